From an optimization exercise on the open Yosys and OpenROAD flow, aimed at small area, a short achievable clock period and few clock cycles; shortcuts taken in it are not production practice. RTL that was checked went through simulation tests only; none was proved equivalent to the original. The runs stand in the order in which they began. Some may have run side by side, so a run need not build on the results above it, and the first need not be the original design. Not every run is shown, and edits may drop behaviour that the tests do not exercise. The RTL of runs 2 to 7, 23, 37 and 42 was laid out without a check of its function. Power is estimated from default activity; no workload was simulated.

<file path="flow/run.sh">
#!/bin/bash
# synth_recipe.tcl (not shown) runs the flow's synth.tcl, then flattens the netlist and writes it again
# the make line also repeats each setting of config.mk as NAME=value (left out here)
make -C /OpenROAD-flow-scripts/flow DESIGN_CONFIG=/design/flow/config.mk WORK_HOME=/design/flow/orfs CLKGATE_MAP_FILE= SYNTH_SCRIPT=/design/flow/synth_recipe.tcl finish
</file>
<file path="flow/config.mk">
export PLATFORM = sky130hd
export DESIGN_NAME = rt_frag_stream
export DESIGN_NICKNAME = rt_frag_stream
export VERILOG_FILES = /design/flow/design.v
export SDC_FILE = /design/flow/constraint.sdc
export NUM_CORES = 4
export LEC_CHECK = 0
export CAP_MARGIN = 20
export CORE_MARGIN = 2
export CORE_UTILIZATION = 40
export SLEW_MARGIN = 20
</file>
<file path="flow/constraint.sdc">
create_clock -name core_clock -period 10.0 [get_ports {clk}]
set_input_delay 2.0000 -clock core_clock [delete_from_list [all_inputs] [get_ports {clk}]]
set_output_delay 2.0000 -clock core_clock [all_outputs]
set_load 0.01 [all_outputs]
</file>
<file path="flow/design.v">
package rt_pkg;
    localparam int unsigned CAMERA_IW = 16;
    localparam int unsigned CAMERA_QW = 16;
    localparam int unsigned CAMERA_WL = CAMERA_IW + CAMERA_QW;
    typedef logic [1:0] rt_frag_state_t;
    localparam rt_frag_state_t StIdle  = 2'd0;
    localparam rt_frag_state_t StRun   = 2'd1;
    localparam rt_frag_state_t StDrain = 2'd2;
    typedef struct packed {
        logic [31:0]          data;
        logic                 last;
    } rt_frag_t;
endpackage
module rt_rgu #(
    parameter int unsigned IW = rt_pkg::CAMERA_IW,
    parameter int unsigned WL = rt_pkg::CAMERA_WL
) (
    input  logic [IW-1:0] pixel_x,
    input  logic [IW-1:0] pixel_y,
    input  logic [WL-1:0] camera_center_x,
    input  logic [WL-1:0] camera_center_y,
    input  logic [WL-1:0] camera_center_z,
    input  logic [WL-1:0] pixel_delta_u_x,
    input  logic [WL-1:0] pixel_delta_u_y,
    input  logic [WL-1:0] pixel_delta_u_z,
    input  logic [WL-1:0] pixel_delta_v_x,
    input  logic [WL-1:0] pixel_delta_v_y,
    input  logic [WL-1:0] pixel_delta_v_z,
    input  logic [WL-1:0] pixel_00_loc_x,
    input  logic [WL-1:0] pixel_00_loc_y,
    input  logic [WL-1:0] pixel_00_loc_z,
    output logic [WL-1:0] ray_direction_x,
    output logic [WL-1:0] ray_direction_y,
    output logic [WL-1:0] ray_direction_z
);
    logic [WL-1:0] px;
    logic [WL-1:0] py;
    assign px = WL'(pixel_x);
    assign py = WL'(pixel_y);
    assign ray_direction_x = pixel_00_loc_x + px * pixel_delta_u_x + py * pixel_delta_v_x
                             - camera_center_x;
    assign ray_direction_y = pixel_00_loc_y + px * pixel_delta_u_y + py * pixel_delta_v_y
                             - camera_center_y;
    assign ray_direction_z = pixel_00_loc_z + px * pixel_delta_u_z + py * pixel_delta_v_z
                             - camera_center_z;
endmodule
module rt_frag_fifo #(
    parameter int unsigned Width = 33,
    parameter int unsigned Depth = 4,
    localparam int unsigned AW = $clog2(Depth),
    localparam int unsigned CW = $clog2(Depth + 1)
) (
    input  logic             clk,
    input  logic             resetn,
    input  logic             flush,
    input  logic             push,
    input  logic [Width-1:0] wdata,
    input  logic             pop,
    output logic [Width-1:0] rdata,
    output logic [CW-1:0]    count,
    output logic             empty,
    output logic             full
);
    logic [Width-1:0] mem_q [Depth];
    logic [AW-1:0]    wr_ptr_q;
    logic [AW-1:0]    rd_ptr_q;
    logic [CW-1:0]    count_q;
    logic             do_push;
    logic             do_pop;
    assign empty   = (count_q == '0);
    assign full    = (count_q == CW'(Depth));
    assign do_pop  = pop & ~empty;
    assign do_push = push & (~full | do_pop);
    always_ff @(posedge clk or negedge resetn) begin
        if (!resetn) begin
            wr_ptr_q <= '0;
            rd_ptr_q <= '0;
            count_q  <= '0;
        end else if (flush) begin
            wr_ptr_q <= '0;
            rd_ptr_q <= '0;
            count_q  <= '0;
        end else begin
            if (do_push) begin
                wr_ptr_q <= wr_ptr_q + AW'(1);
            end
            if (do_pop) begin
                rd_ptr_q <= rd_ptr_q + AW'(1);
            end
            if (do_push && !do_pop) begin
                count_q <= count_q + CW'(1);
            end else if (!do_push && do_pop) begin
                count_q <= count_q - CW'(1);
            end
        end
    end
    always_ff @(posedge clk) begin
        if (do_push) begin
            mem_q[wr_ptr_q] <= wdata;
        end
    end
    assign rdata = mem_q[rd_ptr_q];
    assign count = count_q;
endmodule
module rt_frag_stream #(
    parameter int unsigned IW         = rt_pkg::CAMERA_IW,
    parameter int unsigned QW         = rt_pkg::CAMERA_QW,
    parameter int unsigned LAT        = 3,
    parameter int unsigned FIFO_DEPTH = 4
) (
    input  logic          clk,
    input  logic          resetn,
    input  logic          start,
    input  logic          abort,
    output logic          busy,
    output logic          done,
    input  logic [31:0]   image_width,
    input  logic [31:0]   image_height,
    input  logic [31:0]   camera_center_x,
    input  logic [31:0]   camera_center_y,
    input  logic [31:0]   camera_center_z,
    input  logic [31:0]   pixel_delta_u_x,
    input  logic [31:0]   pixel_delta_u_y,
    input  logic [31:0]   pixel_delta_u_z,
    input  logic [31:0]   pixel_delta_v_x,
    input  logic [31:0]   pixel_delta_v_y,
    input  logic [31:0]   pixel_delta_v_z,
    input  logic [31:0]   pixel_00_loc_x,
    input  logic [31:0]   pixel_00_loc_y,
    input  logic [31:0]   pixel_00_loc_z,
    output logic          m_valid,
    input  logic          m_ready,
    output logic [31:0]   m_data,
    output logic          m_last
);
    localparam int unsigned WL = IW + QW;
    localparam int unsigned FW = 33;
    localparam int unsigned CW = $clog2(FIFO_DEPTH + 1);
    localparam int unsigned OW = $clog2(FIFO_DEPTH + LAT + 2);
    rt_pkg::rt_frag_state_t state_q, state_d;
    logic [IW-1:0]  w_q, w_d, h_q, h_d;
    logic [IW-1:0]  x_q, x_d, y_q, y_d;
    logic [IW-1:0]  img_w, img_h;
    logic           done_q, done_d;
    logic           issue, issue_last, can_issue, pop;
    logic [OW-1:0]  inflight;
    logic [WL-1:0]  ray_x, ray_y, ray_z;
    logic [31:0]    ray_data;
    rt_pkg::rt_frag_t       issue_frag, head;
    logic [FW-1:0]  pipe_q [LAT];
    logic [LAT-1:0] pipe_valid_q;
    logic [FW-1:0]  fifo_rdata;
    logic [CW-1:0]  fifo_count;
    logic           fifo_empty, fifo_full;
    logic           unused_bits;
    assign img_w = image_width[QW +: IW];
    assign img_h = image_height[QW +: IW];
    assign unused_bits = ^{image_width, image_height, ray_y, ray_z, fifo_full};
    rt_rgu #(
        .IW (IW),
        .WL (WL)
    ) u_rgu (
        .pixel_x         (x_q),
        .pixel_y         (y_q),
        .camera_center_x (camera_center_x[WL-1:0]),
        .camera_center_y (camera_center_y[WL-1:0]),
        .camera_center_z (camera_center_z[WL-1:0]),
        .pixel_delta_u_x (pixel_delta_u_x[WL-1:0]),
        .pixel_delta_u_y (pixel_delta_u_y[WL-1:0]),
        .pixel_delta_u_z (pixel_delta_u_z[WL-1:0]),
        .pixel_delta_v_x (pixel_delta_v_x[WL-1:0]),
        .pixel_delta_v_y (pixel_delta_v_y[WL-1:0]),
        .pixel_delta_v_z (pixel_delta_v_z[WL-1:0]),
        .pixel_00_loc_x  (pixel_00_loc_x[WL-1:0]),
        .pixel_00_loc_y  (pixel_00_loc_y[WL-1:0]),
        .pixel_00_loc_z  (pixel_00_loc_z[WL-1:0]),
        .ray_direction_x (ray_x),
        .ray_direction_y (ray_y),
        .ray_direction_z (ray_z)
    );
    if (WL >= 32) begin : g_trunc
        assign ray_data = ray_x[31:0];
    end else begin : g_sext
        assign ray_data = {{(32 - WL){ray_x[WL-1]}}, ray_x};
    end
    always_comb begin
        inflight = '0;
        for (int i = 0; i < LAT; i++) begin
            inflight = inflight + OW'(pipe_valid_q[i]);
        end
    end
    assign pop        = ~fifo_empty & m_ready;
    assign can_issue  = (OW'(fifo_count) + inflight) < (OW'(FIFO_DEPTH) + OW'(pop));
    assign issue      = (state_q == rt_pkg::StRun) & ~abort & can_issue;
    assign issue_last = (x_q == w_q - IW'(1)) & (y_q == h_q - IW'(1));
    always_comb begin
        issue_frag      = '0;
        issue_frag.data = ray_data;
        issue_frag.last = issue_last;
    end
    always_ff @(posedge clk or negedge resetn) begin
        if (!resetn) begin
            pipe_valid_q <= '0;
            for (int i = 0; i < LAT; i++) begin
                pipe_q[i] <= '0;
            end
        end else begin
            pipe_valid_q[0] <= issue;
            pipe_q[0]       <= issue_frag;
            for (int i = 1; i < LAT; i++) begin
                pipe_valid_q[i] <= pipe_valid_q[i-1] & ~abort;
                pipe_q[i]       <= pipe_q[i-1];
            end
        end
    end
    rt_frag_fifo #(
        .Width (FW),
        .Depth (FIFO_DEPTH)
    ) u_fifo (
        .clk    (clk),
        .resetn (resetn),
        .flush  (abort),
        .push   (pipe_valid_q[LAT-1]),
        .wdata  (pipe_q[LAT-1]),
        .pop    (pop),
        .rdata  (fifo_rdata),
        .count  (fifo_count),
        .empty  (fifo_empty),
        .full   (fifo_full)
    );
    assign head = fifo_rdata;
    always_comb begin
        state_d = state_q;
        w_d     = w_q;
        h_d     = h_q;
        x_d     = x_q;
        y_d     = y_q;
        done_d  = 1'b0;
        if (abort) begin
            state_d = rt_pkg::StIdle;
        end else begin
            case (state_q)
                rt_pkg::StIdle: begin
                    if (start) begin
                        w_d = img_w;
                        h_d = img_h;
                        x_d = '0;
                        y_d = '0;
                        if (img_w != '0 && img_h != '0) begin
                            state_d = rt_pkg::StRun;
                        end else begin
                            done_d = 1'b1;
                        end
                    end
                end
                rt_pkg::StRun: begin
                    if (issue) begin
                        if (issue_last) begin
                            state_d = rt_pkg::StDrain;
                        end else if (x_q == w_q - IW'(1)) begin
                            x_d = '0;
                            y_d = y_q + IW'(1);
                        end else begin
                            x_d = x_q + IW'(1);
                        end
                    end
                end
                rt_pkg::StDrain: begin
                    if (pop && head.last) begin
                        done_d  = 1'b1;
                        state_d = rt_pkg::StIdle;
                    end
                end
                default: state_d = rt_pkg::StIdle;
            endcase
        end
    end
    always_ff @(posedge clk or negedge resetn) begin
        if (!resetn) begin
            state_q <= rt_pkg::StIdle;
            w_q     <= '0;
            h_q     <= '0;
            x_q     <= '0;
            y_q     <= '0;
            done_q  <= 1'b0;
        end else begin
            state_q <= state_d;
            w_q     <= w_d;
            h_q     <= h_d;
            x_q     <= x_d;
            y_q     <= y_d;
            done_q  <= done_d;
        end
    end
    assign busy    = (state_q != rt_pkg::StIdle);
    assign done    = done_q;
    assign m_valid = ~fifo_empty;
    assign m_data  = fifo_empty ? '0 : head.data;
    assign m_last  = ~fifo_empty & head.last;
endmodule
</file>
==> summary.txt, run 1 <==
RSZ-0062 raised after global routing no; Die X ~310 µm; DRC Markers 0; CTS clk-pin slew, worst paths 70 ps; Total GRT Usage about a fifth; CTS tree done; area delta synth->final 13.1%; WP data required 10,500 ps; TNS Setup 0 ps; WHS roughly 330 ps; I/O Buffers 200; initial antenna violation count 5; hold-critical path depth 0; drt initial violations 1,238; maximum vdd drop around 0.25 mV; initial core utilization between 40% and 50%; Achievable Freq 0.107 GHz; Final GP Congestion 0.887; Final Non-Filler Cells ~5.1k; R2R depth 26; crit-path max FO 3; Final ANT Viol Nets 0; Pwr Density 204 mW/mm²; Max Cap Viol 0; Chip Height between 300 and 400 µm; type of the worst setup path in -> reg; CP most frequent cell fa_1; Setup WS post-layout 654 ps; worst clock skew 27.5 ps; top-area cell type share of the netlist area between 30% and 40%; Post-synth ARST share 57.1%; Bufs on Longest Clock Path 3; leak pwr 18.7 nW; CTS Sinks 308; DP Worst Slack 68.2 ps; GR Overflow Total 0; dpl cells 5,040; global-route wire length before repair between 100,000 and 150,000 µm; Netlist cell types just under 70; FILL cells 8,849; top post-synthesis cells by area fa_1, dfrtp_1, edfxtp_1, inv_1, and2_1; slowest stage delay, CP 570 ps; Storage cell area 0.00837 mm²; cells resized by post-CTS repair 0; ratio of cells with drive above 1 in the final layout under 10%; Finish-stage setup viols 0; CTS root buffer clkbuf_16; slew margin rel. 28.3%; Worst Setup End Kind flop; fraction of the cycle the final worst path needs between 90% and 100%; drt wl/cell around 18 µm; Ys Warns 4; HP Class reg -> reg; nets 5,128; final hold vios 0; Tmin final 9350 ps; Worst-Skew Late Latency roughly 590 ps; largest net degree at the start of global routing 71; ys flop type dfrtp_1; Routed WL 91,300 µm; FF+latch count, synth 308; overall power 8.59 mW; TritonRoute pass-1 iters 5; setup bufs post-CTS 0; slowest CP cell clkdlybuf4s50_1; Syn Area/Cell 10.2 µm²; Max Transition Viols Final 0; critical path data arrival time 9850 ps; DR vias 24.4k; status complete, no violations; area of the core 0.0929 mm²; Synth area leader fa_1; DIE AREA 0.0958 mm²; Post-synth EDFFs 132; area of the multi-input gates 0.0253 mm²; Worst setup SP type input pin; I/O pin count 489; # rows approximately 110; vias in the first global route 26.3k; Seq/Total Area, Yosys between 20% and 30%; hold buffer count at cts 0; Detailed Place HPWL 76,600 µm; CTS Buf Count 30; H-tree levels 1; Post-Synthesis Cells between 3k and 4k; Vias per Instance 4.79; Post-Syn Area 0.0373 mm²; Slew @ Worst Pin 1080 ps
stage by stage:
stage          utilization (%)  area, µm²
3_5_place_dp              44.3      41200
6_report                  45.4      42200
5_1_grt                   45.4      42200
2_1_floorplan                -      37300
4_1_cts                   45.4      42200
3_3_place_gp              44.3      41200
cell usage after synthesis, drive strengths merged (5+ instances only):
| cell type | number |
|---|---|
| inv | 802 |
| fa | 727 |
| nand2 | 527 |
| and2 | 432 |
| dfrtp | 176 |
| clkbuf | 164 |
| edfxtp | 132 |
| ha | 130 |
| xnor2 | 106 |
| nor2 | 41 |
| o21ai | 35 |
| xor2 | 34 |
| a21oi | 33 |
| mux4 | 33 |
| nor3 | 28 |
| nor4 | 21 |
| a21o | 17 |
| nand3 | 17 |
| buf | 16 |
| nand2b | 16 |
| nand4 | 16 |
| mux2i | 12 |
| nor2b | 9 |
| or2 | 9 |
| or4 | 9 |
| or3 | 8 |
| nor4b | 7 |
| o211ai | 7 |
| o21bai | 7 |
| o31ai | 7 |
| a21boi | 6 |
| and3 | 6 |
| nand3b | 6 |
| o21a | 6 |
| a211oi | 5 |
| o2111ai | 5 |
worst paths after layout:
check / startpoint / to / slack [ps]
worst max-delay path: pixel_delta_v_x[13] / pipe_q[0][30] / 650
worst max register to register: x_q[2] / pipe_q[0][30] / 1780
min in group asynchronous: resetn / u_fifo.rd_ptr_q[0] / 1370
worst min-delay path: pipe_q[0][18] / pipe_q[1][18] / 330
max in group asynchronous: resetn / w_q[13] / 6650
worst min register to register: pipe_q[0][18] / pipe_q[1][18] / 330
cells by family after synthesis:
group                    synth area share, %
AO/OA/AOI/OAI                           2.70
multiplexers                            2.43
XOR/XNOR                                3.28
flip-flops                              22.4
AND/OR/NAND/NOR                         15.8
adder cells (fa/ha/maj)                 43.3
buffers and inverters                   9.99
worst max-delay path: cells and delay by family:
family	cells	cell delay, ps
AOI/OAI and AO/OA	5	890
xor gates and xnor gates	1	200
adders and majority gates	9	4320
buffers and inverters	10	1430
and+or+nand+nor	5	980
where the power goes:
part           total [mW]  internal, mW  switching [mW]  leakage (nW)
Clock                1.17         0.668           0.503         0.504
Sequential           1.89          1.70           0.186          3.37
Combinational        5.53          2.51            3.02          14.8
Total                8.59          4.89            3.71          18.7
layer usage:
layer  part of all wire (%)  vias to the layer above  track usage, %
met1                     41                    12700            25.4
li1                       -                    11200               -
met4                    3.1                        6            5.69
met3                    4.1                      117            2.17
met2                     52                      499            36.1
met5                  0.044                        -               0
sequential cells by signal, summed over array words and instances, names as in the netlist:
signal	count
state_q	2
u_fifo.mem_q	132
y_q	16
done_q	1
h_q	16
u_fifo.count_q	3
u_fifo.wr_ptr_q	2
x_q	16
u_fifo.rd_ptr_q	2
pipe_valid_q	3
w_q	16
pipe_q	99
cell usage in the layout, fill, tap and decap left out, types with 33 or more instances in the layout:
cell type,netlist,layout
inv_1,802,802
xor2_1,34,34
clkdlybuf4s50_1,0,199
a21oi_1,33,33
mux4_2,33,33
edfxtp_1,132,132
buf_4,1,115
ha_1,130,130
xnor2_1,106,106
and2_1,431,431
o21ai_0,34,34
nor2_1,40,39
nand2_1,526,526
fa_1,727,727
dfrtp_1,176,174
area by class of cell:
| class | count | area share [%] |
|---|---|---|
| antenna | 1 | 0.00593 |
| clock buffer | 40 | 1.96 |
| clock inverter | 16 | 0.495 |
| inverter | 802 | 7.13 |
| multi-input combinational | 2356 | 59.8 |
| sequential | 308 | 19.8 |
| tap | 1254 | 3.72 |
| timing repair buffer | 320 | 7.03 |
Testbench counts, summed over its fixed seeds: cycles 26,316.
==> run 2, diff against run 1 <==
==> flow/design.v (replaced) <==
package rt_pkg;
    localparam int unsigned CAMERA_IW = 16;
    localparam int unsigned CAMERA_QW = 16;
    localparam int unsigned CAMERA_WL = CAMERA_IW + CAMERA_QW;
endpackage
module rt_rgu #(
    parameter int unsigned WL = rt_pkg::CAMERA_WL
) (
    input  logic [WL-1:0] base,
    input  logic [WL-1:0] delta,
    input  logic          cin,
    output logic [WL-1:0] next
);
    assign next = base + delta + WL'(cin);
endmodule
module rt_frag_stream #(
    parameter int unsigned IW = rt_pkg::CAMERA_IW,
    parameter int unsigned QW = rt_pkg::CAMERA_QW
) (
    input  logic          clk,
    input  logic          resetn,
    input  logic          start,
    input  logic          abort,
    output logic          busy,
    output logic          done,
    input  logic [31:0]   image_width,
    input  logic [31:0]   image_height,
    input  logic [31:0]   camera_center_x,
    input  logic [31:0]   camera_center_y,
    input  logic [31:0]   camera_center_z,
    input  logic [31:0]   pixel_delta_u_x,
    input  logic [31:0]   pixel_delta_u_y,
    input  logic [31:0]   pixel_delta_u_z,
    input  logic [31:0]   pixel_delta_v_x,
    input  logic [31:0]   pixel_delta_v_y,
    input  logic [31:0]   pixel_delta_v_z,
    input  logic [31:0]   pixel_00_loc_x,
    input  logic [31:0]   pixel_00_loc_y,
    input  logic [31:0]   pixel_00_loc_z,
    output logic          m_valid,
    input  logic          m_ready,
    output logic [31:0]   m_data,
    output logic          m_last
);
    logic [IW-1:0] img_w, img_h;
    logic          unused_bits;
    logic busy_q, init_q, valid_q, done_q;
    logic          lc_q, lr_q, last_q, w1_q;
    logic [IW-1:0] xrem_q, yrem_q, wm1_q;
    logic [31:0]   acc_q, row_q, step_q;
    logic          hs, adv, row_start, lc_d, lr_d;
    logic [IW-1:0] xdec, ydec;
    logic [31:0]   sum;
    assign img_w = image_width[QW +: IW];
    assign img_h = image_height[QW +: IW];
    assign unused_bits = ^{image_width[QW-1:0], image_height[QW-1:0],
                           camera_center_y, camera_center_z,
                           pixel_delta_u_y, pixel_delta_u_z,
                           pixel_delta_v_y, pixel_delta_v_z,
                           pixel_00_loc_y, pixel_00_loc_z};
    assign hs        = valid_q & m_ready;
    assign adv       = init_q | hs;
    assign row_start = init_q | lc_q;
    assign xdec      = xrem_q - IW'(1);
    assign ydec      = yrem_q - IW'(1);
    rt_rgu #(
        .WL (32)
    ) u_rgu (
        .base  (lc_q & ~init_q ? row_q : acc_q),
        .delta (step_q),
        .cin   (init_q),
        .next  (sum)
    );
    always_comb begin
        lc_d = lc_q;
        lr_d = lr_q;
        if (init_q) begin
            lc_d = (xrem_q == IW'(1));
            lr_d = (yrem_q == IW'(1));
        end else if (hs) begin
            if (lc_q) begin
                lc_d = w1_q;
                lr_d = (yrem_q == IW'(1));
            end else begin
                lc_d = (xrem_q == IW'(1));
            end
        end
    end
    always_ff @(posedge clk or negedge resetn) begin
        if (!resetn) begin
            busy_q  <= 1'b0;
            init_q  <= 1'b0;
            valid_q <= 1'b0;
            done_q  <= 1'b0;
        end else begin
            done_q <= 1'b0;
            init_q <= 1'b0;
            if (abort) begin
                busy_q  <= 1'b0;
                valid_q <= 1'b0;
            end else if (!busy_q) begin
                if (start) begin
                    if (img_w != '0 && img_h != '0) begin
                        busy_q <= 1'b1;
                        init_q <= 1'b1;
                    end else begin
                        done_q <= 1'b1;
                    end
                end
            end else if (init_q) begin
                valid_q <= 1'b1;
            end else if (hs && last_q) begin
                busy_q  <= 1'b0;
                valid_q <= 1'b0;
                done_q  <= 1'b1;
            end
        end
    end
    always_ff @(posedge clk) begin
        step_q <= !busy_q ? ~camera_center_x
                : (lc_d ? pixel_delta_v_x : pixel_delta_u_x);
        if (!busy_q) begin
            acc_q  <= pixel_00_loc_x;
            row_q  <= pixel_00_loc_x;
            xrem_q <= img_w;
            yrem_q <= img_h;
        end else if (adv) begin
            acc_q  <= sum;
            lc_q   <= lc_d;
            lr_q   <= lr_d;
            last_q <= lc_d & lr_d;
            if (row_start) begin
                row_q  <= sum;
                yrem_q <= ydec;
            end
            if (init_q) begin
                xrem_q <= xdec;
                wm1_q  <= xdec;
                w1_q   <= (xrem_q == IW'(1));
            end else if (lc_q) begin
                xrem_q <= wm1_q;
            end else begin
                xrem_q <= xdec;
            end
        end
    end
    assign busy    = busy_q;
    assign done    = done_q;
    assign m_valid = valid_q;
    assign m_data  = acc_q;
    assign m_last  = last_q;
endmodule
==> run 2 against run 1 <==
Register-to-register slack better by 3600 ps. Sequential share of layout area up 17 points. Non-clock buffer count fell by 114. Critical endpoint is now row_q[21]. Cell count down 75%. Sequential power down 54%. Critical path depth fell by 19. Largest cell class unchanged. Sequential cell count down 156. Combinational power fell by 86%. Final area fell by 73%. Maximum frequency rose by 100%. Area after synthesis fell by 77%. First-iteration DRC count decreased by 74%.
==> summary.txt, run 2 <==
status complete, no violations; Pwr Density 197 mW/mm² (-3.1%); initial core utilization 41.0% (+0.84 points); Final ANT Viol Nets 0 (unchanged); global-route wire length before repair 33,700 µm (-77%); largest registers acc_q x32, row_q x32, step_q x32; top-count cell post-synth edfxtp_1; TritonRoute pass-1 iters 5 (unchanged); Post-Synthesis Cells 773 (-79%); DRC Markers 0 (unchanged); I/O pin count 489 (unchanged); Post-Syn Area 0.00871 mm² (-77%); worst min-delay path endpoint busy_q; fraction of the cycle the final worst path needs 45.7% (-48 points); critical-path cell list and2b_2, buf_4, mux2_2, ha_1, nand2_1, nor2_1, nand4_1, nor3_1, nor2_1, xnor2_1, mux2_2; most frequent cells after synthesis edfxtp_1, mux2i_1, nor2_1, mux2_2, a21oi_1; overall power 2.27 mW (-74%); Tmin final 4570 ps (-4780 ps); Logic pwr share 34.3% (-30 points); slowest stage delay, CP 780 ps (+210 ps); # rows 53 (-53%); drt initial violations 324 (-74%); Worst-Skew Late Latency 420 ps (-170 ps); ratio of cells with drive above 1 in the final layout 11.1% (+4.9 points); internal power 1.57 mW (-68%); r2r endpoint row_q[21]; Ys Warns 1 (-3); CTS Sinks 152 (-51%); area of the core 0.0212 mm² (-77%); CTS tree done; Total GRT Usage 19.2% (-0.78 points); cells resized by post-CTS repair 0 (unchanged); Synth area leader edfxtp_1; switching share of power 31.0% (-12 points); slowest CP cell and2b_2; top post-synthesis cells by area edfxtp_1, mux2i_1, mux2_2, dfxtp_1, ha_1; routed length on met1 9720 µm (-74%); hold_sp last_q; DR vias 6,598 (-73%); top sig layer met4; nets 1,454 (-72%); Routed WL 21,700 µm (-76%); CTS clk-pin slew, worst paths 60 ps (about the same); Netlist cell types 69 (+1.5%); Critical R2R Launch init_q; Post-synth ARST share 2.63% (-55 points); setup bufs post-CTS 0 (unchanged); slew margin rel. 38.6% (+10 points); hold-critical path depth 1 (+1); Detailed Place HPWL 15,900 µm (-79%); GR Overflow Total 0 (unchanged); r2r setup slk 5430 ps (+3650 ps); FILL cells 1,923 (-78%); maximum vdd drop 0.0951 mV (-61%); Chip Height 152 µm (-51%); final hold vios 0 (unchanged); Vias per Instance 5.27 (+10%); Max Cap Viol 0 (unchanged); routed length on met2 10,100 µm (-79%); total net switching power 0.703 mW (-81%); leak pwr 4.22 nW (-77%); Ant. Diodes 0 (-1); critical path data arrival time 4740 ps (-5110 ps); Finish-stage setup viols 0 (unchanged); WP data required 10,170 ps (-330 ps); H-tree levels 4 (+3); largest net degree at the start of global routing 59 (-17%); Storage cell area 0.00423 mm² (-49%); crit-path max FO 37 (+34); Final GP Congestion 0.901 (+1.6%); initial antenna violation count 0 (-5); area delta synth->final 32.1%; metal3 WL 1520 µm (-59%); vias in the first global route 6,536 (-75%); Syn Area/Cell 11.3 µm² (+10%); Seq/Total Area, Yosys 48.5% (+26 points); FF+latch count, synth 152 (-51%); Clk pwr share 27.6% (+14 points); worst clock skew 10.4 ps (-17.1 ps); hold buffer count at cts 0 (unchanged); R2R depth 11 (-58%); Post-synth EDFFs 116 (-12%); Worst Setup End Kind flop; I/O Buffers 200 (unchanged); Slew @ Worst Pin 920 ps (-155 ps); drt wl/cell 17.3 µm (-3.5%); CTS root buffer clkbuf_16; Achievable Freq 0.219 GHz (+100%); area of the multi-input gates 0.00425 mm² (-83%); DIE AREA 0.0230 mm² (-76%); ys flop type edfxtp_1; Worst setup SP type flop; top-area cell type share of the netlist area 40.0% (+1.0 points); sequential share of power 38.1% (+16 points); Bufs on Longest Clock Path 2 (-1); TNS Setup 0 ps (unchanged); most frequent cells in the layout clkdlybuf4s50_1, edfxtp_1, mux2i_1; CTS Buf Count 17 (-43%); Die X 152 µm (-51%); commonest non-fill, non-tap cell in the layout clkdlybuf4s50_1; HP Class reg -> reg; RSZ-0062 raised after global routing no; Max Transition Viols Final 0 (unchanged); type of the worst setup path reg -> reg
[run 2: cell type report]
| cell class | count | area share [%] |
|---|---|---|
| inverters | 17 | 0.555 |
| multi-input cells | 571 | 36.9 |
| repair buffers | 206 | 17.8 |
| flip-flops and latches | 152 | 36.8 |
| well taps | 275 | 2.99 |
| clock buffers | 19 | 3.85 |
| clock inverters | 12 | 1.11 |
[run 2: critical path, delay by kind of cell (launching register included)]
family / cells / cell delay [ps]
adder cells (fa/ha/maj): 1 / 400
AND/OR/NAND/NOR: 6 / 2150
buffers and inverters: 1 / 460
flip-flops: 1 / 420
XOR/XNOR: 1 / 190
multiplexers: 2 / 690
[run 2: stage by stage]
stage / hold WS (ps) / utilization, % / instances / area (µm²) / worst slack (ps)
2_1_floorplan: 519 / - / 773 / 8710 / 6140
3_3_place_gp: 542 / 51.5 / 1221 / 10900 / 5340
3_5_place_dp: 545 / 51.5 / 1221 / 10900 / 5410
4_1_cts: 546 / 54.2 / 1252 / 11500 / 5410
5_1_grt: 588 / 54.2 / 1252 / 11500 / 5100
6_report: 548 / 54.2 / 1252 / 11500 / 5430
[run 2: cells by family (layout without fill, tap and decap cells)]
kind of cell,count (synthesis),in the layout,synth area share [%]
flip-flops,152,152,48.5
multiplexers,129,129,15.7
AO/OA/AOI/OAI,154,154,11.4
adder cells (fa/ha/maj),36,36,5.35
AND/OR/NAND/NOR,206,206,11.7
buffers and inverters,50,254,2.80
XOR/XNOR,46,46,4.63
[run 2: per-layer routing]
| metal | vias to the layer above | track usage (%) |
|---|---|---|
| met5 | - | 0 |
| met4 | 0 | 4.63 |
| met3 | 19 | 5.90 |
| met2 | 189 | 31.3 |
| met1 | 3103 | 25.2 |
| li1 | 3287 | - |
[run 2: power by group through the flow]
stage / registers [mW] / logic [mW] / clock network [mW]
detailed placement: 0.878 / 0.774 / 0
finish: 0.864 / 0.778 / 0.626
CTS: 0.866 / 0.781 / 0.642
global route: 0.878 / 0.863 / 0.667
global placement: 0.875 / 0.773 / 0
floorplan: 0.881 / 0.492 / 0
[run 2: worst max-delay path by stage]
stage | startpoint | to | slack, ps
6_report | init_q | row_q[21] | 5430
4_1_cts | init_q | row_q[26] | 5410
5_1_grt | init_q | acc_q[26] | 5100
3_3_place_gp | init_q | row_q[26] | 5340
3_5_place_dp | init_q | row_q[26] | 5410
2_1_floorplan | init_q | acc_q[31] | 6140
==> run 3, diff against run 2 <==
--- a/flow/design.v
+++ b/flow/design.v
@@ -48,7 +48,7 @@
     logic          lc_q, lr_q, last_q, w1_q;
     logic [IW-1:0] xrem_q, yrem_q, wm1_q;
     logic [31:0]   acc_q, row_q, step_q;
-    logic          hs, adv, row_start, lc_d, lr_d;
+    logic          idle, hs, adv, row_start, lc_a, lr_a;
     logic [IW-1:0] xdec, ydec;
     logic [31:0]   sum;
     assign img_w = image_width[QW +: IW];
@@ -58,6 +58,7 @@
                            pixel_delta_u_y, pixel_delta_u_z,
                            pixel_delta_v_y, pixel_delta_v_z,
                            pixel_00_loc_y, pixel_00_loc_z};
+    assign idle      = ~(init_q | valid_q);
     assign hs        = valid_q & m_ready;
     assign adv       = init_q | hs;
     assign row_start = init_q | lc_q;
@@ -66,24 +67,19 @@
     rt_rgu #(
         .WL (32)
     ) u_rgu (
-        .base  (lc_q & ~init_q ? row_q : acc_q),
+        .base  (lc_q ? row_q : acc_q),
         .delta (step_q),
         .cin   (init_q),
         .next  (sum)
     );
     always_comb begin
-        lc_d = lc_q;
-        lr_d = lr_q;
-        if (init_q) begin
-            lc_d = (xrem_q == IW'(1));
-            lr_d = (yrem_q == IW'(1));
-        end else if (hs) begin
-            if (lc_q) begin
-                lc_d = w1_q;
-                lr_d = (yrem_q == IW'(1));
-            end else begin
-                lc_d = (xrem_q == IW'(1));
-            end
+        lc_a = (xrem_q == IW'(1));
+        lr_a = lr_q;
+        if (row_start) begin
+            lr_a = (yrem_q == IW'(1));
+        end
+        if (lc_q) begin
+            lc_a = w1_q;
         end
     end
     always_ff @(posedge clk or negedge resetn) begin
@@ -117,18 +113,19 @@
         end
     end
     always_ff @(posedge clk) begin
-        step_q <= !busy_q ? ~camera_center_x
-                : (lc_d ? pixel_delta_v_x : pixel_delta_u_x);
-        if (!busy_q) begin
+        if (idle) begin
+            step_q <= ~camera_center_x;
             acc_q  <= pixel_00_loc_x;
             row_q  <= pixel_00_loc_x;
             xrem_q <= img_w;
             yrem_q <= img_h;
+            lc_q   <= 1'b0;
         end else if (adv) begin
+            step_q <= lc_a ? pixel_delta_v_x : pixel_delta_u_x;
             acc_q  <= sum;
-            lc_q   <= lc_d;
-            lr_q   <= lr_d;
-            last_q <= lc_d & lr_d;
+            lc_q   <= lc_a;
+            lr_q   <= lr_a;
+            last_q <= lc_a & lr_a;
             if (row_start) begin
                 row_q  <= sum;
                 yrem_q <= ydec;
==> run 3 against run 2 <==
Non-clock buffer count increased by 1. Utilization shrank 0.28 points. Sequential share of layout area is 1.5 points higher. Largest power group unchanged. Highest routed layer is now met5. Sequential power shrank 1%. Synthesized cell count increased by 7.4%. Maximum frequency rose by 19%. Via count up 7.1%. First-iteration DRC count grew 12%. Register-to-register slack gained 720 ps. Setup slack improved by 720 ps.
==> summary.txt, run 3 <==
slew margin rel. 36.7% (-1.9 points); overall power 2.15 mW (-5.0%); drt wl/cell 18.3 µm (+5.9%); ys flop type edfxtp_1; Area after DPL 0.0112 mm² (+2.5%); Final ANT Viol Nets 0 (unchanged); Routed WL 24,100 µm (+11%); area delta synth->final 31.6%; critical path data arrival time 4140 ps (-600 ps); Vias per Instance 5.38 (+2.0%); Post-synth EDFFs 147 (+27%); status complete, no violations; initial core utilization 41.0% (-0.052 points); largest registers acc_q x32, row_q x32, step_q x32; Synth area leader edfxtp_1; HP Class reg -> reg; most frequent cells after synthesis edfxtp_1, nand2_1, a21oi_1, o21ai_0, nor2_1; Finish-stage setup viols 0 (unchanged); RSZ-0062 raised after global routing no; TritonRoute pass-1 iters 6 (+1); I/O pin count 489 (unchanged); Achievable Freq 0.260 GHz (+19%); FILL cells 1,975 (+2.7%); DR vias 7,066 (+7.1%); GR Overflow Total 0 (unchanged); Seq/Total Area, Yosys 50.4% (+1.9 points); top-area cell type share of the netlist area 49.1% (+9.0 points); Chip Height 154 µm (+1.6%); WP data required 10,290 ps (+120 ps); Max Cap Viol 0 (unchanged); nets 1,509 (+3.8%); drt initial violations 362 (+12%); ratio of cells with drive above 1 in the final layout 9.39% (-1.7 points); CTS Sinks 152 (unchanged); Final GP Congestion 0.849 (-5.8%); type of the worst setup path reg -> reg; CTS root buffer clkbuf_16; commonest non-fill, non-tap cell in the layout clkdlybuf4s50_1; Slew @ Worst Pin 950 ps (+29.4 ps); Post-Synthesis Cells 830 (+7.4%); Pwr Density 182 mW/mm² (-7.7%); Total GRT Usage 20.3% (+1.0 points); Post-synth ARST share 2.63% (unchanged); Syn Area/Cell 10.8 µm² (-3.7%); FF+latch count, synth 152 (unchanged); Detailed Place HPWL 17,300 µm (+8.7%); Post-Syn Area 0.00900 mm² (+3.3%); DIE AREA 0.0237 mm² (+3.3%); top post-synthesis cells by area edfxtp_1, ha_1, mux2_2, nand2_1, a21oi_1; DRC Markers 0 (unchanged); Die X 154 µm (+1.6%); CTS Buf Count 17 (unchanged); H-tree levels 4 (unchanged); CTS tree done; area of the core 0.0220 mm² (+3.5%); leak pwr 4.49 nW (+6.3%); setup bufs post-CTS 0 (unchanged); Ys Warns 1 (unchanged); # rows 54 (+1.9%); area of the multi-input gates 0.00422 mm² (-0.62%); Bufs on Longest Clock Path 2 (unchanged); top-count cell post-synth edfxtp_1; Worst-Skew Late Latency 440 ps (+20 ps); TNS Setup 0 ps (unchanged); global-route wire length before repair 36,800 µm (+9.4%); cells resized by post-CTS repair 0 (unchanged); initial antenna violation count 5 (+5); most frequent cells in the layout clkdlybuf4s50_1, edfxtp_1, nand2_1; final hold vios 0 (unchanged); Max Transition Viols Final 0 (unchanged); crit-path max FO 25 (-32%); maximum vdd drop 0.0894 mV (-6.0%); CTS clk-pin slew, worst paths 70 ps (about the same); Worst Setup End Kind flop; Setup WS post-layout 6150 ps (+720 ps); worst clock skew 12.4 ps (+2.03 ps); final instance area 0.0118 mm² (+2.9%); DP Worst Slack 5830 ps (+422 ps); I/O Buffers 200 (unchanged); Tmin final 3850 ps (-720 ps); Storage cell area 0.00454 mm² (+7.3%); vias in the first global route 7,072 (+8.2%); Worst setup SP type flop; largest net degree at the start of global routing 92 (+56%); fraction of the cycle the final worst path needs 38.5% (-7.2 points); Netlist cell types 61 (-12%); hold buffer count at cts 0 (unchanged)
-- run 3: changes by cell type after synthesis, sizes merged, moves of 10 or more --
cell and change:
dfxtp -31, edfxtp +31, nor2b -10, xor2 +11, nand2 +59, mux2i -55
o21ai +49, a21oi +17
-- run 3: logic make-up (layout without fill, tap and decap cells) --
group           Yosys count  after routing  synth area share [%]
mux                      80             80                  10.2
xor+xnor                 49             49                  4.77
buf+inv                  49            252                  2.91
fa+ha+maj                36             36                  5.17
flops                   152            152                  50.4
simple gates            251            251                  12.8
other cells               0              1                     0
compound gates          213            213                  13.7
-- run 3: worst max-delay path, cell delays in order, from the launching register on --
cell	delay (ps)
dfxtp_2	560
buf_4	440
mux2_2	390
ha_1	370
o21ai_0	100
o21ai_0	270
a311oi_1	190
a211oi_1	610
a221oi_1	220
or4_1	420
nand3_1	120
-- run 3: path summary, 6_finish.rpt --
kind	startpoint	to	slack (ps)	depth (start not counted)
setup / recovery	lc_q	acc_q[30]	6150	10
hold / removal	busy_q	init_q	540	1
setup reg to reg	lc_q	acc_q[30]	6150	10
hold reg to reg	busy_q	init_q	540	1
max in group asynchronous	resetn	init_q	8070	1
min in group asynchronous	resetn	busy_q	1760	1
-- run 3: per-layer routing --
layer	global-route usage, %	routed length (µm)	vias to the layer above
met5	0	11	-
met4	6.32	406	2
met1	25.3	10900	3375
li1	-	-	3485
met2	34.6	11600	175
met3	5.02	1160	29
-- run 3: layout make-up --
type | instances | area share (%)
tap | 280 | 2.96
timing repair buffer | 207 | 17.4
antenna | 1 | 0.0211
clock inverter | 15 | 1.67
clock buffer | 17 | 3.59
sequential | 152 | 38.3
multi-input combinational | 629 | 35.7
inverter | 13 | 0.412
-- run 3: per-stage QoR --
step                      utilization [%]  hold WS, ps  cells
after floorplan                         -          519    830
after global placement               51.0          516   1280
after detailed placement             51.0          515   1280
after CTS                            53.9          531   1312
after global routing                 53.9          550   1314
final                                53.9          536   1314
-- run 3: report_power, final --
group          total [mW]  internal (mW)  switching, mW
combinational       0.618          0.292          0.325
clock               0.684          0.384          0.301
sequential          0.853          0.809         0.0438
==> run 4, diff against run 3 <==
--- a/flow/config.mk
+++ b/flow/config.mk
@@ -5,7 +5,9 @@
 export SDC_FILE = /design/flow/constraint.sdc
 export NUM_CORES = 4
 export LEC_CHECK = 0
+export ABC_CLOCK_PERIOD_IN_PS = 2000
 export CAP_MARGIN = 20
 export CORE_MARGIN = 2
 export CORE_UTILIZATION = 40
+export CTS_BUF_LIST = sky130_fd_sc_hd__clkbuf_4 sky130_fd_sc_hd__clkbuf_8
 export SLEW_MARGIN = 20
==> run 4 against run 3 <==
Global-route usage shrank 0.21 points. Highest routed layer unchanged. Count of clock-buffer cells in the layout stayed put. Area after synthesis did not move. Critical path type unchanged. Sequential share of layout area increased by 0.65 points. Setup slack lost 19 ps. Routed wire length down 0.47%.
==> summary.txt, run 4 <==
status complete, no violations; CTS root buffer clkbuf_8; hold-critical path depth 1 (unchanged); Die X 154 µm (unchanged); leak pwr 4.40 nW (-2.1%); drt initial violations 396 (+9.4%); Slew @ Worst Pin 936 ps (-13.6 ps); global-route wire length before repair 36,600 µm (-0.55%); overall power 1.98 mW (-7.9%); r2r setup slk 6130 ps (-20 ps); final instance area 0.0116 mm² (-1.7%); Vias per Instance 5.38 (about the same); Max Transition Viols Final 0 (unchanged); type of the worst setup path reg -> reg; Clk pwr share 25.9% (-5.9 points); nets 1,508 (-0.066%); HP Class reg -> reg; Final GP Congestion 0.849 (unchanged); Routed WL 24,000 µm (-0.47%); DIE AREA 0.0237 mm² (unchanged); top post-synthesis cells by area edfxtp_1, ha_1, mux2_2, nand2_1, a21oi_1; vias in the first global route 7,061 (-0.16%); hold buffer count at cts 0 (unchanged); initial core utilization 41.0% (unchanged); # rows 54 (unchanged); Syn Area/Cell 10.8 µm² (unchanged); Setup WS post-layout 6130 ps (-18.7 ps); CTS tree done; Finish-stage setup viols 0 (unchanged); final core occ 53.0% (-0.90 points); H-tree levels 4 (unchanged); critical-path cell list buf_4, mux2_2, ha_1, o21ai_0, o21ai_0, a311oi_1, a211oi_1, a221oi_1, or4_1, nand3_1; drt wl/cell 18.2 µm (-0.47%); CP most frequent cell o21ai_0; TNS Setup 0 ps (unchanged); area of the core 0.0220 mm² (unchanged); largest net degree at the start of global routing 92 (unchanged); internal power 1.34 mW (-9.9%); Achievable Freq 0.258 GHz (-0.48%); FF+latch count, synth 152 (unchanged); slew margin rel. 37.6% (+0.90 points); CTS clk-pin slew, worst paths 100 ps (+30 ps); largest registers acc_q x32, row_q x32, step_q x32; Ys Warns 1 (unchanged); DRC Markers 0 (unchanged); Netlist cell types 61 (unchanged); setup bufs post-CTS 0 (unchanged); most frequent cells in the layout clkdlybuf4s50_1, edfxtp_1, nand2_1; Pwr Density 170 mW/mm² (-6.4%); Logic pwr share 31.1% (+2.4 points); ys flop type edfxtp_1; switching share of power 32.5% (+1.5 points); slowest stage delay, CP 600 ps (about the same); Final ANT Viol Nets 0 (unchanged); WP buf/inv 1 (unchanged); Worst-Skew Late Latency 470 ps (+30 ps); Worst setup SP type flop; Post-synth EDFFs 147 (unchanged); commonest non-fill, non-tap cell in the layout clkdlybuf4s50_1; CTS Sinks 152 (unchanged); Worst Setup End Kind flop; top-area cell type share of the netlist area 49.1% (unchanged); worst clock skew 16.5 ps (+4.12 ps); WP data required 10,320 ps (+30 ps); Total GRT Usage 20.0% (-0.21 points); cells resized by post-CTS repair 0 (unchanged); TritonRoute pass-1 iters 4 (-2); final hold vios 0 (unchanged); top-count cell post-synth edfxtp_1; Synth area leader edfxtp_1; initial antenna violation count 5 (unchanged); crit-path max FO 25 (unchanged); Post-Synthesis Cells 830 (unchanged); Bufs on Longest Clock Path 2 (unchanged); slowest CP cell a211oi_1; Tmin final 3870 ps (+18.7 ps); FILL cells 2,013 (+1.9%); maximum vdd drop 0.0848 mV (-5.1%); CP delay by family, top compound AO/OA/AOI/OAI gates; I/O pin count 489 (unchanged); most frequent cells after synthesis edfxtp_1, nand2_1, a21oi_1, o21ai_0, nor2_1; DR vias 7,063 (-0.042%); DP Worst Slack 5830 ps (unchanged); Post-synth ARST share 2.63% (unchanged); Area after DPL 0.0112 mm² (unchanged); ratio of cells with drive above 1 in the final layout 9.40% (about the same); RSZ-0062 raised after global routing no; sequential share of power 43.0% (+3.4 points); I/O Buffers 200 (unchanged); Chip Height 154 µm (unchanged); Worst path depth 10 (unchanged); total net switching power 0.646 mW (-3.6%); critical path data arrival time 4190 ps (+50 ps); CTS Buf Count 17 (unchanged); Max Cap Viol 0 (unchanged); area delta synth->final 29.4%; Post-Syn Area 0.00900 mm² (unchanged); R2R depth 10 (unchanged); Seq/Total Area, Yosys 50.4% (unchanged); GR Overflow Total 0 (unchanged); Detailed Place HPWL 17,300 µm (unchanged); fraction of the cycle the final worst path needs 38.7% (+0.19 points)
[run 4: cell types whose count changed in the layout (fill, tap and decap cells not counted)]
cell,previous run,this run
nand2b_1,4,3
clkbuf_8,0,17
diode_2,1,2
nand2b_2,0,1
buf_6,1,0
clkbuf_16,17,0
[run 4: kinds of logic (layout without fill, tap and decap cells)]
family	Yosys count	count (layout)	synth area share (%)
AO/OA/AOI/OAI	213	213	13.7
adder cells (fa/ha/maj)	36	36	5.17
multiplexers	80	80	10.2
other	0	2	0
XOR/XNOR	49	49	4.77
AND/OR/NAND/NOR	251	251	12.8
buffers and inverters	49	251	2.91
flip-flops	152	152	50.4
[run 4: cell type report]
cell class	instances	area [µm²]	area share (%)
antenna	2	5.00	0.0430
clock buffer	17	234	2.01
clock inverter	15	198	1.70
inverter	13	48.8	0.419
multi-input combinational	629	4220	36.3
sequential	152	4540	39.0
tap	280	350	3.01
timing repair buffer	206	2050	17.6
[run 4: per-layer routing]
metal	vias to the layer above	track usage [%]	routed length, µm
li1	3488	-	-
met1	3373	25.2	10800
met2	177	34.4	11600
met3	23	4.85	1200
met4	2	5.65	374
met5	-	0	11
[run 4: worst paths after layout]
kind                        start        end
max                          lc_q  acc_q[30]
min                        busy_q     init_q
max reg2reg                  lc_q  acc_q[30]
min reg2reg                busy_q     init_q
max in group asynchronous  resetn     init_q
min in group asynchronous  resetn     busy_q
[run 4: per-stage QoR]
stage               std cells  hold slack [ps]
global placement         1280              516
CTS                      1312              535
detailed placement       1280              515
finish                   1314              541
floorplan                 830              519
global route             1313              554
[run 4: power groups by stage]
stage | Sequential (mW) | Clock (mW) | Combinational [mW]
2_1_floorplan | 0.867 | 0 | 0.382
3_3_place_gp | 0.864 | 0 | 0.611
3_5_place_dp | 0.866 | 0 | 0.615
4_1_cts | 0.853 | 0.527 | 0.619
5_1_grt | 0.861 | 0.551 | 0.682
6_report | 0.852 | 0.514 | 0.617
==> run 5, diff against run 4 <==
==> flow/flow/run.sh (new file) <==
#!/bin/bash
# Standard ORFS layout, with small fast port buffers and a tighter setup
# target for the resizer's timing repair. Full tool logs stay under orfs/logs;
# make's own output goes to standard_make.log.
set -euo pipefail
export BUFFER_PORTS_ARGS="-buffer_cell sky130_fd_sc_hd__buf_1"
bash standard.sh BUFFER_PORTS_ARGS="$BUFFER_PORTS_ARGS" SETUP_SLACK_MARGIN=6.5 finish > standard_make.log 2>&1
==> flow/standard.sh (new file) <==
#!/bin/bash
# synth_recipe.tcl (not shown) runs the flow's synth.tcl, then flattens the netlist and writes it again
# the make line also repeats each setting of config.mk as NAME=value (left out here)
make -C /OpenROAD-flow-scripts/flow DESIGN_CONFIG=/design/flow/config.mk WORK_HOME=/design/flow/orfs CLKGATE_MAP_FILE= SYNTH_SCRIPT=/design/flow/synth_recipe.tcl "${@:-finish}"
==> flow/config.mk (replaced) <==
export PLATFORM = sky130hd
export DESIGN_NAME = rt_frag_stream
export DESIGN_NICKNAME = rt_frag_stream
export VERILOG_FILES = /design/flow/design.v
export SDC_FILE = /design/flow/constraint.sdc
export NUM_CORES = 4
export LEC_CHECK = 0
export CAP_MARGIN = 20
export CORE_MARGIN = 2
export CORE_UTILIZATION = 40
export SLEW_MARGIN = 20
removed: flow/run.sh
==> run 5 against run 4 <==
Critical path depth grew 1. Area after synthesis is the same. Largest cell class unchanged. Power grew 5.1%. Largest power group unchanged. Synthesized cell count is the same. Sequential share of layout area grew 3.6 points. Highest routed layer unchanged. Clock power grew about 30%. Cell count is essentially flat. Hold slack lost 9.1 ps. Setup slack gained 540 ps. Routed wire length shrank 1.5%.
==> summary.txt, run 5 <==
Final GP Congestion 0.827 (-2.6%); post-synthesis simple-gate area fraction 12.8% (unchanged); Post-synth EDFFs 147 (unchanged); Post-Syn Area 0.00900 mm² (unchanged); top-area cell type share of the netlist area 49.1% (unchanged); mux contribution to synthesized area 10.2% (unchanged); Detailed Place HPWL 17,000 µm (-1.7%); compound-cell area share of the yosys netlist 13.7% (unchanged); top-count cell post-synth edfxtp_1; Pwr Density 196 mW/mm² (+15%); most frequent cells after synthesis edfxtp_1, nand2_1, a21oi_1, o21ai_0, nor2_1; Post-Synthesis Cells 830 (unchanged); Synth area leader edfxtp_1; Post-synth ARST share 2.63% (unchanged); FF+latch count, synth 152 (unchanged); most frequent cells in the layout buf_1, edfxtp_1, nand2_1; Routed WL 23,600 µm (-1.5%); # rows 54 (unchanged); Die X 154 µm (unchanged); GR Overflow Total 0 (unchanged); nets 1,510 (+0.13%); Netlist cell types 61 (unchanged); initial core utilization 41.0% (unchanged); Bufs on Longest Clock Path 2 (unchanged); RSZ-0062 raised after global routing no; type of the worst setup path reg -> reg; DR vias 7,053 (-0.14%); CTS root buffer clkbuf_16; largest registers acc_q x32, row_q x32, step_q x32; WHS 531 ps (-9.09 ps); area delta synth->final 18.4%; Finish-stage setup viols 0 (unchanged); Ys Warns 1 (unchanged); Slew @ Worst Pin 987 ps (+51.2 ps); HP Class reg -> reg; H-tree levels 4 (unchanged); final hold vios 0 (unchanged); TritonRoute pass-1 iters 4 (unchanged); Total GRT Usage 19.8% (-0.26 points); area of the core 0.0220 mm² (unchanged); slew margin rel. 34.2% (-3.4 points); final instance area 0.0107 mm² (-8.5%); DIE AREA 0.0237 mm² (unchanged); Tmin final 3320 ps (-545 ps); crit-path max FO 5 (-80%); area share of fa/ha/maj cells after synthesis 5.17% (unchanged); TNS Setup 0 ps (unchanged); post-synthesis xor/xnor area fraction 4.77% (unchanged); drt wl/cell 17.9 µm (-1.6%); I/O pin count 489 (unchanged); drt initial violations 459 (+16%); ratio of cells with drive above 1 in the final layout 10.2% (+0.76 points); Max Cap Viol 0 (unchanged); global-route wire length before repair 36,200 µm (-1.2%); initial antenna violation count 4 (-1); DP Worst Slack 6190 ps (+356 ps); vias in the first global route 6,930 (-1.9%); ys flop type edfxtp_1; Worst Setup End Kind flop; leak pwr 3.94 nW (-10%); Final ANT Viol Nets 0 (unchanged); worst clock skew 14.6 ps (-1.98 ps); Seq/Total Area, Yosys 50.4% (unchanged); CTS Sinks 152 (unchanged); Vias per Instance 5.36 (-0.22%); Worst setup SP type flop; hold buffer count at cts 0 (unchanged); Chip Height 154 µm (unchanged); largest family of logic cells by synthesized area compound AO/OA/AOI/OAI gates; Setup WS post-layout 6680 ps (+545 ps); CTS Buf Count 17 (unchanged); I/O Buffers 200 (unchanged); DRC Markers 0 (unchanged); commonest non-fill, non-tap cell in the layout buf_1; maximum vdd drop 0.0889 mV (+4.9%); Achievable Freq 0.301 GHz (+16%); final core occ 48.5% (-4.5 points); top post-synthesis cells by area edfxtp_1, ha_1, mux2_2, nand2_1, a21oi_1; fraction of the cycle the final worst path needs 33.2% (-5.4 points); CTS clk-pin slew, worst paths 70 ps (-30 ps); Worst-Skew Late Latency 430 ps (-40 ps); CTS tree done; Max Transition Viols Final 0 (unchanged); largest net degree at the start of global routing 96 (+4.3%); Syn Area/Cell 10.8 µm² (unchanged); Area after DPL 0.00995 mm² (-11%); WP data required 10,160 ps (-160 ps); status complete, no violations; critical path data arrival time 3490 ps (-700 ps)
## run 5: cell counts after synthesis
No cell type changed its count.
## run 5: final timing paths
path | startpoint | to | slack (ps) | depth (start not counted)
setup reg to reg | acc_q[0] | acc_q[24] | 6680 | 11
hold reg to reg | busy_q | init_q | 530 | 1
setup / recovery | acc_q[0] | acc_q[24] | 6680 | 11
hold / removal | busy_q | init_q | 530 | 1
min in group asynchronous | resetn | done_q | 1390 | 1
max in group asynchronous | resetn | init_q | 8420 | 1
## run 5: area by class of cell
type                       count  area [µm²]
antenna                        1        2.50
timing repair buffer         208         831
clock buffer                  18         429
tap                          280         350
sequential                   152        4540
fill                        2103       11300
multi-input combinational    629        4270
inverter                      13        48.8
clock inverter                14         181
## run 5: power breakdown
part	switching, mW	internal (mW)
sequential	0.0434	0.809
combinational	0.336	0.226
clock	0.289	0.380
## run 5: timing repair
action                                  CTS  global route
cloned                                    0             0
resized for setup                         4             9
pin swaps                                 1             2
endpoints found under the setup margin   20            24
setup buffers                             0             1
## run 5: worst max-delay path, cell delays in order, from the launching register on
cell	delay, ps
edfxtp_1	430
mux2_2	300
fa_2	380
fa_1	430
a21o_1	230
a31o_2	300
a31oi_2	180
a21oi_2	140
a41oi_2	290
buf_4	160
o211ai_1	60
nor3b_1	170
## run 5: metrics by stage
step                cells  total power [mW]
CTS                  1312              2.09
floorplan             830              1.25
global placement     1280              1.40
detailed placement   1280              1.41
global route         1315              2.20
finish               1315              2.08
## run 5: per-layer routing
metal / up-vias / GRT usage [%] / wire (µm)
met1: 3315 / 25.3 / 10400
met3: 25 / 4.65 / 1260
met5: - / 0 / 16
met4: 2 / 6.50 / 458
met2: 217 / 33.2 / 11500
li1: 3494 / - / -
## run 5: kinds of logic after synthesis
family                     count (synthesis)
and+or+nand+nor                          251
AOI/OAI and AO/OA                        213
DFF                                      152
muxes                                     80
xor gates and xnor gates                  49
buffers and inverters                     49
adders and majority gates                 36
==> run 6, diff against run 5 <==
==> flow/flow/run.sh (replaced) <==
#!/bin/bash
# Standard ORFS layout, with small fast port buffers and a tighter setup
# target for the resizer's timing repair. Full tool logs stay under orfs/logs;
# make's own output goes to standard_make.log.
set -euo pipefail
export BUFFER_PORTS_ARGS="-buffer_cell sky130_fd_sc_hd__buf_1"
bash standard.sh BUFFER_PORTS_ARGS="$BUFFER_PORTS_ARGS" SETUP_SLACK_MARGIN=7.2 finish > standard_make.log 2>&1
==> run 6 against run 5 <==
Highest routed layer is now met4. Sequential share of layout area fell by 6.7 points. Hold slack better by 36 ps. Combinational power rose by 55%. Still clean on timing, DRC and antenna. Die area did not move.
==> summary.txt, run 6 <==
status complete, no violations; Routed WL 27,200 µm (+15%); WP data required 8000 ps (-2160 ps); Achievable Freq 0.323 GHz (+7.5%); Post-synth EDFFs 147 (unchanged); Max Cap Viol 0 (unchanged); ratio of cells with drive above 1 in the final layout 33.5% (+23 points); Chip Height 154 µm (unchanged); top-area cell type share of the netlist area 49.1% (unchanged); crit-path max FO 2 (-3); Detailed Place HPWL 17,200 µm (+1.1%); largest registers acc_q x32, row_q x32, step_q x32; slew margin rel. 15.9% (-18 points); Synth area leader edfxtp_1; Post-Synthesis Cells 830 (unchanged); CTS Buf Count 17 (unchanged); Worst setup SP type flop; overall power 2.38 mW (+14%); CTS Sinks 152 (unchanged); hold buffer count at cts 0 (unchanged); # rows 54 (unchanged); Final ANT Viol Nets 0 (unchanged); WHS 568 ps (+36.3 ps); Post-synth ARST share 2.63% (unchanged); Die X 154 µm (unchanged); DR vias 7,478 (+6.0%); nets 1,585 (+5.0%); Syn Area/Cell 10.8 µm² (unchanged); drt initial violations 434 (-5.4%); Bufs on Longest Clock Path 2 (unchanged); I/O pin count 489 (unchanged); leak pwr 4.77 nW (+21%); RSZ-0062 raised after global routing yes; Vias per Instance 5.38 (+0.30%); H-tree levels 4 (unchanged); fraction of the cycle the final worst path needs 30.9% (-2.3 points); HP Class reg -> reg; initial antenna violation count 1 (-3); Seq/Total Area, Yosys 50.4% (unchanged); top post-synthesis cells by area edfxtp_1, ha_1, mux2_2, nand2_1, a21oi_1; Post-Syn Area 0.00900 mm² (unchanged); global-route wire length before repair 41,100 µm (+13%); largest net degree at the start of global routing 78 (-19%); DRC Markers 0 (unchanged); CTS clk-pin slew, worst paths 70 ps (about the same); I/O Buffers 200 (unchanged); critical path data arrival time 1090 ps (-2400 ps); Tmin final 3090 ps (-231 ps); FF+latch count, synth 152 (unchanged); type of the worst setup path reg -> out; DIE AREA 0.0237 mm² (unchanged); Ys Warns 1 (unchanged); most frequent cells after synthesis edfxtp_1, nand2_1, a21oi_1, o21ai_0, nor2_1; Finish-stage setup viols 0 (unchanged); drt wl/cell 19.6 µm (+9.1%); Final GP Congestion 0.820 (-0.87%); GR Overflow Total 0 (unchanged); Netlist cell types 61 (unchanged); initial core utilization 41.0% (unchanged); Worst-Skew Late Latency 440 ps (about the same); top-count cell post-synth edfxtp_1; CTS tree done; TritonRoute pass-1 iters 5 (+1); ys flop type edfxtp_1; Total GRT Usage 22.8% (+3.0 points); Worst Setup End Kind primary output; Slew @ Worst Pin 1260 ps (+272 ps); area of the core 0.0220 mm² (unchanged); Max Transition Viols Final 0 (unchanged); maximum vdd drop 0.0953 mV (+7.2%); most frequent cells in the layout buf_1, edfxtp_1, nand2_1; Pwr Density 188 mW/mm² (-3.8%); CTS root buffer clkbuf_16; TNS Setup 0 ps (unchanged); worst clock skew 16.4 ps (+1.85 ps); final hold vios 0 (unchanged); commonest non-fill, non-tap cell in the layout buf_1; area delta synth->final 40.7%; vias in the first global route 7,511 (+8.4%)
==> run 6: cell type report <==
cell class / instances / area, µm²
antenna: 1 / 2.50
clock buffer: 17 / 425
clock inverter: 15 / 179
fill: 1868 / 9300
inverter: 13 / 48.8
multi-input combinational: 635 / 5500
sequential: 152 / 4540
tap: 280 / 350
timing repair buffer: 277 / 1620
==> run 6: repair_timing <==
item | in CTS | in global routing
setup buffers | 49 | 22
endpoints found under the setup margin | 181 | 224
gates cloned | 6 | 1
resized for setup | 201 | 111
pin swaps | 53 | 33
==> run 6: worst paths after layout <==
check                          from        end  slack [ps]  cells past startpoint
setup / recovery           acc_q[0]  m_data[0]        6910                      2
hold / removal                 lr_q       lr_q         570                      2
setup reg to reg               lc_q  acc_q[19]        6910                     12
hold reg to reg                lr_q       lr_q         570                      2
max in group asynchronous    resetn    valid_q        8420                      1
min in group asynchronous    resetn     done_q        1380                      1
==> run 6: where the power goes <==
part           internal [mW]  leakage, nW  switching [mW]  total, mW
logic                  0.414         2.89           0.459      0.873
clock network          0.338        0.288           0.313      0.650
registers              0.809         1.59          0.0498      0.859
total                   1.56         4.77           0.821       2.38
==> run 6: stage by stage <==
stage / util, % / instance area [µm²] / worst slack, ps / cells
final: 57.7 / 12700 / 6910 / 1390
after global routing: 57.6 / 12700 / 6830 / 1389
after CTS: 55.3 / 12100 / 6900 / 1366
after detailed placement: 46.0 / 10100 / 6190 / 1279
after global placement: 46.0 / 10100 / 6200 / 1279
after floorplan: - / 9190 / 6990 / 830
==> run 6: cells by family after synthesis <==
kind of cell	after synthesis	share of synthesized area, %
AND/OR/NAND/NOR	251	12.8
multiplexers	80	10.2
XOR/XNOR	49	4.77
AO/OA/AOI/OAI	213	13.7
adder cells (fa/ha/maj)	36	5.17
buffers and inverters	49	2.91
flip-flops	152	50.4
==> run 6: critical path: stages (launching register included) <==
cell and delay (ps):
edfxtp_1 410, buf_6 140, buf_6 110
==> run 6: per-layer routing <==
layer	wire length [µm]	GRT usage, %	vias to the layer above	share of wire (%)
li1	-	-	3656	-
met1	11400	29.1	3552	42
met2	13500	38.7	238	50
met3	1600	4.28	32	5.9
met4	703	8.41	0	2.6
met5	0	0	-	0
==> run 7, diff against run 6 <==
--- a/flow/design.v
+++ b/flow/design.v
@@ -78,7 +78,7 @@
         if (row_start) begin
             lr_a = (yrem_q == IW'(1));
         end
-        if (lc_q) begin
+        if (lc_q && !init_q) begin
             lc_a = w1_q;
         end
     end
@@ -115,14 +115,16 @@
     always_ff @(posedge clk) begin
         if (idle) begin
             step_q <= ~camera_center_x;
-            acc_q  <= pixel_00_loc_x;
             row_q  <= pixel_00_loc_x;
             xrem_q <= img_w;
             yrem_q <= img_h;
-            lc_q   <= 1'b0;
-        end else if (adv) begin
+            lc_q   <= 1'b1;
+        end
+        if (adv) begin
+            acc_q  <= sum;
+        end
+        if (!idle && adv) begin
             step_q <= lc_a ? pixel_delta_v_x : pixel_delta_u_x;
-            acc_q  <= sum;
             lc_q   <= lc_a;
             lr_q   <= lr_a;
             last_q <= lc_a & lr_a;
==> flow/flow/run.sh (replaced) <==
#!/bin/bash
# Standard ORFS layout, with small fast port buffers and a tighter setup
# target for the resizer's timing repair. Full tool logs stay under orfs/logs;
# make's own output goes to standard_make.log.
set -euo pipefail
export BUFFER_PORTS_ARGS="-buffer_cell sky130_fd_sc_hd__buf_1"
bash standard.sh BUFFER_PORTS_ARGS="$BUFFER_PORTS_ARGS" SETUP_SLACK_MARGIN=7.0 finish > standard_make.log 2>&1
--- a/flow/config.mk
+++ b/flow/config.mk
@@ -8,4 +8,5 @@
 export CAP_MARGIN = 20
 export CORE_MARGIN = 2
 export CORE_UTILIZATION = 40
+export CTS_BUF_LIST = sky130_fd_sc_hd__clkbuf_4 sky130_fd_sc_hd__clkbuf_8
 export SLEW_MARGIN = 20
==> run 7 against run 6 <==
Maximum frequency increased by 0.49%. First-iteration DRC count rose by 39%. Register-to-register slack about the same. Largest power group unchanged. Still clean on timing, DRC and antenna. Routed wire length shrank 1.0%. Highest routed layer is now met5.
==> summary.txt, run 7 <==
WP buf/inv 2 (unchanged); Total GRT Usage 21.6% (-1.2 points); # rows 55 (+1.9%); CTS tree done; Final ANT Viol Nets 0 (unchanged); HP Class reg -> reg; fraction of the cycle the final worst path needs 30.8% (-0.15 points); maximum vdd drop 0.0840 mV (-12%); commonest non-fill, non-tap cell in the layout buf_1; DR vias 8,037 (+7.5%); DP Worst Slack 6010 ps (-176 ps); hold-critical path depth 2 (unchanged); CP delay by family, top compound AO/OA/AOI/OAI gates; switching share of power 36.2% (+1.7 points); CTS Buf Count 17 (unchanged); TritonRoute pass-1 iters 6 (+1); FF+latch count, synth 152 (unchanged); Worst path depth 12 (+10); Bufs on Longest Clock Path 2 (unchanged); RSZ-0062 raised after global routing yes; top-count cell post-synth nand2_1; ratio of cells with drive above 1 in the final layout 22.0% (-12 points); Netlist cell types 65 (+6.6%); sequential share of power 37.0% (+0.9 points); Pwr Density 200 mW/mm² (+6.3%); I/O Buffers 200 (unchanged); DIE AREA 0.0241 mm² (+1.8%); Die X 155 µm (+0.89%); Slew @ Worst Pin 811 ps (-449 ps); most frequent cells after synthesis nand2_1, edfxtp_1, nor2_1, mux2i_1, a21oi_1; drt initial violations 603 (+39%); Detailed Place HPWL 18,300 µm (+6.7%); CTS Sinks 152 (unchanged); most frequent cells in the layout buf_1, nand2_1, edfxtp_1; nets 1,654 (+4.4%); CTS root buffer clkbuf_8; crit-path max FO 4 (+2); Logic pwr share 41.6% (+5.0 points); Post-synth EDFFs 100 (-32%); CTS clk-pin slew, worst paths 80 ps (about the same); WP data required 10,410 ps (+2410 ps); Chip Height 155 µm (+0.89%); status complete, no violations; Post-Synthesis Cells 930 (+12%); Finish-stage setup viols 0 (unchanged); Vias per Instance 5.49 (+2.0%); Synth area leader edfxtp_1; Final Non-Filler Cells 1,465 (+5.4%); Worst setup SP type flop; Post-Syn Area 0.00916 mm² (+1.8%); slowest stage delay, CP 440 ps (+30 ps); area of the multi-input gates 0.00531 mm² (-3.4%); Worst Setup End Kind flop; slew margin rel. 45.5% (+30 points); area of the core 0.0226 mm² (+2.8%); largest net degree at the start of global routing 68 (-13%); final instance area 0.0116 mm² (-8.3%); Max Cap Viol 0 (unchanged); final hold vios 0 (unchanged); top-area cell type share of the netlist area 32.8% (-16 points); initial core utilization 40.6% (-0.38 points); Tmin final 3080 ps (-14.9 ps); R2R depth 12 (unchanged); Area after DPL 0.0102 mm² (+0.94%); total net switching power 0.840 mW (+2.3%); global-route wire length before repair 40,700 µm (-0.86%); ys flop type edfxtp_1; critical-path cell list buf_6, mux2_2, fa_2, fa_2, a211oi_2, o21ai_2, buf_4, and2_1, a32oi_1, o211ai_1, xor2_1, a21o_1; Clk pwr share 21.4% (-5.9 points); critical path data arrival time 3490 ps (+2400 ps); dpl cells 1,379 (+7.8%); initial antenna violation count 4 (+3); Setup WS post-layout 6920 ps (+14.9 ps); CP most frequent cell fa_2; worst clock skew 11.3 ps (-5.10 ps); FILL cells 2,126 (+14%); H-tree levels 4 (unchanged); vias in the first global route 7,568 (+0.76%); Worst-Skew Late Latency 460 ps (+20 ps); hold buffer count at cts 0 (unchanged); overall power 2.32 mW (-2.6%); Ys Warns 1 (unchanged); top post-synthesis cells by area edfxtp_1, dfxtp_1, mux2i_1, nand2_1, ha_1; Storage cell area 0.00407 mm² (-10%); Final GP Congestion 0.909 (+11%); drt wl/cell 18.4 µm (-6.1%); leak pwr 4.46 nW (-6.4%); TNS Setup 0 ps (unchanged); GR Overflow Total 0 (unchanged); type of the worst setup path reg -> reg; Achievable Freq 0.325 GHz (+0.49%); DRC Markers 0 (unchanged); slowest CP cell edfxtp_1; Max Transition Viols Final 0 (unchanged); WHS 478 ps (-90.0 ps); internal power 1.48 mW (-5.1%); Seq/Total Area, Yosys 44.4% (-6.0 points); Routed WL 26,900 µm (-1.0%); area delta synth->final 26.7%; I/O pin count 489 (unchanged); largest registers acc_q x32, row_q x32, step_q x32; final core occ 51.4% (-6.2 points); Post-synth ARST share 2.63% (unchanged); Syn Area/Cell 9.85 µm² (-9.1%)
==> run 7: changes by cell type in the layout (fill, tap and decap cells not counted), moves of 16 or more <==
cell and delta:
mux2i_1 +65, mux2_4 -49, dfxtp_1 +48, edfxtp_1 -47, nand2_1 +32, o21ai_1 -24, nor2_1 +20, nand2_2 -18
clkbuf_8 +17, clkbuf_16 -16
==> run 7: timing repair <==
action / in CTS / in global routing
setup endpoints to repair: 148 / 89
endpoints found under the hold margin: 0 / 0
setup buffers: 25 / 24
gates resized for setup: 60 / 98
cloned: 2 / 1
pin swaps: 12 / 23
==> run 7: final timing paths <==
check                           startpoint  slack [ps]   endpoint
worst max-delay path                  lc_q        6920  row_q[28]
worst max register to register        lc_q        6920  row_q[28]
worst min-delay path             row_q[22]         480  row_q[22]
max in group asynchronous           resetn        8420    valid_q
worst min register to register   row_q[22]         480  row_q[22]
min in group asynchronous           resetn        1360     init_q
==> run 7: layer usage <==
metal	vias to the layer above	part of all wire, %	routed length (µm)	track usage [%]
met2	266	46	12300	34.0
met5	-	0.085	23	0
met1	3801	46	12300	30.1
met3	48	6.3	1700	4.48
met4	4	2.2	585	6.47
li1	3918	-	-	-
==> run 7: area by class of cell <==
type,instances,area share (%)
multi-input combinational,715,45.7
sequential,152,35.0
timing repair buffer,261,12.1
tap,285,3.07
clock buffer,19,2.15
clock inverter,13,1.33
inverter,18,0.582
antenna,2,0.0431
==> run 7: logic make-up after synthesis <==
group | after synthesis | synth area share (%)
flops | 152 | 44.4
simple gates | 309 | 15.8
xor+xnor | 40 | 3.99
compound gates | 215 | 15.0
mux | 114 | 12.9
buf+inv | 64 | 2.95
fa+ha+maj | 36 | 5.08
==> run 7: worst min-delay path: cells and delay by family, from the launching register on <==
family / cells / cell delay, ps
AOI/OAI and AO/OA: 1 / 70
DFF: 1 / 320
and+or+nand+nor: 1 / 50
==> run 7: power groups by stage <==
stage,logic [mW],clock network (mW),registers (mW)
after floorplan,0.562,0,0.865
after global placement,0.759,0,0.870
after detailed placement,0.763,0,0.872
after CTS,0.843,0.504,0.856
after global routing,1.05,0.532,0.870
final,0.966,0.496,0.859
==> run 8, diff against run 7 <==
--- a/flow/design.v
+++ b/flow/design.v
@@ -11,7 +11,30 @@
     input  logic          cin,
     output logic [WL-1:0] next
 );
-    assign next = base + delta + WL'(cin);
+    localparam int unsigned LV = $clog2(WL);
+    logic [(LV+1)*WL-1:0] g, p;
+    logic [WL-1:0]        hp;
+    assign hp = base ^ delta;
+    always_comb begin
+        g = '0;
+        p = '0;
+        g[WL-1:0] = base & delta;
+        p[WL-1:0] = hp;
+        g[0] = (base[0] & delta[0]) | (hp[0] & cin);
+        for (int l = 0; l < LV; l++) begin
+            for (int i = 0; i < WL; i++) begin
+                if (((i >> l) & 1) == 1) begin
+                    g[(l+1)*WL + i] = g[l*WL + i]
+                                    | (p[l*WL + i] & g[l*WL + ((i >> l) << l) - 1]);
+                    p[(l+1)*WL + i] = p[l*WL + i] & p[l*WL + ((i >> l) << l) - 1];
+                end else begin
+                    g[(l+1)*WL + i] = g[l*WL + i];
+                    p[(l+1)*WL + i] = p[l*WL + i];
+                end
+            end
+        end
+        next = hp ^ {g[LV*WL +: WL-1], cin};
+    end
 endmodule
 module rt_frag_stream #(
     parameter int unsigned IW = rt_pkg::CAMERA_IW,
==> run 8 against run 7 <==
Area after synthesis down 6.9%. Power down 5.2%. Non-clock buffer count up 6. Sequential power about the same. Setup slack worse by 96 ps. Final area down 3.1%. Routed wire length down 6.0%. Via count down 5.6%. Largest power group is now registers. Highest routed layer unchanged.
==> summary.txt, run 8 <==
global-route wire length before repair 37,400 µm (-8.2%); worst min-delay path endpoint row_q[16]; Slew @ Worst Pin 1110 ps (+296 ps); TritonRoute pass-1 iters 4 (-2); Achievable Freq 0.315 GHz (-3.0%); WHS 476 ps (-1.84 ps); Post-synth ARST share 2.63% (unchanged); R2R depth 11 (-1); CP delay by family, top compound AO/OA/AOI/OAI gates; Worst Setup End Kind flop; final core occ 53.7% (+2.3 points); CTS Sinks 152 (unchanged); DR vias 7,584 (-5.6%); RSZ-0062 raised after global routing yes; Bufs on Longest Clock Path 2 (unchanged); Ys Warns 2 (+1); overall power 2.20 mW (-5.2%); vias in the first global route 7,050 (-6.8%); initial antenna violation count 5 (+1); FILL cells 1,979 (-6.9%); commonest non-fill, non-tap cell in the layout buf_1; largest net degree at the start of global routing 66 (-2.9%); dpl cells 1,330 (-3.6%); Max Transition Viols Final 0 (unchanged); Routed WL 25,300 µm (-6.0%); initial core utilization 40.7% (+0.098 points); FF+latch count, synth 152 (unchanged); H-tree levels 4 (unchanged); ratio of cells with drive above 1 in the final layout 20.8% (-1.1 points); slew margin rel. 26.2% (-19 points); Worst setup SP type flop; CTS root buffer clkbuf_8; maximum vdd drop 0.0910 mV (+8.3%); drt wl/cell 17.8 µm (-3.4%); area of the multi-input gates 0.00468 mm² (-12%); slowest CP cell edfxtp_1; Final ANT Viol Nets 0 (unchanged); Chip Height 150 µm (-3.4%); Post-Synthesis Cells 893 (-4.0%); WP buf/inv 2 (unchanged); CTS tree done; Die X 150 µm (-3.4%); type of the worst setup path reg -> reg; hold-critical path depth 2 (unchanged); Max Cap Viol 0 (unchanged); hold_sp row_q[16]; DP Worst Slack 5390 ps (-622 ps); Final Non-Filler Cells 1,425 (-2.7%); Critical R2R Launch lc_q; status complete, no violations; most frequent cells after synthesis nand2_1, nor2_1, edfxtp_1, a21oi_1; Seq/Total Area, Yosys 47.7% (+3.3 points); Netlist cell types 63 (-3.1%); Setup WS post-layout 6830 ps (-96.1 ps); drt initial violations 448 (-26%); GR Overflow Total 0 (unchanged); crit-path max FO 5 (+1); most frequent cells in the layout buf_1, nand2_1, edfxtp_1; HP Class reg -> reg; Post-synth EDFFs 100 (unchanged); largest registers acc_q x32, row_q x32, step_q x32; critical-path cell list buf_6, buf_12, mux2_2, ha_4, and2_4, a221o_1, a221o_1, a211oi_4, o2bb2ai_4, a21oi_2, o311ai_1; r2r endpoint acc_q[31]; ys flop type edfxtp_1; area delta synth->final 31.9%; final hold vios 0 (unchanged); # rows 53 (-3.6%); fraction of the cycle the final worst path needs 31.7% (+0.96 points); critical path data arrival time 3350 ps (-140 ps); CTS clk-pin slew, worst paths 90 ps (about the same); Pwr Density 196 mW/mm² (-2.1%); Finish-stage setup viols 0 (unchanged); top post-synthesis cells by area edfxtp_1, dfxtp_1, nand2_1, ha_1, nor2_1; DRC Markers 0 (unchanged); top-area cell type share of the netlist area 35.2% (+2.4 points); r2r setup slk 6830 ps (-100 ps); slowest stage delay, CP 430 ps (about the same); worst clock skew 15.9 ps (+4.59 ps); Detailed Place HPWL 16,100 µm (-12%); leak pwr 4.33 nW (-3.0%); WP data required 10,170 ps (-240 ps); I/O Buffers 200 (unchanged); Area after DPL 0.00957 mm² (-6.1%); Worst-Skew Late Latency 450 ps (about the same); DIE AREA 0.0225 mm² (-6.8%); Vias per Instance 5.32 (-3.0%); CP most frequent cell a221o_1; hold buffer count at cts 0 (unchanged); Final GP Congestion 0.829 (-8.8%); top-count cell post-synth nand2_1; Total GRT Usage 21.7% (+0.056 points); Post-Syn Area 0.00853 mm² (-6.9%); I/O pin count 489 (unchanged); nets 1,626 (-1.7%); TNS Setup 0 ps (unchanged); Storage cell area 0.00407 mm² (unchanged); Tmin final 3170 ps (+96.1 ps); area of the core 0.0210 mm² (-7.2%); Synth area leader edfxtp_1; final instance area 0.0112 mm² (-3.1%); Syn Area/Cell 9.55 µm² (-3.1%); CTS Buf Count 17 (unchanged)
run 8: changes by cell type in the layout (fill, tap and decap cells not counted), moves of 8 or more:
cell,change
ha_2,-12
a21oi_2,-10
inv_1,+17
ha_1,+10
a31oi_1,+31
nor2_1,+18
nand2_1,+10
o21ai_0,+15
nand4_1,-8
mux2i_1,-64
run 8: kinds of logic after synthesis:
logic type                 after synthesis  share of synthesized area [%]
muxes                                   48                           6.05
DFF                                    152                           47.7
AOI/OAI and AO/OA                      226                           16.4
adders and majority gates               39                           6.25
xor gates and xnor gates                37                           3.80
buffers and inverters                   83                           3.77
and+or+nand+nor                        308                           16.1
run 8: layer usage:
metal / global-route usage, % / vias up / wire [µm]
li1: - / 3733 / -
met1: 28.9 / 3598 / 11300
met5: 0 / - / 22
met2: 35.1 / 215 / 12000
met3: 5.12 / 34 / 1550
met4: 6.46 / 4 / 442
run 8: cell type report:
| type | count | area share, % |
|---|---|---|
| clock buffers | 20 | 2.28 |
| inverters | 36 | 1.35 |
| diodes | 3 | 0.0667 |
| repair buffers | 267 | 14.0 |
| flip-flops and latches | 152 | 36.1 |
| repair inverters | 2 | 0.178 |
| clock inverters | 12 | 1.32 |
| multi-input cells | 658 | 41.6 |
| well taps | 275 | 3.06 |
run 8: report_power, final:
| group | internal (mW) | switching (mW) | total (mW) |
|---|---|---|---|
| combinational | 0.401 | 0.444 | 0.844 |
| clock | 0.255 | 0.245 | 0.499 |
| sequential | 0.801 | 0.0568 | 0.858 |
| total | 1.46 | 0.745 | 2.20 |
run 8: repair_timing:
item                       4_1_cts  5_1_grt
gates resized for setup         90       64
pin swaps                       35       27
setup endpoints to repair      172      169
setup buffers                   38       14
gates cloned                     6        1
run 8: worst max path at each step:
stage,startpoint,end,slack [ps],cells past startpoint
final,lc_q,acc_q[31],6830,11
after global routing,lc_q,row_q[22],6720,16
after CTS,lc_q,acc_q[26],6830,12
after detailed placement,m_ready,yrem_q[8],5390,8
after global placement,m_ready,yrem_q[8],5370,8
after floorplan,m_ready,step_q[25],6870,8
run 8: worst reg2reg max path, stage by stage (launching register included):
cell and delay, ps:
edfxtp_1 430, buf_6 150, buf_12 120, mux2_2 290
ha_4 240, and2_4 170, a221o_1 320, a221o_1 400
a211oi_4 340, o2bb2ai_4 120, a21oi_2 200, o311ai_1 130
Testbench counts for the RTL of run 8, summed over its fixed seeds: cycles 25,740.
==> run 9, diff against run 8 <==
==> flow/flow/run.sh (replaced) <==
#!/bin/bash
# Standard ORFS layout with small port buffers, a compact clock tree and a
# tighter setup target for the resizer's timing repair. Each ORFS step keeps
# its full log under orfs/logs; make's own output goes to standard_make.log.
set -euo pipefail
export BUFFER_PORTS_ARGS="-buffer_cell sky130_fd_sc_hd__buf_1"
export CTS_ARGS="-sink_clustering_enable -repair_clock_nets -buf_list {sky130_fd_sc_hd__clkbuf_8 sky130_fd_sc_hd__clkbuf_16} -sink_clustering_size 30 -sink_clustering_max_diameter 100 -dont_use_dummy_load"
bash standard.sh BUFFER_PORTS_ARGS="$BUFFER_PORTS_ARGS" CTS_ARGS="$CTS_ARGS" SETUP_SLACK_MARGIN=6.5 finish > standard_make.log 2>&1
--- a/flow/config.mk
+++ b/flow/config.mk
@@ -7,6 +7,5 @@
 export LEC_CHECK = 0
 export CAP_MARGIN = 20
 export CORE_MARGIN = 2
-export CORE_UTILIZATION = 40
-export CTS_BUF_LIST = sky130_fd_sc_hd__clkbuf_4 sky130_fd_sc_hd__clkbuf_8
+export CORE_UTILIZATION = 65
 export SLEW_MARGIN = 20
==> run 9 against run 8 <==
The flow now stops in I/O pin placement. Area after synthesis unchanged. Synthesized cell count stayed put.
==> summary.txt, run 9 <==
status aborted with a tool error; Fail Step I/O pin placement; Error [ERROR PPL-0024] Number of IO pins (489) exceeds maximum number of available positions (420). Increase the die perimeter from 474.14um to 665.04um.; most frequent cells after synthesis nand2_1, nor2_1, edfxtp_1, a21oi_1; Post-synth ARST share 2.63% (unchanged); Chip Height 119 µm (-21%); top post-synthesis cells by area edfxtp_1, dfxtp_1, nand2_1, ha_1, nor2_1; Post-Synthesis Cells 893 (unchanged); Synth area leader edfxtp_1; Netlist cell types 63 (unchanged); Syn Area/Cell 9.55 µm² (unchanged); # rows 41 (-23%); top-count cell post-synth nand2_1; Post-synth EDFFs 100 (unchanged); Ys Warns 2 (unchanged); Post-Syn Area 0.00853 mm² (unchanged); top-area cell type share of the netlist area 35.2% (unchanged); FF+latch count, synth 152 (unchanged); Die X 119 µm (-21%); initial core utilization 67.0% (+26 points); Seq/Total Area, Yosys 47.7% (unchanged); ys flop type edfxtp_1
==> run 9: cell counts after synthesis <==
Identical to the previous run, type by type.
==> run 9: logic make-up after synthesis <==
logic type | count (synthesis) | share of synthesized area [%]
and+or+nand+nor | 308 | 16.1
adders and majority gates | 39 | 6.25
buffers and inverters | 83 | 3.77
muxes | 48 | 6.05
DFF | 152 | 47.7
AOI/OAI and AO/OA | 226 | 16.4
xor gates and xnor gates | 37 | 3.80
==> run 10, diff against run 9 <==
==> flow/flow/run.sh (replaced) <==
#!/bin/bash
# Standard ORFS layout with small port buffers, a compact clock tree and a
# tighter setup target for the resizer's timing repair. Each ORFS step keeps
# its full log under orfs/logs; make's own output goes to standard_make.log.
set -euo pipefail
export BUFFER_PORTS_ARGS="-buffer_cell sky130_fd_sc_hd__buf_1"
export CTS_ARGS="-sink_clustering_enable -repair_clock_nets -buf_list {sky130_fd_sc_hd__clkbuf_4 sky130_fd_sc_hd__clkbuf_8} -sink_clustering_size 30 -sink_clustering_max_diameter 100 -dont_use_dummy_load"
bash standard.sh BUFFER_PORTS_ARGS="$BUFFER_PORTS_ARGS" CTS_ARGS="$CTS_ARGS" SETUP_SLACK_MARGIN=6.5 finish > standard_make.log 2>&1
--- a/flow/config.mk
+++ b/flow/config.mk
@@ -7,5 +7,5 @@
 export LEC_CHECK = 0
 export CAP_MARGIN = 20
 export CORE_MARGIN = 2
-export CORE_UTILIZATION = 65
+export CORE_UTILIZATION = 40
 export SLEW_MARGIN = 20
==> run 10 against run 9 <==
The run now finishes clean. Synthesized cell count is the same. Area after synthesis stayed put.
==> summary.txt, run 10 <==
final hold vios 0; CTS tree done; Slew @ Worst Pin 720 ps; top post-synthesis cells by area edfxtp_1, dfxtp_1, nand2_1, ha_1, nor2_1; Area after DPL 0.00956 mm²; Total GRT Usage 20.4%; Syn Area/Cell 9.55 µm² (unchanged); CTS root buffer clkbuf_8; Achievable Freq 0.288 GHz; largest registers acc_q x32, row_q x32, step_q x32; Pwr Density 184 mW/mm²; initial core utilization 40.7% (-26 points); Worst setup SP type input pin; critical path data arrival time 3770 ps; Max Cap Viol 0; Seq/Total Area, Yosys 47.7% (unchanged); top-area cell type share of the netlist area 35.2% (unchanged); # rows 53 (+29%); Max Transition Viols Final 0; WHS 471 ps; Chip Height 150 µm (+27%); dpl cells about 1.3k; largest net degree at the start of global routing 66; Post-synth ARST share 2.63% (unchanged); sequential share of power between 40% and 50%; drt initial violations 413; RSZ-0062 raised after global routing yes; vias in the first global route 6,662; Synth area leader edfxtp_1; Final GP Congestion approximately 0.86; Final ANT Viol Nets 0; nets 1,580; Clk pwr share between 10% and 20%; leak pwr 3.76 nW; internal power 1.22 mW; top-count cell post-synth nand2_1; Final Non-Filler Cells 1,365; Worst Setup End Kind flop; HP Class reg -> reg; crit-path max FO 57; area delta synth->final 17.8%; Ys Warns 2 (unchanged); I/O pin count just under 500; Post-synth EDFFs 100 (unchanged); Bufs on Longest Clock Path 2; DRC Markers 0; maximum vdd drop 0.0835 mV; CTS Buf Count 17; Worst-Skew Late Latency 450 ps; most frequent cells in the layout buf_1, nand2_1, nor2_1; area of the core 0.0210 mm²; DIE AREA 0.0225 mm²; ratio of cells with drive above 1 in the final layout 9.02%; Detailed Place HPWL 16,000 µm; slew margin rel. slightly above 50%; I/O Buffers 200; drt wl/cell 17.1 µm; Post-Syn Area 0.00853 mm² (unchanged); total net switching power a little over 0.6 mW; CTS Sinks 152; global-route wire length before repair 35,100 µm; most frequent cells after synthesis nand2_1, nor2_1, edfxtp_1, a21oi_1; final instance area between 0.01 and 0.015 mm²; TritonRoute pass-1 iters 5; Tmin final 3470 ps; type of the worst setup path in -> reg; fraction of the cycle the final worst path needs 34.7%; Post-Synthesis Cells 893 (unchanged); H-tree levels 4; DR vias 7,259; Finish-stage setup viols 0; ys flop type edfxtp_1; final core occ 47.9%; WP data required 10,300 ps; status complete, no violations; TNS Setup 0 ps; initial antenna violation count 4; Netlist cell types 63 (unchanged); Logic pwr share 34.5%; worst clock skew 31.8 ps; FF+latch count, synth 152 (unchanged); Routed WL 23,400 µm; GR Overflow Total 0; commonest non-fill, non-tap cell in the layout buf_1; Vias per Instance 5.32; switching share of power between 30 and 40%; CTS clk-pin slew, worst paths 70 ps; Die X 150 µm (+27%)
-- run 10: cell counts after synthesis --
Identical to the previous run, type by type.
-- run 10: through the flow --
step	setup slack, ps	power (mW)
4_1_cts	6520	1.85
3_3_place_gp	5200	1.46
3_5_place_dp	5270	1.47
2_1_floorplan	6470	1.30
6_report	6530	1.84
5_1_grt	6420	1.97
-- run 10: critical path: stages --
cell and delay, ps:
buf_1 120, a21oi_2 130, bufinv_16 350, buf_16 230, o21ai_4 220, or3_1 400, a211oi_1 230, a211oi_1 70
-- run 10: logic make-up (layout without fill, tap and decap cells) --
| kind of cell | count (synthesis) | count (layout) | share of synthesized area (%) |
|---|---|---|---|
| other | 0 | 4 | 0 |
| AND/OR/NAND/NOR | 308 | 308 | 16.1 |
| buffers and inverters | 83 | 276 | 3.77 |
| flip-flops | 152 | 152 | 47.7 |
| multiplexers | 48 | 48 | 6.05 |
| AO/OA/AOI/OAI | 226 | 226 | 16.4 |
| XOR/XNOR | 37 | 37 | 3.80 |
| adder cells (fa/ha/maj) | 39 | 39 | 6.25 |
-- run 10: path summary, 6_finish.rpt --
kind / slack [ps] / cells after the start / startpoint / endpoint
max: 6530 / 8 / m_ready / row_q[31]
min: 470 / 2 / row_q[1] / row_q[1]
max reg2reg: 6590 / 12 / init_q / acc_q[31]
min reg2reg: 470 / 2 / row_q[1] / row_q[1]
max in group asynchronous: 8440 / 1 / resetn / valid_q
min in group asynchronous: 1370 / 1 / resetn / done_q
-- run 10: final cells by class --
cell class	instances	area [µm²]
Fill cell	2065	10900
Tap cell	275	344
Sequential cell	152	4060
Timing Repair Buffer	223	1020
Multi-Input combinational cell	658	4210
Antenna cell	4	10.0
Clock buffer	17	234
Inverter	36	161
-- run 10: power by group through the flow --
stage / Clock, mW / Combinational, mW / Sequential [mW]
6_report: 0.353 / 0.636 / 0.854
5_1_grt: 0.391 / 0.711 / 0.866
4_1_cts: 0.366 / 0.625 / 0.854
3_5_place_dp: 0 / 0.600 / 0.869
3_3_place_gp: 0 / 0.591 / 0.866
2_1_floorplan: 0 / 0.438 / 0.866
-- run 10: layer usage --
layer	GRT usage, %	part of all wire, %	vias to the layer above
met4	6.42	2.0	0
met1	28.2	47	3410
met2	31.8	45	189
met5	0	0	-
met3	4.79	6.0	28
li1	-	-	3632
-- run 10: timing repair --
item	in CTS	in global routing
pin swaps	2	6
setup buffers	4	6
hold buffers	0	0
endpoints found under the setup margin	93	27
resized for setup	18	6
gates cloned	1	1
==> run 11, diff against run 10 <==
==> flow/flow/run.sh (replaced) <==
#!/bin/bash
# Standard ORFS layout with small port buffers, a compact clock tree and a
# tighter setup target for the resizer's timing repair. Each ORFS step keeps
# its full log under orfs/logs; make's own output goes to standard_make.log.
set -euo pipefail
export BUFFER_PORTS_ARGS="-buffer_cell sky130_fd_sc_hd__buf_1"
export CTS_ARGS="-sink_clustering_enable -repair_clock_nets -buf_list {sky130_fd_sc_hd__clkbuf_8 sky130_fd_sc_hd__clkbuf_16} -sink_clustering_size 30 -sink_clustering_max_diameter 100 -dont_use_dummy_load"
bash standard.sh BUFFER_PORTS_ARGS="$BUFFER_PORTS_ARGS" CTS_ARGS="$CTS_ARGS" SETUP_SLACK_MARGIN=6.5 finish > standard_make.log 2>&1
==> run 11 against run 10 <==
Still clean on timing, DRC and antenna. Sequential cell count unchanged. Count of clock-buffer cells in the layout unchanged. Hold slack worse by 1.6 ps. Synthesized cell count unchanged. Power up 8.9%. Sequential share of layout area down 0.85 points. Register-to-register slack better by 70 ps. Critical path type unchanged. Largest cell class unchanged.
==> summary.txt, run 11 <==
status complete, no violations; area of the core 0.0210 mm² (unchanged); Ys Warns 2 (unchanged); top-count cell post-synth nand2_1; most frequent cells after synthesis nand2_1, nor2_1, edfxtp_1, a21oi_1; top post-synthesis cells by area edfxtp_1, dfxtp_1, nand2_1, ha_1, nor2_1; area delta synth->final 20.3%; slew margin rel. 52.1% (+0.075 points); compound-cell area share of the yosys netlist 16.4% (unchanged); TNS Setup 0 ps (unchanged); Setup WS post-layout 6630 ps (+101 ps); dpl cells 1,332 (unchanged); Slew @ Worst Pin 719 ps (-1.12 ps); global-route wire length before repair 34,900 µm (-0.39%); most frequent cells in the layout buf_1, nand2_1, nor2_1; met2 usage 31.7% (-0.046 points); GR Overflow Total 0 (unchanged); Chip Height 150 µm (unchanged); Bufs on Longest Clock Path 2 (unchanged); leak pwr 3.85 nW (+2.6%); ys flop type edfxtp_1; hold buffer count at cts 0 (unchanged); FF+latch count, synth 152 (unchanged); largest family of logic cells by synthesized area compound AO/OA/AOI/OAI gates; CTS clk-pin slew, worst paths 50 ps (-20 ps); met1 global-route usage 28.2% (about the same); Worst-Skew Late Latency 420 ps (-30 ps); largest registers acc_q x32, row_q x32, step_q x32; Final ANT Viol Nets 0 (unchanged); worst clock skew 23.2 ps (-8.55 ps); initial core utilization 40.7% (unchanged); Finish-stage setup viols 0 (unchanged); CTS tree done; commonest non-fill, non-tap cell in the layout buf_1; nets 1,583 (+0.19%); Synth area leader edfxtp_1; DIE AREA 0.0225 mm² (unchanged); drt wl/cell 16.9 µm (-1.2%); CTS Sinks 152 (unchanged); largest net degree at the start of global routing 66 (unchanged); I/O pin count 489 (unchanged); CTS Buf Count 17 (unchanged); type of the worst setup path in -> reg; final core occ 49.0% (+1.0 points); RSZ-0062 raised after global routing yes; Total GRT Usage 20.3% (-0.11 points); Syn Area/Cell 9.55 µm² (unchanged); TritonRoute pass-1 iters 4 (-1); Post-Synthesis Cells 893 (unchanged); post-synthesis xor/xnor area fraction 3.80% (unchanged); H-tree levels 4 (unchanged); CTS root buffer clkbuf_16; # rows 53 (unchanged); Vias per Instance 5.26 (-1.0%); Post-synth EDFFs 100 (unchanged); Netlist cell types 63 (unchanged); HP Class reg -> reg; met3 Usage GRT 4.66% (-0.12 points); hold-critical path depth 2 (unchanged); maximum vdd drop 0.0907 mV (+8.7%); final hold vios 0 (unchanged); I/O Buffers 200 (unchanged); crit-path max FO 39 (-32%); Worst setup SP type input pin; Detailed Place HPWL 16,000 µm (unchanged); mux contribution to synthesized area 6.05% (unchanged); Routed WL 23,200 µm (-0.99%); Final GP Congestion 0.858 (unchanged); DP Worst Slack 5270 ps (unchanged); vias in the first global route 6,586 (-1.1%); Post-Syn Area 0.00853 mm² (unchanged); Worst Setup End Kind flop; Max Cap Viol 0 (unchanged); area share of fa/ha/maj cells after synthesis 6.25% (unchanged); Pwr Density 196 mW/mm² (+6.6%); Final Non-Filler Cells 1,368 (+0.22%); post-synthesis simple-gate area fraction 16.1% (unchanged); GRT busiest layer met2; initial antenna violation count 4 (unchanged); drt initial violations 398 (-3.6%); DR vias 7,202 (-0.79%); Max Transition Viols Final 0 (unchanged); Die X 150 µm (unchanged); Seq/Total Area, Yosys 47.7% (unchanged); WHS 470 ps (-1.56 ps); WP data required 10,270 ps (-30 ps); critical path data arrival time 3640 ps (-130 ps); ratio of cells with drive above 1 in the final layout 9.37% (+0.34 points); Tmin final 3370 ps (-101 ps); R2R depth 11 (-1); Achievable Freq 0.297 GHz (+3.0%); top-area cell type share of the netlist area 35.2% (unchanged); FILL cells 2,035 (-1.5%); Post-synth ARST share 2.63% (unchanged); fraction of the cycle the final worst path needs 33.7% (-1.0 points); DRC Markers 0 (unchanged)
[run 11: cell counts after synthesis]
Identical to the previous run, type by type.
[run 11: worst max-delay path, cell delays in order]
cell and delay, ps:
buf_1 150, a21oi_4 90, bufinv_16 270, buf_16 200
o21ai_4 210, or3_1 390, a211oi_1 230, a211oi_1 70
[run 11: what timing repair did]
item,CTS,global route
resized for setup,18,9
gates cloned,1,1
endpoints found under the setup margin,94,35
pin swaps,2,6
setup buffers,3,10
[run 11: logic make-up (layout without fill, tap and decap cells)]
| logic type | count (synthesis) | count (layout) |
|---|---|---|
| AOI/OAI and AO/OA | 226 | 226 |
| buffers and inverters | 83 | 279 |
| muxes | 48 | 48 |
| xor gates and xnor gates | 37 | 37 |
| DFF | 152 | 152 |
| adders and majority gates | 39 | 39 |
| other | 0 | 4 |
| and+or+nand+nor | 308 | 308 |
[run 11: power by group]
group	switching [mW]	total, mW	internal, mW
sequential	0.0531	0.856	0.803
combinational	0.362	0.634	0.272
clock	0.223	0.517	0.295
[run 11: worst paths after layout]
path | from | endpoint | slack, ps
min in group asynchronous | resetn | init_q | 1410
hold reg to reg | row_q[1] | row_q[1] | 470
setup / recovery | m_ready | row_q[31] | 6630
hold / removal | row_q[1] | row_q[1] | 470
setup reg to reg | lc_q | acc_q[31] | 6660
max in group asynchronous | resetn | valid_q | 8400
[run 11: layout make-up]
type                            instances  area [µm²]  area share (%)
Antenna cell                            4        10.0          0.0976
Clock buffer                           17         425            4.15
Inverter                               36         161            1.57
Multi-Input combinational cell        658        4230            41.2
Sequential cell                       152        4060            39.6
Tap cell                              275         344            3.35
Timing Repair Buffer                  225        1020            9.94
Timing Repair inverter                  1        8.76          0.0854
[run 11: per-layer routing]
layer,routed length (µm),up-vias
met5,0,-
met2,10500,170
met4,296,0
met1,11000,3381
met3,1330,14
li1,-,3637
[run 11: through the flow]
stage | cell area, µm² | power, mW
after global placement | 9560 | 1.46
after global routing | 10300 | 2.13
after detailed placement | 9560 | 1.47
after floorplan | 8530 | 1.30
after CTS | 10100 | 2.01
final | 10300 | 2.01
==> run 12, diff against run 11 <==
--- a/flow/config.mk
+++ b/flow/config.mk
@@ -5,6 +5,7 @@
 export SDC_FILE = /design/flow/constraint.sdc
 export NUM_CORES = 4
 export LEC_CHECK = 0
+export ABC_AREA = 1
 export CAP_MARGIN = 20
 export CORE_MARGIN = 2
 export CORE_UTILIZATION = 40
==> run 12 against run 11 <==
Hold slack better by 27 ps. Critical path depth rose by 2. Sequential cell count did not move. Power is 4.5% higher. Non-clock buffer count is 14 lower. Area after synthesis grew 7.1%. Maximum frequency shrank 1.6%. Sequential share of layout area decreased by 1.3 points. Routed wire length up 13%. Die area increased by 6.9%. Utilization decreased by 1.8 points. Setup slack got worse by 56 ps. Critical path type unchanged. Largest power group unchanged.
==> summary.txt, run 12 <==
Bufs on Longest Clock Path 2 (unchanged); Slew @ Worst Pin 902 ps (+183 ps); Max Cap Viol 0 (unchanged); I/O Buffers 200 (unchanged); DR vias 8,350 (+16%); Logic pwr share 33.7% (+2.1 points); drt wl/cell 15.9 µm (-6.2%); Chip Height 155 µm (+3.4%); RSZ-0062 raised after global routing no; internal power 1.37 mW (-0.10%); Routed WL 26,100 µm (+13%); Post-synth EDFFs 100 (unchanged); total net switching power 0.730 mW (+14%); sequential share of power 41.3% (-1.3 points); hold buffer count at cts 0 (unchanged); final hold vios 0 (unchanged); worst clock skew 24.6 ps (+1.34 ps); area delta synth->final 16.3%; I/O pin count 489 (unchanged); largest registers acc_q x32, row_q x32, step_q x32; Vias per Instance 5.08 (-3.5%); Post-Synthesis Cells 1,174 (+31%); Seq/Total Area, Yosys 44.5% (-3.2 points); crit-path max FO 41 (+5.1%); TritonRoute pass-1 iters 7 (+3); top-area cell type share of the netlist area 32.9% (-2.3 points); fraction of the cycle the final worst path needs 34.2% (+0.56 points); Die X 155 µm (+3.4%); vias in the first global route 7,985 (+21%); area of the core 0.0225 mm² (+7.4%); status complete, no violations; Syn Area/Cell 7.78 µm² (-19%); Final ANT Viol Nets 0 (unchanged); most frequent cells in the layout nand2_1, buf_1, inv_1; critical path data arrival time 3600 ps (-40 ps); FILL cells 2,297 (+13%); # rows 55 (+3.8%); Post-synth ARST share 2.63% (unchanged); WP data required 10,170 ps (-100 ps); Worst setup SP type input pin; Tmin final 3420 ps (+56.0 ps); R2R depth 13 (+2); leak pwr 4.62 nW (+20%); Ys Warns 2 (unchanged); DP Worst Slack 5350 ps (+81.6 ps); TNS Setup 0 ps (unchanged); commonest non-fill, non-tap cell in the layout nand2_1; Critical R2R Launch lc_q; r2r endpoint row_q[17]; HP Class reg -> reg; Critical Path Source m_ready; Worst-Skew Late Latency 430 ps (about the same); DIE AREA 0.0241 mm² (+6.9%); CP endpoint step_q[31]; most frequent cells after synthesis nand2_1, inv_1, o21ai_0, edfxtp_1, a21oi_1; ys flop type edfxtp_1; Setup WS post-layout 6580 ps (-56.0 ps); type of the worst setup path in -> reg; CTS Sinks 152 (unchanged); CTS root buffer clkbuf_16; switching share of power 34.8% (+3.0 points); Total GRT Usage 22.2% (+1.9 points); Netlist cell types 44 (-30%); largest net degree at the start of global routing 61 (-7.6%); Max Transition Viols Final 0 (unchanged); initial core utilization 40.6% (-0.11 points); Post-Syn Area 0.00913 mm² (+7.1%); top post-synthesis cells by area edfxtp_1, nand2_1, dfxtp_1, o21ai_0, inv_1; CTS clk-pin slew, worst paths 50 ps (about the same); maximum vdd drop 0.117 mV (+29%); FF+latch count, synth 152 (unchanged); top-count cell post-synth nand2_1; Detailed Place HPWL 17,800 µm (+11%); Final GP Congestion 0.846 (-1.5%); CTS tree done; Pwr Density 198 mW/mm² (+1.0%); ratio of cells with drive above 1 in the final layout 3.99% (-5.4 points); drt initial violations 436 (+9.5%); slew margin rel. 39.8% (-12 points); DRC Markers 0 (unchanged); global-route wire length before repair 41,300 µm (+18%); r2r setup slk 6840 ps (+180 ps); CTS Buf Count 17 (unchanged); Worst Setup End Kind flop; Synth area leader edfxtp_1; Achievable Freq 0.292 GHz (-1.6%); initial antenna violation count 4 (unchanged); Finish-stage setup viols 0 (unchanged); Clk pwr share 25.1% (-0.7 points); H-tree levels 4 (unchanged); nets 1,847 (+17%); GR Overflow Total 0 (unchanged)
-- run 12: cell types whose count changed after synthesis, moves of 11 or more --
cell | previous run | this run
nand2_1 | 121 | 331
o21ai_0 | 53 | 101
mux2_2 | 28 | 0
nor2_1 | 103 | 66
a31oi_1 | 53 | 7
and2_1 | 1 | 17
nand3_1 | 17 | 82
inv_1 | 35 | 129
nor3_1 | 19 | 8
mux2i_1 | 20 | 5
a21oi_1 | 59 | 89
-- run 12: power groups by stage --
stage / sequential, mW / clock (mW) / combinational [mW]
after detailed placement: 0.878 / 0 / 0.695
after CTS: 0.867 / 0.538 / 0.701
after global routing: 0.877 / 0.556 / 0.815
after floorplan: 0.876 / 0 / 0.519
after global placement: 0.876 / 0 / 0.682
final: 0.866 / 0.526 / 0.706
-- run 12: worst min path at each step --
| stage | startpoint | end | depth (start not counted) |
|---|---|---|---|
| finish | row_q[4] | row_q[4] | 2 |
| global placement | yrem_q[0] | yrem_q[0] | 1 |
| global route | yrem_q[0] | yrem_q[0] | 1 |
| floorplan | yrem_q[0] | yrem_q[0] | 1 |
| detailed placement | row_q[4] | row_q[4] | 2 |
| CTS | row_q[4] | row_q[4] | 2 |
-- run 12: critical path, stage by stage --
cell and delay, ps:
buf_1 70, nand2_1 70, inv_2 90, nor2_4 170
buf_4 290, inv_4 170, buf_8 230, nand2_1 100
a21oi_1 40, a21oi_1 340
-- run 12: per-stage QoR --
stage / hold WS, ps / power, mW / instance area (µm²) / cells / utilization [%]
floorplan: 455 / 1.40 / 9140 / 1174 / -
global placement: 480 / 1.56 / 10100 / 1617 / 44.8
detailed placement: 488 / 1.57 / 10100 / 1617 / 44.8
CTS: 495 / 2.11 / 10500 / 1636 / 46.8
global route: 530 / 2.25 / 10600 / 1642 / 47.2
finish: 497 / 2.10 / 10600 / 1643 / 47.2
-- run 12: final cells by class --
| type | instances | area [µm²] | area share [%] |
|---|---|---|---|
| Clock buffer | 17 | 425 | 4.01 |
| Multi-Input combinational cell | 838 | 4370 | 41.2 |
| Tap cell | 285 | 357 | 3.36 |
| Inverter | 135 | 512 | 4.82 |
| Timing Repair Buffer | 211 | 877 | 8.26 |
| Sequential cell | 152 | 4060 | 38.3 |
| Antenna cell | 5 | 12.5 | 0.118 |
-- run 12: repair_timing --
| action | CTS | global route |
|---|---|---|
| resized for setup | 5 | 3 |
| pin swaps | 1 | 0 |
| setup buffers | 1 | 1 |
| cloned | 1 | 0 |
| setup endpoints to repair | 143 | 25 |
-- run 12: routing by layer --
layer	global-route usage [%]	share of wire (%)	wire length, µm	up-vias
met2	36.4	47	12200	231
met3	3.84	4.7	1220	31
li1	-	-	-	4248
met1	29.7	46	11900	3840
met4	7.58	2.9	761	0
met5	0	0	0	-
-- run 12: cells by family (layout without fill, tap and decap cells) --
family	count (synthesis)	after routing	share of synthesized area, %
AOI/OAI and AO/OA	228	228	13.3
xor gates and xnor gates	29	29	2.78
adders and majority gates	39	39	5.84
buffers and inverters	185	363	8.11
DFF	152	152	44.5
muxes	5	5	0.548
other	0	5	0
and+or+nand+nor	536	537	24.9
==> run 13, diff against run 12 <==
--- a/flow/flow/run.sh
+++ b/flow/flow/run.sh
@@ -5,4 +5,4 @@
 set -euo pipefail
 export BUFFER_PORTS_ARGS="-buffer_cell sky130_fd_sc_hd__buf_1"
 export CTS_ARGS="-sink_clustering_enable -repair_clock_nets -buf_list {sky130_fd_sc_hd__clkbuf_8 sky130_fd_sc_hd__clkbuf_16} -sink_clustering_size 30 -sink_clustering_max_diameter 100 -dont_use_dummy_load"
-bash standard.sh BUFFER_PORTS_ARGS="$BUFFER_PORTS_ARGS" CTS_ARGS="$CTS_ARGS" SETUP_SLACK_MARGIN=6.5 finish > standard_make.log 2>&1
+bash standard.sh BUFFER_PORTS_ARGS="$BUFFER_PORTS_ARGS" CTS_ARGS="$CTS_ARGS" SETUP_SLACK_MARGIN=6.3 finish > standard_make.log 2>&1
--- a/flow/config.mk
+++ b/flow/config.mk
@@ -5,7 +5,6 @@
 export SDC_FILE = /design/flow/constraint.sdc
 export NUM_CORES = 4
 export LEC_CHECK = 0
-export ABC_AREA = 1
 export CAP_MARGIN = 20
 export CORE_MARGIN = 2
 export CORE_UTILIZATION = 40
==> run 13 against run 12 <==
Still clean on timing, DRC and antenna. Combinational power fell by 13%. Clock skew fell by 2.4 ps. Sequential power fell by 1%. Critical path depth did not move. Sequential share of layout area rose by 1.9 points. Utilization rose by 1.1 points. Critical endpoint is now acc_q[31]. Largest cell class unchanged. Largest power group unchanged. Highest routed layer is now met5.
==> summary.txt, run 13 <==
status complete, no violations; vias in the first global route 6,625 (-17%); Critical R2R Launch lc_q; area delta synth->final 18.7%; R2R depth 10 (-3); TNS Setup 0 ps (unchanged); top-area cell type share of the netlist area 35.2% (+2.3 points); critical path data arrival time 3720 ps (+120 ps); hold_sp row_q[7]; largest net degree at the start of global routing 74 (+21%); Storage cell area 0.00407 mm² (about the same); global-route wire length before repair 34,800 µm (-16%); Final ANT Viol Nets 0 (unchanged); Chip Height 150 µm (-3.3%); crit-path max FO 23 (-44%); I/O pin count 489 (unchanged); Max Cap Viol 0 (unchanged); slowest CP cell a221o_1; final instance area 0.0101 mm² (-4.6%); Slew @ Worst Pin 813 ps (-89.7 ps); Post-synth EDFFs 100 (unchanged); Final GP Congestion 0.821 (-2.9%); Post-synth ARST share 2.63% (unchanged); Detailed Place HPWL 16,100 µm (-9.9%); worst min-delay path endpoint row_q[7]; RSZ-0062 raised after global routing yes; CTS Sinks 152 (unchanged); HP Class reg -> reg; DRC Markers 0 (unchanged); top-count cell post-synth nand2_1; most frequent cells in the layout buf_1, nand2_1, nor2_1; Die X 150 µm (-3.3%); Max Transition Viols Final 0 (unchanged); Area after DPL 0.00955 mm² (-5.3%); WP data required 10,120 ps (-50 ps); Setup WS post-layout 6400 ps (-179 ps); ratio of cells with drive above 1 in the final layout 8.06% (+4.1 points); fraction of the cycle the final worst path needs 36.0% (+1.8 points); WHS 473 ps (-24.2 ps); area of the core 0.0210 mm² (-6.9%); slowest stage delay, CP 410 ps (+70 ps); FF+latch count, synth 152 (unchanged); commonest non-fill, non-tap cell in the layout buf_1; most frequent cells after synthesis nand2_1, nor2_1, edfxtp_1, a21oi_1; TritonRoute pass-1 iters 5 (-2); final hold vios 0 (unchanged); Routed WL 22,900 µm (-12%); H-tree levels 4 (unchanged); hold-critical path depth 2 (unchanged); Tmin final 3600 ps (+179 ps); Worst Setup End Kind flop; CP delay by family, top compound AO/OA/AOI/OAI gates; CTS clk-pin slew, worst paths 60 ps (about the same); Vias per Instance 5.29 (+4.1%); Post-Synthesis Cells 893 (-24%); # rows 53 (-3.6%); FILL cells 2,049 (-11%); Finish-stage setup viols 0 (unchanged); Worst-Skew Late Latency 420 ps (about the same); nets 1,573 (-15%); r2r endpoint acc_q[31]; critical-path cell list buf_6, mux2_2, ha_1, and2_4, a221o_1, a221o_1, a211oi_2, o2bb2ai_1, a21oi_1, o311ai_0; drt wl/cell 16.9 µm (+6.0%); drt initial violations 385 (-12%); Synth area leader edfxtp_1; CTS root buffer clkbuf_16; Achievable Freq 0.278 GHz (-5.0%); DR vias 7,176 (-14%); Syn Area/Cell 9.55 µm² (+23%); CP most frequent cell a221o_1; Ys Warns 2 (unchanged); I/O Buffers 200 (unchanged); r2r setup slk 6400 ps (-440 ps); Post-Syn Area 0.00853 mm² (-6.6%); worst clock skew 22.2 ps (-2.43 ps); Worst setup SP type flop; slew margin rel. 45.8% (+6.0 points); DP Worst Slack 5260 ps (-87.0 ps); area of the multi-input gates 0.00421 mm² (-3.7%); Netlist cell types 63 (+43%); Total GRT Usage 20.2% (-2.0 points); type of the worst setup path reg -> reg; CTS Buf Count 17 (unchanged); DIE AREA 0.0225 mm² (-6.4%); top post-synthesis cells by area edfxtp_1, dfxtp_1, nand2_1, ha_1, nor2_1; maximum vdd drop 0.0942 mV (-20%); ys flop type edfxtp_1; initial antenna violation count 3 (-1); leak pwr 3.79 nW (-18%); Seq/Total Area, Yosys 47.7% (+3.2 points); largest registers acc_q x32, row_q x32, step_q x32; Pwr Density 197 mW/mm² (-0.54%); Bufs on Longest Clock Path 2 (unchanged); Critical Path Source lc_q; initial core utilization 40.7% (+0.11 points); GR Overflow Total 0 (unchanged); CTS tree done; WP buf/inv 1 (-4)
-- run 13: worst max-delay path by stage --
stage	end	slack, ps	cells after the start
2_1_floorplan	row_q[1]	6450	6
3_3_place_gp	yrem_q[8]	5280	8
3_5_place_dp	yrem_q[9]	5260	8
4_1_cts	acc_q[31]	6300	12
5_1_grt	acc_q[31]	6270	12
6_report	acc_q[31]	6400	10
-- run 13: final cells by class --
class	instances	share of cell area, %
multi-input combinational	659	41.6
sequential	152	40.2
timing repair buffer	215	9.00
clock buffer	17	4.20
tap	275	3.40
inverter	36	1.59
antenna	3	0.0742
-- run 13: stage by stage --
stage	utilization, %	power (mW)	instances
after global routing	48.3	2.12	1355
final	48.3	1.99	1357
after CTS	48.0	2.00	1351
after detailed placement	45.6	1.47	1331
after global placement	45.6	1.46	1331
after floorplan	-	1.30	893
-- run 13: cell families after synthesis --
family	synth area share [%]
DFF	47.7
and+or+nand+nor	16.1
AOI/OAI and AO/OA	16.4
buffers and inverters	3.77
muxes	6.05
adders and majority gates	6.25
xor gates and xnor gates	3.80
-- run 13: metal layers --
metal	GRT usage (%)	wire, µm	up-vias
met5	0	13	-
met4	6.13	348	2
met3	4.85	1430	24
met2	31.5	10500	177
met1	27.8	10600	3358
li1	-	-	3615
-- run 13: worst register-to-register path, stage by stage, from the launching register on --
cell and delay (ps):
edfxtp_1 370, buf_6 270, mux2_2 420, ha_1 320, and2_4 180, a221o_1 330, a221o_1 410, a211oi_2 330
o2bb2ai_1 220, a21oi_1 270, o311ai_0 190
-- run 13: where the power goes --
group | switching (mW) | total (mW) | internal, mW
logic | 0.356 | 0.616 | 0.260
registers | 0.0532 | 0.856 | 0.803
clock network | 0.223 | 0.518 | 0.295
total | 0.632 | 1.99 | 1.36
-- run 13: repair_timing --
action                     4_1_cts  5_1_grt
gates cloned                     0        1
setup buffers                    3        1
resized for setup                9        4
hold buffers                     0        0
setup endpoints to repair       54       13
pin swaps                        1        2
==> run 14, diff against run 13 <==
--- a/flow/flow/run.sh
+++ b/flow/flow/run.sh
@@ -5,4 +5,4 @@
 set -euo pipefail
 export BUFFER_PORTS_ARGS="-buffer_cell sky130_fd_sc_hd__buf_1"
 export CTS_ARGS="-sink_clustering_enable -repair_clock_nets -buf_list {sky130_fd_sc_hd__clkbuf_8 sky130_fd_sc_hd__clkbuf_16} -sink_clustering_size 30 -sink_clustering_max_diameter 100 -dont_use_dummy_load"
-bash standard.sh BUFFER_PORTS_ARGS="$BUFFER_PORTS_ARGS" CTS_ARGS="$CTS_ARGS" SETUP_SLACK_MARGIN=6.3 finish > standard_make.log 2>&1
+bash standard.sh BUFFER_PORTS_ARGS="$BUFFER_PORTS_ARGS" CTS_ARGS="$CTS_ARGS" SETUP_SLACK_MARGIN=6.0 finish > standard_make.log 2>&1
==> run 14 against run 13 <==
Maximum frequency decreased by 3.0%. Combinational power decreased by 1%. Final area decreased by 0.99%. Power decreased by 0.39%. First-iteration DRC count increased by 4.9%. Sequential power about the same. Global-route usage decreased by 0.29 points. Setup slack got worse by 110 ps. Area after synthesis unchanged. Critical path type unchanged. Die area unchanged. Utilization decreased by 0.48 points. Non-clock buffer count decreased by 4.
==> summary.txt, run 14 <==
largest family of logic cells by synthesized area compound AO/OA/AOI/OAI gates; most frequent cells in the layout buf_1, nand2_1, nor2_1; Clk pwr share 26.0% (about the same); WP data required 10,130 ps (about the same); # rows 53 (unchanged); Post-Synthesis Cells 893 (unchanged); Tmin final 3710 ps (+113 ps); area delta synth->final 17.5%; initial antenna violation count 3 (unchanged); vias in the first global route 6,493 (-2.0%); Bufs on Longest Clock Path 2 (unchanged); Syn Area/Cell 9.55 µm² (unchanged); TNS Setup 0 ps (unchanged); Area after DPL 0.00955 mm² (unchanged); Max Transition Viols Final 0 (unchanged); mux contribution to synthesized area 6.05% (unchanged); nets 1,568 (-0.32%); DRC Markers 0 (unchanged); Chip Height 150 µm (unchanged); sequential share of power 43.2% (+0.2 points); Worst-Skew Late Latency 420 ps (about the same); post-synthesis simple-gate area fraction 16.1% (unchanged); Routed WL 22,500 µm (-1.6%); Vias per Instance 5.27 (-0.28%); crit-path max FO 32 (+39%); CTS clk-pin slew, worst paths 70 ps (about the same); Slew @ Worst Pin 726 ps (-86.8 ps); RSZ-0062 raised after global routing no; top-area cell type share of the netlist area 35.2% (unchanged); post-synthesis xor/xnor area fraction 3.80% (unchanged); area of the core 0.0210 mm² (unchanged); drt initial violations 404 (+4.9%); critical path data arrival time 3840 ps (+120 ps); CTS Buf Count 17 (unchanged); final hold vios 0 (unchanged); switching share of power 31.8% (about the same); CTS root buffer clkbuf_16; ys flop type edfxtp_1; top post-synthesis cells by area edfxtp_1, dfxtp_1, nand2_1, ha_1, nor2_1; Achievable Freq 0.269 GHz (-3.0%); Worst Setup End Kind flop; maximum vdd drop 0.102 mV (+7.8%); Netlist cell types 63 (unchanged); fraction of the cycle the final worst path needs 37.1% (+1.1 points); Post-synth ARST share 2.63% (unchanged); Post-synth EDFFs 100 (unchanged); largest registers acc_q x32, row_q x32, step_q x32; FF+latch count, synth 152 (unchanged); compound-cell area share of the yosys netlist 16.4% (unchanged); leak pwr 3.75 nW (-1.0%); internal power 1.35 mW (-0.37%); Detailed Place HPWL 15,900 µm (-0.93%); I/O pin count 489 (unchanged); final instance area 0.0100 mm² (-0.99%); R2R depth 10 (unchanged); H-tree levels 4 (unchanged); Total GRT Usage 19.9% (-0.29 points); Ys Warns 2 (unchanged); Max Cap Viol 0 (unchanged); largest net degree at the start of global routing 77 (+4.1%); top-count cell post-synth nand2_1; GR Overflow Total 0 (unchanged); initial core utilization 40.7% (unchanged); CP endpoint acc_q[31]; area share of fa/ha/maj cells after synthesis 6.25% (unchanged); CTS tree done; r2r setup slk 6290 ps (-110 ps); slew margin rel. 51.5% (+5.7 points); Seq/Total Area, Yosys 47.7% (unchanged); r2r endpoint acc_q[31]; most frequent cells after synthesis nand2_1, nor2_1, edfxtp_1, a21oi_1; TritonRoute pass-1 iters 5 (unchanged); global-route wire length before repair 34,400 µm (-0.95%); I/O Buffers 200 (unchanged); Finish-stage setup viols 0 (unchanged); HP Class reg -> reg; DIE AREA 0.0225 mm² (unchanged); CTS Sinks 152 (unchanged); Pwr Density 198 mW/mm² (+0.61%); overall power 1.98 mW (-0.39%); Logic pwr share 30.8% (-0.2 points); Final ANT Viol Nets 0 (unchanged); Die X 150 µm (unchanged); DR vias 7,119 (-0.79%); Post-Syn Area 0.00853 mm² (unchanged); total net switching power 0.630 mW (-0.41%); Final GP Congestion 0.830 (+1.2%); hold buffer count at cts 0 (unchanged); drt wl/cell 16.7 µm (-1.1%); worst clock skew 23.9 ps (+1.71 ps); status complete, no violations; type of the worst setup path reg -> reg; Critical Path Source lc_q; Critical R2R Launch lc_q; Worst setup SP type flop; commonest non-fill, non-tap cell in the layout buf_1; ratio of cells with drive above 1 in the final layout 7.45% (-0.61 points); Synth area leader edfxtp_1
[run 14: worst min-delay path by stage]
stage | from | to | slack (ps) | cells past startpoint
floorplan | yrem_q[13] | yrem_q[13] | 440 | 1
detailed placement | yrem_q[13] | yrem_q[13] | 460 | 1
CTS | row_q[9] | row_q[9] | 470 | 2
finish | row_q[6] | row_q[6] | 470 | 2
global placement | row_q[21] | row_q[21] | 460 | 2
global route | row_q[5] | row_q[5] | 490 | 2
[run 14: power groups by stage]
stage	combinational [mW]	sequential (mW)	clock, mW
floorplan	0.438	0.866	0
global placement	0.592	0.865	0
detailed placement	0.603	0.867	0
CTS	0.608	0.855	0.528
global route	0.688	0.867	0.553
finish	0.610	0.856	0.516
[run 14: worst max-delay path: stages (launching register included)]
cell and delay, ps:
edfxtp_1 430, buf_6 380, mux2_2 400, ha_1 320
and2_4 180, a221o_1 340, a221o_1 410, a211oi_2 300
o2bb2ai_1 180, a21oi_1 260, o311ai_0 180
[run 14: cell type report]
cell class / instances / area [µm²]
fillers: 2082 / 10900
multi-input cells: 658 / 4190
flip-flops and latches: 152 / 4060
repair buffers: 211 / 857
clock buffers: 17 / 425
well taps: 275 / 344
inverters: 36 / 138
diodes: 1 / 2.50
[run 14: layer usage]
layer / vias to the layer above / part of all wire (%) / global-route usage (%)
met3: 22 / 6.5 / 4.48
met1: 3323 / 46 / 28.0
li1: 3597 / - / -
met2: 173 / 46 / 31.1
met5: - / 0.098 / 0
met4: 4 / 1.1 / 4.95
[run 14: timing repair]
action / CTS / global route
endpoints found under the setup margin: 0 / 18
resized for setup: 0 / 4
setup buffers: 0 / 0
[run 14: stage by stage]
stage / instances / util, % / hold WS (ps) / worst slack [ps]
after floorplan: 893 / - / 437 / 6260
after global placement: 1331 / 45.6 / 458 / 5670
after detailed placement: 1331 / 45.6 / 460 / 5670
after CTS: 1348 / 47.6 / 472 / 6100
after global routing: 1349 / 47.8 / 488 / 6020
final: 1350 / 47.8 / 471 / 6290
[run 14: kinds of logic after synthesis]
group | Yosys count
AOI/OAI and AO/OA | 226
xor gates and xnor gates | 37
adders and majority gates | 39
buffers and inverters | 83
DFF | 152
muxes | 48
and+or+nand+nor | 308
==> run 15, diff against run 14 <==
--- a/flow/flow/run.sh
+++ b/flow/flow/run.sh
@@ -5,4 +5,4 @@
 set -euo pipefail
 export BUFFER_PORTS_ARGS="-buffer_cell sky130_fd_sc_hd__buf_1"
 export CTS_ARGS="-sink_clustering_enable -repair_clock_nets -buf_list {sky130_fd_sc_hd__clkbuf_8 sky130_fd_sc_hd__clkbuf_16} -sink_clustering_size 30 -sink_clustering_max_diameter 100 -dont_use_dummy_load"
-bash standard.sh BUFFER_PORTS_ARGS="$BUFFER_PORTS_ARGS" CTS_ARGS="$CTS_ARGS" SETUP_SLACK_MARGIN=6.0 finish > standard_make.log 2>&1
+bash standard.sh BUFFER_PORTS_ARGS="$BUFFER_PORTS_ARGS" CTS_ARGS="$CTS_ARGS" SETUP_SLACK_MARGIN=6.9 finish > standard_make.log 2>&1
==> run 15 against run 14 <==
Still clean on timing, DRC and antenna. Final area up 6.8%. Area after synthesis unchanged. Sequential share of layout area down 2.6 points. Largest cell class unchanged.
==> summary.txt, run 15 <==
Max Cap Viol 0 (unchanged); critical path data arrival time 3500 ps (-340 ps); leak pwr 4.04 nW (+7.6%); CTS tree done; Slew @ Worst Pin 1100 ps (+375 ps); DRC Markers 0 (unchanged); area of the core 0.0210 mm² (unchanged); TNS Setup 0 ps (unchanged); top post-synthesis cells by area edfxtp_1, dfxtp_1, nand2_1, ha_1, nor2_1; Chip Height 150 µm (unchanged); status complete, no violations; HP Class reg -> reg; hold buffer count at cts 0 (unchanged); type of the worst setup path reg -> reg; Die X 150 µm (unchanged); RSZ-0062 raised after global routing yes; Critical R2R Launch lc_q; WP data required 10,300 ps (+170 ps); Worst setup SP type flop; I/O Buffers 200 (unchanged); hold-critical path depth 2 (unchanged); ratio of cells with drive above 1 in the final layout 14.0% (+6.6 points); hold_sp row_q[1]; initial antenna violation count 6 (+3); Tmin final 3200 ps (-512 ps); drt initial violations 435 (+7.7%); I/O pin count 489 (unchanged); Netlist cell types 63 (unchanged); drt wl/cell 17.3 µm (+3.8%); global-route wire length before repair 36,500 µm (+6.1%); Seq/Total Area, Yosys 47.7% (unchanged); r2r endpoint row_q[22]; commonest non-fill, non-tap cell in the layout buf_1; CTS Buf Count 17 (unchanged); r2r setup slk 6800 ps (+510 ps); Max Transition Viols Final 0 (unchanged); H-tree levels 4 (unchanged); final hold vios 0 (unchanged); Detailed Place HPWL 15,900 µm (+0.19%); fraction of the cycle the final worst path needs 32.0% (-5.1 points); largest registers acc_q x32, row_q x32, step_q x32; nets 1,605 (+2.4%); crit-path max FO 16 (-50%); DIE AREA 0.0225 mm² (unchanged); Post-Syn Area 0.00853 mm² (unchanged); worst clock skew 30.8 ps (+6.89 ps); Vias per Instance 5.32 (+0.86%); Final GP Congestion 0.890 (+7.2%); initial core utilization 40.7% (unchanged); most frequent cells in the layout buf_1, nand2_1, edfxtp_1; dpl cells 1,331 (unchanged); ys flop type edfxtp_1; Routed WL 24,100 µm (+6.9%); worst min-delay path endpoint row_q[1]; Total GRT Usage 21.2% (+1.3 points); Worst Setup End Kind flop; Final ANT Viol Nets 0 (unchanged); vias in the first global route 6,781 (+4.4%); most frequent cells after synthesis nand2_1, nor2_1, edfxtp_1, a21oi_1; Post-synth EDFFs 100 (unchanged); Bufs on Longest Clock Path 2 (unchanged); R2R depth 13 (+3); GR Overflow Total 0 (unchanged); area delta synth->final 25.6%; Finish-stage setup viols 0 (unchanged); top-area cell type share of the netlist area 35.2% (unchanged); CTS root buffer clkbuf_16; Final Non-Filler Cells 1,391 (+3.0%); Post-Synthesis Cells 893 (unchanged); FILL cells 2,006 (-3.7%); Syn Area/Cell 9.55 µm² (unchanged); Synth area leader edfxtp_1; slew margin rel. 26.6% (-25 points); maximum vdd drop 0.0791 mV (-22%); DR vias 7,398 (+3.9%); Worst-Skew Late Latency 430 ps (about the same); largest net degree at the start of global routing 59 (-23%); top-count cell post-synth nand2_1; CTS Sinks 152 (unchanged); FF+latch count, synth 152 (unchanged); # rows 53 (unchanged); Pwr Density 198 mW/mm² (-0.12%); CTS clk-pin slew, worst paths 70 ps (about the same); TritonRoute pass-1 iters 5 (unchanged); Ys Warns 2 (unchanged); Post-synth ARST share 2.63% (unchanged); Achievable Freq 0.312 GHz (+16%)
==> run 15: cell type report <==
type / instances / area, µm² / share of cell area (%)
Sequential cell: 152 / 4070 / 38.0
Timing Repair inverter: 3 / 33.8 / 0.315
Tap cell: 275 / 344 / 3.21
Antenna cell: 5 / 12.5 / 0.117
Timing Repair Buffer: 244 / 1190 / 11.2
Clock buffer: 17 / 425 / 3.97
Multi-Input combinational cell: 659 / 4480 / 41.9
Inverter: 36 / 148 / 1.38
==> run 15: routing by layer <==
layer	track usage [%]	part of all wire, %	vias to the layer above
met5	0	0.054	-
met4	7.08	2.1	2
met3	5.24	6.8	28
met2	32.3	45	213
met1	29.5	46	3471
li1	-	-	3684
==> run 15: logic make-up (layout without fill, tap and decap cells) <==
kind of cell,after synthesis,in the layout,share of synthesized area [%]
AOI/OAI and AO/OA,226,227,16.4
xor gates and xnor gates,37,37,3.80
other,0,5,0
adders and majority gates,39,39,6.25
buffers and inverters,83,300,3.77
and+or+nand+nor,308,308,16.1
muxes,48,48,6.05
DFF,152,152,47.7
==> run 15: worst max-delay path by stage <==
stage	startpoint	end	slack [ps]
6_report	lc_q	row_q[22]	6800
5_1_grt	lc_q	row_q[22]	6630
3_3_place_gp	m_ready	yrem_q[8]	5000
4_1_cts	lc_q	row_q[16]	6770
3_5_place_dp	m_ready	yrem_q[9]	5030
2_1_floorplan	m_ready	step_q[25]	6870
==> run 15: worst max-delay path, stage by stage (launching register included) <==
cell and delay [ps]:
edfxtp_1 440, buf_8 220, mux2_2 360, ha_1 370
and3_1 200, nor4bb_2 250, buf_4 160, buf_4 90
a22oi_2 80, buf_4 200, o221ai_2 240, a21oi_1 130
xnor2_1 160, o21a_1 180
==> run 15: power by group <==
part / internal, mW / leakage, nW / switching [mW]
Clock: 0.294 / 0.210 / 0.221
Combinational: 0.334 / 2.38 / 0.407
Sequential: 0.803 / 1.44 / 0.0558
==> run 15: what timing repair did <==
action | CTS | global route
gates resized for setup | 58 | 23
setup endpoints to repair | 129 | 80
setup buffers | 25 | 8
pin swaps | 24 | 19
cloned | 5 | 0
==> run 15: through the flow <==
step                      total power, mW  hold WS [ps]  util, %  setup WS, ps  instance area [µm²]
after global routing                 2.24           487     51.1          6630                10700
after detailed placement             1.47           461     45.7          5030                 9570
after floorplan                      1.31           437        -          6870                 8600
final                                2.12           471     51.1          6800                10700
after CTS                            2.08           473     50.2          6770                10500
after global placement               1.46           457     45.7          5000                 9570
==> run 16, diff against run 15 <==
--- a/flow/flow/run.sh
+++ b/flow/flow/run.sh
@@ -5,4 +5,4 @@
 set -euo pipefail
 export BUFFER_PORTS_ARGS="-buffer_cell sky130_fd_sc_hd__buf_1"
 export CTS_ARGS="-sink_clustering_enable -repair_clock_nets -buf_list {sky130_fd_sc_hd__clkbuf_8 sky130_fd_sc_hd__clkbuf_16} -sink_clustering_size 30 -sink_clustering_max_diameter 100 -dont_use_dummy_load"
-bash standard.sh BUFFER_PORTS_ARGS="$BUFFER_PORTS_ARGS" CTS_ARGS="$CTS_ARGS" SETUP_SLACK_MARGIN=6.9 finish > standard_make.log 2>&1
+bash standard.sh BUFFER_PORTS_ARGS="$BUFFER_PORTS_ARGS" CTS_ARGS="$CTS_ARGS" SETUP_SLACK_MARGIN=6.7 finish > standard_make.log 2>&1
==> run 16 against run 15 <==
Synthesized cell count is the same. Non-clock buffer count shrank 19. Setup slack lost 65 ps. Clock skew shrank 9.6 ps.
==> summary.txt, run 16 <==
top post-synthesis cells by area edfxtp_1, dfxtp_1, nand2_1, ha_1, nor2_1; FILL cells 2,015 (+0.45%); Post-synth EDFFs 100 (unchanged); maximum vdd drop 0.108 mV (+37%); nets 1,584 (-1.3%); Max Cap Viol 0 (unchanged); Worst setup SP type flop; Synth area leader edfxtp_1; area of the core 0.0210 mm² (unchanged); CTS root buffer clkbuf_16; slew margin rel. 31.3% (+4.7 points); DR vias 7,240 (-2.1%); routed length on met2 10,900 µm (-0.20%); Logic pwr share 33.0% (-2.0 points); FF+latch count, synth 152 (unchanged); HP Class reg -> reg; total net switching power 0.663 mW (-3.1%); mux contribution to synthesized area 6.05% (unchanged); area share of fa/ha/maj cells after synthesis 6.25% (unchanged); CTS tree done; DRC Markers 0 (unchanged); global-route wire length before repair 35,100 µm (-3.9%); top sig layer met5; TritonRoute pass-1 iters 5 (unchanged); Storage cell area 0.00406 mm² (about the same); Die X 150 µm (unchanged); Total GRT Usage 20.6% (-0.59 points); Final Non-Filler Cells 1,369 (-1.6%); Pwr Density 197 mW/mm² (-0.16%); I/O pin count 489 (unchanged); sequential share of power 41.7% (+1.1 points); status complete, no violations; switching share of power 32.2% (-0.11 points); leak pwr 3.89 nW (-3.6%); Detailed Place HPWL 16,000 µm (+0.22%); Bufs on Longest Clock Path 2 (unchanged); TNS Setup 0 ps (unchanged); internal power 1.39 mW (-2.6%); area of the multi-input gates 0.00441 mm² (-1.7%); RSZ-0062 raised after global routing yes; largest registers acc_q x32, row_q x32, step_q x32; routed length on met1 10,800 µm (-1.8%); initial core utilization 40.7% (unchanged); CP most frequent cell buf_4; initial antenna violation count 5 (-1); ys flop type edfxtp_1; Netlist cell types 63 (unchanged); top-count cell post-synth nand2_1; critical-path cell list buf_4, buf_6, buf_4, buf_4, mux2_2, ha_1, a21oi_1, o21bai_1, a21o_1, a211oi_4, o2bb2ai_4, a21oi_2, o311ai_1; worst clock skew 21.2 ps (-9.57 ps); ratio of cells with drive above 1 in the final layout 10.8% (-3.2 points); vias in the first global route 6,588 (-2.8%); Chip Height 150 µm (unchanged); Vias per Instance 5.29 (-0.56%); top-area cell type share of the netlist area 35.2% (unchanged); post-synthesis xor/xnor area fraction 3.80% (unchanged); Final GP Congestion 0.838 (-5.9%); CP delay by family, top compound AO/OA/AOI/OAI gates; H-tree levels 4 (unchanged); crit-path max FO 6 (-10); Worst-Skew Late Latency 420 ps (about the same); CTS Buf Count 17 (unchanged); Setup WS post-layout 6730 ps (-65.5 ps); CTS clk-pin slew, worst paths 50 ps (-20 ps); hold buffer count at cts 0 (unchanged); final hold vios 0 (unchanged); drt wl/cell 17.2 µm (-0.55%); Achievable Freq 0.306 GHz (-2.0%); slowest stage delay, CP 450 ps (about the same); Worst Setup End Kind flop; DP Worst Slack 5590 ps (+560 ps); Post-Syn Area 0.00853 mm² (unchanged); largest family of logic cells by synthesized area compound AO/OA/AOI/OAI gates; Slew @ Worst Pin 1030 ps (-70.2 ps); # rows 53 (unchanged); Tmin final 3270 ps (+65.5 ps); Final ANT Viol Nets 0 (unchanged); most frequent cells in the layout buf_1, nand2_1, nor2_1; dpl cells 1,330 (-0.075%); Routed WL 23,600 µm (-2.1%); fraction of the cycle the final worst path needs 32.7% (+0.65 points); Ys Warns 2 (unchanged); slowest CP cell edfxtp_1; Syn Area/Cell 9.55 µm² (unchanged); GR Overflow Total 0 (unchanged); I/O Buffers 200 (unchanged); WP data required 10,140 ps (-160 ps); largest net degree at the start of global routing 71 (+20%); compound-cell area share of the yosys netlist 16.4% (unchanged); Seq/Total Area, Yosys 47.7% (unchanged); CTS Sinks 152 (unchanged); metal3 WL 1430 µm (-12%); critical path data arrival time 3400 ps (-100 ps); most frequent cells after synthesis nand2_1, nor2_1, edfxtp_1, a21oi_1; post-synthesis simple-gate area fraction 16.1% (unchanged); drt initial violations 400 (-8.0%); Finish-stage setup viols 0 (unchanged); Post-Synthesis Cells 893 (unchanged); Clk pwr share 25.3% (+0.9 points); DIE AREA 0.0225 mm² (unchanged); type of the worst setup path reg -> reg; area delta synth->final 22.3%; WP buf/inv 4 (unchanged); commonest non-fill, non-tap cell in the layout buf_1; Max Transition Viols Final 0 (unchanged); Post-synth ARST share 2.63% (unchanged)
-- run 16: changes by cell type in the layout (fill, tap and decap cells not counted), sizes merged --
cell    before  now
buf        243  224
clkinv       4    0
bufinv       0    1
diode        5    4
inv         35   36
-- run 16: final timing paths --
| check | slack [ps] | cells after the start | from | end |
|---|---|---|---|---|
| min | 480 | 2 | row_q[3] | row_q[3] |
| min in group asynchronous | 1400 | 1 | resetn | init_q |
| max in group asynchronous | 8410 | 1 | resetn | valid_q |
| max reg2reg | 6730 | 13 | lc_q | acc_q[31] |
| max | 6730 | 13 | lc_q | acc_q[31] |
| min reg2reg | 480 | 2 | row_q[3] | row_q[3] |
-- run 16: final cells by class --
type	instances	share of cell area, %
multi-input combinational	659	42.3
antenna	4	0.0960
sequential	152	39.0
clock buffer	17	4.08
timing repair inverter	1	0.0840
tap	275	3.30
timing repair buffer	225	9.66
inverter	36	1.55
-- run 16: per-stage QoR --
step	power (mW)	area, µm²	util [%]	hold slack (ps)
after floorplan	1.31	8560	-	437
after global placement	1.46	9550	45.6	459
after detailed placement	1.47	9550	45.6	462
after CTS	2.02	10200	48.8	474
after global routing	2.18	10400	49.7	495
final	2.06	10400	49.8	477
-- run 16: tightest hold or removal path, stage by stage (launching register included) --
cell	delay, ps
dfxtp_1	310
nand2_1	50
a31oi_1	70
-- run 16: cells by family (layout without fill, tap and decap cells) --
family | after synthesis | after routing
AND/OR/NAND/NOR | 308 | 308
AO/OA/AOI/OAI | 226 | 227
flip-flops | 152 | 152
buffers and inverters | 83 | 279
multiplexers | 48 | 48
adder cells (fa/ha/maj) | 39 | 39
XOR/XNOR | 37 | 37
other | 0 | 4
-- run 16: repair_timing --
action                                  in CTS  in global routing
setup buffers                               13                  2
gates cloned                                 3                  0
endpoints found under the setup margin      97                 62
resized for setup                           20                 31
pin swaps                                    9                 10
endpoints found under the hold margin        0                  0
-- run 16: power groups by stage --
stage	clock network, mW	registers, mW	logic [mW]
2_1_floorplan	0	0.866	0.441
3_3_place_gp	0	0.866	0.592
3_5_place_dp	0	0.868	0.602
4_1_cts	0.532	0.856	0.633
5_1_grt	0.558	0.869	0.751
6_report	0.520	0.858	0.679
-- run 16: per-layer routing --
layer,up-vias,GRT usage [%]
met3,25,4.79
li1,3634,-
met4,2,6.27
met2,189,32.4
met1,3390,28.2
met5,-,0
==> run 17, diff against run 16 <==
--- a/flow/config.mk
+++ b/flow/config.mk
@@ -9,3 +9,4 @@
 export CORE_MARGIN = 2
 export CORE_UTILIZATION = 40
 export SLEW_MARGIN = 20
+export TNS_END_PERCENT = 0
==> run 17 against run 16 <==
Still clean on timing, DRC and antenna. Power is 0.61% lower. Count of clock-buffer cells in the layout unchanged. Routed wire length is 0.79% lower. Via count grew 0.18%. Critical path type is now in -> reg. Largest cell class unchanged.
==> summary.txt, run 17 <==
status complete, no violations; CTS root buffer clkbuf_16; dpl cells 1,331 (+0.075%); WHS 471 ps (-5.95 ps); worst clock skew 17.3 ps (-3.88 ps); drt wl/cell 17.1 µm (-0.72%); HP Class reg -> reg; maximum vdd drop 0.0953 mV (-12%); Die X 150 µm (unchanged); vias in the first global route 6,685 (+1.5%); slowest stage delay, CP 340 ps (-110 ps); initial core utilization 40.7% (unchanged); Finish-stage setup viols 0 (unchanged); I/O pin count 489 (unchanged); ratio of cells with drive above 1 in the final layout 10.1% (-0.74 points); type of the worst setup path in -> reg; Achievable Freq 0.300 GHz (-2.0%); FF+latch count, synth 152 (unchanged); global-route wire length before repair 35,300 µm (+0.61%); fraction of the cycle the final worst path needs 33.4% (+0.67 points); Final Non-Filler Cells 1,368 (-0.073%); CTS Buf Count 17 (unchanged); DRC Markers 0 (unchanged); top-area cell type share of the netlist area 35.2% (unchanged); WP buf/inv 3 (-1); Slew @ Worst Pin 834 ps (-197 ps); slowest CP cell bufinv_16; critical path data arrival time 3640 ps (+240 ps); Seq/Total Area, Yosys 47.7% (unchanged); TritonRoute pass-1 iters 5 (unchanged); Worst-Skew Late Latency 420 ps (about the same); Post-Synthesis Cells 893 (unchanged); Post-synth ARST share 2.63% (unchanged); DR vias 7,253 (+0.18%); RSZ-0062 raised after global routing yes; Vias per Instance 5.30 (+0.25%); H-tree levels 4 (unchanged); WP data required 10,300 ps (+160 ps); CTS tree done; Routed WL 23,400 µm (-0.79%); Synth area leader edfxtp_1; slew margin rel. 44.4% (+13 points); Final GP Congestion 0.821 (-2.1%); Post-Syn Area 0.00853 mm² (unchanged); top-count cell post-synth nand2_1; GR Overflow Total 0 (unchanged); critical-path cell list buf_1, a21oi_4, bufinv_16, o21ai_4, buf_8, nand2_1, o21ai_0, a221o_1; initial antenna violation count 3 (-2); CTS Sinks 152 (unchanged); largest registers acc_q x32, row_q x32, step_q x32; CTS clk-pin slew, worst paths 60 ps (about the same); Worst setup SP type input pin; Bufs on Longest Clock Path 2 (unchanged); Ys Warns 2 (unchanged); Final ANT Viol Nets 0 (unchanged); overall power 2.04 mW (-0.61%); hold buffer count at cts 0 (unchanged); Max Transition Viols Final 0 (unchanged); most frequent cells in the layout buf_1, nand2_1, nor2_1; final hold vios 0 (unchanged); I/O Buffers 200 (unchanged); Syn Area/Cell 9.55 µm² (unchanged); nets 1,585 (+0.063%); top post-synthesis cells by area edfxtp_1, dfxtp_1, nand2_1, ha_1, nor2_1; largest net degree at the start of global routing 75 (+5.6%); Detailed Place HPWL 16,100 µm (+0.52%); Chip Height 150 µm (unchanged); drt initial violations 358 (-11%); commonest non-fill, non-tap cell in the layout buf_1; Worst Setup End Kind flop; TNS Setup 0 ps (unchanged); # rows 53 (unchanged); Tmin final 3340 ps (+66.7 ps); Total GRT Usage 20.5% (-0.066 points); leak pwr 3.90 nW (+0.22%); area delta synth->final 21.5%; most frequent cells after synthesis nand2_1, nor2_1, edfxtp_1, a21oi_1; area of the core 0.0210 mm² (unchanged); crit-path max FO 74 (+68); ys flop type edfxtp_1; Netlist cell types 63 (unchanged); Post-synth EDFFs 100 (unchanged); Pwr Density 197 mW/mm² (about the same); DIE AREA 0.0225 mm² (unchanged); final core occ 49.5% (-0.32 points); CP delay by family, top buffers and inverters; Max Cap Viol 0 (unchanged)
==> run 17: changes by cell type in the layout (fill, tap and decap cells not counted), moves of 2 or more <==
cell     delta
ha_1        +4
ha_4        -4
diode_2     -2
nor3_1      +2
o21ai_0     +2
o21ai_1     -2
==> run 17: cells by family after synthesis <==
logic type / count (synthesis) / share of synthesized area [%]
buffers and inverters: 83 / 3.77
adder cells (fa/ha/maj): 39 / 6.25
XOR/XNOR: 37 / 3.80
multiplexers: 48 / 6.05
AO/OA/AOI/OAI: 226 / 16.4
flip-flops: 152 / 47.7
AND/OR/NAND/NOR: 308 / 16.1
==> run 17: path summary, 6_finish.rpt <==
check                      startpoint         to  slack (ps)  cells past startpoint
max                           m_ready  yrem_q[8]        6660                      8
max in group asynchronous      resetn     init_q        8400                      1
max reg2reg                      lc_q  acc_q[31]        6670                     10
min                          row_q[7]   row_q[7]         470                      2
min in group asynchronous      resetn     init_q        1400                      1
min reg2reg                  row_q[7]   row_q[7]         470                      2
==> run 17: timing repair <==
| item | in CTS | in global routing |
|---|---|---|
| pin swaps | 5 | 13 |
| resized for setup | 19 | 20 |
| hold endpoints to repair | 0 | 0 |
| cloned | 1 | 1 |
| setup endpoints to repair | 113 | 37 |
| setup buffers | 7 | 8 |
==> run 17: worst min-delay path: stages, from the launching register on <==
cell and delay, ps:
dfxtp_1 310, nand2_1 50, a31oi_1 70
==> run 17: where the power goes <==
part	switching (mW)	internal, mW	leakage (nW)
registers	0.0541	0.803	1.45
logic	0.378	0.291	2.25
clock network	0.224	0.295	0.210
==> run 17: final cells by class <==
type	instances	area, µm²
Fill cell	2041	10600
Multi-Input combinational cell	659	4320
Sequential cell	152	4070
Timing Repair Buffer	227	1040
Clock buffer	17	425
Tap cell	275	344
Inverter	36	161
Antenna cell	2	5.00
==> run 17: through the flow <==
| step | cell area [µm²] | setup slack [ps] |
|---|---|---|
| floorplan | 8530 | 6450 |
| global placement | 9550 | 5280 |
| detailed placement | 9550 | 5260 |
| CTS | 10100 | 6620 |
| global route | 10400 | 6540 |
| finish | 10400 | 6660 |
==> run 17: routing by layer <==
metal	part of all wire, %	wire [µm]	global-route usage, %	up-vias
met4	1.5	340	6.13	2
met1	46	10600	28.3	3404
li1	-	-	-	3636
met3	6.5	1510	4.85	24
met2	47	10900	32.1	187
met5	0.034	8	0	-
==> run 18, diff against run 17 <==
--- a/flow/flow/run.sh
+++ b/flow/flow/run.sh
@@ -5,4 +5,4 @@
 set -euo pipefail
 export BUFFER_PORTS_ARGS="-buffer_cell sky130_fd_sc_hd__buf_1"
 export CTS_ARGS="-sink_clustering_enable -repair_clock_nets -buf_list {sky130_fd_sc_hd__clkbuf_8 sky130_fd_sc_hd__clkbuf_16} -sink_clustering_size 30 -sink_clustering_max_diameter 100 -dont_use_dummy_load"
-bash standard.sh BUFFER_PORTS_ARGS="$BUFFER_PORTS_ARGS" CTS_ARGS="$CTS_ARGS" SETUP_SLACK_MARGIN=6.7 finish > standard_make.log 2>&1
+bash standard.sh BUFFER_PORTS_ARGS="$BUFFER_PORTS_ARGS" CTS_ARGS="$CTS_ARGS" SETUP_SLACK_MARGIN=7.0 finish > standard_make.log 2>&1
==> run 18 against run 17 <==
Still clean. Routed wire length is 2.6% higher. Clock skew is 6.3 ps higher. Maximum frequency is 3.9% higher. Largest cell class unchanged. Register-to-register slack better by 120 ps.
==> summary.txt, run 18 <==
RSZ-0062 raised after global routing yes; top-area cell type share of the netlist area 35.2% (unchanged); CTS tree done; Final ANT Viol Nets 0 (unchanged); Syn Area/Cell 9.55 µm² (unchanged); critical-path cell list buf_6, buf_12, mux2i_4, fa_2, inv_2, fa_2, a211oi_2, o211ai_1, buf_4, a22o_4, a22o_4, o2bb2ai_4, a21oi_4, o311ai_2; area share of fa/ha/maj cells after synthesis 6.25% (unchanged); type of the worst setup path reg -> reg; drt wl/cell 17.3 µm (+1.5%); CTS root buffer clkbuf_16; DR vias 7,296 (+0.59%); internal power 1.41 mW (+1.8%); Finish-stage setup viols 0 (unchanged); most frequent cells in the layout buf_1, nand2_1, nor2_1, edfxtp_1, a21oi_1; DIE AREA 0.0225 mm² (unchanged); H-tree levels 4 (unchanged); ys flop type edfxtp_1; post-synthesis xor/xnor area fraction 3.80% (unchanged); vias in the first global route 6,673 (-0.18%); TritonRoute pass-1 iters 5 (unchanged); DP Worst Slack 4970 ps (-296 ps); mux contribution to synthesized area 6.05% (unchanged); Worst Setup End Kind flop; CP delay by family, top compound AO/OA/AOI/OAI gates; largest net degree at the start of global routing 60 (-20%); slowest CP cell edfxtp_1; nets 1,595 (+0.63%); Synth area leader edfxtp_1; crit-path max FO 4 (-95%); drt initial violations 470 (+31%); worst clock skew 23.6 ps (+6.35 ps); compound-cell area share of the yosys netlist 16.4% (unchanged); FF+latch count, synth 152 (unchanged); Routed WL 24,000 µm (+2.6%); # rows 53 (unchanged); Clk pwr share 24.8% (-0.6 points); Slew @ Worst Pin 1070 ps (+237 ps); switching share of power 32.3% (+0.18 points); Worst setup SP type flop; dpl cells 1,330 (-0.075%); WP data required 10,140 ps (-160 ps); Die X 150 µm (unchanged); Detailed Place HPWL 16,000 µm (-0.63%); top-count cell post-synth nand2_1; fraction of the cycle the final worst path needs 32.1% (-1.3 points); Pwr Density 197 mW/mm² (-0.25%); Setup WS post-layout 6790 ps (+125 ps); I/O pin count 489 (unchanged); sequential share of power 41.2% (-0.7 points); I/O Buffers 200 (unchanged); Chip Height 150 µm (unchanged); Total GRT Usage 20.9% (+0.41 points); top post-synthesis cells by area edfxtp_1, dfxtp_1, nand2_1, ha_1, nor2_1; Post-synth ARST share 2.63% (unchanged); area of the core 0.0210 mm² (unchanged); WP buf/inv 4 (+1); Final GP Congestion 0.837 (+1.9%); Achievable Freq 0.312 GHz (+3.9%); overall power 2.09 mW (+2.1%); Logic pwr share 34.0% (+1.3 points); total net switching power 0.673 mW (+2.6%); global-route wire length before repair 36,000 µm (+1.8%); Vias per Instance 5.28 (-0.43%); Max Cap Viol 0 (unchanged); CTS Sinks 152 (unchanged); ratio of cells with drive above 1 in the final layout 12.1% (+2.0 points); HP Class reg -> reg; largest family of logic cells by synthesized area compound AO/OA/AOI/OAI gates; Seq/Total Area, Yosys 47.7% (unchanged); Ys Warns 2 (unchanged); TNS Setup 0 ps (unchanged); critical path data arrival time 3350 ps (-290 ps); Post-synth EDFFs 100 (unchanged); Worst-Skew Late Latency 430 ps (about the same); final hold vios 0 (unchanged); Post-Syn Area 0.00853 mm² (unchanged); commonest non-fill, non-tap cell in the layout buf_1; CTS Buf Count 17 (unchanged); GR Overflow Total 0 (unchanged); hold buffer count at cts 0 (unchanged); slew margin rel. 28.6% (-16 points); Bufs on Longest Clock Path 2 (unchanged); Post-Synthesis Cells 893 (unchanged); slowest stage delay, CP 400 ps (+60 ps); most frequent cells after synthesis nand2_1, nor2_1, edfxtp_1, a21oi_1; CTS clk-pin slew, worst paths 50 ps (about the same); Tmin final 3210 ps (-125 ps); DRC Markers 0 (unchanged); status complete, no violations; largest registers acc_q x32, row_q x32, step_q x32; leak pwr 3.96 nW (+1.4%); Netlist cell types 63 (unchanged); initial core utilization 40.7% (unchanged); post-synthesis simple-gate area fraction 16.1% (unchanged); maximum vdd drop 0.100 mV (+5.0%); Max Transition Viols Final 0 (unchanged); area delta synth->final 24.4%; Final Non-Filler Cells 1,382 (+1.0%); initial antenna violation count 7 (+4)
[run 18: cell counts after synthesis]
Identical to the previous run, type by type.
[run 18: final timing paths]
check                      startpoint   endpoint  slack (ps)  cells past startpoint
max reg2reg                      lc_q  acc_q[31]        6790                     14
min                         row_q[12]  row_q[12]         470                      2
min reg2reg                 row_q[12]  row_q[12]         470                      2
max in group asynchronous      resetn     init_q        8380                      1
min in group asynchronous      resetn     busy_q        1400                      1
max                              lc_q  acc_q[31]        6790                     14
[run 18: logic make-up (layout without fill, tap and decap cells)]
logic type / Yosys count / after routing
buffers and inverters: 83 / 290
multiplexers: 48 / 48
other: 0 / 6
XOR/XNOR: 37 / 37
flip-flops: 152 / 152
AND/OR/NAND/NOR: 308 / 308
AO/OA/AOI/OAI: 226 / 227
adder cells (fa/ha/maj): 39 / 39
[run 18: metrics by stage]
step / hold WS, ps / util, % / area (µm²)
final: 474 / 50.6 / 10600
after global routing: 489 / 50.6 / 10600
after CTS: 474 / 49.6 / 10400
after detailed placement: 463 / 45.6 / 9560
after global placement: 459 / 45.6 / 9560
after floorplan: 437 / - / 8600
[run 18: layout make-up]
cell class,instances,area [µm²]
fill,1999,10300
multi-input combinational,659,4440
sequential,152,4070
timing repair buffer,235,1150
clock buffer,17,425
tap,275,344
inverter,36,148
timing repair inverter,2,17.5
antenna,6,15.0
[run 18: power groups by stage]
stage	clock network, mW	registers [mW]	logic [mW]
finish	0.518	0.859	0.709
global route	0.555	0.870	0.788
CTS	0.533	0.857	0.663
detailed placement	0	0.869	0.602
global placement	0	0.866	0.593
floorplan	0	0.866	0.443
[run 18: metal layers]
layer	routed length [µm]	up-vias	part of all wire, %	GRT usage (%)
li1	-	3672	-	-
met1	10900	3397	46	28.9
met2	11100	203	46	31.8
met3	1550	22	6.5	5.49
met4	404	2	1.7	7.08
met5	8	-	0.033	0
[run 18: worst min-delay path: cells and delay by family, from the launching register on]
family          cells  cell delay [ps]
simple gates        1               50
compound gates      1               70
flops               1              300
[run 18: what timing repair did]
action / 4_1_cts / 5_1_grt
endpoints found under the setup margin: 132 / 174
pin swaps: 21 / 12
setup buffers: 19 / 5
gates cloned: 3 / 1
gates resized for setup: 48 / 18
==> run 19, diff against run 18 <==
--- a/flow/design.v
+++ b/flow/design.v
@@ -69,7 +69,7 @@
     logic          unused_bits;
     logic busy_q, init_q, valid_q, done_q;
     logic          lc_q, lr_q, last_q, w1_q;
-    logic [IW-1:0] xrem_q, yrem_q, wm1_q;
+    logic [IW-1:0] xrem_q, yrem_q, w_q;
     logic [31:0]   acc_q, row_q, step_q;
     logic          idle, hs, adv, row_start, lc_a, lr_a;
     logic [IW-1:0] xdec, ydec;
@@ -96,14 +96,8 @@
         .next  (sum)
     );
     always_comb begin
-        lc_a = (xrem_q == IW'(1));
-        lr_a = lr_q;
-        if (row_start) begin
-            lr_a = (yrem_q == IW'(1));
-        end
-        if (lc_q && !init_q) begin
-            lc_a = w1_q;
-        end
+        lc_a = lc_q ? w1_q : (xrem_q == IW'(2));
+        lr_a = row_start ? (yrem_q == IW'(1)) : lr_q;
     end
     always_ff @(posedge clk or negedge resetn) begin
         if (!resetn) begin
@@ -136,33 +130,26 @@
         end
     end
     always_ff @(posedge clk) begin
+        step_q <= idle ? ~camera_center_x
+                : ((adv ? lc_a : lc_q) ? pixel_delta_v_x : pixel_delta_u_x);
         if (idle) begin
-            step_q <= ~camera_center_x;
             row_q  <= pixel_00_loc_x;
-            xrem_q <= img_w;
+            w_q    <= img_w;
+            w1_q   <= (img_w == IW'(1));
             yrem_q <= img_h;
             lc_q   <= 1'b1;
         end
         if (adv) begin
             acc_q  <= sum;
+            xrem_q <= lc_q ? w_q : xdec;
         end
         if (!idle && adv) begin
-            step_q <= lc_a ? pixel_delta_v_x : pixel_delta_u_x;
             lc_q   <= lc_a;
             lr_q   <= lr_a;
             last_q <= lc_a & lr_a;
             if (row_start) begin
                 row_q  <= sum;
                 yrem_q <= ydec;
-            end
-            if (init_q) begin
-                xrem_q <= xdec;
-                wm1_q  <= xdec;
-                w1_q   <= (xrem_q == IW'(1));
-            end else if (lc_q) begin
-                xrem_q <= wm1_q;
-            end else begin
-                xrem_q <= xdec;
             end
         end
     end
==> run 19 against run 18 <==
Die area shrank 5.3%. Critical path type unchanged. Still clean. Count of clock-buffer cells in the layout did not move. Area after synthesis shrank 5.4%.
==> summary.txt, run 19 <==
status complete, no violations; Syn Area/Cell 10.3 µm² (+7.9%); TNS Setup 0 ps (unchanged); area of the core 0.0197 mm² (-6.2%); Pwr Density 202 mW/mm² (+2.9%); RSZ-0062 raised after global routing yes; area delta synth->final 21.0%; Routed WL 21,100 µm (-12%); Worst setup SP type flop; drt wl/cell 16.7 µm (-3.4%); Worst Setup End Kind flop; Vias per Instance 5.21 (-1.3%); CTS tree done; slew margin rel. 45.1% (+16 points); most frequent cells in the layout buf_1, nand2_1, dfxtp_1; r2r setup slk 6610 ps (-180 ps); hold_sp row_q[17]; most frequent cells after synthesis nand2_1, dfxtp_1, mux2i_1, edfxtp_1, nor2_1; Final Non-Filler Cells 1,259 (-8.9%); ratio of cells with drive above 1 in the final layout 9.48% (-2.6 points); Final GP Congestion 0.799 (-4.6%); Total GRT Usage 19.2% (-1.7 points); dpl cells 1,221 (-8.2%); DRC Markers 0 (unchanged); CTS Sinks 152 (unchanged); R2R depth 13 (-1); I/O Buffers 200 (unchanged); I/O pin count 489 (unchanged); ys flop type dfxtp_1; largest net degree at the start of global routing 58 (-3.3%); TritonRoute pass-1 iters 5 (unchanged); hold-critical path depth 2 (unchanged); worst clock skew 23.7 ps (+0.0180 ps); initial antenna violation count 4 (-3); vias in the first global route 6,374 (-4.5%); Chip Height 146 µm (-2.7%); Detailed Place HPWL 14,200 µm (-11%); Bufs on Longest Clock Path 2 (unchanged); nets 1,486 (-6.8%); GR Overflow Total 0 (unchanged); Post-Synthesis Cells 783 (-12%); HP Class reg -> reg; Max Cap Viol 0 (unchanged); DR vias 6,558 (-10%); Synth area leader edfxtp_1; slowest stage delay, CP 490 ps (+90 ps); top post-synthesis cells by area edfxtp_1, dfxtp_1, mux2i_1, ha_1, nand2_1; Final ANT Viol Nets 0 (unchanged); Tmin final 3390 ps (+184 ps); critical path data arrival time 3710 ps (+360 ps); Post-synth ARST share 2.63% (unchanged); Worst-Skew Late Latency 430 ps (about the same); FF+latch count, synth 152 (unchanged); Slew @ Worst Pin 824 ps (-247 ps); worst min-delay path endpoint row_q[17]; CP delay by family, top compound AO/OA/AOI/OAI gates; top-area cell type share of the netlist area 25.3% (-9.9 points); global-route wire length before repair 32,500 µm (-9.7%); leak pwr 3.90 nW (-1.4%); critical-path cell list buf_4, buf_12, mux2i_2, fa_1, inv_1, fa_2, a211oi_2, o211a_1, a2bb2oi_4, o2111ai_4, a41o_1, or4_1, and4_1; Post-Syn Area 0.00807 mm² (-5.4%); Die X 146 µm (-2.7%); final hold vios 0 (unchanged); Critical R2R Launch lc_q; H-tree levels 4 (unchanged); drt initial violations 327 (-30%); CTS clk-pin slew, worst paths 60 ps (about the same); largest registers acc_q x32, row_q x32, step_q x32; commonest non-fill, non-tap cell in the layout buf_1; CTS root buffer clkbuf_16; maximum vdd drop 0.0881 mV (-12%); Seq/Total Area, Yosys 46.4% (-1.2 points); Netlist cell types 66 (+4.8%); Finish-stage setup viols 0 (unchanged); crit-path max FO 5 (+1); initial core utilization 41.0% (+0.34 points); top-count cell post-synth nand2_1; # rows 51 (-3.8%); r2r endpoint row_q[31]; fraction of the cycle the final worst path needs 33.9% (+1.8 points); Ys Warns 2 (unchanged); WP buf/inv 3 (-1); Max Transition Viols Final 0 (unchanged); Post-synth EDFFs 68 (-32%); WP data required 10,320 ps (+180 ps); CTS Buf Count 17 (unchanged); slowest CP cell or4_1; type of the worst setup path reg -> reg; Achievable Freq 0.295 GHz (-5.4%); DIE AREA 0.0213 mm² (-5.3%)
[run 19: cell types whose count changed after synthesis, sizes merged, moves of 11 or more]
| cell | change |
|---|---|
| a21oi | -28 |
| a31oi | -28 |
| clkbuf | -11 |
| dfxtp | +32 |
| edfxtp | -32 |
| mux2i | +49 |
| nand2 | -18 |
| nor2 | -55 |
| o21ai | -19 |
[run 19: worst max path at each step]
stage                     from         to  cells after the start
after floorplan           lc_q  row_q[31]                     14
after global placement    lc_q  row_q[31]                     12
after detailed placement  lc_q  row_q[31]                     12
after CTS                 lc_q  row_q[31]                     12
after global routing      lc_q  row_q[31]                     13
final                     lc_q  row_q[31]                     13
[run 19: routing by layer]
metal  GRT usage [%]  part of all wire, %
met2            31.4                   46
met1            24.9                   46
met3            5.89                  6.9
met5               0                0.057
met4            4.71                 0.81
[run 19: where the power goes]
| group | internal (mW) | switching, mW |
|---|---|---|
| registers | 0.777 | 0.0515 |
| clock network | 0.294 | 0.222 |
| logic | 0.281 | 0.349 |
[run 19: tightest hold or removal path: cells and delay by family, from the launching register on]
kind,cells,cell delay [ps]
flops,1,300
compound gates,1,60
simple gates,1,50
[run 19: layout make-up]
cell class | instances | area (µm²)
diodes | 2 | 5.00
clock buffers | 17 | 425
fillers | 1901 | 9900
inverters | 30 | 116
multi-input cells | 569 | 4120
flip-flops and latches | 152 | 3740
well taps | 265 | 332
repair buffers | 224 | 1010
[run 19: logic make-up (layout without fill, tap and decap cells)]
kind of cell               after synthesis  count (layout)  share of synthesized area (%)
muxes                                   97              97                           12.5
other                                    0               2                              0
buffers and inverters                   64             271                           3.89
and+or+nand+nor                        236             236                           13.5
AOI/OAI and AO/OA                      158             160                           13.1
adders and majority gates               39              39                           6.61
xor gates and xnor gates                37              37                           4.02
DFF                                    152             152                           46.4
[run 19: per-stage QoR]
stage	utilization (%)	hold WS (ps)	setup slack [ps]	instance area (µm²)	total power, mW
2_1_floorplan	-	436	6720	8120	1.28
3_3_place_gp	46.0	457	5930	9040	1.42
3_5_place_dp	46.0	460	5920	9040	1.43
4_1_cts	48.8	472	6540	9590	1.97
5_1_grt	49.6	489	6470	9750	2.10
6_report	49.6	466	6610	9760	1.97
[run 19: what timing repair did]
action / in CTS / in global routing
pin swaps: 2 / 2
endpoints found under the hold margin: 0 / 0
hold buffers: 0 / 0
resized for setup: 7 / 8
cloned: 1 / 3
setup buffers: 7 / 8
endpoints found under the setup margin: 149 / 158
Testbench counts for the RTL of run 19, summed over its fixed seeds: cycles 25,740.
==> run 20, diff against run 19 <==
--- a/flow/flow/run.sh
+++ b/flow/flow/run.sh
@@ -5,4 +5,4 @@
 set -euo pipefail
 export BUFFER_PORTS_ARGS="-buffer_cell sky130_fd_sc_hd__buf_1"
 export CTS_ARGS="-sink_clustering_enable -repair_clock_nets -buf_list {sky130_fd_sc_hd__clkbuf_8 sky130_fd_sc_hd__clkbuf_16} -sink_clustering_size 30 -sink_clustering_max_diameter 100 -dont_use_dummy_load"
-bash standard.sh BUFFER_PORTS_ARGS="$BUFFER_PORTS_ARGS" CTS_ARGS="$CTS_ARGS" SETUP_SLACK_MARGIN=7.0 finish > standard_make.log 2>&1
+bash standard.sh BUFFER_PORTS_ARGS="$BUFFER_PORTS_ARGS" CTS_ARGS="$CTS_ARGS" SETUP_SLACK_MARGIN=6.7 finish > standard_make.log 2>&1
--- a/flow/config.mk
+++ b/flow/config.mk
@@ -9,4 +9,3 @@
 export CORE_MARGIN = 2
 export CORE_UTILIZATION = 40
 export SLEW_MARGIN = 20
-export TNS_END_PERCENT = 0
==> run 20 against run 19 <==
Area after synthesis did not move. Routed wire length rose by 2.2%. Count of clock-buffer cells in the layout did not move.
==> summary.txt, run 20 <==
status complete, no violations; Routed WL 21,600 µm (+2.2%); r2r setup slk 6660 ps (+60 ps); Seq/Total Area, Yosys 46.4% (unchanged); Area after DPL 0.00904 mm² (about the same); hold-critical path depth 2 (unchanged); GR Overflow Total 0 (unchanged); Finish-stage setup viols 0 (unchanged); worst clock skew 19.1 ps (-4.59 ps); RSZ-0062 raised after global routing yes; Vias per Instance 5.17 (-0.68%); Post-Synthesis Cells 783 (unchanged); Syn Area/Cell 10.3 µm² (unchanged); type of the worst setup path reg -> reg; largest registers acc_q x32, row_q x32, step_q x32; Netlist cell types 66 (unchanged); final instance area 0.00993 mm² (+1.8%); WP data required 10,310 ps (about the same); ys flop type dfxtp_1; Final GP Congestion 0.804 (+0.70%); Total GRT Usage 19.3% (+0.046 points); CTS root buffer clkbuf_16; initial antenna violation count 3 (-1); Post-Syn Area 0.00807 mm² (unchanged); critical path data arrival time 3650 ps (-60 ps); top-count cell post-synth nand2_1; R2R depth 11 (-2); vias in the first global route 6,382 (+0.13%); H-tree levels 4 (unchanged); fraction of the cycle the final worst path needs 33.4% (-0.56 points); Bufs on Longest Clock Path 2 (unchanged); DRC Markers 0 (unchanged); top-area cell type share of the netlist area 25.3% (unchanged); area of the multi-input gates 0.00422 mm² (+2.5%); largest net degree at the start of global routing 58 (unchanged); DIE AREA 0.0213 mm² (unchanged); most frequent cells after synthesis nand2_1, dfxtp_1, mux2i_1, edfxtp_1, nor2_1; maximum vdd drop 0.0973 mV (+10%); Worst-Skew Late Latency 420 ps (about the same); Max Transition Viols Final 0 (unchanged); CTS Buf Count 17 (unchanged); drt wl/cell 17.0 µm (+1.5%); Post-synth EDFFs 68 (unchanged); HP Class reg -> reg; Worst setup SP type flop; ratio of cells with drive above 1 in the final layout 12.1% (+2.6 points); Setup WS post-layout 6660 ps (+55.6 ps); crit-path max FO 8 (+3); most frequent cells in the layout buf_1, nand2_1, dfxtp_1; Die X 146 µm (unchanged); drt initial violations 329 (+0.61%); leak pwr 3.95 nW (+1.3%); Slew @ Worst Pin 813 ps (-11.1 ps); CTS clk-pin slew, worst paths 50 ps (about the same); initial core utilization 41.0% (unchanged); final core occ 50.5% (+0.87 points); commonest non-fill, non-tap cell in the layout buf_1; FILL cells 1,922 (+1.1%); DP Worst Slack 5600 ps (-325 ps); top post-synthesis cells by area edfxtp_1, dfxtp_1, mux2i_1, ha_1, nand2_1; Detailed Place HPWL 14,200 µm (about the same); slew margin rel. 45.8% (+0.74 points); Achievable Freq 0.300 GHz (+1.7%); Tmin final 3340 ps (-55.6 ps); Post-synth ARST share 2.63% (unchanged); TritonRoute pass-1 iters 5 (unchanged); Pwr Density 204 mW/mm² (+1.0%); I/O pin count 489 (unchanged); WHS 467 ps (+0.950 ps); final hold vios 0 (unchanged); Final Non-Filler Cells 1,268 (+0.71%); # rows 51 (unchanged); CTS tree done; dpl cells 1,220 (-0.082%); area delta synth->final 23.1%; Ys Warns 2 (unchanged); global-route wire length before repair 32,300 µm (-0.76%); CTS Sinks 152 (unchanged); nets 1,494 (+0.54%); area of the core 0.0197 mm² (unchanged); Storage cell area 0.00374 mm² (unchanged); TNS Setup 0 ps (unchanged); Final ANT Viol Nets 0 (unchanged); I/O Buffers 200 (unchanged); overall power 2.03 mW (+2.8%); DR vias 6,560 (+0.030%); Worst Setup End Kind flop; hold buffer count at cts 0 (unchanged); Synth area leader edfxtp_1; Max Cap Viol 0 (unchanged); Chip Height 146 µm (unchanged); FF+latch count, synth 152 (unchanged)
-- run 20: cell count changes in the layout (fill, tap and decap cells not counted), moves of 2 or more --
cell     delta
xor2_1      -2
a21oi_1     -2
fa_2        +2
fa_1        -2
buf_4       +7
xor2_2      +2
o21ai_0     -2
inv_1       -2
a31oi_2     +2
-- run 20: critical path, stage by stage, from the launching register on --
cell and delay (ps):
edfxtp_1 490, buf_12 180, buf_4 130, mux2_2 330
ha_1 320, o211ai_1 250, o211a_1 280, a2bb2oi_4 240
o2111ai_4 140, a41o_1 250, or4_1 490, and4_1 160
-- run 20: layer usage --
layer	vias up	GRT usage (%)	wire, µm
met5	-	0	16
met4	2	5.19	180
met3	21	5.83	1460
met2	204	31.6	10100
met1	3031	24.8	9830
li1	3302	-	-
-- run 20: what timing repair did --
| item | CTS | global route |
|---|---|---|
| endpoints found under the setup margin | 60 | 78 |
| gates cloned | 1 | 3 |
| pin swaps | 8 | 11 |
| setup buffers | 11 | 13 |
| gates resized for setup | 20 | 22 |
-- run 20: report_power, final --
group / internal (mW) / total, mW / switching (mW)
Clock: 0.294 / 0.515 / 0.221
Sequential: 0.777 / 0.830 / 0.0524
Combinational: 0.313 / 0.685 / 0.372
-- run 20: final cells by class --
cell class                      instances  area share, %
Tap cell                              265           3.34
Multi-Input combinational cell        569           42.5
Antenna cell                            3         0.0756
Clock buffer                           17           4.28
Inverter                               30           1.21
Sequential cell                       152           37.7
Timing Repair Buffer                  232           10.9
-- run 20: cells by family after synthesis --
logic type,Yosys count,synth area share (%)
compound gates,158,13.1
xor+xnor,37,4.02
fa+ha+maj,39,6.61
buf+inv,64,3.89
flops,152,46.4
mux,97,12.5
simple gates,236,13.5
-- run 20: path summary, 6_finish.rpt --
path	start	end
worst max-delay path	lc_q	row_q[31]
worst min-delay path	row_q[9]	row_q[9]
worst max register to register	lc_q	row_q[31]
worst min register to register	row_q[9]	row_q[9]
max in group asynchronous	resetn	busy_q
min in group asynchronous	resetn	init_q
==> run 21, diff against run 20 <==
--- a/flow/flow/run.sh
+++ b/flow/flow/run.sh
@@ -5,4 +5,4 @@
 set -euo pipefail
 export BUFFER_PORTS_ARGS="-buffer_cell sky130_fd_sc_hd__buf_1"
 export CTS_ARGS="-sink_clustering_enable -repair_clock_nets -buf_list {sky130_fd_sc_hd__clkbuf_8 sky130_fd_sc_hd__clkbuf_16} -sink_clustering_size 30 -sink_clustering_max_diameter 100 -dont_use_dummy_load"
-bash standard.sh BUFFER_PORTS_ARGS="$BUFFER_PORTS_ARGS" CTS_ARGS="$CTS_ARGS" SETUP_SLACK_MARGIN=6.7 finish > standard_make.log 2>&1
+bash standard.sh BUFFER_PORTS_ARGS="$BUFFER_PORTS_ARGS" CTS_ARGS="$CTS_ARGS" SETUP_SLACK_MARGIN=6.85 finish > standard_make.log 2>&1
--- a/flow/config.mk
+++ b/flow/config.mk
@@ -9,3 +9,4 @@
 export CORE_MARGIN = 2
 export CORE_UTILIZATION = 40
 export SLEW_MARGIN = 20
+export TNS_END_PERCENT = 0
==> run 21 against run 20 <==
Non-clock buffer count shrank 8. Sequential cell count is the same. Sequential power is essentially flat. Clock power is essentially flat. Register-to-register slack lost 60 ps. Global-route usage is essentially flat.
==> summary.txt, run 21 <==
Slew @ Worst Pin 824 ps (+11.1 ps); final hold vios 0 (unchanged); TritonRoute pass-1 iters 5 (unchanged); TNS Setup 0 ps (unchanged); Syn Area/Cell 10.3 µm² (unchanged); Achievable Freq 0.295 GHz (-1.6%); type of the worst setup path reg -> reg; CTS root buffer clkbuf_16; Max Cap Viol 0 (unchanged); Seq/Total Area, Yosys 46.4% (unchanged); most frequent cells in the layout buf_1, nand2_1, dfxtp_1; HP Class reg -> reg; DIE AREA 0.0213 mm² (unchanged); commonest non-fill, non-tap cell in the layout buf_1; H-tree levels 4 (unchanged); area of the core 0.0197 mm² (unchanged); r2r setup slk 6610 ps (-60 ps); CTS Sinks 152 (unchanged); top-count cell post-synth nand2_1; I/O Buffers 200 (unchanged); CTS Buf Count 17 (unchanged); slowest stage delay, CP 490 ps (about the same); worst clock skew 23.7 ps (+4.59 ps); hold buffer count at cts 0 (unchanged); critical-path cell list buf_4, buf_12, mux2i_2, fa_1, inv_1, fa_2, a211oi_2, o211a_1, a2bb2oi_4, o2111ai_4, a41o_1, or4_1, and4_1; global-route wire length before repair 32,500 µm (+0.77%); most frequent cells after synthesis nand2_1, dfxtp_1, mux2i_1, edfxtp_1, nor2_1; r2r endpoint row_q[31]; Worst setup SP type flop; slew margin rel. 45.1% (-0.74 points); I/O pin count 489 (unchanged); # rows 51 (unchanged); CTS clk-pin slew, worst paths 60 ps (about the same); Storage cell area 0.00374 mm² (unchanged); WP data required 10,320 ps (about the same); critical path data arrival time 3710 ps (+60 ps); Tmin final 3390 ps (+55.6 ps); leak pwr 3.90 nW (-1.3%); worst min-delay path endpoint row_q[17]; GR Overflow Total 0 (unchanged); Final GP Congestion 0.799 (-0.70%); Chip Height 146 µm (unchanged); final core occ 49.6% (-0.87 points); Worst Setup End Kind flop; nets 1,486 (-0.54%); Finish-stage setup viols 0 (unchanged); ratio of cells with drive above 1 in the final layout 9.48% (-2.6 points); slowest CP cell or4_1; largest net degree at the start of global routing 58 (unchanged); R2R depth 13 (+2); Pwr Density 202 mW/mm² (-0.99%); Critical R2R Launch lc_q; top-area cell type share of the netlist area 25.3% (unchanged); WP buf/inv 3 (+1); Area after DPL 0.00904 mm² (about the same); DR vias 6,558 (-0.030%); Die X 146 µm (unchanged); area delta synth->final 21.0%; hold_sp row_q[17]; RSZ-0062 raised after global routing yes; Post-synth ARST share 2.63% (unchanged); Netlist cell types 66 (unchanged); Routed WL 21,100 µm (-2.2%); area of the multi-input gates 0.00412 mm² (-2.4%); maximum vdd drop 0.0881 mV (-9.5%); fraction of the cycle the final worst path needs 33.9% (+0.56 points); Bufs on Longest Clock Path 2 (unchanged); Post-Syn Area 0.00807 mm² (unchanged); initial core utilization 41.0% (unchanged); Max Transition Viols Final 0 (unchanged); status complete, no violations; vias in the first global route 6,374 (-0.13%); top post-synthesis cells by area edfxtp_1, dfxtp_1, mux2i_1, ha_1, nand2_1; drt wl/cell 16.7 µm (-1.5%); Worst-Skew Late Latency 430 ps (about the same); Post-Synthesis Cells 783 (unchanged); CP delay by family, top compound AO/OA/AOI/OAI gates; ys flop type dfxtp_1; hold-critical path depth 2 (unchanged); CTS tree done; drt initial violations 327 (-0.61%); Ys Warns 2 (unchanged); FILL cells 1,901 (-1.1%); crit-path max FO 5 (-3); Synth area leader edfxtp_1; FF+latch count, synth 152 (unchanged); largest registers acc_q x32, row_q x32, step_q x32; DRC Markers 0 (unchanged); Post-synth EDFFs 68 (unchanged); Final ANT Viol Nets 0 (unchanged); final instance area 0.00976 mm² (-1.7%); Detailed Place HPWL 14,200 µm (about the same); Vias per Instance 5.21 (+0.68%); initial antenna violation count 4 (+1); Total GRT Usage 19.2% (-0.046 points)
run 21: cell count changes in the layout (fill, tap and decap cells not counted), sizes merged:
cell / change
inv: +1
buf: -8
diode: -1
clkinvlp: -1
run 21: cell type report:
class,instances,share of cell area (%)
multi-input combinational,569,42.2
sequential,152,38.4
timing repair buffer,224,10.4
inverter,30,1.19
clock buffer,17,4.36
tap,265,3.40
antenna,2,0.0513
run 21: worst max path at each step:
stage                     startpoint        end  slack (ps)  depth (start not counted)
after floorplan                 lc_q  row_q[31]        6720                         14
after global placement          lc_q  row_q[31]        5930                         12
after detailed placement        lc_q  row_q[31]        5920                         12
after CTS                       lc_q  row_q[31]        6540                         12
after global routing            lc_q  row_q[31]        6470                         13
final                           lc_q  row_q[31]        6610                         13
run 21: stage by stage:
step | hold WS, ps | total power, mW | instances | setup WS (ps)
global placement | 457 | 1.42 | 1221 | 5930
floorplan | 436 | 1.28 | 783 | 6720
global route | 489 | 2.10 | 1257 | 6470
finish | 466 | 1.97 | 1259 | 6610
CTS | 472 | 1.97 | 1246 | 6540
detailed placement | 460 | 1.43 | 1221 | 5920
run 21: repair_timing:
item,4_1_cts,5_1_grt
setup buffers,7,8
endpoints found under the hold margin,0,0
pin swaps,2,2
gates cloned,1,3
endpoints found under the setup margin,126,127
gates resized for setup,7,8
run 21: power breakdown:
group	total (mW)	switching [mW]	internal [mW]
Sequential	0.829	0.0515	0.777
Clock	0.516	0.222	0.294
Combinational	0.630	0.349	0.281
Total	1.97	0.622	1.35
run 21: kinds of logic after synthesis:
kind of cell,Yosys count,synth area share (%)
simple gates,236,13.5
compound gates,158,13.1
flops,152,46.4
mux,97,12.5
buf+inv,64,3.89
fa+ha+maj,39,6.61
xor+xnor,37,4.02
run 21: layer usage:
metal  GRT usage [%]  part of all wire, %
met1            24.9                   46
met2            31.4                   46
met3            5.89                  6.9
met4            4.71                 0.81
met5               0                0.057
run 21: worst min-delay path, stage by stage, from the launching register on:
cell     delay [ps]
dfxtp_1         300
nand2_1          50
a31oi_1          60
==> run 22, diff against run 21 <==
==> flow/flow/run.sh (replaced) <==
#!/bin/bash
# Standard ORFS layout with small port buffers, a compact clock tree and a
# tighter setup target for the resizer's timing repair. Each ORFS step keeps
# its full log under orfs/logs; make's own output goes to standard_make.log.
set -euo pipefail
export BUFFER_PORTS_ARGS="-buffer_cell sky130_fd_sc_hd__buf_1"
export CTS_ARGS="-sink_clustering_enable -repair_clock_nets -buf_list {sky130_fd_sc_hd__clkbuf_4 sky130_fd_sc_hd__clkbuf_8} -sink_clustering_size 30 -sink_clustering_max_diameter 100 -dont_use_dummy_load"
bash standard.sh BUFFER_PORTS_ARGS="$BUFFER_PORTS_ARGS" CTS_ARGS="$CTS_ARGS" SETUP_SLACK_MARGIN=7.0 finish > standard_make.log 2>&1
==> run 22 against run 21 <==
Still clean on timing, DRC and antenna. Maximum frequency is 0.11% lower. Area after synthesis stayed put. Sequential share of layout area is 0.97 points higher. Power is 9.2% lower. Count of clock-buffer cells in the layout stayed put. Setup slack worse by 3.8 ps. Die area stayed put. Clock skew is 2.3 ps higher. Global-route usage is 0.15 points lower. Critical path type is now in -> reg. Largest cell class unchanged.
==> summary.txt, run 22 <==
status complete, no violations; most frequent cells after synthesis nand2_1, dfxtp_1, mux2i_1, edfxtp_1, nor2_1; Seq/Total Area, Yosys 46.4% (unchanged); RSZ-0062 raised after global routing yes; worst clock skew 26.0 ps (+2.29 ps); drt wl/cell 16.1 µm (-4.1%); HP Class reg -> reg; Worst-Skew Late Latency 450 ps (+20 ps); Synth area leader edfxtp_1; type of the worst setup path in -> reg; overall power 1.79 mW (-9.2%); Total GRT Usage 19.1% (-0.15 points); slowest CP cell o21a_4; Routed WL 20,200 µm (-4.3%); final hold vios 0 (unchanged); top-area cell type share of the netlist area 25.3% (unchanged); slowest stage delay, CP 520 ps (+30 ps); TNS Setup 0 ps (unchanged); Achievable Freq 0.294 GHz (-0.11%); Post-synth ARST share 2.63% (unchanged); Netlist cell types 66 (unchanged); ratio of cells with drive above 1 in the final layout 9.11% (-0.37 points); I/O Buffers 200 (unchanged); Worst Setup End Kind flop; CP most frequent cell mux2i_1; global-route wire length before repair 32,200 µm (-1.1%); FF+latch count, synth 152 (unchanged); Post-synth EDFFs 68 (unchanged); WP buf/inv 2 (-1); Storage cell area 0.00374 mm² (unchanged); Ys Warns 2 (unchanged); critical-path cell list buf_1, a21oi_4, inv_1, nand2_2, o21a_4, mux2i_1, mux2i_1; leak pwr 3.79 nW (-2.8%); Tmin final 3400 ps (+3.85 ps); CP delay by family, top compound AO/OA/AOI/OAI gates; Detailed Place HPWL 14,200 µm (unchanged); maximum vdd drop 0.0792 mV (-10%); CTS Sinks 152 (unchanged); largest net degree at the start of global routing 58 (unchanged); Slew @ Worst Pin 913 ps (+88.9 ps); initial core utilization 41.0% (unchanged); Worst setup SP type input pin; crit-path max FO 32 (+27); WP data required 10,310 ps (about the same); CTS Buf Count 17 (unchanged); slew margin rel. 38.9% (-6.2 points); Bufs on Longest Clock Path 2 (unchanged); Max Cap Viol 0 (unchanged); Final GP Congestion 0.799 (unchanged); commonest non-fill, non-tap cell in the layout buf_1; Syn Area/Cell 10.3 µm² (unchanged); Die X 146 µm (unchanged); DRC Markers 0 (unchanged); top-count cell post-synth nand2_1; Finish-stage setup viols 0 (unchanged); area delta synth->final 18.0%; H-tree levels 4 (unchanged); DIE AREA 0.0213 mm² (unchanged); I/O pin count 489 (unchanged); Max Transition Viols Final 0 (unchanged); most frequent cells in the layout buf_1, nand2_1, dfxtp_1; area of the core 0.0197 mm² (unchanged); initial antenna violation count 4 (unchanged); Pwr Density 188 mW/mm² (-6.9%); FILL cells 1,921 (+1.1%); drt initial violations 280 (-14%); area of the multi-input gates 0.00410 mm² (-0.58%); largest registers acc_q x32, row_q x32, step_q x32; CTS clk-pin slew, worst paths 80 ps (+20 ps); ys flop type dfxtp_1; TritonRoute pass-1 iters 5 (unchanged); CTS root buffer clkbuf_8; Post-Synthesis Cells 783 (unchanged); CTS tree done; fraction of the cycle the final worst path needs 34.0% (+0.038 points); Chip Height 146 µm (unchanged); nets 1,482 (-0.27%); critical path data arrival time 3710 ps (about the same); Post-Syn Area 0.00807 mm² (unchanged); Vias per Instance 5.18 (-0.51%); DR vias 6,509 (-0.75%); Final ANT Viol Nets 0 (unchanged); vias in the first global route 6,329 (-0.71%); GR Overflow Total 0 (unchanged); # rows 51 (unchanged); top post-synthesis cells by area edfxtp_1, dfxtp_1, mux2i_1, ha_1, nand2_1
-- run 22: power by group --
group | switching, mW | leakage (nW) | internal [mW]
clock | 0.199 | 0.122 | 0.150
combinational | 0.341 | 2.29 | 0.277
sequential | 0.0516 | 1.38 | 0.776
-- run 22: final cells by class --
cell class | count | share of cell area (%)
inverters | 30 | 1.22
well taps | 265 | 3.48
repair buffers | 222 | 10.4
multi-input cells | 567 | 43.0
diodes | 3 | 0.0789
clock buffers | 17 | 2.46
flip-flops and latches | 152 | 39.3
-- run 22: per-layer routing --
metal	global-route usage, %	vias up	share of wire (%)
met5	0	-	0.059
met4	5.15	2	1.0
met3	5.99	15	6.6
met2	30.9	179	46
met1	24.7	3051	46
li1	-	3262	-
-- run 22: final timing paths --
kind / startpoint / to / slack, ps / cells after the start
max in group asynchronous: resetn / valid_q / 8410 / 1
worst max-delay path: m_ready / step_q[28] / 6600 / 7
worst min register to register: row_q[17] / row_q[17] / 470 / 2
worst min-delay path: row_q[17] / row_q[17] / 470 / 2
worst max register to register: lc_q / row_q[31] / 6600 / 12
min in group asynchronous: resetn / init_q / 1400 / 1
-- run 22: logic make-up (layout without fill, tap and decap cells) --
group                    Yosys count  in the layout  share of synthesized area [%]
buffers and inverters             64            269                           3.89
flip-flops                       152            152                           46.4
AND/OR/NAND/NOR                  236            236                           13.5
adder cells (fa/ha/maj)           39             39                           6.61
other                              0              3                              0
multiplexers                      97             97                           12.5
AO/OA/AOI/OAI                    158            158                           13.1
XOR/XNOR                          37             37                           4.02
-- run 22: repair_timing --
action	4_1_cts	5_1_grt
pin swaps	2	6
setup endpoints to repair	171	167
cloned	1	1
gates resized for setup	7	7
hold buffers	0	0
setup buffers	7	6
-- run 22: per-stage QoR --
stage | util (%) | instances | hold slack (ps) | cell area [µm²] | setup WS [ps]
4_1_cts | 47.8 | 1246 | 474 | 9400 | 6550
2_1_floorplan | - | 783 | 436 | 8120 | 6720
6_report | 48.4 | 1256 | 469 | 9520 | 6600
3_3_place_gp | 46.0 | 1221 | 457 | 9040 | 5930
3_5_place_dp | 46.0 | 1221 | 460 | 9040 | 5920
5_1_grt | 48.4 | 1253 | 493 | 9510 | 6480
-- run 22: worst reg2reg max path: stages (launching register included) --
cell	delay, ps
edfxtp_1	380
buf_6	160
buf_12	140
buf_4	120
mux2_2	280
fa_2	390
a211oi_2	250
o211a_1	250
a2bb2oi_4	250
o2111ai_4	180
a41o_1	260
or4_1	500
and4_1	160
==> run 23, diff against run 22 <==
--- a/flow/design.v
+++ b/flow/design.v
@@ -71,7 +71,7 @@
     logic          lc_q, lr_q, last_q, w1_q;
     logic [IW-1:0] xrem_q, yrem_q, w_q;
     logic [31:0]   acc_q, row_q, step_q;
-    logic          idle, hs, adv, row_start, lc_a, lr_a;
+    logic          idle, hs, adv, row_start, row_en, lc_a, lr_a;
     logic [IW-1:0] xdec, ydec;
     logic [31:0]   sum;
     assign img_w = image_width[QW +: IW];
@@ -129,28 +129,26 @@
             end
         end
     end
+    assign row_en = idle | (adv & row_start);
     always_ff @(posedge clk) begin
         step_q <= idle ? ~camera_center_x
                 : ((adv ? lc_a : lc_q) ? pixel_delta_v_x : pixel_delta_u_x);
+        if (row_en) begin
+            row_q  <= idle ? pixel_00_loc_x : sum;
+            yrem_q <= idle ? img_h : ydec;
+        end
         if (idle) begin
-            row_q  <= pixel_00_loc_x;
             w_q    <= img_w;
             w1_q   <= (img_w == IW'(1));
-            yrem_q <= img_h;
-            lc_q   <= 1'b1;
+        end
+        if (idle | adv) begin
+            lc_q   <= idle | lc_a;
         end
         if (adv) begin
             acc_q  <= sum;
             xrem_q <= lc_q ? w_q : xdec;
-        end
-        if (!idle && adv) begin
-            lc_q   <= lc_a;
             lr_q   <= lr_a;
             last_q <= lc_a & lr_a;
-            if (row_start) begin
-                row_q  <= sum;
-                yrem_q <= ydec;
-            end
         end
     end
     assign busy    = busy_q;
==> flow/flow/run.sh (replaced) <==
#!/bin/bash
# Standard ORFS layout with small port buffers, a compact clock tree and a
# tighter setup target for the resizer's timing repair. Each ORFS step keeps
# its full log under orfs/logs; make's own output goes to standard_make.log.
set -euo pipefail
export BUFFER_PORTS_ARGS="-buffer_cell sky130_fd_sc_hd__buf_1"
export CTS_ARGS="-sink_clustering_enable -repair_clock_nets -buf_list {sky130_fd_sc_hd__clkbuf_8} -sink_clustering_size 30 -sink_clustering_max_diameter 100 -dont_use_dummy_load"
bash standard.sh BUFFER_PORTS_ARGS="$BUFFER_PORTS_ARGS" CTS_ARGS="$CTS_ARGS" SETUP_SLACK_MARGIN=7.0 finish > standard_make.log 2>&1
==> run 23 against run 22 <==
First-iteration DRC count fell by 11%. Die area rose by 2.5%. Via count fell by 6.7%. Cell count fell by 3.3%. Still clean. Sequential share of layout area rose by 3.1 points. Critical path type is now reg -> reg. Sequential power rose by 2.4%. Synthesized cell count fell by 6.4%. Non-clock buffer count did not move. Power rose by 2.2%. Area after synthesis rose by 2.6%. Routed wire length fell by 3.1%.
==> summary.txt, run 23 <==
ys flop type edfxtp_1; area delta synth->final 20.2%; Storage cell area 0.00422 mm² (+13%); critical path data arrival time 3700 ps (about the same); worst min-delay path endpoint xrem_q[0]; drt wl/cell 16.1 µm (+0.12%); most frequent cells after synthesis edfxtp_1, nand2_1, nor2_1, o21ai_0, mux2_2; Syn Area/Cell 11.3 µm² (+9.6%); vias in the first global route 5,992 (-5.3%); compound-cell area share of the yosys netlist 10.9% (-2.2 points); DR vias 6,070 (-6.7%); Worst-Skew Late Latency 450 ps (about the same); Ys Warns 2 (unchanged); commonest non-fill, non-tap cell in the layout buf_1; slew margin rel. 48.2% (+9.3 points); Final GP Congestion 0.784 (-1.8%); Area after DPL 0.00928 mm² (+2.6%); CTS Sinks 152 (unchanged); top-count cell post-synth edfxtp_1; leak pwr 3.72 nW (-2.0%); Tmin final 3510 ps (+115 ps); R2R depth 13 (+1); final instance area 0.00995 mm² (+4.5%); Total GRT Usage 18.2% (-0.85 points); Die X 148 µm (+1.3%); r2r setup slk 6490 ps (-110 ps); Netlist cell types 62 (-6.1%); Final ANT Viol Nets 0 (unchanged); Max Transition Viols Final 0 (unchanged); GR Overflow Total 0 (unchanged); Ant. Diodes 0 (-3); I/O pin count 489 (unchanged); Routed WL 19,500 µm (-3.1%); Post-Synthesis Cells 733 (-6.4%); Critical R2R Launch lc_q; post-synthesis xor/xnor area fraction 4.34% (+0.32 points); Post-synth EDFFs 116 (+71%); fraction of the cycle the final worst path needs 35.1% (+1.1 points); I/O Buffers 200 (unchanged); CTS tree done; type of the worst setup path reg -> reg; most frequent cells in the layout buf_1, edfxtp_1, nand2_1; Synth area leader edfxtp_1; area of the multi-input gates 0.00402 mm² (-1.8%); # rows 52 (+2.0%); r2r endpoint row_q[30]; Bufs on Longest Clock Path 2 (unchanged); largest registers acc_q x32, row_q x32, step_q x32; WP data required 10,190 ps (-120 ps); Finish-stage setup viols 0 (unchanged); HP Class reg -> reg; hold-critical path depth 2 (unchanged); nets 1,439 (-2.9%); DIE AREA 0.0219 mm² (+2.5%); CTS Buf Count 17 (unchanged); Worst Setup End Kind flop; crit-path max FO 7 (-78%); FILL cells 1,961 (+2.1%); TritonRoute pass-1 iters 5 (unchanged); Post-synth ARST share 2.63% (unchanged); status complete, no violations; Pwr Density 184 mW/mm² (-2.2%); Post-Syn Area 0.00828 mm² (+2.6%); top post-synthesis cells by area edfxtp_1, dfxtp_1, mux2_4, mux2_2, nand2_1; mux contribution to synthesized area 11.4% (-1.1 points); CTS root buffer clkbuf_8; area share of fa/ha/maj cells after synthesis 6.44% (-0.17 points); DRC Markers 0 (unchanged); largest net degree at the start of global routing 71 (+22%); ratio of cells with drive above 1 in the final layout 16.5% (+7.4 points); TNS Setup 0 ps (unchanged); FF+latch count, synth 152 (unchanged); Vias per Instance 5.00 (-3.6%); initial core utilization 40.8% (-0.27 points); H-tree levels 4 (unchanged); worst clock skew 29.8 ps (+3.88 ps); final hold vios 0 (unchanged); initial antenna violation count 0 (-4); Seq/Total Area, Yosys 51.0% (+4.6 points); Chip Height 148 µm (+1.3%); drt initial violations 249 (-11%); post-synthesis simple-gate area fraction 12.7% (-0.81 points); area of the core 0.0203 mm² (+3.3%); RSZ-0062 raised after global routing yes; top-area cell type share of the netlist area 42.1% (+17 points); maximum vdd drop 0.0671 mV (-15%); Detailed Place HPWL 13,800 µm (-2.4%); hold_sp w_q[0]; global-route wire length before repair 30,600 µm (-4.7%); Worst setup SP type flop; largest family of logic cells by synthesized area simple AND/OR/NAND/NOR gates; Achievable Freq 0.285 GHz (-3.3%); Max Cap Viol 0 (unchanged); Slew @ Worst Pin 777 ps (-136 ps); CTS clk-pin slew, worst paths 80 ps (about the same)
[run 23: cell families (layout without fill, tap and decap cells)]
family / Yosys count / in the layout
AOI/OAI and AO/OA: 146 / 146
xor gates and xnor gates: 41 / 41
adders and majority gates: 39 / 39
buffers and inverters: 56 / 268
DFF: 152 / 152
muxes: 74 / 74
and+or+nand+nor: 225 / 225
[run 23: stage by stage]
step                hold WS [ps]  power (mW)  worst slack [ps]  std cells  util [%]
floorplan                    499        1.27              5950        733         -
global placement             501        1.40              5810       1182      45.7
detailed placement           514        1.41              5790       1182      45.7
CTS                          525        1.81              6450       1210      48.3
global route                 566        1.96              6360       1215      49.0
finish                       525        1.83              6490       1215      49.0
[run 23: layer usage]
layer	GRT usage, %	share of wire, %
met1	24.5	46
met2	29.8	47
met3	4.32	5.5
met4	4.52	0.72
met5	0	0
[run 23: how the worst max path moves through the flow]
| stage | start | end | slack, ps | cells past startpoint |
|---|---|---|---|---|
| after detailed placement | lc_q | row_q[31] | 5790 | 12 |
| after floorplan | m_ready | step_q[10] | 5950 | 7 |
| after global routing | lc_q | row_q[28] | 6360 | 13 |
| final | lc_q | row_q[30] | 6490 | 13 |
| after global placement | lc_q | row_q[17] | 5810 | 15 |
| after CTS | lc_q | row_q[17] | 6450 | 15 |
[run 23: worst max-delay path, stage by stage, from the launching register on]
cell and delay (ps):
edfxtp_1 480, buf_12 180, buf_12 120, buf_12 130
mux2_4 310, ha_4 280, o211ai_1 100, o211ai_1 470
a21oi_4 170, a2111oi_4 350, buf_6 190, o31ai_4 70
xnor2_2 170, mux2_4 260
[run 23: final cells by class]
class                   instances  area share (%)
multi-input cells             525            40.4
clock buffers                  17            2.35
well taps                     270            3.40
repair buffers                222            10.2
flip-flops and latches        152            42.5
inverters                      29            1.13
[run 23: where the power goes]
group          leakage, nW  switching, mW  internal, mW
sequential            1.48         0.0412         0.807
clock                0.122          0.197         0.150
combinational         2.11          0.344         0.294
[run 23: what timing repair did]
| action | CTS | global route |
|---|---|---|
| hold buffers | 0 | 0 |
| setup endpoints to repair | 118 | 130 |
| endpoints found under the hold margin | 0 | 0 |
| gates resized for setup | 27 | 22 |
| cloned | 1 | 0 |
| pin swaps | 13 | 22 |
| setup buffers | 10 | 5 |
==> run 24, diff against run 23 <==
--- a/flow/design.v
+++ b/flow/design.v
@@ -71,7 +71,7 @@
     logic          lc_q, lr_q, last_q, w1_q;
     logic [IW-1:0] xrem_q, yrem_q, w_q;
     logic [31:0]   acc_q, row_q, step_q;
-    logic          idle, hs, adv, row_start, row_en, lc_a, lr_a;
+    logic          idle, hs, adv, row_start, lc_a, lr_a;
     logic [IW-1:0] xdec, ydec;
     logic [31:0]   sum;
     assign img_w = image_width[QW +: IW];
@@ -129,26 +129,28 @@
             end
         end
     end
-    assign row_en = idle | (adv & row_start);
     always_ff @(posedge clk) begin
         step_q <= idle ? ~camera_center_x
                 : ((adv ? lc_a : lc_q) ? pixel_delta_v_x : pixel_delta_u_x);
-        if (row_en) begin
-            row_q  <= idle ? pixel_00_loc_x : sum;
-            yrem_q <= idle ? img_h : ydec;
-        end
         if (idle) begin
+            row_q  <= pixel_00_loc_x;
             w_q    <= img_w;
             w1_q   <= (img_w == IW'(1));
-        end
-        if (idle | adv) begin
-            lc_q   <= idle | lc_a;
+            yrem_q <= img_h;
+            lc_q   <= 1'b1;
         end
         if (adv) begin
             acc_q  <= sum;
             xrem_q <= lc_q ? w_q : xdec;
+        end
+        if (!idle && adv) begin
+            lc_q   <= lc_a;
             lr_q   <= lr_a;
             last_q <= lc_a & lr_a;
+            if (row_start) begin
+                row_q  <= sum;
+                yrem_q <= ydec;
+            end
         end
     end
     assign busy    = busy_q;
==> run 24 against run 23 <==
Die area is 2.5% lower. Sequential power is 2.4% lower. Critical path depth is 6 lower. Count of clock-buffer cells in the layout stayed put. Routed wire length is 3.2% higher. Sequential share of layout area is 3.1 points lower. Sequential cell count stayed put. Critical path type is now in -> reg. Cell count is 3.4% higher. Final area is 4.4% lower. Clock power hardly changed. Non-clock buffer count stayed put. Via count is 7.2% higher.
==> summary.txt, run 24 <==
Final GP Congestion 0.799 (+1.8%); DP Worst Slack 5920 ps (+136 ps); Achievable Freq 0.294 GHz (+3.4%); ys flop type dfxtp_1; Final ANT Viol Nets 0 (unchanged); Finish-stage setup viols 0 (unchanged); I/O Buffers 200 (unchanged); drt initial violations 280 (+12%); slew margin rel. 38.9% (-9.3 points); Post-Syn Area 0.00807 mm² (-2.5%); I/O pin count 489 (unchanged); crit-path max FO 32 (+25); drt wl/cell 16.1 µm (-0.12%); area of the core 0.0197 mm² (-3.2%); Worst-Skew Late Latency 450 ps (about the same); CTS root buffer clkbuf_8; fraction of the cycle the final worst path needs 34.0% (-1.1 points); most frequent cells after synthesis nand2_1, dfxtp_1, mux2i_1, edfxtp_1, nor2_1; final hold vios 0 (unchanged); Chip Height 146 µm (-1.2%); Synth area leader edfxtp_1; leak pwr 3.79 nW (+2.0%); Max Transition Viols Final 0 (unchanged); commonest non-fill, non-tap cell in the layout buf_1; Detailed Place HPWL 14,200 µm (+2.5%); Worst setup SP type input pin; WP data required 10,310 ps (+120 ps); CTS clk-pin slew, worst paths 80 ps (about the same); Max Cap Viol 0 (unchanged); top-count cell post-synth nand2_1; GR Overflow Total 0 (unchanged); Setup WS post-layout 6600 ps (+115 ps); overall power 1.79 mW (-2.2%); nets 1,482 (+3.0%); Die X 146 µm (-1.2%); largest registers acc_q x32, row_q x32, step_q x32; CTS Buf Count 17 (unchanged); Post-synth ARST share 2.63% (unchanged); Post-Synthesis Cells 783 (+6.8%); FF+latch count, synth 152 (unchanged); maximum vdd drop 0.0792 mV (+18%); global-route wire length before repair 32,200 µm (+5.0%); Worst Setup End Kind flop; HP Class reg -> reg; RSZ-0062 raised after global routing yes; top post-synthesis cells by area edfxtp_1, dfxtp_1, mux2i_1, ha_1, nand2_1; Slew @ Worst Pin 913 ps (+136 ps); critical path data arrival time 3710 ps (about the same); TritonRoute pass-1 iters 5 (unchanged); DRC Markers 0 (unchanged); initial core utilization 41.0% (+0.27 points); Netlist cell types 66 (+6.5%); DR vias 6,509 (+7.2%); status complete, no violations; CTS tree done; Pwr Density 188 mW/mm² (+2.3%); Vias per Instance 5.18 (+3.7%); Routed WL 20,200 µm (+3.2%); FILL cells 1,921 (-2.0%); DIE AREA 0.0213 mm² (-2.5%); largest net degree at the start of global routing 58 (-18%); Post-synth EDFFs 68 (-41%); top-area cell type share of the netlist area 25.3% (-17 points); ratio of cells with drive above 1 in the final layout 9.11% (-7.4 points); most frequent cells in the layout buf_1, nand2_1, dfxtp_1; Ys Warns 2 (unchanged); vias in the first global route 6,329 (+5.6%); TNS Setup 0 ps (unchanged); area delta synth->final 18.0%; Tmin final 3400 ps (-115 ps); CTS Sinks 152 (unchanged); Syn Area/Cell 10.3 µm² (-8.8%); Seq/Total Area, Yosys 46.4% (-4.6 points); type of the worst setup path in -> reg; worst clock skew 26.0 ps (-3.88 ps); H-tree levels 4 (unchanged); # rows 51 (-1.9%); Bufs on Longest Clock Path 2 (unchanged); initial antenna violation count 4 (+4); Total GRT Usage 19.1% (+0.85 points)
[run 24: worst max-delay path, cell delays in order]
cell	delay, ps
buf_1	130
a21oi_4	250
inv_1	190
nand2_2	110
o21a_4	520
mux2i_1	360
mux2i_1	120
[run 24: per-stage QoR]
stage                     cell area [µm²]  instances  hold slack (ps)  util (%)
after global placement               9040       1221              457      46.0
after global routing                 9510       1253              493      48.4
final                                9520       1256              469      48.4
after CTS                            9400       1246              474      47.8
after floorplan                      8120        783              436         -
after detailed placement             9040       1221              460      46.0
[run 24: metal layers]
layer  GRT usage, %  share of wire, %
met3           5.99               6.6
met5              0             0.059
met1           24.7                46
met4           5.15               1.0
met2           30.9                46
[run 24: logic make-up after synthesis]
logic type,Yosys count,synth area share [%]
and+or+nand+nor,236,13.5
AOI/OAI and AO/OA,158,13.1
DFF,152,46.4
muxes,97,12.5
buffers and inverters,64,3.89
adders and majority gates,39,6.61
xor gates and xnor gates,37,4.02
[run 24: repair_timing]
| action | CTS | global route |
|---|---|---|
| setup buffers | 7 | 6 |
| pin swaps | 2 | 6 |
| resized for setup | 7 | 7 |
| hold buffers | 0 | 0 |
| setup endpoints to repair | 171 | 167 |
| gates cloned | 1 | 1 |
[run 24: area by class of cell]
cell class                 instances  area (µm²)  area share, %
inverter                          30         116           1.22
antenna                            3        7.51         0.0789
multi-input combinational        567        4100           43.0
sequential                       152        3740           39.3
clock buffer                      17         234           2.46
timing repair buffer             222         987           10.4
tap                              265         332           3.48
[run 24: final timing paths]
kind | from | endpoint | slack, ps | cells past startpoint
max | m_ready | step_q[28] | 6600 | 7
min reg2reg | row_q[17] | row_q[17] | 470 | 2
max reg2reg | lc_q | row_q[31] | 6600 | 12
max in group asynchronous | resetn | valid_q | 8410 | 1
min in group asynchronous | resetn | init_q | 1400 | 1
min | row_q[17] | row_q[17] | 470 | 2
[run 24: power by group]
| group | internal [mW] | leakage, nW | total [mW] | switching [mW] |
|---|---|---|---|---|
| Clock | 0.150 | 0.122 | 0.348 | 0.199 |
| Sequential | 0.776 | 1.38 | 0.828 | 0.0516 |
| Combinational | 0.277 | 2.29 | 0.618 | 0.341 |
Testbench counts for the RTL of run 24, summed over its fixed seeds: cycles 25,740.
==> run 25, diff against run 24 <==
--- a/flow/design.v
+++ b/flow/design.v
@@ -71,7 +71,7 @@
     logic          lc_q, lr_q, last_q, w1_q;
     logic [IW-1:0] xrem_q, yrem_q, w_q;
     logic [31:0]   acc_q, row_q, step_q;
-    logic          idle, hs, adv, row_start, lc_a, lr_a;
+    logic          idle, hs, adv, row_start, row_adv, lc_a, lr_a, lc_d;
     logic [IW-1:0] xdec, ydec;
     logic [31:0]   sum;
     assign img_w = image_width[QW +: IW];
@@ -129,28 +129,22 @@
             end
         end
     end
+    assign row_adv = adv & row_start;
+    assign lc_d    = idle | (adv ? lc_a : lc_q);
     always_ff @(posedge clk) begin
-        step_q <= idle ? ~camera_center_x
-                : ((adv ? lc_a : lc_q) ? pixel_delta_v_x : pixel_delta_u_x);
+        step_q <= lc_d ? (idle ? ~camera_center_x : pixel_delta_v_x) : pixel_delta_u_x;
+        row_q  <= row_adv ? sum : (idle ? pixel_00_loc_x : row_q);
+        yrem_q <= row_adv ? ydec : (idle ? img_h : yrem_q);
+        lc_q   <= lc_d;
         if (idle) begin
-            row_q  <= pixel_00_loc_x;
             w_q    <= img_w;
             w1_q   <= (img_w == IW'(1));
-            yrem_q <= img_h;
-            lc_q   <= 1'b1;
         end
         if (adv) begin
             acc_q  <= sum;
             xrem_q <= lc_q ? w_q : xdec;
-        end
-        if (!idle && adv) begin
-            lc_q   <= lc_a;
             lr_q   <= lr_a;
             last_q <= lc_a & lr_a;
-            if (row_start) begin
-                row_q  <= sum;
-                yrem_q <= ydec;
-            end
         end
     end
     assign busy    = busy_q;
--- a/flow/flow/run.sh
+++ b/flow/flow/run.sh
@@ -5,4 +5,4 @@
 set -euo pipefail
 export BUFFER_PORTS_ARGS="-buffer_cell sky130_fd_sc_hd__buf_1"
 export CTS_ARGS="-sink_clustering_enable -repair_clock_nets -buf_list {sky130_fd_sc_hd__clkbuf_8} -sink_clustering_size 30 -sink_clustering_max_diameter 100 -dont_use_dummy_load"
-bash standard.sh BUFFER_PORTS_ARGS="$BUFFER_PORTS_ARGS" CTS_ARGS="$CTS_ARGS" SETUP_SLACK_MARGIN=7.0 finish > standard_make.log 2>&1
+bash standard.sh BUFFER_PORTS_ARGS="$BUFFER_PORTS_ARGS" CTS_ARGS="$CTS_ARGS" SETUP_SLACK_MARGIN=6.7 finish > standard_make.log 2>&1
==> run 25 against run 24 <==
Still clean on timing, DRC and antenna. Count of clock-buffer cells in the layout did not move. Global-route usage rose by 1.4 points. Sequential cell count did not move. Register-to-register slack barely moved. Cell count fell by 4.6%. Combinational power fell by 4.4%. Critical endpoint is now row_q[16]. Critical path type is now reg -> reg. Die area fell by 0.39%. Utilization rose by 0.46 points. Power rose by 0.69%. Via count fell by 7.0%. Area after synthesis fell by 0.40%.
==> summary.txt, run 25 <==
Final ANT Viol Nets 0 (unchanged); RSZ-0062 raised after global routing yes; Die X 146 µm (-0.20%); worst min-delay path endpoint xrem_q[11]; Achievable Freq 0.295 GHz (+0.14%); Total GRT Usage 20.5% (+1.4 points); Post-synth ARST share 2.63% (unchanged); Max Transition Viols Final 0 (unchanged); hold buffer count at cts 0 (unchanged); I/O Buffers 200 (unchanged); CTS Buf Count 17 (unchanged); final core occ 48.9% (+0.46 points); area delta synth->final 19.2%; met3 Usage GRT 4.73% (-1.3 points); hold_sp w_q[11]; CTS Sinks 152 (unchanged); TNS Setup 0 ps (unchanged); CTS clk-pin slew, worst paths 80 ps (about the same); R2R depth 12 (unchanged); FILL cells 1,878 (-2.2%); Critical Path Source lc_q; initial antenna violation count 4 (unchanged); CTS root buffer clkbuf_8; CTS tree done; Detailed Place HPWL 15,200 µm (+7.4%); # rows 51 (unchanged); ys flop type edfxtp_1; r2r endpoint row_q[16]; type of the worst setup path reg -> reg; r2r setup slk 6610 ps (about the same); Chip Height 146 µm (-0.20%); Worst-Skew Late Latency 450 ps (about the same); drt initial violations 215 (-23%); TritonRoute pass-1 iters 4 (-1); Post-Syn Area 0.00803 mm² (-0.40%); Vias per Instance 5.06 (-2.5%); drt wl/cell 18.1 µm (+13%); most frequent cells after synthesis edfxtp_1, nor2_1, a21oi_1, mux2_2, nand2_1; Finish-stage setup viols 0 (unchanged); Final GP Congestion 0.845 (+5.8%); FF+latch count, synth 152 (unchanged); fraction of the cycle the final worst path needs 33.9% (-0.047 points); largest net degree at the start of global routing 69 (+19%); Max Cap Viol 0 (unchanged); Syn Area/Cell 11.1 µm² (+7.9%); global-route wire length before repair 33,000 µm (+2.7%); top-area cell type share of the netlist area 43.0% (+18 points); worst clock skew 32.1 ps (+6.18 ps); Slew @ Worst Pin 788 ps (-125 ps); Tmin final 3390 ps (-4.67 ps); status complete, no violations; Netlist cell types 59 (-11%); DIE AREA 0.0212 mm² (-0.39%); initial core utilization 41.0% (about the same); largest registers acc_q x32, row_q x32, step_q x32; Routed WL 21,700 µm (+7.8%); top-count cell post-synth edfxtp_1; GR Overflow Total 0 (unchanged); most frequent cells in the layout buf_1, edfxtp_1, nor2_1; DR vias 6,056 (-7.0%); ratio of cells with drive above 1 in the final layout 13.1% (+4.0 points); Seq/Total Area, Yosys 52.5% (+6.0 points); Post-synth EDFFs 115 (+69%); Worst setup SP type flop; maximum vdd drop 0.0662 mV (-16%); slew margin rel. 47.5% (+8.6 points); final hold vios 0 (unchanged); top post-synthesis cells by area edfxtp_1, dfxtp_1, mux2_2, ha_1, a21oi_1; Synth area leader edfxtp_1; Worst Setup End Kind flop; Bufs on Longest Clock Path 2 (unchanged); DRC Markers 0 (unchanged); crit-path max FO 7 (-78%); met1 global-route usage 26.3% (+1.6 points); Pwr Density 189 mW/mm² (about the same); met2 usage 34.9% (+4.0 points); critical path data arrival time 3560 ps (-150 ps); leak pwr 3.57 nW (-5.9%); Post-Synthesis Cells 723 (-7.7%); vias in the first global route 6,009 (-5.1%); Ys Warns 2 (unchanged); Critical R2R Launch lc_q; GRT busiest layer met2; commonest non-fill, non-tap cell in the layout buf_1; I/O pin count 489 (unchanged); H-tree levels 4 (unchanged); hold-critical path depth 2 (unchanged); HP Class reg -> reg; nets 1,424 (-3.9%); WP data required 10,170 ps (-140 ps); area of the core 0.0196 mm² (-0.32%)
==> run 25: critical path: stages, from the launching register on <==
cell and delay, ps:
dfxtp_4 370, buf_16 140, mux2i_4 180, fa_1 350, inv_1 70, fa_2 240
a211oi_4 80, o211a_4 280, buf_4 140, o311a_4 320, a21boi_1 200, fa_1 470
mux2_2 270
==> run 25: per-stage QoR <==
step / setup WS [ps] / std cells / hold slack [ps] / total power, mW / instance area (µm²)
2_1_floorplan: 6700 / 723 / 499 / 1.29 / 8120
3_3_place_gp: 5640 / 1162 / 504 / 1.43 / 9060
3_5_place_dp: 5650 / 1162 / 522 / 1.44 / 9060
4_1_cts: 6600 / 1187 / 540 / 1.81 / 9480
5_1_grt: 6500 / 1196 / 570 / 1.92 / 9570
6_report: 6610 / 1198 / 537 / 1.81 / 9580
==> run 25: area by class of cell <==
cell class                 count  area [µm²]  share of cell area, %
antenna                        3        7.51                 0.0784
clock buffer                  17         234                   2.44
inverter                      27         105                   1.10
multi-input combinational    518        3730                   39.0
sequential                   152        4220                   44.1
tap                          265         332                   3.46
timing repair buffer         216         948                   9.90
==> run 25: power breakdown <==
group / total (mW) / leakage (nW) / switching [mW] / internal (mW)
registers: 0.861 / 1.47 / 0.0433 / 0.818
logic: 0.591 / 1.98 / 0.325 / 0.266
clock network: 0.354 / 0.122 / 0.204 / 0.150
total: 1.81 / 3.57 / 0.572 / 1.23
==> run 25: layer usage <==
metal / share of wire, % / up-vias
li1: - / 3027
met1: 45 / 2808
met2: 48 / 201
met3: 5.9 / 20
met4: 1.5 / 0
met5: 0 / -
==> run 25: logic make-up (layout without fill, tap and decap cells) <==
kind of cell,count (synthesis),count (layout),synth area share (%)
simple gates,200,203,11.3
flops,152,152,52.5
xor+xnor,49,49,5.44
fa+ha+maj,39,39,6.64
compound gates,166,166,12.9
mux,61,61,8.47
other cells,0,3,0
buf+inv,56,260,2.82
==> run 25: worst max path at each step <==
stage | endpoint | slack [ps] | depth (start not counted)
finish | row_q[16] | 6610 | 12
global route | row_q[30] | 6500 | 13
detailed placement | row_q[7] | 5650 | 5
global placement | yrem_q[6] | 5640 | 5
CTS | row_q[30] | 6600 | 12
floorplan | row_q[17] | 6700 | 13
==> run 25: repair_timing <==
action	4_1_cts	5_1_grt
setup endpoints to repair	148	29
pin swaps	7	6
setup buffers	3	8
gates resized for setup	12	5
gates cloned	5	0
Testbench counts for the RTL of run 25, summed over its fixed seeds: cycles 25,740.
==> run 26, diff against run 25 <==
--- a/flow/flow/run.sh
+++ b/flow/flow/run.sh
@@ -5,4 +5,4 @@
 set -euo pipefail
 export BUFFER_PORTS_ARGS="-buffer_cell sky130_fd_sc_hd__buf_1"
 export CTS_ARGS="-sink_clustering_enable -repair_clock_nets -buf_list {sky130_fd_sc_hd__clkbuf_8} -sink_clustering_size 30 -sink_clustering_max_diameter 100 -dont_use_dummy_load"
-bash standard.sh BUFFER_PORTS_ARGS="$BUFFER_PORTS_ARGS" CTS_ARGS="$CTS_ARGS" SETUP_SLACK_MARGIN=6.7 finish > standard_make.log 2>&1
+bash standard.sh BUFFER_PORTS_ARGS="$BUFFER_PORTS_ARGS" CTS_ARGS="$CTS_ARGS" SETUP_SLACK_MARGIN=7.3 finish > standard_make.log 2>&1
==> run 26 against run 25 <==
Die area unchanged. Cell count is 0.33% lower. Count of clock-buffer cells in the layout is the same. Final area grew 0.12%. Critical path depth did not move. Sequential share of layout area shrank 0.065 points. Register-to-register slack gained 160 ps. Sequential power barely moved. Clock power is essentially flat. Critical endpoint is now row_q[30]. Largest power group unchanged. Highest routed layer unchanged.
==> summary.txt, run 26 <==
leak pwr 3.55 nW (-0.62%); Vias per Instance 5.10 (+0.87%); CTS root buffer clkbuf_8; ys flop type edfxtp_1; vias in the first global route 6,050 (+0.68%); Worst setup SP type flop; WHS 517 ps (-20.1 ps); largest registers acc_q x32, row_q x32, step_q x32; largest net degree at the start of global routing 69 (unchanged); top-area cell type share of the netlist area 43.0% (unchanged); H-tree levels 4 (unchanged); FILL cells 1,871 (-0.37%); DRC Markers 0 (unchanged); Post-synth ARST share 2.63% (unchanged); final core occ 48.9% (+0.058 points); Final Non-Filler Cells 1,194 (-0.33%); drt initial violations 285 (+33%); global-route wire length before repair 32,900 µm (-0.46%); slowest stage delay, CP 420 ps (-50 ps); critical path data arrival time 3420 ps (-140 ps); CTS tree done; hold buffer count at cts 0 (unchanged); area of the core 0.0196 mm² (unchanged); FF+latch count, synth 152 (unchanged); Tmin final 3230 ps (-162 ps); slew margin rel. 48.8% (+1.3 points); Max Cap Viol 0 (unchanged); Die X 146 µm (unchanged); I/O Buffers 200 (unchanged); fraction of the cycle the final worst path needs 32.3% (-1.6 points); Post-Syn Area 0.00803 mm² (unchanged); Finish-stage setup viols 0 (unchanged); Synth area leader edfxtp_1; Post-Synthesis Cells 723 (unchanged); slowest CP cell dfxtp_4; critical-path cell list mux2i_4, fa_2, inv_2, fa_2, a211oi_4, o211a_4, o311ai_4, o211ai_2, nand2_2, a311oi_2, xnor2_1, mux2_2; Detailed Place HPWL 14,900 µm (-1.9%); nets 1,421 (-0.21%); DIE AREA 0.0212 mm² (unchanged); Max Transition Viols Final 0 (unchanged); TritonRoute pass-1 iters 5 (+1); Post-synth EDFFs 115 (unchanged); Worst Setup End Kind flop; most frequent cells after synthesis edfxtp_1, nor2_1, a21oi_1, mux2_2, nand2_1; HP Class reg -> reg; overall power 1.81 mW (+0.34%); area delta synth->final 19.3%; top post-synthesis cells by area edfxtp_1, dfxtp_1, mux2_2, ha_1, a21oi_1; TNS Setup 0 ps (unchanged); ratio of cells with drive above 1 in the final layout 13.3% (+0.15 points); initial antenna violation count 2 (-2); Worst-Skew Late Latency 450 ps (about the same); WP buf/inv 1 (-2); CP delay by family, top compound AO/OA/AOI/OAI gates; maximum vdd drop 0.0798 mV (+21%); DR vias 6,088 (+0.53%); crit-path max FO 6 (-1); Pwr Density 189 mW/mm² (+0.23%); dpl cells 1,162 (unchanged); Syn Area/Cell 11.1 µm² (unchanged); Netlist cell types 59 (unchanged); Chip Height 146 µm (unchanged); CTS Sinks 152 (unchanged); initial core utilization 41.0% (unchanged); I/O pin count 489 (unchanged); most frequent cells in the layout buf_1, edfxtp_1, nor2_1; Achievable Freq 0.309 GHz (+5.0%); Final GP Congestion 0.814 (-3.7%); Ys Warns 2 (unchanged); Bufs on Longest Clock Path 2 (unchanged); Storage cell area 0.00422 mm² (about the same); final hold vios 0 (unchanged); GR Overflow Total 0 (unchanged); worst clock skew 32.2 ps (+0.0846 ps); CTS clk-pin slew, worst paths 80 ps (about the same); type of the worst setup path reg -> reg; RSZ-0062 raised after global routing yes; # rows 51 (unchanged); WP data required 10,190 ps (+20 ps); top-count cell post-synth edfxtp_1; Routed WL 21,200 µm (-2.6%); CP most frequent cell fa_2; status complete, no violations; area of the multi-input gates 0.00379 mm² (+1.6%); drt wl/cell 17.7 µm (-2.3%); commonest non-fill, non-tap cell in the layout buf_1; Slew @ Worst Pin 768 ps (-19.9 ps); CTS Buf Count 17 (unchanged); Total GRT Usage 20.3% (-0.14 points); Final ANT Viol Nets 0 (unchanged); Seq/Total Area, Yosys 52.5% (unchanged)
## run 26: cell counts after synthesis
No cell type changed its count.
## run 26: final timing paths
| path | from | endpoint | slack, ps | cells past startpoint |
|---|---|---|---|---|
| min reg2reg | w_q[11] | xrem_q[11] | 520 | 2 |
| min in group asynchronous | resetn | busy_q | 1400 | 1 |
| min | w_q[11] | xrem_q[11] | 520 | 2 |
| max in group asynchronous | resetn | valid_q | 8410 | 1 |
| max | lc_q | row_q[30] | 6770 | 12 |
| max reg2reg | lc_q | row_q[30] | 6770 | 12 |
## run 26: kinds of logic (layout without fill, tap and decap cells)
logic type                 after synthesis  count (layout)  share of synthesized area, %
and+or+nand+nor                        200             203                          11.3
AOI/OAI and AO/OA                      166             166                          12.9
DFF                                    152             152                          52.5
muxes                                   61              61                          8.47
buffers and inverters                   56             257                          2.82
xor gates and xnor gates                49              49                          5.44
adders and majority gates               39              39                          6.64
other                                    0               2                             0
## run 26: worst min-delay path, delay by kind of cell (launching register included)
| family | cells | cell delay [ps] |
|---|---|---|
| flops | 1 | 320 |
| compound gates | 1 | 60 |
| simple gates | 1 | 40 |
## run 26: cell type report
cell class	count	share of cell area, %
Clock buffer	17	2.44
Timing Repair Buffer	213	9.45
Antenna cell	2	0.0522
Sequential cell	152	44.0
Inverter	27	1.08
Multi-Input combinational cell	518	39.5
Tap cell	265	3.46
## run 26: repair_timing
action                     4_1_cts  5_1_grt
gates cloned                     4        0
setup endpoints to repair      196      190
pin swaps                       14        3
setup buffers                    9        0
gates resized for setup         20        1
## run 26: through the flow
stage               cell area [µm²]  worst slack (ps)
detailed placement             9100              5720
finish                         9590              6770
global placement               9100              5710
floorplan                      8170              6750
CTS                            9570              6760
global route                   9590              6610
## run 26: routing by layer
metal	wire length, µm	up-vias	track usage, %
met1	9360	2820	26.6
met5	0	-	0
li1	-	3032	-
met3	1240	18	4.36
met2	10200	218	33.5
met4	371	0	7.01
## run 26: where the power goes
part | total [mW] | internal (mW) | switching [mW]
logic | 0.599 | 0.273 | 0.326
registers | 0.862 | 0.818 | 0.0448
clock network | 0.351 | 0.150 | 0.201
==> run 27, diff against run 26 <==
--- a/flow/config.mk
+++ b/flow/config.mk
@@ -9,4 +9,3 @@
 export CORE_MARGIN = 2
 export CORE_UTILIZATION = 40
 export SLEW_MARGIN = 20
-export TNS_END_PERCENT = 0
==> run 27 against run 26 <==
Routed wire length up 11%. Critical path type unchanged. Largest power group unchanged. Clock skew fell by 2.7 ps. Register-to-register slack worse by 50 ps. Non-clock buffer count up 53.
==> summary.txt, run 27 <==
status complete, no violations; Worst-Skew Late Latency 450 ps (about the same); largest registers acc_q x32, row_q x32, step_q x32; TNS Setup 0 ps (unchanged); Die X 146 µm (unchanged); CTS Sinks 152 (unchanged); Max Transition Viols Final 0 (unchanged); TritonRoute pass-1 iters 4 (-1); global-route wire length before repair 35,500 µm (+8.0%); leak pwr 4.29 nW (+21%); critical path data arrival time 3480 ps (+60 ps); initial core utilization 41.0% (unchanged); critical-path cell list buf_16, mux2i_4, fa_2, inv_2, fa_2, a211oi_2, o211a_4, o311ai_4, o211ai_2, buf_4, and3b_4, o21bai_4, xor2_2, mux2_2; FILL cells 1,724 (-7.9%); commonest non-fill, non-tap cell in the layout buf_1; Routed WL 23,500 µm (+11%); Syn Area/Cell 11.1 µm² (unchanged); Tmin final 3280 ps (+49.5 ps); Vias per Instance 5.14 (+0.81%); Ys Warns 2 (unchanged); top-area cell type share of the netlist area 43.0% (unchanged); Netlist cell types 59 (unchanged); Total GRT Usage 22.2% (+1.8 points); most frequent cells in the layout buf_1, edfxtp_1, a21oi_1; ys flop type edfxtp_1; largest net degree at the start of global routing 73 (+5.8%); slew margin rel. 27.8% (-21 points); Slew @ Worst Pin 1080 ps (+315 ps); DIE AREA 0.0212 mm² (unchanged); slowest stage delay, CP 380 ps (-40 ps); nets 1,485 (+4.5%); dpl cells 1,162 (unchanged); Max Cap Viol 0 (unchanged); final hold vios 0 (unchanged); Synth area leader edfxtp_1; Post-Synthesis Cells 723 (unchanged); Worst Setup End Kind flop; Achievable Freq 0.305 GHz (-1.5%); WP data required 10,200 ps (about the same); Pwr Density 178 mW/mm² (-5.8%); initial antenna violation count 3 (+1); Post-Syn Area 0.00803 mm² (unchanged); RSZ-0062 raised after global routing yes; drt wl/cell 18.7 µm (+5.6%); top-count cell post-synth edfxtp_1; hold buffer count at cts 0 (unchanged); Seq/Total Area, Yosys 52.5% (unchanged); FF+latch count, synth 152 (unchanged); Detailed Place HPWL 13,500 µm (-9.4%); H-tree levels 4 (unchanged); vias in the first global route 6,364 (+5.2%); CTS root buffer clkbuf_8; Chip Height 146 µm (unchanged); Worst setup SP type flop; drt initial violations 250 (-12%); ratio of cells with drive above 1 in the final layout 32.8% (+20 points); I/O Buffers 200 (unchanged); Final GP Congestion 0.811 (-0.39%); area of the core 0.0196 mm² (unchanged); Post-synth ARST share 2.63% (unchanged); fraction of the cycle the final worst path needs 32.8% (+0.50 points); area delta synth->final 42.0%; Final Non-Filler Cells 1,257 (+5.3%); Post-synth EDFFs 115 (unchanged); DRC Markers 0 (unchanged); CTS Buf Count 17 (unchanged); maximum vdd drop 0.0737 mV (-7.7%); crit-path max FO 5 (-1); CP most frequent cell fa_2; HP Class reg -> reg; Finish-stage setup viols 0 (unchanged); slowest CP cell dfxtp_4; DR vias 6,461 (+6.1%); most frequent cells after synthesis edfxtp_1, nor2_1, a21oi_1, mux2_2, nand2_1; Bufs on Longest Clock Path 2 (unchanged); CTS clk-pin slew, worst paths 90 ps (about the same); Final ANT Viol Nets 0 (unchanged); top post-synthesis cells by area edfxtp_1, dfxtp_1, mux2_2, ha_1, a21oi_1; type of the worst setup path reg -> reg; worst clock skew 29.5 ps (-2.69 ps); I/O pin count 489 (unchanged); GR Overflow Total 0 (unchanged); # rows 51 (unchanged); CTS tree done
-- run 27: cell counts after synthesis --
Identical to the previous run, type by type.
-- run 27: cell type report --
class | count | area [µm²] | area share (%)
Multi-Input combinational cell | 529 | 4700 | 41.3
Sequential cell | 152 | 4220 | 37.0
Timing Repair Buffer | 266 | 1810 | 15.9
Tap cell | 265 | 332 | 2.91
Clock buffer | 17 | 234 | 2.05
Inverter | 27 | 101 | 0.889
Antenna cell | 1 | 2.50 | 0.0219
-- run 27: routing by layer --
metal | share of wire (%) | GRT usage, % | vias to the layer above
met4 | 1.1 | 5.34 | 4
li1 | - | - | 3180
met1 | 43 | 28.1 | 3042
met3 | 6.0 | 6.36 | 18
met5 | 0.13 | 0 | -
met2 | 50 | 37.5 | 217
-- run 27: kinds of logic (layout without fill, tap and decap cells) --
logic type,after synthesis,after routing,synth area share (%)
buffers and inverters,56,310,2.82
AOI/OAI and AO/OA,166,166,12.9
other,0,1,0
adders and majority gates,39,39,6.64
xor gates and xnor gates,49,49,5.44
muxes,61,61,8.47
DFF,152,152,52.5
and+or+nand+nor,200,214,11.3
-- run 27: final timing paths --
kind                         from   endpoint  slack [ps]  cells past startpoint
hold / removal             w_q[8]  xrem_q[8]         520                      2
hold reg to reg            w_q[8]  xrem_q[8]         520                      2
setup / recovery             lc_q  row_q[26]        6720                     14
min in group asynchronous  resetn     busy_q        1390                      1
max in group asynchronous  resetn    valid_q        8400                      1
setup reg to reg             lc_q  row_q[26]        6720                     14
-- run 27: repair_timing --
action,in CTS,in global routing
setup buffers,45,8
pin swaps,32,20
endpoints found under the setup margin,197,174
gates cloned,21,3
gates resized for setup,166,93
-- run 27: through the flow --
step / setup slack (ps) / power [mW] / utilization (%) / cell area [µm²] / hold slack, ps
final: 6720 / 2.03 / 58.2 / 11400 / 523
after global placement: 5690 / 1.46 / 47.1 / 9230 / 502
after global routing: 6570 / 2.15 / 58.2 / 11400 / 563
after CTS: 6680 / 1.96 / 56.0 / 11000 / 528
after detailed placement: 5620 / 1.46 / 47.1 / 9230 / 515
after floorplan: 6750 / 1.32 / - / 8350 / 499
-- run 27: power breakdown --
part	internal [mW]	total [mW]	switching [mW]	leakage (nW)
logic	0.407	0.818	0.410	2.71
clock network	0.150	0.349	0.199	0.122
registers	0.818	0.864	0.0460	1.47
-- run 27: worst max-delay path, delay by kind of cell (launching register included) --
| kind | cells | cell delay, ps |
|---|---|---|
| AOI/OAI and AO/OA | 5 | 920 |
| adders and majority gates | 2 | 570 |
| muxes | 2 | 480 |
| DFF | 1 | 380 |
| buffers and inverters | 3 | 330 |
| and+or+nand+nor | 1 | 220 |
| xor gates and xnor gates | 1 | 150 |
==> run 28, diff against run 27 <==
--- a/flow/flow/run.sh
+++ b/flow/flow/run.sh
@@ -5,4 +5,4 @@
 set -euo pipefail
 export BUFFER_PORTS_ARGS="-buffer_cell sky130_fd_sc_hd__buf_1"
 export CTS_ARGS="-sink_clustering_enable -repair_clock_nets -buf_list {sky130_fd_sc_hd__clkbuf_8} -sink_clustering_size 30 -sink_clustering_max_diameter 100 -dont_use_dummy_load"
-bash standard.sh BUFFER_PORTS_ARGS="$BUFFER_PORTS_ARGS" CTS_ARGS="$CTS_ARGS" SETUP_SLACK_MARGIN=7.3 finish > standard_make.log 2>&1
+bash standard.sh BUFFER_PORTS_ARGS="$BUFFER_PORTS_ARGS" CTS_ARGS="$CTS_ARGS" SETUP_SLACK_MARGIN=7.0 REMOVE_ABC_BUFFERS=1 finish > standard_make.log 2>&1
--- a/flow/config.mk
+++ b/flow/config.mk
@@ -9,3 +9,4 @@
 export CORE_MARGIN = 2
 export CORE_UTILIZATION = 40
 export SLEW_MARGIN = 20
+export TNS_END_PERCENT = 0
==> run 28 against run 27 <==
Still clean. Setup slack better by 55 ps. Final area is 16% lower. Count of clock-buffer cells in the layout stayed put. Sequential share of layout area is 6.9 points higher. Routed wire length is 18% lower. Cell count is 4.9% lower. Critical path type unchanged. Critical endpoint unchanged. Largest cell class is now flip-flops and latches.
==> summary.txt, run 28 <==
status complete, no violations; largest registers acc_q x32, row_q x32, step_q x32; Chip Height 146 µm (unchanged); drt initial violations 328 (+31%); ratio of cells with drive above 1 in the final layout 13.2% (-20 points); Logic pwr share 33.0% (-7.3 points); H-tree levels 4 (unchanged); Post-synth EDFFs 115 (unchanged); DRC Markers 0 (unchanged); internal power 1.24 mW (-9.6%); Vias per Instance 5.04 (-1.9%); commonest non-fill, non-tap cell in the layout buf_1; I/O pin count 489 (unchanged); Setup WS post-layout 6770 ps (+54.6 ps); CTS clk-pin slew, worst paths 80 ps (about the same); Final GP Congestion 0.776 (-4.3%); Final ANT Viol Nets 0 (unchanged); vias in the first global route 5,992 (-5.8%); Syn Area/Cell 11.1 µm² (unchanged); WHS 532 ps (+9.16 ps); Max Transition Viols Final 0 (unchanged); Pwr Density 188 mW/mm² (+5.3%); top-area cell type share of the netlist area 43.0% (unchanged); TNS Setup 0 ps (unchanged); DR vias 6,023 (-6.8%); sequential share of power 47.8% (+5.2 points); Bufs on Longest Clock Path 2 (unchanged); HP Class reg -> reg; CTS Sinks 152 (unchanged); Worst-Skew Late Latency 440 ps (about the same); Max Cap Viol 0 (unchanged); Netlist cell types 59 (unchanged); Worst setup SP type flop; CTS root buffer clkbuf_8; dpl cells 1,165 (+0.26%); critical-path cell list buf_16, mux2i_2, fa_1, inv_1, fa_2, a211oi_4, o211a_4, o311ai_4, o211ai_2, buf_4, and3b_4, o21bai_4, xor2_2, mux2_2; Total GRT Usage 18.3% (-3.8 points); Seq/Total Area, Yosys 52.5% (unchanged); FF+latch count, synth 152 (unchanged); most frequent cells in the layout buf_1, edfxtp_1, nor2_1; Detailed Place HPWL 13,200 µm (-2.5%); initial antenna violation count 3 (unchanged); Clk pwr share 19.2% (+2.0 points); hold-critical path depth 1 (-1); CTS tree done; DP Worst Slack 5700 ps (+72.3 ps); critical path data arrival time 3400 ps (-80 ps); Post-Syn Area 0.00803 mm² (unchanged); final hold vios 0 (unchanged); Achievable Freq 0.310 GHz (+1.7%); I/O Buffers 200 (unchanged); Post-synth ARST share 2.63% (unchanged); fraction of the cycle the final worst path needs 32.3% (-0.55 points); largest net degree at the start of global routing 68 (-6.8%); WP data required 10,180 ps (-20 ps); Worst Setup End Kind flop; initial core utilization 41.0% (unchanged); total net switching power 0.558 mW (-15%); R2R depth 14 (unchanged); switching share of power 31.0% (-1.3 points); most frequent cells after synthesis edfxtp_1, nor2_1, a21oi_1, mux2_2, nand2_1; top post-synthesis cells by area edfxtp_1, dfxtp_1, mux2_2, ha_1, a21oi_1; DIE AREA 0.0212 mm² (unchanged); Routed WL 19,300 µm (-18%); global-route wire length before repair 30,500 µm (-14%); Tmin final 3230 ps (-54.6 ps); maximum vdd drop 0.0904 mV (+23%); TritonRoute pass-1 iters 4 (unchanged); ys flop type edfxtp_1; slowest stage delay, CP 380 ps (about the same); Die X 146 µm (unchanged); Final Non-Filler Cells 1,195 (-4.9%); Finish-stage setup viols 0 (unchanged); Post-Synthesis Cells 723 (unchanged); drt wl/cell 16.1 µm (-14%); slew margin rel. 52.6% (+25 points); area of the core 0.0196 mm² (unchanged); GR Overflow Total 0 (unchanged); CTS Buf Count 17 (unchanged); RSZ-0062 raised after global routing yes; Synth area leader edfxtp_1; top-count cell post-synth edfxtp_1; worst clock skew 30.2 ps (+0.682 ps); Ys Warns 2 (unchanged); nets 1,423 (-4.2%); leak pwr 3.59 nW (-16%); FILL cells 1,847 (+7.1%); slowest CP cell dfxtp_4; type of the worst setup path reg -> reg; crit-path max FO 4 (-1); Slew @ Worst Pin 711 ps (-372 ps); final core occ 49.0% (-9.2 points); # rows 51 (unchanged); area delta synth->final 19.6%
## run 28: changes by cell type in the layout (fill, tap and decap cells not counted), moves of 8 or more
cell	previous run	this run
nor2_4	32	0
nor2_1	50	85
buf_6	26	1
mux2_2	44	56
a21oi_1	51	78
a21oi_2	22	2
clkbuf_2	22	0
nand2_8	15	0
buf_16	9	1
mux2_4	12	0
buf_4	24	8
buf_1	161	200
buf_12	10	2
## run 28: area by class of cell
type | count | area, µm² | share of cell area (%)
repair buffers | 218 | 1020 | 10.7
clock buffers | 17 | 234 | 2.44
diodes | 1 | 2.50 | 0.0260
flip-flops and latches | 152 | 4220 | 43.9
well taps | 265 | 332 | 3.45
multi-input cells | 515 | 3700 | 38.5
inverters | 27 | 101 | 1.05
## run 28: worst paths after layout
check	from	to	slack, ps
max reg2reg	lc_q	row_q[26]	6770
min reg2reg	w_q[7]	xrem_q[7]	530
max in group asynchronous	resetn	busy_q	8410
min in group asynchronous	resetn	init_q	1400
min	w_q[7]	xrem_q[7]	530
max	lc_q	row_q[26]	6770
## run 28: kinds of logic after synthesis
group                      after synthesis  synth area share [%]
muxes                                   61                  8.47
AOI/OAI and AO/OA                      166                  12.9
xor gates and xnor gates                49                  5.44
and+or+nand+nor                        200                  11.3
adders and majority gates               39                  6.64
buffers and inverters                   56                  2.82
DFF                                    152                  52.5
## run 28: power groups by stage
stage / Combinational [mW] / Clock [mW] / Sequential [mW]
finish: 0.595 / 0.346 / 0.861
global route: 0.675 / 0.383 / 0.871
CTS: 0.579 / 0.361 / 0.860
detailed placement: 0.559 / 0 / 0.875
global placement: 0.554 / 0 / 0.872
floorplan: 0.408 / 0 / 0.878
## run 28: routing by layer
metal | share of wire, % | track usage, % | up-vias
met2 | 47 | 30.5 | 169
li1 | - | - | 3031
met1 | 45 | 23.1 | 2810
met5 | 0.15 | 0 | -
met4 | 0.57 | 3.28 | 4
met3 | 7.4 | 6.90 | 9
## run 28: critical path: cells and delay by family, from the launching register on
family | cells | cell delay (ps)
compound gates | 5 | 890
xor+xnor | 1 | 150
fa+ha+maj | 2 | 550
buf+inv | 3 | 310
flops | 1 | 380
mux | 2 | 470
simple gates | 1 | 220
## run 28: through the flow
step,instance area (µm²),total power [mW]
floorplan,7910,1.29
global route,9610,1.93
global placement,9050,1.43
CTS,9480,1.80
detailed placement,9050,1.43
finish,9610,1.80
## run 28: repair_timing
action | in CTS | in global routing
pin swaps | 7 | 9
gates cloned | 2 | 1
setup buffers | 7 | 2
resized for setup | 15 | 17
hold buffers | 0 | 0
setup endpoints to repair | 170 | 149
==> run 29, diff against run 28 <==
--- a/flow/flow/run.sh
+++ b/flow/flow/run.sh
@@ -5,4 +5,4 @@
 set -euo pipefail
 export BUFFER_PORTS_ARGS="-buffer_cell sky130_fd_sc_hd__buf_1"
 export CTS_ARGS="-sink_clustering_enable -repair_clock_nets -buf_list {sky130_fd_sc_hd__clkbuf_8} -sink_clustering_size 30 -sink_clustering_max_diameter 100 -dont_use_dummy_load"
-bash standard.sh BUFFER_PORTS_ARGS="$BUFFER_PORTS_ARGS" CTS_ARGS="$CTS_ARGS" SETUP_SLACK_MARGIN=7.0 REMOVE_ABC_BUFFERS=1 finish > standard_make.log 2>&1
+bash standard.sh BUFFER_PORTS_ARGS="$BUFFER_PORTS_ARGS" CTS_ARGS="$CTS_ARGS" SETUP_SLACK_MARGIN=7.0 finish > standard_make.log 2>&1
==> run 29 against run 28 <==
Routed wire length rose by 9.9%. Setup slack lost 5.1 ps. Count of clock-buffer cells in the layout unchanged. Clock power grew 1%. Global-route usage increased by 2.0 points. Combinational power grew 0.7%. Hold slack lost 15 ps. First-iteration DRC count down 13%. Register-to-register slack about the same. Die area did not move. Non-clock buffer count shrank 5. Critical path type unchanged. Largest cell class unchanged. Largest power group unchanged. Highest routed layer is now met4.
==> summary.txt, run 29 <==
Final ANT Viol Nets 0 (unchanged); area delta synth->final 19.3%; dpl cells 1,162 (-0.26%); largest net degree at the start of global routing 69 (+1.5%); nets 1,421 (-0.14%); Post-synth EDFFs 115 (unchanged); Chip Height 146 µm (unchanged); Die X 146 µm (unchanged); final core occ 48.9% (-0.11 points); critical path data arrival time 3420 ps (+20 ps); WHS 517 ps (-15.0 ps); slowest CP cell dfxtp_4; Syn Area/Cell 11.1 µm² (unchanged); DP Worst Slack 5720 ps (+21.0 ps); Post-Syn Area 0.00803 mm² (unchanged); overall power 1.81 mW (+0.60%); ys flop type edfxtp_1; Worst setup SP type flop; hold buffer count at cts 0 (unchanged); Synth area leader edfxtp_1; Worst-Skew Late Latency 450 ps (about the same); DIE AREA 0.0212 mm² (unchanged); CP most frequent cell fa_2; Pwr Density 189 mW/mm² (+0.82%); Max Cap Viol 0 (unchanged); CTS tree done; DRC Markers 0 (unchanged); Worst Setup End Kind flop; CTS Sinks 152 (unchanged); initial core utilization 41.0% (unchanged); Detailed Place HPWL 14,900 µm (+13%); area of the core 0.0196 mm² (unchanged); top-count cell post-synth edfxtp_1; CTS Buf Count 17 (unchanged); I/O Buffers 200 (unchanged); Routed WL 21,200 µm (+9.9%); final instance area 0.00959 mm² (-0.22%); Post-Synthesis Cells 723 (unchanged); I/O pin count 489 (unchanged); drt initial violations 285 (-13%); WP data required 10,190 ps (about the same); Seq/Total Area, Yosys 52.5% (unchanged); Achievable Freq 0.309 GHz (-0.16%); slowest stage delay, CP 420 ps (+40 ps); Bufs on Longest Clock Path 2 (unchanged); # rows 51 (unchanged); DR vias 6,088 (+1.1%); initial antenna violation count 2 (-1); Max Transition Viols Final 0 (unchanged); Vias per Instance 5.10 (+1.2%); Ys Warns 2 (unchanged); Area after DPL 0.00910 mm² (+0.55%); FILL cells 1,871 (+1.3%); Tmin final 3230 ps (+5.06 ps); top-area cell type share of the netlist area 43.0% (unchanged); Post-synth ARST share 2.63% (unchanged); FF+latch count, synth 152 (unchanged); critical-path cell list mux2i_4, fa_2, inv_2, fa_2, a211oi_4, o211a_4, o311ai_4, o211ai_2, nand2_2, a311oi_2, xnor2_1, mux2_2; global-route wire length before repair 32,900 µm (+7.9%); TNS Setup 0 ps (unchanged); final hold vios 0 (unchanged); r2r setup slk 6770 ps (about the same); CTS root buffer clkbuf_8; largest registers acc_q x32, row_q x32, step_q x32; CTS clk-pin slew, worst paths 80 ps (about the same); crit-path max FO 6 (+2); slew margin rel. 48.8% (-3.8 points); Final GP Congestion 0.814 (+4.9%); Total GRT Usage 20.3% (+2.0 points); status complete, no violations; ratio of cells with drive above 1 in the final layout 13.3% (+0.029 points); most frequent cells after synthesis edfxtp_1, nor2_1, a21oi_1, mux2_2, nand2_1; commonest non-fill, non-tap cell in the layout buf_1; top post-synthesis cells by area edfxtp_1, dfxtp_1, mux2_2, ha_1, a21oi_1; area of the multi-input gates 0.00379 mm² (+2.5%); worst clock skew 32.2 ps (+2.01 ps); RSZ-0062 raised after global routing yes; TritonRoute pass-1 iters 5 (+1); vias in the first global route 6,050 (+0.97%); Storage cell area 0.00422 mm² (unchanged); Netlist cell types 59 (unchanged); fraction of the cycle the final worst path needs 32.3% (+0.051 points); type of the worst setup path reg -> reg; most frequent cells in the layout buf_1, edfxtp_1, nor2_1; Finish-stage setup viols 0 (unchanged); maximum vdd drop 0.0798 mV (-12%); HP Class reg -> reg; H-tree levels 4 (unchanged); leak pwr 3.55 nW (-1.0%); GR Overflow Total 0 (unchanged); Setup WS post-layout 6770 ps (-5.06 ps); drt wl/cell 17.7 µm (+9.9%); Slew @ Worst Pin 768 ps (+57.3 ps); Final Non-Filler Cells 1,194 (-0.084%)
[run 29: changes by cell type in the layout (fill, tap and decap cells not counted), sizes merged]
cell / previous run / this run
diode: 1 / 2
buf: 215 / 212
nand2: 52 / 55
clkbuf: 18 / 17
bufbuf: 2 / 1
[run 29: per-layer routing]
metal  GRT usage, %  vias up  routed length (µm)
li1               -     3032                   -
met1           26.6     2820                9360
met2           33.5      218               10200
met3           4.36       18                1240
met4           7.01        0                 371
met5              0        -                   0
[run 29: repair_timing]
item	in CTS	in global routing
endpoints found under the hold margin	0	0
gates resized for setup	20	1
setup endpoints to repair	184	164
gates cloned	4	0
setup buffers	9	0
pin swaps	14	3
[run 29: cell families (layout without fill, tap and decap cells)]
family,Yosys count,in the layout,share of synthesized area [%]
fa+ha+maj,39,39,6.64
other cells,0,2,0
mux,61,61,8.47
buf+inv,56,257,2.82
simple gates,200,203,11.3
flops,152,152,52.5
compound gates,166,166,12.9
xor+xnor,49,49,5.44
[run 29: layout make-up]
type / count / area share [%]
Clock buffer: 17 / 2.44
Inverter: 27 / 1.08
Tap cell: 265 / 3.46
Antenna cell: 2 / 0.0522
Multi-Input combinational cell: 518 / 39.5
Sequential cell: 152 / 44.0
Timing Repair Buffer: 213 / 9.45
[run 29: final timing paths]
path	startpoint	cells after the start	endpoint
worst max-delay path	lc_q	12	row_q[30]
worst min register to register	w_q[11]	2	xrem_q[11]
max in group asynchronous	resetn	1	valid_q
worst max register to register	lc_q	12	row_q[30]
min in group asynchronous	resetn	1	busy_q
worst min-delay path	w_q[11]	2	xrem_q[11]
[run 29: report_power, final]
part / total (mW) / switching (mW) / internal [mW] / leakage [nW]
clock network: 0.351 / 0.201 / 0.150 / 0.122
registers: 0.862 / 0.0448 / 0.818 / 1.47
logic: 0.599 / 0.326 / 0.273 / 1.96
[run 29: critical path, delay by kind of cell, from the launching register on]
kind	cells	cell delay [ps]
AO/OA/AOI/OAI	5	1150
adder cells (fa/ha/maj)	2	600
multiplexers	2	510
flip-flops	1	420
AND/OR/NAND/NOR	1	150
XOR/XNOR	1	120
buffers and inverters	1	40
==> run 30, diff against run 29 <==
--- a/flow/flow/run.sh
+++ b/flow/flow/run.sh
@@ -5,4 +5,4 @@
 set -euo pipefail
 export BUFFER_PORTS_ARGS="-buffer_cell sky130_fd_sc_hd__buf_1"
 export CTS_ARGS="-sink_clustering_enable -repair_clock_nets -buf_list {sky130_fd_sc_hd__clkbuf_8} -sink_clustering_size 30 -sink_clustering_max_diameter 100 -dont_use_dummy_load"
-bash standard.sh BUFFER_PORTS_ARGS="$BUFFER_PORTS_ARGS" CTS_ARGS="$CTS_ARGS" SETUP_SLACK_MARGIN=7.0 finish > standard_make.log 2>&1
+bash standard.sh BUFFER_PORTS_ARGS="$BUFFER_PORTS_ARGS" CTS_ARGS="$CTS_ARGS" SETUP_SLACK_MARGIN=7.3 MATCH_CELL_FOOTPRINT=0 finish > standard_make.log 2>&1
==> run 30 against run 29 <==
Sequential share of layout area grew 0.12 points. Critical path depth down 2. Highest routed layer is now met5. Still clean. Sequential cell count unchanged.
==> summary.txt, run 30 <==
Max Transition Viols Final 0 (unchanged); initial antenna violation count 2 (unchanged); R2R depth 10 (-2); Synth area leader edfxtp_1; CTS tree done; Finish-stage setup viols 0 (unchanged); top post-synthesis cells by area edfxtp_1, dfxtp_1, mux2_2, ha_1, a21oi_1; DIE AREA 0.0212 mm² (unchanged); I/O Buffers 200 (unchanged); Netlist cell types 59 (unchanged); CTS Sinks 152 (unchanged); Total GRT Usage 18.8% (-1.5 points); Final Non-Filler Cells 1,191 (-0.25%); Routed WL 19,800 µm (-6.6%); Final GP Congestion 0.792 (-2.7%); fraction of the cycle the final worst path needs 32.2% (-0.13 points); Post-synth EDFFs 115 (unchanged); commonest non-fill, non-tap cell in the layout buf_1; DRC Markers 0 (unchanged); Worst setup SP type flop; top-count cell post-synth edfxtp_1; mux contribution to synthesized area 8.47% (unchanged); H-tree levels 4 (unchanged); Post-Syn Area 0.00803 mm² (unchanged); largest net degree at the start of global routing 70 (+1.4%); # rows 51 (unchanged); largest family of logic cells by synthesized area compound AO/OA/AOI/OAI gates; FF+latch count, synth 152 (unchanged); r2r setup slk 6780 ps (about the same); dpl cells 1,161 (-0.086%); CTS root buffer clkbuf_8; Syn Area/Cell 11.1 µm² (unchanged); Post-Synthesis Cells 723 (unchanged); RSZ-0062 raised after global routing yes; DR vias 5,998 (-1.5%); drt wl/cell 16.6 µm (-6.4%); Max Cap Viol 0 (unchanged); Ys Warns 2 (unchanged); Achievable Freq 0.311 GHz (+0.41%); ys flop type edfxtp_1; I/O pin count 489 (unchanged); Slew @ Worst Pin 815 ps (+46.6 ps); TritonRoute pass-1 iters 4 (-1); Worst Setup End Kind flop; TNS Setup 0 ps (unchanged); ratio of cells with drive above 1 in the final layout 13.3% (+0.029 points); most frequent cells in the layout buf_1, edfxtp_1, nor2_1; Tmin final 3220 ps (-13.1 ps); Detailed Place HPWL 13,200 µm (-11%); CTS clk-pin slew, worst paths 70 ps (about the same); crit-path max FO 28 (+22); CTS Buf Count 17 (unchanged); global-route wire length before repair 31,100 µm (-5.5%); leak pwr 3.53 nW (-0.50%); maximum vdd drop 0.0767 mV (-3.9%); Final ANT Viol Nets 0 (unchanged); largest registers acc_q x32, row_q x32, step_q x32; status complete, no violations; final core occ 48.8% (-0.12 points); CP endpoint row_q[28]; compound-cell area share of the yosys netlist 12.9% (unchanged); Worst-Skew Late Latency 450 ps (about the same); drt initial violations 227 (-20%); area delta synth->final 19.1%; top-area cell type share of the netlist area 43.0% (unchanged); nets 1,419 (-0.14%); hold-critical path depth 2 (unchanged); hold buffer count at cts 0 (unchanged); area of the core 0.0196 mm² (unchanged); Seq/Total Area, Yosys 52.5% (unchanged); area share of fa/ha/maj cells after synthesis 6.64% (unchanged); type of the worst setup path reg -> reg; WHS 527 ps (+10.5 ps); Post-synth ARST share 2.63% (unchanged); most frequent cells after synthesis edfxtp_1, nor2_1, a21oi_1, mux2_2, nand2_1; Pwr Density 188 mW/mm² (-0.64%); post-synthesis xor/xnor area fraction 5.44% (unchanged); WP data required 10,170 ps (-20 ps); Area after DPL 0.00909 mm² (about the same); final hold vios 0 (unchanged); vias in the first global route 5,993 (-0.94%); worst clock skew 38.4 ps (+6.19 ps); Die X 146 µm (unchanged); Chip Height 146 µm (unchanged); r2r endpoint row_q[28]; GR Overflow Total 0 (unchanged); Bufs on Longest Clock Path 2 (unchanged); HP Class reg -> reg; Critical Path Source lc_q; Vias per Instance 5.04 (-1.2%); critical path data arrival time 3390 ps (-30 ps); slew margin rel. 45.7% (-3.1 points); final instance area 0.00956 mm² (-0.23%); Critical R2R Launch lc_q; post-synthesis simple-gate area fraction 11.3% (unchanged); initial core utilization 41.0% (unchanged)
[run 30: cell counts after synthesis]
Identical to the previous run, type by type.
[run 30: cell families after synthesis]
group	after synthesis
simple gates	200
compound gates	166
flops	152
mux	61
buf+inv	56
xor+xnor	49
fa+ha+maj	39
[run 30: report_power, final]
| group | total (mW) | internal, mW | switching [mW] | leakage [nW] |
|---|---|---|---|---|
| Clock | 0.344 | 0.150 | 0.193 | 0.122 |
| Sequential | 0.862 | 0.818 | 0.0446 | 1.47 |
| Combinational | 0.591 | 0.265 | 0.326 | 1.94 |
| Total | 1.80 | 1.23 | 0.564 | 3.53 |
[run 30: area by class of cell]
cell class,instances,area (µm²)
Antenna cell,1,2.50
Timing Repair Buffer,209,872
Multi-Input combinational cell,520,3800
Fill cell,1894,10000
Tap cell,265,332
Inverter,27,105
Sequential cell,152,4220
Clock buffer,17,234
[run 30: worst min path at each step]
| stage | startpoint | end | slack, ps |
|---|---|---|---|
| finish | w_q[9] | xrem_q[9] | 530 |
| global placement | w_q[0] | xrem_q[0] | 500 |
| global route | w_q[11] | xrem_q[11] | 560 |
| CTS | w_q[0] | xrem_q[0] | 530 |
| detailed placement | w_q[0] | xrem_q[0] | 510 |
| floorplan | w_q[7] | xrem_q[7] | 500 |
[run 30: through the flow]
| step | power [mW] | setup slack [ps] |
|---|---|---|
| floorplan | 1.30 | 6770 |
| global placement | 1.44 | 5720 |
| detailed placement | 1.45 | 5650 |
| CTS | 1.82 | 6780 |
| global route | 1.91 | 6630 |
| finish | 1.80 | 6780 |
[run 30: repair_timing]
item / 4_1_cts / 5_1_grt
endpoints found under the setup margin: 191 / 191
gates resized for setup: 20 / 0
setup buffers: 6 / 0
endpoints found under the hold margin: 0 / 0
cloned: 6 / 0
pin swaps: 8 / 0
[run 30: routing by layer]
layer,vias to the layer above,share of wire (%),track usage (%)
met5,-,0.071,0
met4,2,1.1,5.34
met3,15,5.8,4.67
met2,184,48,32.0
met1,2769,45,23.8
li1,3028,-,-
[run 30: critical path, cell delays in order, from the launching register on]
cell and delay, ps:
dfxtp_4 410, buf_16 210, mux2_2 380, ha_1 340
a211oi_1 290, o21ai_0 230, o211ai_2 290, nand2_2 150
a41oi_1 270, xnor2_1 110, mux2_2 270
==> run 31, diff against run 30 <==
--- a/flow/flow/run.sh
+++ b/flow/flow/run.sh
@@ -5,4 +5,4 @@
 set -euo pipefail
 export BUFFER_PORTS_ARGS="-buffer_cell sky130_fd_sc_hd__buf_1"
 export CTS_ARGS="-sink_clustering_enable -repair_clock_nets -buf_list {sky130_fd_sc_hd__clkbuf_8} -sink_clustering_size 30 -sink_clustering_max_diameter 100 -dont_use_dummy_load"
-bash standard.sh BUFFER_PORTS_ARGS="$BUFFER_PORTS_ARGS" CTS_ARGS="$CTS_ARGS" SETUP_SLACK_MARGIN=7.3 MATCH_CELL_FOOTPRINT=0 finish > standard_make.log 2>&1
+bash standard.sh BUFFER_PORTS_ARGS="$BUFFER_PORTS_ARGS" CTS_ARGS="$CTS_ARGS" SETUP_SLACK_MARGIN=7.0 finish > standard_make.log 2>&1
--- a/flow/config.mk
+++ b/flow/config.mk
@@ -8,5 +8,6 @@
 export CAP_MARGIN = 20
 export CORE_MARGIN = 2
 export CORE_UTILIZATION = 40
+export PLACE_DENSITY = 0.7
 export SLEW_MARGIN = 20
 export TNS_END_PERCENT = 0
==> run 31 against run 30 <==
Still clean. Cell count about the same. Clock skew decreased by 13 ps. First-iteration DRC count increased by 15%. Final area increased by 0.12%. Sequential cell count unchanged. Hold slack got worse by 11 ps. Critical path depth decreased by 2. Maximum frequency decreased by 0.17%.
==> summary.txt, run 31 <==
I/O pin count 489 (unchanged); Syn Area/Cell 11.1 µm² (unchanged); Netlist cell types 59 (unchanged); type of the worst setup path in -> reg; Routed WL 19,700 µm (-0.14%); Bufs on Longest Clock Path 2 (unchanged); Ys Warns 2 (unchanged); Finish-stage setup viols 0 (unchanged); slowest stage delay, CP 300 ps (-110 ps); fraction of the cycle the final worst path needs 32.2% (+0.056 points); Total GRT Usage 18.9% (+0.082 points); Die X 146 µm (unchanged); CP delay by family, top simple AND/OR/NAND/NOR gates; maximum vdd drop 0.0724 mV (-5.6%); Post-synth EDFFs 115 (unchanged); hold buffer count at cts 0 (unchanged); # rows 51 (unchanged); area of the core 0.0196 mm² (unchanged); Detailed Place HPWL 13,400 µm (+1.4%); most frequent cells in the layout buf_1, edfxtp_1, nor2_1; status complete, no violations; vias in the first global route 5,991 (-0.033%); CTS root buffer clkbuf_8; ys flop type edfxtp_1; Achievable Freq 0.310 GHz (-0.17%); WP buf/inv 2 (+1); Seq/Total Area, Yosys 52.5% (unchanged); slowest CP cell clkbuf_8; GR Overflow Total 0 (unchanged); Slew @ Worst Pin 768 ps (-47.0 ps); Vias per Instance 5.05 (+0.20%); Worst Setup End Kind flop; largest net degree at the start of global routing 69 (-1.4%); H-tree levels 4 (unchanged); Tmin final 3220 ps (+5.56 ps); commonest non-fill, non-tap cell in the layout buf_1; TritonRoute pass-1 iters 4 (unchanged); Post-Syn Area 0.00803 mm² (unchanged); Worst-Skew Late Latency 440 ps (about the same); CP most frequent cell nand2_8; initial antenna violation count 2 (unchanged); most frequent cells after synthesis edfxtp_1, nor2_1, a21oi_1, mux2_2, nand2_1; Max Cap Viol 0 (unchanged); DRC Markers 0 (unchanged); HP Class reg -> reg; largest registers acc_q x32, row_q x32, step_q x32; initial core utilization 41.0% (unchanged); top-area cell type share of the netlist area 43.0% (unchanged); Worst setup SP type input pin; nets 1,418 (-0.070%); FF+latch count, synth 152 (unchanged); CTS Buf Count 17 (unchanged); drt initial violations 260 (+15%); slew margin rel. 48.8% (+3.1 points); ratio of cells with drive above 1 in the final layout 13.4% (+0.12 points); final hold vios 0 (unchanged); Post-synth ARST share 2.63% (unchanged); critical path data arrival time 3520 ps (+130 ps); CTS tree done; TNS Setup 0 ps (unchanged); Pwr Density 189 mW/mm² (+0.72%); critical-path cell list buf_1, nand2_8, nand2_8, mux2i_1, nand2_2, clkbuf_8, nor2_1, a21oi_1; Max Transition Viols Final 0 (unchanged); Final ANT Viol Nets 0 (unchanged); DIE AREA 0.0212 mm² (unchanged); I/O Buffers 200 (unchanged); Final GP Congestion 0.785 (-0.92%); WHS 516 ps (-10.9 ps); CTS Sinks 152 (unchanged); drt wl/cell 16.6 µm (about the same); WP data required 10,300 ps (+130 ps); RSZ-0062 raised after global routing yes; global-route wire length before repair 30,900 µm (-0.40%); DR vias 6,005 (+0.12%); area delta synth->final 19.2%; Synth area leader edfxtp_1; Chip Height 146 µm (unchanged); leak pwr 3.54 nW (+0.13%); worst clock skew 25.5 ps (-12.9 ps); crit-path max FO 65 (+130%); Post-Synthesis Cells 723 (unchanged); top-count cell post-synth edfxtp_1; top post-synthesis cells by area edfxtp_1, dfxtp_1, mux2_2, ha_1, a21oi_1; CTS clk-pin slew, worst paths 80 ps (about the same)
[run 31: cell type report]
type / instances / area, µm²
well taps: 265 / 332
multi-input cells: 518 / 3800
clock buffers: 17 / 234
flip-flops and latches: 152 / 4220
inverters: 27 / 104
repair buffers: 210 / 885
diodes: 1 / 2.50
fillers: 1851 / 10000
[run 31: kinds of logic (layout without fill, tap and decap cells)]
kind of cell               count (synthesis)  after routing  share of synthesized area (%)
buffers and inverters                     56            254                           2.82
xor gates and xnor gates                  49             49                           5.44
adders and majority gates                 39             39                           6.64
DFF                                      152            152                           52.5
other                                      0              1                              0
AOI/OAI and AO/OA                        166            166                           12.9
muxes                                     61             61                           8.47
and+or+nand+nor                          200            203                           11.3
[run 31: report_power, final]
group	internal, mW	total [mW]	switching (mW)
Clock	0.150	0.350	0.199
Sequential	0.818	0.863	0.0457
Combinational	0.271	0.598	0.327
[run 31: worst reg2reg max path, cell delays in order, from the launching register on]
cell and delay [ps]:
dfxtp_4 420, buf_6 170, mux2_2 360, ha_1 350
o211ai_2 120, o21ai_0 310, a21oi_1 180, inv_1 100
a21oi_1 90, fa_1 440, xnor2_1 170, mux2_2 270
[run 31: path summary, 6_finish.rpt]
path	start	to	slack, ps	cells after the start
min in group asynchronous	resetn	done_q	1390	1
hold / removal	w_q[15]	xrem_q[15]	520	2
hold reg to reg	w_q[15]	xrem_q[15]	520	2
max in group asynchronous	resetn	init_q	8420	1
setup / recovery	m_ready	step_q[11]	6780	8
setup reg to reg	lc_q	row_q[9]	6790	11
[run 31: per-stage QoR]
step                      power [mW]  utilization, %  std cells  instance area, µm²  worst slack (ps)
after floorplan                 1.30               -        723                8170              6750
after global placement          1.43            46.4       1162                9100              5710
after detailed placement        1.44            46.4       1162                9100              5680
after CTS                       1.83            48.8       1189                9560              6770
after global routing            1.93            48.9       1189                9570              6620
final                           1.81            48.9       1190                9580              6780
[run 31: timing repair]
action / in CTS / in global routing
setup buffers: 6 / 0
pin swaps: 10 / 2
endpoints found under the setup margin: 181 / 166
gates resized for setup: 23 / 4
cloned: 4 / 0
[run 31: layer usage]
| metal | routed length [µm] | track usage, % | vias to the layer above |
|---|---|---|---|
| met1 | 9050 | 25.0 | 2771 |
| li1 | - | - | 3015 |
| met3 | 1350 | 5.45 | 23 |
| met2 | 9010 | 30.2 | 194 |
| met4 | 339 | 5.64 | 2 |
| met5 | 8 | 0 | - |
==> run 32, diff against run 31 <==
--- a/flow/config.mk
+++ b/flow/config.mk
@@ -8,6 +8,5 @@
 export CAP_MARGIN = 20
 export CORE_MARGIN = 2
 export CORE_UTILIZATION = 40
-export PLACE_DENSITY = 0.7
 export SLEW_MARGIN = 20
-export TNS_END_PERCENT = 0
+export TNS_END_PERCENT = 10
==> run 32 against run 31 <==
Still clean. Sequential share of layout area decreased by 0.21 points. Utilization increased by 0.24 points. Register-to-register slack got worse by 50 ps. Power increased by 0.39%. Cell count increased by 0.50%. Critical path type unchanged. Largest power group unchanged.
==> summary.txt, run 32 <==
status complete, no violations; Finish-stage setup viols 0 (unchanged); Vias per Instance 5.09 (+0.91%); sequential share of power 47.4% (-0.3 points); Clk pwr share 19.2% (about the same); Post-synth ARST share 2.63% (unchanged); drt wl/cell 18.0 µm (+8.3%); global-route wire length before repair 33,300 µm (+7.7%); most frequent cells after synthesis edfxtp_1, nor2_1, a21oi_1, mux2_2, nand2_1; slew margin rel. 47.4% (-1.5 points); CTS tree done; Seq/Total Area, Yosys 52.5% (unchanged); critical-path cell list buf_1, nand2_8, nand2_8, mux2i_1, nand2_2, buf_6, nor2_1, a21oi_1; CP delay by family, top simple AND/OR/NAND/NOR gates; most frequent cells in the layout buf_1, edfxtp_1, nor2_1; RSZ-0062 raised after global routing yes; nets 1,423 (+0.35%); ys flop type edfxtp_1; WHS 522 ps (+5.77 ps); H-tree levels 4 (unchanged); internal power 1.24 mW (+0.26%); Max Cap Viol 0 (unchanged); Max Transition Viols Final 0 (unchanged); Chip Height 146 µm (unchanged); GR Overflow Total 0 (unchanged); type of the worst setup path in -> reg; ratio of cells with drive above 1 in the final layout 13.8% (+0.36 points); leak pwr 3.56 nW (+0.66%); top post-synthesis cells by area edfxtp_1, dfxtp_1, mux2_2, ha_1, a21oi_1; DR vias 6,090 (+1.4%); I/O pin count 489 (unchanged); CTS Sinks 152 (unchanged); slowest stage delay, CP 380 ps (+80 ps); final hold vios 0 (unchanged); DRC Markers 0 (unchanged); FF+latch count, synth 152 (unchanged); Pwr Density 189 mW/mm² (about the same); FILL cells 1,869 (+0.97%); HP Class reg -> reg; Die X 146 µm (unchanged); I/O Buffers 200 (unchanged); Post-Syn Area 0.00803 mm² (unchanged); largest registers acc_q x32, row_q x32, step_q x32; Total GRT Usage 20.7% (+1.8 points); Achievable Freq 0.305 GHz (-1.6%); Post-synth EDFFs 115 (unchanged); total net switching power 0.576 mW (+0.66%); slowest CP cell buf_6; area of the multi-input gates 0.00382 mm² (+0.59%); Worst Setup End Kind flop; commonest non-fill, non-tap cell in the layout buf_1; Post-Synthesis Cells 723 (unchanged); critical path data arrival time 3590 ps (+70 ps); initial antenna violation count 2 (unchanged); DIE AREA 0.0212 mm² (unchanged); Final GP Congestion 0.814 (+3.7%); # rows 51 (unchanged); Worst setup SP type input pin; CTS Buf Count 17 (unchanged); area delta synth->final 19.8%; CTS root buffer clkbuf_8; top-count cell post-synth edfxtp_1; Detailed Place HPWL 14,900 µm (+11%); TNS Setup 0 ps (unchanged); worst clock skew 30.7 ps (+5.15 ps); Slew @ Worst Pin 789 ps (+21.9 ps); TritonRoute pass-1 iters 5 (+1); final core occ 49.1% (+0.24 points); Storage cell area 0.00422 mm² (unchanged); Final ANT Viol Nets 0 (unchanged); Worst-Skew Late Latency 450 ps (about the same); maximum vdd drop 0.0808 mV (+12%); fraction of the cycle the final worst path needs 32.8% (+0.53 points); CTS clk-pin slew, worst paths 80 ps (about the same); area of the core 0.0196 mm² (unchanged); top-area cell type share of the netlist area 43.0% (unchanged); initial core utilization 41.0% (unchanged); Syn Area/Cell 11.1 µm² (unchanged); crit-path max FO 65 (unchanged); Tmin final 3280 ps (+52.7 ps); Netlist cell types 59 (unchanged); Routed WL 21,500 µm (+8.9%); CP most frequent cell nand2_8; Ys Warns 2 (unchanged); Logic pwr share 33.3% (+0.3 points); WP buf/inv 2 (unchanged); Bufs on Longest Clock Path 2 (unchanged); switching share of power 31.7% (+0.087 points); WP data required 10,310 ps (about the same); vias in the first global route 6,072 (+1.4%); largest net degree at the start of global routing 70 (+1.4%); drt initial violations 284 (+9.2%); Synth area leader edfxtp_1
run 32: cell counts after synthesis:
Identical to the previous run, type by type.
run 32: area by class of cell:
cell class	instances	share of cell area [%]
flip-flops and latches	152	43.8
multi-input cells	520	39.7
repair buffers	213	9.41
well taps	265	3.45
clock buffers	17	2.43
inverters	27	1.08
diodes	2	0.0520
run 32: final timing paths:
check	startpoint	end	slack, ps	cells after the start
max	m_ready	step_q[31]	6720	8
min	w_q[11]	xrem_q[11]	520	2
max reg2reg	lc_q	row_q[31]	6740	12
min reg2reg	w_q[11]	xrem_q[11]	520	2
max in group asynchronous	resetn	valid_q	8410	1
min in group asynchronous	resetn	busy_q	1400	1
run 32: stage by stage:
stage | setup WS [ps] | total power, mW | std cells | instance area, µm²
CTS | 6760 | 1.83 | 1194 | 9600
global placement | 5710 | 1.44 | 1162 | 9100
global route | 6600 | 1.94 | 1196 | 9620
detailed placement | 5720 | 1.45 | 1162 | 9100
floorplan | 6750 | 1.30 | 723 | 8170
finish | 6720 | 1.82 | 1196 | 9620
run 32: what timing repair did:
item                                    in CTS  in global routing
hold buffers                                 0                  0
gates resized for setup                     20                  4
gates cloned                                 6                  0
endpoints found under the setup margin     184                163
setup buffers                                9                  0
pin swaps                                   14                  4
run 32: cells by family after synthesis:
family                   share of synthesized area [%]
AO/OA/AOI/OAI                                     12.9
AND/OR/NAND/NOR                                   11.3
buffers and inverters                             2.82
flip-flops                                        52.5
multiplexers                                      8.47
XOR/XNOR                                          5.44
adder cells (fa/ha/maj)                           6.64
run 32: power by group through the flow:
stage | Combinational [mW] | Clock (mW) | Sequential, mW
finish | 0.606 | 0.350 | 0.863
global route | 0.678 | 0.384 | 0.874
CTS | 0.605 | 0.363 | 0.863
detailed placement | 0.572 | 0 | 0.877
global placement | 0.568 | 0 | 0.873
floorplan | 0.424 | 0 | 0.875
run 32: per-layer routing:
| layer | track usage, % | vias up | part of all wire, % |
|---|---|---|---|
| li1 | - | 3037 | - |
| met1 | 27.2 | 2818 | 44 |
| met2 | 34.1 | 217 | 48 |
| met3 | 4.36 | 18 | 5.9 |
| met4 | 7.01 | 0 | 1.8 |
| met5 | 0 | - | 0 |
run 32: worst min-delay path: cells and delay by family, from the launching register on:
family	cells	cell delay (ps)
AOI/OAI and AO/OA	1	60
DFF	1	320
and+or+nand+nor	1	40
==> run 33, diff against run 32 <==
==> flow/flow/run.sh (replaced) <==
#!/bin/bash
# Standard ORFS layout with small port buffers, a compact clock tree and a
# tighter setup target for the resizer's timing repair. Each ORFS step keeps
# its full log under orfs/logs; make's own output goes to standard_make.log.
set -euo pipefail
export BUFFER_PORTS_ARGS="-buffer_cell sky130_fd_sc_hd__buf_1"
export CTS_ARGS="-sink_clustering_enable -repair_clock_nets -buf_list {sky130_fd_sc_hd__clkbuf_8} -sink_clustering_size 60 -sink_clustering_max_diameter 300 -sink_clustering_levels 1 -dont_use_dummy_load"
bash standard.sh BUFFER_PORTS_ARGS="$BUFFER_PORTS_ARGS" CTS_ARGS="$CTS_ARGS" SETUP_SLACK_MARGIN=7.0 finish > standard_make.log 2>&1
--- a/flow/config.mk
+++ b/flow/config.mk
@@ -9,4 +9,4 @@
 export CORE_MARGIN = 2
 export CORE_UTILIZATION = 40
 export SLEW_MARGIN = 20
-export TNS_END_PERCENT = 10
+export TNS_END_PERCENT = 0
==> run 33 against run 32 <==
Power down 0.34%. Routed wire length is 1.5% lower. Maximum frequency grew 1.4%. Via count about the same. Count of clock-buffer cells in the layout unchanged. Sequential power about the same. Non-clock buffer count unchanged. Cell count decreased by 0.17%. Final area down 0.36%. Critical path type is now reg -> reg. Largest cell class unchanged. Largest power group unchanged. Highest routed layer unchanged.
==> summary.txt, run 33 <==
status complete, no violations; compound-cell area share of the yosys netlist 12.9% (unchanged); Pwr Density 189 mW/mm² (about the same); largest registers acc_q x32, row_q x32, step_q x32; area of the core 0.0196 mm² (unchanged); Tmin final 3230 ps (-45.1 ps); Ys Warns 2 (unchanged); dpl cells 1,162 (unchanged); vias in the first global route 6,050 (-0.36%); Post-synth ARST share 2.63% (unchanged); WP data required 10,190 ps (-120 ps); nets 1,421 (-0.14%); ratio of cells with drive above 1 in the final layout 13.3% (-0.51 points); Bufs on Longest Clock Path 2 (unchanged); drt initial violations 285 (+0.35%); hold-critical path depth 2 (unchanged); Final Non-Filler Cells 1,194 (-0.17%); CTS Sinks 152 (unchanged); mux contribution to synthesized area 8.47% (unchanged); Routed WL 21,200 µm (-1.5%); ys flop type edfxtp_1; area delta synth->final 19.3%; TNS Setup 0 ps (unchanged); commonest non-fill, non-tap cell in the layout buf_1; Synth area leader edfxtp_1; DR vias 6,088 (-0.033%); r2r endpoint row_q[30]; Post-Synthesis Cells 723 (unchanged); R2R depth 12 (unchanged); Slew @ Worst Pin 768 ps (-21.5 ps); r2r setup slk 6770 ps (+30 ps); Syn Area/Cell 11.1 µm² (unchanged); largest net degree at the start of global routing 69 (-1.4%); Achievable Freq 0.309 GHz (+1.4%); maximum vdd drop 0.0798 mV (-1.2%); Seq/Total Area, Yosys 52.5% (unchanged); critical path data arrival time 3420 ps (-170 ps); Die X 146 µm (unchanged); TritonRoute pass-1 iters 5 (unchanged); most frequent cells in the layout buf_1, edfxtp_1, nor2_1; H-tree levels 4 (unchanged); Total GRT Usage 20.3% (-0.35 points); Max Transition Viols Final 0 (unchanged); Critical Path Source lc_q; Final ANT Viol Nets 0 (unchanged); final hold vios 0 (unchanged); Worst Setup End Kind flop; top-area cell type share of the netlist area 43.0% (unchanged); Critical R2R Launch lc_q; largest family of logic cells by synthesized area compound AO/OA/AOI/OAI gates; CTS clk-pin slew, worst paths 80 ps (about the same); Final GP Congestion 0.814 (unchanged); I/O pin count 489 (unchanged); slew margin rel. 48.8% (+1.4 points); CTS Buf Count 17 (unchanged); DIE AREA 0.0212 mm² (unchanged); GR Overflow Total 0 (unchanged); top-count cell post-synth edfxtp_1; initial core utilization 41.0% (unchanged); crit-path max FO 6 (-91%); initial antenna violation count 2 (unchanged); top post-synthesis cells by area edfxtp_1, dfxtp_1, mux2_2, ha_1, a21oi_1; Finish-stage setup viols 0 (unchanged); Netlist cell types 59 (unchanged); Max Cap Viol 0 (unchanged); type of the worst setup path reg -> reg; # rows 51 (unchanged); worst clock skew 32.2 ps (+1.55 ps); global-route wire length before repair 32,900 µm (-1.4%); Worst-Skew Late Latency 450 ps (about the same); drt wl/cell 17.7 µm (-1.4%); post-synthesis xor/xnor area fraction 5.44% (unchanged); area share of fa/ha/maj cells after synthesis 6.64% (unchanged); leak pwr 3.55 nW (-0.28%); Detailed Place HPWL 14,900 µm (unchanged); Chip Height 146 µm (unchanged); fraction of the cycle the final worst path needs 32.3% (-0.45 points); DRC Markers 0 (unchanged); Vias per Instance 5.10 (+0.13%); HP Class reg -> reg; Worst setup SP type flop; RSZ-0062 raised after global routing yes; FF+latch count, synth 152 (unchanged); Post-Syn Area 0.00803 mm² (unchanged); CTS tree done; CTS root buffer clkbuf_8; Post-synth EDFFs 115 (unchanged); I/O Buffers 200 (unchanged); CP endpoint row_q[30]; most frequent cells after synthesis edfxtp_1, nor2_1, a21oi_1, mux2_2, nand2_1; post-synthesis simple-gate area fraction 11.3% (unchanged)
run 33: cell counts after synthesis:
Identical to the previous run, type by type.
run 33: repair_timing:
item / in CTS / in global routing
pin swaps: 14 / 3
hold buffers: 0 / 0
endpoints found under the hold margin: 0 / 0
endpoints found under the setup margin: 184 / 164
resized for setup: 20 / 1
cloned: 4 / 0
setup buffers: 9 / 0
run 33: worst max-delay path, cell delays in order (launching register included):
cell	delay [ps]
dfxtp_4	420
mux2i_4	240
fa_2	220
inv_2	40
fa_2	380
a211oi_4	250
o211a_4	220
o311ai_4	110
o211ai_2	280
nand2_2	150
a311oi_2	290
xnor2_1	120
mux2_2	270
run 33: area by class of cell:
| type | count | area (µm²) |
|---|---|---|
| fill | 1871 | 10000 |
| antenna | 2 | 5.00 |
| clock buffer | 17 | 234 |
| tap | 265 | 332 |
| timing repair buffer | 213 | 906 |
| inverter | 27 | 104 |
| multi-input combinational | 518 | 3790 |
| sequential | 152 | 4220 |
run 33: how the worst min path moves through the flow:
stage	startpoint	to	slack (ps)
after detailed placement	w_q[2]	xrem_q[2]	510
after CTS	w_q[11]	xrem_q[11]	520
after floorplan	w_q[7]	xrem_q[7]	500
after global placement	w_q[0]	xrem_q[0]	500
after global routing	w_q[10]	xrem_q[10]	560
final	w_q[11]	xrem_q[11]	520
run 33: power breakdown:
group | total (mW) | internal, mW | switching [mW]
Combinational | 0.599 | 0.273 | 0.326
Sequential | 0.862 | 0.818 | 0.0448
Clock | 0.351 | 0.150 | 0.201
Total | 1.81 | 1.24 | 0.571
run 33: logic make-up (layout without fill, tap and decap cells):
group | count (synthesis) | in the layout
multiplexers | 61 | 61
AO/OA/AOI/OAI | 166 | 166
XOR/XNOR | 49 | 49
other | 0 | 2
buffers and inverters | 56 | 257
adder cells (fa/ha/maj) | 39 | 39
AND/OR/NAND/NOR | 200 | 203
flip-flops | 152 | 152
run 33: metrics by stage:
stage	total power [mW]	util [%]	hold slack [ps]	worst slack [ps]	area, µm²
after floorplan	1.30	-	499	6750	8170
after global placement	1.44	46.4	503	5710	9100
after detailed placement	1.45	46.4	513	5720	9100
after CTS	1.83	48.9	524	6760	9570
after global routing	1.93	48.9	557	6610	9590
final	1.81	48.9	517	6770	9590
run 33: per-layer routing:
| metal | GRT usage, % | part of all wire (%) | vias to the layer above |
|---|---|---|---|
| li1 | - | - | 3032 |
| met5 | 0 | 0 | - |
| met2 | 33.5 | 48 | 218 |
| met3 | 4.36 | 5.9 | 18 |
| met4 | 7.01 | 1.8 | 0 |
| met1 | 26.6 | 44 | 2820 |
==> run 34, diff against run 33 <==
==> flow/flow/run.sh (replaced) <==
#!/bin/bash
# Standard ORFS layout with small port buffers, a compact clock tree and a
# tighter setup target for the resizer's timing repair. Each ORFS step keeps
# its full log under orfs/logs; make's own output goes to standard_make.log.
set -euo pipefail
export BUFFER_PORTS_ARGS="-buffer_cell sky130_fd_sc_hd__buf_1"
export CTS_ARGS="-repair_clock_nets -buf_list {sky130_fd_sc_hd__clkbuf_8} -dont_use_dummy_load"
bash standard.sh BUFFER_PORTS_ARGS="$BUFFER_PORTS_ARGS" CTS_ARGS="$CTS_ARGS" SETUP_SLACK_MARGIN=7.0 finish > standard_make.log 2>&1
==> run 34 against run 33 <==
Still clean on timing, DRC and antenna. Global-route usage unchanged. Utilization stayed put. Critical path type unchanged. Non-clock buffer count unchanged. Area after synthesis stayed put. Cell count did not move. Critical endpoint unchanged.
==> summary.txt, run 34 <==
status complete, no violations; maximum vdd drop 0.0798 mV (unchanged); hold-critical path depth 2 (unchanged); met3 Usage GRT 4.36% (unchanged); GR Overflow Total 0 (unchanged); Worst Setup End Kind flop; area delta synth->final 19.3% (unchanged); CTS root buffer clkbuf_8; vias in the first global route 6,050 (unchanged); r2r endpoint row_q[30]; ys flop type edfxtp_1; slew margin rel. 48.8% (unchanged); FILL cells 1,871 (unchanged); nets 1,421 (unchanged); critical-path cell list mux2i_4, fa_2, inv_2, fa_2, a211oi_4, o211a_4, o311ai_4, o211ai_2, nand2_2, a311oi_2, xnor2_1, mux2_2; WHS 517 ps (unchanged); fraction of the cycle the final worst path needs 32.3% (unchanged); post-synthesis xor/xnor area fraction 5.44% (unchanged); slowest stage delay, CP 420 ps (about the same); Worst-Skew Late Latency 450 ps (about the same); Ys Warns 2 (unchanged); top-count cell post-synth edfxtp_1; Post-Synthesis Cells 723 (unchanged); Final ANT Viol Nets 0 (unchanged); WP data required 10,190 ps (about the same); Total GRT Usage 20.3% (unchanged); Chip Height 146 µm (unchanged); DR vias 6,088 (unchanged); drt initial violations 285 (unchanged); R2R depth 12 (unchanged); worst min-delay path endpoint xrem_q[11]; GRT busiest layer met2; CTS Sinks 152 (unchanged); H-tree levels 4 (unchanged); # rows 51 (unchanged); ratio of cells with drive above 1 in the final layout 13.3% (unchanged); RSZ-0062 raised after global routing yes; mux contribution to synthesized area 8.47% (unchanged); hold buffer count at cts 0 (unchanged); Max Transition Viols Final 0 (unchanged); Final Non-Filler Cells 1,194 (unchanged); WP buf/inv 1 (unchanged); CP most frequent cell fa_2; CP delay by family, top compound AO/OA/AOI/OAI gates; met2 usage 33.5% (unchanged); Routed WL 21,200 µm (unchanged); CTS tree done; commonest non-fill, non-tap cell in the layout buf_1; TritonRoute pass-1 iters 5 (unchanged); type of the worst setup path reg -> reg; post-synthesis simple-gate area fraction 11.3% (unchanged); final hold vios 0 (unchanged); DRC Markers 0 (unchanged); drt wl/cell 17.7 µm (unchanged); crit-path max FO 6 (unchanged); Tmin final 3230 ps (unchanged); Max Cap Viol 0 (unchanged); Netlist cell types 59 (unchanged); critical path data arrival time 3420 ps (about the same); Die X 146 µm (unchanged); CTS clk-pin slew, worst paths 80 ps (about the same); Post-synth EDFFs 115 (unchanged); Detailed Place HPWL 14,900 µm (unchanged); largest registers acc_q x32, row_q x32, step_q x32; I/O pin count 489 (unchanged); Bufs on Longest Clock Path 2 (unchanged); Slew @ Worst Pin 768 ps (unchanged); Post-Syn Area 0.00803 mm² (unchanged); final core occ 48.9% (unchanged); Vias per Instance 5.10 (unchanged); compound-cell area share of the yosys netlist 12.9% (unchanged); largest net degree at the start of global routing 69 (unchanged); Finish-stage setup viols 0 (unchanged); leak pwr 3.55 nW (unchanged); initial antenna violation count 2 (unchanged); top post-synthesis cells by area edfxtp_1, dfxtp_1, mux2_2, ha_1, a21oi_1; met1 global-route usage 26.6% (unchanged); area of the core 0.0196 mm² (unchanged); Critical R2R Launch lc_q; global-route wire length before repair 32,900 µm (unchanged); Pwr Density 189 mW/mm² (unchanged); dpl cells 1,162 (unchanged); TNS Setup 0 ps (unchanged); hold_sp w_q[11]; most frequent cells after synthesis edfxtp_1, nor2_1, a21oi_1, mux2_2, nand2_1; DIE AREA 0.0212 mm² (unchanged); r2r setup slk 6770 ps (about the same); CTS Buf Count 17 (unchanged); Achievable Freq 0.309 GHz (unchanged); FF+latch count, synth 152 (unchanged); top-area cell type share of the netlist area 43.0% (unchanged); Syn Area/Cell 11.1 µm² (unchanged); initial core utilization 41.0% (unchanged); Post-synth ARST share 2.63% (unchanged); slowest CP cell dfxtp_4; I/O Buffers 200 (unchanged); area share of fa/ha/maj cells after synthesis 6.64% (unchanged); largest family of logic cells by synthesized area compound AO/OA/AOI/OAI gates; Synth area leader edfxtp_1; Final GP Congestion 0.814 (unchanged); Worst setup SP type flop; Seq/Total Area, Yosys 52.5% (unchanged); HP Class reg -> reg; most frequent cells in the layout buf_1, edfxtp_1, nor2_1; worst clock skew 32.2 ps (unchanged)
run 34: cell counts after synthesis:
Identical to the previous run, type by type.
run 34: routing by layer:
metal	routed length, µm	share of wire [%]
met4	371	1.8
met5	0	0
met3	1240	5.9
met1	9360	44
met2	10200	48
run 34: cell families after synthesis:
family	count (synthesis)
flops	152
fa+ha+maj	39
compound gates	166
xor+xnor	49
buf+inv	56
simple gates	200
mux	61
run 34: worst max-delay path by stage:
stage	slack [ps]	startpoint	cells past startpoint	to
after floorplan	6750	m_ready	6	row_q[0]
after global placement	5710	m_ready	5	row_q[11]
final	6770	lc_q	12	row_q[30]
after CTS	6760	lc_q	12	row_q[30]
after detailed placement	5720	m_ready	5	row_q[17]
after global routing	6610	lc_q	12	row_q[30]
run 34: metrics by stage:
| stage | instance area, µm² | power (mW) | setup slack, ps |
|---|---|---|---|
| after floorplan | 8170 | 1.30 | 6750 |
| after global placement | 9100 | 1.44 | 5710 |
| after detailed placement | 9100 | 1.45 | 5720 |
| after CTS | 9570 | 1.83 | 6760 |
| after global routing | 9590 | 1.93 | 6610 |
| final | 9590 | 1.81 | 6770 |
run 34: cell type report:
cell class	instances	area, µm²	area share, %
multi-input cells	518	3790	39.5
flip-flops and latches	152	4220	44.0
clock buffers	17	234	2.44
well taps	265	332	3.46
diodes	2	5.00	0.0522
repair buffers	213	906	9.45
inverters	27	104	1.08
run 34: worst reg2reg max path, cell delays in order, from the launching register on:
cell      delay (ps)
dfxtp_4          420
mux2i_4          250
fa_2             220
inv_2             40
fa_2             380
a211oi_4         250
o211a_4          220
o311ai_4         110
o211ai_2         280
nand2_2          150
a311oi_2         290
xnor2_1          120
mux2_2           270
run 34: report_power, final:
group | internal [mW] | switching (mW) | total (mW)
clock network | 0.150 | 0.201 | 0.351
registers | 0.818 | 0.0448 | 0.862
logic | 0.273 | 0.326 | 0.599
run 34: what timing repair did:
action	in CTS	in global routing
pin swaps	14	3
cloned	4	0
resized for setup	20	1
setup endpoints to repair	184	164
setup buffers	9	0
==> run 35, diff against run 34 <==
==> flow/flow/run.sh (replaced) <==
#!/bin/bash
# Standard ORFS layout with small port buffers, a compact clock tree and a
# tighter setup target for the resizer's timing repair. Each ORFS step keeps
# its full log under orfs/logs; make's own output goes to standard_make.log.
set -euo pipefail
export BUFFER_PORTS_ARGS="-buffer_cell sky130_fd_sc_hd__buf_1"
export CTS_ARGS="-sink_clustering_enable -repair_clock_nets -buf_list {sky130_fd_sc_hd__clkbuf_8} -sink_clustering_size 30 -sink_clustering_max_diameter 100 -dont_use_dummy_load"
bash standard.sh BUFFER_PORTS_ARGS="$BUFFER_PORTS_ARGS" CTS_ARGS="$CTS_ARGS" SETUP_SLACK_MARGIN=7.0 finish > standard_make.log 2>&1
--- a/flow/config.mk
+++ b/flow/config.mk
@@ -8,5 +8,6 @@
 export CAP_MARGIN = 20
 export CORE_MARGIN = 2
 export CORE_UTILIZATION = 40
+export GPL_TIMING_DRIVEN = 0
 export SLEW_MARGIN = 20
 export TNS_END_PERCENT = 0
==> run 35 against run 34 <==
Non-clock buffer count grew 22. Sequential share of layout area shrank 0.057 points. Hold slack gained 17 ps. Clock skew shrank 2.2 ps. First-iteration DRC count shrank 15%. Sequential power is essentially flat. Die area is the same. Largest cell class unchanged.
==> summary.txt, run 35 <==
I/O Buffers 200 (unchanged); Worst Setup End Kind flop; GR Overflow Total 0 (unchanged); global-route wire length before repair 33,300 µm (+1.1%); Die X 146 µm (unchanged); I/O pin count 489 (unchanged); area delta synth->final 19.5%; vias in the first global route 6,009 (-0.68%); Max Transition Viols Final 0 (unchanged); Routed WL 21,900 µm (+3.2%); type of the worst setup path reg -> reg; leak pwr 3.58 nW (+0.86%); sequential share of power 47.9% (+0.3 points); Final ANT Viol Nets 0 (unchanged); commonest non-fill, non-tap cell in the layout buf_1; Worst setup SP type flop; Clk pwr share 19.2% (-0.2 points); WHS 534 ps (+16.8 ps); Detailed Place HPWL 16,900 µm (+13%); top-count cell post-synth edfxtp_1; DR vias 6,158 (+1.1%); Netlist cell types 59 (unchanged); FF+latch count, synth 152 (unchanged); Achievable Freq 0.297 GHz (-3.9%); Final Non-Filler Cells 1,212 (+1.5%); total net switching power 0.566 mW (-0.98%); Synth area leader edfxtp_1; Slew @ Worst Pin 1010 ps (+238 ps); Syn Area/Cell 11.1 µm² (unchanged); # rows 51 (unchanged); top-area cell type share of the netlist area 43.0% (unchanged); ratio of cells with drive above 1 in the final layout 13.2% (-0.069 points); critical path data arrival time 3540 ps (+120 ps); DRC Markers 0 (unchanged); most frequent cells after synthesis edfxtp_1, nor2_1, a21oi_1, mux2_2, nand2_1; fraction of the cycle the final worst path needs 33.6% (+1.3 points); slew margin rel. 33.0% (-16 points); Pwr Density 187 mW/mm² (-0.82%); CTS Sinks 152 (unchanged); FILL cells 1,908 (+2.0%); Logic pwr share 32.9% (-0.2 points); R2R depth 14 (+2); Finish-stage setup viols 0 (unchanged); Ys Warns 2 (unchanged); area of the multi-input gates 0.00369 mm² (-2.5%); most frequent cells in the layout buf_1, edfxtp_1, nor2_1; Vias per Instance 5.08 (-0.35%); hold buffer count at cts 0 (unchanged); initial core utilization 41.0% (unchanged); worst clock skew 30.1 ps (-2.16 ps); RSZ-0062 raised after global routing yes; Post-synth ARST share 2.63% (unchanged); CTS tree done; CTS root buffer clkbuf_8; H-tree levels 4 (unchanged); WP data required 10,180 ps (about the same); top post-synthesis cells by area edfxtp_1, dfxtp_1, mux2_2, ha_1, a21oi_1; drt initial violations 242 (-15%); ys flop type edfxtp_1; hold-critical path depth 2 (unchanged); initial antenna violation count 0 (-2); Tmin final 3360 ps (+133 ps); internal power 1.23 mW (-0.57%); largest registers acc_q x32, row_q x32, step_q x32; switching share of power 31.4% (-0.089 points); CTS Buf Count 17 (unchanged); Storage cell area 0.00422 mm² (unchanged); drt wl/cell 18.0 µm (+1.7%); area of the core 0.0196 mm² (unchanged); Ant. Diodes 0 (-2); final core occ 49.0% (+0.064 points); Max Cap Viol 0 (unchanged); dpl cells 1,188 (+2.2%); final hold vios 0 (unchanged); Worst-Skew Late Latency 450 ps (about the same); DIE AREA 0.0212 mm² (unchanged); status complete, no violations; HP Class reg -> reg; maximum vdd drop 0.0804 mV (+0.81%); Post-synth EDFFs 115 (unchanged); nets 1,441 (+1.4%); CTS clk-pin slew, worst paths 60 ps (-20 ps); Post-Synthesis Cells 723 (unchanged); Chip Height 146 µm (unchanged); largest net degree at the start of global routing 49 (-29%); Post-Syn Area 0.00803 mm² (unchanged); TritonRoute pass-1 iters 4 (-1); TNS Setup 0 ps (unchanged); crit-path max FO 8 (+2); Bufs on Longest Clock Path 2 (unchanged); Final GP Congestion 0.840 (+3.2%); Total GRT Usage 20.7% (+0.35 points); Seq/Total Area, Yosys 52.5% (unchanged)
==> run 35: logic make-up (layout without fill, tap and decap cells) <==
logic type / count (synthesis) / count (layout) / synth area share (%)
AOI/OAI and AO/OA: 166 / 166 / 12.9
xor gates and xnor gates: 49 / 49 / 5.44
adders and majority gates: 39 / 39 / 6.64
buffers and inverters: 56 / 279 / 2.82
DFF: 152 / 152 / 52.5
muxes: 61 / 61 / 8.47
and+or+nand+nor: 200 / 201 / 11.3
==> run 35: metrics by stage <==
stage	setup slack (ps)	cell area (µm²)	power (mW)
2_1_floorplan	6750	8170	1.30
3_3_place_gp	6090	9250	1.45
3_5_place_dp	6090	9250	1.46
4_1_cts	6620	9600	1.82
5_1_grt	6510	9600	1.92
6_report	6640	9600	1.80
==> run 35: repair_timing <==
item	in CTS	in global routing
pin swaps	10	0
cloned	1	0
setup endpoints to repair	206	198
gates resized for setup	10	0
setup buffers	6	0
==> run 35: path summary, 6_finish.rpt <==
kind	slack, ps	from	endpoint
min in group asynchronous	1400	resetn	done_q
max in group asynchronous	8400	resetn	valid_q
worst max-delay path	6640	lc_q	row_q[30]
worst min register to register	530	w_q[9]	xrem_q[9]
worst max register to register	6640	lc_q	row_q[30]
worst min-delay path	530	w_q[9]	xrem_q[9]
==> run 35: worst max-delay path: stages, from the launching register on <==
cell	delay (ps)
dfxtp_4	370
clkbuf_16	160
buf_12	120
mux2i_4	210
fa_2	220
inv_2	40
fa_2	360
a211oi_2	260
o211a_4	230
o311ai_4	110
o211ai_2	220
nand2_2	140
a311oi_2	310
xnor2_1	110
mux2_2	260
==> run 35: power groups by stage <==
stage | logic, mW | clock network [mW] | registers, mW
finish | 0.592 | 0.345 | 0.863
global route | 0.661 | 0.381 | 0.873
CTS | 0.597 | 0.356 | 0.863
detailed placement | 0.585 | 0 | 0.876
global placement | 0.579 | 0 | 0.875
floorplan | 0.424 | 0 | 0.875
==> run 35: metal layers <==
| metal | GRT usage, % | share of wire, % | vias up |
|---|---|---|---|
| met1 | 27.3 | 45 | 2868 |
| met3 | 4.39 | 5.5 | 22 |
| met4 | 6.96 | 1.8 | 0 |
| met2 | 34.0 | 48 | 211 |
| met5 | 0 | 0 | - |
| li1 | - | - | 3057 |
==> run 35: area by class of cell <==
class                      instances  area share [%]
tap                              265            3.45
inverter                          27            1.06
sequential                       152            43.9
multi-input combinational        516            38.5
timing repair buffer             206            8.29
buffer                            29            2.36
clock buffer                      17            2.44
==> run 36, diff against run 35 <==
--- a/flow/config.mk
+++ b/flow/config.mk
@@ -8,6 +8,6 @@
 export CAP_MARGIN = 20
 export CORE_MARGIN = 2
 export CORE_UTILIZATION = 40
-export GPL_TIMING_DRIVEN = 0
+export GPL_ROUTABILITY_DRIVEN = 0
 export SLEW_MARGIN = 20
 export TNS_END_PERCENT = 0
==> run 36 against run 35 <==
Still clean. First-iteration DRC count grew 18%. Cell count shrank 1.5%. Clock skew grew 2.2 ps. Register-to-register slack gained 130 ps. Global-route usage shrank 0.35 points. Power grew 0.70%. Area after synthesis is the same. Count of clock-buffer cells in the layout is the same. Critical path type unchanged. Largest cell class unchanged. Highest routed layer unchanged.
==> summary.txt, run 36 <==
compound-cell area share of the yosys netlist 12.9% (unchanged); Worst Setup End Kind flop; nets 1,421 (-1.4%); Post-Synthesis Cells 723 (unchanged); final core occ 48.9% (-0.064 points); type of the worst setup path reg -> reg; Logic pwr share 33.1% (+0.2 points); HP Class reg -> reg; critical-path cell list mux2i_4, fa_2, inv_2, fa_2, a211oi_4, o211a_4, o311ai_4, o211ai_2, nand2_2, a311oi_2, xnor2_1, mux2_2; crit-path max FO 6 (-2); Area after DPL 0.00910 mm² (-1.7%); r2r setup slk 6770 ps (+130 ps); vias in the first global route 6,050 (+0.68%); maximum vdd drop 0.0798 mV (-0.80%); leak pwr 3.55 nW (-0.86%); area delta synth->final 19.3%; final hold vios 0 (unchanged); most frequent cells in the layout buf_1, edfxtp_1, nor2_1; slowest CP cell dfxtp_4; Slew @ Worst Pin 768 ps (-238 ps); Post-Syn Area 0.00803 mm² (unchanged); CTS Buf Count 17 (unchanged); Max Cap Viol 0 (unchanged); largest net degree at the start of global routing 69 (+41%); DRC Markers 0 (unchanged); area share of fa/ha/maj cells after synthesis 6.64% (unchanged); CP delay by family, top compound AO/OA/AOI/OAI gates; Final ANT Viol Nets 0 (unchanged); CP most frequent cell fa_2; Detailed Place HPWL 14,900 µm (-12%); CTS tree done; Bufs on Longest Clock Path 2 (unchanged); Routed WL 21,200 µm (-3.1%); DR vias 6,088 (-1.1%); Netlist cell types 59 (unchanged); Post-synth ARST share 2.63% (unchanged); fraction of the cycle the final worst path needs 32.3% (-1.3 points); drt wl/cell 17.7 µm (-1.6%); Synth area leader edfxtp_1; Post-synth EDFFs 115 (unchanged); RSZ-0062 raised after global routing yes; final instance area 0.00959 mm² (-0.13%); worst clock skew 32.2 ps (+2.16 ps); Chip Height 146 µm (unchanged); TNS Setup 0 ps (unchanged); Die X 146 µm (unchanged); slowest stage delay, CP 420 ps (+50 ps); hold_sp w_q[11]; TritonRoute pass-1 iters 5 (+1); internal power 1.24 mW (+0.57%); initial core utilization 41.0% (unchanged); Critical R2R Launch lc_q; dpl cells 1,162 (-2.2%); mux contribution to synthesized area 8.47% (unchanged); area of the core 0.0196 mm² (unchanged); # rows 51 (unchanged); WP buf/inv 1 (-2); critical path data arrival time 3420 ps (-120 ps); sequential share of power 47.6% (-0.3 points); ratio of cells with drive above 1 in the final layout 13.3% (+0.069 points); status complete, no violations; commonest non-fill, non-tap cell in the layout buf_1; post-synthesis xor/xnor area fraction 5.44% (unchanged); Seq/Total Area, Yosys 52.5% (unchanged); Final Non-Filler Cells 1,194 (-1.5%); Finish-stage setup viols 0 (unchanged); global-route wire length before repair 32,900 µm (-1.1%); top post-synthesis cells by area edfxtp_1, dfxtp_1, mux2_2, ha_1, a21oi_1; top-count cell post-synth edfxtp_1; Worst setup SP type flop; Clk pwr share 19.4% (+0.2 points); post-synthesis simple-gate area fraction 11.3% (unchanged); top-area cell type share of the netlist area 43.0% (unchanged); largest family of logic cells by synthesized area compound AO/OA/AOI/OAI gates; H-tree levels 4 (unchanged); WP data required 10,190 ps (about the same); Critical Path Source lc_q; slew margin rel. 48.8% (+16 points); CTS root buffer clkbuf_8; Max Transition Viols Final 0 (unchanged); switching share of power 31.5% (+0.089 points); I/O pin count 489 (unchanged); Pwr Density 189 mW/mm² (+0.83%); drt initial violations 285 (+18%); FF+latch count, synth 152 (unchanged); Achievable Freq 0.309 GHz (+4.1%); largest registers acc_q x32, row_q x32, step_q x32; Ys Warns 2 (unchanged); initial antenna violation count 2 (+2); Syn Area/Cell 11.1 µm² (unchanged); total net switching power 0.571 mW (+0.99%); overall power 1.81 mW (+0.70%); CTS clk-pin slew, worst paths 80 ps (+20 ps); hold buffer count at cts 0 (unchanged); Vias per Instance 5.10 (+0.35%); Tmin final 3230 ps (-133 ps); DIE AREA 0.0212 mm² (unchanged); I/O Buffers 200 (unchanged); CTS Sinks 152 (unchanged); Total GRT Usage 20.3% (-0.35 points); GR Overflow Total 0 (unchanged); ys flop type edfxtp_1; most frequent cells after synthesis edfxtp_1, nor2_1, a21oi_1, mux2_2, nand2_1; Worst-Skew Late Latency 450 ps (about the same)
run 36: cell counts after synthesis:
No cell type changed its count.
run 36: through the flow:
| stage | setup slack [ps] | hold slack (ps) |
|---|---|---|
| detailed placement | 5720 | 513 |
| global route | 6610 | 557 |
| floorplan | 6750 | 499 |
| finish | 6770 | 517 |
| global placement | 5710 | 503 |
| CTS | 6760 | 524 |
run 36: layout make-up:
class	count	area [µm²]
multi-input cells	518	3790
diodes	2	5.00
repair buffers	213	906
well taps	265	332
fillers	1871	10000
clock buffers	17	234
inverters	27	104
flip-flops and latches	152	4220
run 36: worst register-to-register path, stage by stage (launching register included):
cell	delay, ps
dfxtp_4	420
mux2i_4	250
fa_2	220
inv_2	40
fa_2	380
a211oi_4	250
o211a_4	220
o311ai_4	110
o211ai_2	280
nand2_2	150
a311oi_2	290
xnor2_1	120
mux2_2	270
run 36: layer usage:
layer / vias to the layer above / track usage [%] / part of all wire [%]
met2: 218 / 33.5 / 48
met4: 0 / 7.01 / 1.8
met1: 2820 / 26.6 / 44
li1: 3032 / - / -
met3: 18 / 4.36 / 5.9
met5: - / 0 / 0
run 36: cells by family (layout without fill, tap and decap cells):
logic type	count (synthesis)	after routing
mux	61	61
simple gates	200	203
buf+inv	56	257
fa+ha+maj	39	39
flops	152	152
compound gates	166	166
other cells	0	2
xor+xnor	49	49
run 36: power by group through the flow:
stage                     Clock, mW  Combinational [mW]  Sequential (mW)
final                         0.351               0.599            0.862
after global routing          0.384               0.673            0.874
after CTS                     0.363               0.602            0.863
after detailed placement          0               0.572            0.877
after global placement            0               0.568            0.873
after floorplan                   0               0.424            0.875
run 36: what timing repair did:
item | 4_1_cts | 5_1_grt
setup buffers | 9 | 0
setup endpoints to repair | 184 | 164
pin swaps | 14 | 3
gates cloned | 4 | 0
gates resized for setup | 20 | 1
run 36: final timing paths:
kind,cells past startpoint,to
worst min register to register,2,xrem_q[11]
worst max register to register,12,row_q[30]
worst max-delay path,12,row_q[30]
worst min-delay path,2,xrem_q[11]
min in group asynchronous,1,busy_q
max in group asynchronous,1,valid_q
==> run 37, diff against run 36 <==
--- a/flow/design.v
+++ b/flow/design.v
@@ -68,7 +68,7 @@
     logic [IW-1:0] img_w, img_h;
     logic          unused_bits;
     logic busy_q, init_q, valid_q, done_q;
-    logic          lc_q, lr_q, last_q, w1_q;
+    logic          lc_q, lr_q, last_q;
     logic [IW-1:0] xrem_q, yrem_q, w_q;
     logic [31:0]   acc_q, row_q, step_q;
     logic          idle, hs, adv, row_start, row_adv, lc_a, lr_a, lc_d;
@@ -96,7 +96,7 @@
         .next  (sum)
     );
     always_comb begin
-        lc_a = lc_q ? w1_q : (xrem_q == IW'(2));
+        lc_a = lc_q ? (w_q == IW'(1)) : (xrem_q == IW'(2));
         lr_a = row_start ? (yrem_q == IW'(1)) : lr_q;
     end
     always_ff @(posedge clk or negedge resetn) begin
@@ -138,7 +138,6 @@
         lc_q   <= lc_d;
         if (idle) begin
             w_q    <= img_w;
-            w1_q   <= (img_w == IW'(1));
         end
         if (adv) begin
             acc_q  <= sum;
--- a/flow/config.mk
+++ b/flow/config.mk
@@ -8,6 +8,5 @@
 export CAP_MARGIN = 20
 export CORE_MARGIN = 2
 export CORE_UTILIZATION = 40
-export GPL_ROUTABILITY_DRIVEN = 0
 export SLEW_MARGIN = 20
 export TNS_END_PERCENT = 0
==> run 37 against run 36 <==
Hold slack improved by 50 ps. First-iteration DRC count decreased by 18%. Critical path type unchanged. Still clean on timing, DRC and antenna. Clock skew grew 9.6 ps.
==> summary.txt, run 37 <==
status complete, no violations; met1 global-route usage 25.0% (-1.6 points); vias in the first global route 5,780 (-4.5%); Finish-stage setup viols 0 (unchanged); r2r endpoint row_q[31]; type of the worst setup path reg -> reg; Max Cap Viol 0 (unchanged); Final ANT Viol Nets 0 (unchanged); Worst-Skew Late Latency 450 ps (about the same); CTS root buffer clkbuf_8; largest registers acc_q x32, row_q x32, step_q x32; Post-Syn Area 0.00821 mm² (+2.2%); Final GP Congestion around 0.79; leak pwr 3.63 nW (+2.4%); Chip Height 147 µm (+1.0%); Post-synth EDFFs 114 (-0.87%); CTS Buf Count 17 (unchanged); drt wl/cell 17.0 µm (-4.0%); ratio of cells with drive above 1 in the final layout 16.2% (+3.0 points); Die X 147 µm (+1.0%); worst clock skew 41.8 ps (+9.61 ps); top-count cell post-synth edfxtp_1; initial core utilization 40.7% (-0.32 points); crit-path max FO 6 (unchanged); Critical R2R Launch lc_q; slew margin rel. 56.3% (+7.5 points); top post-synthesis cells by area edfxtp_1, dfxtp_1, mux2_2, mux2_4, ha_1; most frequent cells in the layout buf_1, edfxtp_1, nand2_1; I/O pin count 489 (unchanged); most frequent cells after synthesis edfxtp_1, nand2_1, o21ai_0, mux2_2; WP data required 10,180 ps (about the same); area of the core 0.0202 mm² (+3.0%); Ys Warns 2 (unchanged); Worst setup SP type flop; R2R depth 11 (-1); I/O Buffers 200 (unchanged); Max Transition Viols Final 0 (unchanged); r2r setup slk 6510 ps (-260 ps); DR vias 5,962 (-2.1%); final instance area 0.00964 mm² (+0.59%); DIE AREA 0.0217 mm² (+2.1%); nets 1,399 (-1.5%); TNS Setup 0 ps (unchanged); Netlist cell types 62 (+5.1%); Detailed Place HPWL 14,100 µm (-5.4%); Slew @ Worst Pin 650 ps (-118 ps); Ant. Diodes 0 (-2); TritonRoute pass-1 iters 4 (-1); Seq/Total Area, Yosys 51.0% (-1.5 points); CTS Sinks 151 (-0.66%); Area after DPL 0.00922 mm² (+1.4%); GRT busiest layer met2; RSZ-0062 raised after global routing yes; FF+latch count, synth 151 (-0.66%); DRC Markers 0 (unchanged); CP endpoint row_q[31]; ys flop type edfxtp_1; final core occ 47.8% (-1.1 points); met2 usage 30.2% (-3.4 points); Post-synth ARST share 2.65% (+0.017 points); Syn Area/Cell 11.8 µm² (+5.8%); H-tree levels 4 (unchanged); # rows 52 (+2.0%); Post-Synthesis Cells 698 (-3.5%); global-route wire length before repair 30,900 µm (-6.2%); DP Worst Slack 5700 ps (-22.9 ps); met3 Usage GRT 5.47% (+1.1 points); drt initial violations 234 (-18%); final hold vios 0 (unchanged); Pwr Density 180 mW/mm² (-4.7%); Vias per Instance 5.07 (-0.49%); Achievable Freq 0.287 GHz (-7.4%); largest net degree at the start of global routing 66 (-4.3%); fraction of the cycle the final worst path needs 34.9% (+2.6 points); maximum vdd drop 0.0914 mV (+14%); Tmin final 3490 ps (+259 ps); hold buffer count at cts 0 (unchanged); CTS tree done; Worst Setup End Kind flop; Routed WL 20,000 µm (-5.6%); Setup WS post-layout 6510 ps (-259 ps); area delta synth->final 17.5%; Synth area leader edfxtp_1; Critical Path Source lc_q; HP Class reg -> reg; initial antenna violation count 0 (-2); GR Overflow Total 0 (unchanged); critical path data arrival time 3670 ps (+250 ps); Total GRT Usage 18.7% (-1.7 points); Bufs on Longest Clock Path 2 (unchanged); top-area cell type share of the netlist area 41.7% (-1.3 points); commonest non-fill, non-tap cell in the layout buf_1; CTS clk-pin slew, worst paths 70 ps (about the same)
## run 37: cells by family after synthesis
| logic type | synth area share (%) |
|---|---|
| buffers and inverters | 3.11 |
| multiplexers | 13.2 |
| adder cells (fa/ha/maj) | 6.49 |
| AND/OR/NAND/NOR | 11.1 |
| flip-flops | 51.0 |
| AO/OA/AOI/OAI | 10.4 |
| XOR/XNOR | 4.70 |
## run 37: layer usage
layer / vias to the layer above / wire length (µm)
li1: 2987 / -
met1: 2781 / 9290
met2: 184 / 9300
met4: 0 / 163
met3: 10 / 1250
met5: - / 0
## run 37: layout make-up
| class | count | area [µm²] |
|---|---|---|
| clock buffer | 17 | 234 |
| fill | 1936 | 10500 |
| sequential | 151 | 4190 |
| inverter | 24 | 93.8 |
| tap | 270 | 338 |
| timing repair buffer | 215 | 875 |
| multi-input combinational | 498 | 3910 |
## run 37: critical path: stages, from the launching register on
cell and delay, ps:
dfxtp_4 420, buf_4 190, mux2_2 350, ha_1 350, a21oi_2 160, o21ai_0 130, a211oi_2 370, a21oi_2 140
o211ai_2 320, a211oi_4 130, or3_4 400, a311o_1 270
## run 37: repair_timing
| action | CTS | global route |
|---|---|---|
| cloned | 1 | 0 |
| gates resized for setup | 13 | 4 |
| setup buffers | 9 | 2 |
| pin swaps | 10 | 7 |
| endpoints found under the setup margin | 133 | 164 |
## run 37: worst min path at each step
stage	start	endpoint	slack, ps	depth (start not counted)
final	busy_q	init_q	570	1
after floorplan	lr_q	lr_q	520	2
after global routing	busy_q	init_q	590	1
after global placement	busy_q	init_q	550	1
after CTS	busy_q	init_q	560	1
after detailed placement	w_q[0]	xrem_q[0]	540	2
## run 37: power by group
part           leakage, nW  internal (mW)  switching [mW]
logic                 2.05          0.242           0.297
registers             1.46          0.807          0.0445
clock network        0.122          0.150           0.196
total                 3.63           1.20           0.538
## run 37: through the flow
stage	power, mW	hold slack (ps)	std cells
3_3_place_gp	1.37	546	1146
2_1_floorplan	1.24	519	698
5_1_grt	1.85	594	1175
3_5_place_dp	1.38	541	1146
6_report	1.74	567	1175
4_1_cts	1.74	564	1173
==> run 38, diff against run 37 <==
--- a/flow/design.v
+++ b/flow/design.v
@@ -68,7 +68,7 @@
     logic [IW-1:0] img_w, img_h;
     logic          unused_bits;
     logic busy_q, init_q, valid_q, done_q;
-    logic          lc_q, lr_q, last_q;
+    logic          lc_q, lr_q, last_q, w1_q;
     logic [IW-1:0] xrem_q, yrem_q, w_q;
     logic [31:0]   acc_q, row_q, step_q;
     logic          idle, hs, adv, row_start, row_adv, lc_a, lr_a, lc_d;
@@ -96,7 +96,7 @@
         .next  (sum)
     );
     always_comb begin
-        lc_a = lc_q ? (w_q == IW'(1)) : (xrem_q == IW'(2));
+        lc_a = lc_q ? w1_q : (xrem_q == IW'(2));
         lr_a = row_start ? (yrem_q == IW'(1)) : lr_q;
     end
     always_ff @(posedge clk or negedge resetn) begin
@@ -138,6 +138,7 @@
         lc_q   <= lc_d;
         if (idle) begin
             w_q    <= img_w;
+            w1_q   <= (img_w == IW'(1));
         end
         if (adv) begin
             acc_q  <= sum;
--- a/flow/config.mk
+++ b/flow/config.mk
@@ -5,8 +5,8 @@
 export SDC_FILE = /design/flow/constraint.sdc
 export NUM_CORES = 4
 export LEC_CHECK = 0
-export CAP_MARGIN = 20
+export CAP_MARGIN = 0
 export CORE_MARGIN = 2
 export CORE_UTILIZATION = 40
-export SLEW_MARGIN = 20
+export SLEW_MARGIN = 0
 export TNS_END_PERCENT = 0
==> run 38 against run 37 <==
Still clean. Register-to-register slack gained 260 ps. Final area decreased by 0.58%. Area after synthesis decreased by 2.1%. Die area decreased by 2.1%. Power up 4.4%. Via count rose by 2.1%. Combinational power increased by 11%. Global-route usage is 1.7 points higher. Clock skew shrank 9.6 ps. Clock power is 1% higher. Critical path type unchanged. Critical endpoint is now row_q[30]. Largest cell class unchanged.
==> summary.txt, run 38 <==
I/O Buffers 200 (unchanged); Finish-stage setup viols 0 (unchanged); top-count cell post-synth edfxtp_1; Post-Synthesis Cells 723 (+3.6%); Post-synth EDFFs 115 (+0.88%); TritonRoute pass-1 iters 5 (+1); TNS Setup 0 ps (unchanged); DR vias 6,088 (+2.1%); vias in the first global route 6,050 (+4.7%); Total GRT Usage 20.3% (+1.7 points); overall power 1.81 mW (+4.4%); Routed WL 21,200 µm (+5.9%); Worst setup SP type flop; area of the core 0.0196 mm² (-2.9%); status complete, no violations; ratio of cells with drive above 1 in the final layout 13.3% (-3.0 points); initial core utilization 41.0% (+0.32 points); Post-synth ARST share 2.63% (-0.017 points); most frequent cells after synthesis edfxtp_1, nor2_1, a21oi_1, mux2_2, nand2_1; Post-Syn Area 0.00803 mm² (-2.1%); Ys Warns 2 (unchanged); DIE AREA 0.0212 mm² (-2.1%); GR Overflow Total 0 (unchanged); CTS clk-pin slew, worst paths 80 ps (about the same); Chip Height 146 µm (-1.0%); slew margin rel. 48.8% (-7.5 points); Netlist cell types 59 (-4.8%); WP data required 10,190 ps (about the same); most frequent cells in the layout buf_1, edfxtp_1, nor2_1; Worst Setup End Kind flop; top-area cell type share of the netlist area 43.0% (+1.3 points); Synth area leader edfxtp_1; worst clock skew 32.2 ps (-9.61 ps); Bufs on Longest Clock Path 2 (unchanged); Max Transition Viols Final 0 (unchanged); Worst-Skew Late Latency 450 ps (about the same); initial antenna violation count 2 (+2); Max Cap Viol 0 (unchanged); fraction of the cycle the final worst path needs 32.3% (-2.6 points); RSZ-0062 raised after global routing yes; hold buffer count at cts 0 (unchanged); drt initial violations 285 (+22%); commonest non-fill, non-tap cell in the layout buf_1; # rows 51 (-1.9%); CTS Sinks 152 (+0.66%); Detailed Place HPWL 14,900 µm (+5.7%); Pwr Density 189 mW/mm² (+5.0%); crit-path max FO 6 (unchanged); Achievable Freq 0.309 GHz (+8.0%); Slew @ Worst Pin 768 ps (+118 ps); DP Worst Slack 5720 ps (+22.9 ps); ys flop type edfxtp_1; H-tree levels 4 (unchanged); Syn Area/Cell 11.1 µm² (-5.5%); CTS Buf Count 17 (unchanged); final hold vios 0 (unchanged); Final GP Congestion 0.814 (+3.1%); CTS tree done; type of the worst setup path reg -> reg; Tmin final 3230 ps (-259 ps); nets 1,421 (+1.6%); critical path data arrival time 3420 ps (-250 ps); area delta synth->final 19.3%; CTS root buffer clkbuf_8; Setup WS post-layout 6770 ps (+259 ps); HP Class reg -> reg; maximum vdd drop 0.0798 mV (-13%); drt wl/cell 17.7 µm (+4.2%); largest registers acc_q x32, row_q x32, step_q x32; FF+latch count, synth 152 (+0.66%); leak pwr 3.55 nW (-2.3%); Die X 146 µm (-1.0%); largest net degree at the start of global routing 69 (+4.5%); top post-synthesis cells by area edfxtp_1, dfxtp_1, mux2_2, ha_1, a21oi_1; Final ANT Viol Nets 0 (unchanged); global-route wire length before repair 32,900 µm (+6.6%); Seq/Total Area, Yosys 52.5% (+1.5 points); r2r setup slk 6770 ps (+260 ps); I/O pin count 489 (unchanged); DRC Markers 0 (unchanged); Vias per Instance 5.10 (+0.49%)
==> run 38: worst paths after layout <==
check | from | end | depth (start not counted)
hold reg to reg | w_q[11] | xrem_q[11] | 2
max in group asynchronous | resetn | valid_q | 1
min in group asynchronous | resetn | busy_q | 1
hold / removal | w_q[11] | xrem_q[11] | 2
setup reg to reg | lc_q | row_q[30] | 12
setup / recovery | lc_q | row_q[30] | 12
==> run 38: area by class of cell <==
| type | count | area [µm²] |
|---|---|---|
| antenna | 2 | 5.00 |
| tap | 265 | 332 |
| timing repair buffer | 213 | 906 |
| clock buffer | 17 | 234 |
| sequential | 152 | 4220 |
| inverter | 27 | 104 |
| multi-input combinational | 518 | 3790 |
| fill | 1871 | 10000 |
==> run 38: power breakdown <==
| group | internal (mW) | switching, mW | total (mW) |
|---|---|---|---|
| Sequential | 0.818 | 0.0448 | 0.862 |
| Clock | 0.150 | 0.201 | 0.351 |
| Combinational | 0.273 | 0.326 | 0.599 |
| Total | 1.24 | 0.571 | 1.81 |
==> run 38: through the flow <==
step | hold WS (ps) | cell area (µm²) | std cells | utilization, %
floorplan | 499 | 8170 | 723 | -
global route | 557 | 9590 | 1194 | 48.9
finish | 517 | 9590 | 1194 | 48.9
global placement | 503 | 9100 | 1162 | 46.4
CTS | 524 | 9570 | 1192 | 48.9
detailed placement | 513 | 9100 | 1162 | 46.4
==> run 38: what timing repair did <==
item / 4_1_cts / 5_1_grt
pin swaps: 14 / 3
endpoints found under the setup margin: 184 / 164
cloned: 4 / 0
setup buffers: 9 / 0
gates resized for setup: 20 / 1
==> run 38: worst max-delay path, stage by stage (launching register included) <==
cell and delay (ps):
dfxtp_4 420, mux2i_4 240, fa_2 220, inv_2 40
fa_2 380, a211oi_4 250, o211a_4 220, o311ai_4 110
o211ai_2 280, nand2_2 150, a311oi_2 290, xnor2_1 120
mux2_2 270
==> run 38: cells by family after synthesis <==
group                    count (synthesis)  synth area share (%)
adder cells (fa/ha/maj)                 39                  6.64
AND/OR/NAND/NOR                        200                  11.3
flip-flops                             152                  52.5
XOR/XNOR                                49                  5.44
AO/OA/AOI/OAI                          166                  12.9
buffers and inverters                   56                  2.82
multiplexers                            61                  8.47
==> run 38: routing by layer <==
layer / track usage (%) / share of wire (%) / vias up
met5: 0 / 0 / -
met4: 7.01 / 1.8 / 0
met3: 4.36 / 5.9 / 18
met2: 33.5 / 48 / 218
met1: 26.6 / 44 / 2820
li1: - / - / 3032
Testbench counts for the RTL of run 38, summed over its fixed seeds: cycles 25,740.
==> run 39, diff against run 38 <==
--- a/flow/config.mk
+++ b/flow/config.mk
@@ -5,8 +5,8 @@
 export SDC_FILE = /design/flow/constraint.sdc
 export NUM_CORES = 4
 export LEC_CHECK = 0
-export CAP_MARGIN = 0
+export CAP_MARGIN = 50
 export CORE_MARGIN = 2
 export CORE_UTILIZATION = 40
-export SLEW_MARGIN = 0
+export SLEW_MARGIN = 50
 export TNS_END_PERCENT = 0
==> run 39 against run 38 <==
Combinational power is essentially flat. Critical path depth is the same. Maximum frequency shrank 1.0%. Sequential power is essentially flat. Power grew 0.20%. Critical path type unchanged. Global-route usage shrank 0.19 points. Sequential share of layout area shrank 0.090 points. Routed wire length is essentially flat. Synthesized cell count is the same. Count of clock-buffer cells in the layout is the same. Clock power is essentially flat. Non-clock buffer count is the same.
==> summary.txt, run 39 <==
Post-Synthesis Cells 723 (unchanged); TNS Setup 0 ps (unchanged); Routed WL 21,200 µm (about the same); FF+latch count, synth 152 (unchanged); Storage cell area 0.00422 mm² (about the same); H-tree levels 4 (unchanged); global-route wire length before repair 32,600 µm (-0.80%); WP data required 10,180 ps (about the same); top-count cell post-synth edfxtp_1; nets 1,421 (unchanged); Post-synth EDFFs 115 (unchanged); Total GRT Usage 20.2% (-0.19 points); largest net degree at the start of global routing 69 (unchanged); ratio of cells with drive above 1 in the final layout 13.9% (+0.65 points); final hold vios 0 (unchanged); Seq/Total Area, Yosys 52.5% (unchanged); Ys Warns 2 (unchanged); largest registers acc_q x32, row_q x32, step_q x32; vias in the first global route 5,994 (-0.93%); Final Non-Filler Cells 1,193 (-0.084%); status complete, no violations; I/O Buffers 200 (unchanged); dpl cells 1,162 (unchanged); top-area cell type share of the netlist area 43.0% (unchanged); DRC Markers 0 (unchanged); CTS Buf Count 17 (unchanged); Syn Area/Cell 11.1 µm² (unchanged); area of the multi-input gates 0.00380 mm² (+0.23%); slew margin rel. 58.8% (+10 points); initial core utilization 41.0% (unchanged); area delta synth->final 19.6%; Area after DPL 0.00910 mm² (about the same); Die X 146 µm (unchanged); Worst setup SP type flop; CTS root buffer clkbuf_8; most frequent cells in the layout buf_1, edfxtp_1, nor2_1; hold buffer count at cts 0 (unchanged); Max Transition Viols Final 0 (unchanged); Setup WS post-layout 6740 ps (-33.0 ps); DIE AREA 0.0212 mm² (unchanged); initial antenna violation count 1 (-1); fraction of the cycle the final worst path needs 32.6% (+0.33 points); Worst-Skew Late Latency 450 ps (about the same); CTS Sinks 152 (unchanged); Netlist cell types 59 (unchanged); Post-synth ARST share 2.63% (unchanged); Max Cap Viol 0 (unchanged); commonest non-fill, non-tap cell in the layout buf_1; DR vias 6,099 (+0.18%); most frequent cells after synthesis edfxtp_1, nor2_1, a21oi_1, mux2_2, nand2_1; top post-synthesis cells by area edfxtp_1, dfxtp_1, mux2_2, ha_1, a21oi_1; area of the core 0.0196 mm² (unchanged); HP Class reg -> reg; routed length on met1 9290 µm (-0.75%); worst clock skew 27.3 ps (-4.94 ps); routed length on met2 10,200 µm (+0.24%); overall power 1.82 mW (+0.20%); Detailed Place HPWL 14,900 µm (-0.10%); Final ANT Viol Nets 0 (unchanged); Vias per Instance 5.11 (+0.26%); type of the worst setup path reg -> reg; Finish-stage setup viols 0 (unchanged); Worst Setup End Kind flop; WHS 515 ps (-1.45 ps); R2R depth 12 (unchanged); final instance area 0.00961 mm² (+0.24%); hold-critical path depth 2 (unchanged); Chip Height 146 µm (unchanged); CTS clk-pin slew, worst paths 80 ps (about the same); drt initial violations 276 (-3.2%); leak pwr 3.55 nW (about the same); Final GP Congestion 0.814 (unchanged); Synth area leader edfxtp_1; Post-Syn Area 0.00803 mm² (unchanged); Bufs on Longest Clock Path 2 (unchanged); Achievable Freq 0.306 GHz (-1.0%); # rows 51 (unchanged); Pwr Density 189 mW/mm² (about the same); Tmin final 3260 ps (+33.0 ps); final core occ 49.1% (+0.11 points); ys flop type edfxtp_1; Slew @ Worst Pin 613 ps (-155 ps); maximum vdd drop 0.0713 mV (-11%); FILL cells 1,870 (-0.053%); DP Worst Slack 5980 ps (+257 ps); TritonRoute pass-1 iters 5 (unchanged); RSZ-0062 raised after global routing yes; top sig layer met4; CTS tree done; I/O pin count 489 (unchanged); crit-path max FO 6 (unchanged); critical path data arrival time 3440 ps (+20 ps); metal3 WL 1350 µm (+9.2%); drt wl/cell 17.8 µm (+0.10%); GR Overflow Total 0 (unchanged)
run 39: cell count changes in the layout (fill, tap and decap cells not counted), moves of 2 or more:
cell,delta
buf_8,+2
buf_4,-2
a21oi_2,+3
a21oi_1,-2
run 39: what timing repair did:
action / in CTS / in global routing
hold endpoints to repair: 0 / 0
setup buffers: 9 / 0
setup endpoints to repair: 180 / 167
gates resized for setup: 20 / 4
cloned: 4 / 0
pin swaps: 14 / 0
run 39: critical path, cell delays in order (launching register included):
cell and delay, ps:
dfxtp_4 410, buf_4 160, buf_12 110, mux2_2 320, ha_1 350, o211ai_2 120
o211a_4 290, o311ai_4 300, o21ai_1 200, a21boi_1 230, a21oi_1 110, xnor2_1 150
mux2_2 260
run 39: cells by family after synthesis:
logic type,Yosys count,share of synthesized area [%]
adders and majority gates,39,6.64
AOI/OAI and AO/OA,166,12.9
DFF,152,52.5
buffers and inverters,56,2.82
and+or+nand+nor,200,11.3
muxes,61,8.47
xor gates and xnor gates,49,5.44
run 39: routing by layer:
metal,GRT usage (%),up-vias
li1,-,3031
met5,0,-
met2,33.7,218
met4,6.42,0
met3,4.11,17
met1,26.4,2833
run 39: final cells by class:
class / count / share of cell area [%]
antenna: 1 / 0.0260
clock buffer: 17 / 2.43
inverter: 27 / 1.08
multi-input combinational: 518 / 39.5
sequential: 152 / 43.9
tap: 265 / 3.45
timing repair buffer: 213 / 9.58
run 39: where the power goes:
| part | switching (mW) | internal [mW] | total (mW) |
|---|---|---|---|
| combinational | 0.327 | 0.272 | 0.600 |
| sequential | 0.0454 | 0.818 | 0.863 |
| clock | 0.203 | 0.150 | 0.353 |
run 39: worst paths after layout:
kind / endpoint / from / slack, ps
worst max-delay path: row_q[24] / lc_q / 6740
worst min-delay path: xrem_q[11] / w_q[11] / 520
worst max register to register: row_q[24] / lc_q / 6740
worst min register to register: xrem_q[11] / w_q[11] / 520
max in group asynchronous: init_q / resetn / 8390
min in group asynchronous: busy_q / resetn / 1400
==> run 40, diff against run 39 <==
--- a/flow/flow/run.sh
+++ b/flow/flow/run.sh
@@ -5,4 +5,4 @@
 set -euo pipefail
 export BUFFER_PORTS_ARGS="-buffer_cell sky130_fd_sc_hd__buf_1"
 export CTS_ARGS="-sink_clustering_enable -repair_clock_nets -buf_list {sky130_fd_sc_hd__clkbuf_8} -sink_clustering_size 30 -sink_clustering_max_diameter 100 -dont_use_dummy_load"
-bash standard.sh BUFFER_PORTS_ARGS="$BUFFER_PORTS_ARGS" CTS_ARGS="$CTS_ARGS" SETUP_SLACK_MARGIN=7.0 finish > standard_make.log 2>&1
+bash standard.sh BUFFER_PORTS_ARGS="$BUFFER_PORTS_ARGS" CTS_ARGS="$CTS_ARGS" SETUP_SLACK_MARGIN=7.3 SETUP_MOVE_SEQUENCE=unbuffer,sizeup,swap,buffer MATCH_CELL_FOOTPRINT=0 finish > standard_make.log 2>&1
--- a/flow/config.mk
+++ b/flow/config.mk
@@ -5,8 +5,8 @@
 export SDC_FILE = /design/flow/constraint.sdc
 export NUM_CORES = 4
 export LEC_CHECK = 0
-export CAP_MARGIN = 50
+export CAP_MARGIN = 20
 export CORE_MARGIN = 2
 export CORE_UTILIZATION = 40
-export SLEW_MARGIN = 50
+export SLEW_MARGIN = 20
 export TNS_END_PERCENT = 0
==> run 40 against run 39 <==
Still clean on timing, DRC and antenna. Final area is 2.3% lower. Synthesized cell count unchanged. Setup slack lost 120 ps. Global-route usage shrank 2.6 points. Die area unchanged. Sequential power hardly changed. Cell count down 1.0%. Power down 2.0%. Utilization down 1.1 points. Via count fell by 3.6%. Non-clock buffer count is 9 lower. Critical path type is now in -> reg. Largest cell class unchanged.
==> summary.txt, run 40 <==
Worst Setup End Kind flop; Total GRT Usage 17.5% (-2.6 points); area of the core 0.0196 mm² (unchanged); met2 usage 29.7% (-4.0 points); CTS Buf Count 17 (unchanged); hold buffer count at cts 0 (unchanged); DRC Markers 0 (unchanged); WP data required 10,050 ps (-130 ps); Achievable Freq 0.295 GHz (-3.6%); overall power 1.78 mW (-2.0%); Vias per Instance 4.98 (-2.7%); WHS 527 ps (+11.7 ps); Finish-stage setup viols 0 (unchanged); leak pwr 3.47 nW (-2.2%); FF+latch count, synth 152 (unchanged); Seq/Total Area, Yosys 52.5% (unchanged); drt wl/cell 15.5 µm (-12%); maximum vdd drop 0.0752 mV (+5.3%); crit-path max FO 68 (+62); met1 global-route usage 22.0% (-4.3 points); top post-synthesis cells by area edfxtp_1, dfxtp_1, mux2_2, ha_1, a21oi_1; CTS Sinks 152 (unchanged); Bufs on Longest Clock Path 2 (unchanged); initial antenna violation count 2 (+1); CP most frequent cell nand2_8; Area after DPL 0.00909 mm² (-0.15%); DIE AREA 0.0212 mm² (unchanged); area delta synth->final 16.9%; Tmin final 3390 ps (+123 ps); Final ANT Viol Nets 0 (unchanged); met3 Usage GRT 4.70% (+0.60 points); Setup WS post-layout 6610 ps (-123 ps); dpl cells 1,161 (-0.086%); final instance area 0.00939 mm² (-2.3%); top-count cell post-synth edfxtp_1; Die X 146 µm (unchanged); Final Non-Filler Cells 1,181 (-1.0%); Syn Area/Cell 11.1 µm² (unchanged); fraction of the cycle the final worst path needs 33.9% (+1.2 points); final core occ 47.9% (-1.1 points); Ys Warns 2 (unchanged); Netlist cell types 59 (unchanged); slowest stage delay, CP 520 ps (+110 ps); initial core utilization 41.0% (unchanged); drt initial violations 220 (-20%); largest registers acc_q x32, row_q x32, step_q x32; commonest non-fill, non-tap cell in the layout buf_1; most frequent cells in the layout buf_1, edfxtp_1, nor2_1; TritonRoute pass-1 iters 4 (-1); nets 1,409 (-0.84%); most frequent cells after synthesis edfxtp_1, nor2_1, a21oi_1, mux2_2, nand2_1; DR vias 5,877 (-3.6%); global-route wire length before repair 29,300 µm (-10%); GRT busiest layer met2; HP Class reg -> reg; Post-synth EDFFs 115 (unchanged); slew margin rel. 50.6% (-8.1 points); Post-synth ARST share 2.63% (unchanged); CTS clk-pin slew, worst paths 70 ps (about the same); largest net degree at the start of global routing 69 (unchanged); Slew @ Worst Pin 741 ps (+128 ps); critical-path cell list buf_8, nand2_8, nand2_8, nand2_8, nand2_8; CTS tree done; Detailed Place HPWL 13,200 µm (-11%); vias in the first global route 5,812 (-3.0%); H-tree levels 4 (unchanged); Max Cap Viol 0 (unchanged); CTS root buffer clkbuf_8; Worst setup SP type input pin; Pwr Density 190 mW/mm² (+0.29%); ys flop type edfxtp_1; RSZ-0062 raised after global routing yes; r2r setup slk 6670 ps (-70 ps); final hold vios 0 (unchanged); Synth area leader edfxtp_1; Max Transition Viols Final 0 (unchanged); Final GP Congestion 0.792 (-2.7%); critical path data arrival time 3430 ps (about the same); top-area cell type share of the netlist area 43.0% (unchanged); type of the worst setup path in -> reg; Chip Height 146 µm (unchanged); # rows 51 (unchanged); ratio of cells with drive above 1 in the final layout 11.8% (-2.1 points); Routed WL 18,300 µm (-13%); slowest CP cell nand2_8; I/O Buffers 200 (unchanged); status complete, no violations; worst clock skew 38.4 ps (+11.2 ps); DP Worst Slack 5650 ps (-322 ps); I/O pin count 489 (unchanged); TNS Setup 0 ps (unchanged); Post-Syn Area 0.00803 mm² (unchanged); GR Overflow Total 0 (unchanged); Worst-Skew Late Latency 450 ps (about the same); Post-Synthesis Cells 723 (unchanged)
[run 40: cell counts after synthesis]
Identical to the previous run, type by type.
[run 40: final cells by class]
type,count,area [µm²]
sequential,152,4220
multi-input combinational,515,3700
fill,1902,10200
antenna,1,2.50
tap,265,332
inverter,27,101
timing repair buffer,204,805
clock buffer,17,234
[run 40: final timing paths]
kind | to | from | cells after the start
min in group asynchronous | done_q | resetn | 1
worst max register to register | row_q[28] | init_q | 12
worst max-delay path | yrem_q[10] | m_ready | 5
worst min-delay path | xrem_q[0] | w_q[0] | 2
max in group asynchronous | init_q | resetn | 1
worst min register to register | xrem_q[0] | w_q[0] | 2
[run 40: what timing repair did]
item / CTS / global route
setup endpoints to repair: 191 / 192
gates resized for setup: 12 / 1
pin swaps: 3 / 3
setup buffers: 2 / 0
[run 40: logic make-up after synthesis]
family / after synthesis / synth area share [%]
adder cells (fa/ha/maj): 39 / 6.64
multiplexers: 61 / 8.47
flip-flops: 152 / 52.5
buffers and inverters: 56 / 2.82
AND/OR/NAND/NOR: 200 / 11.3
AO/OA/AOI/OAI: 166 / 12.9
XOR/XNOR: 49 / 5.44
[run 40: where the power goes]
| group | internal [mW] | switching, mW |
|---|---|---|
| clock network | 0.150 | 0.196 |
| registers | 0.818 | 0.0435 |
| logic | 0.257 | 0.316 |
[run 40: critical path: cells and delay by family]
kind          cells  cell delay, ps
simple gates      4            1260
buf+inv           1             100
[run 40: metal layers]
layer	share of wire, %	vias to the layer above
met1	46	2691
met2	47	174
met3	5.9	15
met4	1.2	2
met5	0.071	-
li1	-	2995
==> run 41, diff against run 40 <==
==> flow/flow/run.sh (replaced) <==
#!/bin/bash
# Standard ORFS layout with small port buffers, a compact clock tree and a
# tighter setup target for the resizer's timing repair. Each ORFS step keeps
# its full log under orfs/logs; make's own output goes to standard_make.log.
set -euo pipefail
export BUFFER_PORTS_ARGS="-buffer_cell sky130_fd_sc_hd__buf_1"
export CTS_ARGS="-sink_clustering_enable -repair_clock_nets -buf_list {sky130_fd_sc_hd__clkbuf_8} -sink_clustering_size 30 -sink_clustering_max_diameter 100 -dont_use_dummy_load"
bash standard.sh BUFFER_PORTS_ARGS="$BUFFER_PORTS_ARGS" CTS_ARGS="$CTS_ARGS" SETUP_SLACK_MARGIN=7.3 SKIP_LAST_GASP=0 MATCH_CELL_FOOTPRINT=0 TNS_END_PERCENT=3 finish > standard_make.log 2>&1
==> run 41 against run 40 <==
Setup slack improved by 160 ps. Synthesized cell count did not move. Sequential power barely moved. Critical path type is now reg -> reg.
==> summary.txt, run 41 <==
status complete, no violations; Vias per Instance 5.08 (+2.1%); leak pwr 3.57 nW (+2.9%); Worst-Skew Late Latency 450 ps (about the same); CTS clk-pin slew, worst paths 70 ps (about the same); Achievable Freq 0.310 GHz (+5.0%); RSZ-0062 raised after global routing yes; critical path data arrival time 3400 ps (-30 ps); Post-synth EDFFs 115 (unchanged); CTS Sinks 152 (unchanged); slowest CP cell dfxtp_4; # rows 51 (unchanged); TritonRoute pass-1 iters 4 (unchanged); total net switching power 0.576 mW (+3.9%); TNS Setup 0 ps (unchanged); critical-path cell list mux2i_4, fa_2, inv_1, fa_2, a211oi_4, o211a_4, o311ai_4, o211ai_2, nand2_2, a41oi_1, xnor2_1, mux2_2; Post-Synthesis Cells 723 (unchanged); largest net degree at the start of global routing 73 (+5.8%); final hold vios 0 (unchanged); type of the worst setup path reg -> reg; Tmin final 3220 ps (-162 ps); most frequent cells after synthesis edfxtp_1, nor2_1, a21oi_1, mux2_2, nand2_1; area of the core 0.0196 mm² (unchanged); drt initial violations 252 (+15%); Slew @ Worst Pin 966 ps (+225 ps); post-synthesis simple-gate area fraction 11.3% (unchanged); Routed WL 20,500 µm (+12%); slowest stage delay, CP 430 ps (-90 ps); Logic pwr share 33.5% (+1.3 points); I/O Buffers 200 (unchanged); Syn Area/Cell 11.1 µm² (unchanged); Worst Setup End Kind flop; CTS tree done; H-tree levels 4 (unchanged); Final GP Congestion 0.792 (unchanged); Clk pwr share 19.0% (-0.4 points); sequential share of power 47.5% (-0.9 points); area delta synth->final 21.3%; GR Overflow Total 0 (unchanged); Chip Height 146 µm (unchanged); largest family of logic cells by synthesized area compound AO/OA/AOI/OAI gates; Final ANT Viol Nets 0 (unchanged); DIE AREA 0.0212 mm² (unchanged); Max Transition Viols Final 0 (unchanged); I/O pin count 489 (unchanged); Synth area leader edfxtp_1; top-count cell post-synth edfxtp_1; Bufs on Longest Clock Path 2 (unchanged); post-synthesis xor/xnor area fraction 5.44% (unchanged); fraction of the cycle the final worst path needs 32.2% (-1.6 points); crit-path max FO 6 (-91%); worst clock skew 39.3 ps (+0.837 ps); WP data required 10,180 ps (+130 ps); ratio of cells with drive above 1 in the final layout 14.9% (+3.1 points); Seq/Total Area, Yosys 52.5% (unchanged); Area after DPL 0.00909 mm² (unchanged); Post-synth ARST share 2.63% (unchanged); hold buffer count at cts 0 (unchanged); area share of fa/ha/maj cells after synthesis 6.64% (unchanged); Worst setup SP type flop; Die X 146 µm (unchanged); HP Class reg -> reg; nets 1,426 (+1.2%); vias in the first global route 6,057 (+4.2%); Finish-stage setup viols 0 (unchanged); Pwr Density 187 mW/mm² (-1.6%); mux contribution to synthesized area 8.47% (unchanged); switching share of power 31.7% (+0.53 points); most frequent cells in the layout buf_1, edfxtp_1, nor2_1; Total GRT Usage 19.4% (+1.9 points); initial core utilization 41.0% (unchanged); Ys Warns 2 (unchanged); commonest non-fill, non-tap cell in the layout buf_1; maximum vdd drop 0.0766 mV (+2.0%); top-area cell type share of the netlist area 43.0% (unchanged); drt wl/cell 17.1 µm (+10%); DRC Markers 0 (unchanged); DR vias 6,089 (+3.6%); initial antenna violation count 2 (unchanged); CP most frequent cell fa_2; Detailed Place HPWL 13,200 µm (unchanged); CTS Buf Count 17 (unchanged); compound-cell area share of the yosys netlist 12.9% (unchanged); top post-synthesis cells by area edfxtp_1, dfxtp_1, mux2_2, ha_1, a21oi_1; global-route wire length before repair 31,900 µm (+9.0%); FF+latch count, synth 152 (unchanged); internal power 1.24 mW (+1.4%); CTS root buffer clkbuf_8; FILL cells 1,875 (-1.4%); slew margin rel. 35.6% (-15 points); ys flop type edfxtp_1; largest registers acc_q x32, row_q x32, step_q x32; final instance area 0.00974 mm² (+3.7%); Max Cap Viol 0 (unchanged); Post-Syn Area 0.00803 mm² (unchanged); Netlist cell types 59 (unchanged)
run 41: cell counts after synthesis:
Identical to the previous run, type by type.
run 41: critical path, delay by kind of cell (launching register included):
kind	cells	cell delay, ps
compound gates	5	1110
xor+xnor	1	110
fa+ha+maj	2	580
buf+inv	1	50
flops	1	430
mux	2	540
simple gates	1	150
run 41: cells by family (layout without fill, tap and decap cells):
logic type | count (synthesis) | after routing
AO/OA/AOI/OAI | 166 | 166
XOR/XNOR | 49 | 49
adder cells (fa/ha/maj) | 39 | 39
buffers and inverters | 56 | 257
flip-flops | 152 | 152
multiplexers | 61 | 61
other | 0 | 1
AND/OR/NAND/NOR | 200 | 208
run 41: what timing repair did:
| item | in CTS | in global routing |
|---|---|---|
| pin swaps | 10 | 1 |
| endpoints found under the setup margin | 191 | 169 |
| setup buffers | 10 | 0 |
| gates resized for setup | 35 | 7 |
| cloned | 9 | 0 |
| hold endpoints to repair | 0 | 0 |
run 41: final cells by class:
class / instances / area [µm²] / area share [%]
Antenna cell: 1 / 2.50 / 0.0257
Clock buffer: 17 / 234 / 2.40
Inverter: 27 / 105 / 1.08
Multi-Input combinational cell: 523 / 3920 / 40.3
Sequential cell: 152 / 4220 / 43.3
Tap cell: 265 / 332 / 3.40
Timing Repair Buffer: 213 / 930 / 9.54
run 41: final timing paths:
path | depth (start not counted) | slack [ps] | end | startpoint
worst max-delay path | 12 | 6780 | row_q[28] | lc_q
worst min-delay path | 2 | 530 | xrem_q[9] | w_q[9]
worst max register to register | 12 | 6780 | row_q[28] | lc_q
worst min register to register | 2 | 530 | xrem_q[9] | w_q[9]
max in group asynchronous | 1 | 8390 | init_q | resetn
min in group asynchronous | 1 | 1400 | busy_q | resetn
run 41: per-stage QoR:
stage	setup slack (ps)	total power, mW	hold WS (ps)	util, %	std cells
after floorplan	6770	1.30	499	-	723
after global placement	5720	1.44	503	46.4	1161
after detailed placement	5650	1.45	515	46.4	1161
after CTS	6780	1.83	532	49.5	1197
after global routing	6620	1.94	556	49.7	1197
final	6780	1.82	527	49.7	1198
run 41: power by group through the flow:
stage | sequential, mW | clock, mW | combinational [mW]
2_1_floorplan | 0.875 | 0 | 0.423
3_3_place_gp | 0.873 | 0 | 0.565
3_5_place_dp | 0.876 | 0 | 0.573
4_1_cts | 0.862 | 0.360 | 0.608
5_1_grt | 0.873 | 0.380 | 0.682
6_report | 0.863 | 0.345 | 0.610
run 41: layer usage:
metal	track usage (%)	up-vias	share of wire, %
met5	0	-	0.068
met1	24.7	2839	45
met2	33.1	190	48
met3	4.80	15	5.8
met4	5.10	2	1.1
li1	-	3043	-
==> run 42, diff against run 41 <==
--- a/flow/design.v
+++ b/flow/design.v
@@ -68,7 +68,7 @@
     logic [IW-1:0] img_w, img_h;
     logic          unused_bits;
     logic busy_q, init_q, valid_q, done_q;
-    logic          lc_q, lr_q, last_q, w1_q;
+    logic          lc_q, lcn_q, lr_q, last_q, w1_q;
     logic [IW-1:0] xrem_q, yrem_q, w_q;
     logic [31:0]   acc_q, row_q, step_q;
     logic          idle, hs, adv, row_start, row_adv, lc_a, lr_a, lc_d;
@@ -90,7 +90,7 @@
     rt_rgu #(
         .WL (32)
     ) u_rgu (
-        .base  (lc_q ? row_q : acc_q),
+        .base  ({lcn_q ? acc_q[31:16] : row_q[31:16], lc_q ? row_q[15:0] : acc_q[15:0]}),
         .delta (step_q),
         .cin   (init_q),
         .next  (sum)
@@ -136,6 +136,7 @@
         row_q  <= row_adv ? sum : (idle ? pixel_00_loc_x : row_q);
         yrem_q <= row_adv ? ydec : (idle ? img_h : yrem_q);
         lc_q   <= lc_d;
+        lcn_q  <= ~lc_d;
         if (idle) begin
             w_q    <= img_w;
             w1_q   <= (img_w == IW'(1));
==> flow/flow/run.sh (replaced) <==
#!/bin/bash
# Standard ORFS layout with small port buffers, a compact clock tree and a
# tighter setup target for the resizer's timing repair. Each ORFS step keeps
# its full log under orfs/logs; make's own output goes to standard_make.log.
set -euo pipefail
export BUFFER_PORTS_ARGS="-buffer_cell sky130_fd_sc_hd__buf_1"
export CTS_ARGS="-sink_clustering_enable -repair_clock_nets -buf_list {sky130_fd_sc_hd__clkbuf_8} -sink_clustering_size 30 -sink_clustering_max_diameter 100 -dont_use_dummy_load"
bash standard.sh BUFFER_PORTS_ARGS="$BUFFER_PORTS_ARGS" CTS_ARGS="$CTS_ARGS" SETUP_SLACK_MARGIN=7.0 finish > standard_make.log 2>&1
==> run 42 against run 41 <==
Combinational power decreased by 3%. Critical path type is now in -> reg. Die area increased by 0.62%. Clock power about the same. Maximum frequency decreased by 0.96%. Critical path depth decreased by 6. Register-to-register slack about the same.
==> summary.txt, run 42 <==
CTS root buffer clkbuf_8; RSZ-0062 raised after global routing yes; Finish-stage setup viols 0 (unchanged); hold-critical path depth 2 (unchanged); FF+latch count, synth 153 (+0.66%); GR Overflow Total 0 (unchanged); type of the worst setup path in -> reg; Syn Area/Cell 11.1 µm² (about the same); global-route wire length before repair 30,700 µm (-3.7%); critical path data arrival time 3430 ps (+30 ps); Synth area leader edfxtp_1; HP Class reg -> reg; initial antenna violation count 1 (-1); leak pwr 3.55 nW (-0.50%); Worst-Skew Late Latency 440 ps (about the same); # rows 52 (+2.0%); Tmin final 3260 ps (+31.1 ps); slew margin rel. 47.4% (+12 points); commonest non-fill, non-tap cell in the layout buf_1; Detailed Place HPWL 13,400 µm (+1.3%); area of the core 0.0200 mm² (+2.3%); R2R depth 10 (-2); DIE AREA 0.0214 mm² (+0.62%); vias in the first global route 5,932 (-2.1%); hold buffer count at cts 0 (unchanged); largest registers acc_q x32, row_q x32, step_q x32; DRC Markers 0 (unchanged); worst clock skew 33.9 ps (-5.41 ps); Final ANT Viol Nets 0 (unchanged); Post-synth ARST share 2.61% (-0.017 points); most frequent cells in the layout buf_1, edfxtp_1, nor2_1; Bufs on Longest Clock Path 2 (unchanged); Worst setup SP type input pin; ratio of cells with drive above 1 in the final layout 13.6% (-1.3 points); Max Transition Viols Final 0 (unchanged); CTS clk-pin slew, worst paths 70 ps (about the same); Post-Syn Area 0.00808 mm² (+0.64%); Post-Synthesis Cells 727 (+0.55%); final hold vios 0 (unchanged); fraction of the cycle the final worst path needs 32.6% (+0.31 points); top-area cell type share of the netlist area 42.7% (-0.27 points); Seq/Total Area, Yosys 52.4% (-0.085 points); slowest CP cell nand2_8; Achievable Freq 0.307 GHz (-0.96%); Final GP Congestion 0.801 (+1.2%); Slew @ Worst Pin 788 ps (-178 ps); Total GRT Usage 18.5% (-0.90 points); drt wl/cell 16.2 µm (-5.4%); TritonRoute pass-1 iters 4 (unchanged); DR vias 6,022 (-1.1%); status complete, no violations; maximum vdd drop 0.0766 mV (about the same); TNS Setup 0 ps (unchanged); DP Worst Slack 5670 ps (+20.5 ps); CP most frequent cell nand2_8; area delta synth->final 19.1%; I/O pin count 489 (unchanged); I/O Buffers 200 (unchanged); slowest stage delay, CP 360 ps (-70 ps); Vias per Instance 5.03 (-1.1%); nets 1,421 (-0.35%); Max Cap Viol 0 (unchanged); drt initial violations 271 (+7.5%); critical-path cell list buf_1, nand2_8, nand2_8, nand2_8, and2_1, a41o_1; Routed WL 19,400 µm (-5.4%); top-count cell post-synth edfxtp_1; Chip Height 146 µm (+0.31%); CTS tree done; largest net degree at the start of global routing 70 (-4.1%); Die X 146 µm (+0.31%); ys flop type edfxtp_1; Pwr Density 187 mW/mm² (+0.29%); H-tree levels 4 (unchanged); crit-path max FO 69 (+63); Netlist cell types 63 (+6.8%); top post-synthesis cells by area edfxtp_1, dfxtp_1, mux2_2, ha_1, a21oi_1; CTS Sinks 153 (+0.66%); WP data required 10,180 ps (about the same); initial core utilization 40.3% (-0.66 points); Worst Setup End Kind flop; Ys Warns 2 (unchanged); CTS Buf Count 17 (unchanged); Post-synth EDFFs 115 (unchanged); Setup WS post-layout 6740 ps (-31.1 ps); most frequent cells after synthesis edfxtp_1, nor2_1, a21oi_1, mux2_2, nand2_1
run 42: path summary, 6_finish.rpt:
check,from,endpoint,slack (ps)
min in group asynchronous,resetn,init_q,1420
max in group asynchronous,resetn,init_q,8370
hold reg to reg,w_q[0],xrem_q[0],530
setup / recovery,m_ready,row_q[23],6740
setup reg to reg,lc_q,row_q[16],6780
hold / removal,w_q[0],xrem_q[0],530
run 42: cells by family after synthesis:
kind of cell / Yosys count / synth area share, %
buffers and inverters: 58 / 2.91
and+or+nand+nor: 201 / 11.3
DFF: 153 / 52.4
xor gates and xnor gates: 49 / 5.31
AOI/OAI and AO/OA: 167 / 13.2
muxes: 60 / 8.30
adders and majority gates: 39 / 6.59
run 42: worst max-delay path, delay by kind of cell:
kind / cells / cell delay [ps]
AOI/OAI and AO/OA: 1 / 190
buffers and inverters: 1 / 190
and+or+nand+nor: 4 / 1040
run 42: repair_timing:
| action | CTS | global route |
|---|---|---|
| pin swaps | 10 | 7 |
| gates resized for setup | 17 | 11 |
| gates cloned | 4 | 0 |
| setup buffers | 6 | 0 |
| endpoints found under the setup margin | 184 | 177 |
run 42: per-stage QoR:
stage | area [µm²] | cells | power, mW | hold WS (ps) | util (%)
floorplan | 8190 | 727 | 1.30 | 499 | -
detailed placement | 9130 | 1170 | 1.45 | 517 | 45.5
CTS | 9560 | 1197 | 1.81 | 535 | 47.7
finish | 9630 | 1198 | 1.80 | 533 | 48.1
global placement | 9130 | 1170 | 1.44 | 504 | 45.5
global route | 9630 | 1197 | 1.92 | 559 | 48.1
run 42: report_power, final:
part	leakage, nW	internal (mW)	switching [mW]
Sequential	1.48	0.821	0.0451
Combinational	1.95	0.270	0.321
Clock	0.122	0.150	0.195
Total	3.55	1.24	0.561
run 42: layout make-up:
| class | count | area [µm²] |
|---|---|---|
| fill | 1974 | 10400 |
| timing repair buffer | 211 | 912 |
| clock buffer | 17 | 234 |
| multi-input combinational | 518 | 3800 |
| inverter | 28 | 105 |
| antenna | 1 | 2.50 |
| sequential | 153 | 4240 |
| tap | 270 | 338 |
run 42: metal layers:
metal	part of all wire (%)	track usage (%)	vias to the layer above
li1	-	-	3036
met4	0.57	3.50	0
met1	46	24.3	2816
met5	0	0	-
met2	48	31.1	165
met3	5.7	5.16	5
==> run 43, diff against run 42 <==
--- a/flow/design.v
+++ b/flow/design.v
@@ -68,7 +68,7 @@
     logic [IW-1:0] img_w, img_h;
     logic          unused_bits;
     logic busy_q, init_q, valid_q, done_q;
-    logic          lc_q, lcn_q, lr_q, last_q, w1_q;
+    logic          lc_q, lr_q, last_q, w1_q;
     logic [IW-1:0] xrem_q, yrem_q, w_q;
     logic [31:0]   acc_q, row_q, step_q;
     logic          idle, hs, adv, row_start, row_adv, lc_a, lr_a, lc_d;
@@ -90,7 +90,7 @@
     rt_rgu #(
         .WL (32)
     ) u_rgu (
-        .base  ({lcn_q ? acc_q[31:16] : row_q[31:16], lc_q ? row_q[15:0] : acc_q[15:0]}),
+        .base  (lc_q ? row_q : acc_q),
         .delta (step_q),
         .cin   (init_q),
         .next  (sum)
@@ -136,7 +136,6 @@
         row_q  <= row_adv ? sum : (idle ? pixel_00_loc_x : row_q);
         yrem_q <= row_adv ? ydec : (idle ? img_h : yrem_q);
         lc_q   <= lc_d;
-        lcn_q  <= ~lc_d;
         if (idle) begin
             w_q    <= img_w;
             w1_q   <= (img_w == IW'(1));
--- a/flow/config.mk
+++ b/flow/config.mk
@@ -7,6 +7,6 @@
 export LEC_CHECK = 0
 export CAP_MARGIN = 20
 export CORE_MARGIN = 2
-export CORE_UTILIZATION = 40
+export CORE_UTILIZATION = 50
 export SLEW_MARGIN = 20
 export TNS_END_PERCENT = 0
==> run 43 against run 42 <==
The flow now stops in I/O pin placement. Synthesized cell count is 0.55% lower. Area after synthesis decreased by 0.63%.
==> summary.txt, run 43 <==
status aborted with a tool error; Fail Step I/O pin placement; Error [ERROR PPL-0024] Number of IO pins (489) exceeds maximum number of available positions (464). Increase the die perimeter from 523.00um to 665.04um.; Synth area leader edfxtp_1; Post-synth EDFFs 115 (unchanged); # rows 46 (-12%); Post-Syn Area 0.00803 mm² (-0.63%); Post-Synthesis Cells 723 (-0.55%); top post-synthesis cells by area edfxtp_1, dfxtp_1, mux2_2, ha_1, a21oi_1; Ys Warns 2 (unchanged); Syn Area/Cell 11.1 µm² (about the same); top-count cell post-synth edfxtp_1; ys flop type edfxtp_1; Post-synth ARST share 2.63% (+0.017 points); initial core utilization 50.9% (+11 points); most frequent cells after synthesis edfxtp_1, nor2_1, a21oi_1, mux2_2, nand2_1; top-area cell type share of the netlist area 43.0% (+0.27 points); FF+latch count, synth 152 (-0.65%); Die X 131 µm (-11%); Chip Height 131 µm (-11%); Netlist cell types 59 (-6.3%); Seq/Total Area, Yosys 52.5% (+0.085 points)
run 43: cell families after synthesis:
family	count (synthesis)	synth area share [%]
compound gates	166	12.9
xor+xnor	49	5.44
fa+ha+maj	39	6.64
buf+inv	56	2.82
flops	152	52.5
mux	61	8.47
simple gates	200	11.3
Testbench counts for the RTL of run 43, summed over its fixed seeds: cycles 25,740.
==> run 44, diff against run 43 <==
--- a/flow/config.mk
+++ b/flow/config.mk
@@ -7,6 +7,6 @@
 export LEC_CHECK = 0
 export CAP_MARGIN = 20
 export CORE_MARGIN = 2
-export CORE_UTILIZATION = 50
+export CORE_UTILIZATION = 45
 export SLEW_MARGIN = 20
 export TNS_END_PERCENT = 0
==> run 44 against run 43 <==
The run now finishes clean. Area after synthesis is the same. Synthesized cell count is the same.
==> summary.txt, run 44 <==
final core occ approximately 55%; Setup WS post-layout 6710 ps; CTS root buffer clkbuf_8; slowest stage delay, CP 370 ps; Max Cap Viol 0; Vias per Instance 5.40; ys flop type edfxtp_1; crit-path max FO 6; switching share of power a little under a third; Ys Warns 2 (unchanged); area of the multi-input gates 0.00375 mm²; largest registers acc_q x32, row_q x32, step_q x32; Detailed Place HPWL 14,800 µm; CTS clk-pin slew, worst paths 80 ps; drt wl/cell roughly 18 µm; Area after DPL 0.00905 mm²; Final Non-Filler Cells 1,156; most frequent cells in the layout buf_1, edfxtp_1, nor2_1; HP Class reg -> reg; internal power approximately 1.2 mW; global-route wire length before repair 32,300 µm; Post-Syn Area 0.00803 mm² (unchanged); drt initial violations 333; DIE AREA 0.0189 mm²; Tmin final 3290 ps; area delta synth->final 18.7%; CTS Sinks 152; DR vias 6,248; Final ANT Viol Nets 0; maximum vdd drop about 0.081 mV; TNS Setup 0 ps; TritonRoute pass-1 iters 5; final hold vios 0; CTS Buf Count 17; top post-synthesis cells by area edfxtp_1, dfxtp_1, mux2_2, ha_1, a21oi_1; Bufs on Longest Clock Path 2; Pwr Density 190 mW/mm²; CP most frequent cell buf_4; Final GP Congestion 0.825; ratio of cells with drive above 1 in the final layout 13.1%; # rows 48 (+4.3%); Netlist cell types 59 (unchanged); most frequent cells after synthesis edfxtp_1, nor2_1, a21oi_1, mux2_2, nand2_1; overall power 1.81 mW; Synth area leader edfxtp_1; Logic pwr share roughly a third; worst clock skew 31.4 ps; total net switching power approximately 0.57 mW; FF+latch count, synth 152 (unchanged); CTS tree done; Chip Height 138 µm (+5.2%); top-count cell post-synth edfxtp_1; critical path data arrival time 3480 ps; commonest non-fill, non-tap cell in the layout buf_1; Storage cell area between 0.004 and 0.005 mm²; WP data required 10,190 ps; final instance area 0.00953 mm²; FILL cells around 1.6k; RSZ-0062 raised after global routing yes; Syn Area/Cell 11.1 µm² (unchanged); Die X 138 µm (+5.2%); Slew @ Worst Pin about 780 ps; Achievable Freq between 0.3 and 0.4 GHz; Post-synth ARST share 2.63% (unchanged); nets ~1.4k; fraction of the cycle the final worst path needs 32.9%; area of the core 0.0174 mm²; I/O pin count 489; I/O Buffers 200; Post-synth EDFFs 115 (unchanged); WHS 536 ps; DP Worst Slack 5710 ps; status complete, no violations; Total GRT Usage 22.9%; vias in the first global route about 6.2k; CP delay by family, top compound AO/OA/AOI/OAI gates; leak pwr 3.56 nW; sequential share of power 47.7%; slew margin rel. approximately 48%; WP buf/inv 4; largest net degree at the start of global routing approximately 70; slowest CP cell dfxtp_4; Worst setup SP type flop; Routed WL ~21,000 µm; Max Transition Viols Final 0; DRC Markers 0; Seq/Total Area, Yosys 52.5% (unchanged); H-tree levels 4; dpl cells 1,122; Worst-Skew Late Latency roughly 470 ps; top-area cell type share of the netlist area 43.0% (unchanged); initial core utilization 46.3% (-4.7 points); type of the worst setup path reg -> reg; Post-Synthesis Cells 723 (unchanged); critical-path cell list buf_16, buf_4, buf_4, mux2_2, ha_1, o21a_1, o21ai_2, o311ai_4, o211ai_2, buf_4, and3b_4, o21bai_4, xor2_2, mux2_2; Worst Setup End Kind flop; Finish-stage setup viols 0; Clk pwr share 19.3%; initial antenna violation count 3; GR Overflow Total 0
## run 44: cell counts after synthesis
Identical to the previous run, type by type.
## run 44: worst min-delay path, delay by kind of cell (launching register included)
kind	cells	cell delay, ps
flops	1	320
compound gates	1	60
simple gates	1	50
## run 44: repair_timing
item,4_1_cts,5_1_grt
hold buffers,0,0
gates cloned,5,0
setup buffers,9,0
resized for setup,13,1
pin swaps,12,0
setup endpoints to repair,189,167
## run 44: area by class of cell
type,instances,share of cell area (%)
Clock buffer,17,2.45
Tap cell,225,2.95
Inverter,27,1.10
Multi-Input combinational cell,518,39.4
Timing Repair Buffer,214,9.75
Antenna cell,3,0.0788
Sequential cell,152,44.3
## run 44: worst paths after layout
check | start | endpoint | slack (ps) | cells past startpoint
max in group asynchronous | resetn | init_q | 8430 | 1
max | lc_q | row_q[26] | 6710 | 14
max reg2reg | lc_q | row_q[26] | 6710 | 14
min in group asynchronous | resetn | init_q | 1360 | 1
min reg2reg | w_q[1] | xrem_q[1] | 540 | 2
min | w_q[1] | xrem_q[1] | 540 | 2
## run 44: per-layer routing
layer | global-route usage, % | vias to the layer above | wire, µm
met2 | 37.1 | 203 | 9840
li1 | - | 3037 | -
met1 | 29.7 | 2985 | 9260
met5 | 0 | - | 0
met4 | 7.04 | 0 | 315
met3 | 6.84 | 23 | 1600
## run 44: power groups by stage
stage | logic (mW) | registers, mW | clock network (mW)
floorplan | 0.424 | 0.875 | 0
global placement | 0.556 | 0.872 | 0
detailed placement | 0.574 | 0.877 | 0
CTS | 0.598 | 0.863 | 0.359
global route | 0.664 | 0.872 | 0.378
finish | 0.597 | 0.863 | 0.348
## run 44: cell families after synthesis
logic type | count (synthesis) | share of synthesized area (%)
compound gates | 166 | 12.9
xor+xnor | 49 | 5.44
fa+ha+maj | 39 | 6.64
buf+inv | 56 | 2.82
flops | 152 | 52.5
mux | 61 | 8.47
simple gates | 200 | 11.3

==> re-timing with driven ports <==
No port has a modelled driver above. Below, the same layouts with a new extraction and two added sets of constraints. Step 1 (the two cells are an assumption about what drives the block):
set clk [get_ports {clk}]
set_driving_cell -lib_cell sky130_fd_sc_hd__clkbuf_16 $clk
set_driving_cell -lib_cell sky130_fd_sc_hd__buf_2 [delete_from_list [all_inputs] $clk]
Step 2 adds t to the input delays and takes it off the output delays; t is the mean of the earliest and latest rising clock arrival at the registers after step 1. Input paths then give back, and output paths get back, about the clock's delay inside the block. Three values: ideal, step 1, step 2; two values: the first two.
run	t, ns	setup WS [ns]	hold WS [ns]	cell pins on the clock port's net
run 1	0.638	0.654 / 0.672 / 0.034	0.331 / 0.331 / 0.331	1
run 2	0.466	5.429 / 5.429 / 5.429	0.548 / 0.548 / 0.548	1
run 3	0.479	6.150 / 6.150 / 5.846	0.536 / 0.536 / 0.536	1
run 4	0.502	6.131 / 6.131 / 5.847	0.541 / 0.541 / 0.541	1
run 5	0.466	6.675 / 6.675 / 6.220	0.531 / 0.531 / 0.531	1
run 6	0.483	6.906 / 6.855 / 6.896	0.568 / 0.568 / 0.568	1
run 7	0.499	6.921 / 6.895 / 6.517	0.478 / 0.478 / 0.478	1
run 8	0.480	6.825 / 6.825 / 6.518	0.476 / 0.476 / 0.476	1
run 10	0.472	6.532 / 6.547 / 6.075	0.471 / 0.471 / 0.471	1
run 11	0.450	6.632 / 6.651 / 6.201	0.470 / 0.470 / 0.470	1
run 12	0.458	6.576 / 6.597 / 6.140	0.497 / 0.497 / 0.497	1
run 13	0.459	6.398 / 6.398 / 6.027	0.473 / 0.473 / 0.473	1
run 14	0.457	6.285 / 6.285 / 5.920	0.471 / 0.471 / 0.471	1
run 15	0.460	6.797 / 6.797 / 6.467	0.471 / 0.471 / 0.471	1
run 16	0.454	6.731 / 6.731 / 6.307	0.477 / 0.477 / 0.477	1
run 17	0.461	6.665 / 6.673 / 6.229	0.471 / 0.471 / 0.471	1
run 18	0.467	6.790 / 6.790 / 6.368	0.474 / 0.474 / 0.474	1
run 19	0.460	6.606 / 6.606 / 6.179	0.466 / 0.466 / 0.466	1
run 20	0.461	6.662 / 6.662 / 6.284	0.467 / 0.467 / 0.467	1
run 21	0.460	6.606 / 6.606 / 6.179	0.466 / 0.466 / 0.466	1
run 22	0.479	6.602 / 6.604 / 6.133	0.469 / 0.469 / 0.469	1
run 23	0.471	6.488 / 6.488 / 6.183	0.525 / 0.525 / 0.525	1
run 24	0.479	6.602 / 6.604 / 6.133	0.469 / 0.469 / 0.469	1
run 25	0.471	6.607 / 6.607 / 6.265	0.537 / 0.537 / 0.537	1
run 26	0.478	6.769 / 6.769 / 6.307	0.517 / 0.517 / 0.517	1
run 27	0.481	6.719 / 6.719 / 6.658	0.523 / 0.523 / 0.523	1
run 28	0.468	6.774 / 6.774 / 6.346	0.532 / 0.532 / 0.532	1
run 29	0.478	6.769 / 6.769 / 6.307	0.517 / 0.517 / 0.517	1
run 30	0.469	6.782 / 6.782 / 6.403	0.527 / 0.527 / 0.527	1
run 31	0.471	6.776 / 6.786 / 6.320	0.516 / 0.516 / 0.516	1
run 32	0.478	6.724 / 6.737 / 6.261	0.522 / 0.522 / 0.522	1
run 33	0.478	6.769 / 6.769 / 6.307	0.517 / 0.517 / 0.517	1
run 34	0.478	6.769 / 6.769 / 6.307	0.517 / 0.517 / 0.517	1
run 35	0.474	6.636 / 6.636 / 6.191	0.534 / 0.534 / 0.534	1
run 36	0.478	6.769 / 6.769 / 6.307	0.517 / 0.517 / 0.517	1
run 37	0.476	6.510 / 6.510 / 6.129	0.567 / 0.567 / 0.567	1
run 38	0.478	6.769 / 6.769 / 6.307	0.517 / 0.517 / 0.517	1
run 39	0.476	6.736 / 6.736 / 6.326	0.515 / 0.515 / 0.515	1
run 40	0.469	6.613 / 6.612 / 6.143	0.527 / 0.527 / 0.527	1
run 41	0.475	6.775 / 6.775 / 6.484	0.527 / 0.527 / 0.527	1
run 42	0.466	6.744 / 6.753 / 6.287	0.533 / 0.533 / 0.533	1
run 44	0.489	6.714 / 6.714 / 6.258	0.536 / 0.536 / 0.536	1
After both steps every run listed still meets setup and hold. The setup slack of run 1, which loses most, moves by +0.018 ns with the drivers and by -0.620 ns with both steps.
